Context: an optimization exercise on an open-source flow, tuned for small area, a short achievable clock period and few clock cycles. The choices shown serve that exercise and are no tape-out recipe.
At most, simulation tests tie the RTL to the original design; equivalence was not proved.
Order is by start time. A run may have started before the one above it ended, and the first run may already hold edits.
Some runs may be left out. An edit can pass the tests and still lose a function that they never use.
The RTL of runs 2 to 8, 17, 18, 25, 26, 28 and 39 was laid out without a check of its function.
The clock port is modelled as an ideal driver, which makes a skipped or thinned clock tree look cheaper than it is; a real chip needs a root buffer or a tree.
Power and IR drop assume default switching activity.

File: flow/run.sh
#!/bin/bash
# synth_recipe.tcl (not shown) runs the flow's synth.tcl, then flattens the netlist and writes it again
# the make line also repeats each setting of config.mk as NAME=value (left out here)
make -C /OpenROAD-flow-scripts/flow DESIGN_CONFIG=/design/flow/config.mk WORK_HOME=/design/flow/orfs CLKGATE_MAP_FILE= SYNTH_SCRIPT=/design/flow/synth_recipe.tcl finish
File: flow/config.mk
export PLATFORM = sky130hd
export DESIGN_NAME = wildcard_glob_matcher
export DESIGN_NICKNAME = wildcard_glob_matcher
export VERILOG_FILES = /design/flow/design.v
export SDC_FILE = /design/flow/constraint.sdc
export NUM_CORES = 4
export LEC_CHECK = 0
export CAP_MARGIN = 20
export CORE_MARGIN = 2
export CORE_UTILIZATION = 40
export SLEW_MARGIN = 20
File: flow/constraint.sdc
create_clock -name core_clock -period 3.0 [get_ports {clk}]
set_input_delay 0.6000 -clock core_clock [delete_from_list [all_inputs] [get_ports {clk}]]
set_output_delay 0.6000 -clock core_clock [all_outputs]
set_load 0.01 [all_outputs]
File: flow/design.v
`default_nettype none
package wgm_pkg;
    localparam int MAX_PATTERN = 64;
    localparam int LEN_W       = $clog2(MAX_PATTERN + 1);
    localparam logic [7:0] CH_STAR = 8'h2A;
    localparam logic [7:0] CH_ANY  = 8'h3F;
    typedef logic [LEN_W-1:0] len_t;
    typedef enum logic [1:0] {
        MODE_START   = 2'd0,
        MODE_PATTERN = 2'd1,
        MODE_TEXT    = 2'd2,
        MODE_END     = 2'd3
    } mode_t;
    typedef struct packed {
        mode_t      mode;
        logic [7:0] ch;
    } item_t;
    typedef struct packed {
        logic matched;
        logic error;
    } result_t;
    typedef struct packed {
        logic       clear;
        logic       pat_we;
        logic       text_en;
        logic [7:0] ch;
        logic       pat_col;
    } cell_ctl_t;
    typedef struct packed {
        logic col;
        logic step_new;
    } link_t;
endpackage
`default_nettype wire
`default_nettype none
module wgm_cell (
    input  wire                   clk,
    input  wire                   rst_n,
    input  wgm_pkg::cell_ctl_t    ctl,
    input  wire                   sel,
    input  wgm_pkg::link_t        prev,
    output wgm_pkg::link_t        link
);
    logic       col_reg;
    logic       col_next;
    logic [7:0] char_reg;
    logic       is_star;
    logic       char_hit;
    logic       step_new;
    assign is_star  = (char_reg == wgm_pkg::CH_STAR);
    assign char_hit = (char_reg == ctl.ch) || (char_reg == wgm_pkg::CH_ANY);
    assign step_new = prev.col & char_hit;
    always_comb
    begin
        col_next = col_reg;
        priority if (ctl.clear)
        begin
            col_next = 1'b0;
        end
        else if (ctl.pat_we && sel)
        begin
            col_next = ctl.pat_col;
        end
        else if (ctl.text_en)
        begin
            col_next = is_star ? (prev.step_new | col_reg) : step_new;
        end
        else
        begin
            col_next = col_reg;
        end
    end
    always_ff @(posedge clk or negedge rst_n)
    begin
        if (!rst_n)
        begin
            col_reg <= 1'b0;
        end
        else
        begin
            col_reg <= col_next;
        end
    end
    always_ff @(posedge clk)
    begin
        if (ctl.pat_we && sel)
        begin
            char_reg <= ctl.ch;
        end
    end
    assign link.col      = col_reg;
    assign link.step_new = step_new;
endmodule
`default_nettype wire
`default_nettype none
module wildcard_glob_matcher (
    input  wire               clk,
    input  wire               rst_n,
    input  wire               item_valid,
    output logic              item_ready,
    input  wire  [9:0]        item_in,
    output logic              result_valid,
    input  wire               result_ready,
    output logic [1:0]        result
);
    wgm_pkg::item_t      item;
    assign item = wgm_pkg::item_t'(item_in);
    logic                accept;
    logic                is_star_in;
    logic                pat_ok;
    logic                store;
    wgm_pkg::len_t       pat_len_reg;
    wgm_pkg::len_t       pat_len_next;
    wgm_pkg::len_t       slot_cnt_reg;
    wgm_pkg::len_t       slot_cnt_next;
    logic                text_started_reg;
    logic                text_started_next;
    logic                error_reg;
    logic                error_next;
    logic                last_star_reg;
    logic                last_star_next;
    logic                all_star_reg;
    logic                all_star_next;
    logic                result_valid_reg;
    wgm_pkg::result_t    result_reg;
    logic                matched_now;
    wgm_pkg::cell_ctl_t  ctl;
    logic [wgm_pkg::MAX_PATTERN:0] link_col;
    logic [wgm_pkg::MAX_PATTERN:0] link_step;
    logic [wgm_pkg::MAX_PATTERN-1:0] sel;
    logic [wgm_pkg::MAX_PATTERN-1:0] last_hit;
    assign item_ready = !result_valid_reg || result_ready;
    assign accept     = item_valid && item_ready;
    assign is_star_in = (item.ch == wgm_pkg::CH_STAR);
    assign pat_ok     = !text_started_reg
                        && (pat_len_reg != wgm_pkg::len_t'(wgm_pkg::MAX_PATTERN));
    assign store      = !(is_star_in && last_star_reg);
    always_comb
    begin
        pat_len_next      = pat_len_reg;
        slot_cnt_next     = slot_cnt_reg;
        text_started_next = text_started_reg;
        error_next        = error_reg;
        last_star_next    = last_star_reg;
        all_star_next     = all_star_reg;
        ctl               = '0;
        ctl.ch            = item.ch;
        ctl.pat_col       = all_star_reg && is_star_in;
        if (accept)
        begin
            unique case (item.mode)
                wgm_pkg::MODE_START:
                begin
                    pat_len_next      = '0;
                    slot_cnt_next     = '0;
                    text_started_next = 1'b0;
                    error_next        = 1'b0;
                    last_star_next    = 1'b0;
                    all_star_next     = 1'b1;
                    ctl.clear         = 1'b1;
                end
                wgm_pkg::MODE_PATTERN:
                begin
                    if (pat_ok)
                    begin
                        pat_len_next   = pat_len_reg + 1'b1;
                        last_star_next = is_star_in;
                        all_star_next  = all_star_reg && is_star_in;
                        if (store)
                        begin
                            slot_cnt_next = slot_cnt_reg + 1'b1;
                            ctl.pat_we    = 1'b1;
                        end
                    end
                    else
                    begin
                        error_next = 1'b1;
                    end
                end
                wgm_pkg::MODE_TEXT:
                begin
                    text_started_next = 1'b1;
                    ctl.text_en       = 1'b1;
                end
                wgm_pkg::MODE_END:
                begin
                end
                default:
                begin
                end
            endcase
        end
    end
    always_ff @(posedge clk or negedge rst_n)
    begin
        if (!rst_n)
        begin
            pat_len_reg      <= '0;
            slot_cnt_reg     <= '0;
            text_started_reg <= 1'b0;
            error_reg        <= 1'b0;
            last_star_reg    <= 1'b0;
            all_star_reg     <= 1'b1;
        end
        else
        begin
            pat_len_reg      <= pat_len_next;
            slot_cnt_reg     <= slot_cnt_next;
            text_started_reg <= text_started_next;
            error_reg        <= error_next;
            last_star_reg    <= last_star_next;
            all_star_reg     <= all_star_next;
        end
    end
    assign link_col[0]  = !text_started_reg;
    assign link_step[0] = 1'b0;
    for (genvar i = 0; i < wgm_pkg::MAX_PATTERN; i++)
    begin : g_cell
        assign sel[i]      = (slot_cnt_reg == wgm_pkg::len_t'(i));
        assign last_hit[i] = link_col[i+1] && (slot_cnt_reg == wgm_pkg::len_t'(i + 1));
        wgm_cell u_cell (
            .clk   (clk),
            .rst_n (rst_n),
            .ctl   (ctl),
            .sel   (sel[i]),
            .prev  ({link_col[i], link_step[i]}),
            .link  ({link_col[i+1], link_step[i+1]})
        );
    end
    assign matched_now = (slot_cnt_reg == '0) ? !text_started_reg : (|last_hit);
    always_ff @(posedge clk or negedge rst_n)
    begin
        if (!rst_n)
        begin
            result_valid_reg <= 1'b0;
        end
        else if (accept && (item.mode == wgm_pkg::MODE_END))
        begin
            result_valid_reg <= 1'b1;
        end
        else if (result_ready)
        begin
            result_valid_reg <= 1'b0;
        end
    end
    always_ff @(posedge clk)
    begin
        if (accept && (item.mode == wgm_pkg::MODE_END))
        begin
            result_reg.matched <= matched_now;
            result_reg.error   <= error_reg;
        end
    end
    assign result_valid = result_valid_reg;
    assign result       = result_reg;
endmodule
`default_nettype wire
==> results of run 1 <==
-- cells by family (layout without fill, tap and decap cells) --
kind of cell             after synthesis  count (layout)  synth area share
other                                  0               1                 0
AND/OR/NAND/NOR                      860             860             0.148
adder cells (fa/ha/maj)                6               6           0.00246
XOR/XNOR                             520             520             0.150
flip-flops                           597             597             0.575
multiplexers                          20              20           0.00719
buffers and inverters                158             354            0.0229
AO/OA/AOI/OAI                        397             397            0.0946
-- cells in the final DEF, fill, tap and decap left out, drive strengths merged, types with 6 or more instances in the layout --
master / Yosys / routed
inv: 37 / 39
o31a: 31 / 31
a22oi: 18 / 18
o21a: 6 / 6
mux2: 15 / 15
o21ai: 63 / 63
or2: 36 / 36
clkdlybuf4s50: 0 / 8
o22ai: 43 / 43
xor2: 76 / 76
o31ai: 18 / 18
clkbuf: 46 / 97
dfrtp: 82 / 82
or3: 26 / 26
clkinv: 0 / 14
a21oi: 37 / 37
nor2: 282 / 282
and3: 18 / 18
or4: 32 / 32
o21bai: 39 / 39
nand3: 109 / 109
o2111a: 24 / 24
buf: 75 / 188
nand4: 169 / 169
and2: 12 / 12
a211oi: 32 / 32
o32a: 8 / 8
a31oi: 14 / 14
edfxtp: 514 / 514
xnor2: 444 / 444
o2111ai: 17 / 17
nor4: 40 / 40
ha: 6 / 6
nor3: 33 / 33
nor4bb: 14 / 14
nand2: 65 / 65
nand2b: 7 / 7
-- critical path: stages, from the launching register on --
cell and delay, ps:
dfrtp_1 430, inv_1 100, ha_1 380, buf_4 240
a22oi_1 250, nor2_1 70, a221oi_1 230, a31oi_1 120
a2111oi_0 340, buf_4 180, a21oi_1 140
-- per-layer routing --
metal | track usage | up-vias
li1 | - | 9902
met1 | 0.281 | 10800
met2 | 0.365 | 681
met3 | 0.0334 | 184
met4 | 0.0897 | 0
met5 | 0 | -
-- power by group through the flow --
| stage | combinational, W | sequential (W) | clock [W] |
|---|---|---|---|
| finish | 0.00200 | 0.00919 | 0.00807 |
| global route | 0.00211 | 0.00920 | 0.00857 |
| CTS | 0.00199 | 0.00919 | 0.00825 |
| detailed placement | 0.00198 | 0.00936 | 0 |
| global placement | 0.00196 | 0.00936 | 0 |
| floorplan | 0.00103 | 0.00933 | 0 |
-- path summary, 6_finish.rpt --
kind / from / endpoint / slack, ps / depth (start not counted)
hold reg to reg: error_reg / result_reg[0] / 460 / 0
setup / recovery: slot_cnt_reg[0] / result_reg[1] / 240 / 10
max in group asynchronous: rst_n / g_cell[31].u_cell.col_reg / 2180 / 2
setup reg to reg: slot_cnt_reg[0] / result_reg[1] / 240 / 10
min in group core_clock: error_reg / result_reg[0] / 460 / 0
hold / removal: rst_n / g_cell[2].u_cell.col_reg / 20 / 1
-- metrics by stage --
step | utilization | worst slack (ps) | power (W) | hold slack [ps] | cells
finish | 0.464 | 235 | 0.0193 | 19.2 | 3733
global route | 0.464 | 111 | 0.0199 | 48.3 | 3732
CTS | 0.464 | 297 | 0.0194 | 10.6 | 3732
detailed placement | 0.435 | 71.3 | 0.0113 | 448 | 3611
global placement | 0.435 | 89.3 | 0.0113 | 458 | 3611
floorplan | - | 308 | 0.0104 | 304 | 2558
-- layout make-up --
type | count | share of cell area
inverter | 37 | 0.00396
multi-input combinational | 1803 | 0.350
sequential | 597 | 0.499
timing repair buffer | 196 | 0.0512
antenna | 1 | 0.0000713
clock buffer | 97 | 0.0542
tap | 978 | 0.0349
clock inverter | 24 | 0.00709
==> run notes, run 1 <==
placed cell area=0.0329 sq mm; sequential cell area=0.0175 sq mm; antenna violations before repair=1; register clock-pin slew on the reported worst setup and hold paths=60 ps; CP startpoint kind=register; VDD IR max=391 uV; Tot GR Track Use=0.217; status=complete, no violations; Primary FF master, synth=edfxtp_1; CTS max path bufs=3; ranking of synthesized cells by area=edfxtp_1 51%, xnor2_1 13%, dfrtp_1 6.7%; Final min period=2760 ps; Clock power frac=0.419; Max Cap Viol=0; via count=21500; Avg Cell Area, Syn=11.9 sq um; Worst-Margin Slew=834 ps; CTS tree=built; share of post-route cells with drive strength above 1=0.127; largest area contributor in the netlist=edfxtp_1; first-pass GRT wire length=131000 um; Post-Layout Inst Area=0.0351 sq mm; iteration-0 DRC count of the detailed router=1892; CP max FO=8; wire per inst=22.7 um; final hold viol count=0; top sig layer=met4; # rows=101; # Post-CTS Setup Buffers=0; Pre-antenna DRT Iters=6; Post-route DRC=0; RSZ-0062 raised after global routing=false; Psw=0.00464 W; Setup Crit Path Kind=register to register; Final HPWL DP=56700 um; drt via density=5.77; area share of the largest cell type after synthesis=0.507; share of flip-flops with an asynchronous set or reset=0.139; WL met2=40200 um; sw frac=0.241; syn nets=2578; fmax=0.362 GHz; Final setup viols=0; final-stage net count=2723; sequential share of power=0.477; Final Skew=24.9 ps; max FFs per register=512; number of global-route vias before repair=21900; cell with the most instances after synthesis=edfxtp_1; Int Power=0.0146 W; antenna-violating nets left=0; TNS Setup=0 ps; # IOs=18; top post-synthesis cells by count=514 x edfxtp_1, 444 x xnor2_1, 278 x nor2_1, 168 x nand4_1, 109 x nand3_1; I/O Buffers=17; PD cells=549 mW/mm^2; critical path required time=3310 ps; root buffer cell=clkbuf_16; register area share after synthesis=0.575; LEAKAGE=11.1 nW; filler cell count=6655; met1 WL=36000 um; routed wl met3=5280 um; Cell variety after synth=75; Die W=280 um; initial core utilization=0.402; Yosys Warn Count=2; period utilization=0.922; EDFF count, synth=514; Gate power share=0.104; largest net degree at the start of global routing=94; clock sinks=597; register bit total from synthesis=597; cts hold-fix bufs=0; Resize count post-CTS=0; Routed WL=84800 um; CTS buffer count=68; Area growth syn-to-layout=15.2%; Syn Std Cell Area=0.0305 sq mm; hold crit path type=input port to async pin; die area=0.0784 sq mm; Mapped Cells=2558; crit path DAT=3080 ps; CP endpoint kind=register; Slew HR=0.442; gpl congestion=0.938; H-tree depth=3; Multi-input gate area=0.0123 sq mm; GRT overflow=0; die span in y=280 um; later-pin clock latency in the skew report=610 ps; Final Max Slew Viols=0; Core ar.=0.0757 sq mm
Testbench counts, summed over its fixed seeds: cycles 56,335.
==> inputs of run 2 (changes only) <==
==> flow/design.v (replaced) <==
`default_nettype none
package wgm_pkg;
    localparam int MAX_PATTERN = 64;
    localparam int LEN_W       = $clog2(MAX_PATTERN + 1);
    localparam logic [7:0] CH_STAR = 8'h2A;
    localparam logic [7:0] CH_ANY  = 8'h3F;
    typedef logic [LEN_W-1:0] len_t;
    typedef enum logic [1:0] {
        MODE_START   = 2'd0,
        MODE_PATTERN = 2'd1,
        MODE_TEXT    = 2'd2,
        MODE_END     = 2'd3
    } mode_t;
    typedef struct packed {
        mode_t      mode;
        logic [7:0] ch;
    } item_t;
    typedef struct packed {
        logic matched;
        logic error;
    } result_t;
endpackage
`default_nettype wire
`default_nettype none
module wgm_cell (
    input  wire        clk,
    input  wire        we,         
    input  wire  [7:0] ch,         
    input  wire        pat_col,    
    input  wire        text_en,    
    input  wire        prev_col,   
    input  wire        prev_step,  
    output logic       col,
    output logic       step
);
    logic [7:0] char_reg;
    logic       hit_reg;
    logic       is_star;
    assign is_star = (char_reg == wgm_pkg::CH_STAR);
    assign step    = prev_col & hit_reg;
    always_ff @(posedge clk)
    begin
        if (we)
        begin
            char_reg <= ch;
        end
    end
    always_ff @(posedge clk)
    begin
        hit_reg <= (char_reg == ch) || (char_reg == wgm_pkg::CH_ANY);
    end
    always_ff @(posedge clk)
    begin
        if (we)
        begin
            col <= pat_col;
        end
        else if (text_en)
        begin
            col <= is_star ? (prev_step | col) : step;
        end
    end
endmodule
`default_nettype wire
`default_nettype none
module wildcard_glob_matcher (
    input  wire               clk,
    input  wire               rst_n,
    input  wire               item_valid,
    output logic              item_ready,
    input  wire  [9:0]        item_in,
    output logic              result_valid,
    input  wire               result_ready,
    output logic [1:0]        result
);
    localparam int N  = wgm_pkg::MAX_PATTERN;
    localparam int NH = N / 8 + 1;
    wgm_pkg::item_t      item;
    assign item = wgm_pkg::item_t'(item_in);
    logic                ready_reg;
    logic                accept;
    assign item_ready = ready_reg;
    assign accept     = item_valid && ready_reg;
    logic                do_start;
    logic                do_pat;
    logic                do_text;
    logic                do_end;
    logic                is_star_in;
    logic                pat_ok;
    logic                pat_we;
    logic [6:0]          pat_len_reg;
    logic [NH-1:0]       slot_hi_reg;
    logic [7:0]          slot_lo_reg;
    logic                text_started_reg;
    logic                error_reg;
    logic                last_star_reg;
    logic                all_star_reg;
    assign do_start   = accept && (item.mode == wgm_pkg::MODE_START);
    assign do_pat     = accept && (item.mode == wgm_pkg::MODE_PATTERN);
    assign do_text    = accept && (item.mode == wgm_pkg::MODE_TEXT);
    assign do_end     = accept && (item.mode == wgm_pkg::MODE_END);
    assign is_star_in = (item.ch == wgm_pkg::CH_STAR);
    assign pat_ok     = !text_started_reg && !pat_len_reg[6];
    assign pat_we     = do_pat && pat_ok && !(is_star_in && last_star_reg);
    always_ff @(posedge clk or negedge rst_n)
    begin
        if (!rst_n)
        begin
            pat_len_reg      <= '0;
            slot_hi_reg      <= NH'(1);
            slot_lo_reg      <= 8'd1;
            text_started_reg <= 1'b0;
            error_reg        <= 1'b0;
            last_star_reg    <= 1'b0;
            all_star_reg     <= 1'b1;
        end
        else if (do_start)
        begin
            pat_len_reg      <= '0;
            slot_hi_reg      <= NH'(1);
            slot_lo_reg      <= 8'd1;
            text_started_reg <= 1'b0;
            error_reg        <= 1'b0;
            last_star_reg    <= 1'b0;
            all_star_reg     <= 1'b1;
        end
        else if (do_pat)
        begin
            if (pat_ok)
            begin
                pat_len_reg   <= pat_len_reg + 1'b1;
                last_star_reg <= is_star_in;
                all_star_reg  <= all_star_reg && is_star_in;
                if (pat_we)
                begin
                    slot_lo_reg <= {slot_lo_reg[6:0], slot_lo_reg[7]};
                    if (slot_lo_reg[7])
                    begin
                        slot_hi_reg <= {slot_hi_reg[NH-2:0], 1'b0};
                    end
                end
            end
            else
            begin
                error_reg <= 1'b1;
            end
        end
        else if (do_text)
        begin
            text_started_reg <= 1'b1;
        end
    end
    logic                c_text;
    logic                c_end;
    logic                c_text_seen;
    always_ff @(posedge clk or negedge rst_n)
    begin
        if (!rst_n)
        begin
            c_text      <= 1'b0;
            c_end       <= 1'b0;
            c_text_seen <= 1'b0;
        end
        else
        begin
            c_text <= do_text;
            c_end  <= do_end;
            c_text_seen <= text_started_reg;
        end
    end
    logic [N:0]          col;
    logic [N:0]          step;
    logic [N-1:0]        we;
    assign col[0]  = !c_text_seen;
    assign step[0] = 1'b0;
    for (genvar i = 0; i < N; i++)
    begin : g_cell
        assign we[i] = pat_we && slot_hi_reg[i / 8] && slot_lo_reg[i % 8];
        wgm_cell u_cell (
            .clk       (clk),
            .we        (we[i]),
            .ch        (item.ch),
            .pat_col   (all_star_reg && is_star_in),
            .text_en   (c_text),
            .prev_col  (col[i]),
            .prev_step (step[i]),
            .col       (col[i+1]),
            .step      (step[i+1])
        );
    end
    logic [NH-1:0]       grp_hit;
    logic                matched_now;
    for (genvar h = 0; h < NH; h++)
    begin : g_grp
        logic [7:0] part;
        for (genvar l = 0; l < 8; l++)
        begin : g_lo
            if (8 * h + l <= N)
            begin : g_on
                assign part[l] = col[8 * h + l] && slot_lo_reg[l];
            end
            else
            begin : g_off
                assign part[l] = 1'b0;
            end
        end
        assign grp_hit[h] = slot_hi_reg[h] && (|part);
    end
    assign matched_now = |grp_hit;
    logic                out_v;
    logic [1:0]          out_r;
    logic                skid_v;
    logic [1:0]          skid_r;
    logic [1:0]          new_r;
    logic                pop;
    logic                out_v_next;
    logic                skid_v_next;
    assign new_r = {matched_now, error_reg};
    assign pop   = out_v && result_ready;
    always_comb
    begin
        out_v_next  = out_v;
        skid_v_next = skid_v;
        if (pop)
        begin
            if (skid_v)
            begin
                skid_v_next = c_end;
            end
            else
            begin
                out_v_next = c_end;
            end
        end
        else if (c_end)
        begin
            if (out_v)
            begin
                skid_v_next = 1'b1;
            end
            else
            begin
                out_v_next = 1'b1;
            end
        end
    end
    always_ff @(posedge clk or negedge rst_n)
    begin
        if (!rst_n)
        begin
            out_v     <= 1'b0;
            skid_v    <= 1'b0;
            ready_reg <= 1'b1;
        end
        else
        begin
            out_v     <= out_v_next;
            skid_v    <= skid_v_next;
            ready_reg <= (32'(out_v_next) + 32'(skid_v_next) + 32'(do_end)) <= 1;
        end
    end
    always_ff @(posedge clk)
    begin
        if (pop)
        begin
            out_r <= skid_v ? skid_r : new_r;
        end
        else if (!out_v)
        begin
            out_r <= new_r;
        end
        if (c_end && (skid_v ? pop : (out_v && !pop)))
        begin
            skid_r <= new_r;
        end
    end
    assign result_valid = out_v;
    assign result       = out_r;
endmodule
`default_nettype wire
--- a/flow/config.mk
+++ b/flow/config.mk
@@ -7,5 +7,9 @@
 export LEC_CHECK = 0
 export CAP_MARGIN = 20
 export CORE_MARGIN = 2
-export CORE_UTILIZATION = 40
+export CORE_UTILIZATION = 60
+export CTS_BUF_LIST = sky130_fd_sc_hd__clkbuf_8 sky130_fd_sc_hd__clkbuf_16
+export CTS_CLUSTER_DIAMETER = 100
+export CTS_CLUSTER_SIZE = 30
+export SETUP_SLACK_MARGIN = 0.8
 export SLEW_MARGIN = 20
==> run 2 against run 1 <==
Net effect:
- register-to-register slack improved by 310 ps
- clock power fell by 46%
- global-route usage grew 3.8 points
- clock skew down 5.1 ps
- via count down 15%
- utilization rose by 21 points
- synthesized area up 0.41%
- fmax is 13% higher
- power down 14%
- sequential power rose by 15%
- clock-buffer cell count decreased by 68
- synthesized cell count down 12%
- critical path type unchanged
- critical endpoint is now g_cell[27].u_cell.col
==> run notes, run 2 <==
status=complete, no violations; register area share after synthesis=0.639 (+0.0643); Slew HR=0.298 (-0.144); Worst-Margin Slew=1050 ps (+219 ps); Final min period=2450 ps (-311 ps); critical path required time=3330 ps (+20 ps); CTS tree=built; CP endpoint=g_cell[27].u_cell.col; placed cell area=0.0324 sq mm (-1.5%); met1 WL=30300 um (-16%); crit path DAT=2790 ps (-290 ps); top post-synthesis cells by count=580 x edfxtp_1, 513 x xnor2_1, 199 x nand4_1, 83 x nor2_1, 75 x nand2_1; H-tree depth=1 (-2); most frequent cells in the layout=580 x edfxtp_1, 513 x xnor2_1, 199 x nand4_1; Primary FF master, synth=edfxtp_1; most common cell after layout, fill and taps aside=edfxtp_1; Final Max Slew Viols=0 (unchanged); hold crit path type=input port to async pin; Core ar.=0.0503 sq mm (-34%); max FFs per register=512 (unchanged); Cell variety after synth=44 (-41%); fmax=0.408 GHz (+13%); initial core utilization=0.608 (+0.206); TNS Setup=0 ps (unchanged); # IOs=18 (unchanged); Die W=230 um (-18%); cell with the most instances after synthesis=edfxtp_1; VDD IR max=546 uV (+40%); die span in y=230 um (-18%); die area=0.0528 sq mm (-33%); routed wl met3=3540 um (-33%); Avg Cell Area, Syn=13.6 sq um (+14%); share of flip-flops with an asynchronous set or reset=0.0501 (-0.0889); CP endpoint kind=register; first-pass GRT wire length=105000 um (-20%); root buffer cell=clkbuf_16; iteration-0 DRC count of the detailed router=1365 (-28%); area share of the largest cell type after synthesis=0.569 (+0.0627); register clock-pin slew on the reported worst setup and hold paths=110 ps (+50 ps); Yosys Warn Count=2 (unchanged); syn nets=2263 (-12%); PD cells=488 mW/mm^2 (-11%); CP max FO=5 (-3); Mapped Cells=2247 (-12%); Max Cap Viol=0 (unchanged); LEAKAGE=10.5 nW (-5.4%); Setup Crit Path Kind=register to register; WL met2=31200 um (-23%); number of global-route vias before repair=18700 (-15%); # rows=82 (-19%); drt via density=6.00 (+4.0%); Tot GR Track Use=0.256 (+0.0383); final hold viol count=0 (unchanged); largest area contributor in the netlist=edfxtp_1; antenna violations before repair=1 (unchanged); Min Hold Slack=85.9 ps (+66.7 ps); share of post-route cells with drive strength above 1=0.177 (+0.0507); later-pin clock latency in the skew report=610 ps (about the same); antenna-violating nets left=0 (unchanged); Area growth syn-to-layout=11.3%; Final Skew=19.8 ps (-5.08 ps); reg2reg start=text_started_reg; largest net degree at the start of global routing=129 (+37%); top sig layer=met4; reg-to-reg setup timing slack=550 ps (+310 ps); Setup crit start=text_started_reg; R2R Path End=g_cell[27].u_cell.col; R2R depth=7 (-3); EDFF count, synth=580 (+13%); ranking of synthesized cells by area=edfxtp_1 57%, xnor2_1 15%, dfxtp_1 4.2%; Syn Std Cell Area=0.0306 sq mm (+0.41%); period utilization=0.818 (-0.104); wire per inst=21.9 um (-3.6%); CTS max path bufs=3 (unchanged); final-stage net count=2374 (-13%); I/O Buffers=17 (unchanged); Routed WL=66800 um (-21%); final core utilization=0.677 (+0.213); Final HPWL DP=38500 um (-32%); RSZ-0062 raised after global routing=true; gpl congestion=0.794 (-15%); GRT overflow=0 (unchanged); CP startpoint kind=register; CTS buffer count=26 (-62%); Final setup viols=0 (unchanged); Pre-antenna DRT Iters=5 (-1); clock sinks=678 (+14%); Post-route DRC=0 (unchanged); via count=18300 (-15%); Post-Layout Inst Area=0.0340 sq mm (-3.1%); register bit total from synthesis=678 (+14%)
run 2: metal layers:
metal  vias up  global-route usage
met5         -                   0
met4         0              0.0615
met3       102              0.0314
met2       465               0.426
met1      9163               0.362
li1       8589                   -
run 2: kinds of logic (layout without fill, tap and decap cells):
logic type               Yosys count  in the layout  share of synthesized area
buffers and inverters             90            221                     0.0111
AND/OR/NAND/NOR                  637            637                      0.117
other                              0              1                          0
XOR/XNOR                         517            517                      0.148
adder cells (fa/ha/maj)            2              2                   0.000818
multiplexers                     128            128                     0.0445
flip-flops                       678            678                      0.639
AO/OA/AOI/OAI                    195            195                     0.0392
run 2: through the flow:
stage / worst slack, ps / power (W) / cells
after CTS: 562 / 0.0166 / 3043
after global routing: 518 / 0.0171 / 3051
after floorplan: 648 / 0.0116 / 2247
after global placement: -649 / 0.0122 / 2959
final: 547 / 0.0166 / 3051
after detailed placement: -560 / 0.0123 / 2962
run 2: worst min path at each step:
stage / to / cells past startpoint
2_1_floorplan: c_end / 0
3_3_place_gp: c_text_seen / 0
3_5_place_dp: c_text_seen / 0
4_1_cts: slot_hi_reg[3] / 1
5_1_grt: slot_hi_reg[2] / 1
6_report: pat_len_reg[2] / 1
run 2: layout make-up:
type,instances,area [sq um]
sequential,678,19600
fill,3522,16200
multi-input combinational,1479,11000
timing repair buffer,166,1810
tap,672,841
clock buffer,29,714
clock inverter,19,76.3
inverter,7,31.3
antenna,1,2.50
run 2: where the power goes:
group | switching (W) | leakage [nW] | internal [W]
Clock | 0.00265 | 0.452 | 0.00173
Combinational | 0.000898 | 3.84 | 0.000712
Sequential | 0.000206 | 6.19 | 0.0104
Total | 0.00375 | 10.5 | 0.0128
run 2: repair_timing:
item                                   CTS  global route
resized for setup                       74            47
pin swaps                               12            11
setup buffers                           33             7
setup endpoints to repair              659           652
endpoints found under the hold margin    0             0
hold buffers                             0             0
run 2: worst max-delay path, cell delays in order, from the launching register on:
cell and delay, ps:
dfrtp_1 430, or2_1 250, or4_4 500, buf_4 180
nor3b_4 300, buf_8 200, and2_4 200, or2_2 120
==> inputs of run 3 (changes only) <==
--- a/flow/config.mk
+++ b/flow/config.mk
@@ -8,8 +8,5 @@
 export CAP_MARGIN = 20
 export CORE_MARGIN = 2
 export CORE_UTILIZATION = 60
-export CTS_BUF_LIST = sky130_fd_sc_hd__clkbuf_8 sky130_fd_sc_hd__clkbuf_16
-export CTS_CLUSTER_DIAMETER = 100
-export CTS_CLUSTER_SIZE = 30
 export SETUP_SLACK_MARGIN = 0.8
 export SLEW_MARGIN = 20
==> run 3 against run 2 <==
Net effect:
- die area is the same
- still clean on timing, DRC and antenna
- via count is 1.8% higher
- largest cell class unchanged
- non-clock buffer count is 1 lower
- largest power group unchanged
==> run notes, run 3 <==
status=complete, no violations; final hold viol count=0 (unchanged); Mapped Cells=2247 (unchanged); Final HPWL DP=38500 um (unchanged); critical path required time=3300 ps (-30 ps); VDD IR max=509 uV (-6.7%); PD cells=581 mW/mm^2 (+19%); GRT overflow=0 (unchanged); CTS max path bufs=3 (unchanged); register bit total from synthesis=678 (unchanged); Post-Layout Inst Area=0.0355 sq mm (+4.2%); I/O Buffers=17 (unchanged); crit path DAT=2750 ps (-40 ps); area share of the largest cell type after synthesis=0.569 (unchanged); register area share after synthesis=0.639 (unchanged); CTS buffer count=70 (+170%); post-synthesis simple-gate area fraction=0.117 (unchanged); largest net degree at the start of global routing=129 (unchanged); Slew HR=0.394 (+0.0957); Cell variety after synth=44 (unchanged); Routed WL=68500 um (+2.5%); syn nets=2263 (unchanged); Yosys Warn Count=2 (unchanged); largest area contributor in the netlist=edfxtp_1; Max Cap Viol=0 (unchanged); LEAKAGE=11.1 nW (+6.2%); final-stage net count=2417 (+1.8%); share of post-route cells with drive strength above 1=0.196 (+0.0185); Area growth syn-to-layout=15.9%; wire per inst=21.9 um (about the same); Avg Cell Area, Syn=13.6 sq um (unchanged); CP max FO=8 (+3); later-pin clock latency in the skew report=600 ps (about the same); fmax=0.408 GHz (+0.19%); top post-synthesis cells by count=580 x edfxtp_1, 513 x xnor2_1, 199 x nand4_1, 83 x nor2_1, 75 x nand2_1; register clock-pin slew on the reported worst setup and hold paths=60 ps (-50 ps); Setup Crit Path Kind=register to register; Syn Std Cell Area=0.0306 sq mm (unchanged); Tot GR Track Use=0.265 (+0.00956); die area=0.0528 sq mm (unchanged); total power=0.0206 W (+24%); EDFF count, synth=580 (unchanged); initial core utilization=0.608 (unchanged); period utilization=0.816 (-0.00159); Final Max Slew Viols=0 (unchanged); RSZ-0062 raised after global routing=true; antenna diode instance count=0 (-1); root buffer cell=clkbuf_16; Die W=230 um (unchanged); post-synthesis compound-gate area fraction=0.0392 (unchanged); adder-cell share of the synthesized area=0.000818 (unchanged); CP startpoint kind=register; placed cell area=0.0324 sq mm (unchanged); mux share of post-synthesis cell area=0.0445 (unchanged); die span in y=230 um (unchanged); TNS Setup=0 ps (unchanged); Post-route DRC=0 (unchanged); Final setup viols=0 (unchanged); most common cell after layout, fill and taps aside=edfxtp_1; CP endpoint kind=register; Final min period=2450 ps (-4.77 ps); antenna-violating nets left=0 (unchanged); drt via density=5.97 (-0.65%); ranking of synthesized cells by area=edfxtp_1 57%, xnor2_1 15%, dfxtp_1 4.2%; most frequent cells in the layout=580 x edfxtp_1, 513 x xnor2_1, 199 x nand4_1; cell with the most instances after synthesis=edfxtp_1; # rows=82 (unchanged); Worst-Margin Slew=910 ps (-143 ps); iteration-0 DRC count of the detailed router=1337 (-2.1%); gpl congestion=0.794 (unchanged); Final Skew=19.7 ps (-0.102 ps); number of global-route vias before repair=19300 (+3.0%); # IOs=18 (unchanged); max FFs per register=512 (unchanged); XOR/XNOR Fraction of Synth Area=0.148 (unchanged); CTS tree=built; hold crit path type=input port to async pin; share of flip-flops with an asynchronous set or reset=0.0501 (unchanged); Primary FF master, synth=edfxtp_1; largest family of logic cells by synthesized area=XOR/XNOR gates; clock sinks=678 (unchanged); first-pass GRT wire length=107000 um (+2.6%); via count=18600 (+1.8%); cts hold-fix bufs=0 (unchanged); Pre-antenna DRT Iters=7 (+2); H-tree depth=3 (+2); antenna violations before repair=0 (-1); Core ar.=0.0503 sq mm (unchanged)
[run 3: final timing paths]
check | from | endpoint | slack (ps) | depth (start not counted)
worst max-delay path | text_started_reg | g_cell[11].u_cell.char_reg[2] | 550 | 7
worst min register to register | slot_hi_reg[8] | slot_hi_reg[8] | 490 | 1
worst max register to register | text_started_reg | g_cell[11].u_cell.char_reg[2] | 550 | 7
min in group core_clock | item_valid | c_text | 390 | 3
max in group asynchronous | rst_n | slot_lo_reg[1] | 2300 | 1
worst min-delay path | rst_n | pat_len_reg[5] | 110 | 1
[run 3: what timing repair did]
| action | in CTS | in global routing |
|---|---|---|
| hold endpoints to repair | 0 | 0 |
| setup endpoints to repair | 659 | 652 |
| gates cloned | 0 | 0 |
| pin swaps | 12 | 12 |
| setup buffers | 32 | 7 |
| gates resized for setup | 93 | 26 |
[run 3: logic make-up (layout without fill, tap and decap cells)]
kind of cell	count (synthesis)	after routing
buffers and inverters	90	297
AOI/OAI and AO/OA	195	195
xor gates and xnor gates	517	517
DFF	678	678
and+or+nand+nor	637	637
muxes	128	128
adders and majority gates	2	2
[run 3: final cells by class]
type | instances | area [sq um]
Multi-Input combinational cell | 1479 | 11000
Inverter | 7 | 31.3
Sequential cell | 678 | 19600
Clock inverter | 26 | 253
Clock buffer | 99 | 1970
Fill cell | 3377 | 14800
Tap cell | 672 | 841
Timing Repair Buffer | 165 | 1820
[run 3: worst max-delay path, stage by stage (launching register included)]
cell and delay, ps:
dfrtp_1 410, or2_1 250, or4_4 490, buf_12 170, nor3b_4 310, buf_8 200
and2_4 180, buf_6 140
[run 3: report_power, final]
group / internal [W] / switching (W)
Combinational: 0.000693 / 0.000900
Clock: 0.00501 / 0.00338
Sequential: 0.0104 / 0.000205
Total: 0.0161 / 0.00449
[run 3: metrics by stage]
stage	setup slack, ps	instances	util	hold slack [ps]
floorplan	648	2247	-	304
global placement	-649	2959	0.645	422
detailed placement	-560	2962	0.645	432
CTS	555	3119	0.702	107
global route	513	3126	0.705	162
finish	551	3126	0.705	109
[run 3: metal layers]
layer	share of wire	wire length [um]	up-vias	global-route usage
li1	-	-	8717	-
met3	0.053	3600	126	0.0356
met2	0.47	31900	500	0.434
met5	0	0	-	0
met4	0.026	1800	0	0.0915
met1	0.46	31200	9304	0.369
==> inputs of run 4 (changes only) <==
--- a/flow/design.v
+++ b/flow/design.v
@@ -81,11 +81,37 @@
     logic                accept;
     assign item_ready = ready_reg;
     assign accept     = item_valid && ready_reg;
-    logic                do_start;
-    logic                do_pat;
-    logic                do_text;
-    logic                do_end;
-    logic                is_star_in;
+    logic                a_start;
+    logic                a_pat;
+    logic                a_text;
+    logic                a_end;
+    logic                a_star;
+    logic [7:0]          a_ch;
+    always_ff @(posedge clk or negedge rst_n)
+    begin
+        if (!rst_n)
+        begin
+            a_start <= 1'b0;
+            a_pat   <= 1'b0;
+            a_text  <= 1'b0;
+            a_end   <= 1'b0;
+        end
+        else
+        begin
+            a_start <= accept && (item.mode == wgm_pkg::MODE_START);
+            a_pat   <= accept && (item.mode == wgm_pkg::MODE_PATTERN);
+            a_text  <= accept && (item.mode == wgm_pkg::MODE_TEXT);
+            a_end   <= accept && (item.mode == wgm_pkg::MODE_END);
+        end
+    end
+    always_ff @(posedge clk)
+    begin
+        if (accept)
+        begin
+            a_ch   <= item.ch;
+            a_star <= (item.ch == wgm_pkg::CH_STAR);
+        end
+    end
     logic                pat_ok;
     logic                pat_we;
     logic [6:0]          pat_len_reg;
@@ -95,13 +121,8 @@
     logic                error_reg;
     logic                last_star_reg;
     logic                all_star_reg;
-    assign do_start   = accept && (item.mode == wgm_pkg::MODE_START);
-    assign do_pat     = accept && (item.mode == wgm_pkg::MODE_PATTERN);
-    assign do_text    = accept && (item.mode == wgm_pkg::MODE_TEXT);
-    assign do_end     = accept && (item.mode == wgm_pkg::MODE_END);
-    assign is_star_in = (item.ch == wgm_pkg::CH_STAR);
-    assign pat_ok     = !text_started_reg && !pat_len_reg[6];
-    assign pat_we     = do_pat && pat_ok && !(is_star_in && last_star_reg);
+    assign pat_ok = !text_started_reg && !pat_len_reg[6];
+    assign pat_we = a_pat && pat_ok && !(a_star && last_star_reg);
     always_ff @(posedge clk or negedge rst_n)
     begin
         if (!rst_n)
@@ -114,7 +135,7 @@
             last_star_reg    <= 1'b0;
             all_star_reg     <= 1'b1;
         end
-        else if (do_start)
+        else if (a_start)
         begin
             pat_len_reg      <= '0;
             slot_hi_reg      <= NH'(1);
@@ -124,13 +145,13 @@
             last_star_reg    <= 1'b0;
             all_star_reg     <= 1'b1;
         end
-        else if (do_pat)
+        else if (a_pat)
         begin
             if (pat_ok)
             begin
                 pat_len_reg   <= pat_len_reg + 1'b1;
-                last_star_reg <= is_star_in;
-                all_star_reg  <= all_star_reg && is_star_in;
+                last_star_reg <= a_star;
+                all_star_reg  <= all_star_reg && a_star;
                 if (pat_we)
                 begin
                     slot_lo_reg <= {slot_lo_reg[6:0], slot_lo_reg[7]};
@@ -145,7 +166,7 @@
                 error_reg <= 1'b1;
             end
         end
-        else if (do_text)
+        else if (a_text)
         begin
             text_started_reg <= 1'b1;
         end
@@ -163,24 +184,29 @@
         end
         else
         begin
-            c_text <= do_text;
-            c_end  <= do_end;
+            c_text      <= a_text;
+            c_end       <= a_end;
             c_text_seen <= text_started_reg;
         end
     end
     logic [N:0]          col;
     logic [N:0]          step;
     logic [N-1:0]        we;
+    logic [NH-1:0]       we_grp;
     assign col[0]  = !c_text_seen;
     assign step[0] = 1'b0;
+    for (genvar h = 0; h < NH; h++)
+    begin : g_we
+        assign we_grp[h] = pat_we && slot_hi_reg[h];
+    end
     for (genvar i = 0; i < N; i++)
     begin : g_cell
-        assign we[i] = pat_we && slot_hi_reg[i / 8] && slot_lo_reg[i % 8];
+        assign we[i] = we_grp[i / 8] && slot_lo_reg[i % 8];
         wgm_cell u_cell (
             .clk       (clk),
             .we        (we[i]),
-            .ch        (item.ch),
-            .pat_col   (all_star_reg && is_star_in),
+            .ch        (a_ch),
+            .pat_col   (all_star_reg && a_star),
             .text_en   (c_text),
             .prev_col  (col[i]),
             .prev_step (step[i]),
@@ -256,7 +282,8 @@
         begin
             out_v     <= out_v_next;
             skid_v    <= skid_v_next;
-            ready_reg <= (32'(out_v_next) + 32'(skid_v_next) + 32'(do_end)) <= 1;
+            ready_reg <= (32'(out_v_next) + 32'(skid_v_next) + 32'(a_end)
+                          + 32'(accept && (item.mode == wgm_pkg::MODE_END))) <= 1;
         end
     end
     always_ff @(posedge clk)
--- a/flow/config.mk
+++ b/flow/config.mk
@@ -8,5 +8,5 @@
 export CAP_MARGIN = 20
 export CORE_MARGIN = 2
 export CORE_UTILIZATION = 60
-export SETUP_SLACK_MARGIN = 0.8
+export SETUP_SLACK_MARGIN = 0.5
 export SLEW_MARGIN = 20
==> run 4 against run 3 <==
Net effect:
- still clean on timing, DRC and antenna
- utilization decreased by 3.4 points
- fmax fell by 0.69%
- die area up 4.5%
- clock-buffer cell count decreased by 5
- critical path depth decreased by 2
- synthesized cell count is 7.6% higher
- clock skew up 0.81 ps
- sequential power rose by 7%
- combinational power increased by 82%
- first-iteration DRC count rose by 7.8%
- critical path type unchanged
==> run notes, run 4 <==
status=complete, no violations; via count=19400 (+4.0%); antenna violations before repair=1 (+1); Routed WL=71400 um (+4.3%); cts hold-fix bufs=0 (unchanged); Area growth syn-to-layout=10.6%; largest area contributor in the netlist=edfxtp_1; Tot GR Track Use=0.259 (-0.00587); hold crit path type=input port to async pin; wire per inst=22.3 um (+1.9%); total power=0.0230 W (+12%); crit path DAT=2830 ps (+80 ps); cell with the most instances after synthesis=edfxtp_1; critical path's top delay family=compound AO/OA/AOI/OAI gates; Cell variety after synth=49 (+11%); Slew HR=0.375 (-0.0185); Core ar.=0.0527 sq mm (+4.7%); # IOs=18 (unchanged); root buffer cell=clkbuf_16; antenna diode instance count=0 (unchanged); RSZ-0062 raised after global routing=true; top post-synthesis cells by count=589 x edfxtp_1, 516 x xnor2_1, 205 x a21oi_1, 197 x nand4_1, 101 x nand2_1; reg2reg start=slot_lo_reg[3]; final hold viol count=0 (unchanged); fmax=0.406 GHz (-0.69%); final-stage net count=2470 (+2.2%); antenna-violating nets left=0 (unchanged); Setup Crit Path Kind=register to register; CP max FO=17 (+9); fin worst setup slack=534 ps (-17.1 ps); largest net degree at the start of global routing=75 (-42%); share of flip-flops with an asynchronous set or reset=0.0550 (+0.00485); ranking of synthesized cells by area=edfxtp_1 55%, xnor2_1 14%, dfxtp_1 4.0%; most common cell after layout, fill and taps aside=edfxtp_1; I/O Buffers=17 (unchanged); drt via density=6.06 (+1.5%); XOR/XNOR Fraction of Synth Area=0.142 (-0.00615); H-tree depth=3 (unchanged); CP max stage cell=dfrtp_2; period utilization=0.822 (+0.00571); CP dominant cell by count=nand4_1; CTS buffer count=72 (+2.9%); initial core utilization=0.607 (-0.00120); R2R Path End=out_r[1]; Mapped Cells=2418 (+7.6%); share of post-route cells with drive strength above 1=0.120 (-0.0762); register bit total from synthesis=691 (+1.9%); Yosys Warn Count=2 (unchanged); final cell count without fillers=3201 (+2.4%); PD cells=651 mW/mm^2 (+12%); adder-cell share of the synthesized area=0.00102 (+0.000199); Final Skew=20.5 ps (+0.808 ps); CTS max path bufs=3 (unchanged); gpl congestion=0.849 (+6.9%); die span in y=235 um (+2.2%); Final min period=2470 ps (+17.1 ps); first-pass GRT wire length=111000 um (+3.4%); number of global-route vias before repair=19700 (+2.4%); sequential cell area=0.0199 sq mm (+1.9%); area share of the largest cell type after synthesis=0.553 (-0.0162); filler cell count=3766 (+12%); TNS Setup=0 ps (unchanged); Final Max Slew Viols=0 (unchanged); # rows=84 (+2.4%); largest family of logic cells by synthesized area=XOR/XNOR gates; Post-route DRC=0 (unchanged); Die W=235 um (+2.2%); syn nets=2434 (+7.6%); Syn Std Cell Area=0.0320 sq mm (+4.5%); Max Cap Viol=0 (unchanged); EDFF count, synth=589 (+1.6%); placed cell count=3068 (+3.6%); Final HPWL DP=45200 um (+17%); CP endpoint kind=register; most frequent cells in the layout=589 x edfxtp_1, 516 x xnor2_1, 205 x a21oi_1; clock sinks=691 (+1.9%); CP startpoint kind=register; register area share after synthesis=0.623 (-0.0161); GRT overflow=0 (unchanged); Multi-input gate area=0.0111 sq mm (+1.3%); LEAKAGE=11.2 nW (+0.63%); CP max stage delay=650 ps (+160 ps); CTS tree=built; CP bufs+invs=0 (-3); iteration-0 DRC count of the detailed router=1441 (+7.8%); die area=0.0551 sq mm (+4.5%); post-synthesis simple-gate area fraction=0.124 (+0.00753); register clock-pin slew on the reported worst setup and hold paths=60 ps (about the same); reg-to-reg setup timing slack=530 ps (-20 ps); VDD IR max=518 uV (+1.7%); Pre-antenna DRT Iters=5 (-2); later-pin clock latency in the skew report=610 ps (about the same); critical path required time=3360 ps (+60 ps); max FFs per register=512 (unchanged); R2R depth=5 (-2); worst path cell trace=a22oi_1 > nand4_1 > a222oi_1 > nand4_1 > mux2_4; # Post-CTS Setup Buffers=0 (-100%); Avg Cell Area, Syn=13.2 sq um (-2.9%); Min Hold Slack=25.8 ps (-83.0 ps); dpl ws=320 ps (+879 ps); post-synthesis compound-gate area fraction=0.0558 (+0.0166); Worst-Margin Slew=937 ps (+27.7 ps); Final setup viols=0 (unchanged); Primary FF master, synth=edfxtp_1; mux share of post-synthesis cell area=0.0243 (-0.0202)
-- run 4: report_power, final --
part | internal, W | switching (W) | leakage (nW)
clock | 0.00519 | 0.00362 | 1.15
combinational | 0.00115 | 0.00174 | 3.73
sequential | 0.0108 | 0.000491 | 6.34
-- run 4: logic make-up (layout without fill, tap and decap cells) --
kind of cell / after synthesis / after routing
AO/OA/AOI/OAI: 316 / 316
XOR/XNOR: 518 / 518
adder cells (fa/ha/maj): 2 / 2
buffers and inverters: 184 / 279
flip-flops: 691 / 691
multiplexers: 69 / 69
AND/OR/NAND/NOR: 638 / 638
-- run 4: worst max path at each step --
| stage | start | endpoint | slack (ps) | depth (start not counted) |
|---|---|---|---|---|
| after detailed placement | slot_lo_reg[3] | out_r[1] | 320 | 5 |
| final | slot_lo_reg[3] | out_r[1] | 530 | 5 |
| after global routing | slot_lo_reg[6] | out_r[1] | 440 | 6 |
| after global placement | slot_lo_reg[3] | out_r[1] | 410 | 5 |
| after CTS | slot_lo_reg[7] | g_cell[39].u_cell.char_reg[2] | 530 | 3 |
| after floorplan | a_ch[1] | g_cell[0].u_cell.hit_reg | 800 | 5 |
-- run 4: worst register-to-register path: stages, from the launching register on --
cell	delay, ps
dfrtp_2	650
a22oi_1	280
nand4_1	140
a222oi_1	600
nand4_1	250
mux2_4	310
-- run 4: area by class of cell --
type / count / area share
clock buffers: 94 / 0.0559
clock inverters: 39 / 0.0102
inverters: 73 / 0.00775
multi-input cells: 1543 / 0.314
flip-flops and latches: 691 / 0.564
well taps: 688 / 0.0243
repair buffers: 73 / 0.0236
-- run 4: per-layer routing --
metal,GRT usage,routed length [um]
met2,0.424,34300
met4,0.0813,1520
met3,0.0388,4300
met1,0.361,31300
met5,0,13
-- run 4: repair_timing --
action | in CTS | in global routing
hold endpoints to repair | 0 | 0
pin swaps | 0 | 2
setup endpoints to repair | 1 | 52
resized for setup | 3 | 3
-- run 4: stage by stage --
step	cell area, sq um	utilization
2_1_floorplan	32000	-
3_3_place_gp	33000	0.627
3_5_place_dp	33000	0.627
4_1_cts	35400	0.671
5_1_grt	35400	0.671
6_report	35400	0.671
==> inputs of run 5 (changes only) <==
--- a/flow/config.mk
+++ b/flow/config.mk
@@ -7,6 +7,6 @@
 export LEC_CHECK = 0
 export CAP_MARGIN = 20
 export CORE_MARGIN = 2
-export CORE_UTILIZATION = 60
-export SETUP_SLACK_MARGIN = 0.5
+export CORE_UTILIZATION = 70
+export SETUP_SLACK_MARGIN = 1.3
 export SLEW_MARGIN = 20
==> run 5 against run 4 <==
Net effect:
- largest cell class unchanged
- sequential share of layout area shrank 3.9 points
- power grew 3.8%
- fmax grew 6.8%
- utilization grew 17 points
- critical path depth grew 1
- clock-buffer cell count grew 3
- non-clock buffer count grew 116
- critical path type unchanged
==> run notes, run 5 <==
CTS buffer count=70 (-2.8%); die area=0.0474 sq mm (-14%); antenna violations before repair=0 (-1); sequential cell area=0.0200 sq mm (about the same); Area growth syn-to-layout=19.0%; Cell variety after synth=49 (unchanged); # IOs=18 (unchanged); area share of the largest cell type after synthesis=0.553 (unchanged); clock sinks=691 (unchanged); Worst-Margin Slew=1090 ps (+155 ps); max FFs per register=512 (unchanged); Min Hold Slack=392 ps (+367 ps); root buffer cell=clkbuf_16; crit path DAT=2660 ps (-170 ps); most common cell after layout, fill and taps aside=edfxtp_1; largest net degree at the start of global routing=87 (+16%); Syn Std Cell Area=0.0320 sq mm (unchanged); first-pass GRT wire length=121000 um (+8.8%); die span in y=218 um (-7.3%); TNS Setup=0 ps (unchanged); top post-synthesis cells by count=589 x edfxtp_1, 516 x xnor2_1, 205 x a21oi_1, 197 x nand4_1, 101 x nand2_1; worst path cell trace=buf_4 > a22oi_1 > nand4_1 > a222oi_1 > nand4_1 > mux2_4; Final Max Slew Viols=0 (unchanged); Tot GR Track Use=0.338 (+0.0785); fmax=0.433 GHz (+6.8%); Final setup viols=0 (unchanged); drt via density=6.64 (+9.6%); Core ar.=0.0452 sq mm (-14%); share of flip-flops with an asynchronous set or reset=0.0550 (unchanged); Max Cap Viol=0 (unchanged); CP endpoint=out_r[1]; CP dominant cell by count=nand4_1; Final Skew=21.6 ps (+1.09 ps); CTS max path bufs=3 (unchanged); filler cell count=2196 (-42%); EDFF count, synth=589 (unchanged); register bit total from synthesis=691 (unchanged); Final HPWL DP=42000 um (-7.1%); Setup crit start=slot_lo_reg[3]; Yosys Warn Count=2 (unchanged); iteration-0 DRC count of the detailed router=2538 (+76%); reg2reg start=slot_lo_reg[3]; gpl congestion=0.826 (-2.7%); cell with the most instances after synthesis=edfxtp_1; PD cells=629 mW/mm^2 (-3.5%); Mapped Cells=2418 (unchanged); number of global-route vias before repair=21200 (+7.6%); CP max FO=4 (-13); final-stage net count=2586 (+4.7%); critical path required time=3350 ps (about the same); syn nets=2434 (unchanged); I/O Buffers=17 (unchanged); CTS tree=built; antenna-violating nets left=0 (unchanged); Slew HR=0.272 (-0.103); Routed WL=85000 um (+19%); register area share after synthesis=0.623 (unchanged); via count=21400 (+10%); VDD IR max=642 uV (+24%); most frequent cells in the layout=589 x edfxtp_1, 511 x xnor2_1, 197 x nand4_1; period utilization=0.770 (-0.0520); later-pin clock latency in the skew report=610 ps (about the same); largest area contributor in the netlist=edfxtp_1; fin worst setup slack=690 ps (+156 ps); GRT overflow=0 (unchanged); H-tree depth=3 (unchanged); Setup Crit Path Kind=register to register; CP endpoint kind=register; hold crit path type=register to register; Post-route DRC=0 (unchanged); CP max stage cell=dfrtp_2; Primary FF master, synth=edfxtp_1; R2R Path End=out_r[1]; initial core utilization=0.708 (+0.100); share of post-route cells with drive strength above 1=0.242 (+0.123); dpl ws=593 ps (+273 ps); LEAKAGE=11.6 nW (+3.3%); reg-to-reg setup timing slack=690 ps (+160 ps); CP max stage delay=480 ps (-170 ps); RSZ-0062 raised after global routing=true; # rows=78 (-7.1%); register clock-pin slew on the reported worst setup and hold paths=70 ps (about the same); Avg Cell Area, Syn=13.2 sq um (unchanged); final core utilization=0.842 (+0.170); status=complete, no violations; Final min period=2310 ps (-156 ps); wire per inst=26.4 um (+18%); antenna diode instance count=0 (unchanged); CP startpoint kind=register; Die W=218 um (-7.3%); R2R depth=6 (+1); ranking of synthesized cells by area=edfxtp_1 55%, xnor2_1 14%, dfxtp_1 4.0%; Multi-input gate area=0.0122 sq mm (+9.6%); final hold viol count=0 (unchanged); Pre-antenna DRT Iters=7 (+2)
==> run 5: cell counts after synthesis <==
No cell type changed its count.
==> run 5: worst max-delay path, delay by kind of cell (launching register included) <==
family	cells	cell delay (ps)
buffers and inverters	1	170
and+or+nand+nor	2	410
muxes	1	330
DFF	1	480
AOI/OAI and AO/OA	2	670
==> run 5: how the worst min path moves through the flow <==
stage | from | to | slack [ps] | cells past startpoint
2_1_floorplan | rst_n | a_end | 300 | 0
3_3_place_gp | a_text | c_text | 380 | 0
3_5_place_dp | a_text | c_text | 380 | 0
4_1_cts | rst_n | a_end | 170 | 1
5_1_grt | a_text | c_text | 400 | 0
6_report | a_text | c_text | 390 | 0
==> run 5: layout make-up <==
cell class	count	share of cell area
Inverter	73	0.0156
Sequential cell	691	0.524
Timing Repair Buffer	189	0.0615
Clock buffer	97	0.0517
Multi-Input combinational cell	1545	0.320
Clock inverter	28	0.00664
Tap cell	600	0.0197
==> run 5: power by group <==
group | total (W) | internal (W) | switching (W)
logic | 0.00412 | 0.00161 | 0.00250
clock network | 0.00857 | 0.00500 | 0.00357
registers | 0.0112 | 0.0109 | 0.000365
total | 0.0239 | 0.0175 | 0.00644
==> run 5: cells by family after synthesis <==
kind of cell               Yosys count  synth area share
xor gates and xnor gates           518             0.142
AOI/OAI and AO/OA                  316            0.0558
and+or+nand+nor                    638             0.124
DFF                                691             0.623
adders and majority gates            2           0.00102
muxes                               69            0.0243
buffers and inverters              184            0.0293
==> run 5: what timing repair did <==
item / 4_1_cts / 5_1_grt
setup endpoints to repair: 723 / 697
hold buffers: 0 / 1
setup buffers: 79 / 35
endpoints found under the hold margin: 0 / 10
resized for setup: 178 / 114
pin swaps: 44 / 22
gates cloned: 9 / 5
==> run 5: per-layer routing <==
metal  part of all wire  wire, um  vias to the layer above  global-route usage
li1                   -         -                     9271                   -
met5             0.0012        98                        -                   0
met3               0.10      8630                      280              0.0552
met4              0.047      3970                        2               0.155
met1               0.39     33000                    10600               0.462
met2               0.46     39300                     1254               0.538
==> run 5: metrics by stage <==
stage	instance area, sq um	power [W]	instances
global route	38000	0.0245	3223
finish	38000	0.0239	3223
global placement	33300	0.0144	2968
CTS	37100	0.0235	3181
floorplan	32900	0.0137	2418
detailed placement	33300	0.0145	2968
==> inputs of run 6 (changes only) <==
--- a/flow/config.mk
+++ b/flow/config.mk
@@ -7,6 +7,9 @@
 export LEC_CHECK = 0
 export CAP_MARGIN = 20
 export CORE_MARGIN = 2
-export CORE_UTILIZATION = 70
+export CORE_UTILIZATION = 60
+export CTS_BUF_LIST = sky130_fd_sc_hd__clkbuf_8 sky130_fd_sc_hd__clkbuf_16
+export CTS_CLUSTER_DIAMETER = 100
+export CTS_CLUSTER_SIZE = 30
 export SETUP_SLACK_MARGIN = 1.3
 export SLEW_MARGIN = 20
==> run 6 against run 5 <==
Net effect:
- synthesized area unchanged
- register-to-register slack improved by 210 ps
- via count is 8.6% lower
- clock skew rose by 5.1 ps
- die area grew 16%
- sequential share of layout area increased by 2.9 points
- critical path type unchanged
==> run notes, run 6 <==
fmax=0.477 GHz (+10%); final hold viol count=0 (unchanged); Psw=0.00546 W (-15%); status=complete, no violations; drt via density=6.11 (-8.0%); PD cells=544 mW/mm^2 (-13%); sequential share of power=0.570 (+0.101); Area growth syn-to-layout=12.8%; initial core utilization=0.607 (-0.100); Clock power frac=0.240 (-0.118); gpl congestion=0.813 (-1.6%); largest area contributor in the netlist=edfxtp_1; Core ar.=0.0527 sq mm (+17%); antenna-violating nets left=0 (unchanged); Cell variety after synth=49 (unchanged); clock sinks=691 (unchanged); Primary FF master, synth=edfxtp_1; sw frac=0.278 (+0.00866); iteration-0 DRC count of the detailed router=1637 (-36%); die span in y=235 um (+7.9%); Routed WL=73200 um (-14%); Int Power=0.0142 W (-19%); syn nets=2434 (unchanged); first-pass GRT wire length=111000 um (-8.4%); die area=0.0551 sq mm (+16%); final-stage net count=2509 (-3.0%); VDD IR max=579 uV (-9.8%); Final Max Slew Viols=0 (unchanged); reg2reg start=slot_lo_reg[0]; EDFF count, synth=589 (unchanged); Min Hold Slack=88.8 ps (-304 ps); CP max FO=8 (+4); Max Cap Viol=0 (unchanged); ranking of synthesized cells by area=edfxtp_1 55%, xnor2_1 14%, dfxtp_1 4.0%; R2R depth=6 (unchanged); Worst-Margin Slew=1130 ps (+42.5 ps); LEAKAGE=10.7 nW (-7.9%); TNS Setup=0 ps (unchanged); antenna diode instance count=0 (unchanged); # rows=84 (+7.7%); hold crit path type=input port to async pin; register bit total from synthesis=691 (unchanged); CTS max path bufs=3 (unchanged); most frequent cells in the layout=589 x edfxtp_1, 513 x xnor2_1, 197 x nand4_1; Die W=235 um (+7.9%); # IOs=18 (unchanged); period utilization=0.699 (-0.0710); register area share after synthesis=0.623 (unchanged); top post-synthesis cells by count=589 x edfxtp_1, 516 x xnor2_1, 205 x a21oi_1, 197 x nand4_1, 101 x nand2_1; share of flip-flops with an asynchronous set or reset=0.0550 (unchanged); area share of the largest cell type after synthesis=0.553 (unchanged); number of global-route vias before repair=19500 (-7.9%); share of post-route cells with drive strength above 1=0.203 (-0.0397); placed cell area=0.0334 sq mm (+0.41%); CP startpoint kind=register; Syn Std Cell Area=0.0320 sq mm (unchanged); antenna violations before repair=0 (unchanged); Post-route DRC=0 (unchanged); wire per inst=22.9 um (-13%); CTS buffer count=28 (-60%); Mapped Cells=2418 (unchanged); Final HPWL DP=42200 um (+0.60%); CP endpoint kind=register; root buffer cell=clkbuf_16; Pre-antenna DRT Iters=5 (-2); Tot GR Track Use=0.254 (-0.0836); I/O Buffers=17 (unchanged); later-pin clock latency in the skew report=630 ps (+20 ps); Final Skew=26.7 ps (+5.13 ps); filler cell count=3673 (+67%); max FFs per register=512 (unchanged); CTS tree=built; via count=19600 (-8.6%); Avg Cell Area, Syn=13.2 sq um (unchanged); final cell count without fillers=3203 (-0.62%); Post-Layout Inst Area=0.0361 sq mm (-5.2%); Gate power share=0.189 (+0.017); RSZ-0062 raised after global routing=true; crit path DAT=2490 ps (-170 ps); register clock-pin slew on the reported worst setup and hold paths=120 ps (+50 ps); total power=0.0196 W (-18%); critical path required time=3390 ps (+40 ps); Final min period=2100 ps (-213 ps); largest net degree at the start of global routing=85 (-2.3%); H-tree depth=1 (-2); R2R Path End=out_r[1]; GRT overflow=0 (unchanged); most common cell after layout, fill and taps aside=edfxtp_1; placed cell count=3056 (+3.0%); Final setup viols=0 (unchanged); cts hold-fix bufs=0 (unchanged); reg-to-reg setup timing slack=900 ps (+210 ps); cell with the most instances after synthesis=edfxtp_1; Setup Crit Path Kind=register to register; Slew HR=0.243 (-0.0283); Yosys Warn Count=2 (unchanged)
-- run 6: changes by cell type in the layout (fill, tap and decap cells not counted), moves of 5 or more --
cell,change
nand2b_1,+7
nand2b_4,-7
clkinv_2,-10
a21oi_1,+18
buf_4,-5
clkbuf_16,-46
clkinv_1,-12
nand2_4,-6
inv_1,+15
bufinv_16,-5
clkbuf_1,-19
a21oi_2,-16
buf_6,-19
nand2_1,+7
-- run 6: power by group through the flow --
stage                     clock, W  combinational, W  sequential (W)
after floorplan                  0           0.00236          0.0113
after global placement           0           0.00286          0.0116
after detailed placement         0           0.00294          0.0116
after CTS                  0.00481           0.00356          0.0112
after global routing       0.00512           0.00397          0.0112
final                      0.00472           0.00372          0.0112
-- run 6: cells by family after synthesis --
family	after synthesis	synth area share
AO/OA/AOI/OAI	316	0.0558
XOR/XNOR	518	0.142
adder cells (fa/ha/maj)	2	0.00102
buffers and inverters	184	0.0293
flip-flops	691	0.623
multiplexers	69	0.0243
AND/OR/NAND/NOR	638	0.124
-- run 6: metal layers --
layer / part of all wire / global-route usage / up-vias
met5: 0 / 0 / -
met4: 0.020 / 0.0493 / 0
met3: 0.051 / 0.0248 / 80
met2: 0.47 / 0.416 / 491
met1: 0.46 / 0.375 / 9936
li1: - / - / 9061
-- run 6: area by class of cell --
type / count / area [sq um] / share of cell area
Sequential cell: 691 / 20000 / 0.553
Multi-Input combinational cell: 1544 / 11900 / 0.331
Timing Repair Buffer: 155 / 1850 / 0.0514
Tap cell: 688 / 861 / 0.0239
Clock buffer: 30 / 739 / 0.0205
Inverter: 73 / 584 / 0.0162
Clock inverter: 22 / 131 / 0.00364
-- run 6: stage by stage --
step                      utilization  worst slack [ps]
final                           0.685               904
after global routing            0.685               808
after CTS                       0.671               912
after detailed placement        0.635               516
after global placement          0.635               555
after floorplan                     -               981
-- run 6: how the worst max path moves through the flow --
| stage | startpoint | end |
|---|---|---|
| 4_1_cts | slot_lo_reg[2] | out_r[1] |
| 2_1_floorplan | a_ch[4] | g_cell[10].u_cell.hit_reg |
| 6_report | slot_lo_reg[0] | out_r[1] |
| 5_1_grt | slot_hi_reg[1] | out_r[1] |
| 3_5_place_dp | slot_lo_reg[2] | out_r[1] |
| 3_3_place_gp | slot_lo_reg[2] | out_r[1] |
-- run 6: worst max-delay path: stages, from the launching register on --
cell and delay, ps:
dfstp_4 540, buf_4 170, a22oi_2 160, a41oi_2 200
a2111oi_4 370, nand4_1 160, mux2_4 290
-- run 6: repair_timing --
item / in CTS / in global routing
endpoints found under the hold margin: 0 / 0
resized for setup: 118 / 102
pin swaps: 36 / 9
gates cloned: 7 / 2
setup buffers: 52 / 34
endpoints found under the setup margin: 721 / 668
==> inputs of run 7 (changes only) <==
--- a/flow/design.v
+++ b/flow/design.v
@@ -106,69 +106,94 @@
     end
     always_ff @(posedge clk)
     begin
-        if (accept)
-        begin
-            a_ch   <= item.ch;
-            a_star <= (item.ch == wgm_pkg::CH_STAR);
-        end
+        a_ch   <= item.ch;
+        a_star <= (item.ch == wgm_pkg::CH_STAR);
     end
-    logic                pat_ok;
     logic                pat_we;
     logic [6:0]          pat_len_reg;
+    logic [6:0]          pat_len_next;
     logic [NH-1:0]       slot_hi_reg;
+    logic [NH-1:0]       slot_hi_next;
     logic [7:0]          slot_lo_reg;
+    logic [7:0]          slot_lo_next;
     logic                text_started_reg;
+    logic                text_started_next;
     logic                error_reg;
+    logic                error_next;
     logic                last_star_reg;
+    logic                last_star_next;
     logic                all_star_reg;
-    assign pat_ok = !text_started_reg && !pat_len_reg[6];
-    assign pat_we = a_pat && pat_ok && !(a_star && last_star_reg);
-    always_ff @(posedge clk or negedge rst_n)
+    logic                all_star_next;
+    logic                pat_ok_reg;
+    assign pat_we = a_pat && pat_ok_reg && !(a_star && last_star_reg);
+    always_comb
     begin
-        if (!rst_n)
-        begin
-            pat_len_reg      <= '0;
-            slot_hi_reg      <= NH'(1);
-            slot_lo_reg      <= 8'd1;
-            text_started_reg <= 1'b0;
-            error_reg        <= 1'b0;
-            last_star_reg    <= 1'b0;
-            all_star_reg     <= 1'b1;
-        end
-        else if (a_start)
-        begin
-            pat_len_reg      <= '0;
-            slot_hi_reg      <= NH'(1);
-            slot_lo_reg      <= 8'd1;
-            text_started_reg <= 1'b0;
-            error_reg        <= 1'b0;
-            last_star_reg    <= 1'b0;
-            all_star_reg     <= 1'b1;
+        pat_len_next      = pat_len_reg;
+        slot_hi_next      = slot_hi_reg;
+        slot_lo_next      = slot_lo_reg;
+        text_started_next = text_started_reg;
+        error_next        = error_reg;
+        last_star_next    = last_star_reg;
+        all_star_next     = all_star_reg;
+        if (a_start)
+        begin
+            pat_len_next      = '0;
+            slot_hi_next      = NH'(1);
+            slot_lo_next      = 8'd1;
+            text_started_next = 1'b0;
+            error_next        = 1'b0;
+            last_star_next    = 1'b0;
+            all_star_next     = 1'b1;
         end
         else if (a_pat)
         begin
-            if (pat_ok)
+            if (pat_ok_reg)
             begin
-                pat_len_reg   <= pat_len_reg + 1'b1;
-                last_star_reg <= a_star;
-                all_star_reg  <= all_star_reg && a_star;
+                pat_len_next   = pat_len_reg + 1'b1;
+                last_star_next = a_star;
+                all_star_next  = all_star_reg && a_star;
                 if (pat_we)
                 begin
-                    slot_lo_reg <= {slot_lo_reg[6:0], slot_lo_reg[7]};
+                    slot_lo_next = {slot_lo_reg[6:0], slot_lo_reg[7]};
                     if (slot_lo_reg[7])
                     begin
-                        slot_hi_reg <= {slot_hi_reg[NH-2:0], 1'b0};
+                        slot_hi_next = {slot_hi_reg[NH-2:0], 1'b0};
                     end
                 end
             end
             else
             begin
-                error_reg <= 1'b1;
+                error_next = 1'b1;
             end
         end
         else if (a_text)
         begin
-            text_started_reg <= 1'b1;
+            text_started_next = 1'b1;
+        end
+    end
+    always_ff @(posedge clk or negedge rst_n)
+    begin
+        if (!rst_n)
+        begin
+            pat_len_reg      <= '0;
+            slot_hi_reg      <= NH'(1);
+            slot_lo_reg      <= 8'd1;
+            text_started_reg <= 1'b0;
+            error_reg        <= 1'b0;
+            last_star_reg    <= 1'b0;
+            all_star_reg     <= 1'b1;
+            pat_ok_reg       <= 1'b1;
+        end
+        else
+        begin
+            pat_len_reg      <= pat_len_next;
+            slot_hi_reg      <= slot_hi_next;
+            slot_lo_reg      <= slot_lo_next;
+            text_started_reg <= text_started_next;
+            error_reg        <= error_next;
+            last_star_reg    <= last_star_next;
+            all_star_reg     <= all_star_next;
+            pat_ok_reg       <= !text_started_next && !pat_len_next[6];
         end
     end
     logic                c_text;
@@ -215,7 +240,9 @@
         );
     end
     logic [NH-1:0]       grp_hit;
-    logic                matched_now;
+    logic [NH-1:0]       d_grp_reg;
+    logic                d_err_reg;
+    logic                d_end;
     for (genvar h = 0; h < NH; h++)
     begin : g_grp
         logic [7:0] part;
@@ -232,74 +259,84 @@
         end
         assign grp_hit[h] = slot_hi_reg[h] && (|part);
     end
-    assign matched_now = |grp_hit;
+    always_ff @(posedge clk)
+    begin
+        d_grp_reg <= grp_hit;
+        d_err_reg <= error_reg;
+    end
+    always_ff @(posedge clk or negedge rst_n)
+    begin
+        if (!rst_n)
+        begin
+            d_end <= 1'b0;
+        end
+        else
+        begin
+            d_end <= c_end;
+        end
+    end
     logic                out_v;
-    logic [1:0]          out_r;
     logic                skid_v;
-    logic [1:0]          skid_r;
+    logic                wr_ptr;
+    logic                rd_ptr;
+    logic [1:0]          mem_r [2];
+    logic [1:0]          mem_next [2];
+    logic [1:0]          out_r;
     logic [1:0]          new_r;
+    logic                push;
     logic                pop;
+    logic                rd_ptr_next;
     logic                out_v_next;
     logic                skid_v_next;
-    assign new_r = {matched_now, error_reg};
-    assign pop   = out_v && result_ready;
+    assign new_r       = {|d_grp_reg, d_err_reg};
+    assign push        = d_end;
+    assign pop         = out_v && result_ready;
+    assign rd_ptr_next = rd_ptr ^ pop;
     always_comb
     begin
+        mem_next[0] = mem_r[0];
+        mem_next[1] = mem_r[1];
+        if (push)
+        begin
+            mem_next[wr_ptr] = new_r;
+        end
         out_v_next  = out_v;
         skid_v_next = skid_v;
-        if (pop)
+        if (push && !pop)
         begin
-            if (skid_v)
-            begin
-                skid_v_next = c_end;
-            end
-            else
-            begin
-                out_v_next = c_end;
-            end
+            out_v_next  = 1'b1;
+            skid_v_next = out_v;
         end
-        else if (c_end)
+        else if (pop && !push)
         begin
-            if (out_v)
-            begin
-                skid_v_next = 1'b1;
-            end
-            else
-            begin
-                out_v_next = 1'b1;
-            end
+            out_v_next  = skid_v;
+            skid_v_next = 1'b0;
         end
     end
     always_ff @(posedge clk or negedge rst_n)
     begin
         if (!rst_n)
         begin
-            out_v     <= 1'b0;
-            skid_v    <= 1'b0;
-            ready_reg <= 1'b1;
+            out_v  <= 1'b0;
+            skid_v <= 1'b0;
+            wr_ptr <= 1'b0;
+            rd_ptr <= 1'b0;
         end
         else
         begin
-            out_v     <= out_v_next;
-            skid_v    <= skid_v_next;
-            ready_reg <= (32'(out_v_next) + 32'(skid_v_next) + 32'(a_end)
-                          + 32'(accept && (item.mode == wgm_pkg::MODE_END))) <= 1;
+            out_v  <= out_v_next;
+            skid_v <= skid_v_next;
+            wr_ptr <= wr_ptr ^ push;
+            rd_ptr <= rd_ptr_next;
         end
     end
     always_ff @(posedge clk)
     begin
-        if (pop)
-        begin
-            out_r <= skid_v ? skid_r : new_r;
-        end
-        else if (!out_v)
-        begin
-            out_r <= new_r;
-        end
-        if (c_end && (skid_v ? pop : (out_v && !pop)))
-        begin
-            skid_r <= new_r;
-        end
+        mem_r[0] <= mem_next[0];
+        mem_r[1] <= mem_next[1];
+        out_r    <= mem_next[rd_ptr_next];
+        ready_reg <= (32'(out_v_next) + 32'(skid_v_next) + 32'(c_end) + 32'(a_end)
+                      + 32'(accept && (item.mode == wgm_pkg::MODE_END))) <= 1;
     end
     assign result_valid = out_v;
     assign result       = out_r;
==> run 7 against run 6 <==
Net effect:
- still clean on timing, DRC and antenna
- synthesized cell count rose by 3.9%
- sequential cell count rose by 16
- clock-buffer cell count did not move
- hold slack improved by 310 ps
- non-clock buffer count rose by 11
- wire length rose by 2.8%
- power fell by 12%
- worst setup slack improved by 140 ps
- global-route usage rose by 1.7 points
- via count rose by 1.3%
==> run notes, run 7 <==
Int Power=0.0134 W (-5.6%); most common cell after layout, fill and taps aside=edfxtp_1; area share of the largest cell type after synthesis=0.536 (-0.0175); Psw=0.00392 W (-28%); first-pass GRT wire length=115000 um (+4.3%); Slew HR=0.365 (+0.121); Die W=236 um (+0.49%); mux share of post-synthesis cell area=0.0439 (+0.0196); share of flip-flops with an asynchronous set or reset=0.0580 (+0.00300); cell with the most instances after synthesis=edfxtp_1; H-tree depth=1 (unchanged); fmax=0.511 GHz (+7.2%); top post-synthesis cells by count=576 x edfxtp_1, 507 x xnor2_1, 151 x and3_1, 146 x nand3_1, 127 x nand4_1; # rows=85 (+1.2%); CTS max path bufs=3 (unchanged); clock sinks=707 (+2.3%); Gate power share=0.093 (-0.096); Area growth syn-to-layout=14.7%; post-synthesis compound-gate area fraction=0.0381 (-0.0178); filler cell count=3720 (+1.3%); crit path DAT=2500 ps (about the same); gpl congestion=0.811 (-0.27%); RSZ-0062 raised after global routing=true; most frequent cells in the layout=576 x edfxtp_1, 507 x xnor2_1, 151 x and3_1; max FFs per register=512 (unchanged); CTS tree=built; antenna violations before repair=1 (+1); Worst-Margin Slew=953 ps (-182 ps); EDFF count, synth=576 (-2.2%); die area=0.0557 sq mm (+0.98%); fin worst setup slack=1040 ps (+140 ps); critical path required time=3550 ps (+160 ps); largest net degree at the start of global routing=82 (-3.5%); number of global-route vias before repair=20100 (+2.9%); CP max FO=3 (-5); PD cells=467 mW/mm^2 (-14%); TNS Setup=0 ps (unchanged); placed cell count=3166 (+3.6%); final hold viol count=0 (unchanged); Max Cap Viol=0 (unchanged); register area share after synthesis=0.623 (about the same); final-stage net count=2622 (+4.5%); CTS buffer count=28 (unchanged); wire per inst=22.7 um (-0.88%); largest area contributor in the netlist=edfxtp_1; register clock-pin slew on the reported worst setup and hold paths=110 ps (about the same); via count=19800 (+1.3%); syn nets=2530 (+3.9%); Core ar.=0.0535 sq mm (+1.6%); VDD IR max=647 uV (+12%); adder-cell share of the synthesized area=0.00139 (+0.000377); register bit total from synthesis=707 (+2.3%); Final HPWL DP=42700 um (+1.2%); drt via density=5.97 (-2.3%); dpl ws=446 ps (-70.4 ps); Syn Std Cell Area=0.0323 sq mm (+0.99%); GRT overflow=0 (unchanged); Mapped Cells=2513 (+3.9%); Final Skew=25.9 ps (-0.825 ps); Post-route DRC=0 (unchanged); sw frac=0.226 (-0.0515); Avg Cell Area, Syn=12.8 sq um (-2.8%); Primary FF master, synth=edfxtp_1; Final min period=1960 ps (-140 ps); period utilization=0.652 (-0.0468); XOR/XNOR Fraction of Synth Area=0.140 (-0.00167); Cell variety after synth=48 (-2.0%); Min Hold Slack=396 ps (+307 ps); die span in y=236 um (+0.49%); LEAKAGE=12.5 nW (+17%); later-pin clock latency in the skew report=620 ps (about the same); reg-to-reg setup timing slack=1040 ps (+140 ps); Routed WL=75300 um (+2.8%); Tot GR Track Use=0.271 (+0.0169); hold crit path type=register to register; share of post-route cells with drive strength above 1=0.174 (-0.0288); iteration-0 DRC count of the detailed router=1746 (+6.7%); CP endpoint kind=register; Yosys Warn Count=4 (+2); root buffer cell=clkbuf_16; Pre-antenna DRT Iters=7 (+2); antenna-violating nets left=0 (unchanged); antenna diode instance count=0 (unchanged); sequential share of power=0.630 (+0.060); initial core utilization=0.604 (-0.00359); # IOs=18 (unchanged); ranking of synthesized cells by area=edfxtp_1 54%, xnor2_1 14%, dfxtp_1 5.6%; largest family of logic cells by synthesized area=XOR/XNOR gates; CP startpoint kind=register; status=complete, no violations; Clock power frac=0.277 (+0.037); final cell count without fillers=3323 (+3.7%); Final Max Slew Viols=0 (unchanged); Final setup viols=0 (unchanged); I/O Buffers=17 (unchanged); Setup Crit Path Kind=register to register; post-synthesis simple-gate area fraction=0.126 (+0.00199)
## run 7: cell types whose count changed after synthesis, moves of 26 or more
cell and change:
nor3_1 +66, o22ai_1 -64, nand3_1 +74, nand4_1 -70, dfxtp_1 +26, and3_1 +148, nand3_4 -40, nor4_1 -60
mux2i_1 +60, a21oi_1 -120, o21ai_0 +41
## run 7: critical path, stage by stage (launching register included)
cell and delay, ps:
dfrtp_2 440, buf_6 140, nand2_8 70, nand2_4 50, o21ai_2 130, and2_4 170
fa_1 410, ha_1 300, a211oi_2 180
## run 7: metrics by stage
| step | total power (W) | utilization | cell area, sq um |
|---|---|---|---|
| floorplan | 0.0118 | - | 32300 |
| global placement | 0.0123 | 0.626 | 33500 |
| CTS | 0.0173 | 0.679 | 36300 |
| finish | 0.0173 | 0.692 | 37000 |
| global route | 0.0178 | 0.692 | 37000 |
| detailed placement | 0.0123 | 0.626 | 33500 |
## run 7: final cells by class
type	instances	area, sq um	area share
clock buffers	30	739	0.0200
multi-input cells	1626	12200	0.329
repair buffers	166	2320	0.0626
flip-flops and latches	707	20200	0.545
inverters	76	598	0.0162
well taps	696	871	0.0235
clock inverters	22	148	0.00399
## run 7: worst paths after layout
kind | from | end | cells past startpoint
max in group asynchronous | rst_n | slot_lo_reg[0] | 3
setup / recovery | out_v | ready_reg | 8
hold reg to reg | text_started_reg | c_text_seen | 0
setup reg to reg | out_v | ready_reg | 8
min in group asynchronous | rst_n | a_end | 3
hold / removal | text_started_reg | c_text_seen | 0
## run 7: timing repair
action / 4_1_cts / 5_1_grt
endpoints found under the setup margin: 677 / 677
hold buffers: 1 / 0
gates resized for setup: 264 / 59
cloned: 10 / 0
pin swaps: 4 / 4
endpoints found under the hold margin: 37 / 0
setup buffers: 48 / 46
## run 7: power groups by stage
stage	Combinational [W]	Clock (W)	Sequential, W
global route	0.00171	0.00521	0.0109
global placement	0.00110	0	0.0112
detailed placement	0.00112	0	0.0112
finish	0.00161	0.00479	0.0109
CTS	0.00148	0.00488	0.0109
floorplan	0.000761	0	0.0111
## run 7: metal layers
metal | wire (um) | GRT usage | up-vias
met2 | 35900 | 0.452 | 561
met4 | 1730 | 0.0674 | 2
met5 | 7 | 0 | -
li1 | - | - | 9262
met3 | 4450 | 0.0382 | 114
met1 | 33200 | 0.379 | 9892
## run 7: logic make-up (layout without fill, tap and decap cells)
kind of cell / Yosys count / count (layout)
and+or+nand+nor: 773 / 773
DFF: 707 / 707
xor gates and xnor gates: 517 / 517
AOI/OAI and AO/OA: 200 / 200
buffers and inverters: 180 / 294
muxes: 133 / 133
adders and majority gates: 3 / 3
==> inputs of run 8 (changes only) <==
--- a/flow/config.mk
+++ b/flow/config.mk
@@ -11,5 +11,5 @@
 export CTS_BUF_LIST = sky130_fd_sc_hd__clkbuf_8 sky130_fd_sc_hd__clkbuf_16
 export CTS_CLUSTER_DIAMETER = 100
 export CTS_CLUSTER_SIZE = 30
-export SETUP_SLACK_MARGIN = 1.3
+export SETUP_SLACK_MARGIN = 1.7
 export SLEW_MARGIN = 20
==> run 8 against run 7 <==
Net effect:
- sequential share of layout area decreased by 6.4 points
- combinational power increased by 58%
- still clean on timing, DRC and antenna
- synthesized area unchanged
- via count increased by 11%
- clock power about the same
- cell area increased by 13%
- largest power group unchanged
- non-clock buffer count increased by 113
- clock-buffer cell count decreased by 1
- power increased by 5.6%
==> run notes, run 8 <==
Final Skew=25.8 ps (-0.125 ps); drt via density=6.39 (+7.0%); Post-route DRC=0 (unchanged); Clock power frac=0.263 (-0.014); Pre-antenna DRT Iters=6 (-1); die area=0.0557 sq mm (unchanged); Routed WL=97000 um (+29%); Final Max Slew Viols=0 (unchanged); Area growth syn-to-layout=30.1%; Gate power share=0.139 (+0.046); dpl ws=441 ps (-5.21 ps); gpl congestion=0.838 (+3.3%); most common cell after layout, fill and taps aside=edfxtp_1; RSZ-0062 raised after global routing=true; antenna violations before repair=0 (-1); hold crit path type=input port to async pin; Max Cap Viol=0 (unchanged); root buffer cell=clkbuf_16; TNS Setup=0 ps (unchanged); Tot GR Track Use=0.340 (+0.0689); status=complete, no violations; CTS tree=built; # rows=85 (unchanged); share of flip-flops with an asynchronous set or reset=0.0580 (unchanged); CP startpoint kind=register; area share of the largest cell type after synthesis=0.536 (unchanged); share of post-route cells with drive strength above 1=0.322 (+0.148); top post-synthesis cells by count=576 x edfxtp_1, 507 x xnor2_1, 151 x and3_1, 146 x nand3_1, 127 x nand4_1; largest net degree at the start of global routing=65 (-21%); fin worst setup slack=1090 ps (+44.1 ps); Int Power=0.0138 W (+3.3%); initial core utilization=0.604 (unchanged); PD cells=435 mW/mm^2 (-7.0%); Syn Std Cell Area=0.0323 sq mm (unchanged); Psw=0.00443 W (+13%); register clock-pin slew on the reported worst setup and hold paths=120 ps (about the same); sw frac=0.243 (+0.0163); CTS buffer count=28 (unchanged); die span in y=236 um (unchanged); antenna-violating nets left=0 (unchanged); largest area contributor in the netlist=edfxtp_1; GRT overflow=0 (unchanged); final-stage net count=2736 (+4.3%); Yosys Warn Count=4 (unchanged); sequential share of power=0.598 (-0.032); Avg Cell Area, Syn=12.8 sq um (unchanged); iteration-0 DRC count of the detailed router=2014 (+15%); cts hold-fix bufs=0 (-1); final hold viol count=0 (unchanged); antenna diode instance count=0 (unchanged); register bit total from synthesis=707 (unchanged); crit path DAT=1310 ps (-1190 ps); I/O Buffers=17 (unchanged); number of global-route vias before repair=21900 (+9.0%); Setup Crit Path Kind=register to primary output; later-pin clock latency in the skew report=640 ps (+20 ps); EDFF count, synth=576 (unchanged); total power=0.0183 W (+5.6%); Multi-input gate area=0.0146 sq mm (+20%); Final setup viols=0 (unchanged); Die W=236 um (unchanged); Cell variety after synth=48 (unchanged); Worst-Margin Slew=815 ps (-139 ps); via count=22000 (+11%); period utilization=0.637 (-0.0147); clock sinks=707 (unchanged); max FFs per register=512 (unchanged); Min Hold Slack=10.9 ps (-385 ps); cell with the most instances after synthesis=edfxtp_1; most frequent cells in the layout=576 x edfxtp_1, 262 x xnor2_1, 230 x xnor2_2; # IOs=18 (unchanged); H-tree depth=1 (unchanged); Slew HR=0.457 (+0.0924); Core ar.=0.0535 sq mm (unchanged); Final min period=1910 ps (-44.1 ps); filler cell count=2937 (-21%); register area share after synthesis=0.623 (unchanged); LEAKAGE=15.3 nW (+22%); wire per inst=28.2 um (+25%); critical path required time=2400 ps (-1150 ps); CP endpoint kind=primary output; Primary FF master, synth=edfxtp_1; Final HPWL DP=43400 um (+1.6%); CTS max path bufs=3 (unchanged); sequential cell area=0.0202 sq mm (+0.11%); ranking of synthesized cells by area=edfxtp_1 54%, xnor2_1 14%, dfxtp_1 5.6%; syn nets=2530 (unchanged); fmax=0.523 GHz (+2.3%); CP max FO=2 (-1); Mapped Cells=2513 (unchanged); VDD IR max=531 uV (-18%); first-pass GRT wire length=140000 um (+21%)
-- run 8: cell counts after synthesis --
No cell type changed its count.
-- run 8: per-layer routing --
metal | vias up | wire [um] | track usage
met3 | 257 | 7900 | 0.0415
met1 | 11100 | 37300 | 0.457
met2 | 1015 | 47300 | 0.575
met5 | - | 0 | 0
li1 | 9580 | - | -
met4 | 0 | 4550 | 0.124
-- run 8: cell type report --
class,count,area share
Tap cell,696,0.0207
Inverter,76,0.0146
Clock buffer,29,0.0173
Sequential cell,707,0.481
Timing Repair Buffer,279,0.116
Clock inverter,23,0.00295
Multi-Input combinational cell,1627,0.348
-- run 8: metrics by stage --
step | cell area [sq um] | std cells | utilization
global route | 42000 | 3437 | 0.785
finish | 42000 | 3437 | 0.785
global placement | 35600 | 3173 | 0.665
floorplan | 35200 | 2513 | -
CTS | 40800 | 3403 | 0.763
detailed placement | 35600 | 3173 | 0.665
-- run 8: logic make-up after synthesis --
logic type / count (synthesis) / synth area share
fa+ha+maj: 3 / 0.00139
flops: 707 / 0.623
mux: 133 / 0.0439
xor+xnor: 517 / 0.140
simple gates: 773 / 0.126
compound gates: 200 / 0.0381
buf+inv: 180 / 0.0265
-- run 8: worst paths after layout --
check                           slack, ps  cells past startpoint            to       from
worst min-delay path                   10                      1        skid_v      rst_n
max in group asynchronous            2280                      2         out_v      rst_n
worst min register to register        400                      0     d_err_reg  error_reg
min in group core_clock               400                      0     d_err_reg  error_reg
worst max-delay path                 1090                      2  result_valid      out_v
worst max register to register       1090                      8     ready_reg      out_v
-- run 8: critical path, stage by stage (launching register included) --
cell	delay (ps)
dfrtp_2	430
buf_4	130
buf_6	110
-- run 8: power groups by stage --
stage | combinational, W | sequential [W] | clock (W)
2_1_floorplan | 0.00106 | 0.0111 | 0
3_3_place_gp | 0.00131 | 0.0111 | 0
3_5_place_dp | 0.00134 | 0.0111 | 0
4_1_cts | 0.00230 | 0.0109 | 0.00481
5_1_grt | 0.00262 | 0.0109 | 0.00515
6_report | 0.00255 | 0.0109 | 0.00480
-- run 8: timing repair --
item,4_1_cts,5_1_grt
setup buffers,121,28
gates resized for setup,371,137
cloned,57,6
endpoints found under the setup margin,852,895
pin swaps,158,135
==> inputs of run 9 (changes only) <==
--- a/flow/design.v
+++ b/flow/design.v
@@ -87,6 +87,8 @@
     logic                a_end;
     logic                a_star;
     logic [7:0]          a_ch;
+    logic                a_we;
+    logic [NH-1:0]       a_we_grp;
     always_ff @(posedge clk or negedge rst_n)
     begin
         if (!rst_n)
@@ -125,7 +127,7 @@
     logic                all_star_reg;
     logic                all_star_next;
     logic                pat_ok_reg;
-    assign pat_we = a_pat && pat_ok_reg && !(a_star && last_star_reg);
+    assign pat_we = a_we;
     always_comb
     begin
         pat_len_next      = pat_len_reg;
@@ -196,6 +198,23 @@
             pat_ok_reg       <= !text_started_next && !pat_len_next[6];
         end
     end
+    logic                take_we;
+    assign take_we = accept && (item.mode == wgm_pkg::MODE_PATTERN)
+                     && !text_started_next && !pat_len_next[6]
+                     && !((item.ch == wgm_pkg::CH_STAR) && last_star_next);
+    always_ff @(posedge clk or negedge rst_n)
+    begin
+        if (!rst_n)
+        begin
+            a_we     <= 1'b0;
+            a_we_grp <= '0;
+        end
+        else
+        begin
+            a_we     <= take_we;
+            a_we_grp <= take_we ? slot_hi_next : '0;
+        end
+    end
     logic                c_text;
     logic                c_end;
     logic                c_text_seen;
@@ -222,7 +241,7 @@
     assign step[0] = 1'b0;
     for (genvar h = 0; h < NH; h++)
     begin : g_we
-        assign we_grp[h] = pat_we && slot_hi_reg[h];
+        assign we_grp[h] = a_we_grp[h];
     end
     for (genvar i = 0; i < N; i++)
     begin : g_cell
@@ -292,6 +311,11 @@
     assign push        = d_end;
     assign pop         = out_v && result_ready;
     assign rd_ptr_next = rd_ptr ^ pop;
+    logic                in_end;
+    logic                at_most_one;
+    assign in_end      = accept && (item.mode == wgm_pkg::MODE_END);
+    assign at_most_one = !((out_v_next && (c_end || a_end || in_end))
+                           || (c_end && (a_end || in_end)) || (a_end && in_end));
     always_comb
     begin
         mem_next[0] = mem_r[0];
@@ -335,8 +359,7 @@
         mem_r[0] <= mem_next[0];
         mem_r[1] <= mem_next[1];
         out_r    <= mem_next[rd_ptr_next];
-        ready_reg <= (32'(out_v_next) + 32'(skid_v_next) + 32'(c_end) + 32'(a_end)
-                      + 32'(accept && (item.mode == wgm_pkg::MODE_END))) <= 1;
+        ready_reg <= !skid_v_next && at_most_one;
     end
     assign result_valid = out_v;
     assign result       = out_r;
==> flow/flow/run.sh (new file) <==
#!/bin/bash
# Standard layout with the clock tree built by our own clock_tree_synthesis arguments.
set -euo pipefail
export CTS_ARGS="-sink_clustering_enable -repair_clock_nets -sink_clustering_size 30 -sink_clustering_max_diameter 100 -buf_list sky130_fd_sc_hd__clkbuf_16 -root_buf sky130_fd_sc_hd__clkbuf_16 -dont_use_dummy_load"
bash standard.sh > standard_flow.log 2>&1
==> flow/standard.sh (new file) <==
#!/bin/bash
# synth_recipe.tcl (not shown) runs the flow's synth.tcl, then flattens the netlist and writes it again
# the make line also repeats each setting of config.mk as NAME=value (left out here)
make -C /OpenROAD-flow-scripts/flow DESIGN_CONFIG=/design/flow/config.mk WORK_HOME=/design/flow/orfs CLKGATE_MAP_FILE= SYNTH_SCRIPT=/design/flow/synth_recipe.tcl "${@:-finish}"
--- a/flow/config.mk
+++ b/flow/config.mk
@@ -8,8 +8,5 @@
 export CAP_MARGIN = 20
 export CORE_MARGIN = 2
 export CORE_UTILIZATION = 60
-export CTS_BUF_LIST = sky130_fd_sc_hd__clkbuf_8 sky130_fd_sc_hd__clkbuf_16
-export CTS_CLUSTER_DIAMETER = 100
-export CTS_CLUSTER_SIZE = 30
-export SETUP_SLACK_MARGIN = 1.7
+export SETUP_SLACK_MARGIN = 1.3
 export SLEW_MARGIN = 20
removed: flow/run.sh
==> run 9 against run 8 <==
Net effect:
- critical endpoint unchanged
- still clean
- clock skew is 7.4 ps higher
- sequential share of layout area is 10 points higher
- power is 8.4% lower
==> run notes, run 9 <==
# rows=85 (unchanged); Post-Layout Inst Area=0.0350 sq mm (-17%); critical path's top delay family=flip-flops; Mapped Cells=2616 (+4.1%); hold crit path type=input port to async pin; via count=19900 (-9.3%); Avg Cell Area, Syn=12.4 sq um (-3.7%); Min Hold Slack=23.2 ps (+12.3 ps); Clock power frac=0.269 (+0.006); critical path required time=2400 ps (about the same); register bit total from synthesis=716 (+1.3%); clock sinks=716 (+1.3%); Tot GR Track Use=0.256 (-0.0838); cts hold-fix bufs=0 (unchanged); gpl congestion=0.828 (-1.2%); Area growth syn-to-layout=8.07%; RSZ-0062 raised after global routing=true; Final Skew=33.2 ps (+7.37 ps); share of post-route cells with drive strength above 1=0.0950 (-0.227); syn nets=2631 (+4.0%); register clock-pin slew on the reported worst setup and hold paths=110 ps (about the same); Slew HR=0.502 (+0.0449); period utilization=0.586 (-0.0510); Cell variety after synth=50 (+4.2%); CP max FO=2 (unchanged); Yosys Warn Count=4 (unchanged); CP max stage cell=dfrtp_1; Syn Std Cell Area=0.0324 sq mm (+0.26%); most common cell after layout, fill and taps aside=edfxtp_1; CTS tree=built; CP endpoint=result_valid; placed cell area=0.0336 sq mm (-5.5%); antenna-violating nets left=0 (unchanged); # IOs=18 (unchanged); LEAKAGE=12.0 nW (-21%); top post-synthesis cells by count=576 x edfxtp_1, 506 x xnor2_1, 174 x nor2_1, 157 x nand2_1, 146 x a21oi_1; Setup Crit Path Kind=register to primary output; sequential share of power=0.658 (+0.060); Worst-Margin Slew=747 ps (-67.4 ps); CP endpoint kind=primary output; sw frac=0.214 (-0.0284); fmax=0.568 GHz (+8.7%); antenna diode instance count=0 (unchanged); I/O Buffers=17 (unchanged); most frequent cells in the layout=576 x edfxtp_1, 506 x xnor2_1, 174 x nor2_1; cell with the most instances after synthesis=edfxtp_1; Die W=236 um (+0.13%); Multi-input gate area=0.0113 sq mm (-23%); post-synthesis simple-gate area fraction=0.136 (+0.00948); Gate power share=0.074 (-0.065); first-pass GRT wire length=111000 um (-21%); R2R Path End=g_cell[3].u_cell.char_reg[6]; drt via density=5.93 (-7.2%); Final min period=1760 ps (-153 ps); largest net degree at the start of global routing=65 (unchanged); register area share after synthesis=0.629 (+0.00532); Final HPWL DP=44000 um (+1.5%); Post-route DRC=0 (unchanged); Primary FF master, synth=edfxtp_1; Pre-antenna DRT Iters=8 (+2); GRT overflow=0 (unchanged); sequential cell area=0.0204 sq mm (+1.0%); final-stage net count=2681 (-2.0%); TNS Setup=0 ps (unchanged); XOR/XNOR Fraction of Synth Area=0.140 (about the same); Routed WL=71700 um (-26%); CP bufs+invs=1 (-1); antenna violations before repair=2 (+2); Setup crit start=out_v; ranking of synthesized cells by area=edfxtp_1 53%, xnor2_1 14%, dfxtp_1 5.6%; R2R depth=3 (-5); Crit path depth=1 (-1); area share of the largest cell type after synthesis=0.534 (-0.00141); Final Max Slew Viols=0 (unchanged); reg-to-reg setup timing slack=1370 ps (+280 ps); Psw=0.00358 W (-19%); CP max stage delay=410 ps (-20 ps); CTS buffer count=29 (+3.6%); adder-cell share of the synthesized area=0.000386 (-0.00101); initial core utilization=0.604 (about the same); die area=0.0558 sq mm (+0.26%); number of global-route vias before repair=19600 (-11%); Core ar.=0.0536 sq mm (+0.20%); status=complete, no violations; Max Cap Viol=0 (unchanged); CP startpoint kind=register; VDD IR max=548 uV (+3.2%); Final setup viols=0 (unchanged); Int Power=0.0131 W (-5.0%); worst path cell trace=clkbuf_2; later-pin clock latency in the skew report=620 ps (-20 ps); post-synthesis compound-gate area fraction=0.0473 (+0.00921); total power=0.0167 W (-8.4%); largest family of logic cells by synthesized area=XOR/XNOR gates; reg2reg start=slot_lo_reg[3]; final hold viol count=0 (unchanged); share of flip-flops with an asynchronous set or reset=0.0698 (+0.0118); EDFF count, synth=576 (unchanged); wire per inst=21.4 um (-24%); mux share of post-synthesis cell area=0.0236 (-0.0203); max FFs per register=512 (unchanged); die span in y=236 um (+0.13%); crit path DAT=1160 ps (-150 ps); filler cell count=3923 (+34%); largest area contributor in the netlist=edfxtp_1; iteration-0 DRC count of the detailed router=1399 (-31%); PD cells=478 mW/mm^2 (+9.9%)
-- run 9: changes by cell type after synthesis, moves of 10 or more --
| cell | previous run | this run |
|---|---|---|
| nor2_1 | 98 | 174 |
| mux2i_1 | 64 | 1 |
| a21oi_1 | 85 | 146 |
| nand2_1 | 106 | 157 |
| nand3_1 | 146 | 108 |
| o21ai_0 | 44 | 58 |
| a31o_2 | 24 | 13 |
| and3_1 | 151 | 141 |
-- run 9: power by group through the flow --
stage	clock [W]	combinational, W	sequential, W
finish	0.00449	0.00123	0.0110
global placement	0	0.00103	0.0113
global route	0.00495	0.00134	0.0110
floorplan	0	0.000714	0.0112
CTS	0.00460	0.00115	0.0110
detailed placement	0	0.00105	0.0113
-- run 9: worst min-delay path by stage --
stage	cells past startpoint	endpoint	slack, ps
3_5_place_dp	0	d_err_reg	360
5_1_grt	1	a_we	70
3_3_place_gp	0	c_text	360
6_report	1	a_we	20
2_1_floorplan	0	a_end	300
4_1_cts	1	a_we	20
-- run 9: cell families (layout without fill, tap and decap cells) --
kind of cell | Yosys count | after routing
xor gates and xnor gates | 518 | 518
buffers and inverters | 179 | 227
adders and majority gates | 1 | 1
and+or+nand+nor | 866 | 866
muxes | 68 | 68
DFF | 716 | 716
AOI/OAI and AO/OA | 268 | 268
-- run 9: what timing repair did --
| item | CTS | global route |
|---|---|---|
| setup endpoints to repair | 296 | 119 |
| setup buffers | 16 | 33 |
| gates resized for setup | 28 | 16 |
| cloned | 1 | 0 |
-- run 9: layer usage --
layer / up-vias / global-route usage / routed length (um)
li1: 9414 / - / -
met1: 9938 / 0.363 / 32300
met2: 457 / 0.422 / 33900
met3: 98 / 0.0321 / 3710
met4: 4 / 0.0685 / 1770
met5: - / 0 / 20
-- run 9: metrics by stage --
stage | utilization | cells | setup WS, ps
2_1_floorplan | - | 2616 | 1430
3_3_place_gp | 0.627 | 3281 | 793
3_5_place_dp | 0.627 | 3281 | 783
4_1_cts | 0.646 | 3327 | 1060
5_1_grt | 0.653 | 3360 | 1200
6_report | 0.653 | 3360 | 1240
-- run 9: area by class of cell --
class / count / area share
Sequential cell: 716 / 0.583
Multi-Input combinational cell: 1721 / 0.323
Timing Repair Buffer: 121 / 0.0399
Tap cell: 696 / 0.0249
Clock buffer: 29 / 0.0207
Inverter: 77 / 0.00826
Testbench counts for the RTL of run 9, summed over its fixed seeds: cycles 56,359.
==> inputs of run 10 (changes only) <==
==> flow/run.sh (new file) <==
#!/bin/bash
# synth_recipe.tcl (not shown) runs the flow's synth.tcl, then flattens the netlist and writes it again
# the make line also repeats each setting of config.mk as NAME=value (left out here)
make -C /OpenROAD-flow-scripts/flow DESIGN_CONFIG=/design/flow/config.mk WORK_HOME=/design/flow/orfs CLKGATE_MAP_FILE= SYNTH_SCRIPT=/design/flow/synth_recipe.tcl finish
--- a/flow/config.mk
+++ b/flow/config.mk
@@ -5,8 +5,12 @@
 export SDC_FILE = /design/flow/constraint.sdc
 export NUM_CORES = 4
 export LEC_CHECK = 0
+export ABC_AREA = 1
 export CAP_MARGIN = 20
 export CORE_MARGIN = 2
 export CORE_UTILIZATION = 60
-export SETUP_SLACK_MARGIN = 1.3
+export CTS_BUF_LIST = sky130_fd_sc_hd__clkbuf_8 sky130_fd_sc_hd__clkbuf_16
+export CTS_CLUSTER_DIAMETER = 100
+export CTS_CLUSTER_SIZE = 30
+export SETUP_SLACK_MARGIN = 1.2
 export SLEW_MARGIN = 20
removed: flow/flow/run.sh
removed: flow/standard.sh
==> run 10 against run 9 <==
Net effect:
- the layout now fails its checks (hold timing)
- clock-buffer cell count rose by 4
- cell area rose by 5.7%
- synthesized cell count rose by 47%
- critical path depth did not move
- sequential cell count did not move
- clock power rose by about 20%
- fmax fell by 0.68%
- hold slack got worse by 56 ps
- non-clock buffer count fell by 52
- global-route usage rose by 3.1 points
- critical path type unchanged
==> run notes, run 10 <==
final hold viol count=44 (+44); syn nets=3859 (+47%); critical path's top delay family=flip-flops; Max Cap Viol=0 (unchanged); final-stage net count=3827 (+43%); first-pass GRT wire length=134000 um (+21%); Final Max Slew Viols=0 (unchanged); filler cell count=4597 (+17%); Tot GR Track Use=0.287 (+0.0314); wire per inst=18.9 um (-12%); CTS max path bufs=3; Final setup viols=0 (unchanged); later-pin clock latency in the skew report=650 ps (+30 ps); # rows=88 (+3.5%); register area share after synthesis=0.586 (-0.0429); crit path DAT=1170 ps (about the same); EDFF count, synth=576 (unchanged); CP startpoint kind=register; drt via density=5.69 (-4.0%); I/O Buffers=17 (unchanged); area share of the largest cell type after synthesis=0.498 (-0.0365); share of post-route cells with drive strength above 1=0.0665 (-0.0285); met1 WL=36700 um (+14%); Cell variety after synth=39 (-22%); routed wl met3=6350 um (+71%); Core ar.=0.0575 sq mm (+7.2%); reg-to-reg setup timing slack=1260 ps (-110 ps); worst path cell trace=clkbuf_2; Min Hold Slack=-32.9 ps (-56.0 ps); PD cells=475 mW/mm^2 (-0.68%); Final min period=1770 ps (+12.1 ps); antenna diode instance count=0 (unchanged); die area=0.0599 sq mm (+7.2%); Yosys Warn Count=4 (unchanged); top sig layer=met4; antenna-violating nets left=0 (unchanged); ranking of synthesized cells by area=edfxtp_1 50%, nand2_1 15%, dfxtp_1 5.2%; CP endpoint kind=primary output; post-synthesis simple-gate area fraction=0.295 (+0.159); die span in y=245 um (+3.5%); CP max stage cell=dfrtp_1; sequential cell area=0.0204 sq mm (about the same); H-tree depth=1; Multi-input gate area=0.0124 sq mm (+10%); LEAKAGE=15.5 nW (+29%); Pre-antenna DRT Iters=7 (-1); Routed WL=86900 um (+21%); antenna violations before repair=0 (-2); Worst-Margin Slew=880 ps (+133 ps); critical path required time=2400 ps (about the same); cell with the most instances after synthesis=nand2_1; most frequent cells in the layout=1399 x nand2_1, 576 x edfxtp_1, 343 x inv_1; CTS buffer count=31 (+6.9%); fmax=0.565 GHz (-0.68%); CP max FO=2 (unchanged); mux share of post-synthesis cell area=0 (-0.0236); final core utilization=0.643 (-0.00953); via count=26200 (+31%); adder-cell share of the synthesized area=0.000360 (-0.0000264); Avg Cell Area, Syn=9.04 sq um (-27%); Mapped Cells=3844 (+47%); largest area contributor in the netlist=edfxtp_1; TNS Setup=0 ps (unchanged); status=finished with violations; RSZ-0062 raised after global routing=false; number of global-route vias before repair=25200 (+29%); GRT overflow=0 (unchanged); period utilization=0.590 (+0.00403); Failed Checks=hold timing; CTS tree=built; most common cell after layout, fill and taps aside=nand2_1; # IOs=18 (unchanged); gpl congestion=0.829 (+0.19%); post-synthesis compound-gate area fraction=0.0211 (-0.0262); register clock-pin slew on the reported worst setup and hold paths=110 ps (about the same); Setup Crit Path Kind=register to primary output; max FFs per register=512 (unchanged); register bit total from synthesis=716 (unchanged); Syn Std Cell Area=0.0347 sq mm (+7.3%); Post-route DRC=0 (unchanged); CP bufs+invs=1 (unchanged); VDD IR max=550 uV (+0.30%); Area growth syn-to-layout=6.39%; root buffer cell=clkbuf_16; WL met2=41000 um (+21%); iteration-0 DRC count of the detailed router=2099 (+50%); Die W=245 um (+3.5%); top post-synthesis cells by count=1399 x nand2_1, 576 x edfxtp_1, 338 x inv_1, 307 x nand3_1, 184 x nor2_1; Final HPWL DP=51700 um (+17%); Primary FF master, synth=edfxtp_1; Final Skew=28.3 ps (-4.84 ps); hold crit path type=input port to async pin; Slew HR=0.413 (-0.0885); initial core utilization=0.605 (about the same); cts hold-fix bufs=0 (unchanged); clock sinks=716 (unchanged); total power=0.0175 W (+4.9%); largest family of logic cells by synthesized area=simple AND/OR/NAND/NOR gates; XOR/XNOR Fraction of Synth Area=0.0413 (-0.0988); share of flip-flops with an asynchronous set or reset=0.0698 (unchanged); CP max stage delay=400 ps (about the same); largest net degree at the start of global routing=125 (+92%)
-- run 10: cell types whose count changed after synthesis, moves of 24 or more --
cell / delta
nand2_1: +1242
clkbuf_1: +24
xnor2_1: -347
or2_2: +99
nand2b_1: -65
or2_1: +30
mux2_2: -67
o21ai_0: -43
inv_1: +261
a21oi_1: -76
and3_1: -141
a22oi_1: -30
nand3_1: +199
nor3_1: +94
-- run 10: cell families after synthesis --
family / count (synthesis)
adders and majority gates: 1
and+or+nand+nor: 2359
buffers and inverters: 481
DFF: 716
xor gates and xnor gates: 164
AOI/OAI and AO/OA: 123
-- run 10: final timing paths --
kind	startpoint	endpoint	cells after the start
min	rst_n	wr_ptr	1
max reg2reg	c_text	g_cell[52].u_cell.col	3
min reg2reg	a_text	c_text	0
max	out_v	result_valid	1
min in group core_clock	a_text	c_text	0
max in group asynchronous	rst_n	slot_lo_reg[2]	1
-- run 10: through the flow --
step / area (sq um) / worst slack [ps] / instances
final: 37000 / 1230 / 4602
after global routing: 37000 / 1200 / 4602
after CTS: 36900 / 1060 / 4594
after detailed placement: 35800 / 1030 / 4533
after global placement: 35800 / 1030 / 4533
after floorplan: 34800 / 1250 / 3844
-- run 10: final cells by class --
cell class | count | area share
flip-flops and latches | 716 | 0.552
repair buffers | 69 | 0.0220
repair inverters | 1 | 0.000135
well taps | 765 | 0.0259
clock inverters | 25 | 0.00646
multi-input cells | 2647 | 0.336
inverters | 346 | 0.0358
clock buffers | 33 | 0.0217
-- run 10: timing repair --
action | in CTS | in global routing
gates resized for setup | 18 | 11
endpoints found under the hold margin | 0 | 0
cloned | 1 | 0
endpoints found under the setup margin | 60 | 66
setup buffers | 2 | 8
-- run 10: metal layers --
layer,vias up,GRT usage
li1,12600,-
met1,12500,0.391
met2,896,0.482
met3,198,0.0288
met4,0,0.108
met5,-,0
-- run 10: report_power, final --
group,internal (W),switching (W)
Combinational,0.000391,0.000796
Clock,0.00221,0.00317
Sequential,0.0108,0.000127
Total,0.0134,0.00409
==> inputs of run 11 (changes only) <==
--- a/flow/config.mk
+++ b/flow/config.mk
@@ -5,12 +5,11 @@
 export SDC_FILE = /design/flow/constraint.sdc
 export NUM_CORES = 4
 export LEC_CHECK = 0
-export ABC_AREA = 1
 export CAP_MARGIN = 20
 export CORE_MARGIN = 2
-export CORE_UTILIZATION = 60
+export CORE_UTILIZATION = 65
 export CTS_BUF_LIST = sky130_fd_sc_hd__clkbuf_8 sky130_fd_sc_hd__clkbuf_16
 export CTS_CLUSTER_DIAMETER = 100
 export CTS_CLUSTER_SIZE = 30
-export SETUP_SLACK_MARGIN = 1.2
+export SETUP_SLACK_MARGIN = 1.15
 export SLEW_MARGIN = 20
==> run 11 against run 10 <==
Net effect:
- the run now finishes clean
- clock power down 15%
- combinational power is 11% lower
- final cell count shrank 28%
- clock skew hardly changed
- sequential share of layout area rose by 4.0 points
- largest cell class unchanged
- critical endpoint unchanged
==> run notes, run 11 <==
CP max stage delay=410 ps (about the same); GRT overflow=0 (unchanged); Final min period=1850 ps (+77.6 ps); first-pass GRT wire length=105000 um (-21%); CTS buffer count=27 (-13%); Routed WL=68300 um (-21%); final hold viol count=0 (-100%); clock sinks=716 (unchanged); later-pin clock latency in the skew report=620 ps (-30 ps); worst path cell trace=clkdlybuf4s15_1; R2R Path End=d_grp_reg[4]; final core utilization=0.703 (+0.0598); Post-Layout Inst Area=0.0345 sq mm (-6.7%); Post-route DRC=0 (unchanged); Cell variety after synth=50 (+28%); crit path DAT=1250 ps (+80 ps); iteration-0 DRC count of the detailed router=1681 (-20%); CTS tree=built; Syn Std Cell Area=0.0324 sq mm (-6.8%); Yosys Warn Count=4 (unchanged); TNS Setup=0 ps (unchanged); register clock-pin slew on the reported worst setup and hold paths=110 ps (about the same); VDD IR max=453 uV (-18%); placed cell area=0.0336 sq mm (-6.2%); period utilization=0.616 (+0.0259); largest net degree at the start of global routing=65 (-48%); die span in y=227 um (-7.1%); area share of the largest cell type after synthesis=0.534 (+0.0365); fmax=0.541 GHz (-4.2%); critical path required time=2400 ps (about the same); EDFF count, synth=576 (unchanged); cts hold-fix bufs=0 (unchanged); Final HPWL DP=42800 um (-17%); reg2reg start=slot_lo_reg[5]; wire per inst=20.7 um (+9.9%); Slew HR=0.437 (+0.0233); Die W=227 um (-7.1%); Max Cap Viol=0 (unchanged); H-tree depth=1 (unchanged); gpl congestion=0.811 (-2.3%); Final Skew=28.7 ps (+0.380 ps); top post-synthesis cells by count=576 x edfxtp_1, 506 x xnor2_1, 174 x nor2_1, 157 x nand2_1, 146 x a21oi_1; CP max stage cell=dfrtp_1; Primary FF master, synth=edfxtp_1; Pre-antenna DRT Iters=5 (-2); Min Hold Slack=82.9 ps (+116 ps); largest area contributor in the netlist=edfxtp_1; most frequent cells in the layout=576 x edfxtp_1, 506 x xnor2_1, 174 x nor2_1; # IOs=18 (unchanged); root buffer cell=clkbuf_16; die area=0.0516 sq mm (-14%); antenna diode instance count=0 (unchanged); Worst-Margin Slew=845 ps (-35.0 ps); register bit total from synthesis=716 (unchanged); PD cells=484 mW/mm^2 (+2.1%); share of post-route cells with drive strength above 1=0.0696 (+0.00312); reg-to-reg setup timing slack=1230 ps (-30 ps); I/O Buffers=17 (unchanged); total power=0.0167 W (-4.8%); max FFs per register=512 (unchanged); CP max FO=2 (unchanged); status=complete, no violations; antenna-violating nets left=0 (unchanged); CP bufs+invs=1 (unchanged); cell with the most instances after synthesis=edfxtp_1; LEAKAGE=11.8 nW (-24%); via count=19800 (-24%); sequential cell area=0.0204 sq mm (unchanged); Tot GR Track Use=0.263 (-0.0242); RSZ-0062 raised after global routing=true; CP endpoint kind=primary output; most common cell after layout, fill and taps aside=edfxtp_1; CTS max path bufs=3 (unchanged); CP startpoint kind=register; # rows=81 (-8.0%); final-stage net count=2624 (-31%); Core ar.=0.0491 sq mm (-15%); Area growth syn-to-layout=6.50%; ranking of synthesized cells by area=edfxtp_1 53%, xnor2_1 14%, dfxtp_1 5.6%; register area share after synthesis=0.629 (+0.0429); share of flip-flops with an asynchronous set or reset=0.0698 (unchanged); Final Max Slew Viols=0 (unchanged); antenna violations before repair=0 (unchanged); Mapped Cells=2616 (-32%); R2R depth=3 (unchanged); number of global-route vias before repair=19500 (-23%); syn nets=2631 (-32%); Avg Cell Area, Syn=12.4 sq um (+37%); Setup Crit Path Kind=register to primary output; critical path's top delay family=flip-flops; hold crit path type=input port to async pin; Multi-input gate area=0.0113 sq mm (-9.4%); initial core utilization=0.660 (+0.0555); drt via density=6.01 (+5.7%); Final setup viols=0 (unchanged); filler cell count=3435 (-25%)
run 11: cell count changes after synthesis, sizes merged, moves of 65 or more:
| cell | change |
|---|---|
| nand2b | +65 |
| inv | -269 |
| a21oi | +76 |
| nand2 | -1244 |
| nor3 | -94 |
| nand3 | -200 |
| mux2 | +67 |
| or2 | -143 |
| xnor2 | +347 |
| and3 | +141 |
run 11: logic make-up (layout without fill, tap and decap cells):
logic type               count (synthesis)  count (layout)  share of synthesized area
AND/OR/NAND/NOR                        866             866                      0.136
flip-flops                             716             716                      0.629
XOR/XNOR                               518             518                      0.140
AO/OA/AOI/OAI                          268             268                     0.0473
buffers and inverters                  179             193                     0.0239
multiplexers                            68              68                     0.0236
adder cells (fa/ha/maj)                  1               1                   0.000386
run 11: worst max path at each step:
stage,startpoint,end,slack (ps),cells past startpoint
after floorplan,a_ch[4],g_cell[0].u_cell.hit_reg,1240,6
after global placement,item_in[4],a_we_grp[0],810,5
after detailed placement,item_in[9],a_we_grp[7],750,5
after CTS,out_v,result_valid,1070,1
after global routing,out_v,result_valid,1100,1
final,out_v,result_valid,1150,1
run 11: stage by stage:
| step | setup WS, ps | cells |
|---|---|---|
| after floorplan | 1240 | 2616 |
| after global placement | 808 | 3239 |
| after detailed placement | 745 | 3239 |
| after CTS | 1070 | 3290 |
| after global routing | 1100 | 3294 |
| final | 1150 | 3294 |
run 11: final cells by class:
type                       count  share of cell area
sequential                   716               0.591
multi-input combinational   1721               0.327
timing repair buffer          66              0.0264
tap                          664              0.0241
clock buffer                  27              0.0196
inverter                      77             0.00838
clock inverter                23             0.00341
run 11: worst register-to-register path, cell delays in order (launching register included):
cell and delay (ps):
dfrtp_1 600, buf_4 400, a22oi_1 120, a41oi_1 520
run 11: timing repair:
action / in CTS / in global routing
setup endpoints to repair: 28 / 31
pin swaps: 0 / 0
setup buffers: 1 / 4
resized for setup: 9 / 6
run 11: power by group:
group	leakage (nW)	total [W]	internal, W	switching [W]
sequential	6.60	0.0111	0.0108	0.000217
combinational	4.74	0.00106	0.000488	0.000573
clock	0.463	0.00458	0.00175	0.00283
run 11: metal layers:
layer / share of wire / routed length, um / global-route usage
met5: 0 / 0 / 0
met4: 0.025 / 1690 / 0.0685
met3: 0.059 / 4020 / 0.0352
met2: 0.47 / 32200 / 0.433
met1: 0.45 / 30500 / 0.374
==> inputs of run 12 (changes only) <==
--- a/flow/config.mk
+++ b/flow/config.mk
@@ -7,9 +7,9 @@
 export LEC_CHECK = 0
 export CAP_MARGIN = 20
 export CORE_MARGIN = 2
-export CORE_UTILIZATION = 65
+export CORE_UTILIZATION = 60
 export CTS_BUF_LIST = sky130_fd_sc_hd__clkbuf_8 sky130_fd_sc_hd__clkbuf_16
 export CTS_CLUSTER_DIAMETER = 100
 export CTS_CLUSTER_SIZE = 30
-export SETUP_SLACK_MARGIN = 1.15
+export SETUP_SLACK_MARGIN = 1.3
 export SLEW_MARGIN = 20
==> run 12 against run 11 <==
Net effect:
- fmax up 5.0%
- worst setup slack better by 89 ps
- utilization down 4.7 points
- still clean on timing, DRC and antenna
- largest power group unchanged
- power up 2.7%
- register-to-register slack better by 140 ps
- synthesized area unchanged
==> run notes, run 12 <==
CP max stage cell=dfrtp_1; Clock power frac=0.288 (+0.014); CTS buffer count=29 (+7.4%); worst path cell trace=clkbuf_2; Int Power=0.0134 W (+2.4%); antenna-violating nets left=0 (unchanged); sequential cell area=0.0204 sq mm (about the same); Post-route DRC=0 (unchanged); Routed WL=71900 um (+5.2%); first-pass GRT wire length=111000 um (+5.2%); register area share after synthesis=0.629 (unchanged); Pre-antenna DRT Iters=5 (unchanged); Final setup viols=0 (unchanged); CP max FO=2 (unchanged); largest net degree at the start of global routing=65 (unchanged); register clock-pin slew on the reported worst setup and hold paths=110 ps (about the same); Cell variety after synth=50 (unchanged); # IOs=18 (unchanged); antenna diode instance count=0 (unchanged); CTS tree=built; largest area contributor in the netlist=edfxtp_1; GRT overflow=0 (unchanged); ranking of synthesized cells by area=edfxtp_1 53%, xnor2_1 14%, dfxtp_1 5.6%; fin worst setup slack=1240 ps (+88.6 ps); Die W=236 um (+4.0%); critical path's top delay family=flip-flops; CTS max path bufs=3 (unchanged); PD cells=488 mW/mm^2 (+0.80%); sequential share of power=0.641 (-0.021); Slew HR=0.502 (+0.0649); clock sinks=716 (unchanged); CP bufs+invs=1 (unchanged); Gate power share=0.071 (+0.007); status=complete, no violations; drt via density=5.90 (-1.9%); share of post-route cells with drive strength above 1=0.0958 (+0.0262); Mapped Cells=2616 (unchanged); Core ar.=0.0536 sq mm (+9.3%); Worst-Margin Slew=748 ps (-97.4 ps); I/O Buffers=17 (unchanged); final hold viol count=0 (unchanged); dpl ws=783 ps (+37.3 ps); cts hold-fix bufs=0 (unchanged); top post-synthesis cells by count=576 x edfxtp_1, 506 x xnor2_1, 174 x nor2_1, 157 x nand2_1, 146 x a21oi_1; register bit total from synthesis=716 (unchanged); Final HPWL DP=44000 um (+2.9%); Avg Cell Area, Syn=12.4 sq um (unchanged); CP startpoint kind=register; iteration-0 DRC count of the detailed router=1419 (-16%); die area=0.0558 sq mm (+8.2%); H-tree depth=1 (unchanged); share of flip-flops with an asynchronous set or reset=0.0698 (unchanged); cell with the most instances after synthesis=edfxtp_1; number of global-route vias before repair=19500 (+0.38%); wire per inst=21.3 um (+2.6%); Tot GR Track Use=0.256 (-0.00684); crit path DAT=1160 ps (-90 ps); critical path required time=2400 ps (about the same); most common cell after layout, fill and taps aside=edfxtp_1; # rows=85 (+4.9%); filler cell count=3919 (+14%); area share of the largest cell type after synthesis=0.534 (unchanged); Final min period=1760 ps (-88.6 ps); most frequent cells in the layout=576 x edfxtp_1, 506 x xnor2_1, 174 x nor2_1; Psw=0.00375 W (+3.8%); VDD IR max=661 uV (+46%); period utilization=0.587 (-0.0295); via count=19900 (+0.62%); Syn Std Cell Area=0.0324 sq mm (unchanged); TNS Setup=0 ps (unchanged); CP endpoint kind=primary output; max FFs per register=512 (unchanged); Final Skew=25.7 ps (-2.99 ps); antenna violations before repair=2 (+2); gpl congestion=0.828 (+2.1%); sw frac=0.219 (+0.00227); RSZ-0062 raised after global routing=true; Multi-input gate area=0.0113 sq mm (+0.29%); EDFF count, synth=576 (unchanged); Primary FF master, synth=edfxtp_1; syn nets=2631 (unchanged); Final Max Slew Viols=0 (unchanged); Setup Crit Path Kind=register to primary output; Area growth syn-to-layout=8.55%; fmax=0.568 GHz (+5.0%); later-pin clock latency in the skew report=630 ps (about the same); initial core utilization=0.604 (-0.0560); root buffer cell=clkbuf_16; Yosys Warn Count=4 (unchanged); LEAKAGE=12.1 nW (+2.7%); final-stage net count=2676 (+2.0%); Max Cap Viol=0 (unchanged); hold crit path type=input port to async pin; CP max stage delay=410 ps (about the same); die span in y=236 um (+4.0%)
-- run 12: final timing paths --
| kind | start | endpoint | slack [ps] | cells past startpoint |
|---|---|---|---|---|
| setup / recovery | out_v | result_valid | 1240 | 1 |
| hold / removal | rst_n | a_we | 20 | 1 |
| setup reg to reg | c_text | g_cell[35].u_cell.col | 1370 | 2 |
| hold reg to reg | error_reg | d_err_reg | 390 | 0 |
| max in group asynchronous | rst_n | slot_lo_reg[6] | 2280 | 2 |
| min in group core_clock | error_reg | d_err_reg | 390 | 0 |
-- run 12: final cells by class --
class,count,area share
tap,696,0.0248
clock buffer,31,0.0221
inverter,77,0.00822
sequential,716,0.581
multi-input combinational,1721,0.321
clock inverter,21,0.00413
timing repair buffer,116,0.0387
-- run 12: cells by family after synthesis --
group / share of synthesized area
XOR/XNOR: 0.140
flip-flops: 0.629
AO/OA/AOI/OAI: 0.0473
buffers and inverters: 0.0239
adder cells (fa/ha/maj): 0.000386
AND/OR/NAND/NOR: 0.136
multiplexers: 0.0236
-- run 12: worst reg2reg max path, cell delays in order (launching register included) --
cell and delay [ps]:
dfrtp_2 860, buf_12 300, nand2b_1 180
-- run 12: metal layers --
| layer | up-vias | global-route usage | routed length, um | share of wire |
|---|---|---|---|---|
| li1 | 9434 | - | - | - |
| met1 | 9935 | 0.362 | 32500 | 0.45 |
| met2 | 437 | 0.424 | 34100 | 0.48 |
| met3 | 109 | 0.0331 | 3500 | 0.049 |
| met4 | 4 | 0.0677 | 1730 | 0.024 |
| met5 | - | 0 | 18 | 0.00025 |
-- run 12: through the flow --
step | hold slack (ps) | instance area [sq um] | cells | power [W] | utilization
after floorplan | 304 | 32400 | 2616 | 0.0119 | -
after global placement | 356 | 33600 | 3281 | 0.0123 | 0.627
after detailed placement | 359 | 33600 | 3281 | 0.0123 | 0.627
after CTS | 13.9 | 34800 | 3349 | 0.0172 | 0.649
after global routing | 69.6 | 35100 | 3378 | 0.0177 | 0.656
final | 18.9 | 35100 | 3378 | 0.0172 | 0.656
-- run 12: power groups by stage --
| stage | Clock [W] | Sequential [W] | Combinational [W] |
|---|---|---|---|
| global placement | 0 | 0.0113 | 0.00103 |
| detailed placement | 0 | 0.0113 | 0.00105 |
| CTS | 0.00506 | 0.0110 | 0.00115 |
| global route | 0.00540 | 0.0110 | 0.00133 |
| floorplan | 0 | 0.0112 | 0.000714 |
| finish | 0.00494 | 0.0110 | 0.00122 |
-- run 12: repair_timing --
action                     CTS  global route
setup endpoints to repair  284           139
resized for setup           28            15
hold endpoints to repair     0             0
setup buffers               15            29
cloned                       1             0
==> inputs of run 13 (changes only) <==
==> flow/flow/run.sh (new file) <==
#!/bin/bash
# Standard layout; after clock tree synthesis the tree's root buffer is taken out so the clock
# port drives the tree's first level (a few buffers) directly, then timing is repaired again.
set -euo pipefail
export POST_CTS_TCL="$PWD/flow/post_cts.tcl"
bash standard.sh > standard_flow.log 2>&1
==> flow/flow/post_cts.tcl (new file) <==
set block [ord::get_db_block]
set root [$block findInst clkbuf_0_clk]
if { $root != "NULL" } {
  set in_net [[$root findITerm A] getNet]
  set out_net [[$root findITerm X] getNet]
  set loads {}
  foreach it [$out_net getITerms] {
    if { [$it getInst] != $root } {
      lappend loads $it
    }
  }
  puts "root buffer drives [llength $loads] pins"
  if { [llength $loads] <= 4 && [llength [$out_net getBTerms]] == 0 } {
    foreach it $loads {
      $it disconnect
      $it connect $in_net
    }
    odb::dbInst_destroy $root
    odb::dbNet_destroy $out_net
    puts "root buffer removed"
    estimate_parasitics -placement
    report_clock_latency
    repair_timing_helper
    detailed_placement
    check_placement -verbose
    estimate_parasitics -placement
    report_worst_slack -max
    report_worst_slack -min
  }
}
==> flow/standard.sh (new file) <==
#!/bin/bash
# synth_recipe.tcl (not shown) runs the flow's synth.tcl, then flattens the netlist and writes it again
# the make line also repeats each setting of config.mk as NAME=value (left out here)
make -C /OpenROAD-flow-scripts/flow DESIGN_CONFIG=/design/flow/config.mk WORK_HOME=/design/flow/orfs CLKGATE_MAP_FILE= SYNTH_SCRIPT=/design/flow/synth_recipe.tcl "${@:-finish}"
removed: flow/run.sh
==> run 13 against run 12 <==
Net effect:
- register-to-register slack barely moved
- clock skew fell by 4.5 ps
- sequential share of layout area barely moved
- final cell count barely moved
- utilization barely moved
- power fell by 0.47%
- clock-buffer cell count fell by 1
- sequential cell count did not move
- combinational power barely moved
- critical path type is now register to register
- largest power group unchanged
==> run notes, run 13 <==
status=complete, no violations; most frequent cells in the layout=576 x edfxtp_1, 506 x xnor2_1, 174 x nor2_1; Final HPWL DP=44000 um (unchanged); ranking of synthesized cells by area=edfxtp_1 53%, xnor2_1 14%, dfxtp_1 5.6%; CP endpoint kind=register; Gate power share=0.072 (about the same); register clock-pin slew on the reported worst setup and hold paths=110 ps (about the same); die area=0.0558 sq mm (unchanged); Yosys Warn Count=4 (unchanged); antenna violations before repair=2 (unchanged); # rows=85 (unchanged); die span in y=236 um (unchanged); initial core utilization=0.604 (unchanged); Slew HR=0.496 (-0.00567); drt via density=5.92 (+0.32%); period utilization=0.543 (-0.0439); CP max FO=35 (+33); Max Cap Viol=0 (unchanged); via count=20000 (+0.35%); VDD IR max=662 uV (about the same); Pre-antenna DRT Iters=5 (unchanged); Post-route DRC=0 (unchanged); top post-synthesis cells by count=576 x edfxtp_1, 506 x xnor2_1, 174 x nor2_1, 157 x nand2_1, 146 x a21oi_1; largest area contributor in the netlist=edfxtp_1; PD cells=486 mW/mm^2 (-0.43%); syn nets=2631 (unchanged); clock sinks=716 (unchanged); share of post-route cells with drive strength above 1=0.0962 (+0.000337); # IOs=18 (unchanged); Int Power=0.0134 W (-0.36%); Final setup viols=0 (unchanged); gpl congestion=0.828 (unchanged); antenna-violating nets left=0 (unchanged); placed cell count=3281 (unchanged); final hold viol count=0 (unchanged); Primary FF master, synth=edfxtp_1; Core ar.=0.0536 sq mm (unchanged); TNS Setup=0 ps (unchanged); final core utilization=0.655 (about the same); total power=0.0171 W (-0.47%); I/O Buffers=17 (unchanged); Final Max Slew Viols=0 (unchanged); crit path DAT=1820 ps (+660 ps); cell with the most instances after synthesis=edfxtp_1; max FFs per register=512 (unchanged); GRT overflow=0 (unchanged); Cell variety after synth=50 (unchanged); Post-Layout Inst Area=0.0351 sq mm (about the same); final-stage net count=2677 (+0.037%); Psw=0.00372 W (-0.85%); fmax=0.614 GHz (+8.1%); Tot GR Track Use=0.256 (-0.000700); share of flip-flops with an asynchronous set or reset=0.0698 (unchanged); Setup Crit Path Kind=register to register; wire per inst=21.2 um (-0.16%); Final Skew=21.2 ps (-4.49 ps); EDFF count, synth=576 (unchanged); area share of the largest cell type after synthesis=0.534 (unchanged); iteration-0 DRC count of the detailed router=1295 (-8.7%); register bit total from synthesis=716 (unchanged); register area share after synthesis=0.629 (unchanged); placed cell area=0.0336 sq mm (unchanged); Routed WL=71800 um (-0.13%); number of global-route vias before repair=19500 (+0.015%); final cell count without fillers=3379 (+0.030%); later-pin clock latency in the skew report=480 ps (-150 ps); antenna diode instance count=0 (unchanged); Final min period=1630 ps (-132 ps); Syn Std Cell Area=0.0324 sq mm (unchanged); CTS tree=built; Area growth syn-to-layout=8.51% (about the same); reg-to-reg setup timing slack=1370 ps (about the same); hold crit path type=input port to async pin; largest net degree at the start of global routing=65 (unchanged); RSZ-0062 raised after global routing=true; sequential share of power=0.644 (+0.003); LEAKAGE=12.1 nW (about the same); Avg Cell Area, Syn=12.4 sq um (unchanged); critical path required time=3190 ps (+790 ps); Die W=236 um (unchanged); Clock power frac=0.284 (-0.004); sw frac=0.218 (-0.000826); CP startpoint kind=register; first-pass GRT wire length=111000 um (about the same); most common cell after layout, fill and taps aside=edfxtp_1; Worst-Margin Slew=756 ps (+8.50 ps); Mapped Cells=2616 (unchanged)
[run 13: power groups by stage]
stage	clock network [W]	logic [W]	registers, W
after global routing	0.00530	0.00134	0.0110
after detailed placement	0	0.00105	0.0113
final	0.00485	0.00124	0.0110
after floorplan	0	0.000714	0.0112
after global placement	0	0.00103	0.0113
[run 13: kinds of logic after synthesis]
kind of cell,Yosys count,share of synthesized area
AOI/OAI and AO/OA,268,0.0473
adders and majority gates,1,0.000386
and+or+nand+nor,866,0.136
xor gates and xnor gates,518,0.140
muxes,68,0.0236
buffers and inverters,179,0.0239
DFF,716,0.629
[run 13: cell type report]
type,instances,area (sq um)
Clock buffer,30,751
Timing Repair Buffer,118,1370
Multi-Input combinational cell,1721,11300
Tap cell,696,871
Fill cell,3929,18500
Inverter,77,289
Clock inverter,21,145
Sequential cell,716,20400
[run 13: critical path, cell delays in order, from the launching register on]
cell,delay (ps)
dfrtp_2,860
buf_12,290
nand2b_1,150
[run 13: stage by stage]
step / setup WS (ps) / hold slack, ps
2_1_floorplan: 1430 / 304
3_3_place_gp: 793 / 356
3_5_place_dp: 783 / 359
5_1_grt: 1270 / 209
6_report: 1370 / 171
[run 13: worst paths after layout]
kind / startpoint / end / cells past startpoint
hold / removal: rst_n / error_reg / 1
min in group core_clock: error_reg / d_err_reg / 0
setup / recovery: c_text / g_cell[35].u_cell.col / 2
max in group asynchronous: rst_n / slot_lo_reg[6] / 2
hold reg to reg: error_reg / d_err_reg / 0
setup reg to reg: c_text / g_cell[35].u_cell.col / 2
[run 13: per-layer routing]
metal,part of all wire,GRT usage,up-vias
li1,-,-,9437
met4,0.020,0.0631,4
met2,0.48,0.424,439
met3,0.049,0.0324,93
met1,0.45,0.362,10000
met5,0.00028,0,-
==> inputs of run 14 (changes only) <==
==> flow/flow/run.sh (replaced) <==
#!/bin/bash
# Standard layout; after clock tree synthesis the tree's root buffer is taken out so the clock
# port drives the tree's first level (a few buffers) directly, then timing is repaired again.
set -euo pipefail
export SKIP_CTS_REPAIR_TIMING=1
export POST_CTS_TCL="$PWD/flow/post_cts.tcl"
bash standard.sh > standard_flow.log 2>&1
--- a/flow/config.mk
+++ b/flow/config.mk
@@ -11,5 +11,5 @@
 export CTS_BUF_LIST = sky130_fd_sc_hd__clkbuf_8 sky130_fd_sc_hd__clkbuf_16
 export CTS_CLUSTER_DIAMETER = 100
 export CTS_CLUSTER_SIZE = 30
-export SETUP_SLACK_MARGIN = 1.3
+export SETUP_SLACK_MARGIN = 1.5
 export SLEW_MARGIN = 20
==> run 14 against run 13 <==
Net effect:
- non-clock buffer count shrank 2
- combinational power about the same
- synthesized area stayed put
- sequential cell count stayed put
- hold slack worse by 100 ps
- wire length increased by 0.71%
- largest power group unchanged
==> run notes, run 14 <==
Mapped Cells=2616 (unchanged); VDD IR max=487 uV (-26%); max FFs per register=512 (unchanged); drt via density=5.93 (+0.20%); Slew HR=0.673 (+0.177); status=complete, no violations; CP bufs+invs=1 (unchanged); TNS Setup=0 ps (unchanged); Post-route DRC=0 (unchanged); Final Max Slew Viols=0 (unchanged); top post-synthesis cells by count=576 x edfxtp_1, 506 x xnor2_1, 174 x nor2_1, 157 x nand2_1, 146 x a21oi_1; Max Cap Viol=0 (unchanged); syn nets=2631 (unchanged); Avg Cell Area, Syn=12.4 sq um (unchanged); largest net degree at the start of global routing=72 (+11%); Tot GR Track Use=0.253 (-0.00269); wire per inst=21.4 um (+0.83%); final-stage net count=2674 (-0.11%); sequential share of power=0.643 (about the same); largest area contributor in the netlist=edfxtp_1; Setup Crit Path Kind=register to primary output; fmax=0.622 GHz (+1.2%); share of flip-flops with an asynchronous set or reset=0.0698 (unchanged); die span in y=236 um (unchanged); Final setup viols=0 (unchanged); first-pass GRT wire length=111000 um (about the same); hold crit path type=input port to async pin; Final HPWL DP=43000 um (-2.4%); I/O Buffers=17 (unchanged); share of post-route cells with drive strength above 1=0.124 (+0.0274); CP max stage cell=dfrtp_1; critical path required time=2400 ps (-790 ps); Min Hold Slack=68.1 ps (-103 ps); sw frac=0.216 (-0.00222); crit path DAT=1010 ps (-810 ps); RSZ-0062 raised after global routing=true; Syn Std Cell Area=0.0324 sq mm (unchanged); CP startpoint kind=register; # rows=85 (unchanged); gpl congestion=0.804 (-2.8%); initial core utilization=0.604 (unchanged); CP max FO=2 (-94%); GRT overflow=0 (unchanged); register clock-pin slew on the reported worst setup and hold paths=110 ps (about the same); antenna-violating nets left=0 (unchanged); ranking of synthesized cells by area=edfxtp_1 53%, xnor2_1 14%, dfxtp_1 5.6%; Int Power=0.0134 W (+0.29%); iteration-0 DRC count of the detailed router=1581 (+22%); die area=0.0558 sq mm (unchanged); worst path cell trace=buf_2; Cell variety after synth=50 (unchanged); register area share after synthesis=0.629 (unchanged); Core ar.=0.0536 sq mm (unchanged); clock sinks=716 (unchanged); Final Skew=14.2 ps (-7.06 ps); most common cell after layout, fill and taps aside=edfxtp_1; Yosys Warn Count=4 (unchanged); antenna violations before repair=0 (-2); Primary FF master, synth=edfxtp_1; Routed WL=72300 um (+0.71%); antenna diode instance count=0 (unchanged); reg-to-reg setup timing slack=1430 ps (+60 ps); Area growth syn-to-layout=9.38%; later-pin clock latency in the skew report=480 ps (about the same); final hold viol count=0 (unchanged); total power=0.0171 W (about the same); CP max stage delay=400 ps (-460 ps); Die W=236 um (unchanged); final core utilization=0.661 (+0.00525); Final min period=1610 ps (-19.7 ps); fin worst setup slack=1390 ps (+19.7 ps); cell with the most instances after synthesis=edfxtp_1; number of global-route vias before repair=19700 (+0.90%); CTS tree=built; EDFF count, synth=576 (unchanged); area share of the largest cell type after synthesis=0.534 (unchanged); LEAKAGE=12.1 nW (-0.25%); Gate power share=0.074 (+0.002); Psw=0.00368 W (-1.0%); dpl ws=647 ps (-135 ps); via count=20000 (+0.080%); CP endpoint kind=primary output; PD cells=482 mW/mm^2 (-0.79%); period utilization=0.536 (-0.00657); most frequent cells in the layout=576 x edfxtp_1, 506 x xnor2_1, 174 x nor2_1; # IOs=18 (unchanged); register bit total from synthesis=716 (unchanged); critical path's top delay family=flip-flops; Clock power frac=0.283 (about the same); Pre-antenna DRT Iters=6 (+1); Worst-Margin Slew=491 ps (-265 ps)
[run 14: cell count changes in the layout (fill, tap and decap cells not counted), moves of 11 or more]
| cell | previous run | this run |
|---|---|---|
| buf_4 | 64 | 50 |
| inv_1 | 90 | 47 |
| nor3_1 | 65 | 54 |
| nor3_2 | 0 | 11 |
| inv_2 | 0 | 40 |
[run 14: final timing paths]
check                                start        endpoint  depth (start not counted)
worst max-delay path                 out_v    result_valid                          1
worst min-delay path                 rst_n           out_v                          1
worst max register to register  pat_ok_reg     a_we_grp[2]                          5
worst min register to register       c_end           d_end                          0
max in group asynchronous            rst_n  slot_lo_reg[0]                          2
min in group core_clock         item_in[1]         a_ch[1]                          1
[run 14: area by class of cell]
class | count | area [sq um]
clock buffer | 31 | 742
clock inverter | 18 | 134
fill | 3909 | 18200
inverter | 77 | 295
multi-input combinational | 1721 | 11500
sequential | 716 | 20400
tap | 696 | 871
timing repair buffer | 116 | 1480
[run 14: cell families (layout without fill, tap and decap cells)]
group                      Yosys count  count (layout)  synth area share
and+or+nand+nor                    866             866             0.136
xor gates and xnor gates           518             518             0.140
buffers and inverters              179             242            0.0239
DFF                                716             716             0.629
muxes                               68              68            0.0236
AOI/OAI and AO/OA                  268             268            0.0473
adders and majority gates            1               1          0.000386
[run 14: stage by stage]
stage               instances  cell area, sq um
floorplan                2616             32400
global placement         3267             33600
detailed placement       3267             33600
global route             3375             35400
finish                   3375             35400
[run 14: power by group through the flow]
| stage | clock [W] | combinational (W) | sequential, W |
|---|---|---|---|
| 2_1_floorplan | 0 | 0.000719 | 0.0112 |
| 3_3_place_gp | 0 | 0.00104 | 0.0112 |
| 3_5_place_dp | 0 | 0.00107 | 0.0113 |
| 5_1_grt | 0.00528 | 0.00136 | 0.0110 |
| 6_report | 0.00483 | 0.00126 | 0.0110 |
[run 14: per-layer routing]
| metal | share of wire | global-route usage | vias to the layer above |
|---|---|---|---|
| met5 | 0 | 0 | - |
| met1 | 0.45 | 0.366 | 10000 |
| li1 | - | - | 9422 |
| met3 | 0.051 | 0.0228 | 89 |
| met2 | 0.48 | 0.423 | 490 |
| met4 | 0.020 | 0.0518 | 0 |
==> inputs of run 15 (changes only) <==
--- a/flow/config.mk
+++ b/flow/config.mk
@@ -11,5 +11,5 @@
 export CTS_BUF_LIST = sky130_fd_sc_hd__clkbuf_8 sky130_fd_sc_hd__clkbuf_16
 export CTS_CLUSTER_DIAMETER = 100
 export CTS_CLUSTER_SIZE = 30
-export SETUP_SLACK_MARGIN = 1.5
+export SETUP_SLACK_MARGIN = 1.4
 export SLEW_MARGIN = 20
==> run 15 against run 14 <==
Net effect:
- still clean on timing, DRC and antenna
- first-iteration DRC count is 12% lower
- global-route usage is 0.54 points higher
- clock power is essentially flat
- combinational power is essentially flat
- non-clock buffer count is 4 lower
- fmax is 2.2% lower
- register-to-register slack lost 60 ps
- cell area down 0.70%
- synthesized cell count unchanged
- critical path depth up 5
- critical endpoint is now a_we_grp[5]
- largest cell class unchanged
==> run notes, run 15 <==
register clock-pin slew on the reported worst setup and hold paths=110 ps (about the same); crit path DAT=2060 ps (+1050 ps); status=complete, no violations; initial core utilization=0.604 (unchanged); share of flip-flops with an asynchronous set or reset=0.0698 (unchanged); Final Skew=21.4 ps (+7.24 ps); number of global-route vias before repair=19600 (-0.40%); Core ar.=0.0536 sq mm (unchanged); Final min period=1640 ps (+35.5 ps); placed cell count=3281 (+0.43%); ranking of synthesized cells by area=edfxtp_1 53%, xnor2_1 14%, dfxtp_1 5.6%; largest net degree at the start of global routing=65 (-9.7%); area share of the largest cell type after synthesis=0.534 (unchanged); wire per inst=21.6 um (+0.66%); iteration-0 DRC count of the detailed router=1399 (-12%); clock sinks=716 (unchanged); CP startpoint kind=input port; period utilization=0.548 (+0.0118); filler cell count=3899 (-0.26%); largest area contributor in the netlist=edfxtp_1; Cell variety after synth=50 (unchanged); Primary FF master, synth=edfxtp_1; final-stage net count=2671 (-0.11%); die span in y=236 um (unchanged); total power=0.0171 W (about the same); RSZ-0062 raised after global routing=true; Die W=236 um (unchanged); Worst-Margin Slew=727 ps (+237 ps); via count=20000 (-0.12%); first-pass GRT wire length=112000 um (+0.89%); critical path's top delay family=simple AND/OR/NAND/NOR gates; dpl ws=783 ps (+135 ps); GRT overflow=0 (unchanged); # IOs=18 (unchanged); VDD IR max=660 uV (+35%); Tot GR Track Use=0.258 (+0.00536); Setup Crit Path Kind=input port to register; max FFs per register=512 (unchanged); Slew HR=0.515 (-0.158); Mapped Cells=2616 (unchanged); Yosys Warn Count=4 (unchanged); register bit total from synthesis=716 (unchanged); Pre-antenna DRT Iters=7 (+1); CP endpoint kind=register; critical path required time=3410 ps (+1010 ps); most frequent cells in the layout=576 x edfxtp_1, 506 x xnor2_1, 174 x nor2_1; EDFF count, synth=576 (unchanged); Final setup viols=0 (unchanged); fmax=0.608 GHz (-2.2%); gpl congestion=0.828 (+2.9%); CP max stage cell=clkdlybuf4s50_1; PD cells=486 mW/mm^2 (+0.74%); TNS Setup=0 ps (unchanged); drt via density=5.92 (about the same); register area share after synthesis=0.629 (unchanged); antenna-violating nets left=0 (unchanged); Post-route DRC=0 (unchanged); cell with the most instances after synthesis=edfxtp_1; syn nets=2631 (unchanged); Avg Cell Area, Syn=12.4 sq um (unchanged); Final Max Slew Viols=0 (unchanged); Final HPWL DP=44000 um (+2.4%); Area growth syn-to-layout=8.62%; hold crit path type=input port to async pin; CP max FO=7 (+5); Syn Std Cell Area=0.0324 sq mm (unchanged); worst path cell trace=clkdlybuf4s50_1 > nand4b_1 > nor4_2 > nand4_2 > buf_6 > nor2_1; CP bufs+invs=2 (+1); later-pin clock latency in the skew report=480 ps (about the same); Max Cap Viol=0 (unchanged); final cell count without fillers=3374 (-0.030%); top post-synthesis cells by count=576 x edfxtp_1, 506 x xnor2_1, 174 x nor2_1, 157 x nand2_1, 146 x a21oi_1; I/O Buffers=17 (unchanged); most common cell after layout, fill and taps aside=edfxtp_1; CP max stage delay=550 ps (+150 ps); # rows=85 (unchanged); final hold viol count=0 (unchanged); antenna violations before repair=4 (+4); Routed WL=72700 um (+0.63%); LEAKAGE=12.1 nW (about the same); share of post-route cells with drive strength above 1=0.0986 (-0.0249); CTS tree=built; die area=0.0558 sq mm (unchanged); fin worst setup slack=1360 ps (-35.5 ps)
-- run 15: cell types whose count changed in the layout (fill, tap and decap cells not counted), moves of 5 or more --
cell and delta:
inv_1 +35, inv_2 -32, nor3_1 +11, nor3_2 -11
a21oi_1 +9, a21oi_2 -9, buf_6 -5, o21ai_0 +5
-- run 15: path summary, 6_finish.rpt --
path,from,endpoint,slack (ps),cells past startpoint
worst max-delay path,item_in[8],a_we_grp[5],1360,6
worst min-delay path,rst_n,error_reg,160,1
worst max register to register,pat_ok_reg,a_we_grp[5],1370,5
worst min register to register,error_reg,d_err_reg,390,0
max in group asynchronous,rst_n,slot_lo_reg[6],2140,2
min in group core_clock,error_reg,d_err_reg,390,0
-- run 15: cell families after synthesis --
family | after synthesis | share of synthesized area
AND/OR/NAND/NOR | 866 | 0.136
multiplexers | 68 | 0.0236
flip-flops | 716 | 0.629
AO/OA/AOI/OAI | 268 | 0.0473
buffers and inverters | 179 | 0.0239
adder cells (fa/ha/maj) | 1 | 0.000386
XOR/XNOR | 518 | 0.140
-- run 15: power breakdown --
| part | total (W) | internal, W | switching (W) |
|---|---|---|---|
| Combinational | 0.00125 | 0.000561 | 0.000686 |
| Sequential | 0.0110 | 0.0108 | 0.000151 |
| Clock | 0.00484 | 0.00195 | 0.00289 |
-- run 15: final cells by class --
cell class | instances | area (sq um) | share of cell area
timing repair buffer | 112 | 1380 | 0.0391
sequential | 716 | 20400 | 0.580
tap | 696 | 871 | 0.0248
clock inverter | 21 | 145 | 0.00413
multi-input combinational | 1721 | 11300 | 0.322
inverter | 77 | 289 | 0.00822
clock buffer | 30 | 751 | 0.0213
antenna | 1 | 2.50 | 0.0000712
-- run 15: per-stage QoR --
stage	instance area (sq um)	util	hold WS, ps
floorplan	32400	-	304
global route	35200	0.656	209
detailed placement	33600	0.627	359
global placement	33600	0.627	356
finish	35200	0.656	162
-- run 15: layer usage --
layer,wire [um],global-route usage
met1,32400,0.364
met2,34700,0.429
met3,3910,0.0316
met4,1760,0.0660
met5,20,0
==> inputs of run 16 (changes only) <==
==> flow/flow/run.sh (replaced) <==
#!/bin/bash
# Standard layout; after clock tree synthesis the tree's root buffer is taken out so the clock
# port drives the tree's first level (a few buffers) directly, then timing is repaired again.
set -euo pipefail
export BUFFER_PORTS_ARGS="-buffer_cell sky130_fd_sc_hd__buf_4"
export SKIP_CTS_REPAIR_TIMING=1
export POST_CTS_TCL="$PWD/flow/post_cts.tcl"
bash standard.sh > standard_flow.log 2>&1
--- a/flow/config.mk
+++ b/flow/config.mk
@@ -11,5 +11,5 @@
 export CTS_BUF_LIST = sky130_fd_sc_hd__clkbuf_8 sky130_fd_sc_hd__clkbuf_16
 export CTS_CLUSTER_DIAMETER = 100
 export CTS_CLUSTER_SIZE = 30
-export SETUP_SLACK_MARGIN = 1.4
+export SETUP_SLACK_MARGIN = 1.5
 export SLEW_MARGIN = 20
==> run 16 against run 15 <==
Net effect:
- still clean on timing, DRC and antenna
- critical path depth down 5
- wire length increased by 4.8%
- worst setup slack gained 15 ps
- sequential share of layout area is 0.75 points lower
- combinational power up 6%
- fmax up 0.93%
- power is 0.12% lower
- global-route usage decreased by 0.22 points
- first-iteration DRC count rose by 12%
- sequential cell count stayed put
- register-to-register slack hardly changed
- clock skew up 6.7 ps
- critical path type is now register to primary output
==> run notes, run 16 <==
status=complete, no violations; Routed WL=76200 um (+4.8%); die area=0.0558 sq mm (unchanged); Mapped Cells=2616 (unchanged); Post-route DRC=0 (unchanged); Gate power share=0.078 (+0.005); antenna violations before repair=0 (-4); Final Skew=28.1 ps (+6.71 ps); Pre-antenna DRT Iters=5 (-2); number of global-route vias before repair=19900 (+1.2%); # IOs=18 (unchanged); mux share of post-synthesis cell area=0.0236 (unchanged); Multi-input gate area=0.0115 sq mm (+1.3%); CP endpoint kind=primary output; Psw=0.00379 W (+1.6%); Setup Crit Path Kind=register to primary output; post-synthesis compound-gate area fraction=0.0473 (unchanged); Syn Std Cell Area=0.0324 sq mm (unchanged); share of post-route cells with drive strength above 1=0.128 (+0.0294); critical path's top delay family=flip-flops; first-pass GRT wire length=112000 um (about the same); EDFF count, synth=576 (unchanged); top post-synthesis cells by count=576 x edfxtp_1, 506 x xnor2_1, 174 x nor2_1, 157 x nand2_1, 146 x a21oi_1; Avg Cell Area, Syn=12.4 sq um (unchanged); ranking of synthesized cells by area=edfxtp_1 53%, xnor2_1 14%, dfxtp_1 5.6%; register clock-pin slew on the reported worst setup and hold paths=110 ps (about the same); final hold viol count=0 (unchanged); share of flip-flops with an asynchronous set or reset=0.0698 (unchanged); Area growth syn-to-layout=10.0%; final-stage net count=2697 (+0.97%); initial core utilization=0.604 (unchanged); Worst-Margin Slew=645 ps (-82.7 ps); register bit total from synthesis=716 (unchanged); hold crit path type=input port to async pin; worst path cell trace=buf_6; largest net degree at the start of global routing=65 (unchanged); total power=0.0171 W (-0.12%); I/O Buffers=17 (unchanged); wire per inst=22.4 um (+4.0%); register area share after synthesis=0.629 (unchanged); sequential share of power=0.644 (about the same); fin worst setup slack=1370 ps (+15.1 ps); fmax=0.614 GHz (+0.93%); filler cell count=3870 (-0.74%); CP startpoint kind=register; most common cell after layout, fill and taps aside=edfxtp_1; Final Max Slew Viols=0 (unchanged); R2R depth=4 (-1); CTS tree=built; VDD IR max=504 uV (-24%); die span in y=236 um (unchanged); max FFs per register=512 (unchanged); antenna-violating nets left=0 (unchanged); PD cells=479 mW/mm^2 (-1.4%); Final setup viols=0 (unchanged); GRT overflow=0 (unchanged); RSZ-0062 raised after global routing=true; CP max stage delay=430 ps (-120 ps); Primary FF master, synth=edfxtp_1; Yosys Warn Count=4 (unchanged); largest family of logic cells by synthesized area=XOR/XNOR gates; Clock power frac=0.278 (-0.006); Tot GR Track Use=0.256 (-0.00222); TNS Setup=0 ps (unchanged); dpl ws=751 ps (-31.4 ps); Core ar.=0.0536 sq mm (unchanged); CP max stage cell=dfrtp_1; critical path required time=2400 ps (-1010 ps); later-pin clock latency in the skew report=480 ps (about the same); R2R Path End=a_we_grp[2]; Int Power=0.0133 W (-0.61%); reg2reg start=pat_ok_reg; area share of the largest cell type after synthesis=0.534 (unchanged); XOR/XNOR Fraction of Synth Area=0.140 (unchanged); LEAKAGE=12.2 nW (+1.1%); Final HPWL DP=43200 um (-1.8%); largest area contributor in the netlist=edfxtp_1; gpl congestion=0.814 (-1.7%); Cell variety after synth=50 (unchanged); clock sinks=716 (unchanged); Die W=236 um (unchanged); Max Cap Viol=0 (unchanged); cell with the most instances after synthesis=edfxtp_1; period utilization=0.543 (-0.00504); Slew HR=0.570 (+0.0551); post-synthesis simple-gate area fraction=0.136 (unchanged); antenna diode instance count=0 (-1); most frequent cells in the layout=576 x edfxtp_1, 506 x xnor2_1, 172 x nor2_1; Final min period=1630 ps (-15.1 ps); syn nets=2631 (unchanged); drt via density=5.95 (+0.44%); reg-to-reg setup timing slack=1370 ps (about the same); final core utilization=0.665 (+0.00850); CP bufs+invs=1 (-1); # rows=85 (unchanged); crit path DAT=1030 ps (-1030 ps); CP max FO=2 (-5); via count=20200 (+1.2%); sw frac=0.222 (+0.00386); adder-cell share of the synthesized area=0.000386 (unchanged); iteration-0 DRC count of the detailed router=1565 (+12%); sequential cell area=0.0204 sq mm (about the same)
==> run 16: worst max-delay path by stage <==
stage	start	endpoint	slack, ps	cells after the start
2_1_floorplan	a_ch[1]	g_cell[0].u_cell.hit_reg	1500	6
5_1_grt	out_v	result_valid	1340	1
3_3_place_gp	d_grp_reg[4]	out_r[1]	690	4
3_5_place_dp	d_grp_reg[4]	out_r[1]	750	4
6_report	out_v	result_valid	1370	1
==> run 16: power by group through the flow <==
stage	logic, W	clock network (W)	registers, W
finish	0.00132	0.00475	0.0110
global route	0.00143	0.00520	0.0110
detailed placement	0.00103	0	0.0113
global placement	0.000998	0	0.0113
floorplan	0.000719	0	0.0112
==> run 16: layout make-up <==
cell class,count,share of cell area
Clock buffer,30,0.0204
Timing Repair Buffer,138,0.0482
Sequential cell,716,0.573
Clock inverter,20,0.00344
Tap cell,696,0.0244
Inverter,77,0.00854
Multi-Input combinational cell,1721,0.322
==> run 16: cell families after synthesis <==
kind of cell / Yosys count
AOI/OAI and AO/OA: 268
xor gates and xnor gates: 518
adders and majority gates: 1
buffers and inverters: 179
DFF: 716
muxes: 68
and+or+nand+nor: 866
==> run 16: per-stage QoR <==
step | cell area, sq um | std cells | hold slack, ps
floorplan | 32400 | 2616 | 304
finish | 35600 | 3398 | 126
detailed placement | 33500 | 3262 | 377
global placement | 33500 | 3262 | 381
global route | 35600 | 3398 | 156
==> run 16: routing by layer <==
metal	share of wire	GRT usage	vias up	wire length, um
met3	0.051	0.0238	95	3900
met4	0.025	0.0671	0	1880
met2	0.48	0.430	501	37000
met1	0.44	0.362	10100	33500
met5	0	0	-	0
li1	-	-	9493	-
==> inputs of run 17 (changes only) <==
--- a/flow/design.v
+++ b/flow/design.v
@@ -111,32 +111,39 @@
         a_ch   <= item.ch;
         a_star <= (item.ch == wgm_pkg::CH_STAR);
     end
-    logic                pat_we;
     logic [6:0]          pat_len_reg;
-    logic [6:0]          pat_len_next;
+    logic [NH-1:0]       slot_hi;
+    logic [7:0]          slot_lo;
     logic [NH-1:0]       slot_hi_reg;
-    logic [NH-1:0]       slot_hi_next;
     logic [7:0]          slot_lo_reg;
-    logic [7:0]          slot_lo_next;
     logic                text_started_reg;
-    logic                text_started_next;
     logic                error_reg;
-    logic                error_next;
     logic                last_star_reg;
+    logic                some_plain_reg;   
+    logic                pat_blk_reg;
+    logic                len63;
+    assign slot_hi = {slot_hi_reg[NH-1:1], !slot_hi_reg[0]};
+    assign slot_lo = {slot_lo_reg[7:1], !slot_lo_reg[0]};
+    assign len63   = (pat_len_reg[5:0] == 6'd63);
+    logic                pat_take;     
+    logic [6:0]          pat_len_next;
+    logic [NH-1:0]       slot_hi_next;
+    logic [7:0]          slot_lo_next;
+    logic                text_started_next;
+    logic                error_next;
     logic                last_star_next;
-    logic                all_star_reg;
-    logic                all_star_next;
-    logic                pat_ok_reg;
-    assign pat_we = a_we;
+    logic                some_plain_next;
+    logic                pat_blk_next;
+    assign pat_take = a_pat && !pat_blk_reg;
     always_comb
     begin
         pat_len_next      = pat_len_reg;
-        slot_hi_next      = slot_hi_reg;
-        slot_lo_next      = slot_lo_reg;
+        slot_hi_next      = slot_hi;
+        slot_lo_next      = slot_lo;
         text_started_next = text_started_reg;
         error_next        = error_reg;
         last_star_next    = last_star_reg;
-        all_star_next     = all_star_reg;
+        some_plain_next   = some_plain_reg;
         if (a_start)
         begin
             pat_len_next      = '0;
@@ -145,62 +152,63 @@
             text_started_next = 1'b0;
             error_next        = 1'b0;
             last_star_next    = 1'b0;
-            all_star_next     = 1'b1;
+            some_plain_next   = 1'b0;
         end
-        else if (a_pat)
+        else
         begin
-            if (pat_ok_reg)
+            if (pat_take)
+            begin
+                pat_len_next    = pat_len_reg + 1'b1;
+                last_star_next  = a_star;
+                some_plain_next = some_plain_reg || !a_star;
+            end
+            if (a_we)
             begin
-                pat_len_next   = pat_len_reg + 1'b1;
-                last_star_next = a_star;
-                all_star_next  = all_star_reg && a_star;
-                if (pat_we)
+                slot_lo_next = {slot_lo[6:0], slot_lo[7]};
+                if (slot_lo[7])
                 begin
-                    slot_lo_next = {slot_lo_reg[6:0], slot_lo_reg[7]};
-                    if (slot_lo_reg[7])
-                    begin
-                        slot_hi_next = {slot_hi_reg[NH-2:0], 1'b0};
-                    end
+                    slot_hi_next = {slot_hi[NH-2:0], 1'b0};
                 end
             end
-            else
+            if (a_pat && pat_blk_reg)
             begin
                 error_next = 1'b1;
             end
+            if (a_text)
+            begin
+                text_started_next = 1'b1;
+            end
         end
-        else if (a_text)
-        begin
-            text_started_next = 1'b1;
-        end
+        pat_blk_next = !a_start && (pat_blk_reg || a_text || (pat_take && len63));
     end
     always_ff @(posedge clk or negedge rst_n)
     begin
         if (!rst_n)
         begin
             pat_len_reg      <= '0;
-            slot_hi_reg      <= NH'(1);
-            slot_lo_reg      <= 8'd1;
+            slot_hi_reg      <= '0;
+            slot_lo_reg      <= '0;
             text_started_reg <= 1'b0;
             error_reg        <= 1'b0;
             last_star_reg    <= 1'b0;
-            all_star_reg     <= 1'b1;
-            pat_ok_reg       <= 1'b1;
+            some_plain_reg   <= 1'b0;
+            pat_blk_reg      <= 1'b0;
         end
         else
         begin
             pat_len_reg      <= pat_len_next;
-            slot_hi_reg      <= slot_hi_next;
-            slot_lo_reg      <= slot_lo_next;
+            slot_hi_reg      <= {slot_hi_next[NH-1:1], !slot_hi_next[0]};
+            slot_lo_reg      <= {slot_lo_next[7:1], !slot_lo_next[0]};
             text_started_reg <= text_started_next;
             error_reg        <= error_next;
             last_star_reg    <= last_star_next;
-            all_star_reg     <= all_star_next;
-            pat_ok_reg       <= !text_started_next && !pat_len_next[6];
+            some_plain_reg   <= some_plain_next;
+            pat_blk_reg      <= pat_blk_next;
         end
     end
     logic                take_we;
-    assign take_we = accept && (item.mode == wgm_pkg::MODE_PATTERN)
-                     && !text_started_next && !pat_len_next[6]
+    assign take_we = item_valid && ready_reg && (item.mode == wgm_pkg::MODE_PATTERN)
+                     && !pat_blk_next
                      && !((item.ch == wgm_pkg::CH_STAR) && last_star_next);
     always_ff @(posedge clk or negedge rst_n)
     begin
@@ -236,21 +244,16 @@
     logic [N:0]          col;
     logic [N:0]          step;
     logic [N-1:0]        we;
-    logic [NH-1:0]       we_grp;
     assign col[0]  = !c_text_seen;
     assign step[0] = 1'b0;
-    for (genvar h = 0; h < NH; h++)
-    begin : g_we
-        assign we_grp[h] = a_we_grp[h];
-    end
     for (genvar i = 0; i < N; i++)
     begin : g_cell
-        assign we[i] = we_grp[i / 8] && slot_lo_reg[i % 8];
+        assign we[i] = a_we_grp[i / 8] && slot_lo[i % 8];
         wgm_cell u_cell (
             .clk       (clk),
             .we        (we[i]),
             .ch        (a_ch),
-            .pat_col   (all_star_reg && a_star),
+            .pat_col   (!some_plain_reg && a_star),
             .text_en   (c_text),
             .prev_col  (col[i]),
             .prev_step (step[i]),
@@ -269,14 +272,14 @@
         begin : g_lo
             if (8 * h + l <= N)
             begin : g_on
-                assign part[l] = col[8 * h + l] && slot_lo_reg[l];
+                assign part[l] = col[8 * h + l] && slot_lo[l];
             end
             else
             begin : g_off
                 assign part[l] = 1'b0;
             end
         end
-        assign grp_hit[h] = slot_hi_reg[h] && (|part);
+        assign grp_hit[h] = slot_hi[h] && (|part);
     end
     always_ff @(posedge clk)
     begin
@@ -356,9 +359,9 @@
     end
     always_ff @(posedge clk)
     begin
-        mem_r[0] <= mem_next[0];
-        mem_r[1] <= mem_next[1];
-        out_r    <= mem_next[rd_ptr_next];
+        mem_r[0]  <= mem_next[0];
+        mem_r[1]  <= mem_next[1];
+        out_r     <= (push && (rd_ptr_next == wr_ptr)) ? new_r : mem_r[rd_ptr_next];
         ready_reg <= !skid_v_next && at_most_one;
     end
     assign result_valid = out_v;
--- a/flow/flow/post_cts.tcl
+++ b/flow/flow/post_cts.tcl
@@ -1,3 +1,7 @@
+# Runs after clock tree synthesis (cts's own timing repair is skipped).
+# 2. Give the registers that drive output ports through their port buffer the strongest drive
+#    of their cell type.
+# 3. Repair timing as cts would have.
 set block [ord::get_db_block]
 set root [$block findInst clkbuf_0_clk]
 if { $root != "NULL" } {
@@ -18,13 +22,43 @@
     odb::dbInst_destroy $root
     odb::dbNet_destroy $out_net
     puts "root buffer removed"
-    estimate_parasitics -placement
-    report_clock_latency
-    repair_timing_helper
-    detailed_placement
-    check_placement -verbose
-    estimate_parasitics -placement
-    report_worst_slack -max
-    report_worst_slack -min
   }
 }
+
+proc driver_inst { net } {
+  foreach it [$net getITerms] {
+    if { [$it isOutputSignal] } {
+      return [$it getInst]
+    }
+  }
+  return "NULL"
+}
+
+foreach bt [$block getBTerms] {
+  if { [$bt getIoType] != "OUTPUT" } { continue }
+  set buf [driver_inst [$bt getNet]]
+  if { $buf == "NULL" } { continue }
+  set in_it ""
+  foreach it [$buf getITerms] {
+    if { [$it isInputSignal] } { set in_it $it }
+  }
+  if { $in_it == "" } { continue }
+  set reg [driver_inst [$in_it getNet]]
+  if { $reg == "NULL" } { continue }
+  set master [[$reg getMaster] getName]
+  if { ![regexp {^(sky130_fd_sc_hd__(dfrtp|dfxtp|dfstp))_[0-9]+$} $master -> base] } { continue }
+  set strong "${base}_4"
+  if { $strong != $master && [[ord::get_db] findMaster $strong] != "NULL" } {
+    puts "[$bt getName]: [$reg getName] $master -> $strong"
+    replace_cell [$reg getName] $strong
+  }
+}
+
+estimate_parasitics -placement
+report_clock_latency
+repair_timing_helper
+detailed_placement
+check_placement -verbose
+estimate_parasitics -placement
+report_worst_slack -max
+report_worst_slack -min
==> run 17 against run 16 <==
Net effect:
- synthesized area increased by 0.30%
- hold slack got worse by 10 ps
- global-route usage increased by 1.2 points
- clock power about the same
- via count increased by 0.53%
- highest routed layer unchanged
==> run notes, run 17 <==
first-pass GRT wire length=115000 um (+3.3%); Final HPWL DP=44400 um (+2.7%); register area share after synthesis=0.627 (-0.00158); Post-route DRC=0 (unchanged); Final min period=1740 ps (+115 ps); RSZ-0062 raised after global routing=true; Cell variety after synth=51 (+2.0%); status=complete, no violations; final core utilization=0.677 (+0.0123); max FFs per register=512 (unchanged); gpl congestion=0.808 (-0.77%); number of global-route vias before repair=20000 (+0.74%); Final Max Slew Viols=0 (unchanged); Final Skew=34.1 ps (+6.00 ps); largest area contributor in the netlist=edfxtp_1; CP bufs+invs=1 (unchanged); most common cell after layout, fill and taps aside=edfxtp_1; VDD IR max=655 uV (+30%); register bit total from synthesis=715 (-0.14%); initial core utilization=0.605 (+0.000621); most frequent cells in the layout=580 x edfxtp_1, 505 x xnor2_1, 176 x nor2_1; # rows=85 (unchanged); syn nets=2600 (-1.2%); EDFF count, synth=580 (+0.69%); cell with the most instances after synthesis=edfxtp_1; PD cells=478 mW/mm^2 (-0.13%); final hold viol count=0 (unchanged); CTS tree=built; ranking of synthesized cells by area=edfxtp_1 54%, xnor2_1 14%, dfxtp_1 5.3%; mux share of post-synthesis cell area=0.0261 (+0.00251); Avg Cell Area, Syn=12.6 sq um (+1.6%); GRT overflow=0 (unchanged); I/O Buffers=17 (unchanged); crit path DAT=1140 ps (+110 ps); Slew HR=0.569 (-0.00136); R2R depth=7 (+3); CP startpoint kind=register; largest net degree at the start of global routing=69 (+6.2%); top post-synthesis cells by count=580 x edfxtp_1, 505 x xnor2_1, 178 x nor2_1, 153 x and3_1, 142 x nand2_1; Core ar.=0.0537 sq mm (+0.20%); Max Cap Viol=0 (unchanged); die span in y=237 um (+0.15%); Area growth syn-to-layout=11.9%; worst path cell trace=buf_6; XOR/XNOR Fraction of Synth Area=0.140 (-0.000190); drt via density=5.94 (about the same); CP max stage cell=dfrtp_4; largest family of logic cells by synthesized area=XOR/XNOR gates; later-pin clock latency in the skew report=490 ps (about the same); antenna diode instance count=0 (unchanged); adder-cell share of the synthesized area=0.00116 (+0.000769); Final setup viols=0 (unchanged); area share of the largest cell type after synthesis=0.536 (+0.00209); share of flip-flops with an asynchronous set or reset=0.0685 (-0.00130); clock sinks=715 (-0.14%); LEAKAGE=12.6 nW (+3.5%); # IOs=18 (unchanged); critical path's top delay family=flip-flops; Tot GR Track Use=0.268 (+0.0117); antenna-violating nets left=0 (unchanged); share of post-route cells with drive strength above 1=0.155 (+0.0266); Worst-Margin Slew=647 ps (+2.03 ps); TNS Setup=0 ps (unchanged); Routed WL=78200 um (+2.6%); iteration-0 DRC count of the detailed router=1620 (+3.5%); post-synthesis compound-gate area fraction=0.0461 (-0.00118); CP endpoint kind=primary output; CP max stage delay=520 ps (+90 ps); Mapped Cells=2583 (-1.3%); via count=20300 (+0.53%); post-synthesis simple-gate area fraction=0.134 (-0.00199); CP max FO=2 (unchanged); register clock-pin slew on the reported worst setup and hold paths=120 ps (about the same); Die W=237 um (+0.15%); final-stage net count=2718 (+0.78%); die area=0.0560 sq mm (+0.30%); critical path required time=2400 ps (about the same); Crit path depth=1 (unchanged); wire per inst=22.9 um (+2.0%); Setup Crit Path Kind=register to primary output; Yosys Warn Count=4 (unchanged); fmax=0.573 GHz (-6.6%); antenna violations before repair=1 (+1); period utilization=0.581 (+0.0383); hold crit path type=input port to async pin; Primary FF master, synth=edfxtp_1; Syn Std Cell Area=0.0325 sq mm (+0.30%); Pre-antenna DRT Iters=8 (+3)
[run 17: worst paths after layout]
kind	from	endpoint	slack (ps)
setup / recovery	out_v	result_valid	1260
hold / removal	rst_n	out_v	120
setup reg to reg	pat_len_reg[1]	pat_blk_reg	1310
hold reg to reg	error_reg	d_err_reg	400
max in group asynchronous	rst_n	slot_lo_reg[7]	2370
min in group core_clock	item_in[3]	a_ch[3]	210
[run 17: routing by layer]
metal / track usage / part of all wire / up-vias / wire (um)
met2: 0.448 / 0.48 / 545 / 37400
met4: 0.0631 / 0.024 / 0 / 1890
met5: 0 / 0 / - / 0
met3: 0.0192 / 0.053 / 103 / 4140
met1: 0.387 / 0.44 / 10200 / 34700
li1: - / - / 9483 / -
[run 17: per-stage QoR]
step / setup slack, ps / total power [W] / cell area [sq um] / hold slack, ps / cells
after floorplan: 1440 / 0.0120 / 32600 / 304 / 2583
after global placement: 1000 / 0.0125 / 33800 / 355 / 3253
after detailed placement: 958 / 0.0125 / 33800 / 361 / 3253
after global routing: 1240 / 0.0179 / 36400 / 169 / 3418
final: 1260 / 0.0174 / 36400 / 115 / 3418
[run 17: power by group]
group          total (W)  internal [W]  leakage [nW]  switching [W]
combinational    0.00167      0.000755          5.59       0.000916
clock            0.00472       0.00185         0.473        0.00287
sequential        0.0110        0.0108          6.58       0.000160
[run 17: area by class of cell]
cell class                      count  area, sq um
Sequential cell                   715        20400
Fill cell                        3770        17400
Multi-Input combinational cell   1693        11600
Timing Repair Buffer              187         2300
Tap cell                          696          871
Clock buffer                       29          714
Inverter                           77          297
Clock inverter                     21          128
[run 17: kinds of logic after synthesis]
family | count (synthesis)
flops | 715
simple gates | 843
mux | 76
buf+inv | 176
compound gates | 252
fa+ha+maj | 3
xor+xnor | 518
==> inputs of run 18 (changes only) <==
--- a/flow/config.mk
+++ b/flow/config.mk
@@ -11,5 +11,5 @@
 export CTS_BUF_LIST = sky130_fd_sc_hd__clkbuf_8 sky130_fd_sc_hd__clkbuf_16
 export CTS_CLUSTER_DIAMETER = 100
 export CTS_CLUSTER_SIZE = 30
-export SETUP_SLACK_MARGIN = 1.5
+export SETUP_SLACK_MARGIN = 1.4
 export SLEW_MARGIN = 20
==> run 18 against run 17 <==
Net effect:
- via count down 2.7%
- worst setup slack better by 2.9 ps
- first-iteration DRC count down 5.2%
- hold slack worse by 15 ps
- sequential share of layout area up 1.7 points
- sequential power about the same
- global-route usage down 0.98 points
- clock-buffer cell count unchanged
- wire length down 7.0%
- still clean
- clock power up 1%
- fmax up 0.16%
- cell area down 3.1%
==> run notes, run 18 <==
Cell variety after synth=51 (unchanged); CP endpoint kind=register; post-synthesis compound-gate area fraction=0.0461 (unchanged); WL met2=34900 um (-6.8%); critical path required time=3400 ps (+1000 ps); Post-route DRC=0 (unchanged); PD cells=491 mW/mm^2 (+2.6%); Yosys Warn Count=4 (unchanged); clock sinks=715 (unchanged); Max Cap Viol=0 (unchanged); die span in y=237 um (unchanged); Mapped Cells=2583 (unchanged); die area=0.0560 sq mm (unchanged); period utilization=0.580 (-0.000950); Min Hold Slack=100 ps (-15.4 ps); Multi-input gate area=0.0114 sq mm (-1.5%); register bit total from synthesis=715 (unchanged); initial core utilization=0.605 (unchanged); gpl congestion=0.837 (+3.6%); Final HPWL DP=44200 um (-0.30%); mux share of post-synthesis cell area=0.0261 (unchanged); largest family of logic cells by synthesized area=XOR/XNOR gates; hold crit path type=input port to async pin; VDD IR max=580 uV (-11%); final core utilization=0.656 (-0.0207); antenna violations before repair=0 (-1); filler cell count=3924 (+4.1%); fmax=0.574 GHz (+0.16%); Routed WL=72700 um (-7.0%); first-pass GRT wire length=112000 um (-2.8%); XOR/XNOR Fraction of Synth Area=0.140 (unchanged); # rows=85 (unchanged); Die W=237 um (unchanged); Core ar.=0.0537 sq mm (unchanged); GRT overflow=0 (unchanged); cell with the most instances after synthesis=edfxtp_1; ranking of synthesized cells by area=edfxtp_1 54%, xnor2_1 14%, dfxtp_1 5.3%; wire per inst=21.7 um (-4.9%); register area share after synthesis=0.627 (unchanged); Slew HR=0.563 (-0.00557); routed wl met3=3250 um (-22%); sequential cell area=0.0204 sq mm (about the same); TNS Setup=0 ps (unchanged); via count=19800 (-2.7%); CP startpoint kind=register; share of post-route cells with drive strength above 1=0.116 (-0.0388); final hold viol count=0 (unchanged); drt via density=5.91 (-0.53%); register clock-pin slew on the reported worst setup and hold paths=120 ps (about the same); Final min period=1740 ps (-2.85 ps); top sig layer=met4; Area growth syn-to-layout=8.53%; Primary FF master, synth=edfxtp_1; Final Max Slew Viols=0 (unchanged); final-stage net count=2644 (-2.7%); fin worst setup slack=1260 ps (+2.85 ps); post-synthesis simple-gate area fraction=0.134 (unchanged); largest net degree at the start of global routing=58 (-16%); Pre-antenna DRT Iters=6 (-2); crit path DAT=2140 ps (+1000 ps); Final Skew=31.6 ps (-2.53 ps); met1 WL=33000 um (-5.0%); most frequent cells in the layout=580 x edfxtp_1, 505 x xnor2_1, 177 x nor2_1; syn nets=2600 (unchanged); dpl ws=927 ps (-30.7 ps); CTS tree=built; Avg Cell Area, Syn=12.6 sq um (unchanged); LEAKAGE=12.2 nW (-3.8%); most common cell after layout, fill and taps aside=edfxtp_1; # IOs=18 (unchanged); number of global-route vias before repair=19900 (-0.71%); I/O Buffers=17 (unchanged); Worst-Margin Slew=655 ps (+8.36 ps); iteration-0 DRC count of the detailed router=1536 (-5.2%); status=complete, no violations; EDFF count, synth=580 (unchanged); adder-cell share of the synthesized area=0.00116 (unchanged); antenna-violating nets left=0 (unchanged); Syn Std Cell Area=0.0325 sq mm (unchanged); Setup Crit Path Kind=register to register; top post-synthesis cells by count=580 x edfxtp_1, 505 x xnor2_1, 178 x nor2_1, 153 x and3_1, 142 x nand2_1; max FFs per register=512 (unchanged); CP max FO=3 (+1); Final setup viols=0 (unchanged); Tot GR Track Use=0.258 (-0.00977); RSZ-0062 raised after global routing=true; later-pin clock latency in the skew report=500 ps (about the same); share of flip-flops with an asynchronous set or reset=0.0685 (unchanged); antenna diode instance count=0 (unchanged); largest area contributor in the netlist=edfxtp_1; area share of the largest cell type after synthesis=0.536 (unchanged)
-- run 18: power by group --
part / internal, W / switching (W)
combinational: 0.000660 / 0.000854
sequential: 0.0108 / 0.000173
clock: 0.00180 / 0.00297
total: 0.0133 / 0.00400
-- run 18: critical path, cell delays in order (launching register included) --
cell and delay, ps:
dfrtp_4 510, buf_4 160, nand2_4 80, xor2_4 220, mux2i_2 310, mux2_2 360
-- run 18: layout make-up --
cell class	instances	share of cell area
tap	696	0.0247
inverter	77	0.00831
timing repair buffer	113	0.0387
clock inverter	23	0.00405
clock buffer	29	0.0203
multi-input combinational	1692	0.324
sequential	715	0.580
-- run 18: worst paths after layout --
kind	start	end	slack (ps)	cells after the start
min in group core_clock	item_in[1]	a_ch[1]	200	1
max reg2reg	out_v	out_r[1]	1260	5
max in group asynchronous	rst_n	slot_lo_reg[7]	2380	1
max	out_v	out_r[1]	1260	5
min reg2reg	text_started_reg	c_text_seen	390	0
min	rst_n	d_end	100	1
-- run 18: kinds of logic after synthesis --
group,after synthesis
and+or+nand+nor,843
xor gates and xnor gates,518
AOI/OAI and AO/OA,252
adders and majority gates,3
DFF,715
muxes,76
buffers and inverters,176
-- run 18: routing by layer --
layer,global-route usage,vias to the layer above
met3,0.0228,102
met2,0.440,444
met5,0,-
li1,-,9343
met1,0.363,9891
met4,0.0596,0
-- run 18: per-stage QoR --
step,instance area (sq um),instances,power (W)
after detailed placement,33600,3240,0.0125
after global placement,33600,3240,0.0124
after floorplan,32500,2583,0.0120
final,35200,3345,0.0173
after global routing,35200,3345,0.0178
==> inputs of run 19 (changes only) <==
--- a/flow/design.v
+++ b/flow/design.v
@@ -361,7 +361,7 @@
     begin
         mem_r[0]  <= mem_next[0];
         mem_r[1]  <= mem_next[1];
-        out_r     <= (push && (rd_ptr_next == wr_ptr)) ? new_r : mem_r[rd_ptr_next];
+        out_r     <= mem_next[rd_ptr_next];
         ready_reg <= !skid_v_next && at_most_one;
     end
     assign result_valid = out_v;
==> flow/flow/post_cts.tcl (replaced) <==
set block [ord::get_db_block]
set root [$block findInst clkbuf_0_clk]
if { $root != "NULL" } {
  set in_net [[$root findITerm A] getNet]
  set out_net [[$root findITerm X] getNet]
  set loads {}
  foreach it [$out_net getITerms] {
    if { [$it getInst] != $root } {
      lappend loads $it
    }
  }
  puts "root buffer drives [llength $loads] pins"
  if { [llength $loads] <= 4 && [llength [$out_net getBTerms]] == 0 } {
    foreach it $loads {
      $it disconnect
      $it connect $in_net
    }
    odb::dbInst_destroy $root
    odb::dbNet_destroy $out_net
    puts "root buffer removed"
    estimate_parasitics -placement
    report_clock_latency
    repair_timing_helper
    detailed_placement
    check_placement -verbose
    estimate_parasitics -placement
    report_worst_slack -max
    report_worst_slack -min
  }
}
--- a/flow/config.mk
+++ b/flow/config.mk
@@ -11,5 +11,5 @@
 export CTS_BUF_LIST = sky130_fd_sc_hd__clkbuf_8 sky130_fd_sc_hd__clkbuf_16
 export CTS_CLUSTER_DIAMETER = 100
 export CTS_CLUSTER_SIZE = 30
-export SETUP_SLACK_MARGIN = 1.4
+export SETUP_SLACK_MARGIN = 1.5
 export SLEW_MARGIN = 20
==> run 19 against run 18 <==
Net effect:
- still clean on timing, DRC and antenna
- hold slack improved by 23 ps
- synthesized area is 0.13% lower
- cell area is 1.2% higher
- fmax rose by 4.6%
- wire length grew 4.1%
- utilization is 0.94 points higher
- combinational power increased by 23%
- sequential power hardly changed
- critical endpoint is now result_valid
==> run notes, run 19 <==
largest net degree at the start of global routing=82 (+41%); final-stage net count=2674 (+1.1%); most common cell after layout, fill and taps aside=edfxtp_1; Max Cap Viol=0 (unchanged); Die W=236 um (about the same); Final HPWL DP=42300 um (-4.4%); placed cell count=3233 (-0.22%); Final min period=1670 ps (-76.3 ps); CP max FO=5 (+2); Final Max Slew Viols=0 (unchanged); largest family of logic cells by synthesized area=XOR/XNOR gates; CP bufs+invs=1 (unchanged); Area growth syn-to-layout=10.0%; Post-route DRC=0 (unchanged); register clock-pin slew on the reported worst setup and hold paths=110 ps (about the same); crit path DAT=1070 ps (-1070 ps); CP startpoint kind=register; hold crit path type=input port to async pin; Syn Std Cell Area=0.0324 sq mm (-0.13%); die span in y=236 um (about the same); via count=20000 (+1.0%); Worst-Margin Slew=629 ps (-25.7 ps); sequential cell area=0.0204 sq mm (-0.25%); GRT overflow=0 (unchanged); drt via density=5.92 (about the same); final cell count without fillers=3377 (+0.96%); most frequent cells in the layout=576 x edfxtp_1, 506 x xnor2_1, 171 x nor2_1; top post-synthesis cells by count=576 x edfxtp_1, 506 x xnor2_1, 173 x nor2_1, 150 x and3_1, 143 x nand2_1; Post-Layout Inst Area=0.0357 sq mm (+1.2%); antenna-violating nets left=0 (unchanged); PD cells=494 mW/mm^2 (+0.62%); placed cell area=0.0334 sq mm (-0.55%); EDFF count, synth=576 (-0.69%); initial core utilization=0.605 (about the same); cell with the most instances after synthesis=edfxtp_1; clock sinks=715 (unchanged); final core utilization=0.666 (+0.00940); Tot GR Track Use=0.252 (-0.00605); RSZ-0062 raised after global routing=true; filler cell count=3933 (+0.23%); worst path cell trace=buf_6; LEAKAGE=12.3 nW (+1.2%); Mapped Cells=2581 (-0.077%); # IOs=18 (unchanged); Cell variety after synth=51 (unchanged); adder-cell share of the synthesized area=0.000386 (-0.000770); syn nets=2596 (-0.15%); reg-to-reg setup timing slack=1460 ps (+200 ps); max FFs per register=512 (unchanged); Pre-antenna DRT Iters=5 (-1); VDD IR max=597 uV (+2.9%); total power=0.0176 W (+1.9%); share of flip-flops with an asynchronous set or reset=0.0685 (unchanged); Routed WL=75700 um (+4.1%); first-pass GRT wire length=110000 um (-2.1%); later-pin clock latency in the skew report=480 ps (-20 ps); status=complete, no violations; register bit total from synthesis=715 (unchanged); critical path required time=2400 ps (-1000 ps); # rows=85 (unchanged); critical path's top delay family=flip-flops; share of post-route cells with drive strength above 1=0.112 (-0.00437); Setup Crit Path Kind=register to primary output; post-synthesis compound-gate area fraction=0.0456 (-0.000559); Multi-input gate area=0.0114 sq mm (+0.14%); largest area contributor in the netlist=edfxtp_1; CTS tree=built; mux share of post-synthesis cell area=0.0275 (+0.00138); ranking of synthesized cells by area=edfxtp_1 53%, xnor2_1 14%, dfxtp_1 5.6%; fmax=0.601 GHz (+4.6%); R2R depth=4 (-1); I/O Buffers=17 (unchanged); post-synthesis simple-gate area fraction=0.133 (-0.000755); R2R Path End=out_r[1]; TNS Setup=0 ps (unchanged); Final setup viols=0 (unchanged); die area=0.0559 sq mm (-0.13%); final hold viol count=0 (unchanged); gpl congestion=0.803 (-4.0%); CP endpoint kind=primary output; XOR/XNOR Fraction of Synth Area=0.140 (+0.000217); Crit path depth=1 (-4); antenna violations before repair=0 (unchanged); Final Skew=18.4 ps (-13.2 ps); area share of the largest cell type after synthesis=0.533 (-0.00302); Core ar.=0.0536 sq mm (-0.20%); iteration-0 DRC count of the detailed router=1642 (+6.9%); Slew HR=0.580 (+0.0171); reg2reg start=d_grp_reg[5]; Avg Cell Area, Syn=12.6 sq um (about the same); register area share after synthesis=0.627 (about the same); wire per inst=22.4 um (+3.1%); number of global-route vias before repair=19700 (-0.95%); antenna diode instance count=0 (unchanged); CP max stage cell=dfrtp_1; period utilization=0.555 (-0.0254); Yosys Warn Count=4 (unchanged); Primary FF master, synth=edfxtp_1; CP max stage delay=450 ps (-60 ps)
[run 19: layout make-up]
type,count,area share
Inverter,73,0.00796
Tap cell,696,0.0244
Clock inverter,22,0.00298
Multi-Input combinational cell,1694,0.321
Clock buffer,29,0.0200
Timing Repair Buffer,148,0.0527
Sequential cell,715,0.571
[run 19: per-layer routing]
metal / global-route usage / part of all wire / routed length (um) / up-vias
li1: - / - / - / 9389
met5: 0 / 0 / 0 / -
met2: 0.432 / 0.48 / 36600 / 581
met4: 0.0549 / 0.022 / 1690 / 0
met1: 0.357 / 0.44 / 33400 / 9912
met3: 0.0190 / 0.053 / 4020 / 95
[run 19: cells by family (layout without fill, tap and decap cells)]
logic type	count (synthesis)	after routing
AOI/OAI and AO/OA	251	251
muxes	79	79
DFF	715	715
adders and majority gates	1	1
xor gates and xnor gates	519	519
buffers and inverters	172	272
and+or+nand+nor	844	844
[run 19: worst max-delay path by stage]
stage,endpoint,slack (ps),startpoint
3_3_place_gp,a_we_grp[6],1030,item_in[0]
2_1_floorplan,g_cell[0].u_cell.hit_reg,1490,a_ch[4]
3_5_place_dp,a_we_grp[2],950,item_in[0]
5_1_grt,result_valid,1300,out_v
6_report,result_valid,1330,out_v
[run 19: metrics by stage]
stage | setup WS [ps] | hold slack (ps)
after floorplan | 1490 | 304
after global placement | 1030 | 373
after detailed placement | 952 | 369
after global routing | 1300 | 161
final | 1330 | 123
[run 19: report_power, final]
| part | switching (W) | internal (W) | leakage [nW] |
|---|---|---|---|
| combinational | 0.00104 | 0.000817 | 5.25 |
| sequential | 0.000219 | 0.0109 | 6.58 |
| clock | 0.00287 | 0.00176 | 0.467 |
Testbench counts for the RTL of run 19, summed over its fixed seeds: cycles 56,359.
==> inputs of run 20 (changes only) <==
--- a/flow/design.v
+++ b/flow/design.v
@@ -121,10 +121,9 @@
     logic                last_star_reg;
     logic                some_plain_reg;   
     logic                pat_blk_reg;
-    logic                len63;
+    logic                len63;            
     assign slot_hi = {slot_hi_reg[NH-1:1], !slot_hi_reg[0]};
     assign slot_lo = {slot_lo_reg[7:1], !slot_lo_reg[0]};
-    assign len63   = (pat_len_reg[5:0] == 6'd63);
     logic                pat_take;     
     logic [6:0]          pat_len_next;
     logic [NH-1:0]       slot_hi_next;
@@ -193,9 +192,11 @@
             last_star_reg    <= 1'b0;
             some_plain_reg   <= 1'b0;
             pat_blk_reg      <= 1'b0;
+            len63            <= 1'b0;
         end
         else
         begin
+            len63            <= (pat_len_next == 7'd63);
             pat_len_reg      <= pat_len_next;
             slot_hi_reg      <= {slot_hi_next[NH-1:1], !slot_hi_next[0]};
             slot_lo_reg      <= {slot_lo_next[7:1], !slot_lo_next[0]};
@@ -319,6 +320,10 @@
     assign in_end      = accept && (item.mode == wgm_pkg::MODE_END);
     assign at_most_one = !((out_v_next && (c_end || a_end || in_end))
                            || (c_end && (a_end || in_end)) || (a_end && in_end));
+    logic [1:0]          head_after_pop;
+    logic [1:0]          head_kept;
+    assign head_after_pop = skid_v ? mem_r[!rd_ptr] : new_r;
+    assign head_kept      = out_v ? mem_r[rd_ptr] : new_r;
     always_comb
     begin
         mem_next[0] = mem_r[0];
@@ -361,7 +366,7 @@
     begin
         mem_r[0]  <= mem_next[0];
         mem_r[1]  <= mem_next[1];
-        out_r     <= mem_next[rd_ptr_next];
+        out_r     <= pop ? head_after_pop : head_kept;
         ready_reg <= !skid_v_next && at_most_one;
     end
     assign result_valid = out_v;
==> flow/flow/run.sh (replaced) <==
#!/bin/bash
# Standard layout; after clock tree synthesis the tree's root buffer is taken out so the clock
# port drives the tree's first level directly, each first-level buffer is split in two by where
# its loads sit, and timing is repaired (instead of in cts).
set -euo pipefail
export BUFFER_PORTS_ARGS="-buffer_cell sky130_fd_sc_hd__buf_4"
export SKIP_CTS_REPAIR_TIMING=1
export POST_CTS_TCL="$PWD/flow/post_cts.tcl"
bash standard.sh > standard_flow.log 2>&1
==> flow/flow/post_cts.tcl (replaced) <==
# Runs after clock tree synthesis (cts's own timing repair is skipped).
# 2. Split each buffer the clock port drives in two (see below).
# 3. Repair timing as cts would have.
set block [ord::get_db_block]
set root [$block findInst clkbuf_0_clk]
if { $root != "NULL" } {
  set in_net [[$root findITerm A] getNet]
  set out_net [[$root findITerm X] getNet]
  set loads {}
  foreach it [$out_net getITerms] {
    if { [$it getInst] != $root } {
      lappend loads $it
    }
  }
  puts "root buffer drives [llength $loads] pins"
  if { [llength $loads] <= 2 && [llength [$out_net getBTerms]] == 0 } {
    foreach it $loads {
      $it disconnect
      $it connect $in_net
    }
    odb::dbInst_destroy $root
    odb::dbNet_destroy $out_net
    puts "root buffer removed"
  }
}

proc split_port_buffers { block } {
  set port_net [[$block findBTerm clk] getNet]
  set l1s {}
  foreach it [$port_net getITerms] { lappend l1s [$it getInst] }
  if { [llength $l1s] > 2 } { return }
  foreach b $l1s {
    set master [$b getMaster]
    set out_it ""
    foreach it [$b getITerms] { if { [$it isOutputSignal] } { set out_it $it } }
    if { $out_it == "" } { continue }
    set out_net [$out_it getNet]
    set loads {}
    set xs {}
    set ys {}
    foreach it [$out_net getITerms] {
      if { [$it getInst] == $b } { continue }
      set bb [[$it getInst] getBBox]
      set x [expr {([$bb xMin] + [$bb xMax]) / 2}]
      set y [expr {([$bb yMin] + [$bb yMax]) / 2}]
      lappend loads [list $it $x $y]
      lappend xs $x
      lappend ys $y
    }
    if { [llength $loads] < 4 } { continue }
    set xs [lsort -integer $xs]
    set ys [lsort -integer $ys]
    set axis [expr {([lindex $xs end] - [lindex $xs 0]) >= ([lindex $ys end] - [lindex $ys 0]) ? 1 : 2}]
    set loads [lsort -integer -index $axis $loads]
    set half [expr {[llength $loads] / 2}]
    set g1 [lrange $loads 0 [expr {$half - 1}]]
    set g2 [lrange $loads $half end]
    set name "[$b getName]_split"
    set nb [odb::dbInst_create $block $master $name]
    set nn [odb::dbNet_create $block "[$out_net getName]_split"]
    $nn setSigType CLOCK
    foreach it [$nb getITerms] {
      if { [$it isInputSignal] } { $it connect $port_net }
      if { [$it isOutputSignal] } { $it connect $nn }
    }
    foreach e $g2 { set it [lindex $e 0]; $it disconnect; $it connect $nn }
    foreach pair [list [list $b $g1] [list $nb $g2]] {
      lassign $pair inst grp
      set sx 0
      set sy 0
      foreach e $grp { set sx [expr {$sx + [lindex $e 1]}]; set sy [expr {$sy + [lindex $e 2]}] }
      set cx [expr {$sx / [llength $grp]}]
      set cy [expr {$sy / [llength $grp]}]
      $inst setLocation [expr {$cx - [$master getWidth] / 2}] [expr {$cy - [$master getHeight] / 2}]
      $inst setPlacementStatus PLACED
    }
    puts "split [$b getName]: [llength $g1] + [llength $g2] loads"
  }
}

split_port_buffers $block

estimate_parasitics -placement
report_clock_latency
repair_timing_helper
detailed_placement
check_placement -verbose
estimate_parasitics -placement
report_clock_latency
report_worst_slack -max
report_worst_slack -min
--- a/flow/config.mk
+++ b/flow/config.mk
@@ -11,5 +11,5 @@
 export CTS_BUF_LIST = sky130_fd_sc_hd__clkbuf_8 sky130_fd_sc_hd__clkbuf_16
 export CTS_CLUSTER_DIAMETER = 100
 export CTS_CLUSTER_SIZE = 30
-export SETUP_SLACK_MARGIN = 1.5
+export SETUP_SLACK_MARGIN = 1.4
 export SLEW_MARGIN = 20
==> run 20 against run 19 <==
Net effect:
- synthesized cell count rose by 0.43%
- die area rose by 0.16%
- critical path depth rose by 3
- via count barely moved
- global-route usage rose by 0.24 points
- sequential cell count rose by 2
- final cell count fell by 0.21%
- register-to-register slack got worse by 30 ps
- wire length fell by 5.1%
- clock power rose by 3%
- critical path type is now register to register
- clock skew rose by 1.3 ps
==> run notes, run 20 <==
Cell variety after synth=44 (-14%); Min Hold Slack=248 ps (+125 ps); fmax=0.636 GHz (+5.9%); post-synthesis simple-gate area fraction=0.132 (-0.00145); Final Max Slew Viols=0 (unchanged); clock sinks=717 (+0.28%); Core ar.=0.0537 sq mm (+0.20%); Multi-input gate area=0.0113 sq mm (-0.89%); Routed WL=71900 um (-5.1%); antenna-violating nets left=0 (unchanged); antenna diode instance count=0 (unchanged); sequential cell area=0.0205 sq mm (+0.43%); Area growth syn-to-layout=8.85%; register clock-pin slew on the reported worst setup and hold paths=110 ps (about the same); die area=0.0560 sq mm (+0.16%); final hold viol count=0 (unchanged); mux share of post-synthesis cell area=0.0288 (+0.00127); first-pass GRT wire length=111000 um (+0.82%); initial core utilization=0.605 (about the same); # rows=85 (unchanged); total power=0.0164 W (-7.0%); later-pin clock latency in the skew report=390 ps (-90 ps); Final setup viols=0 (unchanged); VDD IR max=393 uV (-34%); Final Skew=19.8 ps (+1.33 ps); Max Cap Viol=0 (unchanged); CP max FO=10 (+5); placed cell count=3256 (+0.71%); die span in y=237 um (about the same); Final min period=1570 ps (-93.0 ps); adder-cell share of the synthesized area=0.00116 (+0.000770); gpl congestion=0.817 (+1.7%); PD cells=463 mW/mm^2 (-6.2%); cell with the most instances after synthesis=edfxtp_1; area share of the largest cell type after synthesis=0.536 (+0.00283); CP endpoint kind=register; syn nets=2609 (+0.50%); Yosys Warn Count=4 (unchanged); Slew HR=0.485 (-0.0952); largest net degree at the start of global routing=67 (-18%); critical path required time=3230 ps (+830 ps); iteration-0 DRC count of the detailed router=1498 (-8.8%); # IOs=18 (unchanged); number of global-route vias before repair=19900 (+0.90%); Tot GR Track Use=0.254 (+0.00237); period utilization=0.524 (-0.0310); Avg Cell Area, Syn=12.5 sq um (-0.26%); GRT overflow=0 (unchanged); RSZ-0062 raised after global routing=true; R2R depth=4 (unchanged); hold crit path type=input port to async pin; R2R Path End=g_cell[28].u_cell.col; ranking of synthesized cells by area=edfxtp_1 54%, xnor2_1 14%, dfxtp_1 5.3%; register area share after synthesis=0.628 (+0.00176); LEAKAGE=12.4 nW (+0.80%); I/O Buffers=17 (unchanged); Primary FF master, synth=edfxtp_1; status=complete, no violations; CP startpoint kind=register; largest area contributor in the netlist=edfxtp_1; crit path DAT=1800 ps (+730 ps); CTS tree=built; most frequent cells in the layout=580 x edfxtp_1, 506 x xnor2_1, 185 x nor2_1; share of flip-flops with an asynchronous set or reset=0.0711 (+0.00260); max FFs per register=512 (unchanged); post-synthesis compound-gate area fraction=0.0461 (+0.000543); Final HPWL DP=42900 um (+1.5%); TNS Setup=0 ps (unchanged); Syn Std Cell Area=0.0325 sq mm (+0.16%); filler cell count=3907 (-0.66%); Setup Crit Path Kind=register to register; reg2reg start=a_star; final-stage net count=2669 (-0.19%); register bit total from synthesis=717 (+0.28%); reg-to-reg setup timing slack=1430 ps (-30 ps); largest family of logic cells by synthesized area=XOR/XNOR gates; share of post-route cells with drive strength above 1=0.114 (+0.00254); Die W=237 um (about the same); Post-route DRC=0 (unchanged); final cell count without fillers=3370 (-0.21%); wire per inst=21.3 um (-4.9%); drt via density=5.92 (+0.14%); most common cell after layout, fill and taps aside=edfxtp_1; Pre-antenna DRT Iters=5 (unchanged); top post-synthesis cells by count=580 x edfxtp_1, 506 x xnor2_1, 186 x nor2_1, 152 x and3_1, 137 x nand2_1; via count=20000 (-0.070%); Mapped Cells=2592 (+0.43%); antenna violations before repair=0 (unchanged); Worst-Margin Slew=771 ps (+142 ps); EDFF count, synth=580 (+0.69%); XOR/XNOR Fraction of Synth Area=0.140 (-0.000496)
==> run 20: cell families after synthesis <==
kind of cell,after synthesis
and+or+nand+nor,841
muxes,85
DFF,717
xor gates and xnor gates,518
AOI/OAI and AO/OA,250
adders and majority gates,3
buffers and inverters,178
==> run 20: per-layer routing <==
layer	routed length (um)	GRT usage	vias up	part of all wire
met3	3540	0.0305	112	0.049
met2	34400	0.425	461	0.48
li1	-	-	9408	-
met4	1750	0.0759	0	0.024
met5	0	0	-	0
met1	32100	0.353	9982	0.45
==> run 20: worst max-delay path: stages, from the launching register on <==
cell and delay, ps:
dfxtp_1 400, inv_1 180, nor2_2 630, nor2_1 80, a21oi_1 130
==> run 20: metrics by stage <==
stage	util	area, sq um	setup WS [ps]
after floorplan	-	32500	1370
after global placement	0.627	33700	869
after detailed placement	0.627	33700	847
after global routing	0.658	35400	1330
final	0.658	35400	1430
==> run 20: worst max path at each step <==
stage,depth (start not counted),to,startpoint,slack (ps)
6_report,4,g_cell[28].u_cell.col,a_star,1430
5_1_grt,5,len63,pat_len_reg[1],1330
3_5_place_dp,5,a_we_grp[4],item_in[4],850
3_3_place_gp,5,a_we_grp[3],item_in[0],870
2_1_floorplan,6,g_cell[19].u_cell.hit_reg,a_ch[5],1370
==> run 20: area by class of cell, without the clock buffers <==
type / instances / share of cell area
flip-flops and latches: 717 / 0.579
multi-input cells: 1698 / 0.321
repair buffers: 128 / 0.0425
well taps: 696 / 0.0246
inverters: 78 / 0.00860
clock inverters: 21 / 0.00269
plain buffers: 2 / 0.00142
==> run 20: power breakdown <==
group	total (W)	switching [W]	internal (W)
sequential	0.0107	0.0000277	0.0107
clock	0.00478	0.00285	0.00193
combinational	0.000864	0.000498	0.000366
total	0.0164	0.00337	0.0130
Testbench counts for the RTL of run 20, summed over its fixed seeds: cycles 56,359.
==> inputs of run 21 (changes only) <==
--- a/flow/config.mk
+++ b/flow/config.mk
@@ -7,9 +7,9 @@
 export LEC_CHECK = 0
 export CAP_MARGIN = 20
 export CORE_MARGIN = 2
-export CORE_UTILIZATION = 60
+export CORE_UTILIZATION = 68
 export CTS_BUF_LIST = sky130_fd_sc_hd__clkbuf_8 sky130_fd_sc_hd__clkbuf_16
 export CTS_CLUSTER_DIAMETER = 100
 export CTS_CLUSTER_SIZE = 30
-export SETUP_SLACK_MARGIN = 1.4
+export SETUP_SLACK_MARGIN = 1.5
 export SLEW_MARGIN = 20
==> run 21 against run 20 <==
Net effect:
- still clean on timing, DRC and antenna
- sequential share of layout area is 1.2 points lower
- highest routed layer unchanged
- first-iteration DRC count is 24% higher
- hold slack hardly changed
- worst setup slack worse by 83 ps
- die area is 12% lower
- register-to-register slack worse by 60 ps
- critical path depth is 2 higher
- final cell count is 0.95% lower
==> run notes, run 21 <==
initial core utilization=0.685 (+0.0798); critical path required time=3260 ps (+30 ps); placed cell count=3179 (-2.4%); Final min period=1650 ps (+82.7 ps); Post-route DRC=0 (unchanged); ranking of synthesized cells by area=edfxtp_1 54%, xnor2_1 14%, dfxtp_1 5.3%; CP max stage cell=nor4bb_2; most common cell after layout, fill and taps aside=edfxtp_1; largest area contributor in the netlist=edfxtp_1; Cell variety after synth=44 (unchanged); Worst-Margin Slew=691 ps (-80.2 ps); area share of the largest cell type after synthesis=0.536 (unchanged); CTS tree=built; Mapped Cells=2592 (unchanged); dpl ws=960 ps (+112 ps); Slew HR=0.539 (+0.0540); share of post-route cells with drive strength above 1=0.150 (+0.0358); Final HPWL DP=44700 um (+4.2%); Yosys Warn Count=4 (unchanged); Setup Crit Path Kind=input port to register; TNS Setup=0 ps (unchanged); crit path DAT=1920 ps (+120 ps); final cell count without fillers=3338 (-0.95%); # rows=80 (-5.9%); register area share after synthesis=0.628 (unchanged); I/O Buffers=17 (unchanged); fin worst setup slack=1350 ps (-82.7 ps); CP bufs+invs=2 (+1); CP max FO=9 (-1); LEAKAGE=12.7 nW (+2.7%); final hold viol count=0 (unchanged); cell with the most instances after synthesis=edfxtp_1; die area=0.0495 sq mm (-12%); VDD IR max=642 uV (+63%); RSZ-0062 raised after global routing=true; CP max stage delay=430 ps (-200 ps); # IOs=18 (unchanged); EDFF count, synth=580 (unchanged); final core utilization=0.761 (+0.103); iteration-0 DRC count of the detailed router=1865 (+24%); antenna violations before repair=1 (+1); clock sinks=717 (unchanged); largest net degree at the start of global routing=64 (-4.5%); Syn Std Cell Area=0.0325 sq mm (unchanged); top post-synthesis cells by count=580 x edfxtp_1, 506 x xnor2_1, 186 x nor2_1, 152 x and3_1, 137 x nand2_1; Final setup viols=0 (unchanged); Area growth syn-to-layout=11.2%; drt via density=6.24 (+5.3%); Min Hold Slack=248 ps (+0.222 ps); Primary FF master, synth=edfxtp_1; most frequent cells in the layout=580 x edfxtp_1, 506 x xnor2_1, 183 x nor2_1; Max Cap Viol=0 (unchanged); fmax=0.604 GHz (-5.0%); syn nets=2609 (unchanged); hold crit path type=input port to async pin; GRT overflow=0 (unchanged); CP startpoint kind=input port; Final Skew=18.9 ps (-0.867 ps); die span in y=223 um (-6.0%); worst path cell trace=buf_4 > nor4bb_2 > nand2_1 > o311ai_4 > buf_12 > nor3_1; PD cells=449 mW/mm^2 (-3.0%); final-stage net count=2719 (+1.9%); CP endpoint kind=register; period utilization=0.552 (+0.0276); Final Max Slew Viols=0 (unchanged); wire per inst=23.7 um (+11%); max FFs per register=512 (unchanged); Core ar.=0.0474 sq mm (-12%); antenna-violating nets left=0 (unchanged); number of global-route vias before repair=20500 (+3.3%); register bit total from synthesis=717 (unchanged); Pre-antenna DRT Iters=6 (+1); Tot GR Track Use=0.305 (+0.0502); critical path's top delay family=simple AND/OR/NAND/NOR gates; via count=20800 (+4.3%); filler cell count=2934 (-25%); status=complete, no violations; gpl congestion=0.840 (+2.8%); share of flip-flops with an asynchronous set or reset=0.0711 (unchanged); Die W=223 um (-6.0%); first-pass GRT wire length=115000 um (+3.8%); Routed WL=79000 um (+9.9%); later-pin clock latency in the skew report=380 ps (about the same); Avg Cell Area, Syn=12.5 sq um (unchanged); register clock-pin slew on the reported worst setup and hold paths=120 ps (about the same)
## run 21: layer usage
metal,track usage,part of all wire
met5,0,0
met4,0.114,0.042
met3,0.0547,0.073
met2,0.505,0.48
met1,0.406,0.41
## run 21: path summary, 6_finish.rpt
check / from / end / slack [ps] / depth (start not counted)
max in group asynchronous: rst_n / slot_lo_reg[3] / 2220 / 1
min in group core_clock: item_in[5] / a_ch[5] / 330 / 1
worst min-delay path: rst_n / pat_len_reg[4] / 250 / 1
worst max register to register: pat_len_reg[0] / len63 / 1370 / 5
worst max-delay path: item_in[0] / a_we_grp[7] / 1350 / 6
worst min register to register: error_reg / d_err_reg / 400 / 0
## run 21: where the power goes
group | switching (W) | internal, W | leakage, nW
Combinational | 0.000556 | 0.000427 | 5.59
Sequential | 0.0000189 | 0.0107 | 6.69
Clock | 0.00277 | 0.00174 | 0.461
## run 21: final cells by class, without the clock buffers
| type | count | area (sq um) | area share |
|---|---|---|---|
| multi-input combinational | 1698 | 11500 | 0.320 |
| tap | 615 | 769 | 0.0213 |
| sequential | 717 | 20500 | 0.567 |
| timing repair buffer | 179 | 2240 | 0.0619 |
| inverter | 78 | 313 | 0.00866 |
| clock inverter | 22 | 83.8 | 0.00232 |
| antenna | 1 | 2.50 | 0.0000693 |
| buffer | 2 | 50.0 | 0.00139 |
## run 21: cells by family (layout without fill, tap and decap cells)
| group | after synthesis | after routing | synth area share |
|---|---|---|---|
| buf+inv | 178 | 307 | 0.0241 |
| simple gates | 841 | 842 | 0.132 |
| compound gates | 250 | 250 | 0.0461 |
| xor+xnor | 518 | 518 | 0.140 |
| fa+ha+maj | 3 | 3 | 0.00116 |
| flops | 717 | 717 | 0.628 |
| other cells | 0 | 1 | 0 |
| mux | 85 | 85 | 0.0288 |
## run 21: metrics by stage
stage	total power, W	cell area, sq um
2_1_floorplan	0.0115	32600
6_report	0.0162	36100
3_3_place_gp	0.0117	33700
5_1_grt	0.0167	36100
3_5_place_dp	0.0118	33700
==> inputs of run 22 (changes only) <==
--- a/flow/design.v
+++ b/flow/design.v
@@ -22,22 +22,33 @@
 endpackage
 `default_nettype wire
 `default_nettype none
-module wgm_cell (
+module wgm_cell #(
+    parameter bit FIRST = 1'b0     
+) (
     input  wire        clk,
     input  wire        we,         
     input  wire  [7:0] ch,         
-    input  wire        pat_col,    
     input  wire        text_en,    
+    input  wire        text_seen,  
     input  wire        prev_col,   
     input  wire        prev_step,  
-    output logic       col,
+    output logic       col,        
     output logic       step
 );
     logic [7:0] char_reg;
     logic       hit_reg;
+    logic       col_reg;
     logic       is_star;
     assign is_star = (char_reg == wgm_pkg::CH_STAR);
     assign step    = prev_col & hit_reg;
+    if (FIRST)
+    begin : g_first
+        assign col = text_seen ? col_reg : is_star;
+    end
+    else
+    begin : g_rest
+        assign col = text_seen && col_reg;
+    end
     always_ff @(posedge clk)
     begin
         if (we)
@@ -51,13 +62,9 @@
     end
     always_ff @(posedge clk)
     begin
-        if (we)
-        begin
-            col <= pat_col;
-        end
-        else if (text_en)
+        if (text_en)
         begin
-            col <= is_star ? (prev_step | col) : step;
+            col_reg <= is_star ? (prev_step | col) : step;
         end
     end
 endmodule
@@ -119,7 +126,6 @@
     logic                text_started_reg;
     logic                error_reg;
     logic                last_star_reg;
-    logic                some_plain_reg;   
     logic                pat_blk_reg;
     logic                len63;            
     assign slot_hi = {slot_hi_reg[NH-1:1], !slot_hi_reg[0]};
@@ -131,7 +137,6 @@
     logic                text_started_next;
     logic                error_next;
     logic                last_star_next;
-    logic                some_plain_next;
     logic                pat_blk_next;
     assign pat_take = a_pat && !pat_blk_reg;
     always_comb
@@ -142,7 +147,6 @@
         text_started_next = text_started_reg;
         error_next        = error_reg;
         last_star_next    = last_star_reg;
-        some_plain_next   = some_plain_reg;
         if (a_start)
         begin
             pat_len_next      = '0;
@@ -151,7 +155,6 @@
             text_started_next = 1'b0;
             error_next        = 1'b0;
             last_star_next    = 1'b0;
-            some_plain_next   = 1'b0;
         end
         else
         begin
@@ -159,7 +162,6 @@
             begin
                 pat_len_next    = pat_len_reg + 1'b1;
                 last_star_next  = a_star;
-                some_plain_next = some_plain_reg || !a_star;
             end
             if (a_we)
             begin
@@ -190,7 +192,6 @@
             text_started_reg <= 1'b0;
             error_reg        <= 1'b0;
             last_star_reg    <= 1'b0;
-            some_plain_reg   <= 1'b0;
             pat_blk_reg      <= 1'b0;
             len63            <= 1'b0;
         end
@@ -203,7 +204,6 @@
             text_started_reg <= text_started_next;
             error_reg        <= error_next;
             last_star_reg    <= last_star_next;
-            some_plain_reg   <= some_plain_next;
             pat_blk_reg      <= pat_blk_next;
         end
     end
@@ -250,12 +250,14 @@
     for (genvar i = 0; i < N; i++)
     begin : g_cell
         assign we[i] = a_we_grp[i / 8] && slot_lo[i % 8];
-        wgm_cell u_cell (
+        wgm_cell #(
+            .FIRST     (i == 0)
+        ) u_cell (
             .clk       (clk),
             .we        (we[i]),
             .ch        (a_ch),
-            .pat_col   (!some_plain_reg && a_star),
             .text_en   (c_text),
+            .text_seen (c_text_seen),
             .prev_col  (col[i]),
             .prev_step (step[i]),
             .col       (col[i+1]),
--- a/flow/config.mk
+++ b/flow/config.mk
@@ -7,7 +7,7 @@
 export LEC_CHECK = 0
 export CAP_MARGIN = 20
 export CORE_MARGIN = 2
-export CORE_UTILIZATION = 68
+export CORE_UTILIZATION = 60
 export CTS_BUF_LIST = sky130_fd_sc_hd__clkbuf_8 sky130_fd_sc_hd__clkbuf_16
 export CTS_CLUSTER_DIAMETER = 100
 export CTS_CLUSTER_SIZE = 30
==> run 22 against run 21 <==
Net effect:
- critical path type is now register to register
- clock skew increased by 28 ps
- global-route usage decreased by 1.6 points
- critical path depth decreased by 2
- register-to-register slack about the same
- wire length about the same
- clock power increased by 5.1%
- largest power group unchanged
- utilization decreased by 4.5 points
- power increased by 1.2%
- largest cell class unchanged
- die area increased by 7.9%
- combinational power decreased by 2.7%
==> run notes, run 22 <==
clock sinks=716 (-0.14%); Setup Crit Path Kind=register to register; status=complete, no violations; PD cells=448 mW/mm^2 (-0.39%); Yosys Warn Count=5 (+1); largest family of logic cells by synthesized area=XOR/XNOR gates; adder-cell share of the synthesized area=0.00121 (+0.0000567); Primary FF master, synth=edfxtp_1; CP max FO=3 (-6); share of post-route cells with drive strength above 1=0.214 (+0.0639); CP startpoint kind=register; I/O Buffers=17 (unchanged); fin worst setup slack=1370 ps (+26.9 ps); iteration-0 DRC count of the detailed router=1616 (-13%); die span in y=231 um (+3.9%); final core utilization=0.717 (-0.0447); Post-route DRC=0 (unchanged); later-pin clock latency in the skew report=400 ps (+20 ps); register bit total from synthesis=716 (-0.14%); post-synthesis simple-gate area fraction=0.112 (-0.0195); period utilization=0.543 (-0.00895); Final HPWL DP=43200 um (-3.4%); sequential share of power=0.653 (-0.008); Mapped Cells=2270 (-12%); EDFF count, synth=580 (unchanged); antenna-violating nets left=0 (unchanged); Cell variety after synth=47 (+6.8%); Avg Cell Area, Syn=13.6 sq um (+8.8%); # rows=83 (+3.8%); area share of the largest cell type after synthesis=0.562 (+0.0263); Int Power=0.0130 W (+0.85%); Psw=0.00343 W (+2.5%); sw frac=0.209 (+0.00265); most common cell after layout, fill and taps aside=edfxtp_1; final hold viol count=0 (unchanged); reg-to-reg setup timing slack=1370 ps (about the same); Core ar.=0.0512 sq mm (+7.9%); Tot GR Track Use=0.289 (-0.0160); initial core utilization=0.605 (-0.0798); register clock-pin slew on the reported worst setup and hold paths=110 ps (about the same); CTS tree=built; CP endpoint kind=register; share of flip-flops with an asynchronous set or reset=0.0698 (-0.00130); Final Skew=46.8 ps (+27.9 ps); gpl congestion=0.823 (-2.1%); syn nets=2287 (-12%); Routed WL=78900 um (about the same); max FFs per register=512 (unchanged); ranking of synthesized cells by area=edfxtp_1 56%, xnor2_1 14%, dfxtp_1 5.6%; Die W=231 um (+3.9%); Pre-antenna DRT Iters=5 (-1); die area=0.0534 sq mm (+7.9%); # IOs=18 (unchanged); Area growth syn-to-layout=18.5%; dpl ws=941 ps (-18.8 ps); wire per inst=24.6 um (+4.0%); register area share after synthesis=0.658 (+0.0300); antenna violations before repair=0 (-1); GRT overflow=0 (unchanged); Slew HR=0.571 (+0.0323); Syn Std Cell Area=0.0310 sq mm (-4.7%); cell with the most instances after synthesis=edfxtp_1; VDD IR max=421 uV (-34%); Worst-Margin Slew=643 ps (-48.4 ps); first-pass GRT wire length=117000 um (+1.7%); crit path DAT=1770 ps (-150 ps); TNS Setup=0 ps (unchanged); antenna diode instance count=0 (-1); post-synthesis compound-gate area fraction=0.0619 (+0.0158); critical path required time=3140 ps (-120 ps); via count=20100 (-3.5%); filler cell count=3332 (+14%); LEAKAGE=11.4 nW (-10%); largest net degree at the start of global routing=51 (-20%); Final Max Slew Viols=0 (unchanged); drt via density=6.26 (+0.44%); RSZ-0062 raised after global routing=true; Final setup viols=0 (unchanged); most frequent cells in the layout=580 x edfxtp_1, 504 x xnor2_1, 237 x buf_4; Gate power share=0.058 (-0.003); R2R depth=4 (-1); final-stage net count=2522 (-7.2%); mux share of post-synthesis cell area=0.00695 (-0.0218); top post-synthesis cells by count=580 x edfxtp_1, 506 x xnor2_1, 189 x nand4_1, 135 x a21oi_1, 86 x dfxtp_1; XOR/XNOR Fraction of Synth Area=0.146 (+0.00600); hold crit path type=input port to async pin; number of global-route vias before repair=20000 (-2.7%); fmax=0.614 GHz (+1.6%); Final min period=1630 ps (-26.9 ps); reg2reg start=g_cell[15].u_cell.char_reg[0]; Clock power frac=0.289 (+0.011); Max Cap Viol=0 (unchanged); R2R Path End=g_cell[15].u_cell.col_reg; largest area contributor in the netlist=edfxtp_1
==> run 22: cell count changes in the layout (fill, tap and decap cells not counted), sizes merged, moves of 24 or more <==
| cell | delta |
|---|---|
| inv | -65 |
| nor4 | +62 |
| nand2 | -117 |
| o21ai | +24 |
| a31o | -24 |
| mux2 | -63 |
| a211oi | +60 |
| and2 | +56 |
| and3 | -146 |
| nand2b | -55 |
| nand4 | +59 |
| buf | +111 |
| or3 | +63 |
| nor2 | -153 |
==> run 22: layout make-up, without the clock buffers <==
type,instances,area (sq um),area share
plain buffers,2,50.0,0.00136
clock inverters,22,113,0.00307
inverters,10,50.0,0.00136
multi-input cells,1458,11600,0.317
flip-flops and latches,716,20500,0.557
well taps,680,851,0.0232
repair buffers,290,2850,0.0777
==> run 22: worst max-delay path by stage <==
stage                                  start                         to  slack, ps  depth (start not counted)
3_5_place_dp                      item_in[0]                       a_we        940                          5
5_1_grt                       pat_len_reg[1]                      len63       1320                          5
3_3_place_gp                      item_in[0]                       a_we        990                          5
2_1_floorplan                 pat_len_reg[0]                      len63       1440                          5
6_report       g_cell[15].u_cell.char_reg[0]  g_cell[15].u_cell.col_reg       1370                          4
==> run 22: per-layer routing <==
metal | track usage | part of all wire
met2 | 0.499 | 0.50
met5 | 0 | 0
met3 | 0.0295 | 0.058
met1 | 0.391 | 0.41
met4 | 0.0810 | 0.026
==> run 22: worst max-delay path, stage by stage (launching register included) <==
cell      delay, ps
edfxtp_1        470
or3_4           430
nor4_4          270
buf_4           170
a211oi_2         50
==> run 22: kinds of logic (layout without fill, tap and decap cells) <==
group,Yosys count,in the layout
AO/OA/AOI/OAI,318,318
flip-flops,716,716
buffers and inverters,96,352
adder cells (fa/ha/maj),3,3
AND/OR/NAND/NOR,601,601
multiplexers,21,21
XOR/XNOR,515,515
==> run 22: per-stage QoR <==
stage,power [W],hold slack [ps],cells,cell area (sq um)
5_1_grt,0.0169,267,3206,36700
3_5_place_dp,0.0117,365,2932,32200
6_report,0.0164,211,3206,36700
3_3_place_gp,0.0117,374,2932,32200
2_1_floorplan,0.0115,304,2270,31200
==> run 22: power by group through the flow <==
stage,Sequential (W),Clock [W],Combinational [W]
after global placement,0.0110,0,0.000707
after floorplan,0.0110,0,0.000495
after detailed placement,0.0110,0,0.000721
final,0.0107,0.00474,0.000956
after global routing,0.0107,0.00519,0.00101
Testbench counts for the RTL of run 22, summed over its fixed seeds: cycles 56,359.
==> inputs of run 23 (changes only) <==
--- a/flow/config.mk
+++ b/flow/config.mk
@@ -13,3 +13,4 @@
 export CTS_CLUSTER_SIZE = 30
 export SETUP_SLACK_MARGIN = 1.5
 export SLEW_MARGIN = 20
+export TNS_END_PERCENT = 10
==> run 23 against run 22 <==
Net effect:
- utilization is 3.4 points lower
- global-route usage is 2.9 points lower
- final cell count is 3.2% lower
- sequential share of layout area is 2.7 points higher
- via count is 4.7% lower
- worst setup slack worse by 2.6 ps
- fmax is 0.16% lower
- largest cell class unchanged
- cell area is 4.7% lower
- critical endpoint is now len63
- first-iteration DRC count is 8.1% lower
- largest power group unchanged
==> run notes, run 23 <==
RSZ-0062 raised after global routing=true; Avg Cell Area, Syn=13.6 sq um (unchanged); largest net degree at the start of global routing=68 (+33%); total power=0.0162 W (-1.5%); status=complete, no violations; Primary FF master, synth=edfxtp_1; number of global-route vias before repair=19100 (-4.5%); gpl congestion=0.830 (+0.89%); Post-Layout Inst Area=0.0350 sq mm (-4.7%); hold crit path type=input port to async pin; Final Skew=19.9 ps (-26.9 ps); initial core utilization=0.605 (unchanged); Tot GR Track Use=0.259 (-0.0292); Core ar.=0.0512 sq mm (unchanged); antenna-violating nets left=0 (unchanged); I/O Buffers=17 (unchanged); die area=0.0534 sq mm (unchanged); share of post-route cells with drive strength above 1=0.142 (-0.0723); Cell variety after synth=47 (unchanged); CP endpoint kind=register; placed cell area=0.0322 sq mm (about the same); crit path DAT=1940 ps (+170 ps); VDD IR max=451 uV (+7.0%); final cell count without fillers=3105 (-3.2%); Slew HR=0.547 (-0.0241); Mapped Cells=2270 (unchanged); Syn Std Cell Area=0.0310 sq mm (unchanged); final hold viol count=0 (unchanged); top post-synthesis cells by count=580 x edfxtp_1, 506 x xnor2_1, 189 x nand4_1, 135 x a21oi_1, 86 x dfxtp_1; wire per inst=23.3 um (-5.3%); share of flip-flops with an asynchronous set or reset=0.0698 (unchanged); most frequent cells in the layout=580 x edfxtp_1, 506 x xnor2_1, 189 x nand4_1; GRT overflow=0 (unchanged); max FFs per register=512 (unchanged); later-pin clock latency in the skew report=380 ps (-20 ps); CP max FO=4 (+1); clock sinks=716 (unchanged); Final setup viols=0 (unchanged); register area share after synthesis=0.658 (unchanged); antenna violations before repair=1 (+1); EDFF count, synth=580 (unchanged); Final Max Slew Viols=0 (unchanged); largest area contributor in the netlist=edfxtp_1; critical path's top delay family=flip-flops; Yosys Warn Count=5 (unchanged); PD cells=462 mW/mm^2 (+3.3%); CP max stage cell=dfrtp_1; CP max stage delay=400 ps (-70 ps); Final min period=1630 ps (+2.61 ps); cell with the most instances after synthesis=edfxtp_1; register bit total from synthesis=716 (unchanged); fmax=0.613 GHz (-0.16%); ranking of synthesized cells by area=edfxtp_1 56%, xnor2_1 14%, dfxtp_1 5.6%; syn nets=2287 (unchanged); CP bufs+invs=2 (+1); CP startpoint kind=register; LEAKAGE=10.6 nW (-6.9%); period utilization=0.543 (+0.000870); Die W=231 um (unchanged); placed cell count=2930 (-0.068%); Max Cap Viol=0 (unchanged); # rows=83 (unchanged); register clock-pin slew on the reported worst setup and hold paths=110 ps (about the same); first-pass GRT wire length=107000 um (-8.2%); most common cell after layout, fill and taps aside=edfxtp_1; Worst-Margin Slew=677 ps (+34.7 ps); via count=19100 (-4.7%); final-stage net count=2421 (-4.0%); worst path cell trace=buf_4 > buf_4 > nand3b_1 > xor2_1 > a2111oi_2 > and4b_1; TNS Setup=0 ps (unchanged); Area growth syn-to-layout=12.9%; Pre-antenna DRT Iters=5 (unchanged); Post-route DRC=0 (unchanged); iteration-0 DRC count of the detailed router=1485 (-8.1%); Routed WL=72300 um (-8.3%); Setup Crit Path Kind=register to register; die span in y=231 um (unchanged); # IOs=18 (unchanged); critical path required time=3310 ps (+170 ps); Final HPWL DP=41000 um (-5.1%); CTS tree=built; area share of the largest cell type after synthesis=0.562 (unchanged); drt via density=6.17 (-1.6%); final core utilization=0.683 (-0.0336); CP dominant cell by count=buf_4
==> run 23: power breakdown <==
part	switching (W)	internal (W)
Clock	0.00277	0.00180
Sequential	0.0000279	0.0107
Combinational	0.000510	0.000373
Total	0.00330	0.0129
==> run 23: cells by family (layout without fill, tap and decap cells) <==
kind of cell,count (synthesis),after routing,share of synthesized area
AO/OA/AOI/OAI,318,318,0.0619
flip-flops,716,716,0.658
XOR/XNOR,515,515,0.146
multiplexers,21,21,0.00695
AND/OR/NAND/NOR,601,601,0.112
adder cells (fa/ha/maj),3,3,0.00121
other,0,1,0
buffers and inverters,96,250,0.0136
==> run 23: stage by stage <==
stage / hold WS [ps] / worst slack (ps)
after floorplan: 304 / 1430
after global placement: 370 / 1030
after detailed placement: 366 / 1030
after global routing: 289 / 1270
final: 233 / 1370
==> run 23: path summary, 6_finish.rpt <==
kind	slack, ps	from	cells past startpoint	end
min	230	rst_n	1	rd_ptr
max reg2reg	1370	pat_blk_reg	6	len63
max in group asynchronous	2240	rst_n	1	slot_lo_reg[4]
min in group core_clock	330	item_in[4]	1	a_ch[4]
min reg2reg	390	text_started_reg	0	c_text_seen
max	1370	pat_blk_reg	6	len63
==> run 23: layout make-up, without the clock buffers <==
| class | instances | area (sq um) |
|---|---|---|
| antenna | 1 | 2.50 |
| buffer | 2 | 50.0 |
| clock inverter | 20 | 75.1 |
| fill | 3563 | 16200 |
| inverter | 10 | 42.5 |
| multi-input combinational | 1458 | 10900 |
| sequential | 716 | 20400 |
| tap | 680 | 851 |
| timing repair buffer | 189 | 1880 |
| timing repair inverter | 1 | 3.75 |
==> run 23: per-layer routing <==
metal | track usage | vias up | wire, um
li1 | - | 8863 | -
met4 | 0.0625 | 0 | 1770
met5 | 0 | - | 0
met1 | 0.355 | 9676 | 31100
met2 | 0.450 | 494 | 36100
met3 | 0.0262 | 113 | 3320
==> inputs of run 24 (changes only) <==
==> flow/design.v: back to that of run 20 <==
--- a/flow/config.mk
+++ b/flow/config.mk
@@ -13,4 +13,3 @@
 export CTS_CLUSTER_SIZE = 30
 export SETUP_SLACK_MARGIN = 1.5
 export SLEW_MARGIN = 20
-export TNS_END_PERCENT = 10
==> run 24 against run 23 <==
Net effect:
- still clean
- first-iteration DRC count grew 3.0%
- sequential share of layout area shrank 2.0 points
- hold slack is essentially flat
- die area grew 4.8%
- clock power grew 6.4%
- worst setup slack gained 75 ps
- critical endpoint is now result_valid
==> run notes, run 24 <==
status=complete, no violations; die span in y=237 um (+2.4%); critical path's top delay family=flip-flops; cell with the most instances after synthesis=edfxtp_1; antenna-violating nets left=0 (unchanged); CP max FO=2 (-2); Die W=237 um (+2.4%); share of post-route cells with drive strength above 1=0.154 (+0.0120); CTS tree=built; max FFs per register=512 (unchanged); post-synthesis simple-gate area fraction=0.132 (+0.0195); drt via density=5.97 (-3.2%); most frequent cells in the layout=580 x edfxtp_1, 506 x xnor2_1, 183 x nor2_1; wire per inst=22.6 um (-2.8%); Yosys Warn Count=4 (-1); CP max stage delay=440 ps (+40 ps); Core ar.=0.0537 sq mm (+4.9%); Routed WL=77400 um (+7.0%); register bit total from synthesis=717 (+0.14%); most common cell after layout, fill and taps aside=edfxtp_1; CP bufs+invs=1 (-1); top post-synthesis cells by count=580 x edfxtp_1, 506 x xnor2_1, 186 x nor2_1, 152 x and3_1, 137 x nand2_1; Setup Crit Path Kind=register to primary output; final core utilization=0.675 (-0.00774); # IOs=18 (unchanged); period utilization=0.519 (-0.0249); Area growth syn-to-layout=11.7%; Max Cap Viol=0 (unchanged); TNS Setup=0 ps (unchanged); Primary FF master, synth=edfxtp_1; Mapped Cells=2592 (+14%); worst path cell trace=buf_6; Cell variety after synth=44 (-6.4%); I/O Buffers=17 (unchanged); ranking of synthesized cells by area=edfxtp_1 54%, xnor2_1 14%, dfxtp_1 5.3%; antenna diode instance count=0 (-1); VDD IR max=475 uV (+5.3%); reg-to-reg setup timing slack=1470 ps (+100 ps); LEAKAGE=12.8 nW (+20%); register area share after synthesis=0.628 (-0.0300); Worst-Margin Slew=707 ps (+29.7 ps); largest net degree at the start of global routing=61 (-10%); area share of the largest cell type after synthesis=0.536 (-0.0263); post-synthesis compound-gate area fraction=0.0461 (-0.0158); later-pin clock latency in the skew report=400 ps (+20 ps); mux share of post-synthesis cell area=0.0288 (+0.0218); Avg Cell Area, Syn=12.5 sq um (-8.1%); share of flip-flops with an asynchronous set or reset=0.0711 (+0.00130); filler cell count=3826 (+7.4%); syn nets=2609 (+14%); # rows=85 (+2.4%); die area=0.0560 sq mm (+4.8%); clock sinks=717 (+0.14%); iteration-0 DRC count of the detailed router=1529 (+3.0%); CP startpoint kind=register; CP endpoint kind=primary output; dpl ws=958 ps (-73.0 ps); initial core utilization=0.605 (about the same); register clock-pin slew on the reported worst setup and hold paths=110 ps (about the same); largest family of logic cells by synthesized area=XOR/XNOR gates; GRT overflow=0 (unchanged); reg2reg start=g_cell[36].u_cell.char_reg[0]; XOR/XNOR Fraction of Synth Area=0.140 (-0.00600); Final min period=1560 ps (-74.7 ps); Setup crit start=out_v; Syn Std Cell Area=0.0325 sq mm (+4.9%); first-pass GRT wire length=114000 um (+6.2%); adder-cell share of the synthesized area=0.00116 (-0.0000567); antenna violations before repair=0 (-1); EDFF count, synth=580 (unchanged); Final setup viols=0 (unchanged); gpl congestion=0.815 (-1.8%); Slew HR=0.529 (-0.0189); R2R Path End=g_cell[36].u_cell.col; Final Max Slew Viols=0 (unchanged); RSZ-0062 raised after global routing=true; Final HPWL DP=43700 um (+6.6%); crit path DAT=960 ps (-980 ps); fmax=0.643 GHz (+4.8%); hold crit path type=input port to async pin; critical path required time=2400 ps (-910 ps); number of global-route vias before repair=20200 (+5.9%); Tot GR Track Use=0.263 (+0.00354); via count=20400 (+6.6%); Post-route DRC=0 (unchanged); fin worst setup slack=1440 ps (+74.7 ps); final-stage net count=2717 (+12%); largest area contributor in the netlist=edfxtp_1; CP max stage cell=dfrtp_2; PD cells=456 mW/mm^2 (-1.4%); final hold viol count=0 (unchanged); Pre-antenna DRT Iters=5 (unchanged); Final Skew=26.4 ps (+6.52 ps); R2R depth=4 (-2)
[run 24: worst max path at each step]
stage / slack, ps / end / cells after the start
after floorplan: 1470 / a_we_grp[1] / 4
after global placement: 920 / g_cell[54].u_cell.char_reg[2] / 2
after detailed placement: 960 / a_we_grp[5] / 5
after global routing: 1410 / g_cell[25].u_cell.col / 4
final: 1440 / result_valid / 1
[run 24: power by group]
group | internal (W) | switching [W] | total (W) | leakage [nW]
Combinational | 0.000410 | 0.000553 | 0.000963 | 5.57
Sequential | 0.0107 | 0.0000200 | 0.0107 | 6.69
Clock | 0.00192 | 0.00293 | 0.00485 | 0.500
Total | 0.0130 | 0.00350 | 0.0165 | 12.8
[run 24: cell type report, without the clock buffers]
type,count,area (sq um),area share
Multi-Input combinational cell,1697,11600,0.319
Timing Repair Buffer,176,2160,0.0596
Sequential cell,717,20500,0.564
Clock inverter,25,148,0.00407
Inverter,78,309,0.00852
Buffer,2,50.0,0.00138
Tap cell,696,871,0.0240
[run 24: cells by family after synthesis]
kind of cell	count (synthesis)
and+or+nand+nor	841
adders and majority gates	3
xor gates and xnor gates	518
AOI/OAI and AO/OA	250
buffers and inverters	178
muxes	85
DFF	717
[run 24: per-stage QoR]
step	hold slack [ps]	std cells	power [W]	area [sq um]
after global routing	280	3419	0.0171	36300
final	233	3419	0.0165	36300
after floorplan	304	2592	0.0115	32600
after detailed placement	363	3248	0.0117	33700
after global placement	362	3248	0.0117	33700
[run 24: routing by layer]
metal,global-route usage,vias to the layer above,share of wire
met3,0.0235,126,0.051
met4,0.0681,0,0.026
li1,-,9492,-
met5,0,-,0
met2,0.451,547,0.49
met1,0.365,10200,0.43
Testbench counts for the RTL of run 24, summed over its fixed seeds: cycles 56,359.
==> inputs of run 25 (changes only) <==
--- a/flow/design.v
+++ b/flow/design.v
@@ -22,22 +22,33 @@
 endpackage
 `default_nettype wire
 `default_nettype none
-module wgm_cell (
+module wgm_cell #(
+    parameter bit FIRST = 1'b0     
+) (
     input  wire        clk,
     input  wire        we,         
     input  wire  [7:0] ch,         
-    input  wire        pat_col,    
     input  wire        text_en,    
+    input  wire        text_seen,  
     input  wire        prev_col,   
     input  wire        prev_step,  
-    output logic       col,
+    output logic       col,        
     output logic       step
 );
     logic [7:0] char_reg;
     logic       hit_reg;
+    logic       col_reg;
     logic       is_star;
     assign is_star = (char_reg == wgm_pkg::CH_STAR);
     assign step    = prev_col & hit_reg;
+    if (FIRST)
+    begin : g_first
+        assign col = text_seen ? col_reg : is_star;
+    end
+    else
+    begin : g_rest
+        assign col = text_seen && col_reg;
+    end
     always_ff @(posedge clk)
     begin
         if (we)
@@ -51,13 +62,9 @@
     end
     always_ff @(posedge clk)
     begin
-        if (we)
-        begin
-            col <= pat_col;
-        end
-        else if (text_en)
+        if (text_en)
         begin
-            col <= is_star ? (prev_step | col) : step;
+            col_reg <= is_star ? (prev_step | col) : step;
         end
     end
 endmodule
@@ -119,7 +126,6 @@
     logic                text_started_reg;
     logic                error_reg;
     logic                last_star_reg;
-    logic                some_plain_reg;   
     logic                pat_blk_reg;
     logic                len63;            
     assign slot_hi = {slot_hi_reg[NH-1:1], !slot_hi_reg[0]};
@@ -131,7 +137,6 @@
     logic                text_started_next;
     logic                error_next;
     logic                last_star_next;
-    logic                some_plain_next;
     logic                pat_blk_next;
     assign pat_take = a_pat && !pat_blk_reg;
     always_comb
@@ -142,7 +147,6 @@
         text_started_next = text_started_reg;
         error_next        = error_reg;
         last_star_next    = last_star_reg;
-        some_plain_next   = some_plain_reg;
         if (a_start)
         begin
             pat_len_next      = '0;
@@ -151,7 +155,6 @@
             text_started_next = 1'b0;
             error_next        = 1'b0;
             last_star_next    = 1'b0;
-            some_plain_next   = 1'b0;
         end
         else
         begin
@@ -159,7 +162,6 @@
             begin
                 pat_len_next    = pat_len_reg + 1'b1;
                 last_star_next  = a_star;
-                some_plain_next = some_plain_reg || !a_star;
             end
             if (a_we)
             begin
@@ -190,20 +192,18 @@
             text_started_reg <= 1'b0;
             error_reg        <= 1'b0;
             last_star_reg    <= 1'b0;
-            some_plain_reg   <= 1'b0;
             pat_blk_reg      <= 1'b0;
             len63            <= 1'b0;
         end
         else
         begin
-            len63            <= (pat_len_next == 7'd63);
+            len63            <= !a_start && (pat_take ? (pat_len_reg == 7'd62) : len63);
             pat_len_reg      <= pat_len_next;
             slot_hi_reg      <= {slot_hi_next[NH-1:1], !slot_hi_next[0]};
             slot_lo_reg      <= {slot_lo_next[7:1], !slot_lo_next[0]};
             text_started_reg <= text_started_next;
             error_reg        <= error_next;
             last_star_reg    <= last_star_next;
-            some_plain_reg   <= some_plain_next;
             pat_blk_reg      <= pat_blk_next;
         end
     end
@@ -250,12 +250,14 @@
     for (genvar i = 0; i < N; i++)
     begin : g_cell
         assign we[i] = a_we_grp[i / 8] && slot_lo[i % 8];
-        wgm_cell u_cell (
+        wgm_cell #(
+            .FIRST     (i == 0)
+        ) u_cell (
             .clk       (clk),
             .we        (we[i]),
             .ch        (a_ch),
-            .pat_col   (!some_plain_reg && a_star),
             .text_en   (c_text),
+            .text_seen (c_text_seen),
             .prev_col  (col[i]),
             .prev_step (step[i]),
             .col       (col[i+1]),
--- a/flow/config.mk
+++ b/flow/config.mk
@@ -11,5 +11,6 @@
 export CTS_BUF_LIST = sky130_fd_sc_hd__clkbuf_8 sky130_fd_sc_hd__clkbuf_16
 export CTS_CLUSTER_DIAMETER = 100
 export CTS_CLUSTER_SIZE = 30
-export SETUP_SLACK_MARGIN = 1.5
+export SETUP_SLACK_MARGIN = 1.6
 export SLEW_MARGIN = 20
+export TNS_END_PERCENT = 3
==> run 25 against run 24 <==
Net effect:
- sequential cell count fell by 1
- via count shrank 6.1%
- fmax decreased by 7.3%
- largest cell class unchanged
- utilization rose by 0.26 points
==> run notes, run 25 <==
status=complete, no violations; clock sinks=716 (-0.14%); Syn Std Cell Area=0.0310 sq mm (-4.7%); sequential share of power=0.632 (-0.017); Final min period=1680 ps (+123 ps); Post-route DRC=0 (unchanged); LEAKAGE=10.5 nW (-17%); I/O Buffers=17 (unchanged); antenna diode instance count=0 (unchanged); Clock power frac=0.266 (-0.027); area share of the largest cell type after synthesis=0.563 (+0.0265); most common cell after layout, fill and taps aside=edfxtp_1; initial core utilization=0.605 (about the same); final core utilization=0.678 (+0.00256); drt via density=6.23 (+4.3%); CP bufs+invs=1 (unchanged); RSZ-0062 raised after global routing=true; share of flip-flops with an asynchronous set or reset=0.0698 (-0.00130); die span in y=231 um (-2.3%); Setup crit start=g_cell[41].u_cell.char_reg[2]; register clock-pin slew on the reported worst setup and hold paths=110 ps (about the same); antenna violations before repair=0 (unchanged); reg-to-reg setup timing slack=1320 ps (-150 ps); wire per inst=23.2 um (+2.4%); Routed WL=71300 um (-7.9%); Avg Cell Area, Syn=13.7 sq um (+9.1%); first-pass GRT wire length=109000 um (-4.0%); CP max stage cell=edfxtp_1; hold crit path type=input port to async pin; most frequent cells in the layout=580 x edfxtp_1, 498 x xnor2_1, 190 x nand4_1; critical path required time=3150 ps (+750 ps); Worst-Margin Slew=704 ps (-2.89 ps); die area=0.0534 sq mm (-4.6%); EDFF count, synth=580 (unchanged); antenna-violating nets left=0 (unchanged); Mapped Cells=2264 (-13%); CP startpoint kind=register; Primary FF master, synth=edfxtp_1; # IOs=18 (unchanged); Final setup viols=0 (unchanged); Final HPWL DP=42000 um (-3.9%); Yosys Warn Count=5 (+1); register area share after synthesis=0.659 (+0.0303); Pre-antenna DRT Iters=7 (+2); Max Cap Viol=0 (unchanged); R2R Path End=g_cell[41].u_cell.col_reg; CP endpoint kind=register; R2R depth=4 (unchanged); sw frac=0.242 (+0.0301); later-pin clock latency in the skew report=390 ps (about the same); Tot GR Track Use=0.267 (+0.00379); Final Max Slew Viols=0 (unchanged); Psw=0.00428 W (+22%); iteration-0 DRC count of the detailed router=1477 (-3.4%); share of post-route cells with drive strength above 1=0.132 (-0.0213); reg2reg start=g_cell[41].u_cell.char_reg[2]; ranking of synthesized cells by area=edfxtp_1 56%, xnor2_1 14%, dfxtp_1 5.6%; top post-synthesis cells by count=580 x edfxtp_1, 498 x xnor2_1, 190 x nand4_1, 131 x a21oi_1, 86 x dfxtp_1; largest area contributor in the netlist=edfxtp_1; worst path cell trace=or3_4 > nor4_4 > buf_4 > a211oi_2; Area growth syn-to-layout=12.1%; Die W=231 um (-2.3%); GRT overflow=0 (unchanged); fmax=0.596 GHz (-7.3%); Setup Crit Path Kind=register to register; Cell variety after synth=45 (+2.3%); via count=19200 (-6.1%); Crit path depth=4 (+3); CTS tree=built; CP max FO=3 (+1); VDD IR max=479 uV (+0.97%); crit path DAT=1830 ps (+870 ps); # rows=83 (-2.4%); Gate power share=0.102 (+0.044); TNS Setup=0 ps (unchanged); CP max stage delay=460 ps (+20 ps); gpl congestion=0.810 (-0.63%); Int Power=0.0134 W (+2.9%); period utilization=0.559 (+0.0409); critical path's top delay family=simple AND/OR/NAND/NOR gates; final-stage net count=2395 (-12%); syn nets=2282 (-13%); largest net degree at the start of global routing=66 (+8.2%); cell with the most instances after synthesis=edfxtp_1; register bit total from synthesis=716 (-0.14%); number of global-route vias before repair=19100 (-5.4%); Core ar.=0.0512 sq mm (-4.7%); final hold viol count=0 (unchanged); Final Skew=23.7 ps (-2.73 ps); max FFs per register=512 (unchanged); Slew HR=0.530 (+0.000962); PD cells=510 mW/mm^2 (+12%)
-- run 25: changes by cell type after synthesis, moves of 64 or more --
cell | previous run | this run
nor4_1 | 3 | 67
and3_1 | 152 | 3
nand2_1 | 137 | 23
mux2_2 | 67 | 3
nor2_1 | 186 | 35
inv_1 | 78 | 9
-- run 25: cells by family (layout without fill, tap and decap cells) --
family,after synthesis,in the layout,share of synthesized area
mux,21,21,0.00691
xor+xnor,518,518,0.147
compound gates,312,312,0.0610
flops,716,716,0.659
buf+inv,95,228,0.0139
simple gates,598,598,0.111
fa+ha+maj,4,4,0.00162
-- run 25: stage by stage --
stage / setup WS, ps / instances / instance area (sq um) / hold WS, ps / total power (W)
detailed placement: 926 / 2931 / 32300 / 362 / 0.0131
global placement: 949 / 2931 / 32300 / 382 / 0.0130
global route: 1270 / 3077 / 34700 / 277 / 0.0183
floorplan: 1430 / 2264 / 31100 / 304 / 0.0123
finish: 1320 / 3077 / 34700 / 233 / 0.0177
-- run 25: area by class of cell, without the clock buffers --
type | instances | area [sq um]
clock inverters | 22 | 124
fillers | 3520 | 16500
inverters | 10 | 45.0
plain buffers | 2 | 50.0
repair buffers | 167 | 1670
multi-input cells | 1453 | 10900
flip-flops and latches | 716 | 20400
well taps | 680 | 851
-- run 25: how the worst max path moves through the flow --
stage | slack (ps) | end
after floorplan | 1430 | g_cell[2].u_cell.col_reg
after global routing | 1270 | g_cell[0].u_cell.col_reg
after global placement | 950 | a_we_grp[0]
after detailed placement | 930 | a_we_grp[7]
final | 1320 | g_cell[41].u_cell.col_reg
-- run 25: power by group through the flow --
| stage | registers [W] | clock network (W) | logic [W] |
|---|---|---|---|
| global placement | 0.0114 | 0 | 0.00161 |
| global route | 0.0112 | 0.00511 | 0.00195 |
| finish | 0.0112 | 0.00470 | 0.00181 |
| detailed placement | 0.0114 | 0 | 0.00164 |
| floorplan | 0.0113 | 0 | 0.000991 |
-- run 25: per-layer routing --
| layer | wire length, um | vias to the layer above | GRT usage |
|---|---|---|---|
| met3 | 3530 | 119 | 0.0285 |
| met2 | 34200 | 527 | 0.441 |
| met1 | 31700 | 9731 | 0.380 |
| met4 | 1910 | 0 | 0.0750 |
| li1 | - | 8784 | - |
| met5 | 0 | - | 0 |
-- run 25: worst register-to-register path, stage by stage, from the launching register on --
cell and delay [ps]:
edfxtp_1 460, or3_4 410, nor4_4 340, buf_4 180, a211oi_2 50
==> inputs of run 26 (changes only) <==
--- a/flow/config.mk
+++ b/flow/config.mk
@@ -11,6 +11,6 @@
 export CTS_BUF_LIST = sky130_fd_sc_hd__clkbuf_8 sky130_fd_sc_hd__clkbuf_16
 export CTS_CLUSTER_DIAMETER = 100
 export CTS_CLUSTER_SIZE = 30
-export SETUP_SLACK_MARGIN = 1.6
+export SETUP_SLACK_MARGIN = 1.7
 export SLEW_MARGIN = 20
-export TNS_END_PERCENT = 3
+export TNS_END_PERCENT = 1
==> run 26 against run 25 <==
Net effect:
- hold slack better by 23 ps
- fmax shrank 6.9%
- clock power fell by 4.5%
- wire length shrank 3.8%
- synthesized area stayed put
- cell area down 3.0%
- synthesized cell count did not move
- utilization is 2.1 points lower
- via count is 3.1% lower
- power fell by 1.8%
- largest power group unchanged
==> run notes, run 26 <==
status=complete, no violations; reg-to-reg setup timing slack=1290 ps (-30 ps); post-synthesis simple-gate area fraction=0.111 (unchanged); RSZ-0062 raised after global routing=true; Gate power share=0.096 (-0.006); CP startpoint kind=input port; number of global-route vias before repair=18700 (-2.2%); Die W=231 um (unchanged); dpl ws=1010 ps (+84.2 ps); largest area contributor in the netlist=edfxtp_1; syn nets=2282 (unchanged); VDD IR max=477 uV (-0.60%); most frequent cells in the layout=580 x edfxtp_1, 498 x xnor2_1, 190 x nand4_1; antenna violations before repair=2 (+2); Area growth syn-to-layout=8.73%; wire per inst=22.8 um (-1.7%); antenna-violating nets left=0 (unchanged); Syn Std Cell Area=0.0310 sq mm (unchanged); adder-cell share of the synthesized area=0.00162 (unchanged); Final Max Slew Viols=0 (unchanged); XOR/XNOR Fraction of Synth Area=0.147 (unchanged); post-synthesis compound-gate area fraction=0.0610 (unchanged); crit path DAT=2040 ps (+210 ps); Psw=0.00409 W (-4.4%); TNS Setup=0 ps (unchanged); I/O Buffers=17 (unchanged); register bit total from synthesis=716 (unchanged); Primary FF master, synth=edfxtp_1; die span in y=231 um (unchanged); Final min period=1800 ps (+125 ps); fmax=0.555 GHz (-6.9%); top post-synthesis cells by count=580 x edfxtp_1, 498 x xnor2_1, 190 x nand4_1, 131 x a21oi_1, 86 x dfxtp_1; register clock-pin slew on the reported worst setup and hold paths=110 ps (about the same); Routed WL=68600 um (-3.8%); fin worst setup slack=1200 ps (-125 ps); initial core utilization=0.605 (unchanged); share of post-route cells with drive strength above 1=0.0863 (-0.0460); register area share after synthesis=0.659 (unchanged); Final HPWL DP=41900 um (-0.24%); PD cells=516 mW/mm^2 (+1.2%); # rows=83 (unchanged); share of flip-flops with an asynchronous set or reset=0.0698 (unchanged); Slew HR=0.513 (-0.0167); Pre-antenna DRT Iters=5 (-2); Post-route DRC=0 (unchanged); max FFs per register=512 (unchanged); final-stage net count=2328 (-2.8%); CTS tree=built; Avg Cell Area, Syn=13.7 sq um (unchanged); final hold viol count=0 (unchanged); period utilization=0.601 (+0.0416); critical path required time=3240 ps (+90 ps); Max Cap Viol=0 (unchanged); ranking of synthesized cells by area=edfxtp_1 56%, xnor2_1 14%, dfxtp_1 5.6%; largest family of logic cells by synthesized area=XOR/XNOR gates; Int Power=0.0133 W (-1.0%); # IOs=18 (unchanged); most common cell after layout, fill and taps aside=edfxtp_1; Clock power frac=0.258 (-0.008); final core utilization=0.657 (-0.0206); CP max FO=9 (+6); die area=0.0534 sq mm (unchanged); Yosys Warn Count=5 (unchanged); hold crit path type=input port to async pin; drt via density=6.17 (-0.94%); Worst-Margin Slew=729 ps (+25.0 ps); cell with the most instances after synthesis=edfxtp_1; sequential share of power=0.646 (+0.014); Core ar.=0.0512 sq mm (unchanged); Final setup viols=0 (unchanged); sw frac=0.235 (-0.00642); Tot GR Track Use=0.254 (-0.0124); clock sinks=716 (unchanged); Final Skew=16.1 ps (-7.64 ps); antenna diode instance count=0 (unchanged); CP endpoint kind=register; later-pin clock latency in the skew report=380 ps (about the same); iteration-0 DRC count of the detailed router=1447 (-2.0%); via count=18600 (-3.1%); filler cell count=3702 (+5.2%); area share of the largest cell type after synthesis=0.563 (unchanged); GRT overflow=0 (unchanged); Setup Crit Path Kind=input port to register; EDFF count, synth=580 (unchanged); gpl congestion=0.819 (+1.0%); Cell variety after synth=45 (unchanged); mux share of post-synthesis cell area=0.00691 (unchanged); LEAKAGE=10.1 nW (-4.4%); largest net degree at the start of global routing=83 (+26%); first-pass GRT wire length=105000 um (-4.0%); Mapped Cells=2264 (unchanged)
run 26: cell counts after synthesis:
Identical to the previous run, type by type.
run 26: final cells by class, without the clock buffers:
| type | count | area [sq um] | share of cell area |
|---|---|---|---|
| buffer | 2 | 50.0 | 0.00149 |
| sequential | 716 | 20400 | 0.607 |
| clock inverter | 22 | 83.8 | 0.00249 |
| multi-input combinational | 1453 | 10500 | 0.312 |
| timing repair buffer | 101 | 1050 | 0.0312 |
| inverter | 10 | 45.0 | 0.00134 |
| tap | 680 | 851 | 0.0253 |
run 26: cells by family after synthesis:
| family | Yosys count |
|---|---|
| fa+ha+maj | 4 |
| buf+inv | 95 |
| simple gates | 598 |
| mux | 21 |
| compound gates | 312 |
| flops | 716 |
| xor+xnor | 518 |
run 26: through the flow:
step | hold WS, ps | total power (W) | cells | cell area (sq um)
final | 256 | 0.0174 | 3010 | 33700
after global routing | 288 | 0.0180 | 3010 | 33700
after detailed placement | 373 | 0.0131 | 2933 | 32300
after global placement | 364 | 0.0130 | 2933 | 32300
after floorplan | 304 | 0.0123 | 2264 | 31300
run 26: worst max-delay path: stages:
cell,delay (ps)
buf_4,110
nor4bb_1,400
nand2_1,200
o311ai_4,610
nor3_1,110
run 26: worst paths after layout:
check | startpoint | end | depth (start not counted)
setup / recovery | item_in[0] | a_we_grp[7] | 5
hold / removal | rst_n | wr_ptr | 1
setup reg to reg | g_cell[0].u_cell.char_reg[7] | g_cell[2].u_cell.col_reg | 4
hold reg to reg | error_reg | d_err_reg | 0
max in group asynchronous | rst_n | c_text_seen | 1
min in group core_clock | item_in[5] | a_ch[5] | 1
run 26: layer usage:
metal  up-vias  GRT usage  wire length (um)
met5         -          0                 0
li1       8653          -                 -
met4         0     0.0694              1860
met2       452      0.431             33200
met1      9359      0.353             30100
met3       104     0.0261              3380
run 26: power by group through the flow:
| stage | Combinational (W) | Sequential, W | Clock (W) |
|---|---|---|---|
| after floorplan | 0.00102 | 0.0113 | 0 |
| after global placement | 0.00159 | 0.0114 | 0 |
| after detailed placement | 0.00163 | 0.0114 | 0 |
| after global routing | 0.00179 | 0.0113 | 0.00492 |
| final | 0.00167 | 0.0112 | 0.00449 |
==> inputs of run 27 (changes only) <==
--- a/flow/design.v
+++ b/flow/design.v
@@ -197,7 +197,7 @@
         end
         else
         begin
-            len63            <= !a_start && (pat_take ? (pat_len_reg == 7'd62) : len63);
+            len63            <= (pat_len_next == 7'd63);
             pat_len_reg      <= pat_len_next;
             slot_hi_reg      <= {slot_hi_next[NH-1:1], !slot_hi_next[0]};
             slot_lo_reg      <= {slot_lo_next[7:1], !slot_lo_next[0]};
--- a/flow/config.mk
+++ b/flow/config.mk
@@ -11,6 +11,6 @@
 export CTS_BUF_LIST = sky130_fd_sc_hd__clkbuf_8 sky130_fd_sc_hd__clkbuf_16
 export CTS_CLUSTER_DIAMETER = 100
 export CTS_CLUSTER_SIZE = 30
-export SETUP_SLACK_MARGIN = 1.7
+export SETUP_SLACK_MARGIN = 1.6
 export SLEW_MARGIN = 20
-export TNS_END_PERCENT = 1
+export TNS_END_PERCENT = 3
==> run 27 against run 26 <==
Net effect:
- still clean
- register-to-register slack better by 100 ps
- final cell count grew 1.5%
- synthesized cell count is 0.27% higher
- die area about the same
- sequential share of layout area is 1.6 points lower
- critical path depth is 1 lower
- first-iteration DRC count is 13% lower
- worst setup slack gained 190 ps
- wire length up 0.98%
- hold slack worse by 28 ps
- sequential power is 4% lower
==> run notes, run 27 <==
status=complete, no violations; CTS tree=built; initial core utilization=0.605 (about the same); Min Hold Slack=229 ps (-27.7 ps); PD cells=471 mW/mm^2 (-8.8%); Max Cap Viol=0 (unchanged); area share of the largest cell type after synthesis=0.562 (about the same); CP max stage cell=edfxtp_1; fin worst setup slack=1390 ps (+193 ps); LEAKAGE=10.3 nW (+2.6%); Multi-input gate area=0.0110 sq mm (+4.8%); largest net degree at the start of global routing=96 (+16%); I/O Buffers=17 (unchanged); antenna-violating nets left=0 (unchanged); final-stage net count=2369 (+1.8%); Routed WL=69300 um (+0.98%); Avg Cell Area, Syn=13.6 sq um (-0.23%); hold crit path type=input port to async pin; Tot GR Track Use=0.256 (+0.00185); first-pass GRT wire length=105000 um (+0.37%); top post-synthesis cells by count=580 x edfxtp_1, 506 x xnor2_1, 189 x nand4_1, 135 x a21oi_1, 86 x dfxtp_1; Pre-antenna DRT Iters=5 (unchanged); Slew HR=0.521 (+0.00854); Setup Crit Path Kind=register to register; number of global-route vias before repair=18500 (-1.0%); share of post-route cells with drive strength above 1=0.129 (+0.0431); placed cell area=0.0322 sq mm (-0.28%); Worst-Margin Slew=718 ps (-11.3 ps); Post-route DRC=0 (unchanged); wire per inst=22.7 um (-0.47%); die area=0.0534 sq mm (about the same); antenna diode instance count=0 (unchanged); die span in y=231 um (about the same); Area growth syn-to-layout=11.6%; register clock-pin slew on the reported worst setup and hold paths=110 ps (about the same); EDFF count, synth=580 (unchanged); worst path cell trace=or3_4 > nor4_4 > buf_4 > a211oi_2; Final HPWL DP=40200 um (-4.1%); TNS Setup=0 ps (unchanged); CP max stage delay=440 ps (-170 ps); most frequent cells in the layout=580 x edfxtp_1, 506 x xnor2_1, 189 x nand4_1; Yosys Warn Count=5 (unchanged); ranking of synthesized cells by area=edfxtp_1 56%, xnor2_1 14%, dfxtp_1 5.6%; share of flip-flops with an asynchronous set or reset=0.0698 (unchanged); Post-Layout Inst Area=0.0346 sq mm (+2.7%); RSZ-0062 raised after global routing=true; clock sinks=716 (unchanged); iteration-0 DRC count of the detailed router=1263 (-13%); Mapped Cells=2270 (+0.27%); most common cell after layout, fill and taps aside=edfxtp_1; max FFs per register=512 (unchanged); register area share after synthesis=0.658 (about the same); syn nets=2287 (+0.22%); fmax=0.621 GHz (+12%); final cell count without fillers=3054 (+1.5%); GRT overflow=0 (unchanged); Final Skew=40.9 ps (+24.8 ps); Syn Std Cell Area=0.0310 sq mm (about the same); CP endpoint kind=register; VDD IR max=498 uV (+4.5%); via count=18800 (+1.2%); CP max FO=3 (-6); drt via density=6.15 (-0.27%); Core ar.=0.0512 sq mm (unchanged); Final min period=1610 ps (-193 ps); period utilization=0.537 (-0.0643); Die W=231 um (about the same); sequential cell area=0.0204 sq mm (about the same); Primary FF master, synth=edfxtp_1; later-pin clock latency in the skew report=390 ps (about the same); register bit total from synthesis=716 (unchanged); dpl ws=975 ps (-35.5 ps); largest area contributor in the netlist=edfxtp_1; final hold viol count=0 (unchanged); placed cell count=2926 (-0.24%); Final setup viols=0 (unchanged); # rows=83 (unchanged); # IOs=18 (unchanged); Cell variety after synth=47 (+4.4%); antenna violations before repair=1 (-1); CP startpoint kind=register; Final Max Slew Viols=0 (unchanged); filler cell count=3584 (-3.2%); gpl congestion=0.793 (-3.1%); critical path required time=3120 ps (-120 ps); cell with the most instances after synthesis=edfxtp_1; crit path DAT=1730 ps (-310 ps)
[run 27: per-stage QoR]
stage	utilization	power, W
3_3_place_gp	0.628	0.0117
5_1_grt	0.675	0.0168
6_report	0.675	0.0163
3_5_place_dp	0.628	0.0117
2_1_floorplan	-	0.0115
[run 27: kinds of logic (layout without fill, tap and decap cells)]
family	Yosys count	count (layout)	synth area share
fa+ha+maj	3	3	0.00121
xor+xnor	515	515	0.146
compound gates	318	318	0.0619
buf+inv	96	200	0.0136
simple gates	601	601	0.112
mux	21	21	0.00695
flops	716	716	0.658
[run 27: final timing paths]
| kind | start | slack [ps] | depth (start not counted) | endpoint |
|---|---|---|---|---|
| worst max-delay path | g_cell[19].u_cell.char_reg[2] | 1390 | 4 | g_cell[19].u_cell.col_reg |
| worst min-delay path | rst_n | 230 | 1 | rd_ptr |
| worst max register to register | g_cell[19].u_cell.char_reg[2] | 1390 | 4 | g_cell[19].u_cell.col_reg |
| worst min register to register | text_started_reg | 390 | 0 | c_text_seen |
| max in group asynchronous | rst_n | 2250 | 1 | slot_lo_reg[4] |
| min in group core_clock | item_in[5] | 310 | 1 | a_ch[5] |
[run 27: cell type report, without the clock buffers]
type / count / area share
sequential: 716 / 0.591
multi-input combinational: 1458 / 0.318
timing repair buffer: 137 / 0.0395
tap: 680 / 0.0246
clock inverter: 23 / 0.00337
buffer: 2 / 0.00145
inverter: 10 / 0.00116
[run 27: per-layer routing]
layer | track usage | routed length, um
met5 | 0 | 0
met3 | 0.0208 | 3240
met4 | 0.0524 | 1170
met1 | 0.364 | 30400
met2 | 0.438 | 34500
[run 27: where the power goes]
group          total, W  switching (W)  internal (W)
registers        0.0107      0.0000433        0.0107
logic          0.000797       0.000461      0.000336
clock network   0.00473        0.00284       0.00189
total            0.0163        0.00334        0.0129
[run 27: worst max-delay path, delay by kind of cell (launching register included)]
kind	cells	cell delay (ps)
and+or+nand+nor	2	710
DFF	1	440
buffers and inverters	1	170
AOI/OAI and AO/OA	1	50
Testbench counts for the RTL of run 27, summed over its fixed seeds: cycles 56,359.
==> inputs of run 28 (changes only) <==
--- a/flow/design.v
+++ b/flow/design.v
@@ -28,6 +28,7 @@
     input  wire        clk,
     input  wire        we,         
     input  wire  [7:0] ch,         
+    input  wire  [7:0] text_ch,    
     input  wire        text_en,    
     input  wire        text_seen,  
     input  wire        prev_col,   
@@ -58,7 +59,7 @@
     end
     always_ff @(posedge clk)
     begin
-        hit_reg <= (char_reg == ch) || (char_reg == wgm_pkg::CH_ANY);
+        hit_reg <= (char_reg == text_ch) || (char_reg == wgm_pkg::CH_ANY);
     end
     always_ff @(posedge clk)
     begin
@@ -113,10 +114,15 @@
             a_end   <= accept && (item.mode == wgm_pkg::MODE_END);
         end
     end
+    logic [7:0]          a_text_ch;
     always_ff @(posedge clk)
     begin
         a_ch   <= item.ch;
         a_star <= (item.ch == wgm_pkg::CH_STAR);
+        if (item.mode == wgm_pkg::MODE_TEXT)
+        begin
+            a_text_ch <= item.ch;
+        end
     end
     logic [6:0]          pat_len_reg;
     logic [NH-1:0]       slot_hi;
@@ -256,6 +262,7 @@
             .clk       (clk),
             .we        (we[i]),
             .ch        (a_ch),
+            .text_ch   (a_text_ch),
             .text_en   (c_text),
             .text_seen (c_text_seen),
             .prev_col  (col[i]),
==> run 28 against run 27 <==
Net effect:
- largest cell class unchanged
- hold slack gained 11 ps
- final cell count grew 0.79%
- clock power grew 3%
- sequential cell count grew 8
- synthesized area grew 0.86%
- critical path depth is the same
- utilization grew 1.1 points
- cell area grew 2.1%
- power grew 3.9%
==> run notes, run 28 <==
Final min period=1610 ps (-4.01 ps); largest area contributor in the netlist=edfxtp_1; CP endpoint kind=register; hold crit path type=input port to async pin; final hold viol count=0 (unchanged); Max Cap Viol=0 (unchanged); final core utilization=0.687 (+0.0113); status=complete, no violations; LEAKAGE=10.6 nW (+2.8%); R2R Path End=g_cell[33].u_cell.col_reg; Yosys Warn Count=5 (unchanged); top post-synthesis cells by count=588 x edfxtp_1, 506 x xnor2_1, 190 x nand4_1, 132 x a21oi_1, 86 x dfxtp_1; Syn Std Cell Area=0.0312 sq mm (+0.86%); Tot GR Track Use=0.304 (+0.0479); Die W=232 um (+0.42%); die span in y=232 um (+0.42%); share of flip-flops with an asynchronous set or reset=0.0691 (-0.000772); Avg Cell Area, Syn=13.7 sq um (+0.37%); Primary FF master, synth=edfxtp_1; register bit total from synthesis=724 (+1.1%); Setup Crit Path Kind=register to register; syn nets=2298 (+0.48%); post-synthesis simple-gate area fraction=0.112 (-0.000433); crit path DAT=1760 ps (+30 ps); Area growth syn-to-layout=13.0%; largest net degree at the start of global routing=65 (-32%); period utilization=0.535 (-0.00134); die area=0.0539 sq mm (+0.84%); CTS tree=built; Clock power frac=0.288 (-0.003); Post-route DRC=0 (unchanged); drt via density=6.47 (+5.2%); CP startpoint kind=register; most common cell after layout, fill and taps aside=edfxtp_1; Slew HR=0.386 (-0.136); sw frac=0.219 (+0.0138); share of post-route cells with drive strength above 1=0.138 (+0.00830); Int Power=0.0132 W (+2.1%); reg2reg start=g_cell[33].u_cell.char_reg[0]; later-pin clock latency in the skew report=400 ps (about the same); Cell variety after synth=48 (+2.1%); final-stage net count=2393 (+1.0%); iteration-0 DRC count of the detailed router=1892 (+50%); register area share after synthesis=0.661 (+0.00210); clock sinks=724 (+1.1%); Worst-Margin Slew=921 ps (+203 ps); CP max FO=3 (unchanged); antenna-violating nets left=0 (unchanged); first-pass GRT wire length=120000 um (+14%); ranking of synthesized cells by area=edfxtp_1 57%, xnor2_1 14%, dfxtp_1 5.5%; Psw=0.00371 W (+11%); Gate power share=0.067 (+0.018); number of global-route vias before repair=19600 (+6.0%); # IOs=18 (unchanged); area share of the largest cell type after synthesis=0.565 (+0.00291); Routed WL=82900 um (+20%); initial core utilization=0.608 (+0.00272); Final setup viols=0 (unchanged); TNS Setup=0 ps (unchanged); critical path required time=3150 ps (+30 ps); max FFs per register=512 (unchanged); I/O Buffers=17 (unchanged); Mapped Cells=2281 (+0.48%); post-synthesis compound-gate area fraction=0.0607 (-0.00121); largest family of logic cells by synthesized area=XOR/XNOR gates; Final Skew=36.6 ps (-4.26 ps); R2R depth=4 (unchanged); fmax=0.623 GHz (+0.25%); adder-cell share of the synthesized area=0.00120 (-0.0000103); antenna violations before repair=3 (+2); Final Max Slew Viols=0 (unchanged); # rows=83 (unchanged); Core ar.=0.0514 sq mm (+0.41%); wire per inst=26.9 um (+19%); RSZ-0062 raised after global routing=true; EDFF count, synth=588 (+1.4%); Final HPWL DP=44100 um (+9.7%); gpl congestion=0.832 (+4.9%); reg-to-reg setup timing slack=1390 ps (about the same); XOR/XNOR Fraction of Synth Area=0.144 (-0.00124); via count=19900 (+6.0%); cell with the most instances after synthesis=edfxtp_1; Pre-antenna DRT Iters=5 (unchanged); antenna diode instance count=0 (unchanged); sequential share of power=0.645 (-0.016); PD cells=479 mW/mm^2 (+1.8%); VDD IR max=427 uV (-14%); register clock-pin slew on the reported worst setup and hold paths=120 ps (about the same); GRT overflow=0 (unchanged); mux share of post-synthesis cell area=0.00737 (+0.000422); most frequent cells in the layout=588 x edfxtp_1, 503 x xnor2_1, 190 x nand4_1
==> run 28: logic make-up (layout without fill, tap and decap cells) <==
| logic type | count (synthesis) | count (layout) |
|---|---|---|
| buffers and inverters | 96 | 213 |
| AND/OR/NAND/NOR | 606 | 606 |
| XOR/XNOR | 515 | 515 |
| AO/OA/AOI/OAI | 315 | 315 |
| flip-flops | 724 | 724 |
| adder cells (fa/ha/maj) | 3 | 3 |
| multiplexers | 22 | 22 |
==> run 28: area by class of cell, without the clock buffers <==
type / count / area [sq um]
repair buffers: 150 / 1710
inverters: 9 / 42.5
well taps: 680 / 851
plain buffers: 2 / 50.0
clock inverters: 24 / 134
flip-flops and latches: 724 / 20700
fillers: 3522 / 16100
multi-input cells: 1461 / 11200
==> run 28: metal layers <==
| layer | part of all wire | global-route usage | up-vias |
|---|---|---|---|
| met5 | 0.00016 | 0 | - |
| met2 | 0.48 | 0.508 | 743 |
| li1 | - | - | 8830 |
| met3 | 0.070 | 0.0422 | 195 |
| met4 | 0.036 | 0.100 | 2 |
| met1 | 0.41 | 0.414 | 10200 |
==> run 28: worst max path at each step <==
| stage | start | to | slack (ps) | cells past startpoint |
|---|---|---|---|---|
| floorplan | item_in[4] | a_we_grp[1] | 1430 | 4 |
| global placement | item_in[4] | a_we_grp[2] | 760 | 5 |
| detailed placement | item_in[4] | a_we_grp[2] | 710 | 5 |
| global route | g_cell[33].u_cell.char_reg[0] | g_cell[33].u_cell.col_reg | 1340 | 4 |
| finish | g_cell[33].u_cell.char_reg[0] | g_cell[33].u_cell.col_reg | 1390 | 4 |
==> run 28: per-stage QoR <==
stage / hold slack (ps) / instances / total power [W] / setup slack [ps] / cell area, sq um
after detailed placement: 368 / 2933 / 0.0121 / 711 / 32400
after global routing: 289 / 3078 / 0.0174 / 1340 / 35300
after floorplan: 304 / 2281 / 0.0117 / 1430 / 31200
final: 240 / 3078 / 0.0169 / 1390 / 35300
after global placement: 367 / 2933 / 0.0121 / 758 / 32400
==> run 28: power by group through the flow <==
stage / registers, W / clock network (W) / logic [W]
floorplan: 0.0111 / 0 / 0.000591
global placement: 0.0111 / 0 / 0.000949
detailed placement: 0.0111 / 0 / 0.000971
global route: 0.0109 / 0.00530 / 0.00118
finish: 0.0109 / 0.00488 / 0.00113
==> run 28: critical path, cell delays in order, from the launching register on <==
cell and delay, ps:
edfxtp_1 430, or3_1 430, nor4_4 290, buf_4 170, a211oi_1 50
==> inputs of run 29 (changes only) <==
--- a/flow/design.v
+++ b/flow/design.v
@@ -28,7 +28,6 @@
     input  wire        clk,
     input  wire        we,         
     input  wire  [7:0] ch,         
-    input  wire  [7:0] text_ch,    
     input  wire        text_en,    
     input  wire        text_seen,  
     input  wire        prev_col,   
@@ -59,7 +58,7 @@
     end
     always_ff @(posedge clk)
     begin
-        hit_reg <= (char_reg == text_ch) || (char_reg == wgm_pkg::CH_ANY);
+        hit_reg <= (char_reg == ch) || (char_reg == wgm_pkg::CH_ANY);
     end
     always_ff @(posedge clk)
     begin
@@ -114,15 +113,10 @@
             a_end   <= accept && (item.mode == wgm_pkg::MODE_END);
         end
     end
-    logic [7:0]          a_text_ch;
     always_ff @(posedge clk)
     begin
         a_ch   <= item.ch;
         a_star <= (item.ch == wgm_pkg::CH_STAR);
-        if (item.mode == wgm_pkg::MODE_TEXT)
-        begin
-            a_text_ch <= item.ch;
-        end
     end
     logic [6:0]          pat_len_reg;
     logic [NH-1:0]       slot_hi;
@@ -262,7 +256,6 @@
             .clk       (clk),
             .we        (we[i]),
             .ch        (a_ch),
-            .text_ch   (a_text_ch),
             .text_en   (c_text),
             .text_seen (c_text_seen),
             .prev_col  (col[i]),
--- a/flow/config.mk
+++ b/flow/config.mk
@@ -7,10 +7,11 @@
 export LEC_CHECK = 0
 export CAP_MARGIN = 20
 export CORE_MARGIN = 2
-export CORE_UTILIZATION = 60
+export CORE_UTILIZATION = 70
 export CTS_BUF_LIST = sky130_fd_sc_hd__clkbuf_8 sky130_fd_sc_hd__clkbuf_16
 export CTS_CLUSTER_DIAMETER = 100
 export CTS_CLUSTER_SIZE = 30
+export PLACE_DENSITY = 0.8
 export SETUP_SLACK_MARGIN = 1.6
 export SLEW_MARGIN = 20
 export TNS_END_PERCENT = 3
==> run 29 against run 28 <==
Net effect:
- still clean on timing, DRC and antenna
- fmax decreased by 5.5%
- cell area decreased by 0.16%
- clock skew decreased by 14 ps
- critical path type unchanged
- critical endpoint is now g_cell[36].u_cell.col_reg
- largest cell class unchanged
- largest power group unchanged
- highest routed layer unchanged
==> run notes, run 29 <==
status=complete, no violations; Die W=214 um (-7.7%); iteration-0 DRC count of the detailed router=2080 (+9.9%); gpl congestion=0.847 (+1.9%); CP max stage cell=edfxtp_1; CP bufs+invs=0 (-1); Min Hold Slack=220 ps (-19.5 ps); max FFs per register=512 (unchanged); Area growth syn-to-layout=13.8%; later-pin clock latency in the skew report=390 ps (about the same); Avg Cell Area, Syn=13.6 sq um (-0.37%); CP endpoint=g_cell[36].u_cell.col_reg; critical path required time=3190 ps (+40 ps); die area=0.0459 sq mm (-15%); antenna-violating nets left=0 (unchanged); GRT overflow=0 (unchanged); drt via density=6.61 (+2.1%); RSZ-0062 raised after global routing=true; ranking of synthesized cells by area=edfxtp_1 56%, xnor2_1 14%, dfxtp_1 5.6%; final hold viol count=0 (unchanged); # IOs=18 (unchanged); Worst-Margin Slew=768 ps (-154 ps); register clock-pin slew on the reported worst setup and hold paths=110 ps (about the same); I/O Buffers=17 (unchanged); Setup crit start=g_cell[36].u_cell.char_reg[2]; period utilization=0.567 (+0.0312); Max Cap Viol=0 (unchanged); reg2reg start=g_cell[36].u_cell.char_reg[2]; first-pass GRT wire length=113000 um (-5.9%); reg-to-reg setup timing slack=1300 ps (-90 ps); Cell variety after synth=47 (-2.1%); R2R Path End=g_cell[36].u_cell.col_reg; Post-route DRC=0 (unchanged); CP endpoint kind=register; LEAKAGE=10.7 nW (+1.2%); Crit path depth=4 (unchanged); antenna diode instance count=0 (unchanged); share of post-route cells with drive strength above 1=0.162 (+0.0244); Final Skew=22.4 ps (-14.2 ps); Final Max Slew Viols=0 (unchanged); share of flip-flops with an asynchronous set or reset=0.0698 (+0.000772); critical path's top delay family=simple AND/OR/NAND/NOR gates; Core ar.=0.0439 sq mm (-15%); initial core utilization=0.705 (+0.0973); PD cells=459 mW/mm^2 (-4.2%); final-stage net count=2441 (+2.0%); crit path DAT=1890 ps (+130 ps); Pre-antenna DRT Iters=5 (unchanged); die span in y=214 um (-7.7%); most common cell after layout, fill and taps aside=edfxtp_1; Tot GR Track Use=0.316 (+0.0114); Final HPWL DP=41800 um (-5.3%); worst path cell trace=or3_4 > nor4_4 > a21oi_2 > a211oi_2; clock sinks=716 (-1.1%); VDD IR max=434 uV (+1.8%); via count=20100 (+0.67%); Final setup viols=0 (unchanged); EDFF count, synth=580 (-1.4%); Syn Std Cell Area=0.0310 sq mm (-0.85%); Yosys Warn Count=5 (unchanged); filler cell count=2378 (-32%); area share of the largest cell type after synthesis=0.562 (-0.00291); Routed WL=74200 um (-10%); TNS Setup=0 ps (unchanged); hold crit path type=input port to async pin; R2R depth=4 (unchanged); largest area contributor in the netlist=edfxtp_1; fmax=0.588 GHz (-5.5%); cell with the most instances after synthesis=edfxtp_1; Setup Crit Path Kind=register to register; most frequent cells in the layout=580 x edfxtp_1, 506 x xnor2_1, 189 x nand4_1; CP startpoint kind=register; Slew HR=0.488 (+0.102); Primary FF master, synth=edfxtp_1; register bit total from synthesis=716 (-1.1%); largest net degree at the start of global routing=59 (-9.2%); Final min period=1700 ps (+93.6 ps); syn nets=2287 (-0.48%); CP max stage delay=440 ps (about the same); register area share after synthesis=0.658 (-0.00210); CP max FO=3 (unchanged); antenna violations before repair=3 (unchanged); wire per inst=24.5 um (-9.2%); # rows=77 (-7.2%); top post-synthesis cells by count=580 x edfxtp_1, 506 x xnor2_1, 189 x nand4_1, 135 x a21oi_1, 86 x dfxtp_1; number of global-route vias before repair=20500 (+4.8%); Mapped Cells=2270 (-0.48%); CTS tree=built
[run 29: cell types whose count changed in the layout (fill, tap and decap cells not counted), moves of 7 or more]
cell	previous run	this run
dfxtp_2	8	0
buf_4	109	177
nor4_2	23	16
buf_12	27	20
dfxtp_4	0	8
edfxtp_1	588	580
[run 29: logic make-up (layout without fill, tap and decap cells)]
kind of cell,count (synthesis),after routing,synth area share
adder cells (fa/ha/maj),3,3,0.00121
XOR/XNOR,515,515,0.146
AO/OA/AOI/OAI,318,318,0.0619
buffers and inverters,96,270,0.0136
flip-flops,716,716,0.658
AND/OR/NAND/NOR,601,601,0.112
multiplexers,21,21,0.00695
[run 29: power by group]
part | switching (W) | internal, W | total (W) | leakage, nW
registers | 0.0000252 | 0.0107 | 0.0107 | 6.45
clock network | 0.00275 | 0.00183 | 0.00459 | 0.470
logic | 0.000504 | 0.000358 | 0.000862 | 3.83
total | 0.00328 | 0.0129 | 0.0162 | 10.7
[run 29: stage by stage]
| stage | cell area [sq um] | setup WS, ps | instances | util | total power, W |
|---|---|---|---|---|---|
| 2_1_floorplan | 31300 | 1430 | 2270 | - | 0.0115 |
| 3_3_place_gp | 32100 | 1020 | 2840 | 0.730 | 0.0117 |
| 3_5_place_dp | 32100 | 986 | 2840 | 0.730 | 0.0117 |
| 5_1_grt | 35200 | 1270 | 3036 | 0.802 | 0.0166 |
| 6_report | 35200 | 1300 | 3036 | 0.802 | 0.0162 |
[run 29: worst min path at each step]
stage	depth (start not counted)	startpoint	slack, ps	to
after floorplan	0	rst_n	300	a_end
after global placement	0	text_started_reg	370	c_text_seen
after detailed placement	0	text_started_reg	360	c_text_seen
after global routing	1	rst_n	260	rd_ptr
final	1	rst_n	220	rd_ptr
[run 29: routing by layer]
metal	GRT usage	up-vias	wire, um
met3	0.0488	224	5670
met5	0	-	31
met4	0.134	4	3440
met1	0.414	10000	28200
li1	-	8888	-
met2	0.531	922	36900
[run 29: layout make-up, without the clock buffers]
| class | count | area, sq um | area share |
|---|---|---|---|
| Buffer | 2 | 50.0 | 0.00142 |
| Timing Repair Buffer | 209 | 1950 | 0.0554 |
| Sequential cell | 716 | 20400 | 0.580 |
| Clock inverter | 22 | 114 | 0.00323 |
| Timing Repair inverter | 1 | 6.26 | 0.000178 |
| Multi-Input combinational cell | 1458 | 11200 | 0.319 |
| Inverter | 10 | 45.0 | 0.00128 |
| Tap cell | 592 | 741 | 0.0210 |
Testbench counts for the RTL of run 29, summed over its fixed seeds: cycles 56,359.
==> inputs of run 30 (changes only) <==
--- a/flow/config.mk
+++ b/flow/config.mk
@@ -7,7 +7,7 @@
 export LEC_CHECK = 0
 export CAP_MARGIN = 20
 export CORE_MARGIN = 2
-export CORE_UTILIZATION = 70
+export CORE_UTILIZATION = 60
 export CTS_BUF_LIST = sky130_fd_sc_hd__clkbuf_8 sky130_fd_sc_hd__clkbuf_16
 export CTS_CLUSTER_DIAMETER = 100
 export CTS_CLUSTER_SIZE = 30
==> run 30 against run 29 <==
Net effect:
- combinational power is 12% higher
- clock skew is 2.7 ps lower
- die area is 16% higher
- hold slack better by 12 ps
- largest power group unchanged
==> run notes, run 30 <==
antenna violations before repair=0 (-3); most common cell after layout, fill and taps aside=edfxtp_1; Final setup viols=0 (unchanged); Max Cap Viol=0 (unchanged); final cell count without fillers=3090 (+1.8%); antenna-violating nets left=0 (unchanged); final-stage net count=2407 (-1.4%); Final min period=1650 ps (-49.8 ps); first-pass GRT wire length=107000 um (-4.9%); cell with the most instances after synthesis=edfxtp_1; most frequent cells in the layout=580 x edfxtp_1, 506 x xnor2_1, 189 x nand4_1; Post-route DRC=0 (unchanged); dpl ws=984 ps (-2.23 ps); fmax=0.606 GHz (+3.0%); drt via density=6.44 (-2.6%); Avg Cell Area, Syn=13.6 sq um (unchanged); LEAKAGE=10.6 nW (-1.3%); fin worst setup slack=1350 ps (+49.8 ps); CP startpoint kind=register; Primary FF master, synth=edfxtp_1; ranking of synthesized cells by area=edfxtp_1 56%, xnor2_1 14%, dfxtp_1 5.6%; wire per inst=24.6 um (+0.64%); CTS tree=built; Worst-Margin Slew=741 ps (-26.6 ps); share of flip-flops with an asynchronous set or reset=0.0698 (unchanged); Mapped Cells=2270 (unchanged); Routed WL=76000 um (+2.4%); die area=0.0534 sq mm (+16%); Area growth syn-to-layout=13.3%; I/O Buffers=17 (unchanged); status=complete, no violations; GRT overflow=0 (unchanged); critical path required time=3280 ps (+90 ps); Final HPWL DP=40600 um (-2.7%); top post-synthesis cells by count=580 x edfxtp_1, 506 x xnor2_1, 189 x nand4_1, 135 x a21oi_1, 86 x dfxtp_1; iteration-0 DRC count of the detailed router=1882 (-9.5%); Pre-antenna DRT Iters=6 (+1); initial core utilization=0.605 (-0.100); largest net degree at the start of global routing=86 (+46%); RSZ-0062 raised after global routing=true; final core utilization=0.685 (-0.117); Slew HR=0.505 (+0.0177); share of post-route cells with drive strength above 1=0.139 (-0.0226); crit path DAT=1930 ps (+40 ps); CP max FO=5 (+2); CP endpoint kind=register; Syn Std Cell Area=0.0310 sq mm (unchanged); TNS Setup=0 ps (unchanged); die span in y=231 um (+7.9%); Die W=231 um (+7.9%); # IOs=18 (unchanged); register area share after synthesis=0.658 (unchanged); Setup Crit Path Kind=register to register; area share of the largest cell type after synthesis=0.562 (unchanged); number of global-route vias before repair=19600 (-4.4%); register bit total from synthesis=716 (unchanged); via count=19900 (-0.83%); filler cell count=3210 (+35%); max FFs per register=512 (unchanged); period utilization=0.550 (-0.0166); gpl congestion=0.852 (+0.53%); placed cell count=2923 (+2.9%); final hold viol count=0 (unchanged); Cell variety after synth=47 (unchanged); hold crit path type=input port to async pin; EDFF count, synth=580 (unchanged); Core ar.=0.0512 sq mm (+17%); largest area contributor in the netlist=edfxtp_1; Tot GR Track Use=0.257 (-0.0582); # rows=83 (+7.8%); clock sinks=716 (unchanged); Final Max Slew Viols=0 (unchanged); VDD IR max=575 uV (+32%); register clock-pin slew on the reported worst setup and hold paths=110 ps (about the same); syn nets=2287 (unchanged); later-pin clock latency in the skew report=380 ps (about the same); antenna diode instance count=0 (unchanged); Final Skew=19.6 ps (-2.74 ps); PD cells=463 mW/mm^2 (+0.91%); Yosys Warn Count=5 (unchanged)
==> run 30: changes by cell type in the layout (fill, tap and decap cells not counted), moves of 5 or more <==
cell and delta:
a211oi_1 +7, a21oi_1 +7, buf_4 -55, a211oi_2 -7
clkbuf_16 +10, buf_6 +5, nor4_2 +13, or3_1 +7
or3_4 -8, a21oi_2 -7, dfrtp_2 +5, nor4_4 -16
==> run 30: path summary, 6_finish.rpt <==
kind                            depth (start not counted)  slack [ps]        startpoint              to
worst min register to register                          0         420  text_started_reg     c_text_seen
worst max-delay path                                    4        1350       pat_blk_reg           len63
worst min-delay path                                    1         230             rst_n          rd_ptr
worst max register to register                          4        1350       pat_blk_reg           len63
min in group core_clock                                 1         330        item_in[1]         a_ch[1]
max in group asynchronous                               1        2280             rst_n  slot_lo_reg[7]
==> run 30: through the flow <==
stage                     hold slack [ps]  total power (W)  area (sq um)
after floorplan                       304           0.0115         31300
after global placement                364           0.0117         32100
after detailed placement              368           0.0117         32200
after global routing                  282           0.0167         35100
final                                 233           0.0163         35100
==> run 30: cell type report, without the clock buffers <==
type | instances | area, sq um | area share
Inverter | 10 | 37.5 | 0.00107
Buffer | 2 | 50.0 | 0.00143
Clock inverter | 21 | 78.8 | 0.00225
Sequential cell | 716 | 20400 | 0.583
Multi-Input combinational cell | 1458 | 10900 | 0.312
Tap cell | 680 | 851 | 0.0243
Timing Repair Buffer | 176 | 1990 | 0.0567
==> run 30: worst max-delay path: stages (launching register included) <==
cell and delay [ps]:
dfrtp_2 470, nand4b_4 220, or3_2 490, a21oi_2 160, and4b_1 210
==> run 30: cells by family after synthesis <==
kind of cell / synth area share
flops: 0.658
simple gates: 0.112
xor+xnor: 0.146
compound gates: 0.0619
buf+inv: 0.0136
mux: 0.00695
fa+ha+maj: 0.00121
==> run 30: power by group <==
| part | total (W) | leakage, nW | switching (W) | internal [W] |
|---|---|---|---|---|
| logic | 0.000963 | 3.69 | 0.000550 | 0.000413 |
| clock network | 0.00456 | 0.469 | 0.00276 | 0.00180 |
| registers | 0.0107 | 6.45 | 0.0000259 | 0.0107 |
| total | 0.0163 | 10.6 | 0.00334 | 0.0129 |
==> run 30: routing by layer <==
layer	vias to the layer above	wire (um)	GRT usage
li1	8827	-	-
met1	9916	29200	0.336
met2	929	37300	0.446
met3	215	6270	0.0294
met4	0	3220	0.0958
met5	-	0	0
==> inputs of run 31 (changes only) <==
--- a/flow/flow/run.sh
+++ b/flow/flow/run.sh
@@ -5,5 +5,6 @@
 set -euo pipefail
 export BUFFER_PORTS_ARGS="-buffer_cell sky130_fd_sc_hd__buf_4"
 export SKIP_CTS_REPAIR_TIMING=1
+export SKIP_INCREMENTAL_REPAIR=1
 export POST_CTS_TCL="$PWD/flow/post_cts.tcl"
 bash standard.sh > standard_flow.log 2>&1
--- a/flow/config.mk
+++ b/flow/config.mk
@@ -11,7 +11,6 @@
 export CTS_BUF_LIST = sky130_fd_sc_hd__clkbuf_8 sky130_fd_sc_hd__clkbuf_16
 export CTS_CLUSTER_DIAMETER = 100
 export CTS_CLUSTER_SIZE = 30
-export PLACE_DENSITY = 0.8
 export SETUP_SLACK_MARGIN = 1.6
 export SLEW_MARGIN = 20
 export TNS_END_PERCENT = 3
==> run 31 against run 30 <==
Net effect:
- still clean
- wire length is 11% lower
- sequential power hardly changed
- combinational power is 21% lower
- via count is 7.0% lower
- sequential cell count stayed put
- cell area is 4.1% lower
- critical path type unchanged
- largest power group unchanged
==> run notes, run 31 <==
status=complete, no violations; ranking of synthesized cells by area=edfxtp_1 56%, xnor2_1 14%, dfxtp_1 5.6%; Pre-antenna DRT Iters=5 (-1); Final HPWL DP=40200 um (-1.0%); syn nets=2287 (unchanged); Multi-input gate area=0.0105 sq mm (-4.1%); later-pin clock latency in the skew report=390 ps (about the same); number of global-route vias before repair=18500 (-5.9%); dpl ws=975 ps (-9.44 ps); register area share after synthesis=0.658 (unchanged); final-stage net count=2316 (-3.8%); via count=18500 (-7.0%); antenna violations before repair=1 (+1); Final setup viols=0 (unchanged); Avg Cell Area, Syn=13.6 sq um (unchanged); Syn Std Cell Area=0.0310 sq mm (unchanged); CP endpoint kind=register; largest net degree at the start of global routing=96 (+12%); CTS tree=built; sequential cell area=0.0204 sq mm (unchanged); Core ar.=0.0512 sq mm (unchanged); Worst-Margin Slew=722 ps (-18.9 ps); PD cells=483 mW/mm^2 (+4.1%); die area=0.0534 sq mm (unchanged); first-pass GRT wire length=105000 um (-1.6%); share of post-route cells with drive strength above 1=0.0875 (-0.0520); R2R depth=4 (unchanged); antenna-violating nets left=0 (unchanged); Area growth syn-to-layout=8.66%; fmax=0.609 GHz (+0.48%); critical path required time=3210 ps (-70 ps); crit path DAT=1850 ps (-80 ps); clock sinks=716 (unchanged); cell with the most instances after synthesis=edfxtp_1; EDFF count, synth=580 (unchanged); CP max FO=3 (-2); Cell variety after synth=47 (unchanged); reg-to-reg setup timing slack=1360 ps (about the same); # rows=83 (unchanged); gpl congestion=0.793 (-6.9%); I/O Buffers=17 (unchanged); Tot GR Track Use=0.256 (-0.00111); LEAKAGE=9.95 nW (-6.2%); Routed WL=67800 um (-11%); antenna diode instance count=0 (unchanged); Yosys Warn Count=5 (unchanged); share of flip-flops with an asynchronous set or reset=0.0698 (unchanged); GRT overflow=0 (unchanged); final hold viol count=0 (unchanged); filler cell count=3683 (+15%); Final Skew=42.9 ps (+23.3 ps); top post-synthesis cells by count=580 x edfxtp_1, 506 x xnor2_1, 189 x nand4_1, 135 x a21oi_1, 86 x dfxtp_1; Final Max Slew Viols=0 (unchanged); Slew HR=0.519 (+0.0131); Final min period=1640 ps (-7.94 ps); drt via density=6.17 (-4.2%); area share of the largest cell type after synthesis=0.562 (unchanged); register clock-pin slew on the reported worst setup and hold paths=110 ps (about the same); max FFs per register=512 (unchanged); Post-Layout Inst Area=0.0336 sq mm (-4.1%); die span in y=231 um (unchanged); fin worst setup slack=1360 ps (+7.94 ps); Die W=231 um (unchanged); hold crit path type=input port to async pin; placed cell area=0.0322 sq mm (about the same); R2R Path End=g_cell[10].u_cell.col_reg; Post-route DRC=0 (unchanged); TNS Setup=0 ps (unchanged); iteration-0 DRC count of the detailed router=1351 (-28%); initial core utilization=0.605 (unchanged); reg2reg start=g_cell[10].u_cell.char_reg[0]; period utilization=0.547 (-0.00265); Max Cap Viol=0 (unchanged); Min Hold Slack=226 ps (-6.87 ps); register bit total from synthesis=716 (unchanged); VDD IR max=497 uV (-13%); CP startpoint kind=register; largest area contributor in the netlist=edfxtp_1; # IOs=18 (unchanged); wire per inst=22.6 um (-8.2%); Mapped Cells=2270 (unchanged); Setup Crit Path Kind=register to register; Primary FF master, synth=edfxtp_1; most frequent cells in the layout=580 x edfxtp_1, 506 x xnor2_1, 189 x nand4_1; most common cell after layout, fill and taps aside=edfxtp_1
==> run 31: changes by cell type in the layout (fill, tap and decap cells not counted), sizes merged <==
cell,previous run,this run
inv,31,32
buf,167,84
clkinv,0,1
clkbuf,38,30
==> run 31: stage by stage <==
stage          std cells  power (W)   util
5_1_grt             3001     0.0168  0.657
3_5_place_dp        2926     0.0117  0.628
6_report            3001     0.0162  0.657
2_1_floorplan       2270     0.0115      -
3_3_place_gp        2926     0.0117  0.628
==> run 31: area by class of cell, without the clock buffers <==
class / instances / share of cell area
Clock inverter: 23 / 0.00346
Tap cell: 680 / 0.0253
Timing Repair Buffer: 84 / 0.0284
Multi-Input combinational cell: 1458 / 0.312
Sequential cell: 716 / 0.608
Inverter: 10 / 0.00112
Buffer: 2 / 0.00149
==> run 31: kinds of logic after synthesis <==
group / share of synthesized area
AO/OA/AOI/OAI: 0.0619
XOR/XNOR: 0.146
adder cells (fa/ha/maj): 0.00121
buffers and inverters: 0.0136
flip-flops: 0.658
multiplexers: 0.00695
AND/OR/NAND/NOR: 0.112
==> run 31: worst max-delay path: stages (launching register included) <==
cell and delay [ps]:
edfxtp_1 430, or3_1 380, nor4_1 380, a21oi_1 80, a211oi_1 220
==> run 31: worst max path at each step <==
stage,start,to
final,g_cell[10].u_cell.char_reg[0],g_cell[10].u_cell.col_reg
after global routing,g_cell[41].u_cell.char_reg[0],g_cell[41].u_cell.col_reg
after detailed placement,item_in[4],a_we_grp[7]
after global placement,slot_lo_reg[4],g_cell[52].u_cell.char_reg[0]
after floorplan,item_in[4],a_we_grp[1]
==> run 31: routing by layer <==
layer / track usage / up-vias / share of wire
met5: 0 / - / 0
met4: 0.0524 / 0 / 0.015
met3: 0.0208 / 65 / 0.045
met2: 0.438 / 411 / 0.49
met1: 0.364 / 9372 / 0.45
li1: - / 8656 / -
==> run 31: report_power, final <==
part | internal (W) | leakage, nW | switching [W] | total [W]
Combinational | 0.000320 | 3.01 | 0.000445 | 0.000765
Clock | 0.00189 | 0.495 | 0.00283 | 0.00472
Sequential | 0.0107 | 6.45 | 0.0000520 | 0.0108
==> inputs of run 32 (changes only) <==
--- a/flow/flow/run.sh
+++ b/flow/flow/run.sh
@@ -5,6 +5,5 @@
 set -euo pipefail
 export BUFFER_PORTS_ARGS="-buffer_cell sky130_fd_sc_hd__buf_4"
 export SKIP_CTS_REPAIR_TIMING=1
-export SKIP_INCREMENTAL_REPAIR=1
 export POST_CTS_TCL="$PWD/flow/post_cts.tcl"
 bash standard.sh > standard_flow.log 2>&1
--- a/flow/config.mk
+++ b/flow/config.mk
@@ -10,7 +10,7 @@
 export CORE_UTILIZATION = 60
 export CTS_BUF_LIST = sky130_fd_sc_hd__clkbuf_8 sky130_fd_sc_hd__clkbuf_16
 export CTS_CLUSTER_DIAMETER = 100
-export CTS_CLUSTER_SIZE = 30
+export CTS_CLUSTER_SIZE = 24
 export SETUP_SLACK_MARGIN = 1.6
 export SLEW_MARGIN = 20
 export TNS_END_PERCENT = 3
==> run 32 against run 31 <==
Net effect:
- cell area grew 4.4%
- clock skew shrank 15 ps
- wire length grew 12%
- sequential power is essentially flat
- combinational power grew 29%
- critical endpoint is now g_cell[16].u_cell.char_reg[7]
- largest power group unchanged
==> run notes, run 32 <==
status=complete, no violations; fin worst setup slack=1340 ps (-22.7 ps); Cell variety after synth=47 (unchanged); gpl congestion=0.793 (unchanged); final hold viol count=0 (unchanged); register area share after synthesis=0.658 (unchanged); critical path's top delay family=flip-flops; area share of the largest cell type after synthesis=0.562 (unchanged); share of flip-flops with an asynchronous set or reset=0.0698 (unchanged); CP max FO=8 (+5); Final Max Slew Viols=0 (unchanged); Die W=231 um (unchanged); period utilization=0.555 (+0.00757); antenna violations before repair=2 (+1); initial core utilization=0.605 (unchanged); Final Skew=27.8 ps (-15.1 ps); antenna-violating nets left=0 (unchanged); number of global-route vias before repair=18500 (-0.13%); antenna diode instance count=0 (unchanged); Avg Cell Area, Syn=13.6 sq um (unchanged); die area=0.0534 sq mm (unchanged); Setup crit start=a_we_grp[2]; Pre-antenna DRT Iters=5 (unchanged); VDD IR max=599 uV (+20%); routed wl met3=4730 um (+55%); # IOs=18 (unchanged); cell with the most instances after synthesis=edfxtp_1; Crit path depth=1 (-3); register clock-pin slew on the reported worst setup and hold paths=90 ps (-20 ps); top post-synthesis cells by count=580 x edfxtp_1, 506 x xnor2_1, 189 x nand4_1, 135 x a21oi_1, 86 x dfxtp_1; CP endpoint=g_cell[16].u_cell.char_reg[7]; share of post-route cells with drive strength above 1=0.133 (+0.0455); drt via density=6.26 (+1.5%); Final HPWL DP=40200 um (unchanged); Setup Crit Path Kind=register to register; Worst-Margin Slew=764 ps (+41.9 ps); final core utilization=0.686 (+0.0290); total power=0.0171 W (+5.1%); I/O Buffers=17 (unchanged); later-pin clock latency in the skew report=530 ps (+140 ps); Primary FF master, synth=edfxtp_1; Max Cap Viol=0 (unchanged); Mapped Cells=2270 (unchanged); Final min period=1660 ps (+22.7 ps); final-stage net count=2413 (+4.2%); Yosys Warn Count=5 (unchanged); Tot GR Track Use=0.250 (-0.00663); clock sinks=716 (unchanged); syn nets=2287 (unchanged); max FFs per register=512 (unchanged); Routed WL=76000 um (+12%); CP bufs+invs=0 (unchanged); iteration-0 DRC count of the detailed router=1658 (+23%); CP max stage delay=710 ps (+280 ps); CTS tree=built; final cell count without fillers=3101 (+3.3%); first-pass GRT wire length=103000 um (-1.9%); crit path DAT=1830 ps (-20 ps); Syn Std Cell Area=0.0310 sq mm (unchanged); LEAKAGE=10.7 nW (+7.6%); GRT overflow=0 (unchanged); CP startpoint kind=register; reg2reg start=a_we_grp[2]; worst path cell trace=nor2b_1; most common cell after layout, fill and taps aside=edfxtp_1; EDFF count, synth=580 (unchanged); sequential cell area=0.0204 sq mm (about the same); Slew HR=0.490 (-0.0290); filler cell count=3553 (-3.5%); largest net degree at the start of global routing=96 (unchanged); R2R depth=1 (-3); met1 WL=32500 um (+7.5%); R2R Path End=g_cell[16].u_cell.char_reg[7]; most frequent cells in the layout=580 x edfxtp_1, 506 x xnor2_1, 189 x nand4_1; wire per inst=24.5 um (+8.5%); PD cells=486 mW/mm^2 (+0.70%); largest area contributor in the netlist=edfxtp_1; top sig layer=met4; hold crit path type=input port to async pin; die span in y=231 um (unchanged); dpl ws=975 ps (unchanged); Core ar.=0.0512 sq mm (unchanged); WL met2=37200 um (+11%); CP endpoint kind=register; Area growth syn-to-layout=13.5%; via count=19400 (+4.9%); ranking of synthesized cells by area=edfxtp_1 56%, xnor2_1 14%, dfxtp_1 5.6%; Multi-input gate area=0.0107 sq mm (+2.0%); register bit total from synthesis=716 (unchanged); CP max stage cell=dfrtp_1; placed cell count=2926 (unchanged); Post-route DRC=0 (unchanged); fmax=0.601 GHz (-1.4%); TNS Setup=0 ps (unchanged); RSZ-0062 raised after global routing=true; reg-to-reg setup timing slack=1340 ps (-20 ps); Final setup viols=0 (unchanged); critical path required time=3170 ps (-40 ps); # rows=83 (unchanged)
-- run 32: cell counts after synthesis --
Identical to the previous run, type by type.
-- run 32: through the flow --
| stage | area, sq um | hold slack (ps) |
|---|---|---|
| after detailed placement | 32200 | 368 |
| after floorplan | 31300 | 304 |
| after global placement | 32200 | 366 |
| final | 35100 | 79.9 |
| after global routing | 35100 | 129 |
-- run 32: layout make-up, without the clock buffers --
| type | count | share of cell area |
|---|---|---|
| sequential | 716 | 0.582 |
| multi-input combinational | 1458 | 0.305 |
| timing repair buffer | 174 | 0.0578 |
| tap | 680 | 0.0242 |
| clock inverter | 25 | 0.00342 |
| inverter | 10 | 0.00107 |
| buffer | 1 | 0.000712 |
-- run 32: worst min-delay path by stage --
| stage | startpoint | end | slack (ps) |
|---|---|---|---|
| 2_1_floorplan | rst_n | a_end | 300 |
| 3_3_place_gp | error_reg | d_err_reg | 370 |
| 3_5_place_dp | error_reg | d_err_reg | 370 |
| 5_1_grt | rst_n | rd_ptr | 130 |
| 6_report | rst_n | rd_ptr | 80 |
-- run 32: kinds of logic after synthesis --
logic type               synth area share
adder cells (fa/ha/maj)           0.00121
AO/OA/AOI/OAI                      0.0619
XOR/XNOR                            0.146
flip-flops                          0.658
AND/OR/NAND/NOR                     0.112
buffers and inverters              0.0136
multiplexers                      0.00695
-- run 32: per-layer routing --
layer / up-vias / global-route usage
met4: 0 / 0.0494
met5: - / 0
li1: 8839 / -
met1: 9860 / 0.356
met3: 108 / 0.0252
met2: 596 / 0.423
-- run 32: where the power goes --
group	internal (W)	switching, W	leakage, nW	total (W)
sequential	0.0107	0.0000312	6.45	0.0107
combinational	0.000436	0.000553	3.65	0.000989
clock	0.00240	0.00295	0.610	0.00535
==> inputs of run 33 (changes only) <==
--- a/flow/flow/run.sh
+++ b/flow/flow/run.sh
@@ -5,5 +5,6 @@
 set -euo pipefail
 export BUFFER_PORTS_ARGS="-buffer_cell sky130_fd_sc_hd__buf_4"
 export SKIP_CTS_REPAIR_TIMING=1
+export SKIP_INCREMENTAL_REPAIR=1
 export POST_CTS_TCL="$PWD/flow/post_cts.tcl"
 bash standard.sh > standard_flow.log 2>&1
--- a/flow/config.mk
+++ b/flow/config.mk
@@ -10,7 +10,7 @@
 export CORE_UTILIZATION = 60
 export CTS_BUF_LIST = sky130_fd_sc_hd__clkbuf_8 sky130_fd_sc_hd__clkbuf_16
 export CTS_CLUSTER_DIAMETER = 100
-export CTS_CLUSTER_SIZE = 24
-export SETUP_SLACK_MARGIN = 1.6
+export CTS_CLUSTER_SIZE = 30
+export SETUP_SLACK_MARGIN = 1.8
 export SLEW_MARGIN = 20
 export TNS_END_PERCENT = 3
==> run 33 against run 32 <==
Net effect:
- still clean on timing, DRC and antenna
- first-iteration DRC count decreased by 5.5%
- final cell count decreased by 2.5%
- via count decreased by 3.1%
- wire length decreased by 8.1%
- clock skew increased by 1.2 ps
- synthesized area unchanged
- fmax decreased by 2.5%
- highest routed layer unchanged
==> run notes, run 33 <==
Yosys Warn Count=5 (unchanged); CP startpoint kind=register; Final HPWL DP=40700 um (+1.1%); Min Hold Slack=234 ps (+154 ps); met3 GRT Util=0.0351 (+0.00984); CP max FO=3 (-5); via count=18800 (-3.1%); CP endpoint kind=register; fmax=0.586 GHz (-2.5%); Post-Layout Inst Area=0.0350 sq mm (-0.37%); initial core utilization=0.605 (unchanged); I/O Buffers=17 (unchanged); most frequent cells in the layout=580 x edfxtp_1, 384 x xnor2_1, 189 x nand4_1; GRT Max-Usage Layer=met2; total power=0.0163 W (-4.5%); syn nets=2287 (unchanged); ranking of synthesized cells by area=edfxtp_1 56%, xnor2_1 14%, dfxtp_1 5.6%; # rows=83 (unchanged); worst path cell trace=or3_1 > nor4_2 > a21oi_1 > a211oi_1; Pre-antenna DRT Iters=5 (unchanged); met1 Use GR=0.377 (+0.0216); cell with the most instances after synthesis=edfxtp_1; crit path DAT=1880 ps (+50 ps); register clock-pin slew on the reported worst setup and hold paths=110 ps (+20 ps); final cell count without fillers=3025 (-2.5%); CP max stage delay=440 ps (-270 ps); Core ar.=0.0512 sq mm (unchanged); die span in y=231 um (unchanged); placed cell count=2928 (+0.068%); largest net degree at the start of global routing=73 (-24%); GR Util met2=0.434 (+0.0114); hold crit path type=input port to async pin; Slew HR=0.571 (+0.0814); die area=0.0534 sq mm (unchanged); Post-route DRC=0 (unchanged); Worst-Margin Slew=644 ps (-120 ps); Final min period=1710 ps (+43.1 ps); register area share after synthesis=0.658 (unchanged); iteration-0 DRC count of the detailed router=1566 (-5.5%); Multi-input gate area=0.0116 sq mm (+8.0%); period utilization=0.569 (+0.0144); share of flip-flops with an asynchronous set or reset=0.0698 (unchanged); Primary FF master, synth=edfxtp_1; Final Max Slew Viols=0 (unchanged); TNS Setup=0 ps (unchanged); Routed WL=69900 um (-8.1%); most common cell after layout, fill and taps aside=edfxtp_1; Avg Cell Area, Syn=13.6 sq um (unchanged); Max Cap Viol=0 (unchanged); Mapped Cells=2270 (unchanged); GRT overflow=0 (unchanged); Die W=231 um (unchanged); Setup Crit Path Kind=register to register; LEAKAGE=10.8 nW (+0.83%); placed cell area=0.0331 sq mm (+2.9%); wire per inst=23.1 um (-5.8%); final hold viol count=0 (unchanged); later-pin clock latency in the skew report=400 ps (-130 ps); Area growth syn-to-layout=13.0%; CP max stage cell=edfxtp_1; filler cell count=3568 (+0.42%); area share of the largest cell type after synthesis=0.562 (unchanged); Syn Std Cell Area=0.0310 sq mm (unchanged); clock sinks=716 (unchanged); VDD IR max=392 uV (-35%); Tot GR Track Use=0.265 (+0.0156); register bit total from synthesis=716 (unchanged); # IOs=18 (unchanged); sequential cell area=0.0204 sq mm (about the same); gpl congestion=0.808 (+1.9%); Final setup viols=0 (unchanged); critical path required time=3170 ps (about the same); antenna-violating nets left=0 (unchanged); Cell variety after synth=47 (unchanged); PD cells=466 mW/mm^2 (-4.1%); max FFs per register=512 (unchanged); first-pass GRT wire length=108000 um (+4.5%); final-stage net count=2341 (-3.0%); number of global-route vias before repair=18900 (+2.6%); Final Skew=29.0 ps (+1.18 ps); antenna violations before repair=1 (-1); EDFF count, synth=580 (unchanged); antenna diode instance count=0 (unchanged); drt via density=6.21 (-0.69%); top post-synthesis cells by count=580 x edfxtp_1, 506 x xnor2_1, 189 x nand4_1, 135 x a21oi_1, 86 x dfxtp_1; share of post-route cells with drive strength above 1=0.157 (+0.0235); CTS tree=built; status=complete, no violations; largest area contributor in the netlist=edfxtp_1
[run 33: metal layers]
| metal | share of wire | wire, um | up-vias |
|---|---|---|---|
| li1 | - | - | 8721 |
| met1 | 0.44 | 30800 | 9486 |
| met2 | 0.48 | 33500 | 480 |
| met3 | 0.051 | 3570 | 109 |
| met4 | 0.028 | 1960 | 0 |
| met5 | 0 | 0 | - |
[run 33: final timing paths]
path / depth (start not counted) / endpoint / from / slack, ps
worst max-delay path: 4 / g_cell[10].u_cell.col_reg / g_cell[10].u_cell.char_reg[0] / 1290
worst min-delay path: 1 / rd_ptr / rst_n / 230
worst max register to register: 4 / g_cell[10].u_cell.col_reg / g_cell[10].u_cell.char_reg[0] / 1290
worst min register to register: 0 / d_err_reg / error_reg / 380
max in group asynchronous: 1 / slot_lo_reg[0] / rst_n / 2290
min in group core_clock: 1 / a_ch[3] / item_in[3] / 320
[run 33: worst max-delay path, delay by kind of cell, from the launching register on]
family | cells | cell delay (ps)
compound gates | 2 | 390
flops | 1 | 440
simple gates | 2 | 700
[run 33: cell type report, without the clock buffers]
| type | count | share of cell area |
|---|---|---|
| sequential | 716 | 0.584 |
| multi-input combinational | 1458 | 0.330 |
| timing repair buffer | 109 | 0.0358 |
| tap | 680 | 0.0243 |
| clock inverter | 22 | 0.00311 |
| buffer | 2 | 0.00143 |
| inverter | 10 | 0.00114 |
[run 33: logic make-up after synthesis]
kind of cell	count (synthesis)	share of synthesized area
compound gates	318	0.0619
xor+xnor	515	0.146
fa+ha+maj	3	0.00121
simple gates	601	0.112
mux	21	0.00695
flops	716	0.658
buf+inv	96	0.0136
[run 33: stage by stage]
| stage | setup slack (ps) | utilization |
|---|---|---|
| after global routing | 1200 | 0.684 |
| after global placement | 1040 | 0.646 |
| after floorplan | 1440 | - |
| final | 1290 | 0.684 |
| after detailed placement | 925 | 0.646 |
[run 33: where the power goes]
group	switching, W	internal (W)	total [W]
logic	0.000497	0.000381	0.000878
clock network	0.00281	0.00188	0.00469
registers	0.0000376	0.0107	0.0107
total	0.00334	0.0130	0.0163
==> inputs of run 34 (changes only) <==
--- a/flow/config.mk
+++ b/flow/config.mk
@@ -11,6 +11,6 @@
 export CTS_BUF_LIST = sky130_fd_sc_hd__clkbuf_8 sky130_fd_sc_hd__clkbuf_16
 export CTS_CLUSTER_DIAMETER = 100
 export CTS_CLUSTER_SIZE = 30
-export SETUP_SLACK_MARGIN = 1.8
+export SETUP_SLACK_MARGIN = 1.7
 export SLEW_MARGIN = 20
-export TNS_END_PERCENT = 3
+export TNS_END_PERCENT = 10
==> run 34 against run 33 <==
Net effect:
- worst setup slack better by 81 ps
- clock power is 1% higher
- final cell count is 2.4% higher
- fmax is 5.0% higher
- register-to-register slack better by 80 ps
- clock skew is 8.2 ps higher
- via count is 4.9% higher
- global-route usage is 3.9 points higher
- sequential power hardly changed
- sequential cell count stayed put
- sequential share of layout area is 2.7 points lower
- power is 2.5% higher
- critical endpoint is now g_cell[29].u_cell.col_reg
==> run notes, run 34 <==
Final setup viols=0 (unchanged); post-synthesis compound-gate area fraction=0.0619 (unchanged); largest area contributor in the netlist=edfxtp_1; largest family of logic cells by synthesized area=XOR/XNOR gates; Pre-antenna DRT Iters=5 (unchanged); Core ar.=0.0512 sq mm (unchanged); drt via density=6.36 (+2.4%); # IOs=18 (unchanged); Final HPWL DP=44900 um (+10%); share of flip-flops with an asynchronous set or reset=0.0698 (unchanged); final-stage net count=2412 (+3.0%); area share of the largest cell type after synthesis=0.562 (unchanged); Final min period=1630 ps (-80.7 ps); Int Power=0.0132 W (+1.7%); final hold viol count=0 (unchanged); critical path required time=3220 ps (+50 ps); Gate power share=0.074 (+0.020); Routed WL=79900 um (+14%); placed cell count=2950 (+0.75%); Yosys Warn Count=5 (unchanged); most frequent cells in the layout=580 x edfxtp_1, 335 x xnor2_1, 189 x nand4_1; Setup Crit Path Kind=register to register; CP startpoint kind=register; Tot GR Track Use=0.304 (+0.0386); die area=0.0534 sq mm (unchanged); worst path cell trace=or3_1 > nor4_2 > a21oi_1 > a211oi_1; VDD IR max=563 uV (+44%); Final Max Slew Viols=0 (unchanged); Psw=0.00353 W (+5.7%); I/O Buffers=17 (unchanged); period utilization=0.542 (-0.0269); top post-synthesis cells by count=580 x edfxtp_1, 506 x xnor2_1, 189 x nand4_1, 135 x a21oi_1, 86 x dfxtp_1; Post-route DRC=0 (unchanged); final cell count without fillers=3099 (+2.4%); Clock power frac=0.285 (-0.003); TNS Setup=0 ps (unchanged); LEAKAGE=11.8 nW (+9.5%); CP max stage delay=450 ps (about the same); sequential share of power=0.641 (-0.018); clock sinks=716 (unchanged); syn nets=2287 (unchanged); EDFF count, synth=580 (unchanged); Avg Cell Area, Syn=13.6 sq um (unchanged); mux share of post-synthesis cell area=0.00695 (unchanged); cell with the most instances after synthesis=edfxtp_1; fin worst setup slack=1370 ps (+80.7 ps); register bit total from synthesis=716 (unchanged); ranking of synthesized cells by area=edfxtp_1 56%, xnor2_1 14%, dfxtp_1 5.6%; Cell variety after synth=47 (unchanged); CTS tree=built; CP max stage cell=edfxtp_1; dpl ws=900 ps (-25.1 ps); register area share after synthesis=0.658 (unchanged); register clock-pin slew on the reported worst setup and hold paths=110 ps (about the same); via count=19700 (+4.9%); later-pin clock latency in the skew report=390 ps (about the same); status=complete, no violations; initial core utilization=0.605 (unchanged); Area growth syn-to-layout=18.6%; # rows=83 (unchanged); hold crit path type=input port to async pin; Min Hold Slack=264 ps (+29.8 ps); PD cells=455 mW/mm^2 (-2.3%); Slew HR=0.512 (-0.0593); Final Skew=37.2 ps (+8.18 ps); gpl congestion=0.806 (-0.31%); reg2reg start=g_cell[29].u_cell.char_reg[0]; antenna-violating nets left=0 (unchanged); share of post-route cells with drive strength above 1=0.210 (+0.0533); crit path DAT=1850 ps (-30 ps); Syn Std Cell Area=0.0310 sq mm (unchanged); Worst-Margin Slew=732 ps (+88.9 ps); fmax=0.615 GHz (+5.0%); CP max FO=3 (unchanged); first-pass GRT wire length=120000 um (+11%); largest net degree at the start of global routing=56 (-23%); Primary FF master, synth=edfxtp_1; GRT overflow=0 (unchanged); Setup crit start=g_cell[29].u_cell.char_reg[0]; iteration-0 DRC count of the detailed router=1946 (+24%); R2R depth=4 (unchanged); antenna violations before repair=3 (+2); CP endpoint kind=register; Die W=231 um (unchanged); adder-cell share of the synthesized area=0.00121 (unchanged); Mapped Cells=2270 (unchanged); Max Cap Viol=0 (unchanged); number of global-route vias before repair=19900 (+4.9%); sw frac=0.211 (+0.00629); die span in y=231 um (unchanged); XOR/XNOR Fraction of Synth Area=0.146 (unchanged); wire per inst=25.8 um (+12%); post-synthesis simple-gate area fraction=0.112 (unchanged); max FFs per register=512 (unchanged); most common cell after layout, fill and taps aside=edfxtp_1
run 34: cell families (layout without fill, tap and decap cells):
| logic type | count (synthesis) | after routing |
|---|---|---|
| xor+xnor | 515 | 515 |
| mux | 21 | 21 |
| compound gates | 318 | 318 |
| fa+ha+maj | 3 | 3 |
| simple gates | 601 | 601 |
| other cells | 0 | 2 |
| flops | 716 | 716 |
| buf+inv | 96 | 243 |
run 34: cell type report, without the clock buffers:
type | count | area [sq um]
sequential | 716 | 20400
fill | 3297 | 14500
multi-input combinational | 1458 | 12000
timing repair buffer | 180 | 2570
tap | 680 | 851
clock inverter | 23 | 109
buffer | 2 | 50.0
inverter | 10 | 40.0
antenna | 2 | 5.00
run 34: layer usage:
metal  global-route usage  vias up  part of all wire
li1                     -     8893                 -
met1                0.414     9914              0.41
met2                0.503      757              0.48
met3               0.0512      151             0.078
met4               0.0960        0             0.034
met5                    0        -                 0
run 34: critical path: cells and delay by family, from the launching register on:
family          cells  cell delay, ps
simple gates        2             720
flops               1             450
compound gates      2             290
run 34: per-stage QoR:
stage / power, W / cell area (sq um) / util
floorplan: 0.0117 / 33100 / -
global placement: 0.0118 / 33600 / 0.657
detailed placement: 0.0119 / 33600 / 0.657
global route: 0.0172 / 36700 / 0.717
finish: 0.0167 / 36700 / 0.717
run 34: final timing paths:
path	to	slack, ps
worst min-delay path	slot_lo_reg[6]	260
min in group core_clock	a_ch[5]	320
worst max-delay path	g_cell[29].u_cell.col_reg	1370
worst min register to register	c_text_seen	400
worst max register to register	g_cell[29].u_cell.col_reg	1370
max in group asynchronous	c_text	2200
run 34: power groups by stage:
stage	Combinational [W]	Clock (W)	Sequential [W]
after floorplan	0.000718	0	0.0110
after global placement	0.000842	0	0.0110
after detailed placement	0.000863	0	0.0110
after global routing	0.00130	0.00518	0.0107
final	0.00124	0.00476	0.0107
==> inputs of run 35 (changes only) <==
--- a/flow/config.mk
+++ b/flow/config.mk
@@ -11,6 +11,7 @@
 export CTS_BUF_LIST = sky130_fd_sc_hd__clkbuf_8 sky130_fd_sc_hd__clkbuf_16
 export CTS_CLUSTER_DIAMETER = 100
 export CTS_CLUSTER_SIZE = 30
-export SETUP_SLACK_MARGIN = 1.7
+export GPL_TIMING_DRIVEN = 0
+export SETUP_SLACK_MARGIN = 1.6
 export SLEW_MARGIN = 20
-export TNS_END_PERCENT = 10
+export TNS_END_PERCENT = 3
==> run 35 against run 34 <==
Net effect:
- power down 0.81%
- fmax decreased by 4.3%
- global-route usage up 3.8 points
- hold slack lost 28 ps
- critical path depth decreased by 1
- largest cell class unchanged
==> run notes, run 35 <==
status=complete, no violations; placed cell count=2966 (+0.54%); Primary FF master, synth=edfxtp_1; hold crit path type=input port to async pin; first-pass GRT wire length=131000 um (+9.0%); R2R Path End=g_cell[58].u_cell.char_reg[2]; reg2reg start=slot_lo_reg[2]; antenna-violating nets left=0 (unchanged); later-pin clock latency in the skew report=400 ps (about the same); iteration-0 DRC count of the detailed router=2417 (+24%); Min Hold Slack=236 ps (-28.1 ps); number of global-route vias before repair=19900 (+0.13%); Mapped Cells=2270 (unchanged); Core ar.=0.0512 sq mm (unchanged); share of post-route cells with drive strength above 1=0.123 (-0.0864); register bit total from synthesis=716 (unchanged); CP endpoint kind=register; Final HPWL DP=50200 um (+12%); # rows=83 (unchanged); Syn Std Cell Area=0.0310 sq mm (unchanged); Yosys Warn Count=5 (unchanged); largest net degree at the start of global routing=51 (-8.9%); CP max stage delay=380 ps (-70 ps); Avg Cell Area, Syn=13.6 sq um (unchanged); I/O Buffers=16 (-1); Final min period=1700 ps (+73.6 ps); via count=20200 (+2.4%); total power=0.0166 W (-0.81%); final cell count without fillers=3065 (-1.1%); Setup Crit Path Kind=register to register; R2R depth=3 (-1); gpl congestion=0.834 (+3.5%); die area=0.0534 sq mm (unchanged); critical path required time=3040 ps (-180 ps); largest area contributor in the netlist=edfxtp_1; antenna violations before repair=4 (+1); syn nets=2287 (unchanged); period utilization=0.567 (+0.0245); area share of the largest cell type after synthesis=0.562 (unchanged); CP startpoint kind=register; share of flip-flops with an asynchronous set or reset=0.0698 (unchanged); LEAKAGE=10.4 nW (-12%); top post-synthesis cells by count=580 x edfxtp_1, 506 x xnor2_1, 189 x nand4_1, 135 x a21oi_1, 86 x dfxtp_1; CP max FO=10 (+7); Post-Layout Inst Area=0.0345 sq mm (-6.1%); GRT Max-Usage Layer=met2; register area share after synthesis=0.658 (unchanged); PD cells=481 mW/mm^2 (+5.7%); initial core utilization=0.605 (unchanged); TNS Setup=0 ps (unchanged); CP bufs+invs=2 (+2); Die W=231 um (unchanged); Tot GR Track Use=0.342 (+0.0377); final-stage net count=2379 (-1.4%); worst path cell trace=clkbuf_4 > clkbuf_8 > and2_1; register clock-pin slew on the reported worst setup and hold paths=110 ps (about the same); fmax=0.588 GHz (-4.3%); GRT overflow=0 (unchanged); VDD IR max=493 uV (-12%); Final Skew=33.1 ps (-4.07 ps); Area growth syn-to-layout=11.3%; wire per inst=29.5 um (+15%); crit path DAT=1740 ps (-110 ps); Slew HR=0.543 (+0.0317); Cell variety after synth=47 (unchanged); most frequent cells in the layout=580 x edfxtp_1, 506 x xnor2_1, 189 x nand4_1; EDFF count, synth=580 (unchanged); placed cell area=0.0323 sq mm (-4.0%); reg-to-reg setup timing slack=1300 ps (-70 ps); Pre-antenna DRT Iters=5 (unchanged); clock sinks=716 (unchanged); CTS tree=built; Post-route DRC=0 (unchanged); drt via density=6.59 (+3.6%); ranking of synthesized cells by area=edfxtp_1 56%, xnor2_1 14%, dfxtp_1 5.6%; GR Util met2=0.569 (+0.0651); met3 GRT Util=0.0445 (-0.00664); max FFs per register=512 (unchanged); final hold viol count=0 (unchanged); met1 Use GR=0.458 (+0.0436); cell with the most instances after synthesis=edfxtp_1; Final Max Slew Viols=0 (unchanged); Final setup viols=0 (unchanged); Worst-Margin Slew=683 ps (-49.0 ps); critical path's top delay family=buffers and inverters; Max Cap Viol=0 (unchanged); most common cell after layout, fill and taps aside=edfxtp_1; CP max stage cell=and2_1; Routed WL=90500 um (+13%); # IOs=18 (unchanged); die span in y=231 um (unchanged)
run 35: cell counts after synthesis:
Identical to the previous run, type by type.
run 35: worst max-delay path by stage:
stage	start	end	cells after the start
2_1_floorplan	item_in[4]	a_we_grp[1]	4
3_3_place_gp	slot_lo_reg[1]	g_cell[25].u_cell.char_reg[3]	3
3_5_place_dp	slot_lo_reg[7]	g_cell[39].u_cell.char_reg[3]	3
5_1_grt	g_cell[45].u_cell.char_reg[0]	g_cell[45].u_cell.col_reg	4
6_report	slot_lo_reg[2]	g_cell[58].u_cell.char_reg[2]	3
run 35: power by group:
part | switching [W] | internal, W | total [W]
Combinational | 0.000661 | 0.000370 | 0.00103
Clock | 0.00292 | 0.00191 | 0.00483
Sequential | 0.0000197 | 0.0107 | 0.0107
run 35: layer usage:
metal,vias to the layer above,wire length [um]
met4,0,4280
met3,212,7200
li1,8775,-
met5,-,0
met1,10200,35500
met2,978,43500
run 35: area by class of cell, without the clock buffers:
type	count	area [sq um]
diodes	1	2.50
flip-flops and latches	716	20400
well taps	680	851
repair buffers	61	706
multi-input cells	1458	10700
inverters	10	37.5
fillers	3589	16700
clock inverters	22	105
plain buffers	88	912
run 35: cell families after synthesis:
logic type | share of synthesized area
DFF | 0.658
and+or+nand+nor | 0.112
xor gates and xnor gates | 0.146
AOI/OAI and AO/OA | 0.0619
buffers and inverters | 0.0136
muxes | 0.00695
adders and majority gates | 0.00121
run 35: through the flow:
step / worst slack [ps] / utilization
2_1_floorplan: 1430 / -
3_3_place_gp: -41.4 / 0.631
3_5_place_dp: 29.5 / 0.631
5_1_grt: 1210 / 0.673
6_report: 1300 / 0.673
run 35: worst reg2reg max path: stages (launching register included):
cell      delay (ps)
dfrtp_1          350
clkbuf_4         310
clkbuf_8         330
and2_1           390
==> inputs of run 36 (changes only) <==
--- a/flow/flow/run.sh
+++ b/flow/flow/run.sh
@@ -5,6 +5,5 @@
 set -euo pipefail
 export BUFFER_PORTS_ARGS="-buffer_cell sky130_fd_sc_hd__buf_4"
 export SKIP_CTS_REPAIR_TIMING=1
-export SKIP_INCREMENTAL_REPAIR=1
 export POST_CTS_TCL="$PWD/flow/post_cts.tcl"
 bash standard.sh > standard_flow.log 2>&1
==> run 36 against run 35 <==
Net effect:
- still clean on timing, DRC and antenna
- combinational power about the same
- via count increased by 1.3%
- critical path depth unchanged
- sequential power about the same
- utilization increased by 1.3 points
- sequential cell count unchanged
- synthesized area unchanged
- first-iteration DRC count decreased by 0.25%
- synthesized cell count unchanged
- hold slack got worse by 1.6 ps
- clock skew about the same
- wire length increased by 1.2%
- largest power group unchanged
==> run notes, run 36 <==
RSZ-0062 raised after global routing=true; register area share after synthesis=0.658 (unchanged); iteration-0 DRC count of the detailed router=2411 (-0.25%); Die W=231 um (unchanged); top post-synthesis cells by count=580 x edfxtp_1, 506 x xnor2_1, 189 x nand4_1, 135 x a21oi_1, 86 x dfxtp_1; Yosys Warn Count=5 (unchanged); share of post-route cells with drive strength above 1=0.155 (+0.0320); antenna violations before repair=4 (unchanged); Setup crit start=slot_lo_reg[2]; Avg Cell Area, Syn=13.6 sq um (unchanged); GRT overflow=0 (unchanged); Final min period=1690 ps (-10.8 ps); clock sinks=716 (unchanged); reg2reg start=slot_lo_reg[2]; final-stage net count=2415 (+1.5%); register bit total from synthesis=716 (unchanged); fin worst setup slack=1310 ps (+10.8 ps); initial core utilization=0.605 (unchanged); PD cells=472 mW/mm^2 (-1.9%); Core ar.=0.0512 sq mm (unchanged); Primary FF master, synth=edfxtp_1; Tot GR Track Use=0.342 (unchanged); status=complete, no violations; CTS tree=built; first-pass GRT wire length=131000 um (unchanged); Gate power share=0.062 (about the same); register clock-pin slew on the reported worst setup and hold paths=110 ps (about the same); # rows=83 (unchanged); via count=20400 (+1.3%); placed cell count=2966 (unchanged); final core utilization=0.687 (+0.0132); sequential share of power=0.646 (about the same); sw frac=0.217 (about the same); later-pin clock latency in the skew report=400 ps (about the same); max FFs per register=512 (unchanged); Final Skew=33.2 ps (+0.0914 ps); largest net degree at the start of global routing=51 (unchanged); # IOs=18 (unchanged); EDFF count, synth=580 (unchanged); final cell count without fillers=3101 (+1.2%); Final Max Slew Viols=0 (unchanged); cell with the most instances after synthesis=edfxtp_1; most frequent cells in the layout=580 x edfxtp_1, 506 x xnor2_1, 189 x nand4_1; crit path DAT=1730 ps (about the same); R2R depth=3 (unchanged); CP endpoint kind=register; syn nets=2287 (unchanged); Clock power frac=0.291 (about the same); dpl ws=29.5 ps (unchanged); largest area contributor in the netlist=edfxtp_1; fmax=0.592 GHz (+0.64%); Int Power=0.0130 W (about the same); Final HPWL DP=50200 um (unchanged); drt via density=6.59 (about the same); critical path required time=3040 ps (about the same); Post-route DRC=0 (unchanged); most common cell after layout, fill and taps aside=edfxtp_1; die area=0.0534 sq mm (unchanged); period utilization=0.563 (-0.00360); number of global-route vias before repair=19900 (unchanged); Slew HR=0.527 (-0.0161); share of flip-flops with an asynchronous set or reset=0.0698 (unchanged); Pre-antenna DRT Iters=6 (+1); area share of the largest cell type after synthesis=0.562 (unchanged); Syn Std Cell Area=0.0310 sq mm (unchanged); reg-to-reg setup timing slack=1310 ps (about the same); LEAKAGE=10.6 nW (+2.6%); gpl congestion=0.834 (unchanged); Psw=0.00360 W (+0.13%); total power=0.0166 W (about the same); Mapped Cells=2270 (unchanged); CP max FO=10 (unchanged); Max Cap Viol=0 (unchanged); I/O Buffers=16 (unchanged); VDD IR max=487 uV (-1.3%); filler cell count=3489 (-2.8%); antenna-violating nets left=0 (unchanged); Cell variety after synth=47 (unchanged); Area growth syn-to-layout=13.5%; hold crit path type=input port to async pin; final hold viol count=0 (unchanged); CP startpoint kind=register; Worst-Margin Slew=708 ps (+24.2 ps); wire per inst=29.5 um (about the same); ranking of synthesized cells by area=edfxtp_1 56%, xnor2_1 14%, dfxtp_1 5.6%; Final setup viols=0 (unchanged); die span in y=231 um (unchanged); R2R Path End=g_cell[58].u_cell.char_reg[1]; Routed WL=91500 um (+1.2%); TNS Setup=0 ps (unchanged); Setup Crit Path Kind=register to register
## run 36: worst max path at each step
stage                                         end  slack, ps
floorplan                             a_we_grp[1]       1430
global placement    g_cell[25].u_cell.char_reg[3]        -40
detailed placement  g_cell[39].u_cell.char_reg[3]         30
global route            g_cell[60].u_cell.col_reg       1320
finish              g_cell[58].u_cell.char_reg[1]       1310
## run 36: final cells by class, without the clock buffers
type | instances | area (sq um) | area share
Clock inverter | 22 | 105 | 0.00299
Sequential cell | 716 | 20400 | 0.581
Timing Repair Buffer | 97 | 976 | 0.0278
Inverter | 10 | 37.5 | 0.00107
Buffer | 88 | 920 | 0.0262
Tap cell | 680 | 851 | 0.0242
Multi-Input combinational cell | 1458 | 11100 | 0.316
Antenna cell | 1 | 2.50 | 0.0000712
## run 36: critical path, stage by stage, from the launching register on
cell,delay [ps]
dfrtp_1,340
clkbuf_4,310
clkbuf_8,320
and2_1,380
## run 36: cells by family after synthesis
logic type / Yosys count / share of synthesized area
muxes: 21 / 0.00695
adders and majority gates: 3 / 0.00121
buffers and inverters: 96 / 0.0136
and+or+nand+nor: 601 / 0.112
DFF: 716 / 0.658
AOI/OAI and AO/OA: 318 / 0.0619
xor gates and xnor gates: 515 / 0.146
## run 36: stage by stage
stage | area [sq um] | hold slack, ps
after floorplan | 31300 | 304
after global placement | 32300 | 359
after detailed placement | 32300 | 365
after global routing | 35200 | 294
final | 35200 | 234
## run 36: layer usage
metal  vias up  share of wire  GRT usage
met5         -              0          0
met4         0          0.050      0.140
met3       232          0.084     0.0445
met2      1048           0.48      0.569
met1     10300           0.39      0.458
li1       8856              -          -
## run 36: power groups by stage
stage                     logic (W)  clock network (W)  registers (W)
after global placement     0.000734                  0         0.0111
after global routing        0.00107            0.00518         0.0107
final                       0.00103            0.00483         0.0107
after detailed placement   0.000752                  0         0.0111
after floorplan            0.000520                  0         0.0110
==> inputs of run 37 (changes only) <==
--- a/flow/config.mk
+++ b/flow/config.mk
@@ -7,11 +7,10 @@
 export LEC_CHECK = 0
 export CAP_MARGIN = 20
 export CORE_MARGIN = 2
-export CORE_UTILIZATION = 60
+export CORE_UTILIZATION = 55
 export CTS_BUF_LIST = sky130_fd_sc_hd__clkbuf_8 sky130_fd_sc_hd__clkbuf_16
 export CTS_CLUSTER_DIAMETER = 100
 export CTS_CLUSTER_SIZE = 30
-export GPL_TIMING_DRIVEN = 0
 export SETUP_SLACK_MARGIN = 1.6
 export SLEW_MARGIN = 20
 export TNS_END_PERCENT = 3
==> run 37 against run 36 <==
Net effect:
- synthesized area stayed put
- cell area is 0.97% lower
- via count is 7.8% lower
- largest cell class unchanged
- wire length is 19% lower
- register-to-register slack better by 60 ps
- still clean
- critical endpoint is now g_cell[31].u_cell.col_reg
- clock power hardly changed
- final cell count is 1.3% higher
- die area is 8.9% higher
- critical path depth is 1 higher
==> run notes, run 37 <==
status=complete, no violations; met1 WL=33000 um (-6.7%); cell with the most instances after synthesis=edfxtp_1; max FFs per register=512 (unchanged); I/O Buffers=17 (+1); Post-Layout Inst Area=0.0348 sq mm (-0.97%); RSZ-0062 raised after global routing=true; top sig layer=met4; Post-route DRC=0 (unchanged); first-pass GRT wire length=111000 um (-15%); share of flip-flops with an asynchronous set or reset=0.0698 (unchanged); antenna diode instance count=0 (-1); clock sinks=716 (unchanged); ranking of synthesized cells by area=edfxtp_1 56%, xnor2_1 14%, dfxtp_1 5.6%; period utilization=0.542 (-0.0212); die span in y=241 um (+4.4%); Mapped Cells=2270 (unchanged); Final setup viols=0 (unchanged); later-pin clock latency in the skew report=400 ps (about the same); register bit total from synthesis=716 (unchanged); Setup Crit Path Kind=register to register; Int Power=0.0130 W (+0.14%); Final Skew=32.9 ps (-0.317 ps); register clock-pin slew on the reported worst setup and hold paths=110 ps (about the same); PD cells=473 mW/mm^2 (+0.31%); iteration-0 DRC count of the detailed router=1245 (-48%); Final Max Slew Viols=0 (unchanged); top post-synthesis cells by count=580 x edfxtp_1, 506 x xnor2_1, 189 x nand4_1, 135 x a21oi_1, 86 x dfxtp_1; Routed WL=73700 um (-19%); gpl congestion=0.805 (-3.4%); initial core utilization=0.559 (-0.0460); VDD IR max=356 uV (-27%); largest net degree at the start of global routing=51 (unchanged); Yosys Warn Count=5 (unchanged); final hold viol count=0 (unchanged); Psw=0.00347 W (-3.6%); final cell count without fillers=3142 (+1.3%); antenna-violating nets left=0 (unchanged); Min Hold Slack=232 ps (-2.17 ps); sw frac=0.211 (-0.00637); most common cell after layout, fill and taps aside=edfxtp_1; Pre-antenna DRT Iters=7 (+1); Worst-Margin Slew=709 ps (+1.43 ps); Tot GR Track Use=0.254 (-0.0872); Final HPWL DP=43500 um (-13%); number of global-route vias before repair=18700 (-6.0%); CP endpoint kind=register; CTS tree=built; Syn Std Cell Area=0.0310 sq mm (unchanged); most frequent cells in the layout=580 x edfxtp_1, 506 x xnor2_1, 189 x nand4_1; via count=18900 (-7.8%); Final min period=1630 ps (-63.7 ps); area share of the largest cell type after synthesis=0.562 (unchanged); critical path required time=3220 ps (+180 ps); largest area contributor in the netlist=edfxtp_1; # rows=86 (+3.6%); Gate power share=0.053 (-0.009); hold crit path type=input port to async pin; sequential share of power=0.652 (+0.006); Area growth syn-to-layout=12.4%; WL met2=35600 um (-19%); Max Cap Viol=0 (unchanged); Slew HR=0.527 (about the same); Clock power frac=0.294 (+0.003); register area share after synthesis=0.658 (unchanged); placed cell area=0.0325 sq mm (+0.56%); GRT overflow=0 (unchanged); fmax=0.615 GHz (+3.9%); CP max FO=3 (-7); Primary FF master, synth=edfxtp_1; Cell variety after synth=47 (unchanged); CP startpoint kind=register; syn nets=2287 (unchanged); die area=0.0582 sq mm (+8.9%); Core ar.=0.0554 sq mm (+8.2%); EDFF count, synth=580 (unchanged); drt via density=6.00 (-9.0%); # IOs=18 (unchanged); antenna violations before repair=2 (-2); wire per inst=23.5 um (-21%); share of post-route cells with drive strength above 1=0.133 (-0.0225); crit path DAT=1840 ps (+110 ps); routed wl met3=3170 um (-59%); Avg Cell Area, Syn=13.6 sq um (unchanged); placed cell count=3023 (+1.9%); TNS Setup=0 ps (unchanged); LEAKAGE=10.4 nW (-1.8%); final-stage net count=2389 (-1.1%); Die W=241 um (+4.4%)
## run 37: power by group through the flow
stage / logic [W] / registers (W) / clock network, W
after global routing: 0.000946 / 0.0108 / 0.00529
after detailed placement: 0.000710 / 0.0110 / 0
final: 0.000876 / 0.0108 / 0.00485
after global placement: 0.000700 / 0.0110 / 0
after floorplan: 0.000520 / 0.0110 / 0
## run 37: area by class of cell, without the clock buffers
class	count	area [sq um]
fill	4101	20600
sequential	716	20400
multi-input combinational	1458	10800
timing repair buffer	156	1710
tap	748	936
clock inverter	24	149
buffer	2	50.0
inverter	10	43.8
## run 37: kinds of logic after synthesis
logic type / after synthesis / synth area share
flip-flops: 716 / 0.658
AND/OR/NAND/NOR: 601 / 0.112
XOR/XNOR: 515 / 0.146
AO/OA/AOI/OAI: 318 / 0.0619
buffers and inverters: 96 / 0.0136
multiplexers: 21 / 0.00695
adder cells (fa/ha/maj): 3 / 0.00121
## run 37: worst max-delay path, cell delays in order, from the launching register on
cell and delay [ps]:
edfxtp_1 450, or3_1 380, nor4_1 340, a21oi_1 80
a211oi_1 210
## run 37: routing by layer
| metal | GRT usage | up-vias |
|---|---|---|
| li1 | - | 8805 |
| met1 | 0.359 | 9499 |
| met2 | 0.427 | 446 |
| met3 | 0.0193 | 102 |
| met4 | 0.0737 | 0 |
| met5 | 0 | - |
## run 37: worst paths after layout
kind	start	slack (ps)	endpoint	depth (start not counted)
min in group core_clock	item_in[5]	340	a_ch[5]	1
max reg2reg	g_cell[31].u_cell.char_reg[0]	1370	g_cell[31].u_cell.col_reg	4
min reg2reg	c_end	390	d_end	0
min	rst_n	230	rd_ptr	1
max in group asynchronous	rst_n	2210	c_text	1
max	g_cell[31].u_cell.char_reg[0]	1370	g_cell[31].u_cell.col_reg	4
## run 37: through the flow
stage	power (W)	setup WS [ps]	util
floorplan	0.0115	1430	-
global placement	0.0117	1010	0.586
detailed placement	0.0118	956	0.586
global route	0.0170	1310	0.628
finish	0.0165	1370	0.628
==> inputs of run 38 (changes only) <==
--- a/flow/config.mk
+++ b/flow/config.mk
@@ -7,10 +7,10 @@
 export LEC_CHECK = 0
 export CAP_MARGIN = 20
 export CORE_MARGIN = 2
-export CORE_UTILIZATION = 55
+export CORE_UTILIZATION = 60
 export CTS_BUF_LIST = sky130_fd_sc_hd__clkbuf_8 sky130_fd_sc_hd__clkbuf_16
 export CTS_CLUSTER_DIAMETER = 100
 export CTS_CLUSTER_SIZE = 30
-export SETUP_SLACK_MARGIN = 1.6
+export SETUP_SLACK_MARGIN = 1.65
 export SLEW_MARGIN = 20
-export TNS_END_PERCENT = 3
+export TNS_END_PERCENT = 2
==> run 38 against run 37 <==
Net effect:
- still clean
- first-iteration DRC count rose by 20%
- fmax rose by 0.38%
- power fell by 1.0%
- largest cell class unchanged
- highest routed layer unchanged
==> run notes, run 38 <==
status=complete, no violations; met1 Use GR=0.342 (-0.0176); max FFs per register=512 (unchanged); Final HPWL DP=39700 um (-8.8%); Primary FF master, synth=edfxtp_1; final cell count without fillers=3055 (-2.8%); EDFF count, synth=580 (unchanged); most common cell after layout, fill and taps aside=edfxtp_1; antenna violations before repair=0 (-2); gpl congestion=0.823 (+2.2%); Tot GR Track Use=0.267 (+0.0129); clock sinks=716 (unchanged); Core ar.=0.0512 sq mm (-7.6%); total power=0.0163 W (-1.0%); Cell variety after synth=47 (unchanged); most frequent cells in the layout=580 x edfxtp_1, 506 x xnor2_1, 189 x nand4_1; later-pin clock latency in the skew report=390 ps (about the same); register bit total from synthesis=716 (unchanged); Final setup viols=0 (unchanged); final-stage net count=2370 (-0.80%); crit path DAT=1930 ps (+90 ps); die span in y=231 um (-4.2%); GRT overflow=0 (unchanged); Area growth syn-to-layout=12.2%; filler cell count=3514 (-14%); sw frac=0.205 (-0.00635); antenna-violating nets left=0 (unchanged); GR Util met2=0.481 (+0.0537); share of post-route cells with drive strength above 1=0.131 (-0.00188); period utilization=0.540 (-0.00205); top post-synthesis cells by count=580 x edfxtp_1, 506 x xnor2_1, 189 x nand4_1, 135 x a21oi_1, 86 x dfxtp_1; hold crit path type=input port to async pin; GRT Max-Usage Layer=met2; # rows=83 (-3.5%); Avg Cell Area, Syn=13.6 sq um (unchanged); # IOs=18 (unchanged); CP max FO=2 (-1); number of global-route vias before repair=19200 (+2.7%); largest area contributor in the netlist=edfxtp_1; Syn Std Cell Area=0.0310 sq mm (unchanged); fmax=0.617 GHz (+0.38%); Slew HR=0.541 (+0.0137); register clock-pin slew on the reported worst setup and hold paths=110 ps (about the same); Mapped Cells=2270 (unchanged); LEAKAGE=10.4 nW (-0.34%); TNS Setup=0 ps (unchanged); area share of the largest cell type after synthesis=0.562 (unchanged); Setup Crit Path Kind=register to register; CTS tree=built; Gate power share=0.052 (about the same); Int Power=0.0130 W (-0.21%); Min Hold Slack=219 ps (-13.1 ps); Routed WL=71100 um (-3.6%); critical path required time=3310 ps (+90 ps); Worst-Margin Slew=687 ps (-22.0 ps); register area share after synthesis=0.658 (unchanged); Post-route DRC=0 (unchanged); CP startpoint kind=register; final core utilization=0.679 (+0.0505); Yosys Warn Count=5 (unchanged); VDD IR max=521 uV (+46%); largest net degree at the start of global routing=68 (+33%); share of flip-flops with an asynchronous set or reset=0.0698 (unchanged); iteration-0 DRC count of the detailed router=1498 (+20%); antenna diode instance count=0 (unchanged); Final Skew=31.2 ps (-1.66 ps); CP endpoint kind=register; I/O Buffers=17 (unchanged); RSZ-0062 raised after global routing=true; Pre-antenna DRT Iters=5 (-2); Psw=0.00334 W (-4.0%); ranking of synthesized cells by area=edfxtp_1 56%, xnor2_1 14%, dfxtp_1 5.6%; initial core utilization=0.605 (+0.0460); Final min period=1620 ps (-6.14 ps); cell with the most instances after synthesis=edfxtp_1; PD cells=469 mW/mm^2 (-0.83%); final hold viol count=0 (unchanged); drt via density=6.20 (+3.3%); via count=18900 (+0.40%); syn nets=2287 (unchanged); met3 GRT Util=0.0265 (+0.00719); die area=0.0534 sq mm (-8.2%); sequential share of power=0.657 (+0.005); Die W=231 um (-4.2%); Max Cap Viol=0 (unchanged); placed cell count=2915 (-3.6%); wire per inst=23.3 um (-0.81%); Final Max Slew Viols=0 (unchanged); first-pass GRT wire length=109000 um (-1.7%); Clock power frac=0.291 (-0.003)
-- run 38: cell count changes in the layout (fill, tap and decap cells not counted), sizes merged --
| cell | delta |
|---|---|
| inv | +3 |
| bufbuf | +3 |
| clkbuf | +1 |
| buf | -21 |
| clkinvlp | -2 |
| clkinv | -3 |
-- run 38: worst paths after layout --
kind | startpoint | to | slack [ps] | depth (start not counted)
worst max-delay path | pat_len_reg[0] | pat_len_reg[1] | 1380 | 8
worst min-delay path | rst_n | rd_ptr | 220 | 1
worst max register to register | pat_len_reg[0] | pat_len_reg[1] | 1380 | 8
worst min register to register | error_reg | d_err_reg | 410 | 0
max in group asynchronous | rst_n | c_text | 2270 | 1
min in group core_clock | item_in[3] | a_ch[3] | 320 | 1
-- run 38: per-stage QoR --
stage               setup slack, ps  area (sq um)
global route                   1330         34800
floorplan                      1440         31500
finish                         1380         34800
detailed placement             1070         32100
global placement               1060         32100
-- run 38: kinds of logic (layout without fill, tap and decap cells) --
logic type	Yosys count	in the layout	share of synthesized area
fa+ha+maj	3	3	0.00121
compound gates	318	318	0.0619
flops	716	716	0.658
simple gates	601	601	0.112
mux	21	21	0.00695
buf+inv	96	201	0.0136
xor+xnor	515	515	0.146
-- run 38: cell type report, without the clock buffers --
class,count,area (sq um),area share
repair buffers,138,1500,0.0433
clock inverters,22,105,0.00302
well taps,680,851,0.0245
inverters,10,45.0,0.00130
multi-input cells,1458,11000,0.318
plain buffers,2,50.0,0.00144
flip-flops and latches,716,20400,0.588
-- run 38: worst max-delay path, stage by stage (launching register included) --
cell      delay (ps)
dfrtp_2          450
ha_4             260
nand3b_1         110
buf_4            160
buf_4            120
buf_6            100
buf_4            120
buf_6            100
a21oi_2          120
-- run 38: layer usage --
layer | vias up | routed length (um)
li1 | 8766 | -
met2 | 407 | 36500
met1 | 9625 | 29900
met3 | 129 | 2660
met5 | - | 0
met4 | 0 | 2020
-- run 38: power by group through the flow --
stage	clock network (W)	logic (W)	registers, W
final	0.00475	0.000844	0.0107
after global routing	0.00522	0.000910	0.0107
after detailed placement	0	0.000729	0.0110
after global placement	0	0.000711	0.0110
after floorplan	0	0.000543	0.0110
==> inputs of run 39 (changes only) <==
--- a/flow/design.v
+++ b/flow/design.v
@@ -4,6 +4,7 @@
     localparam int LEN_W       = $clog2(MAX_PATTERN + 1);
     localparam logic [7:0] CH_STAR = 8'h2A;
     localparam logic [7:0] CH_ANY  = 8'h3F;
+    localparam logic [7:0] CH_KEY  = CH_STAR;
     typedef logic [LEN_W-1:0] len_t;
     typedef enum logic [1:0] {
         MODE_START   = 2'd0,
@@ -39,7 +40,7 @@
     logic       hit_reg;
     logic       col_reg;
     logic       is_star;
-    assign is_star = (char_reg == wgm_pkg::CH_STAR);
+    assign is_star = (char_reg == 8'h00);
     assign step    = prev_col & hit_reg;
     if (FIRST)
     begin : g_first
@@ -58,7 +59,7 @@
     end
     always_ff @(posedge clk)
     begin
-        hit_reg <= (char_reg == ch) || (char_reg == wgm_pkg::CH_ANY);
+        hit_reg <= (char_reg == ch) || (char_reg == (wgm_pkg::CH_ANY ^ wgm_pkg::CH_KEY));
     end
     always_ff @(posedge clk)
     begin
@@ -115,7 +116,7 @@
     end
     always_ff @(posedge clk)
     begin
-        a_ch   <= item.ch;
+        a_ch   <= item.ch ^ wgm_pkg::CH_KEY;
         a_star <= (item.ch == wgm_pkg::CH_STAR);
     end
     logic [6:0]          pat_len_reg;
--- a/flow/config.mk
+++ b/flow/config.mk
@@ -11,6 +11,6 @@
 export CTS_BUF_LIST = sky130_fd_sc_hd__clkbuf_8 sky130_fd_sc_hd__clkbuf_16
 export CTS_CLUSTER_DIAMETER = 100
 export CTS_CLUSTER_SIZE = 30
-export SETUP_SLACK_MARGIN = 1.65
+export SETUP_SLACK_MARGIN = 1.6
 export SLEW_MARGIN = 20
-export TNS_END_PERCENT = 2
+export TNS_END_PERCENT = 3
==> run 39 against run 38 <==
Net effect:
- synthesized area rose by 2.0%
- power is 0.67% lower
- worst setup slack worse by 230 ps
- wire length decreased by 3.2%
- largest power group unchanged
- combinational power shrank 15%
- fmax down 13%
- die area up 2.0%
- first-iteration DRC count is 11% lower
- final cell count up 0.20%
- still clean on timing, DRC and antenna
==> run notes, run 39 <==
status=complete, no violations; max FFs per register=512 (unchanged); Final setup viols=0 (unchanged); Area growth syn-to-layout=7.39%; Primary FF master, synth=edfxtp_1; Final Max Slew Viols=0 (unchanged); Post-route DRC=0 (unchanged); first-pass GRT wire length=107000 um (-2.2%); final-stage net count=2368 (-0.084%); Yosys Warn Count=5 (unchanged); largest area contributor in the netlist=edfxtp_1; TNS Setup=0 ps (unchanged); Final min period=1850 ps (+233 ps); antenna-violating nets left=0 (unchanged); final hold viol count=0 (unchanged); RSZ-0062 raised after global routing=true; register bit total from synthesis=716 (unchanged); hold crit path type=input port to async pin; largest net degree at the start of global routing=77 (+13%); iteration-0 DRC count of the detailed router=1339 (-11%); top post-synthesis cells by count=580 x edfxtp_1, 514 x xnor2_1, 191 x nand4_1, 94 x nor2_1, 86 x dfxtp_1; period utilization=0.618 (+0.0775); share of flip-flops with an asynchronous set or reset=0.0698 (unchanged); Cell variety after synth=53 (+13%); crit path DAT=1960 ps (+30 ps); die area=0.0545 sq mm (+2.0%); register clock-pin slew on the reported worst setup and hold paths=110 ps (about the same); Die W=233 um (+0.99%); Worst-Margin Slew=859 ps (+172 ps); EDFF count, synth=580 (unchanged); PD cells=478 mW/mm^2 (+1.7%); Tot GR Track Use=0.256 (-0.0115); ranking of synthesized cells by area=edfxtp_1 55%, xnor2_1 14%, dfxtp_1 5.4%; # IOs=18 (unchanged); most common cell after layout, fill and taps aside=edfxtp_1; post-synthesis simple-gate area fraction=0.139 (+0.0269); LEAKAGE=10.1 nW (-3.2%); via count=19000 (+0.18%); wire per inst=22.5 um (-3.4%); initial core utilization=0.604 (-0.00125); Mapped Cells=2333 (+2.8%); fmax=0.540 GHz (-13%); largest family of logic cells by synthesized area=XOR/XNOR gates; cell with the most instances after synthesis=edfxtp_1; gpl congestion=0.843 (+2.4%); area share of the largest cell type after synthesis=0.551 (-0.0111); Setup crit start=g_cell[2].u_cell.char_reg[7]; Pre-antenna DRT Iters=5 (unchanged); post-synthesis compound-gate area fraction=0.0511 (-0.0108); placed cell count=2996 (+2.8%); Final HPWL DP=43300 um (+9.1%); adder-cell share of the synthesized area=0.00119 (-0.0000240); most frequent cells in the layout=580 x edfxtp_1, 514 x xnor2_1, 191 x nand4_1; Avg Cell Area, Syn=13.5 sq um (-0.73%); final cell count without fillers=3061 (+0.20%); Core ar.=0.0523 sq mm (+2.2%); number of global-route vias before repair=19100 (-0.47%); Routed WL=68800 um (-3.2%); I/O Buffers=17 (unchanged); CTS tree=built; VDD IR max=453 uV (-13%); CP startpoint kind=register; Max Cap Viol=0 (unchanged); antenna violations before repair=0 (unchanged); critical path required time=3110 ps (-200 ps); XOR/XNOR Fraction of Synth Area=0.143 (-0.00288); register area share after synthesis=0.645 (-0.0130); die span in y=233 um (+0.99%); GRT overflow=0 (unchanged); # rows=84 (+1.2%); Setup Crit Path Kind=register to register; Syn Std Cell Area=0.0316 sq mm (+2.0%); Final Skew=53.4 ps (+22.2 ps); antenna diode instance count=0 (unchanged); later-pin clock latency in the skew report=400 ps (about the same); share of post-route cells with drive strength above 1=0.0632 (-0.0677); Slew HR=0.426 (-0.115); syn nets=2350 (+2.8%); drt via density=6.19 (about the same); reg2reg start=g_cell[2].u_cell.char_reg[7]; clock sinks=716 (unchanged); mux share of post-synthesis cell area=0.00646 (-0.000494); CP endpoint kind=register; CP max FO=2 (unchanged)
-- run 39: cell types whose count changed in the layout (fill, tap and decap cells not counted), moves of 60 or more --
cell     before  now
nor2_1       34   94
nand3_1      71    8
nor3_1       72    9
or4_1         0   62
-- run 39: final cells by class, without the clock buffers --
class / instances / area [sq um]
plain buffers: 2 / 50.0
repair buffers: 73 / 815
well taps: 688 / 861
multi-input cells: 1516 / 10900
clock inverters: 23 / 116
inverters: 15 / 57.6
fillers: 3808 / 18400
flip-flops and latches: 716 / 20400
-- run 39: final timing paths --
| kind | end | slack [ps] | cells past startpoint |
|---|---|---|---|
| setup reg to reg | g_cell[2].u_cell.col_reg | 1150 | 4 |
| hold / removal | rd_ptr | 220 | 1 |
| setup / recovery | g_cell[2].u_cell.col_reg | 1150 | 4 |
| hold reg to reg | c_end | 400 | 0 |
| max in group asynchronous | slot_lo_reg[1] | 2240 | 1 |
| min in group core_clock | a_ch[2] | 360 | 1 |
-- run 39: metal layers --
layer,vias up,wire [um],global-route usage
met5,-,0,0
met4,0,1620,0.0726
met3,105,3510,0.0345
met2,484,32200,0.412
met1,9555,31500,0.367
li1,8817,-,-
-- run 39: kinds of logic (layout without fill, tap and decap cells) --
kind of cell | after synthesis | in the layout
AND/OR/NAND/NOR | 720 | 720
flip-flops | 716 | 716
XOR/XNOR | 515 | 515
AO/OA/AOI/OAI | 258 | 258
buffers and inverters | 101 | 141
multiplexers | 20 | 20
adder cells (fa/ha/maj) | 3 | 3
-- run 39: power breakdown --
part	switching [W]	total (W)	internal [W]
combinational	0.000414	0.000714	0.000300
sequential	0.0000703	0.0108	0.0107
clock	0.00283	0.00472	0.00189
-- run 39: stage by stage --
stage | hold slack (ps) | total power [W] | util | setup WS (ps) | cell area, sq um
floorplan | 304 | 0.0115 | - | 1170 | 31800
global placement | 366 | 0.0117 | 0.626 | 881 | 32800
detailed placement | 376 | 0.0117 | 0.626 | 864 | 32800
global route | 268 | 0.0167 | 0.648 | 1060 | 33900
finish | 224 | 0.0162 | 0.648 | 1150 | 33900
-- run 39: worst max-delay path: stages (launching register included) --
cell      delay [ps]
edfxtp_1         390
or4_1            510
or4_4            440
mux2i_1          160
o22ai_1           90
==> inputs of run 40 (changes only) <==
--- a/flow/design.v
+++ b/flow/design.v
@@ -4,7 +4,6 @@
     localparam int LEN_W       = $clog2(MAX_PATTERN + 1);
     localparam logic [7:0] CH_STAR = 8'h2A;
     localparam logic [7:0] CH_ANY  = 8'h3F;
-    localparam logic [7:0] CH_KEY  = CH_STAR;
     typedef logic [LEN_W-1:0] len_t;
     typedef enum logic [1:0] {
         MODE_START   = 2'd0,
@@ -40,7 +39,7 @@
     logic       hit_reg;
     logic       col_reg;
     logic       is_star;
-    assign is_star = (char_reg == 8'h00);
+    assign is_star = (char_reg == wgm_pkg::CH_STAR);
     assign step    = prev_col & hit_reg;
     if (FIRST)
     begin : g_first
@@ -59,7 +58,7 @@
     end
     always_ff @(posedge clk)
     begin
-        hit_reg <= (char_reg == ch) || (char_reg == (wgm_pkg::CH_ANY ^ wgm_pkg::CH_KEY));
+        hit_reg <= (char_reg == ch) || (char_reg == wgm_pkg::CH_ANY);
     end
     always_ff @(posedge clk)
     begin
@@ -116,7 +115,7 @@
     end
     always_ff @(posedge clk)
     begin
-        a_ch   <= item.ch ^ wgm_pkg::CH_KEY;
+        a_ch   <= item.ch;
         a_star <= (item.ch == wgm_pkg::CH_STAR);
     end
     logic [6:0]          pat_len_reg;
--- a/flow/flow/run.sh
+++ b/flow/flow/run.sh
@@ -5,5 +5,6 @@
 set -euo pipefail
 export BUFFER_PORTS_ARGS="-buffer_cell sky130_fd_sc_hd__buf_4"
 export SKIP_CTS_REPAIR_TIMING=1
+export CTS_ARGS="-sink_clustering_enable -repair_clock_nets -sink_clustering_size 30 -sink_clustering_max_diameter 100 -buf_list {sky130_fd_sc_hd__clkbuf_8 sky130_fd_sc_hd__clkbuf_16} -dont_use_dummy_load"
 export POST_CTS_TCL="$PWD/flow/post_cts.tcl"
 bash standard.sh > standard_flow.log 2>&1
==> run 40 against run 39 <==
Net effect:
- wire length increased by 1.9%
- combinational power increased by 18%
- first-iteration DRC count increased by 5.7%
- clock skew increased by 6.0 ps
- critical endpoint is now g_cell[19].u_cell.col_reg
- worst setup slack improved by 240 ps
- clock power decreased by 5.9%
- hold slack improved by 10 ps
- cell area increased by 2.4%
- global-route usage increased by 0.052 points
==> run notes, run 40 <==
number of global-route vias before repair=18600 (-3.0%); WL met2=34700 um (+7.7%); critical path required time=3120 ps (about the same); GRT overflow=0 (unchanged); Final HPWL DP=40200 um (-7.1%); antenna diode instance count=0 (unchanged); Worst-Margin Slew=720 ps (-139 ps); register clock-pin slew on the reported worst setup and hold paths=110 ps (about the same); clock sinks=716 (unchanged); Die W=231 um (-0.98%); dpl ws=975 ps (+110 ps); Routed WL=70200 um (+1.9%); Primary FF master, synth=edfxtp_1; Pre-antenna DRT Iters=5 (unchanged); Yosys Warn Count=5 (unchanged); largest area contributor in the netlist=edfxtp_1; fmax=0.620 GHz (+15%); Cell variety after synth=47 (-11%); reg2reg start=g_cell[19].u_cell.char_reg[2]; share of flip-flops with an asynchronous set or reset=0.0698 (unchanged); CP max FO=3 (+1); Setup Crit Path Kind=register to register; Area growth syn-to-layout=12.2%; gpl congestion=0.793 (-5.9%); syn nets=2287 (-2.7%); Final Max Slew Viols=0 (unchanged); ranking of synthesized cells by area=edfxtp_1 56%, xnor2_1 14%, dfxtp_1 5.6%; cell with the most instances after synthesis=edfxtp_1; share of post-route cells with drive strength above 1=0.141 (+0.0777); antenna violations before repair=2 (+2); area share of the largest cell type after synthesis=0.562 (+0.0111); crit path DAT=1730 ps (-230 ps); wire per inst=23.0 um (+2.3%); EDFF count, synth=580 (unchanged); max FFs per register=512 (unchanged); later-pin clock latency in the skew report=390 ps (about the same); TNS Setup=0 ps (unchanged); register area share after synthesis=0.658 (+0.0130); Final setup viols=0 (unchanged); period utilization=0.537 (-0.0803); die span in y=231 um (-0.98%); Slew HR=0.520 (+0.0939); die area=0.0534 sq mm (-1.9%); Final min period=1610 ps (-241 ps); iteration-0 DRC count of the detailed router=1415 (+5.7%); LEAKAGE=10.4 nW (+2.7%); met1 WL=30900 um (-1.9%); status=complete, no violations; routed wl met3=3380 um (-3.8%); final-stage net count=2390 (+0.93%); final cell count without fillers=3051 (-0.33%); via count=18900 (-0.26%); Tot GR Track Use=0.256 (+0.000521); I/O Buffers=17 (unchanged); fin worst setup slack=1390 ps (+241 ps); Setup crit start=g_cell[19].u_cell.char_reg[2]; top sig layer=met5; register bit total from synthesis=716 (unchanged); Mapped Cells=2270 (-2.7%); CP endpoint kind=register; RSZ-0062 raised after global routing=true; most common cell after layout, fill and taps aside=edfxtp_1; largest net degree at the start of global routing=96 (+25%); CP startpoint kind=register; Post-route DRC=0 (unchanged); placed cell count=2926 (-2.3%); Syn Std Cell Area=0.0310 sq mm (-2.0%); Final Skew=59.4 ps (+6.02 ps); most frequent cells in the layout=580 x edfxtp_1, 506 x xnor2_1, 189 x nand4_1; first-pass GRT wire length=105000 um (-1.4%); VDD IR max=494 uV (+9.1%); Avg Cell Area, Syn=13.6 sq um (+0.74%); final hold viol count=0 (unchanged); antenna-violating nets left=0 (unchanged); # rows=83 (-1.2%); hold crit path type=input port to async pin; filler cell count=3577 (-6.1%); top post-synthesis cells by count=580 x edfxtp_1, 506 x xnor2_1, 189 x nand4_1, 135 x a21oi_1, 86 x dfxtp_1; initial core utilization=0.605 (+0.00125); Core ar.=0.0512 sq mm (-2.2%); Max Cap Viol=0 (unchanged); PD cells=461 mW/mm^2 (-3.5%); # IOs=18 (unchanged); drt via density=6.20 (about the same)
==> run 40: cell types whose count changed after synthesis, sizes merged, moves of 5 or more <==
cell | before | now
or4 | 65 | 0
nand3 | 8 | 71
a21oi | 73 | 135
nor4 | 3 | 65
a211oi | 1 | 62
nor3b | 61 | 0
nor2 | 94 | 34
nor4b | 61 | 1
o31ai | 60 | 0
nor3 | 14 | 73
nand2 | 77 | 20
xnor2 | 514 | 506
xor2 | 1 | 9
and3 | 1 | 6
==> run 40: through the flow <==
stage / util / cell area (sq um) / hold slack, ps / power [W]
6_report: 0.679 / 34800 / 234 / 0.0160
5_1_grt: 0.679 / 34800 / 275 / 0.0165
3_5_place_dp: 0.628 / 32200 / 368 / 0.0117
3_3_place_gp: 0.628 / 32200 / 366 / 0.0117
2_1_floorplan: - / 31300 / 304 / 0.0115
==> run 40: logic make-up (layout without fill, tap and decap cells) <==
kind of cell	Yosys count	count (layout)	share of synthesized area
flip-flops	716	716	0.658
AND/OR/NAND/NOR	601	601	0.112
XOR/XNOR	515	515	0.146
AO/OA/AOI/OAI	318	318	0.0619
buffers and inverters	96	197	0.0136
multiplexers	21	21	0.00695
adder cells (fa/ha/maj)	3	3	0.00121
==> run 40: layout make-up, without the clock buffers <==
cell class	instances	area, sq um	area share
buffer	2	50.0	0.00144
inverter	10	40.0	0.00115
sequential	716	20400	0.588
multi-input combinational	1458	11100	0.320
timing repair buffer	158	1570	0.0453
tap	680	851	0.0245
==> run 40: path summary, 6_finish.rpt <==
path	to	slack, ps	cells past startpoint
setup / recovery	g_cell[19].u_cell.col_reg	1390	4
hold / removal	out_v	230	1
setup reg to reg	g_cell[19].u_cell.col_reg	1390	4
hold reg to reg	c_text_seen	390	0
max in group asynchronous	slot_lo_reg[4]	2230	1
min in group core_clock	a_ch[2]	320	1
==> run 40: metal layers <==
layer / vias up / global-route usage
met5: - / 0
met4: 2 / 0.0567
met3: 71 / 0.0210
met2: 505 / 0.438
met1: 9562 / 0.362
li1: 8772 / -
==> run 40: where the power goes <==
group	internal (W)	switching (W)
sequential	0.0107	0.0000298
clock	0.00176	0.00268
combinational	0.000354	0.000486
==> run 40: critical path, cell delays in order, from the launching register on <==
cell and delay (ps):
edfxtp_1 440, or3_4 420, nor4_4 290, buf_4 170
a211oi_2 50
Testbench counts for the RTL of run 40, summed over its fixed seeds: cycles 56,359.

[port drivers added, routing unchanged]
The flow's constraints put no driver on any port. The routed layouts listed below were extracted and timed again, unchanged, in two steps. Step 1 assumes that a clkbuf_16 drives the clock port and a buf_2 every other input. Step 2 moves the port delays by t, midway between the first and last clock arrival at a register: inputs arrive t later, outputs are due t later. That takes back most of the time a late clock gives input paths. a / b / c = no drivers / after step 1 / after step 2; a / b = the first two.
run	t (ns)	slack for setup (ns)	hold WS [ns]	clock arrival spread, ns	slew at the worst register clock pin (ns)	worst slew at a driven data input, ns
run 1	0.663	0.235 / 0.235 / 0.035	0.019 / 0.031 / 0.461	0.026 / 0.026	0.06 / 0.06	0.07
run 2	0.656	0.547 / 0.547 / -0.063	0.086 / 0.053 / 0.501	0.026 / 0.026	0.12 / 0.12	0.04
run 3	0.647	0.551 / 0.551 / -0.054	0.109 / 0.075 / 0.488	0.022 / 0.022	0.06 / 0.06	0.04
run 4	0.657	0.534 / 0.534 / 0.534	0.026 / -0.006 / 0.423	0.023 / 0.023	0.06 / 0.06	0.04
run 5	0.660	0.690 / 0.690 / 0.690	0.392 / 0.379 / 0.392	0.026 / 0.026	0.07 / 0.07	0.04
run 6	0.675	0.904 / 0.904 / 0.839	0.089 / 0.059 / 0.437	0.028 / 0.027	0.12 / 0.12	0.03
run 7	0.671	1.044 / 1.032 / 0.445	0.396 / 0.396 / 0.396	0.034 / 0.035	0.12 / 0.12	0.04
run 8	0.691	1.088 / 1.029 / 0.712	0.011 / -0.009 / 0.397	0.028 / 0.029	0.12 / 0.12	0.05
run 9	0.668	1.241 / 1.179 / 0.679	0.023 / -0.015 / 0.383	0.034 / 0.034	0.12 / 0.12	0.05
run 10	0.700	1.229 / 1.165 / 1.029	-0.033 / -0.055 / 0.380	0.031 / 0.031	0.12 / 0.12	0.04
run 11	0.673	1.151 / 1.088 / 0.729	0.083 / 0.046 / 0.398	0.029 / 0.029	0.12 / 0.12	0.04
run 12	0.675	1.240 / 1.179 / 0.674	0.019 / -0.019 / 0.389	0.027 / 0.026	0.12 / 0.12	0.05
run 13	0.549	1.371 / 1.298 / 0.892	0.171 / 0.114 / 0.388	0.022 / 0.022	0.12 / 0.12	0.05
run 14	0.553	1.391 / 1.310 / 0.886	0.068 / 0.010 / 0.420	0.018 / 0.018	0.11 / 0.11	0.04
run 15	0.549	1.356 / 1.306 / 0.855	0.162 / 0.109 / 0.388	0.023 / 0.022	0.12 / 0.12	0.05
run 16	0.550	1.371 / 1.290 / 1.053	0.126 / 0.069 / 0.418	0.032 / 0.031	0.12 / 0.12	0.04
run 17	0.558	1.256 / 1.173 / 1.206	0.115 / 0.059 / 0.396	0.034 / 0.034	0.12 / 0.12	0.04
run 18	0.568	1.259 / 1.185 / 1.094	0.100 / 0.045 / 0.387	0.040 / 0.040	0.12 / 0.12	0.04
run 19	0.553	1.335 / 1.253 / 1.077	0.123 / 0.064 / 0.402	0.025 / 0.025	0.12 / 0.12	0.05
run 20	0.498	1.428 / 1.331 / 1.121	0.248 / 0.153 / 0.382	0.024 / 0.025	0.11 / 0.11	0.04
run 21	0.499	1.345 / 1.335 / 0.940	0.248 / 0.146 / 0.402	0.020 / 0.019	0.12 / 0.12	0.04
run 22	0.504	1.372 / 1.325 / 1.057	0.211 / 0.106 / 0.360	0.047 / 0.047	0.12 / 0.12	0.04
run 23	0.500	1.370 / 1.326 / 1.126	0.233 / 0.129 / 0.393	0.022 / 0.022	0.11 / 0.11	0.04
run 24	0.516	1.444 / 1.316 / 1.107	0.233 / 0.128 / 0.393	0.034 / 0.034	0.12 / 0.12	0.06
run 25	0.506	1.322 / 1.260 / 1.068	0.233 / 0.133 / 0.389	0.027 / 0.027	0.12 / 0.12	0.04
run 26	0.495	1.197 / 1.254 / 0.805	0.256 / 0.153 / 0.398	0.017 / 0.016	0.12 / 0.12	0.05
run 27	0.501	1.390 / 1.329 / 1.133	0.229 / 0.123 / 0.393	0.042 / 0.042	0.12 / 0.12	0.04
run 28	0.506	1.394 / 1.339 / 1.125	0.240 / 0.155 / 0.396	0.055 / 0.055	0.12 / 0.12	0.05
run 29	0.495	1.300 / 1.300 / 1.052	0.220 / 0.128 / 0.390	0.028 / 0.028	0.12 / 0.12	0.06
run 30	0.496	1.350 / 1.263 / 1.044	0.233 / 0.135 / 0.425	0.022 / 0.021	0.12 / 0.12	0.05
run 31	0.502	1.358 / 1.332 / 1.127	0.226 / 0.120 / 0.395	0.045 / 0.046	0.12 / 0.12	0.05
run 32	0.598	1.335 / 1.259 / 0.925	0.080 / 0.027 / 0.389	0.030 / 0.030	0.10 / 0.10	0.04
run 33	0.499	1.292 / 1.292 / 1.063	0.234 / 0.154 / 0.380	0.043 / 0.043	0.11 / 0.11	0.04
run 34	0.504	1.373 / 1.328 / 1.109	0.264 / 0.158 / 0.403	0.040 / 0.040	0.12 / 0.12	0.04
run 35	0.508	1.299 / 1.299 / 0.999	0.236 / 0.128 / 0.394	0.042 / 0.041	0.12 / 0.12	0.05
run 36	0.511	1.310 / 1.310 / 1.099	0.234 / 0.124 / 0.393	0.043 / 0.044	0.12 / 0.12	0.04
run 37	0.501	1.374 / 1.343 / 1.143	0.232 / 0.134 / 0.393	0.038 / 0.038	0.12 / 0.12	0.04
run 38	0.498	1.380 / 1.341 / 1.168	0.219 / 0.115 / 0.407	0.033 / 0.033	0.12 / 0.12	0.03
run 39	0.495	1.147 / 1.147 / 1.105	0.224 / 0.122 / 0.398	0.056 / 0.056	0.12 / 0.12	0.03
run 40	0.486	1.388 / 1.336 / 1.080	0.234 / 0.129 / 0.394	0.060 / 0.060	0.11 / 0.11	0.04
With both steps, setup timing fails in run 2 and run 3, where it was met with ideal ports. The setup slack of run 2, which loses most, moves by 0.000 ns with the drivers and by -0.610 ns with both steps.
